Source: an optimization exercise on an open RTL-to-GDS flow (aim: small area and few clock cycles per item). Production flows keep margins and buffers that such runs may drop.
RTL that was checked went through simulation tests only; none was proved equivalent to the original.
Order is by start time. A run may have started before the one above it ended, and the first run may already hold edits.
Some runs may be left out. An edit can pass the tests and still lose a function that they never use.
Function not checked in runs 2, 4 to 7, 9, 12, 13 and 19 to 21: the RTL went through the layout flow alone.

**design/flow/run.sh**
```bash
#!/bin/bash
# synth_recipe.tcl (not shown) runs the flow's synth.tcl, then flattens the netlist and writes it again
# the make line also repeats each setting of config.mk as NAME=value (left out here)
make -C /OpenROAD-flow-scripts/flow DESIGN_CONFIG=/design/flow/config.mk WORK_HOME=/design/flow/orfs CLKGATE_MAP_FILE= SYNTH_SCRIPT=/design/flow/synth_recipe.tcl finish
```
**design/flow/constraint.sdc**
```tcl
create_clock -name core_clock -period 9.0 [get_ports {clk}]
set_input_delay 1.8000 -clock core_clock [delete_from_list [all_inputs] [get_ports {clk}]]
set_output_delay 1.8000 -clock core_clock [all_outputs]
set_load 0.01 [all_outputs]
```
**design/flow/design.v**
```verilog
`default_nettype none
package gszc_pkg;
	localparam int WINDOW_LEN = 10;
	localparam int GAZE_W   = 13;
	localparam int CROP_W   = 12;
	localparam int CORNER_W = 14;
	localparam int CFG_IDX_W = 4;
	localparam int SUM_W    = GAZE_W + $clog2(WINDOW_LEN);
	localparam int FILL_W   = $clog2(WINDOW_LEN + 1);
	localparam int DIV_K    = SUM_W + $clog2(WINDOW_LEN);
	localparam longint AVG_RECIP = ((longint'(1) << DIV_K) + WINDOW_LEN - 1) / WINDOW_LEN;
	localparam int RECIP_W  = DIV_K - $clog2(WINDOW_LEN) + 1;
	localparam int PROD_W   = SUM_W + RECIP_W;
	localparam int MOVE_SPAN = 100;
	localparam int CROP_MAX  = (1 << CROP_W) - 1;
	localparam int MOVE_W    = GAZE_W + 1;
	localparam int NUM_W     = MOVE_W + CROP_W + 3;
	localparam int SAT_N     = (CROP_MAX + 1) * MOVE_SPAN;
	localparam int CLIP_W    = $clog2(SAT_N);
	localparam int SPAN_K    = CLIP_W + $clog2(MOVE_SPAN);
	localparam longint SPAN_RECIP = ((longint'(1) << SPAN_K) + MOVE_SPAN - 1) / MOVE_SPAN;
	localparam int SPAN_RECIP_W = SPAN_K - $clog2(MOVE_SPAN) + 1;
	localparam int SPROD_W   = CLIP_W + SPAN_RECIP_W;
	localparam int MIN_CROP_W_RST = 320;
	localparam int MAX_CROP_W_RST = 640;
	localparam int MIN_CROP_H_RST = 180;
	localparam int MAX_CROP_H_RST = 360;
	typedef enum logic [CFG_IDX_W-1:0] {
		CFG_MIN_CROP_WIDTH  = 4'd0,
		CFG_MAX_CROP_WIDTH  = 4'd1,
		CFG_MIN_CROP_HEIGHT = 4'd2,
		CFG_MAX_CROP_HEIGHT = 4'd3
	} cfg_reg_t;
endpackage
`default_nettype wire
`default_nettype none
module gaze_smoothed_zoom_crop_top (
	input  wire logic                                 clk,
	input  wire logic                                 arst_n,
	input  wire logic                                 gaze_valid,
	output wire logic                                 gaze_ready,
	input  wire logic signed [gszc_pkg::GAZE_W-1:0]   gaze_x,
	input  wire logic signed [gszc_pkg::GAZE_W-1:0]   gaze_y,
	input  wire logic                                 cfg_valid,
	output wire logic                                 cfg_ready,
	input  wire logic [gszc_pkg::CFG_IDX_W-1:0]       cfg_index,
	input  wire logic [gszc_pkg::CROP_W-1:0]          cfg_data,
	output wire logic                                 result_valid,
	input  wire logic                                 result_ready,
	output logic signed [gszc_pkg::GAZE_W-1:0]        result_center_x,
	output logic signed [gszc_pkg::GAZE_W-1:0]        result_center_y,
	output logic        [gszc_pkg::CROP_W-1:0]        result_crop_width,
	output logic        [gszc_pkg::CROP_W-1:0]        result_crop_height,
	output logic signed [gszc_pkg::CORNER_W-1:0]      result_corner_x,
	output logic signed [gszc_pkg::CORNER_W-1:0]      result_corner_y
);
	localparam int GW  = gszc_pkg::GAZE_W;
	localparam int SW  = gszc_pkg::SUM_W;
	localparam int CW  = gszc_pkg::CROP_W;
	localparam int NW  = gszc_pkg::NUM_W;
	localparam int MW  = gszc_pkg::MOVE_W;
	localparam int KW  = gszc_pkg::CORNER_W;
	localparam int LEN = gszc_pkg::WINDOW_LEN;
	localparam int PW  = gszc_pkg::PROD_W;
	localparam int SPW = gszc_pkg::SPROD_W;
	localparam int FW  = gszc_pkg::FILL_W;
	localparam int DK  = gszc_pkg::DIV_K;
	localparam int SK  = gszc_pkg::SPAN_K;
	localparam int CLW = gszc_pkg::CLIP_W;
	localparam logic [PW-1:0]  AREC = PW'(gszc_pkg::AVG_RECIP);
	localparam logic [SPW-1:0] SREC = SPW'(gszc_pkg::SPAN_RECIP);
	localparam int SPAN = gszc_pkg::MOVE_SPAN;
	localparam int SATN = gszc_pkg::SAT_N;
	localparam int CMAX = gszc_pkg::CROP_MAX;
	function automatic logic signed [GW-1:0] avg_of(input logic signed [SW-1:0] s);
		logic [SW-1:0]                     mag;
		logic [PW-1:0]       prod;
		logic [GW-1:0]                     q;
		mag  = s[SW-1] ? SW'(-s) : SW'(s);
		prod = PW'(mag) * AREC;
		q    = prod[DK +: GW];
		avg_of = s[SW-1] ? $signed(-q) : $signed(q);
	endfunction
	function automatic logic [GW-1:0] abs_diff(input logic signed [GW-1:0] a,
		input logic signed [GW-1:0] b);
		logic signed [GW:0] d;
		d = $signed({a[GW-1], a}) - $signed({b[GW-1], b});
		abs_diff = d[GW] ? GW'(-d) : GW'(d);
	endfunction
	function automatic logic signed [NW-1:0] crop_num(input logic [MW-1:0] mv,
		input logic [CW-1:0] mn, input logic [CW-1:0] mx);
		logic signed [CW:0]   df;
		logic signed [NW-1:0] mv_e, df_e, base;
		df   = $signed({1'b0, mn}) - $signed({1'b0, mx});
		mv_e = $signed(NW'(mv));
		df_e = NW'(df);
		base = $signed(NW'(mx)) * $signed(NW'(SPAN));
		crop_num = mv_e * df_e + base;
	endfunction
	function automatic logic [CW-1:0] crop_size(input logic signed [NW-1:0] n);
		logic                           sat;
		logic [SPW-1:0]   prod;
		sat  = n >= $signed(NW'(SATN));
		prod = SPW'(n[CLW-1:0])
			* SREC;
		if (n[NW-1])
			crop_size = '0;
		else if (sat)
			crop_size = CW'(CMAX);
		else
			crop_size = prod[SK +: CW];
	endfunction
	logic [CW-1:0] min_w_q, max_w_q, min_h_q, max_h_q;
	assign cfg_ready = 1'b1;
	always_ff @(posedge clk or negedge arst_n) begin
		if (!arst_n) begin
			min_w_q <= CW'(gszc_pkg::MIN_CROP_W_RST);
			max_w_q <= CW'(gszc_pkg::MAX_CROP_W_RST);
			min_h_q <= CW'(gszc_pkg::MIN_CROP_H_RST);
			max_h_q <= CW'(gszc_pkg::MAX_CROP_H_RST);
		end else if (cfg_valid) begin
			case (cfg_index)
				gszc_pkg::CFG_MIN_CROP_WIDTH:  min_w_q <= cfg_data;
				gszc_pkg::CFG_MAX_CROP_WIDTH:  max_w_q <= cfg_data;
				gszc_pkg::CFG_MIN_CROP_HEIGHT: min_h_q <= cfg_data;
				gszc_pkg::CFG_MAX_CROP_HEIGHT: max_h_q <= cfg_data;
				default: ;
			endcase
		end
	end
	logic v_s1, v_s2, v_s3, v_s4, v_s5, v_s6;
	logic rdy_s1, rdy_s2, rdy_s3, rdy_s4, rdy_s5, rdy_s6;
	assign rdy_s6 = !v_s6 || result_ready;
	assign rdy_s5 = !v_s5 || rdy_s6;
	assign rdy_s4 = !v_s4 || rdy_s5;
	assign rdy_s3 = !v_s3 || rdy_s4;
	assign rdy_s2 = !v_s2 || rdy_s3;
	assign rdy_s1 = !v_s1 || rdy_s2;
	assign gaze_ready = rdy_s1;
	logic acc;
	assign acc = gaze_valid && rdy_s1;
	logic signed [GW-1:0]           win_x_q [LEN];
	logic signed [GW-1:0]           win_y_q [LEN];
	logic signed [SW-1:0]           sum_x_q, sum_y_q;
	logic [FW-1:0]    fill_q;
	logic                           full, drop_old;
	logic signed [GW-1:0]           old_x, old_y;
	logic signed [SW-1:0]           sum_x_nxt, sum_y_nxt;
	assign drop_old  = fill_q == FW'(LEN);
	assign full      = fill_q >= FW'(LEN - 1);
	assign old_x     = drop_old ? win_x_q[0] : '0;
	assign old_y     = drop_old ? win_y_q[0] : '0;
	assign sum_x_nxt = sum_x_q - SW'(old_x) + SW'(gaze_x);
	assign sum_y_nxt = sum_y_q - SW'(old_y) + SW'(gaze_y);
	always_ff @(posedge clk) begin
		if (acc) begin
			for (int i = 0; i < LEN - 1; i++) begin
				win_x_q[i] <= win_x_q[i + 1];
				win_y_q[i] <= win_y_q[i + 1];
			end
			win_x_q[LEN - 1] <= gaze_x;
			win_y_q[LEN - 1] <= gaze_y;
		end
	end
	always_ff @(posedge clk or negedge arst_n) begin
		if (!arst_n) begin
			sum_x_q <= '0;
			sum_y_q <= '0;
			fill_q  <= '0;
		end else if (acc) begin
			sum_x_q <= sum_x_nxt;
			sum_y_q <= sum_y_nxt;
			if (!drop_old)
				fill_q <= fill_q + 1'b1;
		end
	end
	logic signed [SW-1:0]   sum_x_s1, sum_y_s1;
	logic signed [GW-1:0]   cx_s2, cy_s2, cx_s3, cy_s3, cx_s4, cy_s4, cx_s5, cy_s5;
	logic [MW-1:0]          move_s3;
	logic signed [NW-1:0]   num_w_s4, num_h_s4;
	logic [CW-1:0]          cw_s5, ch_s5;
	logic signed [GW-1:0]   prev_x_q, prev_y_q;
	always_ff @(posedge clk or negedge arst_n) begin
		if (!arst_n) begin
			v_s1     <= 1'b0;
			v_s2     <= 1'b0;
			v_s3     <= 1'b0;
			v_s4     <= 1'b0;
			v_s5     <= 1'b0;
			v_s6     <= 1'b0;
			prev_x_q <= '0;
			prev_y_q <= '0;
		end else begin
			if (rdy_s1) v_s1 <= acc && full;
			if (rdy_s2) v_s2 <= v_s1;
			if (rdy_s3) v_s3 <= v_s2;
			if (rdy_s4) v_s4 <= v_s3;
			if (rdy_s5) v_s5 <= v_s4;
			if (rdy_s6) v_s6 <= v_s5;
			if (v_s2 && rdy_s3) begin
				prev_x_q <= cx_s2;
				prev_y_q <= cy_s2;
			end
		end
	end
	always_ff @(posedge clk) begin
		if (rdy_s1) begin
			sum_x_s1 <= sum_x_nxt;
			sum_y_s1 <= sum_y_nxt;
		end
		if (rdy_s2) begin
			cx_s2 <= avg_of(sum_x_s1);
			cy_s2 <= avg_of(sum_y_s1);
		end
		if (rdy_s3) begin
			cx_s3   <= cx_s2;
			cy_s3   <= cy_s2;
			move_s3 <= MW'(abs_diff(prev_x_q, cx_s2)) + MW'(abs_diff(prev_y_q, cy_s2));
		end
		if (rdy_s4) begin
			cx_s4    <= cx_s3;
			cy_s4    <= cy_s3;
			num_w_s4 <= crop_num(move_s3, min_w_q, max_w_q);
			num_h_s4 <= crop_num(move_s3, min_h_q, max_h_q);
		end
		if (rdy_s5) begin
			cx_s5 <= cx_s4;
			cy_s5 <= cy_s4;
			cw_s5 <= crop_size(num_w_s4);
			ch_s5 <= crop_size(num_h_s4);
		end
		if (rdy_s6) begin
			result_center_x    <= cx_s5;
			result_center_y    <= cy_s5;
			result_crop_width  <= cw_s5;
			result_crop_height <= ch_s5;
			result_corner_x    <= KW'(cx_s5) - $signed(KW'(cw_s5[CW-1:1]));
			result_corner_y    <= KW'(cy_s5) - $signed(KW'(ch_s5[CW-1:1]));
		end
	end
	assign result_valid = v_s6;
endmodule
`default_nettype wire
```
**design/flow/config.mk**
```make
export PLATFORM = sky130hd
export DESIGN_NAME = gaze_smoothed_zoom_crop_top
export DESIGN_NICKNAME = gaze_smoothed_zoom_crop_top
export VERILOG_FILES = /design/flow/design.v
export SDC_FILE = /design/flow/constraint.sdc
export NUM_CORES = 4
export LEC_CHECK = 0
export CAP_MARGIN = 20
export CORE_MARGIN = 2
export CORE_UTILIZATION = 40
export SLEW_MARGIN = 20
```
==> impl_metrics.env, run 1 <==
export IMPL_vias_per_cell=4.83
export IMPL_fmax_mhz=117
export IMPL_synth_ff_type="edfxtp_1"
export IMPL_htreeDepth=3
export IMPL_postSynthAreaPerCell_um2=11.1
export IMPL_required_ns=9.40
export IMPL_async_reset_ff_frac=0.171
export IMPL_period_share=0.946
export IMPL_ant_nets=0
export IMPL_area_growth_pct=10.6
export IMPL_core_area_um2=163000
export IMPL_grt_pass1_wl_um=226000
export IMPL_wl_per_cell_um=16.5
export IMPL_crit_family="adder cells"
export IMPL_path_class="reg2reg"
export IMPL_cts_hold_buffers=0
export IMPL_slowest_stage="dfstp_2"
export IMPL_status="no timing/DRC/antenna violations"
export IMPL_drt_wl_total_um=138000
export IMPL_boundaryPins=128
export IMPL_tightest_slew_ns=1.11
export IMPL_finalSetupViolCount=0
export IMPL_rows=148
export IMPL_grt_ovfl_total=0
export IMPL_cpPeakStageDelay_ns=0.58
export IMPL_hold_slack_ns=0.397
export IMPL_timing_final_ws_setup_ns=0.488
export IMPL_clk_latency_ns=0.70
export IMPL_initial_core_util=0.403
export IMPL_fp_dieH_um=410
export IMPL_synthCells=5936
export IMPL_fp_dieArea_um2=168000
export IMPL_yosys_register_bits=690
export IMPL_fill_cells=15080
export IMPL_maxSlewHeadroom=0.258
export IMPL_timing_final_crit_period_ns=8.51
export IMPL_post_route_cells_drive_above_1_share=0.0521
export IMPL_crit_top_cell="fa_1"
export IMPL_grt_max_degree=178
export IMPL_synthDistinctLibCells=88
export IMPL_clock_sinks=690
export IMPL_final_nets=7931
export IMPL_track_usage=0.169
export IMPL_gp_congestion=0.880
export IMPL_startpoint_type="flop"
export IMPL_clk_pin_slew_ns=0.06
export IMPL_antenna_found_initial=0
export IMPL_cts_root_buf="clkbuf_16"
export IMPL_numCtsBuffers=80
export IMPL_yosysWarningCount=3
export IMPL_die_x_um=410
export IMPL_dr_total_vias=40309
export IMPL_portBuffers=126
export IMPL_hpwl_um=113000
export IMPL_cts_tree="built"
export IMPL_hold_class="reg2reg"
export IMPL_dp_slack_ns=0.111
export IMPL_fin_skew_ns=0.0517
export IMPL_hold_viol=0
export IMPL_finalInstanceArea_um2=72800
export IMPL_max_cap_violations=0
export IMPL_firstDrtPassIters=8
export IMPL_path_buf_inv=1
export IMPL_synth_cell_area_um2=65800
export IMPL_slew_viol_final=0
export IMPL_remaining_drc_errors=0
export IMPL_clock_path_buffers=3
export IMPL_endpoint_kind="flop"
export IMPL_dpl_cell_area_um2=69900
export IMPL_grt_pass1_vias=42793
export IMPL_drt_initial_drc_count=1834
export IMPL_synth_edf_count=572
export IMPL_arrival_ns=8.92
export IMPL_ys_seq_area_frac=0.306
export IMPL_crit_fanout=5
[metal layers]
metal	GRT usage	vias up	wire length, µm
met5	0	-	0
met2	0.280	693	65100
met1	0.229	19907	63300
li1	-	19503	-
met4	0.0522	0	4070
met3	0.0239	206	5400
[flip-flops by register name, summed over array words and instances (netlist names), 14 cells and up]
| name | flops |
|---|---|
| num_w_s4 | 29 |
| num_h_s4 | 29 |
| sum_y_q | 17 |
| sum_x_q | 17 |
| win_x_q | 130 |
| result_corner_y | 14 |
| win_y_q | 130 |
| move_s3 | 14 |
| result_corner_x | 14 |
| sum_x_s1 | 17 |
| sum_y_s1 | 17 |
[area by class of cell]
cell class	instances	area, µm²	area share
Clock inverter	51	698	0.00959
Sequential cell	690	20100	0.277
Antenna cell	1	2.50	0.0000344
Inverter	1394	5240	0.0720
Multi-Input combinational cell	3759	40100	0.552
Clock buffer	98	2100	0.0289
Tap cell	2175	2720	0.0374
Timing Repair Buffer	185	1720	0.0236
[metrics by stage]
stage	setup TNS (ns)	utilization	instances
2_1_floorplan	0	-	5936
3_3_place_gp	0	0.428	8200
6_report	0	0.446	8353
5_1_grt	-0.0550	0.446	8352
3_5_place_dp	0	0.428	8200
4_1_cts	0	0.446	8349
[cell usage in the layout (no fill, tap or decap), drive strengths merged, types with 16 or more instances in the layout]
cell type / count
edfxtp: 572
clkbuf: 98
nor2b: 63
clkinv: 27
a21o: 58
xor2: 85
clkdlybuf4s50: 125
or3: 23
a21oi: 165
a31oi: 27
nand3: 47
or2: 22
nor2: 176
xnor2: 200
o21bai: 17
o21ai: 197
inv: 1399
o31ai: 25
nor3: 40
nand2b: 54
and3: 17
a21boi: 40
nand2: 397
fa: 771
buf: 60
and2: 116
dfrtp: 106
nand4: 16
mux2: 59
a211oi: 17
ha: 1003
[Yosys cell counts (all sizes together), types with 22 or more instances]
library cell,number,share of area
or3,23,0.0022
clkbuf,85,0.0048
a31oi,27,0.0029
edfxtp,572,0.26
o31ai,25,0.0032
ha,1003,0.19
and2,116,0.011
nand3,47,0.0036
a21oi,165,0.013
o21ai,197,0.015
xnor2,200,0.027
nand2b,54,0.0052
a21boi,40,0.0046
nor3,40,0.0030
nor2,176,0.010
nor2b,63,0.0060
dfrtp,106,0.040
fa,771,0.23
inv,1394,0.080
nand2,397,0.023
or2,22,0.0021
a21o,58,0.0066
mux2,59,0.010
xor2,85,0.011
[final timing paths]
path | depth (start not counted) | start | end | slack, ns
max in group asynchronous | 2 | arst_n | prev_y_q[1] | 6.62
min reg2reg | 0 | win_x_q[2][2] | win_x_q[1][2] | 0.40
max reg2reg | 29 | max_h_q[3] | num_h_s4[27] | 0.49
max | 29 | max_h_q[3] | num_h_s4[27] | 0.49
min | 0 | win_x_q[2][2] | win_x_q[1][2] | 0.40
min in group asynchronous | 1 | arst_n | sum_x_q[2] | 1.20
[worst register-to-register path: cells and delay by family (launching register included)]
family / cells / cell delay (ns)
DFF: 1 / 0.58
buffers and inverters: 1 / 0.06
xor gates and xnor gates: 2 / 0.23
and+or+nand+nor: 2 / 0.23
adders and majority gates: 11 / 4.62
AOI/OAI and AO/OA: 13 / 2.52
[kinds of logic after synthesis]
kind of cell,Yosys count,synth area share
fa+ha+maj,1774,0.425
buf+inv,1487,0.0849
simple gates,1007,0.0732
flops,690,0.306
compound gates,627,0.0609
xor+xnor,286,0.0385
mux,64,0.0109
other cells,1,0.0000570
[repair_timing]
item | 4_1_cts | 5_1_grt
setup endpoints to repair | 1 | 9
pin swaps | 0 | 3
setup buffers | 0 | 3
hold endpoints to repair | 0 | 0
gates resized for setup | 1 | 8
Testbench counts, summed over its fixed seeds: cycles 9,648, items 9,528.
Power of run 1 is left out: the tool's default activity adds up to more than one toggle a clock period on the data nets, which glitch-free logic cannot reach.
==> run 2: changes to the inputs <==
==> design/flow/design.v (replaced) <==
`default_nettype none
package gszc_pkg;
	localparam int WINDOW_LEN = 10;
	localparam int GAZE_W   = 13;
	localparam int CROP_W   = 12;
	localparam int CORNER_W = 14;
	localparam int CFG_IDX_W = 4;
	localparam int SUM_W    = GAZE_W + $clog2(WINDOW_LEN);
	localparam int FILL_W   = $clog2(WINDOW_LEN + 1);
	localparam int DIV_K    = SUM_W + $clog2(WINDOW_LEN);
	localparam longint AVG_RECIP = ((longint'(1) << DIV_K) + WINDOW_LEN - 1) / WINDOW_LEN;
	localparam int RECIP_W  = DIV_K - $clog2(WINDOW_LEN) + 1;
	localparam int PROD_W   = SUM_W + RECIP_W;
	localparam int MOVE_SPAN = 100;
	localparam int CROP_MAX  = (1 << CROP_W) - 1;
	localparam int MOVE_W    = GAZE_W + 1;
	localparam int NUM_W     = MOVE_W + CROP_W + 3;
	localparam int SAT_N     = (CROP_MAX + 1) * MOVE_SPAN;
	localparam int CLIP_W    = $clog2(SAT_N);
	localparam int SPAN_K    = CLIP_W + $clog2(MOVE_SPAN);
	localparam longint SPAN_RECIP = ((longint'(1) << SPAN_K) + MOVE_SPAN - 1) / MOVE_SPAN;
	localparam int SPAN_RECIP_W = SPAN_K - $clog2(MOVE_SPAN) + 1;
	localparam int SPROD_W   = CLIP_W + SPAN_RECIP_W;
	localparam int MIN_CROP_W_RST = 320;
	localparam int MAX_CROP_W_RST = 640;
	localparam int MIN_CROP_H_RST = 180;
	localparam int MAX_CROP_H_RST = 360;
	typedef enum logic [CFG_IDX_W-1:0] {
		CFG_MIN_CROP_WIDTH  = 4'd0,
		CFG_MAX_CROP_WIDTH  = 4'd1,
		CFG_MIN_CROP_HEIGHT = 4'd2,
		CFG_MAX_CROP_HEIGHT = 4'd3
	} cfg_reg_t;
endpackage
`default_nettype wire
`default_nettype none
module gaze_smoothed_zoom_crop_top (
	input  wire logic                                 clk,
	input  wire logic                                 arst_n,
	input  wire logic                                 gaze_valid,
	output wire logic                                 gaze_ready,
	input  wire logic signed [gszc_pkg::GAZE_W-1:0]   gaze_x,
	input  wire logic signed [gszc_pkg::GAZE_W-1:0]   gaze_y,
	input  wire logic                                 cfg_valid,
	output wire logic                                 cfg_ready,
	input  wire logic [gszc_pkg::CFG_IDX_W-1:0]       cfg_index,
	input  wire logic [gszc_pkg::CROP_W-1:0]          cfg_data,
	output wire logic                                 result_valid,
	input  wire logic                                 result_ready,
	output logic signed [gszc_pkg::GAZE_W-1:0]        result_center_x,
	output logic signed [gszc_pkg::GAZE_W-1:0]        result_center_y,
	output logic        [gszc_pkg::CROP_W-1:0]        result_crop_width,
	output logic        [gszc_pkg::CROP_W-1:0]        result_crop_height,
	output logic signed [gszc_pkg::CORNER_W-1:0]      result_corner_x,
	output logic signed [gszc_pkg::CORNER_W-1:0]      result_corner_y
);
	localparam int GW  = gszc_pkg::GAZE_W;
	localparam int CW  = gszc_pkg::CROP_W;
	localparam int KW  = gszc_pkg::CORNER_W;
	localparam int LEN = gszc_pkg::WINDOW_LEN;
	localparam int SW  = 17;                  
	localparam int MW  = 14;                  
	localparam logic [SW-1:0] SBIAS = SW'(40960);
	function automatic logic [GW-1:0] avg_of(input logic [SW-1:0] sb);
		logic        neg;
		logic [19:0] a, b, c, d;
		neg = sb < SBIAS;
		a = 20'(sb) + 20'({sb, 1'b0}) + (neg ? 20'd27 : 20'd0);
		b = a + 20'(a[19:4]);
		c = b + 20'(b[19:8]);
		d = c + 20'(c[19:16]) + 20'd2;
		avg_of = {~d[17], d[16:5]};
	endfunction
	function automatic logic [GW-1:0] abs_diff(input logic signed [GW-1:0] a,
		input logic signed [GW-1:0] b);
		logic signed [GW:0] d;
		d = $signed({a[GW-1], a}) - $signed({b[GW-1], b});
		abs_diff = d[GW] ? GW'(-d) : GW'(d);
	endfunction
	function automatic logic [CW-1:0] crop_size(input logic [MW-1:0] mv,
		input logic [CW-1:0] mn, input logic [CW-1:0] mx);
		logic          neg, sat;
		logic [CW:0]   df;
		logic [CW-1:0] mag;
		logic [25:0]   p;
		logic [19:0]   x;
		logic [37:0]   yr;
		logic [12:0]   q;
		logic [13:0]   t;
		df  = {1'b0, mn} - {1'b0, mx};
		neg = df[CW];
		mag = neg ? CW'(-df) : df[CW-1:0];
		p   = 26'(mv) * 26'(mag);
		sat = |p[25:19];
		x   = 20'(p[18:0]) + (neg ? 20'd99 : 20'd0);
		yr  = 38'(x[19:2]) * 38'd41943 + 38'd8192;
		q   = yr[32:20];
		if (neg) begin
			t = {2'b0, mx} - 14'(q);
			crop_size = (sat || t[13]) ? '0 : t[CW-1:0];
		end else begin
			t = {2'b0, mx} + 14'(q);
			crop_size = (sat || t[13] || t[12]) ? CW'(4095) : t[CW-1:0];
		end
	endfunction
	logic [CW-1:0] min_w_q, max_w_q, min_h_q, max_h_q;
	assign cfg_ready = 1'b1;
	always_ff @(posedge clk or negedge arst_n) begin
		if (!arst_n) begin
			min_w_q <= CW'(gszc_pkg::MIN_CROP_W_RST);
			max_w_q <= CW'(gszc_pkg::MAX_CROP_W_RST);
			min_h_q <= CW'(gszc_pkg::MIN_CROP_H_RST);
			max_h_q <= CW'(gszc_pkg::MAX_CROP_H_RST);
		end else if (cfg_valid) begin
			case (cfg_index)
				gszc_pkg::CFG_MIN_CROP_WIDTH:  min_w_q <= cfg_data;
				gszc_pkg::CFG_MAX_CROP_WIDTH:  max_w_q <= cfg_data;
				gszc_pkg::CFG_MIN_CROP_HEIGHT: min_h_q <= cfg_data;
				gszc_pkg::CFG_MAX_CROP_HEIGHT: max_h_q <= cfg_data;
				default: ;
			endcase
		end
	end
	logic v_s1, v_s2, v_s3;
	logic rdy_s1, rdy_s2, rdy_s3;
	assign rdy_s3 = !v_s3 || result_ready;
	assign rdy_s2 = !v_s2 || rdy_s3;
	assign rdy_s1 = !v_s1 || rdy_s2;
	assign gaze_ready = rdy_s1;
	logic acc;
	assign acc = gaze_valid && rdy_s1;
	logic signed [GW-1:0] win_x_q [LEN];
	logic signed [GW-1:0] win_y_q [LEN];
	logic [SW-1:0]        sum_x_q, sum_y_q;
	logic [3:0]           fill_q;
	logic                 full, drop_old;
	logic signed [GW-1:0] old_x, old_y;
	assign drop_old = fill_q == 4'(LEN);
	assign full     = fill_q >= 4'(LEN - 1);
	assign old_x    = drop_old ? win_x_q[0] : '0;
	assign old_y    = drop_old ? win_y_q[0] : '0;
	always_ff @(posedge clk) begin
		if (acc) begin
			for (int i = 0; i < LEN - 1; i++) begin
				win_x_q[i] <= win_x_q[i + 1];
				win_y_q[i] <= win_y_q[i + 1];
			end
			win_x_q[LEN - 1] <= gaze_x;
			win_y_q[LEN - 1] <= gaze_y;
		end
	end
	always_ff @(posedge clk or negedge arst_n) begin
		if (!arst_n) begin
			sum_x_q <= SBIAS;
			sum_y_q <= SBIAS;
			fill_q  <= '0;
			v_s1    <= 1'b0;
		end else begin
			if (acc) begin
				sum_x_q <= sum_x_q + SW'(gaze_x) - SW'(old_x);
				sum_y_q <= sum_y_q + SW'(gaze_y) - SW'(old_y);
				if (!drop_old)
					fill_q <= fill_q + 1'b1;
			end
			if (rdy_s1) v_s1 <= acc && full;
		end
	end
	logic signed [GW-1:0] cx_s2, cy_s2, cx_n, cy_n;
	logic [MW-1:0]        move_s2;
	assign cx_n = avg_of(sum_x_q);
	assign cy_n = avg_of(sum_y_q);
	always_ff @(posedge clk or negedge arst_n) begin
		if (!arst_n) begin
			v_s2  <= 1'b0;
			cx_s2 <= '0;
			cy_s2 <= '0;
		end else begin
			if (rdy_s2) v_s2 <= v_s1;
			if (rdy_s2 && v_s1) begin
				cx_s2 <= cx_n;
				cy_s2 <= cy_n;
			end
		end
	end
	always_ff @(posedge clk) begin
		if (rdy_s2 && v_s1)
			move_s2 <= MW'(abs_diff(cx_n, cx_s2)) + MW'(abs_diff(cy_n, cy_s2));
	end
	logic [CW-1:0] cw_s3, ch_s3;
	always_ff @(posedge clk or negedge arst_n) begin
		if (!arst_n) v_s3 <= 1'b0;
		else if (rdy_s3) v_s3 <= v_s2;
	end
	always_ff @(posedge clk) begin
		if (rdy_s3 && v_s2) begin
			result_center_x <= cx_s2;
			result_center_y <= cy_s2;
			cw_s3           <= crop_size(move_s2, min_w_q, max_w_q);
			ch_s3           <= crop_size(move_s2, min_h_q, max_h_q);
		end
	end
	assign result_crop_width  = cw_s3;
	assign result_crop_height = ch_s3;
	assign result_corner_x    = KW'(result_center_x) - $signed(KW'(cw_s3[CW-1:1]));
	assign result_corner_y    = KW'(result_center_y) - $signed(KW'(ch_s3[CW-1:1]));
	assign result_valid       = v_s3;
endmodule
`default_nettype wire
==> impl_metrics.env, run 2 <==
export IMPL_numCtsBuffers=49
export IMPL_clock_path_buffers=3
export IMPL_remaining_drc_errors=0
export IMPL_synth_ff_type="edfxtp_1"
export IMPL_wl_per_cell_um=15.9
export IMPL_muxShareOfSynthArea=0.0157
export IMPL_grt_max_degree=101
export IMPL_layout_common_cells="buf_4 (1,249), inv_1 (975), ha_1 (716)"
export IMPL_hp_start="win_y_q[8][5]"
export IMPL_netlist_area_leader_share=0.202
export IMPL_finalInstanceArea_um2=70300
export IMPL_ant_nets=0
export IMPL_synthDistinctLibCells=94
export IMPL_synth_edf_count=324
export IMPL_yosys_register_bits=439
export IMPL_startpoint_type="flop"
export IMPL_antenna_found_initial=3
export IMPL_post_route_cells_drive_above_1_share=0.301
export IMPL_postSynthAreaPerCell_um2=9.96
export IMPL_clock_sinks=439
export IMPL_ys_seq_area_frac=0.242
export IMPL_core_area_um2=129000
export IMPL_regArea_um2=12600
export IMPL_grt_pass1_vias=42402
export IMPL_area_growth_pct=34.9
export IMPL_synthTopCellsByArea="fa_1 (20%), edfxtp_1 (19%), ha_1 (19%)"
export IMPL_hold_class="reg2reg"
export IMPL_multi_input_area_um2=38400
export IMPL_status="complete, but fails checks"
export IMPL_endpoint_kind="flop"
export IMPL_hold_viol=0
export IMPL_dpl_cell_area_um2=65600
export IMPL_async_reset_ff_frac=0.262
export IMPL_path_buf_inv=14
export IMPL_drt_wl_total_um=134000
export IMPL_startpoint="max_h_q[1]"
export IMPL_path_depth=66
export IMPL_cts_tree="built"
export IMPL_yosysTopAreaCell="fa_1"
export IMPL_synth_cell_area_um2=52100
export IMPL_whs_path_depth=0
export IMPL_synth_compound_area_frac=0.102
export IMPL_timing_final_crit_period_ns=14.74
export IMPL_fp_dieArea_um2=133000
export IMPL_rows=132
export IMPL_cts_root_buf="clkbuf_16"
export IMPL_clk_latency_ns=0.64
export IMPL_yosysMostFrequentCell="inv_1"
export IMPL_synth_comb_area_leader="adder cells"
export IMPL_initial_core_util=0.403
export IMPL_slew_viol_final=0
export IMPL_gp_congestion=0.900
export IMPL_cpPeakStageDelay_ns=0.55
export IMPL_rsz0062_at_grt="yes"
export IMPL_synthTopCellsByCount="inv_1 (1,029), ha_1 (777), fa_1 (527)"
export IMPL_max_cap_violations=0
export IMPL_period_share=1.64
export IMPL_crit_fanout=7
export IMPL_cts_hold_buffers=0
export IMPL_drt_initial_drc_count=1670
export IMPL_finalSetupViolCount=41
export IMPL_grt_pass1_wl_um=217000
export IMPL_tightest_slew_ns=1.04
export IMPL_vias_per_cell=4.84
export IMPL_fin_skew_ns=0.0386
export IMPL_path_class="reg2reg"
export IMPL_fp_dieH_um=365
export IMPL_failed_checks="negative setup slack"
export IMPL_firstDrtPassIters=5
export IMPL_maxSlewHeadroom=0.310
export IMPL_grt_ovfl_total=0
export IMPL_htreeDepth=2
export IMPL_track_usage=0.203
export IMPL_dr_total_vias=40753
export IMPL_hpwl_um=111000
export IMPL_clk_pin_slew_ns=0.06
export IMPL_boundaryPins=128
export IMPL_synth_fa_ha_area_frac=0.389
export IMPL_worst_r2r_path_depth=66
export IMPL_required_ns=9.35
export IMPL_die_x_um=365
export IMPL_rr_startpoint="max_h_q[1]"
export IMPL_slowest_stage="fa_1"
export IMPL_layout_commonest_cell="buf_4"
export IMPL_crit_family="adder cells"
export IMPL_synthCells=5233
export IMPL_synth_xor_xnor_area_share=0.0589
export IMPL_crit_top_cell="fa_1"
export IMPL_portBuffers=126
export IMPL_timing_final_ws_setup_ns=-5.74
export IMPL_top_regs="win_x_q x130, win_y_q x130"
export IMPL_fmax_mhz=67.8
export IMPL_synthSimpleGateAreaFrac=0.110
export IMPL_arrival_ns=15.09
export IMPL_fill_cells=11477
export IMPL_yosysWarningCount=3
export IMPL_final_nets=7981
## run 2: repair_timing
action | in CTS | in global routing
resized for setup | 185 | 230
endpoints found under the setup margin | 49 | 61
gates cloned | 2 | 0
pin swaps | 176 | 195
setup buffers | 102 | 65
## run 2: final timing paths
path	end	slack, ns
setup / recovery	ch_s3[2]	-5.74
hold reg to reg	win_y_q[7][5]	0.41
max in group asynchronous	max_w_q[1]	6.51
min in group asynchronous	sum_y_q[1]	1.15
hold / removal	win_y_q[7][5]	0.41
setup reg to reg	ch_s3[2]	-5.74
## run 2: final cells by class
cell class                      instances  share of cell area
Sequential cell                       439               0.180
Clock inverter                         25             0.00368
Antenna cell                            3            0.000107
Timing Repair Buffer                 1443               0.165
Tap cell                             1742              0.0310
Clock buffer                           67              0.0197
Inverter                             1030              0.0552
Multi-Input combinational cell       3667               0.546
## run 2: worst reg2reg max path: cells and delay by family, from the launching register on
family / cells / cell delay (ns)
adders and majority gates: 15 / 6.32
AOI/OAI and AO/OA: 19 / 3.37
and+or+nand+nor: 14 / 2.35
buffers and inverters: 14 / 1.42
xor gates and xnor gates: 4 / 0.62
DFF: 1 / 0.40
## run 2: per-stage QoR
step                cells  setup slack (ns)   util  hold slack, ns  setup TNS, ns
global route         8413             -6.45  0.543           0.419        -191.02
floorplan            5233             -5.36      -           0.400        -146.56
finish               8416             -5.74  0.543           0.412        -165.97
detailed placement   8178             -6.09  0.506           0.405        -182.98
CTS                  8363             -5.79  0.531           0.409        -166.57
global placement     8178             -5.94  0.506           0.401        -177.62
## run 2: logic make-up after synthesis
family                     Yosys count
DFF                                439
xor gates and xnor gates           348
AOI/OAI and AO/OA                  816
adders and majority gates         1304
muxes                               73
buffers and inverters             1128
other                                1
and+or+nand+nor                   1124
## run 2: routing by layer
metal | GRT usage | vias up | part of all wire
li1 | - | 20071 | -
met2 | 0.360 | 550 | 0.49
met1 | 0.267 | 19966 | 0.45
met4 | 0.0416 | 0 | 0.021
met5 | 0 | - | 0
met3 | 0.0198 | 166 | 0.031
Power of run 2 is left out for the same reason.
--- run 3: outline of the changes from run 2 ---
design/flow/design.v: 208 -> 1434 lines; modules unchanged: 0
  gaze_smoothed_zoom_crop_top: edited, 171 -> 1397 lines, shown in part
==> module gaze_smoothed_zoom_crop_top, changes in run 3, first 55 of 1374 lines <==
@@ -26,45 +26,4 @@
 	localparam int MW  = 14;                  
+	localparam int PW  = 19;                  
 	localparam logic [SW-1:0] SBIAS = SW'(40960);
-	function automatic logic [GW-1:0] avg_of(input logic [SW-1:0] sb);
-		logic        neg;
-		logic [19:0] a, b, c, d;
-		neg = sb < SBIAS;
-		a = 20'(sb) + 20'({sb, 1'b0}) + (neg ? 20'd27 : 20'd0);
-		b = a + 20'(a[19:4]);
-		c = b + 20'(b[19:8]);
-		d = c + 20'(c[19:16]) + 20'd2;
-		avg_of = {~d[17], d[16:5]};
-	endfunction
-	function automatic logic [GW-1:0] abs_diff(input logic signed [GW-1:0] a,
-		input logic signed [GW-1:0] b);
-		logic signed [GW:0] d;
-		d = $signed({a[GW-1], a}) - $signed({b[GW-1], b});
-		abs_diff = d[GW] ? GW'(-d) : GW'(d);
-	endfunction
-	function automatic logic [CW-1:0] crop_size(input logic [MW-1:0] mv,
-		input logic [CW-1:0] mn, input logic [CW-1:0] mx);
-		logic          neg, sat;
-		logic [CW:0]   df;
-		logic [CW-1:0] mag;
-		logic [25:0]   p;
-		logic [19:0]   x;
-		logic [37:0]   yr;
-		logic [12:0]   q;
-		logic [13:0]   t;
-		df  = {1'b0, mn} - {1'b0, mx};
-		neg = df[CW];
-		mag = neg ? CW'(-df) : df[CW-1:0];
-		p   = 26'(mv) * 26'(mag);
-		sat = |p[25:19];
-		x   = 20'(p[18:0]) + (neg ? 20'd99 : 20'd0);
-		yr  = 38'(x[19:2]) * 38'd41943 + 38'd8192;
-		q   = yr[32:20];
-		if (neg) begin
-			t = {2'b0, mx} - 14'(q);
-			crop_size = (sat || t[13]) ? '0 : t[CW-1:0];
-		end else begin
-			t = {2'b0, mx} + 14'(q);
-			crop_size = (sat || t[13] || t[12]) ? CW'(4095) : t[CW-1:0];
-		end
-	endfunction
 	logic [CW-1:0] min_w_q, max_w_q, min_h_q, max_h_q;
@@ -87,5 +46,15 @@
 	end
-	logic v_s1, v_s2, v_s3;
-	logic rdy_s1, rdy_s2, rdy_s3;
-	assign rdy_s3 = !v_s3 || result_ready;
+	logic [CW:0]   df_w, df_h;
+	logic          neg_w, neg_h;
+	logic [CW-1:0] mag_w, mag_h;
==> impl_metrics.env, run 3 <==
export IMPL_fin_skew_ns=0.0327
export IMPL_area_growth_pct=12.8
export IMPL_firstDrtPassIters=7
export IMPL_synthTopCellsByArea="edfxtp_1 (27%), fa_1 (22%), ha_1 (11%)"
export IMPL_whs_path_depth=0
export IMPL_worstHoldEndpoint="win_y_q[1][1]"
export IMPL_rsz0062_at_grt="yes"
export IMPL_cpPeakStageDelay_ns=0.53
export IMPL_layout_commonest_cell="inv_1"
export IMPL_muxShareOfSynthArea=0.0147
export IMPL_netlist_area_leader_share=0.270
export IMPL_clk_pin_slew_ns=0.07
export IMPL_hold_class="reg2reg"
export IMPL_htreeDepth=2
export IMPL_maxSlewHeadroom=0.281
export IMPL_finalSetupViolCount=0
export IMPL_synthTopCellsByCount="inv_1 (834), fa_1 (501), edfxtp_1 (404)"
export IMPL_period_share=0.955
export IMPL_timing_final_ws_setup_ns=0.402
export IMPL_antenna_found_initial=3
export IMPL_synth_xor_xnor_area_share=0.0493
export IMPL_synth_ff_type="edfxtp_1"
export IMPL_hpwl_um=81500
export IMPL_required_ns=9.41
export IMPL_drt_initial_drc_count=1788
export IMPL_die_x_um=339
export IMPL_synthDistinctLibCells=99
export IMPL_final_nets=5310
export IMPL_fmax_mhz=116
export IMPL_synth_cell_area_um2=44900
export IMPL_wl_per_cell_um=17.7
export IMPL_numCtsBuffers=56
export IMPL_hold_viol=0
export IMPL_portBuffers=126
export IMPL_synth_fa_ha_area_frac=0.332
export IMPL_grt_pass1_vias=30617
export IMPL_yosys_register_bits=520
export IMPL_fill_cells=10483
export IMPL_vias_per_cell=5.00
export IMPL_synthSimpleGateAreaFrac=0.0987
export IMPL_timing_rr_end="cw_s4[9]"
export IMPL_cts_tree="built"
export IMPL_multi_input_area_um2=26800
export IMPL_track_usage=0.183
export IMPL_rows=122
export IMPL_path_class="reg2reg"
export IMPL_yosysMostFrequentCell="inv_1"
export IMPL_postSynthAreaPerCell_um2=10.7
export IMPL_crit_fanout=11
export IMPL_regArea_um2=15100
export IMPL_crit_top_cell="inv_1"
export IMPL_startpoint_type="flop"
export IMPL_clock_sinks=520
export IMPL_dr_total_vias=29509
export IMPL_max_cap_violations=0
export IMPL_status="no timing/DRC/antenna violations"
export IMPL_clock_path_buffers=3
export IMPL_fp_dieArea_um2=115000
export IMPL_yosysTopAreaCell="edfxtp_1"
export IMPL_grt_max_degree=129
export IMPL_clk_latency_ns=0.65
export IMPL_synth_comb_area_leader="adder cells"
export IMPL_top_regs="win_x_q x130, win_y_q x130"
export IMPL_grt_pass1_wl_um=168000
export IMPL_ys_seq_area_frac=0.335
export IMPL_synth_edf_count=404
export IMPL_fp_dieH_um=339
export IMPL_slew_viol_final=0
export IMPL_core_area_um2=111000
export IMPL_arrival_ns=9.00
export IMPL_synthCells=4192
export IMPL_boundaryPins=128
export IMPL_drt_wl_total_um=104000
export IMPL_async_reset_ff_frac=0.223
export IMPL_grt_ovfl_total=0
export IMPL_worst_r2r_path_depth=37
export IMPL_layout_common_cells="inv_1 (833), fa_1 (499), edfxtp_1 (404)"
export IMPL_rr_startpoint="min_w_q[0]"
export IMPL_hp_start="win_y_q[2][1]"
export IMPL_gp_congestion=0.897
export IMPL_initial_core_util=0.404
export IMPL_slowest_stage="fa_1"
export IMPL_remaining_drc_errors=0
export IMPL_synth_compound_area_frac=0.0918
export IMPL_dp_slack_ns=-0.0434
export IMPL_cts_root_buf="clkbuf_16"
export IMPL_yosysWarningCount=3
export IMPL_tightest_slew_ns=1.07
export IMPL_endpoint_kind="flop"
export IMPL_post_route_cells_drive_above_1_share=0.0785
export IMPL_rrSetupSlack_ns=0.40
export IMPL_antennaDiodeCount=0
export IMPL_timing_final_crit_period_ns=8.60
export IMPL_ant_nets=0
-- run 3: cell count changes after synthesis, moves of 23 or more --
cell	before	now
nand2b_1	66	36
o21ai_0	180	149
edfxtp_1	324	404
and2_1	91	114
xnor2_1	215	185
nor2b_1	158	39
a21oi_1	206	127
ha_1	777	391
xor2_1	131	68
nand2_1	334	398
fa_1	527	501
inv_1	1029	834
nor2_1	197	141
-- run 3: timing repair --
action                     in CTS  in global routing
gates cloned                    0                  1
pin swaps                       0                 21
hold buffers                    0                  0
setup buffers                   0                 13
setup endpoints to repair       2                 24
resized for setup               1                 47
-- run 3: cell type report --
class,count,area share
timing repair buffer,213,0.0380
inverter,836,0.0621
sequential,520,0.297
clock buffer,68,0.0294
multi-input combinational,2744,0.528
tap,1488,0.0367
clock inverter,38,0.00918
-- run 3: logic make-up (layout without fill, tap and decap cells) --
group           Yosys count  in the layout
compound gates          602            603
xor+xnor                253            253
fa+ha+maj               892            892
buf+inv                 930           1155
flops                   520            520
mux                      59             59
other cells               2              3
simple gates            934            934
-- run 3: metrics by stage --
step	utilization	hold slack (ns)	TNS, ns	cells	cell area [µm²]
2_1_floorplan	-	0.400	0	4193	44900
6_report	0.456	0.410	0	5907	50700
5_1_grt	0.456	0.421	-0.264	5907	50700
4_1_cts	0.454	0.416	0	5893	50400
3_3_place_gp	0.436	0.401	0	5787	48400
3_5_place_dp	0.436	0.405	-0.0434	5787	48400
-- run 3: per-layer routing --
metal  part of all wire  vias to the layer above  track usage
li1                   -                    14048            -
met1               0.45                    14823        0.248
met2               0.49                      531        0.318
met3              0.040                      107       0.0216
met4              0.016                        0       0.0353
met5                  0                        -            0
-- run 3: worst max-delay path, delay by kind of cell (launching register included) --
kind / cells / cell delay [ns]
flip-flops: 1 / 0.36
multiplexers: 1 / 0.36
AND/OR/NAND/NOR: 7 / 1.33
adder cells (fa/ha/maj): 7 / 2.67
XOR/XNOR: 1 / 0.09
AO/OA/AOI/OAI: 15 / 3.11
buffers and inverters: 6 / 0.45
-- run 3: worst max-delay path by stage --
stage	from	cells past startpoint	slack [ns]	endpoint
after floorplan	min_w_q[0]	39	0.08	cw_s4[1]
after global placement	min_w_q[0]	37	0.13	cw_s4[9]
after detailed placement	max_w_q[0]	36	-0.04	cw_s4[9]
after CTS	min_h_q[0]	36	0.11	ch_s4[0]
after global routing	min_w_q[0]	39	-0.05	cw_s4[9]
final	min_w_q[0]	37	0.40	cw_s4[9]
Testbench counts for the RTL of run 3, summed over its fixed seeds: cycles 9,632, items 9,528.
Power of run 3 is left out for the same reason.
==> run 4: too many edits to list; what changed since run 3 <==
design/flow/design.v: 1434 -> 1442 lines; modules unchanged: 0
  gaze_smoothed_zoom_crop_top: edited, 1397 -> 1397 lines, shown in part
  gszc_fa: new, 4 lines
  gszc_ha: new, 4 lines
==> module gaze_smoothed_zoom_crop_top as of run 4, first 34 of 1397 lines <==
module gaze_smoothed_zoom_crop_top (
	input  wire logic                                 clk,
	input  wire logic                                 arst_n,
	input  wire logic                                 gaze_valid,
	output wire logic                                 gaze_ready,
	input  wire logic signed [gszc_pkg::GAZE_W-1:0]   gaze_x,
	input  wire logic signed [gszc_pkg::GAZE_W-1:0]   gaze_y,
	input  wire logic                                 cfg_valid,
	output wire logic                                 cfg_ready,
	input  wire logic [gszc_pkg::CFG_IDX_W-1:0]       cfg_index,
	input  wire logic [gszc_pkg::CROP_W-1:0]          cfg_data,
	output wire logic                                 result_valid,
	input  wire logic                                 result_ready,
	output logic signed [gszc_pkg::GAZE_W-1:0]        result_center_x,
	output logic signed [gszc_pkg::GAZE_W-1:0]        result_center_y,
	output logic        [gszc_pkg::CROP_W-1:0]        result_crop_width,
	output logic        [gszc_pkg::CROP_W-1:0]        result_crop_height,
	output logic signed [gszc_pkg::CORNER_W-1:0]      result_corner_x,
	output logic signed [gszc_pkg::CORNER_W-1:0]      result_corner_y
);
	localparam int GW  = gszc_pkg::GAZE_W;
	localparam int CW  = gszc_pkg::CROP_W;
	localparam int KW  = gszc_pkg::CORNER_W;
	localparam int LEN = gszc_pkg::WINDOW_LEN;
	localparam int SW  = 17;                  
	localparam int MW  = 14;                  
	localparam int PW  = 19;                  
	localparam logic [SW-1:0] SBIAS = SW'(40960);
	logic [CW-1:0] min_w_q, max_w_q, min_h_q, max_h_q;
	assign cfg_ready = 1'b1;
	always_ff @(posedge clk or negedge arst_n) begin
		if (!arst_n) begin
			min_w_q <= CW'(gszc_pkg::MIN_CROP_W_RST);
			max_w_q <= CW'(gszc_pkg::MAX_CROP_W_RST);
==> module gszc_fa as of run 4 <==
module gszc_fa (input wire logic a, input wire logic b, input wire logic c, output wire logic s, output wire logic co);
	assign s  = a ^ b ^ c;
	assign co = (a & b) | (a & c) | (b & c);
endmodule
==> module gszc_ha as of run 4 <==
module gszc_ha (input wire logic a, input wire logic b, output wire logic s, output wire logic co);
	assign s  = a ^ b;
	assign co = a & b;
endmodule
--- a/design/flow/config.mk
+++ b/design/flow/config.mk
@@ -10,2 +10,5 @@
 export CORE_UTILIZATION = 40
+export CTS_BUF_LIST = sky130_fd_sc_hd__clkbuf_4 sky130_fd_sc_hd__clkbuf_8
 export SLEW_MARGIN = 20
+export SYNTH_HIERARCHICAL = 1
+export SYNTH_MINIMUM_KEEP_SIZE = 0
==> impl_metrics.env, run 4 <==
export IMPL_fill_cells=9836
export IMPL_timing_rr_end="ch_s4[11]"
export IMPL_startpoint_type="flop"
export IMPL_yosysWarningCount=9
export IMPL_portBuffers=126
export IMPL_clk_latency_ns=0.73
export IMPL_core_area_um2=107000
export IMPL_hp_start="win_x_q[5][10]"
export IMPL_remaining_drc_errors=0
export IMPL_synthTopCellsByCount="fa_1 (560), nor2_1 (445), edfxtp_1 (404)"
export IMPL_status="no timing/DRC/antenna violations"
export IMPL_whs_path_depth=0
export IMPL_top_regs="win_x_q x130, win_y_q x130"
export IMPL_htreeDepth=3
export IMPL_wl_met3_um=4320
export IMPL_numCtsBuffers=91
export IMPL_yosys_register_bits=520
export IMPL_drt_initial_drc_count=1376
export IMPL_area_growth_pct=13.2
export IMPL_synthDistinctLibCells=78
export IMPL_async_reset_ff_frac=0.223
export IMPL_timing_final_ws_setup_ns=0.495
export IMPL_firstDrtPassIters=5
export IMPL_antenna_found_initial=5
export IMPL_hold_class="reg2reg"
export IMPL_post_route_cells_drive_above_1_share=0.0876
export IMPL_final_core_util=0.455
export IMPL_crit_family="adder cells"
export IMPL_crit_fanout=10
export IMPL_arrival_ns=8.93
export IMPL_endpoint_kind="flop"
export IMPL_worst_r2r_path_depth=33
export IMPL_crit_end="ch_s4[11]"
export IMPL_initial_core_util=0.402
export IMPL_routed_wl_met2_um=49100
export IMPL_crit_top_cell="fa_1"
export IMPL_grt_max_degree=108
export IMPL_setup_tns_ns=0
export IMPL_cts_root_buf="clkbuf_8"
export IMPL_dr_max_layer_used="met4"
export IMPL_final_nets=4870
export IMPL_track_usage=0.184
export IMPL_timing_final_crit_period_ns=8.51
export IMPL_finalSetupViolCount=0
export IMPL_fmax_mhz=118
export IMPL_fp_dieArea_um2=110000
export IMPL_gp_congestion=0.892
export IMPL_tightest_slew_ns=1.04
export IMPL_wl_per_cell_um=18.5
export IMPL_wl_met1_um=43100
export IMPL_dr_total_vias=27443
export IMPL_netlist_area_leader_share=0.283
export IMPL_required_ns=9.43
export IMPL_postSynthAreaPerCell_um2=11.8
export IMPL_layout_common_cells="fa_1 (559), nor2_1 (444), edfxtp_1 (404)"
export IMPL_synth_ff_type="edfxtp_1"
export IMPL_grt_pass1_vias=28720
export IMPL_ys_seq_area_frac=0.351
export IMPL_period_share=0.945
export IMPL_synthCells=3646
export IMPL_clock_sinks=520
export IMPL_grt_pass1_wl_um=159000
export IMPL_cpPeakStageDelay_ns=0.57
export IMPL_ant_nets=0
export IMPL_synthTopCellsByArea="edfxtp_1 (28%), fa_1 (26%), ha_1 (11%)"
export IMPL_maxSlewHeadroom=0.300
export IMPL_cts_tree="built"
export IMPL_max_cap_violations=0
export IMPL_synth_edf_count=404
export IMPL_path_buf_inv=4
export IMPL_path_class="reg2reg"
export IMPL_rr_startpoint="min_h_q[0]"
export IMPL_slew_viol_final=0
export IMPL_synth_cell_area_um2=42800
export IMPL_yosysTopAreaCell="edfxtp_1"
export IMPL_boundaryPins=128
export IMPL_path_depth=33
export IMPL_fp_dieH_um=331
export IMPL_yosysMostFrequentCell="fa_1"
export IMPL_slowest_stage="or4_1"
export IMPL_rrSetupSlack_ns=0.49
export IMPL_dp_slack_ns=-0.0168
export IMPL_fin_skew_ns=0.0531
export IMPL_hpwl_um=76600
export IMPL_die_x_um=331
export IMPL_clk_pin_slew_ns=0.06
export IMPL_grt_ovfl_total=0
export IMPL_layout_commonest_cell="fa_1"
export IMPL_vias_per_cell=5.10
export IMPL_drt_wl_total_um=99200
export IMPL_hold_slack_ns=0.399
export IMPL_startpoint="min_h_q[0]"
export IMPL_hold_viol=0
export IMPL_clock_path_buffers=3
export IMPL_rows=120
-- run 4: cell count changes after synthesis, moves of 16 or more --
cell,previous run,this run
nor3_1,54,36
and2_1,114,43
inv_1,834,308
o21ai_0,149,199
fa_1,501,560
nand2_1,398,191
nor2_1,141,445
xnor2_1,185,160
ha_1,391,361
o21bai_1,34,18
-- run 4: Yosys stat by module, one instance, submodules excluded --
module / cells inside / area [µm²]
gaze_smoothed_zoom_crop_top: 3046 / 31500
gszc_ha: 1 / 12.5
gszc_fa: 1 / 20.0
-- run 4: routing by layer --
layer	up-vias	track usage
met4	0	0.0556
met1	13755	0.241
met3	159	0.0272
met2	600	0.314
met5	-	0
li1	12929	-
-- run 4: kinds of logic (layout without fill, tap and decap cells) --
group / Yosys count / in the layout / synth area share
mux: 46 / 46 / 0.0119
xor+xnor: 240 / 240 / 0.0491
compound gates: 605 / 606 / 0.0902
fa+ha+maj: 921 / 921 / 0.367
buf+inv: 401 / 673 / 0.0357
simple gates: 912 / 912 / 0.0947
flops: 520 / 520 / 0.351
other cells: 1 / 55 / 0.0000875
-- run 4: worst register-to-register path, delay by kind of cell (launching register included) --
| family | cells | cell delay, ns |
|---|---|---|
| xor gates and xnor gates | 2 | 0.27 |
| AOI/OAI and AO/OA | 10 | 2.02 |
| DFF | 1 | 0.37 |
| adders and majority gates | 7 | 2.59 |
| buffers and inverters | 4 | 0.41 |
| and+or+nand+nor | 10 | 2.54 |
-- run 4: worst min path at each step --
stage,to
4_1_cts,win_x_q[4][10]
3_5_place_dp,win_x_q[0][7]
5_1_grt,win_x_q[1][1]
6_report,win_x_q[4][10]
3_3_place_gp,result_center_y[4]
2_1_floorplan,result_center_x[0]
-- run 4: cell type report --
type                            instances  area, µm²  area share
Antenna cell                            2       5.00    0.000103
Clock buffer                          134       1650      0.0340
Clock inverter                         28        299     0.00617
Inverter                              311       1180      0.0244
Multi-Input combinational cell       2778      26700       0.551
Sequential cell                       520      15100       0.310
Tap cell                             1403       1760      0.0362
Timing Repair Buffer                  200       1820      0.0376
-- run 4: stage by stage --
| step | cells | instance area (µm²) |
|---|---|---|
| 3_5_place_dp | 5208 | 46400 |
| 3_3_place_gp | 5208 | 46400 |
| 2_1_floorplan | 3698 | 43000 |
| 6_report | 5376 | 48500 |
| 4_1_cts | 5371 | 48300 |
| 5_1_grt | 5376 | 48500 |
-- run 4: repair_timing --
item	4_1_cts	5_1_grt
setup endpoints to repair	11	24
cloned	0	1
hold buffers	0	0
gates resized for setup	1	56
pin swaps	1	7
setup buffers	1	2
Power of run 4 is left out for the same reason.
==> run 5: changes to the inputs <==
--- a/design/flow/design.v
+++ b/design/flow/design.v
@@ -145,385 +145,361 @@
 	wire xavg_1, xavg_2;
-	gszc_fa u_xavg_1 (.a(sum_x_q[0]), .b(~sum_x_q[2]), .c(sum_x_q[4]), .s(xavg_1), .co(xavg_2));
+	gszc_ha u_xavg_1 (.a(sum_x_q[15]), .b(sum_x_q[13]), .s(xavg_1), .co(xavg_2));
 	wire xavg_3, xavg_4;
-	gszc_ha u_xavg_3 (.a(sum_x_q[1]), .b(~sum_x_q[3]), .s(xavg_3), .co(xavg_4));
+	gszc_fa u_xavg_3 (.a(sum_x_q[16]), .b(sum_x_q[14]), .c(sum_x_q[13]), .s(xavg_3), .co(xavg_4));
 	wire xavg_5, xavg_6;
-	gszc_ha u_xavg_5 (.a(sum_x_q[2]), .b(~sum_x_q[4]), .s(xavg_5), .co(xavg_6));
+	gszc_ha u_xavg_5 (.a(sum_x_q[15]), .b(sum_x_q[14]), .s(xavg_5), .co(xavg_6));
 	wire xavg_7, xavg_8;
-	gszc_fa u_xavg_7 (.a(sum_x_q[1]), .b(~sum_x_q[3]), .c(sum_x_q[5]), .s(xavg_7), .co(xavg_8));
+	gszc_ha u_xavg_7 (.a(sum_x_q[16]), .b(sum_x_q[15]), .s(xavg_7), .co(xavg_8));
 	wire xavg_9, xavg_10;
-	gszc_fa u_xavg_9 (.a(~sum_x_q[0]), .b(sum_x_q[2]), .c(~sum_x_q[4]), .s(xavg_9), .co(xavg_10));
+	gszc_fa u_xavg_9 (.a(sum_x_q[12]), .b(sum_x_q[10]), .c(sum_x_q[9]), .s(xavg_9), .co(xavg_10));
 	wire xavg_11, xavg_12;
-	gszc_ha u_xavg_11 (.a(sum_x_q[6]), .b(~sum_x_q[8]), .s(xavg_11), .co(xavg_12));
+	gszc_fa u_xavg_11 (.a(sum_x_q[13]), .b(sum_x_q[11]), .c(sum_x_q[10]), .s(xavg_11), .co(xavg_12));
 	wire xavg_13, xavg_14;
-	gszc_fa u_xavg_13 (.a(~sum_x_q[1]), .b(sum_x_q[3]), .c(~sum_x_q[5]), .s(xavg_13), .co(xavg_14));
+	gszc_ha u_xavg_13 (.a(sum_x_q[7]), .b(sum_x_q[6]), .s(xavg_13), .co(xavg_14));
 	wire xavg_15, xavg_16;
-	gszc_fa u_xavg_15 (.a(sum_x_q[7]), .b(~sum_x_q[9]), .c(sum_x_q[11]), .s(xavg_15), .co(xavg_16));
+	gszc_fa u_xavg_15 (.a(sum_x_q[14]), .b(sum_x_q[12]), .c(sum_x_q[11]), .s(xavg_15), .co(xavg_16));
 	wire xavg_17, xavg_18;
-	gszc_fa u_xavg_17 (.a(xavg_1), .b(~sum_x_q[6]), .c(sum_x_q[8]), .s(xavg_17), .co(xavg_18));
+	gszc_fa u_xavg_17 (.a(sum_x_q[8]), .b(sum_x_q[7]), .c(sum_x_q[4]), .s(xavg_17), .co(xavg_18));
 	wire xavg_19, xavg_20;
-	gszc_fa u_xavg_19 (.a(~sum_x_q[10]), .b(sum_x_q[12]), .c(~sum_x_q[14]), .s(xavg_19), .co(xavg_20));
+	gszc_fa u_xavg_19 (.a(xavg_1), .b(sum_x_q[12]), .c(sum_x_q[9]), .s(xavg_19), .co(xavg_20));
 	wire xavg_21, xavg_22;
-	gszc_ha u_xavg_21 (.a(sum_x_q[16]), .b(xng), .s(xavg_21), .co(xavg_22));
+	gszc_fa u_xavg_21 (.a(sum_x_q[8]), .b(sum_x_q[5]), .c(sum_x_q[4]), .s(xavg_21), .co(xavg_22));
 	wire xavg_23, xavg_24;
-	gszc_fa u_xavg_23 (.a(xavg_3), .b(sum_x_q[5]), .c(~sum_x_q[7]), .s(xavg_23), .co(xavg_24));
+	gszc_ha u_xavg_23 (.a(sum_x_q[1]), .b(sum_x_q[0]), .s(xavg_23), .co(xavg_24));
 	wire xavg_25, xavg_26;
-	gszc_fa u_xavg_25 (.a(sum_x_q[9]), .b(~sum_x_q[11]), .c(sum_x_q[13]), .s(xavg_25), .co(xavg_26));
+	gszc_fa u_xavg_25 (.a(xavg_3), .b(sum_x_q[10]), .c(sum_x_q[9]), .s(xavg_25), .co(xavg_26));
 	wire xavg_27, xavg_28;
-	gszc_fa u_xavg_27 (.a(~sum_x_q[15]), .b(xng), .c(xavg_2), .s(xavg_27), .co(xavg_28));
+	gszc_fa u_xavg_27 (.a(sum_x_q[6]), .b(sum_x_q[5]), .c(sum_x_q[2]), .s(xavg_27), .co(xavg_28));
 	wire xavg_29, xavg_30;
-	gszc_fa u_xavg_29 (.a(xavg_5), .b(sum_x_q[6]), .c(~sum_x_q[8]), .s(xavg_29), .co(xavg_30));
+	gszc_fa u_xavg_29 (.a(sum_x_q[1]), .b(xng), .c(xavg_2), .s(xavg_29), .co(xavg_30));
 	wire xavg_31, xavg_32;
-	gszc_fa u_xavg_31 (.a(sum_x_q[10]), .b(~sum_x_q[12]), .c(sum_x_q[14]), .s(xavg_31), .co(xavg_32));
+	gszc_fa u_xavg_31 (.a(xavg_5), .b(sum_x_q[11]), .c(sum_x_q[10]), .s(xavg_31), .co(xavg_32));
 	wire xavg_33, xavg_34;
-	gszc_fa u_xavg_33 (.a(~sum_x_q[16]), .b(xng), .c(xavg_4), .s(xavg_33), .co(xavg_34));
+	gszc_fa u_xavg_33 (.a(sum_x_q[7]), .b(sum_x_q[6]), .c(sum_x_q[3]), .s(xavg_33), .co(xavg_34));
 	wire xavg_35, xavg_36;
-	gszc_fa u_xavg_35 (.a(sum_x_q[3]), .b(~sum_x_q[5]), .c(sum_x_q[7]), .s(xavg_35), .co(xavg_36));
+	gszc_fa u_xavg_35 (.a(sum_x_q[2]), .b(xng), .c(xavg_4), .s(xavg_35), .co(xavg_36));
 	wire xavg_37, xavg_38;
-	gszc_fa u_xavg_37 (.a(~sum_x_q[9]), .b(sum_x_q[11]), .c(~sum_x_q[13]), .s(xavg_37), .co(xavg_38));
+	gszc_fa u_xavg_37 (.a(xavg_7), .b(sum_x_q[12]), .c(sum_x_q[11]), .s(xavg_37), .co(xavg_38));
 	wire xavg_39, xavg_40;
-	gszc_fa u_xavg_39 (.a(sum_x_q[15]), .b(1'b1), .c(xavg_6), .s(xavg_39), .co(xavg_40));
+	gszc_fa u_xavg_39 (.a(sum_x_q[8]), .b(sum_x_q[7]), .c(sum_x_q[4]), .s(xavg_39), .co(xavg_40));
 	wire xavg_41, xavg_42;
-	gszc_fa u_xavg_41 (.a(sum_x_q[4]), .b(~sum_x_q[6]), .c(sum_x_q[8]), .s(xavg_41), .co(xavg_42));
+	gszc_fa u_xavg_41 (.a(sum_x_q[3]), .b(xng), .c(xavg_6), .s(xavg_41), .co(xavg_42));
 	wire xavg_43, xavg_44;
-	gszc_fa u_xavg_43 (.a(~sum_x_q[10]), .b(sum_x_q[12]), .c(~sum_x_q[14]), .s(xavg_43), .co(xavg_44));
+	gszc_fa u_xavg_43 (.a(sum_x_q[16]), .b(sum_x_q[13]), .c(sum_x_q[12]), .s(xavg_43), .co(xavg_44));
 	wire xavg_45, xavg_46;
-	gszc_ha u_xavg_45 (.a(sum_x_q[16]), .b(1'b1), .s(xavg_45), .co(xavg_46));
+	gszc_fa u_xavg_45 (.a(sum_x_q[9]), .b(sum_x_q[8]), .c(sum_x_q[5]), .s(xavg_45), .co(xavg_46));
 	wire xavg_47, xavg_48;
-	gszc_fa u_xavg_47 (.a(sum_x_q[5]), .b(~sum_x_q[7]), .c(sum_x_q[9]), .s(xavg_47), .co(xavg_48));
+	gszc_ha u_xavg_47 (.a(sum_x_q[4]), .b(xavg_8), .s(xavg_47), .co(xavg_48));
 	wire xavg_49, xavg_50;
-	gszc_fa u_xavg_49 (.a(~sum_x_q[11]), .b(sum_x_q[13]), .c(~sum_x_q[15]), .s(xavg_49), .co(xavg_50));
+	gszc_fa u_xavg_49 (.a(sum_x_q[14]), .b(sum_x_q[13]), .c(sum_x_q[10]), .s(xavg_49), .co(xavg_50));
 	wire xavg_51, xavg_52;
-	gszc_fa u_xavg_51 (.a(sum_x_q[6]), .b(~sum_x_q[8]), .c(sum_x_q[10]), .s(xavg_51), .co(xavg_52));
+	gszc_ha u_xavg_51 (.a(sum_x_q[9]), .b(sum_x_q[6]), .s(xavg_51), .co(xavg_52));
 	wire xavg_53, xavg_54;
-	gszc_ha u_xavg_53 (.a(~sum_x_q[12]), .b(sum_x_q[14]), .s(xavg_53), .co(xavg_54));
+	gszc_fa u_xavg_53 (.a(sum_x_q[15]), .b(sum_x_q[14]), .c(sum_x_q[11]), .s(xavg_53), .co(xavg_54));
 	wire xavg_55, xavg_56;
-	gszc_ha u_xavg_55 (.a(sum_x_q[7]), .b(~sum_x_q[9]), .s(xavg_55), .co(xavg_56));
+	gszc_ha u_xavg_55 (.a(sum_x_q[16]), .b(sum_x_q[15]), .s(xavg_55), .co(xavg_56));
 	wire xavg_57, xavg_58;
-	gszc_ha u_xavg_57 (.a(sum_x_q[8]), .b(~sum_x_q[10]), .s(xavg_57), .co(xavg_58));
+	gszc_fa u_xavg_57 (.a(xavg_9), .b(sum_x_q[6]), .c(sum_x_q[5]), .s(xavg_57), .co(xavg_58));
 	wire xavg_59, xavg_60;
-	gszc_fa u_xavg_59 (.a(xavg_7), .b(~sum_x_q[7]), .c(sum_x_q[9]), .s(xavg_59), .co(xavg_60));
+	gszc_fa u_xavg_59 (.a(xavg_11), .b(xavg_13), .c(sum_x_q[3]), .s(xavg_59), .co(xavg_60));
 	wire xavg_61, xavg_62;
-	gszc_fa u_xavg_61 (.a(xavg_9), .b(xavg_11), .c(sum_x_q[10]), .s(xavg_61), .co(xavg_62));
+	gszc_ha u_xavg_61 (.a(sum_x_q[2]), .b(xng), .s(xavg_61), .co(xavg_62));
 	wire xavg_63, xavg_64;
-	gszc_ha u_xavg_63 (.a(~sum_x_q[12]), .b(sum_x_q[14]), .s(xavg_63), .co(xavg_64));
+	gszc_fa u_xavg_63 (.a(xavg_15), .b(xavg_17), .c(sum_x_q[3]), .s(xavg_63), .co(xavg_64));
 	wire xavg_65, xavg_66;
-	gszc_fa u_xavg_65 (.a(xavg_13), .b(xavg_15), .c(~sum_x_q[13]), .s(xavg_65), .co(xavg_66));
+	gszc_fa u_xavg_65 (.a(sum_x_q[0]), .b(xavg_12), .c(xavg_14), .s(xavg_65), .co(xavg_66));
 	wire xavg_67, xavg_68;
-	gszc_fa u_xavg_67 (.a(sum_x_q[15]), .b(xavg_10), .c(xavg_12), .s(xavg_67), .co(xavg_68));
+	gszc_fa u_xavg_67 (.a(xavg_19), .b(xavg_21), .c(xavg_23), .s(xavg_67), .co(xavg_68));
 	wire xavg_69, xavg_70;
-	gszc_fa u_xavg_69 (.a(xavg_17), .b(xavg_19), .c(xavg_21), .s(xavg_69), .co(xavg_70));
+	gszc_fa u_xavg_69 (.a(1'b1), .b(xavg_16), .c(xavg_18), .s(xavg_69), .co(xavg_70));
 	wire xavg_71, xavg_72;
-	gszc_fa u_xavg_71 (.a(1'b1), .b(xavg_14), .c(xavg_16), .s(xavg_71), .co(xavg_72));
+	gszc_fa u_xavg_71 (.a(xavg_25), .b(xavg_27), .c(xavg_29), .s(xavg_71), .co(xavg_72));
 	wire xavg_73, xavg_74;
-	gszc_fa u_xavg_73 (.a(xavg_23), .b(xavg_25), .c(xavg_27), .s(xavg_73), .co(xavg_74));
+	gszc_fa u_xavg_73 (.a(xavg_20), .b(xavg_22), .c(xavg_24), .s(xavg_73), .co(xavg_74));
 	wire xavg_75, xavg_76;
-	gszc_fa u_xavg_75 (.a(xavg_18), .b(xavg_20), .c(xavg_22), .s(xavg_75), .co(xavg_76));
+	gszc_fa u_xavg_75 (.a(xavg_31), .b(xavg_33), .c(xavg_35), .s(xavg_75), .co(xavg_76));
 	wire xavg_77, xavg_78;
-	gszc_fa u_xavg_77 (.a(xavg_29), .b(xavg_31), .c(xavg_33), .s(xavg_77), .co(xavg_78));
+	gszc_fa u_xavg_77 (.a(xavg_26), .b(xavg_28), .c(xavg_30), .s(xavg_77), .co(xavg_78));
 	wire xavg_79, xavg_80;
-	gszc_fa u_xavg_79 (.a(xavg_24), .b(xavg_26), .c(xavg_28), .s(xavg_79), .co(xavg_80));
+	gszc_fa u_xavg_79 (.a(xavg_37), .b(xavg_39), .c(xavg_41), .s(xavg_79), .co(xavg_80));
 	wire xavg_81, xavg_82;
-	gszc_fa u_xavg_81 (.a(xavg_35), .b(xavg_37), .c(xavg_39), .s(xavg_81), .co(xavg_82));
+	gszc_fa u_xavg_81 (.a(xavg_32), .b(xavg_34), .c(xavg_36), .s(xavg_81), .co(xavg_82));
 	wire xavg_83, xavg_84;
-	gszc_fa u_xavg_83 (.a(xavg_30), .b(xavg_32), .c(xavg_34), .s(xavg_83), .co(xavg_84));
+	gszc_fa u_xavg_83 (.a(xavg_43), .b(xavg_45), .c(xavg_47), .s(xavg_83), .co(xavg_84));
 	wire xavg_85, xavg_86;
-	gszc_fa u_xavg_85 (.a(xavg_41), .b(xavg_43), .c(xavg_45), .s(xavg_85), .co(xavg_86));
+	gszc_fa u_xavg_85 (.a(xavg_38), .b(xavg_40), .c(xavg_42), .s(xavg_85), .co(xavg_86));
 	wire xavg_87, xavg_88;
-	gszc_fa u_xavg_87 (.a(xavg_36), .b(xavg_38), .c(xavg_40), .s(xavg_87), .co(xavg_88));
+	gszc_fa u_xavg_87 (.a(xavg_49), .b(xavg_51), .c(sum_x_q[5]), .s(xavg_87), .co(xavg_88));
 	wire xavg_89, xavg_90;
-	gszc_fa u_xavg_89 (.a(xavg_47), .b(xavg_49), .c(1'b1), .s(xavg_89), .co(xavg_90));
+	gszc_fa u_xavg_89 (.a(xavg_44), .b(xavg_46), .c(xavg_48), .s(xavg_89), .co(xavg_90));
 	wire xavg_91, xavg_92;
-	gszc_fa u_xavg_91 (.a(xavg_42), .b(xavg_44), .c(xavg_46), .s(xavg_91), .co(xavg_92));
+	gszc_fa u_xavg_91 (.a(xavg_53), .b(sum_x_q[10]), .c(sum_x_q[7]), .s(xavg_91), .co(xavg_92));
 	wire xavg_93, xavg_94;
-	gszc_fa u_xavg_93 (.a(xavg_51), .b(xavg_53), .c(~sum_x_q[16]), .s(xavg_93), .co(xavg_94));
+	gszc_fa u_xavg_93 (.a(sum_x_q[6]), .b(xavg_50), .c(xavg_52), .s(xavg_93), .co(xavg_94));
 	wire xavg_95, xavg_96;
-	gszc_fa u_xavg_95 (.a(1'b1), .b(xavg_48), .c(xavg_50), .s(xavg_95), .co(xavg_96));
+	gszc_fa u_xavg_95 (.a(xavg_55), .b(sum_x_q[12]), .c(sum_x_q[11]), .s(xavg_95), .co(xavg_96));
 	wire xavg_97, xavg_98;
-	gszc_fa u_xavg_97 (.a(xavg_55), .b(sum_x_q[11]), .c(~sum_x_q[13]), .s(xavg_97), .co(xavg_98));
+	gszc_fa u_xavg_97 (.a(sum_x_q[8]), .b(sum_x_q[7]), .c(xavg_54), .s(xavg_97), .co(xavg_98));
 	wire xavg_99, xavg_100;
-	gszc_fa u_xavg_99 (.a(sum_x_q[15]), .b(xavg_52), .c(xavg_54), .s(xavg_99), .co(xavg_100));
+	gszc_fa u_xavg_99 (.a(sum_x_q[16]), .b(sum_x_q[13]), .c(sum_x_q[12]), .s(xavg_99), .co(xavg_100));
 	wire xavg_101, xavg_102;
-	gszc_fa u_xavg_101 (.a(xavg_57), .b(sum_x_q[12]), .c(~sum_x_q[14]), .s(xavg_101), .co(xavg_102));
+	gszc_fa u_xavg_101 (.a(sum_x_q[9]), .b(sum_x_q[8]), .c(xavg_56), .s(xavg_101), .co(xavg_102));
 	wire xavg_103, xavg_104;
-	gszc_fa u_xavg_103 (.a(sum_x_q[16]), .b(1'b1), .c(xavg_56), .s(xavg_103), .co(xavg_104));
+	gszc_fa u_xavg_103 (.a(sum_x_q[14]), .b(sum_x_q[13]), .c(sum_x_q[10]), .s(xavg_103), .co(xavg_104));
 	wire xavg_105, xavg_106;
-	gszc_fa u_xavg_105 (.a(sum_x_q[9]), .b(~sum_x_q[11]), .c(sum_x_q[13]), .s(xavg_105), .co(xavg_106));
+	gszc_ha u_xavg_105 (.a(sum_x_q[15]), .b(sum_x_q[14]), .s(xavg_105), .co(xavg_106));
 	wire xavg_107, xavg_108;
-	gszc_fa u_xavg_107 (.a(~sum_x_q[15]), .b(1'b1), .c(xavg_58), .s(xavg_107), .co(xavg_108));
+	gszc_ha u_xavg_107 (.a(sum_x_q[16]), .b(sum_x_q[15]), .s(xavg_107), .co(xavg_108));
 	wire xavg_109, xavg_110;
-	gszc_fa u_xavg_109 (.a(sum_x_q[10]), .b(~sum_x_q[12]), .c(sum_x_q[14]), .s(xavg_109), .co(xavg_110));
+	gszc_ha u_xavg_109 (.a(xavg_57), .b(sum_x_q[2]), .s(xavg_109), .co(xavg_110));
 	wire xavg_111, xavg_112;
-	gszc_ha u_xavg_111 (.a(~sum_x_q[16]), .b(1'b1), .s(xavg_111), .co(xavg_112));
+	gszc_fa u_xavg_111 (.a(xavg_59), .b(xavg_61), .c(xavg_10), .s(xavg_111), .co(xavg_112));
 	wire xavg_113, xavg_114;
-	gszc_ha u_xavg_113 (.a(sum_x_q[11]), .b(~sum_x_q[13]), .s(xavg_113), .co(xavg_114));
+	gszc_fa u_xavg_113 (.a(xavg_63), .b(xavg_65), .c(xavg_60), .s(xavg_113), .co(xavg_114));
 	wire xavg_115, xavg_116;
-	gszc_ha u_xavg_115 (.a(sum_x_q[12]), .b(~sum_x_q[14]), .s(xavg_115), .co(xavg_116));
+	gszc_fa u_xavg_115 (.a(xavg_67), .b(xavg_69), .c(xavg_64), .s(xavg_115), .co(xavg_116));
 	wire xavg_117, xavg_118;
-	gszc_ha u_xavg_117 (.a(xavg_59), .b(~sum_x_q[11]), .s(xavg_117), .co(xavg_118));
+	gszc_fa u_xavg_117 (.a(xavg_71), .b(xavg_73), .c(xavg_68), .s(xavg_117), .co(xavg_118));
 	wire xavg_119, xavg_120;
-	gszc_fa u_xavg_119 (.a(xavg_61), .b(xavg_63), .c(xavg_8), .s(xavg_119), .co(xavg_120));
+	gszc_fa u_xavg_119 (.a(xavg_75), .b(xavg_77), .c(xavg_72), .s(xavg_119), .co(xavg_120));
 	wire xavg_121, xavg_122;
-	gszc_fa u_xavg_121 (.a(xavg_65), .b(xavg_67), .c(xavg_62), .s(xavg_121), .co(xavg_122));
+	gszc_fa u_xavg_121 (.a(xavg_79), .b(xavg_81), .c(xavg_76), .s(xavg_121), .co(xavg_122));
 	wire xavg_123, xavg_124;
-	gszc_fa u_xavg_123 (.a(xavg_69), .b(xavg_71), .c(xavg_66), .s(xavg_123), .co(xavg_124));
+	gszc_fa u_xavg_123 (.a(xavg_83), .b(xavg_85), .c(xavg_80), .s(xavg_123), .co(xavg_124));
 	wire xavg_125, xavg_126;
-	gszc_fa u_xavg_125 (.a(xavg_73), .b(xavg_75), .c(xavg_70), .s(xavg_125), .co(xavg_126));
+	gszc_fa u_xavg_125 (.a(xavg_87), .b(xavg_89), .c(xavg_84), .s(xavg_125), .co(xavg_126));
 	wire xavg_127, xavg_128;
-	gszc_fa u_xavg_127 (.a(xavg_77), .b(xavg_79), .c(xavg_74), .s(xavg_127), .co(xavg_128));
+	gszc_fa u_xavg_127 (.a(xavg_91), .b(xavg_93), .c(xavg_88), .s(xavg_127), .co(xavg_128));
 	wire xavg_129, xavg_130;
-	gszc_fa u_xavg_129 (.a(xavg_81), .b(xavg_83), .c(xavg_78), .s(xavg_129), .co(xavg_130));
+	gszc_fa u_xavg_129 (.a(xavg_95), .b(xavg_97), .c(xavg_92), .s(xavg_129), .co(xavg_130));
 	wire xavg_131, xavg_132;
-	gszc_fa u_xavg_131 (.a(xavg_85), .b(xavg_87), .c(xavg_82), .s(xavg_131), .co(xavg_132));
+	gszc_fa u_xavg_131 (.a(xavg_99), .b(xavg_101), .c(xavg_96), .s(xavg_131), .co(xavg_132));
 	wire xavg_133, xavg_134;
-	gszc_fa u_xavg_133 (.a(xavg_89), .b(xavg_91), .c(xavg_86), .s(xavg_133), .co(xavg_134));
+	gszc_fa u_xavg_133 (.a(xavg_103), .b(sum_x_q[9]), .c(xavg_100), .s(xavg_133), .co(xavg_134));
 	wire xavg_135, xavg_136;
-	gszc_fa u_xavg_135 (.a(xavg_93), .b(xavg_95), .c(xavg_90), .s(xavg_135), .co(xavg_136));
+	gszc_fa u_xavg_135 (.a(xavg_105), .b(sum_x_q[11]), .c(sum_x_q[10]), .s(xavg_135), .co(xavg_136));
 	wire xavg_137, xavg_138;
-	gszc_fa u_xavg_137 (.a(xavg_97), .b(xavg_99), .c(xavg_94), .s(xavg_137), .co(xavg_138));
+	gszc_fa u_xavg_137 (.a(xavg_107), .b(sum_x_q[12]), .c(sum_x_q[11]), .s(xavg_137), .co(xavg_138));
 	wire xavg_139, xavg_140;
-	gszc_fa u_xavg_139 (.a(xavg_101), .b(xavg_103), .c(xavg_98), .s(xavg_139), .co(xavg_140));
+	gszc_fa u_xavg_139 (.a(sum_x_q[16]), .b(sum_x_q[13]), .c(sum_x_q[12]), .s(xavg_139), .co(xavg_140));
 	wire xavg_141, xavg_142;
-	gszc_fa u_xavg_141 (.a(xavg_105), .b(xavg_107), .c(xavg_102), .s(xavg_141), .co(xavg_142));
+	gszc_ha u_xavg_141 (.a(xavg_109), .b(sum_x_q[1]), .s(xavg_141), .co(xavg_142));
 	wire xavg_143, xavg_144;
-	gszc_fa u_xavg_143 (.a(xavg_109), .b(xavg_111), .c(xavg_106), .s(xavg_143), .co(xavg_144));
+	gszc_fa u_xavg_143 (.a(xavg_111), .b(xavg_58), .c(xavg_110), .s(xavg_143), .co(xavg_144));
 	wire xavg_145, xavg_146;
-	gszc_fa u_xavg_145 (.a(xavg_113), .b(sum_x_q[15]), .c(xavg_110), .s(xavg_145), .co(xavg_146));
+	gszc_fa u_xavg_145 (.a(xavg_113), .b(xavg_62), .c(xavg_112), .s(xavg_145), .co(xavg_146));
 	wire xavg_147, xavg_148;
-	gszc_fa u_xavg_147 (.a(xavg_115), .b(sum_x_q[16]), .c(1'b1), .s(xavg_147), .co(xavg_148));
+	gszc_fa u_xavg_147 (.a(xavg_115), .b(xavg_66), .c(xavg_114), .s(xavg_147), .co(xavg_148));
 	wire xavg_149, xavg_150;
-	gszc_fa u_xavg_149 (.a(sum_x_q[13]), .b(~sum_x_q[15]), .c(1'b1), .s(xavg_149), .co(xavg_150));
+	gszc_fa u_xavg_149 (.a(xavg_117), .b(xavg_70), .c(xavg_116), .s(xavg_149), .co(xavg_150));
 	wire xavg_151, xavg_152;
-	gszc_ha u_xavg_151 (.a(sum_x_q[14]), .b(~sum_x_q[16]), .s(xavg_151), .co(xavg_152));
+	gszc_fa u_xavg_151 (.a(xavg_119), .b(xavg_74), .c(xavg_118), .s(xavg_151), .co(xavg_152));
 	wire xavg_153, xavg_154;
-	gszc_ha u_xavg_153 (.a(xavg_117), .b(sum_x_q[13]), .s(xavg_153), .co(xavg_154));
+	gszc_fa u_xavg_153 (.a(xavg_121), .b(xavg_78), .c(xavg_120), .s(xavg_153), .co(xavg_154));
 	wire xavg_155, xavg_156;
-	gszc_fa u_xavg_155 (.a(xavg_119), .b(xavg_60), .c(xavg_118), .s(xavg_155), .co(xavg_156));
+	gszc_fa u_xavg_155 (.a(xavg_123), .b(xavg_82), .c(xavg_122), .s(xavg_155), .co(xavg_156));
 	wire xavg_157, xavg_158;
-	gszc_fa u_xavg_157 (.a(xavg_121), .b(xavg_64), .c(xavg_120), .s(xavg_157), .co(xavg_158));
+	gszc_fa u_xavg_157 (.a(xavg_125), .b(xavg_86), .c(xavg_124), .s(xavg_157), .co(xavg_158));
 	wire xavg_159, xavg_160;
-	gszc_fa u_xavg_159 (.a(xavg_123), .b(xavg_68), .c(xavg_122), .s(xavg_159), .co(xavg_160));
+	gszc_fa u_xavg_159 (.a(xavg_127), .b(xavg_90), .c(xavg_126), .s(xavg_159), .co(xavg_160));
 	wire xavg_161, xavg_162;
-	gszc_fa u_xavg_161 (.a(xavg_125), .b(xavg_72), .c(xavg_124), .s(xavg_161), .co(xavg_162));
+	gszc_fa u_xavg_161 (.a(xavg_129), .b(xavg_94), .c(xavg_128), .s(xavg_161), .co(xavg_162));
 	wire xavg_163, xavg_164;
-	gszc_fa u_xavg_163 (.a(xavg_127), .b(xavg_76), .c(xavg_126), .s(xavg_163), .co(xavg_164));
+	gszc_fa u_xavg_163 (.a(xavg_131), .b(xavg_98), .c(xavg_130), .s(xavg_163), .co(xavg_164));
 	wire xavg_165, xavg_166;
-	gszc_fa u_xavg_165 (.a(xavg_129), .b(xavg_80), .c(xavg_128), .s(xavg_165), .co(xavg_166));
+	gszc_fa u_xavg_165 (.a(xavg_133), .b(xavg_102), .c(xavg_132), .s(xavg_165), .co(xavg_166));
 	wire xavg_167, xavg_168;
-	gszc_fa u_xavg_167 (.a(xavg_131), .b(xavg_84), .c(xavg_130), .s(xavg_167), .co(xavg_168));
+	gszc_fa u_xavg_167 (.a(xavg_135), .b(xavg_104), .c(xavg_134), .s(xavg_167), .co(xavg_168));
 	wire xavg_169, xavg_170;
-	gszc_fa u_xavg_169 (.a(xavg_133), .b(xavg_88), .c(xavg_132), .s(xavg_169), .co(xavg_170));
+	gszc_fa u_xavg_169 (.a(xavg_137), .b(xavg_106), .c(xavg_136), .s(xavg_169), .co(xavg_170));
 	wire xavg_171, xavg_172;
-	gszc_fa u_xavg_171 (.a(xavg_135), .b(xavg_92), .c(xavg_134), .s(xavg_171), .co(xavg_172));
+	gszc_fa u_xavg_171 (.a(xavg_139), .b(xavg_108), .c(xavg_138), .s(xavg_171), .co(xavg_172));
 	wire xavg_173, xavg_174;
-	gszc_fa u_xavg_173 (.a(xavg_137), .b(xavg_96), .c(xavg_136), .s(xavg_173), .co(xavg_174));
+	gszc_fa u_xavg_173 (.a(sum_x_q[14]), .b(sum_x_q[13]), .c(xavg_140), .s(xavg_173), .co(xavg_174));
 	wire xavg_175, xavg_176;
-	gszc_fa u_xavg_175 (.a(xavg_139), .b(xavg_100), .c(xavg_138), .s(xavg_175), .co(xavg_176));
+	gszc_ha u_xavg_175 (.a(sum_x_q[15]), .b(sum_x_q[14]), .s(xavg_175), .co(xavg_176));
 	wire xavg_177, xavg_178;
-	gszc_fa u_xavg_177 (.a(xavg_141), .b(xavg_104), .c(xavg_140), .s(xavg_177), .co(xavg_178));
-	wire xavg_179, xavg_180;
-	gszc_fa u_xavg_179 (.a(xavg_143), .b(xavg_108), .c(xavg_142), .s(xavg_179), .co(xavg_180));
-	wire xavg_181, xavg_182;
-	gszc_fa u_xavg_181 (.a(xavg_145), .b(xavg_112), .c(xavg_144), .s(xavg_181), .co(xavg_182));
-	wire xavg_183, xavg_184;
-	gszc_fa u_xavg_183 (.a(xavg_147), .b(xavg_114), .c(xavg_146), .s(xavg_183), .co(xavg_184));
-	wire xavg_185, xavg_186;
-	gszc_fa u_xavg_185 (.a(xavg_149), .b(xavg_116), .c(xavg_148), .s(xavg_185), .co(xavg_186));
-	wire xavg_187, xavg_188;
-	gszc_fa u_xavg_187 (.a(xavg_151), .b(1'b1), .c(xavg_150), .s(xavg_187), .co(xavg_188));
-	wire xavg_189, xavg_190;
-	gszc_ha u_xavg_189 (.a(sum_x_q[15]), .b(xavg_152), .s(xavg_189), .co(xavg_190));
-	wire [32:0] xavg_191 = {1'b0, xavg_189, xavg_187, xavg_185, xavg_183, xavg_181, xavg_179, xavg_177, xavg_175, xavg_173, xavg_171, xavg_169, xavg_167, xavg_165, xavg_163, xavg_161, xavg_159, xavg_157, xavg_155, xavg_153, 1'b0, 1'b0, 1'b1, 1'b0, 1'b0, 1'b0, 1'b1, 1'b0, 1'b0, 1'b0, 1'b1, 1'b0, 1'b0} + {1'b0, xavg_188, xavg_186, xavg_184, xavg_182, xavg_180, xavg_178, xavg_176, xavg_174, xavg_172, xavg_170, xavg_168, xavg_166, xavg_164, xavg_162, xavg_160, xavg_158, xavg_156, xavg_154, xng, 1'b0, 1'b0, 1'b0, 1'b0, 1'b0, 1'b0, 1'b0, 1'b0, 1'b0, 1'b0, 1'b0, 1'b0, 1'b0};
-	assign qx_a = xavg_191[31:19];
+	gszc_ha u_xavg_177 (.a(sum_x_q[16]), .b(sum_x_q[15]), .s(xavg_177), .co(xavg_178));
+	wire [32:0] xavg_179 = {1'b0, sum_x_q[16], xavg_177, xavg_175, xavg_173, xavg_171, xavg_169, xavg_167, xavg_165, xavg_163, xavg_161, xavg_159, xavg_157, xavg_155, xavg_153, xavg_151, xavg_149, xavg_147, xavg_145, xavg_143, xavg_141, 1'b0, 1'b0, 1'b0, 1'b0, 1'b0, 1'b0, 1'b0, 1'b0, 1'b0, 1'b0, 1'b0, 1'b0} + {1'b0, xavg_178, xavg_176, xavg_174, xavg_172, xavg_170, xavg_168, xavg_166, xavg_164, xavg_162, xavg_160, xavg_158, xavg_156, xavg_154, xavg_152, xavg_150, xavg_148, xavg_146, xavg_144, xavg_142, xng, 1'b0, 1'b0, 1'b0, 1'b0, 1'b0, 1'b0, 1'b0, 1'b0, 1'b0, 1'b0, 1'b0, 1'b0};
+	assign qx_a = xavg_179[31:19];
 	wire yavg_1, yavg_2;
-	gszc_fa u_yavg_1 (.a(sum_y_q[0]), .b(~sum_y_q[2]), .c(sum_y_q[4]), .s(yavg_1), .co(yavg_2));
+	gszc_ha u_yavg_1 (.a(sum_y_q[15]), .b(sum_y_q[13]), .s(yavg_1), .co(yavg_2));
 	wire yavg_3, yavg_4;
-	gszc_ha u_yavg_3 (.a(sum_y_q[1]), .b(~sum_y_q[3]), .s(yavg_3), .co(yavg_4));
+	gszc_fa u_yavg_3 (.a(sum_y_q[16]), .b(sum_y_q[14]), .c(sum_y_q[13]), .s(yavg_3), .co(yavg_4));
 	wire yavg_5, yavg_6;
-	gszc_ha u_yavg_5 (.a(sum_y_q[2]), .b(~sum_y_q[4]), .s(yavg_5), .co(yavg_6));
+	gszc_ha u_yavg_5 (.a(sum_y_q[15]), .b(sum_y_q[14]), .s(yavg_5), .co(yavg_6));
 	wire yavg_7, yavg_8;
-	gszc_fa u_yavg_7 (.a(sum_y_q[1]), .b(~sum_y_q[3]), .c(sum_y_q[5]), .s(yavg_7), .co(yavg_8));
+	gszc_ha u_yavg_7 (.a(sum_y_q[16]), .b(sum_y_q[15]), .s(yavg_7), .co(yavg_8));
 	wire yavg_9, yavg_10;
-	gszc_fa u_yavg_9 (.a(~sum_y_q[0]), .b(sum_y_q[2]), .c(~sum_y_q[4]), .s(yavg_9), .co(yavg_10));
+	gszc_fa u_yavg_9 (.a(sum_y_q[12]), .b(sum_y_q[10]), .c(sum_y_q[9]), .s(yavg_9), .co(yavg_10));
 	wire yavg_11, yavg_12;
-	gszc_ha u_yavg_11 (.a(sum_y_q[6]), .b(~sum_y_q[8]), .s(yavg_11), .co(yavg_12));
+	gszc_fa u_yavg_11 (.a(sum_y_q[13]), .b(sum_y_q[11]), .c(sum_y_q[10]), .s(yavg_11), .co(yavg_12));
 	wire yavg_13, yavg_14;
-	gszc_fa u_yavg_13 (.a(~sum_y_q[1]), .b(sum_y_q[3]), .c(~sum_y_q[5]), .s(yavg_13), .co(yavg_14));
+	gszc_ha u_yavg_13 (.a(sum_y_q[7]), .b(sum_y_q[6]), .s(yavg_13), .co(yavg_14));
 	wire yavg_15, yavg_16;
-	gszc_fa u_yavg_15 (.a(sum_y_q[7]), .b(~sum_y_q[9]), .c(sum_y_q[11]), .s(yavg_15), .co(yavg_16));
+	gszc_fa u_yavg_15 (.a(sum_y_q[14]), .b(sum_y_q[12]), .c(sum_y_q[11]), .s(yavg_15), .co(yavg_16));
 	wire yavg_17, yavg_18;
-	gszc_fa u_yavg_17 (.a(yavg_1), .b(~sum_y_q[6]), .c(sum_y_q[8]), .s(yavg_17), .co(yavg_18));
+	gszc_fa u_yavg_17 (.a(sum_y_q[8]), .b(sum_y_q[7]), .c(sum_y_q[4]), .s(yavg_17), .co(yavg_18));
 	wire yavg_19, yavg_20;
-	gszc_fa u_yavg_19 (.a(~sum_y_q[10]), .b(sum_y_q[12]), .c(~sum_y_q[14]), .s(yavg_19), .co(yavg_20));
+	gszc_fa u_yavg_19 (.a(yavg_1), .b(sum_y_q[12]), .c(sum_y_q[9]), .s(yavg_19), .co(yavg_20));
 	wire yavg_21, yavg_22;
-	gszc_ha u_yavg_21 (.a(sum_y_q[16]), .b(yng), .s(yavg_21), .co(yavg_22));
+	gszc_fa u_yavg_21 (.a(sum_y_q[8]), .b(sum_y_q[5]), .c(sum_y_q[4]), .s(yavg_21), .co(yavg_22));
 	wire yavg_23, yavg_24;
-	gszc_fa u_yavg_23 (.a(yavg_3), .b(sum_y_q[5]), .c(~sum_y_q[7]), .s(yavg_23), .co(yavg_24));
+	gszc_ha u_yavg_23 (.a(sum_y_q[1]), .b(sum_y_q[0]), .s(yavg_23), .co(yavg_24));
 	wire yavg_25, yavg_26;
-	gszc_fa u_yavg_25 (.a(sum_y_q[9]), .b(~sum_y_q[11]), .c(sum_y_q[13]), .s(yavg_25), .co(yavg_26));
+	gszc_fa u_yavg_25 (.a(yavg_3), .b(sum_y_q[10]), .c(sum_y_q[9]), .s(yavg_25), .co(yavg_26));
 	wire yavg_27, yavg_28;
-	gszc_fa u_yavg_27 (.a(~sum_y_q[15]), .b(yng), .c(yavg_2), .s(yavg_27), .co(yavg_28));
+	gszc_fa u_yavg_27 (.a(sum_y_q[6]), .b(sum_y_q[5]), .c(sum_y_q[2]), .s(yavg_27), .co(yavg_28));
 	wire yavg_29, yavg_30;
-	gszc_fa u_yavg_29 (.a(yavg_5), .b(sum_y_q[6]), .c(~sum_y_q[8]), .s(yavg_29), .co(yavg_30));
+	gszc_fa u_yavg_29 (.a(sum_y_q[1]), .b(yng), .c(yavg_2), .s(yavg_29), .co(yavg_30));
 	wire yavg_31, yavg_32;
-	gszc_fa u_yavg_31 (.a(sum_y_q[10]), .b(~sum_y_q[12]), .c(sum_y_q[14]), .s(yavg_31), .co(yavg_32));
+	gszc_fa u_yavg_31 (.a(yavg_5), .b(sum_y_q[11]), .c(sum_y_q[10]), .s(yavg_31), .co(yavg_32));
 	wire yavg_33, yavg_34;
-	gszc_fa u_yavg_33 (.a(~sum_y_q[16]), .b(yng), .c(yavg_4), .s(yavg_33), .co(yavg_34));
+	gszc_fa u_yavg_33 (.a(sum_y_q[7]), .b(sum_y_q[6]), .c(sum_y_q[3]), .s(yavg_33), .co(yavg_34));
 	wire yavg_35, yavg_36;
-	gszc_fa u_yavg_35 (.a(sum_y_q[3]), .b(~sum_y_q[5]), .c(sum_y_q[7]), .s(yavg_35), .co(yavg_36));
+	gszc_fa u_yavg_35 (.a(sum_y_q[2]), .b(yng), .c(yavg_4), .s(yavg_35), .co(yavg_36));
 	wire yavg_37, yavg_38;
-	gszc_fa u_yavg_37 (.a(~sum_y_q[9]), .b(sum_y_q[11]), .c(~sum_y_q[13]), .s(yavg_37), .co(yavg_38));
+	gszc_fa u_yavg_37 (.a(yavg_7), .b(sum_y_q[12]), .c(sum_y_q[11]), .s(yavg_37), .co(yavg_38));
 	wire yavg_39, yavg_40;
-	gszc_fa u_yavg_39 (.a(sum_y_q[15]), .b(1'b1), .c(yavg_6), .s(yavg_39), .co(yavg_40));
+	gszc_fa u_yavg_39 (.a(sum_y_q[8]), .b(sum_y_q[7]), .c(sum_y_q[4]), .s(yavg_39), .co(yavg_40));
 	wire yavg_41, yavg_42;
-	gszc_fa u_yavg_41 (.a(sum_y_q[4]), .b(~sum_y_q[6]), .c(sum_y_q[8]), .s(yavg_41), .co(yavg_42));
+	gszc_fa u_yavg_41 (.a(sum_y_q[3]), .b(yng), .c(yavg_6), .s(yavg_41), .co(yavg_42));
 	wire yavg_43, yavg_44;
-	gszc_fa u_yavg_43 (.a(~sum_y_q[10]), .b(sum_y_q[12]), .c(~sum_y_q[14]), .s(yavg_43), .co(yavg_44));
+	gszc_fa u_yavg_43 (.a(sum_y_q[16]), .b(sum_y_q[13]), .c(sum_y_q[12]), .s(yavg_43), .co(yavg_44));
 	wire yavg_45, yavg_46;
-	gszc_ha u_yavg_45 (.a(sum_y_q[16]), .b(1'b1), .s(yavg_45), .co(yavg_46));
+	gszc_fa u_yavg_45 (.a(sum_y_q[9]), .b(sum_y_q[8]), .c(sum_y_q[5]), .s(yavg_45), .co(yavg_46));
 	wire yavg_47, yavg_48;
-	gszc_fa u_yavg_47 (.a(sum_y_q[5]), .b(~sum_y_q[7]), .c(sum_y_q[9]), .s(yavg_47), .co(yavg_48));
+	gszc_ha u_yavg_47 (.a(sum_y_q[4]), .b(yavg_8), .s(yavg_47), .co(yavg_48));
 	wire yavg_49, yavg_50;
-	gszc_fa u_yavg_49 (.a(~sum_y_q[11]), .b(sum_y_q[13]), .c(~sum_y_q[15]), .s(yavg_49), .co(yavg_50));
+	gszc_fa u_yavg_49 (.a(sum_y_q[14]), .b(sum_y_q[13]), .c(sum_y_q[10]), .s(yavg_49), .co(yavg_50));
 	wire yavg_51, yavg_52;
-	gszc_fa u_yavg_51 (.a(sum_y_q[6]), .b(~sum_y_q[8]), .c(sum_y_q[10]), .s(yavg_51), .co(yavg_52));
+	gszc_ha u_yavg_51 (.a(sum_y_q[9]), .b(sum_y_q[6]), .s(yavg_51), .co(yavg_52));
 	wire yavg_53, yavg_54;
-	gszc_ha u_yavg_53 (.a(~sum_y_q[12]), .b(sum_y_q[14]), .s(yavg_53), .co(yavg_54));
+	gszc_fa u_yavg_53 (.a(sum_y_q[15]), .b(sum_y_q[14]), .c(sum_y_q[11]), .s(yavg_53), .co(yavg_54));
 	wire yavg_55, yavg_56;
-	gszc_ha u_yavg_55 (.a(sum_y_q[7]), .b(~sum_y_q[9]), .s(yavg_55), .co(yavg_56));
+	gszc_ha u_yavg_55 (.a(sum_y_q[16]), .b(sum_y_q[15]), .s(yavg_55), .co(yavg_56));
 	wire yavg_57, yavg_58;
-	gszc_ha u_yavg_57 (.a(sum_y_q[8]), .b(~sum_y_q[10]), .s(yavg_57), .co(yavg_58));
+	gszc_fa u_yavg_57 (.a(yavg_9), .b(sum_y_q[6]), .c(sum_y_q[5]), .s(yavg_57), .co(yavg_58));
 	wire yavg_59, yavg_60;
-	gszc_fa u_yavg_59 (.a(yavg_7), .b(~sum_y_q[7]), .c(sum_y_q[9]), .s(yavg_59), .co(yavg_60));
+	gszc_fa u_yavg_59 (.a(yavg_11), .b(yavg_13), .c(sum_y_q[3]), .s(yavg_59), .co(yavg_60));
 	wire yavg_61, yavg_62;
-	gszc_fa u_yavg_61 (.a(yavg_9), .b(yavg_11), .c(sum_y_q[10]), .s(yavg_61), .co(yavg_62));
+	gszc_ha u_yavg_61 (.a(sum_y_q[2]), .b(yng), .s(yavg_61), .co(yavg_62));
 	wire yavg_63, yavg_64;
-	gszc_ha u_yavg_63 (.a(~sum_y_q[12]), .b(sum_y_q[14]), .s(yavg_63), .co(yavg_64));
+	gszc_fa u_yavg_63 (.a(yavg_15), .b(yavg_17), .c(sum_y_q[3]), .s(yavg_63), .co(yavg_64));
 	wire yavg_65, yavg_66;
-	gszc_fa u_yavg_65 (.a(yavg_13), .b(yavg_15), .c(~sum_y_q[13]), .s(yavg_65), .co(yavg_66));
+	gszc_fa u_yavg_65 (.a(sum_y_q[0]), .b(yavg_12), .c(yavg_14), .s(yavg_65), .co(yavg_66));
 	wire yavg_67, yavg_68;
-	gszc_fa u_yavg_67 (.a(sum_y_q[15]), .b(yavg_10), .c(yavg_12), .s(yavg_67), .co(yavg_68));
+	gszc_fa u_yavg_67 (.a(yavg_19), .b(yavg_21), .c(yavg_23), .s(yavg_67), .co(yavg_68));
 	wire yavg_69, yavg_70;
-	gszc_fa u_yavg_69 (.a(yavg_17), .b(yavg_19), .c(yavg_21), .s(yavg_69), .co(yavg_70));
+	gszc_fa u_yavg_69 (.a(1'b1), .b(yavg_16), .c(yavg_18), .s(yavg_69), .co(yavg_70));
 	wire yavg_71, yavg_72;
-	gszc_fa u_yavg_71 (.a(1'b1), .b(yavg_14), .c(yavg_16), .s(yavg_71), .co(yavg_72));
+	gszc_fa u_yavg_71 (.a(yavg_25), .b(yavg_27), .c(yavg_29), .s(yavg_71), .co(yavg_72));
 	wire yavg_73, yavg_74;
-	gszc_fa u_yavg_73 (.a(yavg_23), .b(yavg_25), .c(yavg_27), .s(yavg_73), .co(yavg_74));
+	gszc_fa u_yavg_73 (.a(yavg_20), .b(yavg_22), .c(yavg_24), .s(yavg_73), .co(yavg_74));
 	wire yavg_75, yavg_76;
-	gszc_fa u_yavg_75 (.a(yavg_18), .b(yavg_20), .c(yavg_22), .s(yavg_75), .co(yavg_76));
+	gszc_fa u_yavg_75 (.a(yavg_31), .b(yavg_33), .c(yavg_35), .s(yavg_75), .co(yavg_76));
 	wire yavg_77, yavg_78;
-	gszc_fa u_yavg_77 (.a(yavg_29), .b(yavg_31), .c(yavg_33), .s(yavg_77), .co(yavg_78));
+	gszc_fa u_yavg_77 (.a(yavg_26), .b(yavg_28), .c(yavg_30), .s(yavg_77), .co(yavg_78));
 	wire yavg_79, yavg_80;
-	gszc_fa u_yavg_79 (.a(yavg_24), .b(yavg_26), .c(yavg_28), .s(yavg_79), .co(yavg_80));
+	gszc_fa u_yavg_79 (.a(yavg_37), .b(yavg_39), .c(yavg_41), .s(yavg_79), .co(yavg_80));
 	wire yavg_81, yavg_82;
-	gszc_fa u_yavg_81 (.a(yavg_35), .b(yavg_37), .c(yavg_39), .s(yavg_81), .co(yavg_82));
+	gszc_fa u_yavg_81 (.a(yavg_32), .b(yavg_34), .c(yavg_36), .s(yavg_81), .co(yavg_82));
 	wire yavg_83, yavg_84;
-	gszc_fa u_yavg_83 (.a(yavg_30), .b(yavg_32), .c(yavg_34), .s(yavg_83), .co(yavg_84));
+	gszc_fa u_yavg_83 (.a(yavg_43), .b(yavg_45), .c(yavg_47), .s(yavg_83), .co(yavg_84));
 	wire yavg_85, yavg_86;
-	gszc_fa u_yavg_85 (.a(yavg_41), .b(yavg_43), .c(yavg_45), .s(yavg_85), .co(yavg_86));
+	gszc_fa u_yavg_85 (.a(yavg_38), .b(yavg_40), .c(yavg_42), .s(yavg_85), .co(yavg_86));
 	wire yavg_87, yavg_88;
-	gszc_fa u_yavg_87 (.a(yavg_36), .b(yavg_38), .c(yavg_40), .s(yavg_87), .co(yavg_88));
+	gszc_fa u_yavg_87 (.a(yavg_49), .b(yavg_51), .c(sum_y_q[5]), .s(yavg_87), .co(yavg_88));
 	wire yavg_89, yavg_90;
-	gszc_fa u_yavg_89 (.a(yavg_47), .b(yavg_49), .c(1'b1), .s(yavg_89), .co(yavg_90));
+	gszc_fa u_yavg_89 (.a(yavg_44), .b(yavg_46), .c(yavg_48), .s(yavg_89), .co(yavg_90));
 	wire yavg_91, yavg_92;
-	gszc_fa u_yavg_91 (.a(yavg_42), .b(yavg_44), .c(yavg_46), .s(yavg_91), .co(yavg_92));
+	gszc_fa u_yavg_91 (.a(yavg_53), .b(sum_y_q[10]), .c(sum_y_q[7]), .s(yavg_91), .co(yavg_92));
 	wire yavg_93, yavg_94;
-	gszc_fa u_yavg_93 (.a(yavg_51), .b(yavg_53), .c(~sum_y_q[16]), .s(yavg_93), .co(yavg_94));
+	gszc_fa u_yavg_93 (.a(sum_y_q[6]), .b(yavg_50), .c(yavg_52), .s(yavg_93), .co(yavg_94));
 	wire yavg_95, yavg_96;
-	gszc_fa u_yavg_95 (.a(1'b1), .b(yavg_48), .c(yavg_50), .s(yavg_95), .co(yavg_96));
+	gszc_fa u_yavg_95 (.a(yavg_55), .b(sum_y_q[12]), .c(sum_y_q[11]), .s(yavg_95), .co(yavg_96));
 	wire yavg_97, yavg_98;
-	gszc_fa u_yavg_97 (.a(yavg_55), .b(sum_y_q[11]), .c(~sum_y_q[13]), .s(yavg_97), .co(yavg_98));
+	gszc_fa u_yavg_97 (.a(sum_y_q[8]), .b(sum_y_q[7]), .c(yavg_54), .s(yavg_97), .co(yavg_98));
 	wire yavg_99, yavg_100;
-	gszc_fa u_yavg_99 (.a(sum_y_q[15]), .b(yavg_52), .c(yavg_54), .s(yavg_99), .co(yavg_100));
+	gszc_fa u_yavg_99 (.a(sum_y_q[16]), .b(sum_y_q[13]), .c(sum_y_q[12]), .s(yavg_99), .co(yavg_100));
 	wire yavg_101, yavg_102;
-	gszc_fa u_yavg_101 (.a(yavg_57), .b(sum_y_q[12]), .c(~sum_y_q[14]), .s(yavg_101), .co(yavg_102));
+	gszc_fa u_yavg_101 (.a(sum_y_q[9]), .b(sum_y_q[8]), .c(yavg_56), .s(yavg_101), .co(yavg_102));
 	wire yavg_103, yavg_104;
-	gszc_fa u_yavg_103 (.a(sum_y_q[16]), .b(1'b1), .c(yavg_56), .s(yavg_103), .co(yavg_104));
+	gszc_fa u_yavg_103 (.a(sum_y_q[14]), .b(sum_y_q[13]), .c(sum_y_q[10]), .s(yavg_103), .co(yavg_104));
 	wire yavg_105, yavg_106;
-	gszc_fa u_yavg_105 (.a(sum_y_q[9]), .b(~sum_y_q[11]), .c(sum_y_q[13]), .s(yavg_105), .co(yavg_106));
+	gszc_ha u_yavg_105 (.a(sum_y_q[15]), .b(sum_y_q[14]), .s(yavg_105), .co(yavg_106));
 	wire yavg_107, yavg_108;
-	gszc_fa u_yavg_107 (.a(~sum_y_q[15]), .b(1'b1), .c(yavg_58), .s(yavg_107), .co(yavg_108));
+	gszc_ha u_yavg_107 (.a(sum_y_q[16]), .b(sum_y_q[15]), .s(yavg_107), .co(yavg_108));
 	wire yavg_109, yavg_110;
-	gszc_fa u_yavg_109 (.a(sum_y_q[10]), .b(~sum_y_q[12]), .c(sum_y_q[14]), .s(yavg_109), .co(yavg_110));
+	gszc_ha u_yavg_109 (.a(yavg_57), .b(sum_y_q[2]), .s(yavg_109), .co(yavg_110));
 	wire yavg_111, yavg_112;
-	gszc_ha u_yavg_111 (.a(~sum_y_q[16]), .b(1'b1), .s(yavg_111), .co(yavg_112));
+	gszc_fa u_yavg_111 (.a(yavg_59), .b(yavg_61), .c(yavg_10), .s(yavg_111), .co(yavg_112));
 	wire yavg_113, yavg_114;
-	gszc_ha u_yavg_113 (.a(sum_y_q[11]), .b(~sum_y_q[13]), .s(yavg_113), .co(yavg_114));
+	gszc_fa u_yavg_113 (.a(yavg_63), .b(yavg_65), .c(yavg_60), .s(yavg_113), .co(yavg_114));
 	wire yavg_115, yavg_116;
-	gszc_ha u_yavg_115 (.a(sum_y_q[12]), .b(~sum_y_q[14]), .s(yavg_115), .co(yavg_116));
+	gszc_fa u_yavg_115 (.a(yavg_67), .b(yavg_69), .c(yavg_64), .s(yavg_115), .co(yavg_116));
 	wire yavg_117, yavg_118;
-	gszc_ha u_yavg_117 (.a(yavg_59), .b(~sum_y_q[11]), .s(yavg_117), .co(yavg_118));
+	gszc_fa u_yavg_117 (.a(yavg_71), .b(yavg_73), .c(yavg_68), .s(yavg_117), .co(yavg_118));
 	wire yavg_119, yavg_120;
-	gszc_fa u_yavg_119 (.a(yavg_61), .b(yavg_63), .c(yavg_8), .s(yavg_119), .co(yavg_120));
+	gszc_fa u_yavg_119 (.a(yavg_75), .b(yavg_77), .c(yavg_72), .s(yavg_119), .co(yavg_120));
 	wire yavg_121, yavg_122;
-	gszc_fa u_yavg_121 (.a(yavg_65), .b(yavg_67), .c(yavg_62), .s(yavg_121), .co(yavg_122));
+	gszc_fa u_yavg_121 (.a(yavg_79), .b(yavg_81), .c(yavg_76), .s(yavg_121), .co(yavg_122));
 	wire yavg_123, yavg_124;
-	gszc_fa u_yavg_123 (.a(yavg_69), .b(yavg_71), .c(yavg_66), .s(yavg_123), .co(yavg_124));
+	gszc_fa u_yavg_123 (.a(yavg_83), .b(yavg_85), .c(yavg_80), .s(yavg_123), .co(yavg_124));
 	wire yavg_125, yavg_126;
-	gszc_fa u_yavg_125 (.a(yavg_73), .b(yavg_75), .c(yavg_70), .s(yavg_125), .co(yavg_126));
+	gszc_fa u_yavg_125 (.a(yavg_87), .b(yavg_89), .c(yavg_84), .s(yavg_125), .co(yavg_126));
 	wire yavg_127, yavg_128;
-	gszc_fa u_yavg_127 (.a(yavg_77), .b(yavg_79), .c(yavg_74), .s(yavg_127), .co(yavg_128));
+	gszc_fa u_yavg_127 (.a(yavg_91), .b(yavg_93), .c(yavg_88), .s(yavg_127), .co(yavg_128));
 	wire yavg_129, yavg_130;
-	gszc_fa u_yavg_129 (.a(yavg_81), .b(yavg_83), .c(yavg_78), .s(yavg_129), .co(yavg_130));
+	gszc_fa u_yavg_129 (.a(yavg_95), .b(yavg_97), .c(yavg_92), .s(yavg_129), .co(yavg_130));
 	wire yavg_131, yavg_132;
-	gszc_fa u_yavg_131 (.a(yavg_85), .b(yavg_87), .c(yavg_82), .s(yavg_131), .co(yavg_132));
+	gszc_fa u_yavg_131 (.a(yavg_99), .b(yavg_101), .c(yavg_96), .s(yavg_131), .co(yavg_132));
 	wire yavg_133, yavg_134;
-	gszc_fa u_yavg_133 (.a(yavg_89), .b(yavg_91), .c(yavg_86), .s(yavg_133), .co(yavg_134));
+	gszc_fa u_yavg_133 (.a(yavg_103), .b(sum_y_q[9]), .c(yavg_100), .s(yavg_133), .co(yavg_134));
 	wire yavg_135, yavg_136;
-	gszc_fa u_yavg_135 (.a(yavg_93), .b(yavg_95), .c(yavg_90), .s(yavg_135), .co(yavg_136));
+	gszc_fa u_yavg_135 (.a(yavg_105), .b(sum_y_q[11]), .c(sum_y_q[10]), .s(yavg_135), .co(yavg_136));
 	wire yavg_137, yavg_138;
-	gszc_fa u_yavg_137 (.a(yavg_97), .b(yavg_99), .c(yavg_94), .s(yavg_137), .co(yavg_138));
+	gszc_fa u_yavg_137 (.a(yavg_107), .b(sum_y_q[12]), .c(sum_y_q[11]), .s(yavg_137), .co(yavg_138));
 	wire yavg_139, yavg_140;
-	gszc_fa u_yavg_139 (.a(yavg_101), .b(yavg_103), .c(yavg_98), .s(yavg_139), .co(yavg_140));
+	gszc_fa u_yavg_139 (.a(sum_y_q[16]), .b(sum_y_q[13]), .c(sum_y_q[12]), .s(yavg_139), .co(yavg_140));
 	wire yavg_141, yavg_142;
-	gszc_fa u_yavg_141 (.a(yavg_105), .b(yavg_107), .c(yavg_102), .s(yavg_141), .co(yavg_142));
+	gszc_ha u_yavg_141 (.a(yavg_109), .b(sum_y_q[1]), .s(yavg_141), .co(yavg_142));
 	wire yavg_143, yavg_144;
-	gszc_fa u_yavg_143 (.a(yavg_109), .b(yavg_111), .c(yavg_106), .s(yavg_143), .co(yavg_144));
+	gszc_fa u_yavg_143 (.a(yavg_111), .b(yavg_58), .c(yavg_110), .s(yavg_143), .co(yavg_144));
 	wire yavg_145, yavg_146;
-	gszc_fa u_yavg_145 (.a(yavg_113), .b(sum_y_q[15]), .c(yavg_110), .s(yavg_145), .co(yavg_146));
+	gszc_fa u_yavg_145 (.a(yavg_113), .b(yavg_62), .c(yavg_112), .s(yavg_145), .co(yavg_146));
 	wire yavg_147, yavg_148;
-	gszc_fa u_yavg_147 (.a(yavg_115), .b(sum_y_q[16]), .c(1'b1), .s(yavg_147), .co(yavg_148));
+	gszc_fa u_yavg_147 (.a(yavg_115), .b(yavg_66), .c(yavg_114), .s(yavg_147), .co(yavg_148));
 	wire yavg_149, yavg_150;
-	gszc_fa u_yavg_149 (.a(sum_y_q[13]), .b(~sum_y_q[15]), .c(1'b1), .s(yavg_149), .co(yavg_150));
+	gszc_fa u_yavg_149 (.a(yavg_117), .b(yavg_70), .c(yavg_116), .s(yavg_149), .co(yavg_150));
 	wire yavg_151, yavg_152;
-	gszc_ha u_yavg_151 (.a(sum_y_q[14]), .b(~sum_y_q[16]), .s(yavg_151), .co(yavg_152));
+	gszc_fa u_yavg_151 (.a(yavg_119), .b(yavg_74), .c(yavg_118), .s(yavg_151), .co(yavg_152));
 	wire yavg_153, yavg_154;
-	gszc_ha u_yavg_153 (.a(yavg_117), .b(sum_y_q[13]), .s(yavg_153), .co(yavg_154));
+	gszc_fa u_yavg_153 (.a(yavg_121), .b(yavg_78), .c(yavg_120), .s(yavg_153), .co(yavg_154));
 	wire yavg_155, yavg_156;
-	gszc_fa u_yavg_155 (.a(yavg_119), .b(yavg_60), .c(yavg_118), .s(yavg_155), .co(yavg_156));
+	gszc_fa u_yavg_155 (.a(yavg_123), .b(yavg_82), .c(yavg_122), .s(yavg_155), .co(yavg_156));
 	wire yavg_157, yavg_158;
-	gszc_fa u_yavg_157 (.a(yavg_121), .b(yavg_64), .c(yavg_120), .s(yavg_157), .co(yavg_158));
+	gszc_fa u_yavg_157 (.a(yavg_125), .b(yavg_86), .c(yavg_124), .s(yavg_157), .co(yavg_158));
 	wire yavg_159, yavg_160;
-	gszc_fa u_yavg_159 (.a(yavg_123), .b(yavg_68), .c(yavg_122), .s(yavg_159), .co(yavg_160));
+	gszc_fa u_yavg_159 (.a(yavg_127), .b(yavg_90), .c(yavg_126), .s(yavg_159), .co(yavg_160));
 	wire yavg_161, yavg_162;
-	gszc_fa u_yavg_161 (.a(yavg_125), .b(yavg_72), .c(yavg_124), .s(yavg_161), .co(yavg_162));
+	gszc_fa u_yavg_161 (.a(yavg_129), .b(yavg_94), .c(yavg_128), .s(yavg_161), .co(yavg_162));
 	wire yavg_163, yavg_164;
-	gszc_fa u_yavg_163 (.a(yavg_127), .b(yavg_76), .c(yavg_126), .s(yavg_163), .co(yavg_164));
+	gszc_fa u_yavg_163 (.a(yavg_131), .b(yavg_98), .c(yavg_130), .s(yavg_163), .co(yavg_164));
 	wire yavg_165, yavg_166;
-	gszc_fa u_yavg_165 (.a(yavg_129), .b(yavg_80), .c(yavg_128), .s(yavg_165), .co(yavg_166));
+	gszc_fa u_yavg_165 (.a(yavg_133), .b(yavg_102), .c(yavg_132), .s(yavg_165), .co(yavg_166));
 	wire yavg_167, yavg_168;
-	gszc_fa u_yavg_167 (.a(yavg_131), .b(yavg_84), .c(yavg_130), .s(yavg_167), .co(yavg_168));
+	gszc_fa u_yavg_167 (.a(yavg_135), .b(yavg_104), .c(yavg_134), .s(yavg_167), .co(yavg_168));
 	wire yavg_169, yavg_170;
-	gszc_fa u_yavg_169 (.a(yavg_133), .b(yavg_88), .c(yavg_132), .s(yavg_169), .co(yavg_170));
+	gszc_fa u_yavg_169 (.a(yavg_137), .b(yavg_106), .c(yavg_136), .s(yavg_169), .co(yavg_170));
 	wire yavg_171, yavg_172;
-	gszc_fa u_yavg_171 (.a(yavg_135), .b(yavg_92), .c(yavg_134), .s(yavg_171), .co(yavg_172));
+	gszc_fa u_yavg_171 (.a(yavg_139), .b(yavg_108), .c(yavg_138), .s(yavg_171), .co(yavg_172));
 	wire yavg_173, yavg_174;
-	gszc_fa u_yavg_173 (.a(yavg_137), .b(yavg_96), .c(yavg_136), .s(yavg_173), .co(yavg_174));
+	gszc_fa u_yavg_173 (.a(sum_y_q[14]), .b(sum_y_q[13]), .c(yavg_140), .s(yavg_173), .co(yavg_174));
 	wire yavg_175, yavg_176;
-	gszc_fa u_yavg_175 (.a(yavg_139), .b(yavg_100), .c(yavg_138), .s(yavg_175), .co(yavg_176));
+	gszc_ha u_yavg_175 (.a(sum_y_q[15]), .b(sum_y_q[14]), .s(yavg_175), .co(yavg_176));
 	wire yavg_177, yavg_178;
-	gszc_fa u_yavg_177 (.a(yavg_141), .b(yavg_104), .c(yavg_140), .s(yavg_177), .co(yavg_178));
-	wire yavg_179, yavg_180;
-	gszc_fa u_yavg_179 (.a(yavg_143), .b(yavg_108), .c(yavg_142), .s(yavg_179), .co(yavg_180));
-	wire yavg_181, yavg_182;
-	gszc_fa u_yavg_181 (.a(yavg_145), .b(yavg_112), .c(yavg_144), .s(yavg_181), .co(yavg_182));
-	wire yavg_183, yavg_184;
-	gszc_fa u_yavg_183 (.a(yavg_147), .b(yavg_114), .c(yavg_146), .s(yavg_183), .co(yavg_184));
-	wire yavg_185, yavg_186;
-	gszc_fa u_yavg_185 (.a(yavg_149), .b(yavg_116), .c(yavg_148), .s(yavg_185), .co(yavg_186));
-	wire yavg_187, yavg_188;
-	gszc_fa u_yavg_187 (.a(yavg_151), .b(1'b1), .c(yavg_150), .s(yavg_187), .co(yavg_188));
-	wire yavg_189, yavg_190;
-	gszc_ha u_yavg_189 (.a(sum_y_q[15]), .b(yavg_152), .s(yavg_189), .co(yavg_190));
-	wire [32:0] yavg_191 = {1'b0, yavg_189, yavg_187, yavg_185, yavg_183, yavg_181, yavg_179, yavg_177, yavg_175, yavg_173, yavg_171, yavg_169, yavg_167, yavg_165, yavg_163, yavg_161, yavg_159, yavg_157, yavg_155, yavg_153, 1'b0, 1'b0, 1'b1, 1'b0, 1'b0, 1'b0, 1'b1, 1'b0, 1'b0, 1'b0, 1'b1, 1'b0, 1'b0} + {1'b0, yavg_188, yavg_186, yavg_184, yavg_182, yavg_180, yavg_178, yavg_176, yavg_174, yavg_172, yavg_170, yavg_168, yavg_166, yavg_164, yavg_162, yavg_160, yavg_158, yavg_156, yavg_154, yng, 1'b0, 1'b0, 1'b0, 1'b0, 1'b0, 1'b0, 1'b0, 1'b0, 1'b0, 1'b0, 1'b0, 1'b0, 1'b0};
-	assign qy_a = yavg_191[31:19];
+	gszc_ha u_yavg_177 (.a(sum_y_q[16]), .b(sum_y_q[15]), .s(yavg_177), .co(yavg_178));
+	wire [32:0] yavg_179 = {1'b0, sum_y_q[16], yavg_177, yavg_175, yavg_173, yavg_171, yavg_169, yavg_167, yavg_165, yavg_163, yavg_161, yavg_159, yavg_157, yavg_155, yavg_153, yavg_151, yavg_149, yavg_147, yavg_145, yavg_143, yavg_141, 1'b0, 1'b0, 1'b0, 1'b0, 1'b0, 1'b0, 1'b0, 1'b0, 1'b0, 1'b0, 1'b0, 1'b0} + {1'b0, yavg_178, yavg_176, yavg_174, yavg_172, yavg_170, yavg_168, yavg_166, yavg_164, yavg_162, yavg_160, yavg_158, yavg_156, yavg_154, yavg_152, yavg_150, yavg_148, yavg_146, yavg_144, yavg_142, yng, 1'b0, 1'b0, 1'b0, 1'b0, 1'b0, 1'b0, 1'b0, 1'b0, 1'b0, 1'b0, 1'b0, 1'b0};
+	assign qy_a = yavg_179[31:19];
 	assign cx_a = {~qx_a[GW-1], qx_a[GW-2:0]};
@@ -1442 +1418,5 @@
 endmodule
+module gszc_han (input wire logic a, input wire logic b, output wire logic s, output wire logic co);
+	assign s  = ~(a ^ b);
+	assign co = a | b;
+endmodule
--- a/design/flow/config.mk
+++ b/design/flow/config.mk
@@ -10,3 +10,4 @@
 export CORE_UTILIZATION = 40
-export CTS_BUF_LIST = sky130_fd_sc_hd__clkbuf_4 sky130_fd_sc_hd__clkbuf_8
+export CTS_CLUSTER_DIAMETER = 60
+export CTS_CLUSTER_SIZE = 24
 export SLEW_MARGIN = 20
==> impl_metrics.env, run 5 <==
export IMPL_max_cap_violations=0
export IMPL_drt_initial_drc_count=1531
export IMPL_netlist_area_leader_share=0.283
export IMPL_fill_cells=9764
export IMPL_period_share=0.959
export IMPL_yosys_register_bits=520
export IMPL_layout_commonest_cell="fa_1"
export IMPL_htreeDepth=2
export IMPL_core_area_um2=107000
export IMPL_ant_nets=0
export IMPL_tightest_slew_ns=1.18
export IMPL_timing_final_ws_setup_ns=0.373
export IMPL_startpoint_type="flop"
export IMPL_grt_pass1_vias=28693
export IMPL_yosysMostFrequentCell="fa_1"
export IMPL_slowest_stage="or4_4"
export IMPL_boundaryPins=128
export IMPL_hpwl_um=74100
export IMPL_wl_per_cell_um=17.8
export IMPL_post_route_cells_drive_above_1_share=0.105
export IMPL_crit_top_cell="fa_1"
export IMPL_cts_root_buf="clkbuf_16"
export IMPL_final_nets=4904
export IMPL_synthTopCellsByArea="edfxtp_1 (28%), fa_1 (26%), ha_1 (11%)"
export IMPL_remaining_drc_errors=0
export IMPL_fmax_mhz=116
export IMPL_cts_tree="built"
export IMPL_clk_latency_ns=0.67
export IMPL_clock_path_buffers=3
export IMPL_fp_dieH_um=331
export IMPL_yosysTopAreaCell="edfxtp_1"
export IMPL_postSynthAreaPerCell_um2=11.7
export IMPL_cpPeakStageDelay_ns=0.55
export IMPL_drt_wl_total_um=96000
export IMPL_finalSetupViolCount=0
export IMPL_synthTopCellsByCount="fa_1 (550), nor2_1 (459), edfxtp_1 (404)"
export IMPL_crit_fanout=6
export IMPL_portBuffers=126
export IMPL_status="no timing/DRC/antenna violations"
export IMPL_required_ns=9.38
export IMPL_path_class="reg2reg"
export IMPL_clk_pin_slew_ns=0.09
export IMPL_timing_final_crit_period_ns=8.63
export IMPL_antenna_found_initial=0
export IMPL_synthDistinctLibCells=78
export IMPL_synth_edf_count=404
export IMPL_grt_pass1_wl_um=154000
export IMPL_synth_ff_type="edfxtp_1"
export IMPL_vias_per_cell=5.14
export IMPL_arrival_ns=9.00
export IMPL_initial_core_util=0.402
export IMPL_dr_total_vias=27707
export IMPL_yosysWarningCount=9
export IMPL_maxSlewHeadroom=0.208
export IMPL_endpoint_kind="flop"
export IMPL_dp_slack_ns=-0.137
export IMPL_clock_sinks=520
export IMPL_numCtsBuffers=52
export IMPL_synthCells=3670
export IMPL_antennaDiodeCount=0
export IMPL_hold_viol=0
export IMPL_top_regs="win_x_q x130, win_y_q x130"
export IMPL_gp_congestion=0.882
export IMPL_ys_seq_area_frac=0.352
export IMPL_synth_cell_area_um2=42800
export IMPL_firstDrtPassIters=5
export IMPL_slew_viol_final=0
export IMPL_path_buf_inv=7
export IMPL_grt_max_degree=99
export IMPL_hold_class="reg2reg"
export IMPL_die_x_um=331
export IMPL_rows=120
export IMPL_fp_dieArea_um2=110000
export IMPL_grt_ovfl_total=0
export IMPL_area_growth_pct=15.2
export IMPL_track_usage=0.179
export IMPL_crit_family="compound AO/OA/AOI/OAI gates"
export IMPL_fin_skew_ns=0.0468
export IMPL_layout_common_cells="fa_1 (546), nor2_1 (458), edfxtp_1 (404)"
export IMPL_async_reset_ff_frac=0.223
## run 5: final cells by class
cell class,instances,area [µm²],share of cell area
repair buffers,285,2510,0.0510
clock inverters,40,599,0.0122
inverters,321,1210,0.0246
well taps,1403,1760,0.0356
multi-input cells,2767,26800,0.544
flip-flops and latches,520,15100,0.305
clock buffers,57,1330,0.0271
## run 5: stage by stage
step	TNS (ns)	instances	util	hold slack, ns	cell area (µm²)
after floorplan	0	3702	-	0.400	43000
after global placement	-0.407	5273	0.439	0.401	46800
after detailed placement	-1.38	5273	0.439	0.405	46800
after CTS	0	5374	0.458	0.411	48800
after global routing	-0.505	5393	0.462	0.410	49300
final	0	5393	0.462	0.412	49300
## run 5: per-module statistics from Yosys, one instance, submodules excluded
| module | cells | times used | flops+latches | area (µm²) |
|---|---|---|---|---|
| gszc_ha | 1 | 82 | 0 | 12.5 |
| gszc_fa | 1 | 506 | 0 | 20.0 |
| gaze_smoothed_zoom_crop_top | 3082 | 1 | 520 | 31700 |
## run 5: routing by layer
metal  GRT usage  up-vias  wire length [µm]
met5           0        -                 0
met4      0.0596        0              3140
met3      0.0288      136              4490
met2       0.304      528             46900
met1       0.235    13966             41400
li1            -    13077                 -
## run 5: timing repair
item,in CTS,in global routing
resized for setup,11,93
hold buffers,0,0
setup buffers,3,18
gates cloned,1,1
endpoints found under the setup margin,13,25
pin swaps,3,58
## run 5: path summary, 6_finish.rpt
check                                   start             to  slack, ns  depth (start not counted)
worst max-delay path               min_h_q[0]       ch_s4[4]       0.37                         39
worst min-delay path            win_y_q[2][8]  win_y_q[1][8]       0.41                          0
worst max register to register     min_h_q[0]       ch_s4[4]       0.37                         39
worst min register to register  win_y_q[2][8]  win_y_q[1][8]       0.41                          0
max in group asynchronous              arst_n     min_h_q[6]       6.34                          2
min in group asynchronous              arst_n     sum_y_q[4]       1.22                          1
## run 5: logic make-up (layout without fill, tap and decap cells)
group	after synthesis	count (layout)	share of synthesized area
AO/OA/AOI/OAI	604	605	0.0907
XOR/XNOR	231	231	0.0474
adder cells (fa/ha/maj)	910	910	0.362
buffers and inverters	416	703	0.0368
flip-flops	520	520	0.352
multiplexers	47	47	0.0122
other	1	33	0.0000876
AND/OR/NAND/NOR	941	941	0.0986
Power of run 5 is left out for the same reason.
==> run 6: changes to the inputs <==
--- a/design/flow/config.mk
+++ b/design/flow/config.mk
@@ -10,4 +10,4 @@
 export CORE_UTILIZATION = 40
-export CTS_CLUSTER_DIAMETER = 60
-export CTS_CLUSTER_SIZE = 24
+export CTS_CLUSTER_DIAMETER = 100
+export CTS_CLUSTER_SIZE = 30
 export SLEW_MARGIN = 20
==> impl_metrics.env, run 6 <==
export IMPL_grt_ovfl_total=0
export IMPL_synthTopCellsByArea="edfxtp_1 (28%), fa_1 (26%), ha_1 (11%)"
export IMPL_synthTopCellsByCount="fa_1 (550), nor2_1 (459), edfxtp_1 (404)"
export IMPL_regArea_um2=15100
export IMPL_fp_dieH_um=331
export IMPL_timing_final_crit_period_ns=8.63
export IMPL_initial_core_util=0.402
export IMPL_yosys_register_bits=520
export IMPL_cts_root_buf="clkbuf_16"
export IMPL_grt_use_met1=0.237
export IMPL_met2_usage=0.309
export IMPL_hold_viol=0
export IMPL_layout_commonest_cell="fa_1"
export IMPL_numCtsBuffers=28
export IMPL_period_share=0.958
export IMPL_cts_hold_buffers=0
export IMPL_timing_final_ws_setup_ns=0.374
export IMPL_gr_usage_met3=0.0202
export IMPL_fmax_mhz=116
export IMPL_htreeDepth=1
export IMPL_required_ns=9.38
export IMPL_post_route_cells_drive_above_1_share=0.0932
export IMPL_cts_tree="built"
export IMPL_drt_wl_total_um=94900
export IMPL_portBuffers=126
export IMPL_ant_nets=0
export IMPL_postSynthAreaPerCell_um2=11.7
export IMPL_synthDistinctLibCells=78
export IMPL_synth_ff_type="edfxtp_1"
export IMPL_clk_latency_ns=0.64
export IMPL_status="no timing/DRC/antenna violations"
export IMPL_fp_dieArea_um2=110000
export IMPL_grt_pass1_vias=28383
export IMPL_track_usage=0.176
export IMPL_boundaryPins=128
export IMPL_yosysWarningCount=9
export IMPL_clock_path_buffers=3
export IMPL_max_cap_violations=0
export IMPL_yosysMostFrequentCell="fa_1"
export IMPL_netlist_area_leader_share=0.283
export IMPL_core_area_um2=107000
export IMPL_finalSetupViolCount=0
export IMPL_setup_tns_ns=0
export IMPL_antennaDiodeCount=0
export IMPL_clock_sinks=520
export IMPL_clk_pin_slew_ns=0.11
export IMPL_yosysTopAreaCell="edfxtp_1"
export IMPL_rows=120
export IMPL_grt_max_degree=99
export IMPL_tightest_slew_ns=1.16
export IMPL_multi_input_area_um2=26800
export IMPL_path_class="reg2reg"
export IMPL_vias_per_cell=5.13
export IMPL_ys_seq_area_frac=0.352
export IMPL_async_reset_ff_frac=0.223
export IMPL_wl_per_cell_um=17.7
export IMPL_endpoint_kind="flop"
export IMPL_hold_slack_ns=0.425
export IMPL_antenna_found_initial=0
export IMPL_gp_congestion=0.882
export IMPL_hpwl_um=74100
export IMPL_startpoint_type="flop"
export IMPL_top_regs="win_x_q x130, win_y_q x130"
export IMPL_maxSlewHeadroom=0.220
export IMPL_slew_viol_final=0
export IMPL_area_growth_pct=13.1
export IMPL_arrival_ns=9.01
export IMPL_crit_fanout=6
export IMPL_crit_top_cell="o21ai_1"
export IMPL_grt_busiest_layer="met2"
export IMPL_drt_initial_drc_count=1483
export IMPL_slowest_stage="fa_1"
export IMPL_synthCells=3670
export IMPL_synth_edf_count=404
export IMPL_remaining_drc_errors=0
export IMPL_grt_pass1_wl_um=153000
export IMPL_dr_total_vias=27472
export IMPL_dp_slack_ns=-0.137
export IMPL_fin_skew_ns=0.0339
export IMPL_cpPeakStageDelay_ns=0.59
export IMPL_fill_cells=9833
export IMPL_die_x_um=331
export IMPL_hold_class="reg2reg"
export IMPL_synth_cell_area_um2=42800
export IMPL_layout_common_cells="fa_1 (547), nor2_1 (458), edfxtp_1 (404)"
export IMPL_firstDrtPassIters=5
export IMPL_final_nets=4882
run 6: cells by family after synthesis:
logic type	Yosys count	synth area share
AO/OA/AOI/OAI	604	0.0907
AND/OR/NAND/NOR	941	0.0986
adder cells (fa/ha/maj)	910	0.362
other	1	0.0000876
multiplexers	47	0.0122
flip-flops	520	0.352
XOR/XNOR	231	0.0474
buffers and inverters	416	0.0368
run 6: per-stage QoR:
| step | instance area [µm²] | utilization | instances |
|---|---|---|---|
| after global placement | 46800 | 0.439 | 5273 |
| after detailed placement | 46800 | 0.439 | 5273 |
| after global routing | 48400 | 0.454 | 5350 |
| after CTS | 47900 | 0.449 | 5328 |
| final | 48400 | 0.454 | 5350 |
| after floorplan | 43000 | - | 3702 |
run 6: timing repair:
item | CTS | global route
setup buffers | 3 | 20
pin swaps | 1 | 54
cloned | 0 | 2
resized for setup | 7 | 93
endpoints found under the setup margin | 15 | 25
run 6: final timing paths:
path	startpoint	cells past startpoint	to	slack, ns
min in group asynchronous	arst_n	1	sum_y_q[4]	1.26
max reg2reg	min_h_q[0]	40	ch_s4[1]	0.37
min	win_y_q[1][2]	0	win_y_q[0][2]	0.43
max	min_h_q[0]	40	ch_s4[1]	0.37
min reg2reg	win_y_q[1][2]	0	win_y_q[0][2]	0.43
max in group asynchronous	arst_n	2	max_h_q[10]	6.36
run 6: layer usage:
metal  up-vias  wire (µm)
li1      12998          -
met4         0       1750
met5         -          0
met3        85       3670
met1     13926      41900
met2       463      47500
run 6: worst max-delay path, delay by kind of cell, from the launching register on:
kind	cells	cell delay, ns
fa+ha+maj	7	2.57
flops	1	0.38
xor+xnor	3	0.40
buf+inv	5	0.54
compound gates	20	3.59
simple gates	5	0.88
run 6: area by class of cell:
| cell class | instances | area share |
|---|---|---|
| Tap cell | 1403 | 0.0363 |
| Inverter | 321 | 0.0251 |
| Multi-Input combinational cell | 2767 | 0.554 |
| Clock inverter | 16 | 0.00587 |
| Clock buffer | 36 | 0.0155 |
| Timing Repair Buffer | 287 | 0.0522 |
| Sequential cell | 520 | 0.311 |
run 6: per-module statistics from Yosys, one instance, submodules excluded:
module | copies in the design | flip-flops and latches | cells inside
gaze_smoothed_zoom_crop_top | 1 | 520 | 3082
gszc_fa | 506 | 0 | 1
gszc_ha | 82 | 0 | 1
Power of run 6 is left out for the same reason.
==> run 7: changes to the inputs <==
--- a/design/flow/design.v
+++ b/design/flow/design.v
@@ -120,2 +120,159 @@
 	end
+	logic [SW-1:0] sum_x_n, sum_y_n;
+	wire xsum_1, xsum_2;
+	gszc_ha u_xsum_1 (.a(sum_x_q[0]), .b(gaze_x[0]), .s(xsum_1), .co(xsum_2));
+	wire xsum_3, xsum_4;
+	gszc_ha u_xsum_3 (.a(sum_x_q[1]), .b(gaze_x[1]), .s(xsum_3), .co(xsum_4));
+	wire xsum_5, xsum_6;
+	gszc_ha u_xsum_5 (.a(sum_x_q[2]), .b(gaze_x[2]), .s(xsum_5), .co(xsum_6));
+	wire xsum_7, xsum_8;
+	gszc_ha u_xsum_7 (.a(sum_x_q[3]), .b(gaze_x[3]), .s(xsum_7), .co(xsum_8));
+	wire xsum_9, xsum_10;
+	gszc_ha u_xsum_9 (.a(sum_x_q[4]), .b(gaze_x[4]), .s(xsum_9), .co(xsum_10));
+	wire xsum_11, xsum_12;
+	gszc_ha u_xsum_11 (.a(sum_x_q[5]), .b(gaze_x[5]), .s(xsum_11), .co(xsum_12));
+	wire xsum_13, xsum_14;
+	gszc_ha u_xsum_13 (.a(sum_x_q[6]), .b(gaze_x[6]), .s(xsum_13), .co(xsum_14));
+	wire xsum_15, xsum_16;
+	gszc_ha u_xsum_15 (.a(sum_x_q[7]), .b(gaze_x[7]), .s(xsum_15), .co(xsum_16));
+	wire xsum_17, xsum_18;
+	gszc_ha u_xsum_17 (.a(sum_x_q[8]), .b(gaze_x[8]), .s(xsum_17), .co(xsum_18));
+	wire xsum_19, xsum_20;
+	gszc_ha u_xsum_19 (.a(sum_x_q[9]), .b(gaze_x[9]), .s(xsum_19), .co(xsum_20));
+	wire xsum_21, xsum_22;
+	gszc_ha u_xsum_21 (.a(sum_x_q[10]), .b(gaze_x[10]), .s(xsum_21), .co(xsum_22));
+	wire xsum_23, xsum_24;
+	gszc_ha u_xsum_23 (.a(sum_x_q[11]), .b(gaze_x[11]), .s(xsum_23), .co(xsum_24));
+	wire xsum_25, xsum_26;
+	gszc_ha u_xsum_25 (.a(sum_x_q[12]), .b(~gaze_x[12]), .s(xsum_25), .co(xsum_26));
+	wire xsum_27, xsum_28;
+	gszc_ha u_xsum_27 (.a(xsum_1), .b(~(win_x_q[0][0] & drop_old)), .s(xsum_27), .co(xsum_28));
+	wire xsum_29, xsum_30;
+	gszc_fa u_xsum_29 (.a(xsum_3), .b(~(win_x_q[0][1] & drop_old)), .c(xsum_2), .s(xsum_29), .co(xsum_30));
+	wire xsum_31, xsum_32;
+	gszc_fa u_xsum_31 (.a(xsum_5), .b(~(win_x_q[0][2] & drop_old)), .c(xsum_4), .s(xsum_31), .co(xsum_32));
+	wire xsum_33, xsum_34;
+	gszc_fa u_xsum_33 (.a(xsum_7), .b(~(win_x_q[0][3] & drop_old)), .c(xsum_6), .s(xsum_33), .co(xsum_34));
+	wire xsum_35, xsum_36;
+	gszc_fa u_xsum_35 (.a(xsum_9), .b(~(win_x_q[0][4] & drop_old)), .c(xsum_8), .s(xsum_35), .co(xsum_36));
+	wire xsum_37, xsum_38;
+	gszc_fa u_xsum_37 (.a(xsum_11), .b(~(win_x_q[0][5] & drop_old)), .c(xsum_10), .s(xsum_37), .co(xsum_38));
+	wire xsum_39, xsum_40;
+	gszc_fa u_xsum_39 (.a(xsum_13), .b(~(win_x_q[0][6] & drop_old)), .c(xsum_12), .s(xsum_39), .co(xsum_40));
+	wire xsum_41, xsum_42;
+	gszc_fa u_xsum_41 (.a(xsum_15), .b(~(win_x_q[0][7] & drop_old)), .c(xsum_14), .s(xsum_41), .co(xsum_42));
+	wire xsum_43, xsum_44;
+	gszc_fa u_xsum_43 (.a(xsum_17), .b(~(win_x_q[0][8] & drop_old)), .c(xsum_16), .s(xsum_43), .co(xsum_44));
+	wire xsum_45, xsum_46;
+	gszc_fa u_xsum_45 (.a(xsum_19), .b(~(win_x_q[0][9] & drop_old)), .c(xsum_18), .s(xsum_45), .co(xsum_46));
+	wire xsum_47, xsum_48;
+	gszc_fa u_xsum_47 (.a(xsum_21), .b(~(win_x_q[0][10] & drop_old)), .c(xsum_20), .s(xsum_47), .co(xsum_48));
+	wire xsum_49, xsum_50;
+	gszc_fa u_xsum_49 (.a(xsum_23), .b(~(win_x_q[0][11] & drop_old)), .c(xsum_22), .s(xsum_49), .co(xsum_50));
+	wire xsum_51, xsum_52;
+	gszc_fa u_xsum_51 (.a(xsum_25), .b((win_x_q[0][12] & drop_old)), .c(xsum_24), .s(xsum_51), .co(xsum_52));
+	wire xsum_53, xsum_54;
+	gszc_fa u_xsum_53 (.a(sum_x_q[13]), .b(1'b1), .c(xsum_26), .s(xsum_53), .co(xsum_54));
+	wire xsum_55, xsum_56;
+	gszc_ha u_xsum_55 (.a(sum_x_q[14]), .b(1'b1), .s(xsum_55), .co(xsum_56));
+	wire xsum_57, xsum_58;
+	gszc_ha u_xsum_57 (.a(sum_x_q[15]), .b(1'b1), .s(xsum_57), .co(xsum_58));
+	wire xsum_59, xsum_60;
+	gszc_ha u_xsum_59 (.a(sum_x_q[16]), .b(1'b1), .s(xsum_59), .co(xsum_60));
+	wire xsum_61, xsum_62;
+	gszc_ha u_xsum_61 (.a(xsum_27), .b(1'b1), .s(xsum_61), .co(xsum_62));
+	wire xsum_63, xsum_64;
+	gszc_fa u_xsum_63 (.a(xsum_29), .b(xsum_28), .c(xsum_62), .s(xsum_63), .co(xsum_64));
+	wire xsum_65, xsum_66;
+	gszc_fa u_xsum_65 (.a(xsum_31), .b(xsum_30), .c(xsum_64), .s(xsum_65), .co(xsum_66));
+	wire xsum_67, xsum_68;
+	gszc_fa u_xsum_67 (.a(xsum_33), .b(xsum_32), .c(xsum_66), .s(xsum_67), .co(xsum_68));
+	wire xsum_69, xsum_70;
+	gszc_fa u_xsum_69 (.a(xsum_35), .b(xsum_34), .c(xsum_68), .s(xsum_69), .co(xsum_70));
+	wire xsum_71, xsum_72;
+	gszc_fa u_xsum_71 (.a(xsum_37), .b(xsum_36), .c(xsum_70), .s(xsum_71), .co(xsum_72));
+	wire xsum_73, xsum_74;
+	gszc_fa u_xsum_73 (.a(xsum_39), .b(xsum_38), .c(xsum_72), .s(xsum_73), .co(xsum_74));
+	wire xsum_75, xsum_76;
+	gszc_fa u_xsum_75 (.a(xsum_41), .b(xsum_40), .c(xsum_74), .s(xsum_75), .co(xsum_76));
+	wire [9:0] xsum_77 = {1'b0, xsum_59, xsum_57, xsum_55, xsum_53, xsum_51, xsum_49, xsum_47, xsum_45, xsum_43} + {1'b0, xsum_58, xsum_56, xsum_54, xsum_52, xsum_50, xsum_48, xsum_46, xsum_44, xsum_42} + 10'(xsum_76);
+	assign sum_x_n = {xsum_77[8], xsum_77[7], xsum_77[6], xsum_77[5], xsum_77[4], xsum_77[3], xsum_77[2], xsum_77[1], xsum_77[0], xsum_75, xsum_73, xsum_71, xsum_69, xsum_67, xsum_65, xsum_63, xsum_61};
+	wire ysum_1, ysum_2;
+	gszc_ha u_ysum_1 (.a(sum_y_q[0]), .b(gaze_y[0]), .s(ysum_1), .co(ysum_2));
+	wire ysum_3, ysum_4;
+	gszc_ha u_ysum_3 (.a(sum_y_q[1]), .b(gaze_y[1]), .s(ysum_3), .co(ysum_4));
+	wire ysum_5, ysum_6;
+	gszc_ha u_ysum_5 (.a(sum_y_q[2]), .b(gaze_y[2]), .s(ysum_5), .co(ysum_6));
+	wire ysum_7, ysum_8;
+	gszc_ha u_ysum_7 (.a(sum_y_q[3]), .b(gaze_y[3]), .s(ysum_7), .co(ysum_8));
+	wire ysum_9, ysum_10;
+	gszc_ha u_ysum_9 (.a(sum_y_q[4]), .b(gaze_y[4]), .s(ysum_9), .co(ysum_10));
+	wire ysum_11, ysum_12;
+	gszc_ha u_ysum_11 (.a(sum_y_q[5]), .b(gaze_y[5]), .s(ysum_11), .co(ysum_12));
+	wire ysum_13, ysum_14;
+	gszc_ha u_ysum_13 (.a(sum_y_q[6]), .b(gaze_y[6]), .s(ysum_13), .co(ysum_14));
+	wire ysum_15, ysum_16;
+	gszc_ha u_ysum_15 (.a(sum_y_q[7]), .b(gaze_y[7]), .s(ysum_15), .co(ysum_16));
+	wire ysum_17, ysum_18;
+	gszc_ha u_ysum_17 (.a(sum_y_q[8]), .b(gaze_y[8]), .s(ysum_17), .co(ysum_18));
+	wire ysum_19, ysum_20;
+	gszc_ha u_ysum_19 (.a(sum_y_q[9]), .b(gaze_y[9]), .s(ysum_19), .co(ysum_20));
+	wire ysum_21, ysum_22;
+	gszc_ha u_ysum_21 (.a(sum_y_q[10]), .b(gaze_y[10]), .s(ysum_21), .co(ysum_22));
+	wire ysum_23, ysum_24;
+	gszc_ha u_ysum_23 (.a(sum_y_q[11]), .b(gaze_y[11]), .s(ysum_23), .co(ysum_24));
+	wire ysum_25, ysum_26;
+	gszc_ha u_ysum_25 (.a(sum_y_q[12]), .b(~gaze_y[12]), .s(ysum_25), .co(ysum_26));
+	wire ysum_27, ysum_28;
+	gszc_ha u_ysum_27 (.a(ysum_1), .b(~(win_y_q[0][0] & drop_old)), .s(ysum_27), .co(ysum_28));
+	wire ysum_29, ysum_30;
+	gszc_fa u_ysum_29 (.a(ysum_3), .b(~(win_y_q[0][1] & drop_old)), .c(ysum_2), .s(ysum_29), .co(ysum_30));
+	wire ysum_31, ysum_32;
+	gszc_fa u_ysum_31 (.a(ysum_5), .b(~(win_y_q[0][2] & drop_old)), .c(ysum_4), .s(ysum_31), .co(ysum_32));
+	wire ysum_33, ysum_34;
+	gszc_fa u_ysum_33 (.a(ysum_7), .b(~(win_y_q[0][3] & drop_old)), .c(ysum_6), .s(ysum_33), .co(ysum_34));
+	wire ysum_35, ysum_36;
+	gszc_fa u_ysum_35 (.a(ysum_9), .b(~(win_y_q[0][4] & drop_old)), .c(ysum_8), .s(ysum_35), .co(ysum_36));
+	wire ysum_37, ysum_38;
+	gszc_fa u_ysum_37 (.a(ysum_11), .b(~(win_y_q[0][5] & drop_old)), .c(ysum_10), .s(ysum_37), .co(ysum_38));
+	wire ysum_39, ysum_40;
+	gszc_fa u_ysum_39 (.a(ysum_13), .b(~(win_y_q[0][6] & drop_old)), .c(ysum_12), .s(ysum_39), .co(ysum_40));
+	wire ysum_41, ysum_42;
+	gszc_fa u_ysum_41 (.a(ysum_15), .b(~(win_y_q[0][7] & drop_old)), .c(ysum_14), .s(ysum_41), .co(ysum_42));
+	wire ysum_43, ysum_44;
+	gszc_fa u_ysum_43 (.a(ysum_17), .b(~(win_y_q[0][8] & drop_old)), .c(ysum_16), .s(ysum_43), .co(ysum_44));
+	wire ysum_45, ysum_46;
+	gszc_fa u_ysum_45 (.a(ysum_19), .b(~(win_y_q[0][9] & drop_old)), .c(ysum_18), .s(ysum_45), .co(ysum_46));
+	wire ysum_47, ysum_48;
+	gszc_fa u_ysum_47 (.a(ysum_21), .b(~(win_y_q[0][10] & drop_old)), .c(ysum_20), .s(ysum_47), .co(ysum_48));
+	wire ysum_49, ysum_50;
+	gszc_fa u_ysum_49 (.a(ysum_23), .b(~(win_y_q[0][11] & drop_old)), .c(ysum_22), .s(ysum_49), .co(ysum_50));
+	wire ysum_51, ysum_52;
+	gszc_fa u_ysum_51 (.a(ysum_25), .b((win_y_q[0][12] & drop_old)), .c(ysum_24), .s(ysum_51), .co(ysum_52));
+	wire ysum_53, ysum_54;
+	gszc_fa u_ysum_53 (.a(sum_y_q[13]), .b(1'b1), .c(ysum_26), .s(ysum_53), .co(ysum_54));
+	wire ysum_55, ysum_56;
+	gszc_ha u_ysum_55 (.a(sum_y_q[14]), .b(1'b1), .s(ysum_55), .co(ysum_56));
+	wire ysum_57, ysum_58;
+	gszc_ha u_ysum_57 (.a(sum_y_q[15]), .b(1'b1), .s(ysum_57), .co(ysum_58));
+	wire ysum_59, ysum_60;
+	gszc_ha u_ysum_59 (.a(sum_y_q[16]), .b(1'b1), .s(ysum_59), .co(ysum_60));
+	wire ysum_61, ysum_62;
+	gszc_ha u_ysum_61 (.a(ysum_27), .b(1'b1), .s(ysum_61), .co(ysum_62));
+	wire ysum_63, ysum_64;
+	gszc_fa u_ysum_63 (.a(ysum_29), .b(ysum_28), .c(ysum_62), .s(ysum_63), .co(ysum_64));
+	wire ysum_65, ysum_66;
+	gszc_fa u_ysum_65 (.a(ysum_31), .b(ysum_30), .c(ysum_64), .s(ysum_65), .co(ysum_66));
+	wire ysum_67, ysum_68;
+	gszc_fa u_ysum_67 (.a(ysum_33), .b(ysum_32), .c(ysum_66), .s(ysum_67), .co(ysum_68));
+	wire ysum_69, ysum_70;
+	gszc_fa u_ysum_69 (.a(ysum_35), .b(ysum_34), .c(ysum_68), .s(ysum_69), .co(ysum_70));
+	wire ysum_71, ysum_72;
+	gszc_fa u_ysum_71 (.a(ysum_37), .b(ysum_36), .c(ysum_70), .s(ysum_71), .co(ysum_72));
+	wire ysum_73, ysum_74;
+	gszc_fa u_ysum_73 (.a(ysum_39), .b(ysum_38), .c(ysum_72), .s(ysum_73), .co(ysum_74));
+	wire ysum_75, ysum_76;
+	gszc_fa u_ysum_75 (.a(ysum_41), .b(ysum_40), .c(ysum_74), .s(ysum_75), .co(ysum_76));
+	wire [9:0] ysum_77 = {1'b0, ysum_59, ysum_57, ysum_55, ysum_53, ysum_51, ysum_49, ysum_47, ysum_45, ysum_43} + {1'b0, ysum_58, ysum_56, ysum_54, ysum_52, ysum_50, ysum_48, ysum_46, ysum_44, ysum_42} + 10'(ysum_76);
+	assign sum_y_n = {ysum_77[8], ysum_77[7], ysum_77[6], ysum_77[5], ysum_77[4], ysum_77[3], ysum_77[2], ysum_77[1], ysum_77[0], ysum_75, ysum_73, ysum_71, ysum_69, ysum_67, ysum_65, ysum_63, ysum_61};
 	always_ff @(posedge clk or negedge arst_n) begin
@@ -128,4 +285,4 @@
 			if (acc) begin
-				sum_x_q <= sum_x_q + SW'(gaze_x) - SW'(old_x);
-				sum_y_q <= sum_y_q + SW'(gaze_y) - SW'(old_y);
+				sum_x_q <= sum_x_n;
+				sum_y_q <= sum_y_n;
 				if (!drop_old)
==> impl_metrics.env, run 7 <==
export IMPL_synthTopCellsByCount="fa_1 (562), nor2_1 (462), edfxtp_1 (404)"
export IMPL_boundaryPins=128
export IMPL_firstDrtPassIters=5
export IMPL_netlist_area_leader_share=0.284
export IMPL_startpoint_type="flop"
export IMPL_crit_fanout=7
export IMPL_wl_met1_um=44300
export IMPL_track_usage=0.177
export IMPL_cts_tree="built"
export IMPL_layout_commonest_cell="fa_1"
export IMPL_grt_ovfl_total=0
export IMPL_async_reset_ff_frac=0.223
export IMPL_antenna_found_initial=0
export IMPL_fin_cells=5173
export IMPL_dr_max_layer_used="met4"
export IMPL_core_area_um2=106000
export IMPL_tightest_slew_ns=1.11
export IMPL_drt_wl_total_um=95200
export IMPL_clock_path_buffers=3
export IMPL_multi_input_area_um2=27000
export IMPL_drt_initial_drc_count=1410
export IMPL_clk_latency_ns=0.63
export IMPL_htreeDepth=1
export IMPL_gp_congestion=0.869
export IMPL_fin_skew_ns=0.0309
export IMPL_worst_r2r_path_depth=34
export IMPL_max_cap_violations=0
export IMPL_status="no timing/DRC/antenna violations"
export IMPL_fp_dieH_um=331
export IMPL_slew_viol_final=0
export IMPL_wl_met3_um=3720
export IMPL_grt_pass1_vias=27881
export IMPL_synthDistinctLibCells=91
export IMPL_hold_viol=0
export IMPL_antennaDiodeCount=0
export IMPL_final_nets=4745
export IMPL_synth_cell_area_um2=42800
export IMPL_synthCells=3560
export IMPL_initial_core_util=0.404
export IMPL_synth_edf_count=404
export IMPL_vias_per_cell=5.23
export IMPL_synth_ff_type="edfxtp_1"
export IMPL_portBuffers=126
export IMPL_grt_max_degree=115
export IMPL_hold_class="reg2reg"
export IMPL_timing_final_crit_period_ns=8.55
export IMPL_rows=119
export IMPL_required_ns=9.37
export IMPL_post_route_cells_drive_above_1_share=0.0775
export IMPL_hpwl_um=74100
export IMPL_routed_wl_met2_um=45700
export IMPL_cpPeakStageDelay_ns=0.56
export IMPL_regArea_um2=15100
export IMPL_endpoint_kind="flop"
export IMPL_rrSetupSlack_ns=0.45
export IMPL_top_regs="win_x_q x130, win_y_q x130"
export IMPL_slowest_stage="or4b_4"
export IMPL_clk_pin_slew_ns=0.12
export IMPL_hold_slack_ns=0.415
export IMPL_fill_cells=9779
export IMPL_finalInstanceArea_um2=47500
export IMPL_layout_common_cells="fa_1 (561), nor2_1 (461), edfxtp_1 (404)"
export IMPL_final_core_util=0.449
export IMPL_post_place_cells=5118
export IMPL_ant_nets=0
export IMPL_maxSlewHeadroom=0.254
export IMPL_yosys_register_bits=520
export IMPL_cts_hold_buffers=0
export IMPL_yosysWarningCount=11
export IMPL_remaining_drc_errors=0
export IMPL_die_x_um=331
export IMPL_yosysMostFrequentCell="fa_1"
export IMPL_synthTopCellsByArea="edfxtp_1 (28%), fa_1 (26%), ha_1 (11%)"
export IMPL_dpl_cell_area_um2=46400
export IMPL_numCtsBuffers=26
export IMPL_postSynthAreaPerCell_um2=12.0
export IMPL_period_share=0.950
export IMPL_whs_path_depth=0
export IMPL_path_class="reg2reg"
export IMPL_clock_sinks=520
export IMPL_finalSetupViolCount=0
export IMPL_dr_total_vias=27050
export IMPL_cts_root_buf="clkbuf_16"
export IMPL_yosysTopAreaCell="edfxtp_1"
export IMPL_arrival_ns=8.93
export IMPL_fmax_mhz=117
export IMPL_ys_seq_area_frac=0.352
export IMPL_fp_dieArea_um2=110000
export IMPL_grt_pass1_wl_um=153000
export IMPL_wl_per_cell_um=18.4
export IMPL_area_growth_pct=11.1
## run 7: cell count changes after synthesis, moves of 12 or more
cell / change
inv_1: -118
o31ai_1: -17
mux2_2: +19
nand2_1: +32
and2_1: -32
o21ai_0: -26
xor2_1: -12
ha_1: +14
fa_1: +12
## run 7: logic make-up (layout without fill, tap and decap cells)
| group | after synthesis | in the layout | share of synthesized area |
|---|---|---|---|
| other | 1 | 43 | 0.0000877 |
| XOR/XNOR | 224 | 224 | 0.0459 |
| buffers and inverters | 296 | 475 | 0.0265 |
| AND/OR/NAND/NOR | 930 | 931 | 0.0963 |
| flip-flops | 520 | 520 | 0.352 |
| multiplexers | 68 | 68 | 0.0177 |
| AO/OA/AOI/OAI | 585 | 585 | 0.0887 |
| adder cells (fa/ha/maj) | 936 | 936 | 0.373 |
## run 7: worst paths after layout
| check | end | startpoint |
|---|---|---|
| min in group asynchronous | sum_x_q[0] | arst_n |
| max reg2reg | cw_s4[9] | min_w_q[0] |
| min | win_x_q[3][11] | win_x_q[4][11] |
| max | cw_s4[9] | min_w_q[0] |
| max in group asynchronous | max_w_q[8] | arst_n |
| min reg2reg | win_x_q[3][11] | win_x_q[4][11] |
## run 7: what timing repair did
action	in CTS	in global routing
setup buffers	0	6
gates resized for setup	2	46
pin swaps	0	19
endpoints found under the setup margin	10	24
cloned	0	1
## run 7: per-module statistics from Yosys (local to each module, per instance)
module,copies in the design,cell area [µm²],flops+latches
gszc_fa,546,20.0,0
gaze_smoothed_zoom_crop_top,1,30300,520
gszc_ha,118,12.5,0
## run 7: critical path, delay by kind of cell, from the launching register on
family / cells / cell delay (ns)
flip-flops: 1 / 0.37
AND/OR/NAND/NOR: 9 / 2.12
AO/OA/AOI/OAI: 13 / 2.85
adder cells (fa/ha/maj): 7 / 2.52
XOR/XNOR: 1 / 0.08
buffers and inverters: 4 / 0.38
## run 7: final cells by class
| cell class | count | share of cell area |
|---|---|---|
| clock buffers | 34 | 0.0148 |
| clock inverters | 14 | 0.00416 |
| inverters | 204 | 0.0163 |
| multi-input cells | 2787 | 0.569 |
| flip-flops and latches | 520 | 0.317 |
| well taps | 1391 | 0.0366 |
| repair buffers | 223 | 0.0422 |
## run 7: through the flow
| step | setup slack (ns) | TNS [ns] |
|---|---|---|
| after floorplan | 0.0842 | 0 |
| after global placement | 0.0145 | 0 |
| after detailed placement | -0.0332 | -0.0332 |
| after CTS | 0.0865 | 0 |
| after global routing | -0.0417 | -0.0763 |
| final | 0.448 | 0 |
## run 7: layer usage
metal	global-route usage	up-vias
met2	0.295	461
met5	0	-
met4	0.0304	0
met1	0.251	13778
met3	0.0212	82
li1	-	12729
Power of run 7 is left out for the same reason.
==> run 8: changes to the inputs <==
--- a/design/flow/design.v
+++ b/design/flow/design.v
@@ -85,8 +85,110 @@
 	logic [CW-1:0] mag_w, mag_h;
-	assign df_w  = {1'b0, min_w_q} - {1'b0, max_w_q};
-	assign df_h  = {1'b0, min_h_q} - {1'b0, max_h_q};
-	assign neg_w = df_w[CW];
-	assign neg_h = df_h[CW];
-	assign mag_w = df_w[CW-1:0] ^ {CW{neg_w}};
-	assign mag_h = df_h[CW-1:0] ^ {CW{neg_h}};
+	wire wdf_1, wdf_2;
+	gszc_ha u_wdf_1 (.a(min_w_q[0]), .b(~max_w_q[0]), .s(wdf_1), .co(wdf_2));
+	wire wdf_3, wdf_4;
+	gszc_ha u_wdf_3 (.a(min_w_q[1]), .b(~max_w_q[1]), .s(wdf_3), .co(wdf_4));
+	wire wdf_5, wdf_6;
+	gszc_ha u_wdf_5 (.a(min_w_q[2]), .b(~max_w_q[2]), .s(wdf_5), .co(wdf_6));
+	wire wdf_7, wdf_8;
+	gszc_ha u_wdf_7 (.a(min_w_q[3]), .b(~max_w_q[3]), .s(wdf_7), .co(wdf_8));
+	wire wdf_9, wdf_10;
+	gszc_ha u_wdf_9 (.a(min_w_q[4]), .b(~max_w_q[4]), .s(wdf_9), .co(wdf_10));
+	wire wdf_11, wdf_12;
+	gszc_ha u_wdf_11 (.a(min_w_q[5]), .b(~max_w_q[5]), .s(wdf_11), .co(wdf_12));
+	wire wdf_13, wdf_14;
+	gszc_ha u_wdf_13 (.a(min_w_q[6]), .b(~max_w_q[6]), .s(wdf_13), .co(wdf_14));
+	wire wdf_15, wdf_16;
+	gszc_ha u_wdf_15 (.a(min_w_q[7]), .b(~max_w_q[7]), .s(wdf_15), .co(wdf_16));
+	wire wdf_17, wdf_18;
+	gszc_ha u_wdf_17 (.a(min_w_q[8]), .b(~max_w_q[8]), .s(wdf_17), .co(wdf_18));
+	wire wdf_19, wdf_20;
+	gszc_ha u_wdf_19 (.a(min_w_q[9]), .b(~max_w_q[9]), .s(wdf_19), .co(wdf_20));
+	wire wdf_21, wdf_22;
+	gszc_ha u_wdf_21 (.a(min_w_q[10]), .b(~max_w_q[10]), .s(wdf_21), .co(wdf_22));
+	wire wdf_23, wdf_24;
+	gszc_ha u_wdf_23 (.a(min_w_q[11]), .b(~max_w_q[11]), .s(wdf_23), .co(wdf_24));
+	wire wdf_25, wdf_26;
+	gszc_ha u_wdf_25 (.a(wdf_1), .b(1'b1), .s(wdf_25), .co(wdf_26));
+	wire wdf_27, wdf_28;
+	gszc_fa u_wdf_27 (.a(wdf_3), .b(wdf_2), .c(wdf_26), .s(wdf_27), .co(wdf_28));
+	wire wdf_29, wdf_30;
+	gszc_fa u_wdf_29 (.a(wdf_5), .b(wdf_4), .c(wdf_28), .s(wdf_29), .co(wdf_30));
+	wire wdf_31, wdf_32;
+	gszc_fa u_wdf_31 (.a(wdf_7), .b(wdf_6), .c(wdf_30), .s(wdf_31), .co(wdf_32));
+	wire wdf_33, wdf_34;
+	gszc_fa u_wdf_33 (.a(wdf_9), .b(wdf_8), .c(wdf_32), .s(wdf_33), .co(wdf_34));
+	wire wdf_35, wdf_36;
+	gszc_fa u_wdf_35 (.a(wdf_11), .b(wdf_10), .c(wdf_34), .s(wdf_35), .co(wdf_36));
+	wire wdf_37, wdf_38;
+	gszc_fa u_wdf_37 (.a(wdf_13), .b(wdf_12), .c(wdf_36), .s(wdf_37), .co(wdf_38));
+	wire wdf_39, wdf_40;
+	gszc_fa u_wdf_39 (.a(wdf_15), .b(wdf_14), .c(wdf_38), .s(wdf_39), .co(wdf_40));
+	wire wdf_41, wdf_42;
+	gszc_fa u_wdf_41 (.a(wdf_17), .b(wdf_16), .c(wdf_40), .s(wdf_41), .co(wdf_42));
+	wire wdf_43, wdf_44;
+	gszc_fa u_wdf_43 (.a(wdf_19), .b(wdf_18), .c(wdf_42), .s(wdf_43), .co(wdf_44));
+	wire wdf_45, wdf_46;
+	gszc_fa u_wdf_45 (.a(wdf_21), .b(wdf_20), .c(wdf_44), .s(wdf_45), .co(wdf_46));
+	wire wdf_47, wdf_48;
+	gszc_fa u_wdf_47 (.a(wdf_23), .b(wdf_22), .c(wdf_46), .s(wdf_47), .co(wdf_48));
+	wire wdf_49, wdf_50;
+	gszc_fa u_wdf_49 (.a(1'b1), .b(wdf_24), .c(wdf_48), .s(wdf_49), .co(wdf_50));
+	assign df_w = {wdf_49, wdf_47, wdf_45, wdf_43, wdf_41, wdf_39, wdf_37, wdf_35, wdf_33, wdf_31, wdf_29, wdf_27, wdf_25};
+	wire hdf_1, hdf_2;
+	gszc_ha u_hdf_1 (.a(min_h_q[0]), .b(~max_h_q[0]), .s(hdf_1), .co(hdf_2));
+	wire hdf_3, hdf_4;
+	gszc_ha u_hdf_3 (.a(min_h_q[1]), .b(~max_h_q[1]), .s(hdf_3), .co(hdf_4));
+	wire hdf_5, hdf_6;
+	gszc_ha u_hdf_5 (.a(min_h_q[2]), .b(~max_h_q[2]), .s(hdf_5), .co(hdf_6));
+	wire hdf_7, hdf_8;
+	gszc_ha u_hdf_7 (.a(min_h_q[3]), .b(~max_h_q[3]), .s(hdf_7), .co(hdf_8));
+	wire hdf_9, hdf_10;
+	gszc_ha u_hdf_9 (.a(min_h_q[4]), .b(~max_h_q[4]), .s(hdf_9), .co(hdf_10));
+	wire hdf_11, hdf_12;
+	gszc_ha u_hdf_11 (.a(min_h_q[5]), .b(~max_h_q[5]), .s(hdf_11), .co(hdf_12));
+	wire hdf_13, hdf_14;
+	gszc_ha u_hdf_13 (.a(min_h_q[6]), .b(~max_h_q[6]), .s(hdf_13), .co(hdf_14));
+	wire hdf_15, hdf_16;
+	gszc_ha u_hdf_15 (.a(min_h_q[7]), .b(~max_h_q[7]), .s(hdf_15), .co(hdf_16));
+	wire hdf_17, hdf_18;
+	gszc_ha u_hdf_17 (.a(min_h_q[8]), .b(~max_h_q[8]), .s(hdf_17), .co(hdf_18));
+	wire hdf_19, hdf_20;
+	gszc_ha u_hdf_19 (.a(min_h_q[9]), .b(~max_h_q[9]), .s(hdf_19), .co(hdf_20));
+	wire hdf_21, hdf_22;
+	gszc_ha u_hdf_21 (.a(min_h_q[10]), .b(~max_h_q[10]), .s(hdf_21), .co(hdf_22));
+	wire hdf_23, hdf_24;
+	gszc_ha u_hdf_23 (.a(min_h_q[11]), .b(~max_h_q[11]), .s(hdf_23), .co(hdf_24));
+	wire hdf_25, hdf_26;
+	gszc_ha u_hdf_25 (.a(hdf_1), .b(1'b1), .s(hdf_25), .co(hdf_26));
+	wire hdf_27, hdf_28;
+	gszc_fa u_hdf_27 (.a(hdf_3), .b(hdf_2), .c(hdf_26), .s(hdf_27), .co(hdf_28));
+	wire hdf_29, hdf_30;
+	gszc_fa u_hdf_29 (.a(hdf_5), .b(hdf_4), .c(hdf_28), .s(hdf_29), .co(hdf_30));
+	wire hdf_31, hdf_32;
+	gszc_fa u_hdf_31 (.a(hdf_7), .b(hdf_6), .c(hdf_30), .s(hdf_31), .co(hdf_32));
+	wire hdf_33, hdf_34;
+	gszc_fa u_hdf_33 (.a(hdf_9), .b(hdf_8), .c(hdf_32), .s(hdf_33), .co(hdf_34));
+	wire hdf_35, hdf_36;
+	gszc_fa u_hdf_35 (.a(hdf_11), .b(hdf_10), .c(hdf_34), .s(hdf_35), .co(hdf_36));
+	wire hdf_37, hdf_38;
+	gszc_fa u_hdf_37 (.a(hdf_13), .b(hdf_12), .c(hdf_36), .s(hdf_37), .co(hdf_38));
+	wire hdf_39, hdf_40;
+	gszc_fa u_hdf_39 (.a(hdf_15), .b(hdf_14), .c(hdf_38), .s(hdf_39), .co(hdf_40));
+	wire hdf_41, hdf_42;
+	gszc_fa u_hdf_41 (.a(hdf_17), .b(hdf_16), .c(hdf_40), .s(hdf_41), .co(hdf_42));
+	wire hdf_43, hdf_44;
+	gszc_fa u_hdf_43 (.a(hdf_19), .b(hdf_18), .c(hdf_42), .s(hdf_43), .co(hdf_44));
+	wire hdf_45, hdf_46;
+	gszc_fa u_hdf_45 (.a(hdf_21), .b(hdf_20), .c(hdf_44), .s(hdf_45), .co(hdf_46));
+	wire hdf_47, hdf_48;
+	gszc_fa u_hdf_47 (.a(hdf_23), .b(hdf_22), .c(hdf_46), .s(hdf_47), .co(hdf_48));
+	wire hdf_49, hdf_50;
+	gszc_fa u_hdf_49 (.a(1'b1), .b(hdf_24), .c(hdf_48), .s(hdf_49), .co(hdf_50));
+	assign df_h = {hdf_49, hdf_47, hdf_45, hdf_43, hdf_41, hdf_39, hdf_37, hdf_35, hdf_33, hdf_31, hdf_29, hdf_27, hdf_25};
+	always_ff @(posedge clk) begin
+		neg_w <= df_w[CW];
+		neg_h <= df_h[CW];
+		mag_w <= df_w[CW-1:0] ^ {CW{df_w[CW]}};
+		mag_h <= df_h[CW-1:0] ^ {CW{df_h[CW]}};
+	end
 	logic v_s1, v_s2, v_s3, v_s4;
==> impl_metrics.env, run 8 <==
export IMPL_fin_cells=4930
export IMPL_ant_nets=0
export IMPL_rows=120
export IMPL_wl_per_cell_um=18.2
export IMPL_layout_commonest_cell="fa_1"
export IMPL_rrSetupSlack_ns=0.91
export IMPL_synthCells=3351
export IMPL_yosys_register_bits=546
export IMPL_boundaryPins=128
export IMPL_crit_fanout=9
export IMPL_timing_rr_end="p_h_s3[18]"
export IMPL_synth_edf_count=404
export IMPL_ys_seq_area_frac=0.362
export IMPL_rsz0062_at_grt="no"
export IMPL_hold_viol=0
export IMPL_clk_latency_ns=0.67
export IMPL_startpoint="adx_s2[0]"
export IMPL_initial_core_util=0.403
export IMPL_fill_cells=9853
export IMPL_arrival_ns=8.47
export IMPL_cts_hold_buffers=0
export IMPL_worst_r2r_path_depth=26
export IMPL_finalSetupViolCount=0
export IMPL_hold_class="reg2reg"
export IMPL_crit_end="p_h_s3[18]"
export IMPL_final_nets=4510
export IMPL_async_reset_ff_frac=0.212
export IMPL_gp_congestion=0.831
export IMPL_synth_ff_type="edfxtp_1"
export IMPL_fp_dieH_um=332
export IMPL_drt_initial_drc_count=1177
export IMPL_cts_tree="built"
export IMPL_synth_cell_area_um2=43000
export IMPL_layout_common_cells="fa_1 (584), edfxtp_1 (404), ha_1 (377)"
export IMPL_synth_fa_ha_area_frac=0.381
export IMPL_firstDrtPassIters=5
export IMPL_dr_total_vias=24824
export IMPL_muxShareOfSynthArea=0.0161
export IMPL_fp_dieArea_um2=110000
export IMPL_required_ns=9.39
export IMPL_antenna_found_initial=3
export IMPL_postCtsSetupRepairBufs=0
export IMPL_cts_resized=0
export IMPL_clock_sinks=546
export IMPL_hpwl_um=68400
export IMPL_synthTopCellsByArea="edfxtp_1 (28%), fa_1 (27%), ha_1 (11%)"
export IMPL_portBuffers=126
export IMPL_cts_root_buf="clkbuf_16"
export IMPL_slew_viol_final=0
export IMPL_rr_startpoint="adx_s2[0]"
export IMPL_remaining_drc_errors=0
export IMPL_max_cap_violations=0
export IMPL_synth_compound_area_frac=0.0716
export IMPL_yosysTopAreaCell="edfxtp_1"
export IMPL_synth_xor_xnor_area_share=0.0445
export IMPL_grt_pass1_vias=26582
export IMPL_synthSimpleGateAreaFrac=0.100
export IMPL_htreeDepth=1
export IMPL_maxSlewHeadroom=0.270
export IMPL_postSynthAreaPerCell_um2=12.8
export IMPL_core_area_um2=107000
export IMPL_grt_max_degree=120
export IMPL_vias_per_cell=5.04
export IMPL_clock_path_buffers=3
export IMPL_grt_pass1_wl_um=146000
export IMPL_yosysWarningCount=11
export IMPL_synthTopCellsByCount="fa_1 (584), edfxtp_1 (404), ha_1 (377)"
export IMPL_status="no timing/DRC/antenna violations"
export IMPL_endpoint_kind="flop"
export IMPL_period_share=0.899
export IMPL_path_class="reg2reg"
export IMPL_netlist_area_leader_share=0.282
export IMPL_post_place_cells=4873
export IMPL_drt_wl_total_um=89500
export IMPL_yosysMostFrequentCell="fa_1"
export IMPL_area_growth_pct=10.1
export IMPL_tightest_slew_ns=1.09
export IMPL_synth_comb_area_leader="adder cells"
export IMPL_timing_final_crit_period_ns=8.09
export IMPL_post_route_cells_drive_above_1_share=0.0522
export IMPL_startpoint_type="flop"
export IMPL_fin_skew_ns=0.0458
export IMPL_top_regs="win_x_q x130, win_y_q x130"
export IMPL_fmax_mhz=124
export IMPL_numCtsBuffers=30
export IMPL_clk_pin_slew_ns=0.11
export IMPL_grt_ovfl_total=0
export IMPL_die_x_um=332
export IMPL_track_usage=0.166
export IMPL_setup_tns_ns=0
export IMPL_synthDistinctLibCells=78
==> run 8: cell types whose count changed after synthesis, sizes merged, moves of 24 or more <==
cell and change:
nand2 -39, o21ai -31, dfxtp +26, xnor2 -33
nor2 -337, nor2b +55, and2 +264, xor2 +25
nor3 -24
==> run 8: metrics by stage <==
stage	utilization	setup WS (ns)	hold slack, ns	instance area [µm²]
floorplan	-	1.70	0.400	43200
global placement	0.432	0.990	0.401	46200
detailed placement	0.432	0.986	0.405	46200
CTS	0.443	0.946	0.404	47400
global route	0.443	0.286	0.413	47400
finish	0.443	0.913	0.409	47400
==> run 8: worst min-delay path by stage <==
stage | startpoint | to | cells after the start
2_1_floorplan | cx_s3[0] | result_center_x[0] | 0
5_1_grt | win_y_q[2][5] | win_y_q[1][5] | 0
3_3_place_gp | win_y_q[1][5] | win_y_q[0][5] | 0
4_1_cts | win_y_q[2][5] | win_y_q[1][5] | 0
6_report | win_y_q[2][5] | win_y_q[1][5] | 0
3_5_place_dp | cy_s3[2] | result_center_y[2] | 0
==> run 8: critical path, stage by stage, from the launching register on <==
cell and delay (ns):
edfxtp_1 0.42, fa_1 0.55, ha_1 0.16, inv_1 0.05, fa_1 0.39, nor2b_1 0.12, o21ai_0 0.11, a21boi_0 0.47
o21bai_1 0.19, a21boi_0 0.27, o21ai_0 0.13, a21boi_0 0.35, nor2_1 0.22, buf_4 0.22, and2_1 0.17, fa_1 0.50
fa_1 0.52, fa_1 0.52, fa_1 0.53, fa_1 0.49, ha_1 0.24, or3_1 0.37, o21ai_0 0.08, a21oi_1 0.09
a211oi_1 0.36, a21oi_1 0.14, xor2_1 0.15
==> run 8: per-layer routing <==
| metal | GRT usage | vias up | share of wire |
|---|---|---|---|
| met5 | 0 | - | 0.00013 |
| met4 | 0.0428 | 2 | 0.026 |
| met3 | 0.0204 | 88 | 0.037 |
| met2 | 0.272 | 363 | 0.47 |
| met1 | 0.235 | 12657 | 0.47 |
| li1 | - | 11714 | - |
==> run 8: final cells by class <==
type / count / area [µm²] / area share
clock buffers: 37 / 777 / 0.0164
well taps: 1403 / 1760 / 0.0370
flip-flops and latches: 546 / 15600 / 0.329
inverters: 194 / 736 / 0.0155
repair buffers: 155 / 1490 / 0.0315
diodes: 1 / 2.50 / 0.0000528
multi-input cells: 2575 / 26600 / 0.562
clock inverters: 19 / 414 / 0.00874
==> run 8: kinds of logic (layout without fill, tap and decap cells) <==
group / count (synthesis) / count (layout)
AO/OA/AOI/OAI: 478 / 478
flip-flops: 546 / 546
XOR/XNOR: 217 / 217
AND/OR/NAND/NOR: 810 / 810
adder cells (fa/ha/maj): 961 / 961
buffers and inverters: 276 / 405
other: 1 / 48
multiplexers: 62 / 62
==> run 8: Yosys stat by module (local to each module, per instance) <==
module	cell area, µm²	cells inside	flops+latches
gszc_ha	12.5	1	0
gaze_smoothed_zoom_crop_top	29800	2637	546
gszc_fa	20.0	1	0
Testbench counts for the RTL of run 8, summed over its fixed seeds: cycles 9,632, items 9,528.
Power of run 8 is left out for the same reason.
==> run 9: changes to the inputs <==
--- a/design/flow/design.v
+++ b/design/flow/design.v
@@ -1050,5 +1050,21 @@
 	gszc_fa u_wmul_255 (.a(wmul_219), .b(wmul_182), .c(wmul_218), .s(wmul_255), .co(wmul_256));
-	wire [19:0] wmul_257 = {1'b0, wmul_255, wmul_253, wmul_251, wmul_249, wmul_247, wmul_245, wmul_243, wmul_241, wmul_239, wmul_237, wmul_235, wmul_233, wmul_231, wmul_229, wmul_227, wmul_225, wmul_223, wmul_221, (move_b[0] & mag_w[0])} + {1'b0, wmul_254, wmul_252, wmul_250, wmul_248, wmul_246, wmul_244, wmul_242, wmul_240, wmul_238, wmul_236, wmul_234, wmul_232, wmul_230, wmul_228, wmul_226, wmul_224, wmul_222, (move_b[1] & neg_w), (move_b[0] & neg_w)};
-	assign p_w_b = wmul_257[18:0];
-	assign wmul_co = wmul_257[19];
+	wire wmul_257, wmul_258;
+	gszc_ha u_wmul_257 (.a((move_b[0] & mag_w[0])), .b((move_b[0] & neg_w)), .s(wmul_257), .co(wmul_258));
+	wire wmul_259, wmul_260;
+	gszc_fa u_wmul_259 (.a(wmul_221), .b((move_b[1] & neg_w)), .c(wmul_258), .s(wmul_259), .co(wmul_260));
+	wire wmul_261, wmul_262;
+	gszc_fa u_wmul_261 (.a(wmul_223), .b(wmul_222), .c(wmul_260), .s(wmul_261), .co(wmul_262));
+	wire wmul_263, wmul_264;
+	gszc_fa u_wmul_263 (.a(wmul_225), .b(wmul_224), .c(wmul_262), .s(wmul_263), .co(wmul_264));
+	wire wmul_265, wmul_266;
+	gszc_fa u_wmul_265 (.a(wmul_227), .b(wmul_226), .c(wmul_264), .s(wmul_265), .co(wmul_266));
+	wire wmul_267, wmul_268;
+	gszc_fa u_wmul_267 (.a(wmul_229), .b(wmul_228), .c(wmul_266), .s(wmul_267), .co(wmul_268));
+	wire wmul_269, wmul_270;
+	gszc_fa u_wmul_269 (.a(wmul_231), .b(wmul_230), .c(wmul_268), .s(wmul_269), .co(wmul_270));
+	wire wmul_271, wmul_272;
+	gszc_fa u_wmul_271 (.a(wmul_233), .b(wmul_232), .c(wmul_270), .s(wmul_271), .co(wmul_272));
+	wire [11:0] wmul_273 = {1'b0, wmul_255, wmul_253, wmul_251, wmul_249, wmul_247, wmul_245, wmul_243, wmul_241, wmul_239, wmul_237, wmul_235} + {1'b0, wmul_254, wmul_252, wmul_250, wmul_248, wmul_246, wmul_244, wmul_242, wmul_240, wmul_238, wmul_236, wmul_234} + 12'(wmul_272);
+	assign p_w_b = {wmul_273[10], wmul_273[9], wmul_273[8], wmul_273[7], wmul_273[6], wmul_273[5], wmul_273[4], wmul_273[3], wmul_273[2], wmul_273[1], wmul_273[0], wmul_271, wmul_269, wmul_267, wmul_265, wmul_263, wmul_261, wmul_259, wmul_257};
+	assign wmul_co = wmul_273[11];
 	assign ovf_w_b = (move_b[13] & mag_w[6]) | (move_b[12] & mag_w[7]) | (move_b[13] & mag_w[7]) | (move_b[11] & mag_w[8]) | (move_b[12] & mag_w[8]) | (move_b[13] & mag_w[8]) | (move_b[10] & mag_w[9]) | (move_b[11] & mag_w[9]) | (move_b[12] & mag_w[9]) | (move_b[13] & mag_w[9]) | (move_b[9] & mag_w[10]) | (move_b[10] & mag_w[10]) | (move_b[11] & mag_w[10]) | (move_b[12] & mag_w[10]) | (move_b[13] & mag_w[10]) | (move_b[8] & mag_w[11]) | (move_b[9] & mag_w[11]) | (move_b[10] & mag_w[11]) | (move_b[11] & mag_w[11]) | (move_b[12] & mag_w[11]) | (move_b[13] & mag_w[11]) | wmul_122 | wmul_124 | wmul_184 | wmul_186 | wmul_220 | wmul_256 | wmul_co;
@@ -1311,5 +1327,21 @@
 	gszc_fa u_hmul_255 (.a(hmul_219), .b(hmul_182), .c(hmul_218), .s(hmul_255), .co(hmul_256));
-	wire [19:0] hmul_257 = {1'b0, hmul_255, hmul_253, hmul_251, hmul_249, hmul_247, hmul_245, hmul_243, hmul_241, hmul_239, hmul_237, hmul_235, hmul_233, hmul_231, hmul_229, hmul_227, hmul_225, hmul_223, hmul_221, (move_b[0] & mag_h[0])} + {1'b0, hmul_254, hmul_252, hmul_250, hmul_248, hmul_246, hmul_244, hmul_242, hmul_240, hmul_238, hmul_236, hmul_234, hmul_232, hmul_230, hmul_228, hmul_226, hmul_224, hmul_222, (move_b[1] & neg_h), (move_b[0] & neg_h)};
-	assign p_h_b = hmul_257[18:0];
-	assign hmul_co = hmul_257[19];
+	wire hmul_257, hmul_258;
+	gszc_ha u_hmul_257 (.a((move_b[0] & mag_h[0])), .b((move_b[0] & neg_h)), .s(hmul_257), .co(hmul_258));
+	wire hmul_259, hmul_260;
+	gszc_fa u_hmul_259 (.a(hmul_221), .b((move_b[1] & neg_h)), .c(hmul_258), .s(hmul_259), .co(hmul_260));
+	wire hmul_261, hmul_262;
+	gszc_fa u_hmul_261 (.a(hmul_223), .b(hmul_222), .c(hmul_260), .s(hmul_261), .co(hmul_262));
+	wire hmul_263, hmul_264;
+	gszc_fa u_hmul_263 (.a(hmul_225), .b(hmul_224), .c(hmul_262), .s(hmul_263), .co(hmul_264));
+	wire hmul_265, hmul_266;
+	gszc_fa u_hmul_265 (.a(hmul_227), .b(hmul_226), .c(hmul_264), .s(hmul_265), .co(hmul_266));
+	wire hmul_267, hmul_268;
+	gszc_fa u_hmul_267 (.a(hmul_229), .b(hmul_228), .c(hmul_266), .s(hmul_267), .co(hmul_268));
+	wire hmul_269, hmul_270;
+	gszc_fa u_hmul_269 (.a(hmul_231), .b(hmul_230), .c(hmul_268), .s(hmul_269), .co(hmul_270));
+	wire hmul_271, hmul_272;
+	gszc_fa u_hmul_271 (.a(hmul_233), .b(hmul_232), .c(hmul_270), .s(hmul_271), .co(hmul_272));
+	wire [11:0] hmul_273 = {1'b0, hmul_255, hmul_253, hmul_251, hmul_249, hmul_247, hmul_245, hmul_243, hmul_241, hmul_239, hmul_237, hmul_235} + {1'b0, hmul_254, hmul_252, hmul_250, hmul_248, hmul_246, hmul_244, hmul_242, hmul_240, hmul_238, hmul_236, hmul_234} + 12'(hmul_272);
+	assign p_h_b = {hmul_273[10], hmul_273[9], hmul_273[8], hmul_273[7], hmul_273[6], hmul_273[5], hmul_273[4], hmul_273[3], hmul_273[2], hmul_273[1], hmul_273[0], hmul_271, hmul_269, hmul_267, hmul_265, hmul_263, hmul_261, hmul_259, hmul_257};
+	assign hmul_co = hmul_273[11];
 	assign ovf_h_b = (move_b[13] & mag_h[6]) | (move_b[12] & mag_h[7]) | (move_b[13] & mag_h[7]) | (move_b[11] & mag_h[8]) | (move_b[12] & mag_h[8]) | (move_b[13] & mag_h[8]) | (move_b[10] & mag_h[9]) | (move_b[11] & mag_h[9]) | (move_b[12] & mag_h[9]) | (move_b[13] & mag_h[9]) | (move_b[9] & mag_h[10]) | (move_b[10] & mag_h[10]) | (move_b[11] & mag_h[10]) | (move_b[12] & mag_h[10]) | (move_b[13] & mag_h[10]) | (move_b[8] & mag_h[11]) | (move_b[9] & mag_h[11]) | (move_b[10] & mag_h[11]) | (move_b[11] & mag_h[11]) | (move_b[12] & mag_h[11]) | (move_b[13] & mag_h[11]) | hmul_122 | hmul_124 | hmul_184 | hmul_186 | hmul_220 | hmul_256 | hmul_co;
@@ -1486,4 +1518,20 @@
 	gszc_ha u_wdiv_153 (.a(p_w_s3[18]), .b(1'b1), .s(wdiv_153), .co(wdiv_154));
-	wire [35:0] wdiv_155 = {1'b0, 1'b1, wdiv_153, wdiv_151, wdiv_149, wdiv_147, wdiv_145, wdiv_143, wdiv_141, wdiv_139, wdiv_137, wdiv_135, wdiv_133, wdiv_131, wdiv_129, wdiv_127, wdiv_125, wdiv_123, wdiv_121, wdiv_119, wdiv_117, wdiv_115, wdiv_113, wdiv_111, 1'b0, 1'b0, 1'b0, 1'b0, 1'b0, 1'b0, 1'b1, 1'b0, 1'b1, 1'b0, 1'b0, 1'b1} + {1'b0, wdiv_154, wdiv_152, wdiv_150, wdiv_148, wdiv_146, wdiv_144, wdiv_142, wdiv_140, wdiv_138, wdiv_136, wdiv_134, wdiv_132, wdiv_130, wdiv_128, wdiv_126, wdiv_124, wdiv_122, wdiv_120, wdiv_118, wdiv_116, wdiv_114, wdiv_112, neg_w, 1'b0, 1'b0, 1'b0, 1'b0, 1'b0, 1'b0, 1'b0, 1'b0, 1'b0, 1'b0, 1'b0, 1'b0};
-	assign q_w = wdiv_155[34:22];
+	wire wdiv_155, wdiv_156;
+	gszc_ha u_wdiv_155 (.a(wdiv_111), .b(neg_w), .s(wdiv_155), .co(wdiv_156));
+	wire wdiv_157, wdiv_158;
+	gszc_fa u_wdiv_157 (.a(wdiv_113), .b(wdiv_112), .c(wdiv_156), .s(wdiv_157), .co(wdiv_158));
+	wire wdiv_159, wdiv_160;
+	gszc_fa u_wdiv_159 (.a(wdiv_115), .b(wdiv_114), .c(wdiv_158), .s(wdiv_159), .co(wdiv_160));
+	wire wdiv_161, wdiv_162;
+	gszc_fa u_wdiv_161 (.a(wdiv_117), .b(wdiv_116), .c(wdiv_160), .s(wdiv_161), .co(wdiv_162));
+	wire wdiv_163, wdiv_164;
+	gszc_fa u_wdiv_163 (.a(wdiv_119), .b(wdiv_118), .c(wdiv_162), .s(wdiv_163), .co(wdiv_164));
+	wire wdiv_165, wdiv_166;
+	gszc_fa u_wdiv_165 (.a(wdiv_121), .b(wdiv_120), .c(wdiv_164), .s(wdiv_165), .co(wdiv_166));
+	wire wdiv_167, wdiv_168;
+	gszc_fa u_wdiv_167 (.a(wdiv_123), .b(wdiv_122), .c(wdiv_166), .s(wdiv_167), .co(wdiv_168));
+	wire wdiv_169, wdiv_170;
+	gszc_fa u_wdiv_169 (.a(wdiv_125), .b(wdiv_124), .c(wdiv_168), .s(wdiv_169), .co(wdiv_170));
+	wire [15:0] wdiv_171 = {1'b0, 1'b1, wdiv_153, wdiv_151, wdiv_149, wdiv_147, wdiv_145, wdiv_143, wdiv_141, wdiv_139, wdiv_137, wdiv_135, wdiv_133, wdiv_131, wdiv_129, wdiv_127} + {1'b0, wdiv_154, wdiv_152, wdiv_150, wdiv_148, wdiv_146, wdiv_144, wdiv_142, wdiv_140, wdiv_138, wdiv_136, wdiv_134, wdiv_132, wdiv_130, wdiv_128, wdiv_126} + 16'(wdiv_170);
+	assign q_w = {wdiv_171[14], wdiv_171[13], wdiv_171[12], wdiv_171[11], wdiv_171[10], wdiv_171[9], wdiv_171[8], wdiv_171[7], wdiv_171[6], wdiv_171[5], wdiv_171[4], wdiv_171[3], wdiv_171[2]};
 	wire hdiv_1, hdiv_2;
@@ -1642,4 +1690,20 @@
 	gszc_ha u_hdiv_153 (.a(p_h_s3[18]), .b(1'b1), .s(hdiv_153), .co(hdiv_154));
-	wire [35:0] hdiv_155 = {1'b0, 1'b1, hdiv_153, hdiv_151, hdiv_149, hdiv_147, hdiv_145, hdiv_143, hdiv_141, hdiv_139, hdiv_137, hdiv_135, hdiv_133, hdiv_131, hdiv_129, hdiv_127, hdiv_125, hdiv_123, hdiv_121, hdiv_119, hdiv_117, hdiv_115, hdiv_113, hdiv_111, 1'b0, 1'b0, 1'b0, 1'b0, 1'b0, 1'b0, 1'b1, 1'b0, 1'b1, 1'b0, 1'b0, 1'b1} + {1'b0, hdiv_154, hdiv_152, hdiv_150, hdiv_148, hdiv_146, hdiv_144, hdiv_142, hdiv_140, hdiv_138, hdiv_136, hdiv_134, hdiv_132, hdiv_130, hdiv_128, hdiv_126, hdiv_124, hdiv_122, hdiv_120, hdiv_118, hdiv_116, hdiv_114, hdiv_112, neg_h, 1'b0, 1'b0, 1'b0, 1'b0, 1'b0, 1'b0, 1'b0, 1'b0, 1'b0, 1'b0, 1'b0, 1'b0};
-	assign q_h = hdiv_155[34:22];
+	wire hdiv_155, hdiv_156;
+	gszc_ha u_hdiv_155 (.a(hdiv_111), .b(neg_h), .s(hdiv_155), .co(hdiv_156));
+	wire hdiv_157, hdiv_158;
+	gszc_fa u_hdiv_157 (.a(hdiv_113), .b(hdiv_112), .c(hdiv_156), .s(hdiv_157), .co(hdiv_158));
+	wire hdiv_159, hdiv_160;
+	gszc_fa u_hdiv_159 (.a(hdiv_115), .b(hdiv_114), .c(hdiv_158), .s(hdiv_159), .co(hdiv_160));
+	wire hdiv_161, hdiv_162;
+	gszc_fa u_hdiv_161 (.a(hdiv_117), .b(hdiv_116), .c(hdiv_160), .s(hdiv_161), .co(hdiv_162));
+	wire hdiv_163, hdiv_164;
+	gszc_fa u_hdiv_163 (.a(hdiv_119), .b(hdiv_118), .c(hdiv_162), .s(hdiv_163), .co(hdiv_164));
+	wire hdiv_165, hdiv_166;
+	gszc_fa u_hdiv_165 (.a(hdiv_121), .b(hdiv_120), .c(hdiv_164), .s(hdiv_165), .co(hdiv_166));
+	wire hdiv_167, hdiv_168;
+	gszc_fa u_hdiv_167 (.a(hdiv_123), .b(hdiv_122), .c(hdiv_166), .s(hdiv_167), .co(hdiv_168));
+	wire hdiv_169, hdiv_170;
+	gszc_fa u_hdiv_169 (.a(hdiv_125), .b(hdiv_124), .c(hdiv_168), .s(hdiv_169), .co(hdiv_170));
+	wire [15:0] hdiv_171 = {1'b0, 1'b1, hdiv_153, hdiv_151, hdiv_149, hdiv_147, hdiv_145, hdiv_143, hdiv_141, hdiv_139, hdiv_137, hdiv_135, hdiv_133, hdiv_131, hdiv_129, hdiv_127} + {1'b0, hdiv_154, hdiv_152, hdiv_150, hdiv_148, hdiv_146, hdiv_144, hdiv_142, hdiv_140, hdiv_138, hdiv_136, hdiv_134, hdiv_132, hdiv_130, hdiv_128, hdiv_126} + 16'(hdiv_170);
+	assign q_h = {hdiv_171[14], hdiv_171[13], hdiv_171[12], hdiv_171[11], hdiv_171[10], hdiv_171[9], hdiv_171[8], hdiv_171[7], hdiv_171[6], hdiv_171[5], hdiv_171[4], hdiv_171[3], hdiv_171[2]};
 	assign t_w = neg_w ? {2'b0, max_w_q} - {1'b0, q_w} : {2'b0, max_w_q} + {1'b0, q_w};
==> impl_metrics.env, run 9 <==
export IMPL_timing_final_crit_period_ns=8.70
export IMPL_numCtsBuffers=29
export IMPL_layout_commonest_cell="fa_1"
export IMPL_drt_initial_drc_count=1289
export IMPL_ant_nets=0
export IMPL_fmax_mhz=115
export IMPL_cts_tree="built"
export IMPL_grt_ovfl_total=0
export IMPL_die_x_um=331
export IMPL_area_growth_pct=11.6
export IMPL_required_ns=9.41
export IMPL_slew_viol_final=0
export IMPL_crit_top_cell="fa_2"
export IMPL_arrival_ns=9.12
export IMPL_track_usage=0.165
export IMPL_vias_per_cell=5.01
export IMPL_ys_seq_area_frac=0.364
export IMPL_yosysWarningCount=11
export IMPL_hpwl_um=67900
export IMPL_remaining_drc_errors=0
export IMPL_hold_class="reg2reg"
export IMPL_tightest_slew_ns=1.05
export IMPL_postSynthAreaPerCell_um2=13.0
export IMPL_gp_congestion=0.834
export IMPL_yosys_register_bits=546
export IMPL_async_reset_ff_frac=0.212
export IMPL_crit_fanout=6
export IMPL_core_area_um2=106000
export IMPL_dr_total_vias=24586
export IMPL_grt_pass1_vias=26223
export IMPL_fill_cells=9697
export IMPL_multi_input_area_um2=26600
export IMPL_clock_path_buffers=3
export IMPL_finalSetupViolCount=0
export IMPL_slowest_stage="or4_4"
export IMPL_portBuffers=126
export IMPL_yosysMostFrequentCell="fa_1"
export IMPL_initial_core_util=0.404
export IMPL_status="no timing/DRC/antenna violations"
export IMPL_period_share=0.967
export IMPL_layout_common_cells="fa_1 (606), edfxtp_1 (404), ha_1 (348)"
export IMPL_cts_hold_buffers=0
export IMPL_firstDrtPassIters=5
export IMPL_clk_pin_slew_ns=0.11
export IMPL_netlist_area_leader_share=0.287
export IMPL_dp_slack_ns=-0.266
export IMPL_finalInstanceArea_um2=47700
export IMPL_drt_wl_total_um=88000
export IMPL_clk_latency_ns=0.67
export IMPL_wl_per_cell_um=17.9
export IMPL_fin_skew_ns=0.0571
export IMPL_rows=119
export IMPL_cts_root_buf="clkbuf_16"
export IMPL_setup_tns_ns=0
export IMPL_top_regs="win_x_q x130, win_y_q x130"
export IMPL_synthTopCellsByCount="fa_1 (614), edfxtp_1 (404), ha_1 (349)"
export IMPL_maxSlewHeadroom=0.299
export IMPL_rsz0062_at_grt="yes"
export IMPL_hold_viol=0
export IMPL_endpoint_kind="flop"
export IMPL_yosysTopAreaCell="fa_1"
export IMPL_antenna_found_initial=2
export IMPL_crit_family="adder cells"
export IMPL_final_nets=4500
export IMPL_max_cap_violations=0
export IMPL_synth_edf_count=404
export IMPL_timing_final_ws_setup_ns=0.297
export IMPL_cpPeakStageDelay_ns=0.54
export IMPL_synthTopCellsByArea="fa_1 (29%), edfxtp_1 (28%), ha_1 (10%)"
export IMPL_clock_sinks=546
export IMPL_synthDistinctLibCells=87
export IMPL_synthCells=3282
export IMPL_grt_max_degree=110
export IMPL_grt_pass1_wl_um=142000
export IMPL_synth_cell_area_um2=42800
export IMPL_fp_dieH_um=331
export IMPL_boundaryPins=128
export IMPL_post_route_cells_drive_above_1_share=0.0811
export IMPL_regArea_um2=15600
export IMPL_startpoint_type="flop"
export IMPL_htreeDepth=1
export IMPL_dpl_cell_area_um2=46300
export IMPL_synth_ff_type="edfxtp_1"
export IMPL_path_buf_inv=2
export IMPL_fp_dieArea_um2=110000
export IMPL_path_class="reg2reg"
-- run 9: worst reg2reg max path, delay by kind of cell, from the launching register on --
family | cells | cell delay, ns
fa+ha+maj | 11 | 4.40
compound gates | 7 | 1.29
xor+xnor | 1 | 0.15
simple gates | 8 | 1.89
flops | 1 | 0.43
buf+inv | 2 | 0.31
-- run 9: path summary, 6_finish.rpt --
check | start | end | slack [ns] | cells past startpoint
worst max-delay path | p_w_s3[3] | cw_s4[9] | 0.30 | 29
worst min-delay path | win_y_q[4][4] | win_y_q[3][4] | 0.39 | 0
worst max register to register | p_w_s3[3] | cw_s4[9] | 0.30 | 29
worst min register to register | win_y_q[4][4] | win_y_q[3][4] | 0.39 | 0
max in group asynchronous | arst_n | sum_y_q[12] | 6.29 | 3
min in group asynchronous | arst_n | sum_x_q[9] | 0.97 | 1
-- run 9: per-module statistics from Yosys (local to each module, per instance) --
module,cells,times used,flip-flops and latches,area [µm²]
gszc_ha,1,148,0,12.5
gaze_smoothed_zoom_crop_top,2536,1,546,28900
gszc_fa,1,598,0,20.0
-- run 9: area by class of cell --
cell class,count,area share
timing repair buffer,218,0.0422
clock buffer,39,0.0160
sequential,546,0.326
clock inverter,15,0.00614
multi-input combinational,2496,0.557
tap,1391,0.0365
inverter,199,0.0158
antenna,3,0.000157
-- run 9: cells by family (layout without fill, tap and decap cells) --
family / Yosys count / count (layout) / share of synthesized area
mux: 61 / 61 / 0.0160
xor+xnor: 198 / 198 / 0.0407
compound gates: 408 / 408 / 0.0627
buf+inv: 286 / 471 / 0.0256
other cells: 1 / 50 / 0.0000877
flops: 546 / 546 / 0.364
simple gates: 819 / 819 / 0.101
fa+ha+maj: 963 / 963 / 0.390
-- run 9: what timing repair did --
action                                  4_1_cts  5_1_grt
cloned                                        0        1
pin swaps                                     3       28
endpoints found under the hold margin         0        0
gates resized for setup                       6       56
endpoints found under the setup margin       22       26
setup buffers                                 2        9
-- run 9: layer usage --
metal	vias to the layer above	track usage	part of all wire
li1	11528	-	-
met1	12654	0.230	0.46
met2	321	0.281	0.49
met3	83	0.0169	0.031
met4	0	0.0370	0.023
met5	-	0	0
-- run 9: through the flow --
| step | std cells | hold WS [ns] | util |
|---|---|---|---|
| after floorplan | 3328 | 0.400 | - |
| after global routing | 4904 | 0.381 | 0.451 |
| after global placement | 4838 | 0.401 | 0.438 |
| final | 4907 | 0.394 | 0.451 |
| after CTS | 4894 | 0.377 | 0.448 |
| after detailed placement | 4838 | 0.405 | 0.438 |
Power of run 9 is left out for the same reason.
==> run 10: changes to the inputs <==
==> design/flow/design.v: back to that of run 8 <==
--- a/design/flow/config.mk
+++ b/design/flow/config.mk
@@ -10,2 +10,3 @@
 export CORE_UTILIZATION = 40
+export CTS_BUF_LIST = sky130_fd_sc_hd__clkbuf_8 sky130_fd_sc_hd__clkbuf_16
 export CTS_CLUSTER_DIAMETER = 100
==> impl_metrics.env, run 10 <==
export IMPL_status="no timing/DRC/antenna violations"
export IMPL_timing_final_crit_period_ns=8.09
export IMPL_rr_startpoint="adx_s2[0]"
export IMPL_rrSetupSlack_ns=0.91
export IMPL_netlist_area_leader_share=0.282
export IMPL_dp_slack_ns=0.986
export IMPL_layout_common_cells="fa_1 (584), edfxtp_1 (404), ha_1 (377)"
export IMPL_fp_dieArea_um2=110000
export IMPL_cpPeakStageDelay_ns=0.55
export IMPL_synthDistinctLibCells=78
export IMPL_cts_resized=0
export IMPL_area_growth_pct=10.1
export IMPL_grt_pass1_vias=26582
export IMPL_timing_final_ws_setup_ns=0.913
export IMPL_cts_hold_buffers=0
export IMPL_synth_ff_type="edfxtp_1"
export IMPL_crit_fanout=9
export IMPL_portBuffers=126
export IMPL_ys_seq_area_frac=0.362
export IMPL_grt_pass1_wl_um=146000
export IMPL_yosysMostFrequentCell="fa_1"
export IMPL_clock_sinks=546
export IMPL_core_area_um2=107000
export IMPL_crit_family="adder cells"
export IMPL_boundaryPins=128
export IMPL_startpoint_type="flop"
export IMPL_finalSetupViolCount=0
export IMPL_synthCells=3351
export IMPL_antenna_found_initial=3
export IMPL_clk_pin_slew_ns=0.11
export IMPL_dr_total_vias=24829
export IMPL_arrival_ns=8.47
export IMPL_rows=120
export IMPL_hpwl_um=68400
export IMPL_path_class="reg2reg"
export IMPL_vias_per_cell=5.04
export IMPL_yosysWarningCount=11
export IMPL_track_usage=0.166
export IMPL_period_share=0.899
export IMPL_fp_dieH_um=332
export IMPL_cts_root_buf="clkbuf_16"
export IMPL_slowest_stage="fa_1"
export IMPL_fmax_mhz=124
export IMPL_setup_tns_ns=0
export IMPL_crit_top_cell="fa_1"
export IMPL_synthTopCellsByCount="fa_1 (584), edfxtp_1 (404), ha_1 (377)"
export IMPL_drt_initial_drc_count=1177
export IMPL_fill_cells=9853
export IMPL_final_nets=4510
export IMPL_initial_core_util=0.403
export IMPL_synthTopCellsByArea="edfxtp_1 (28%), fa_1 (27%), ha_1 (11%)"
export IMPL_gp_congestion=0.831
export IMPL_fin_skew_ns=0.0457
export IMPL_slew_viol_final=0
export IMPL_postCtsSetupRepairBufs=0
export IMPL_regArea_um2=15600
export IMPL_hold_class="reg2reg"
export IMPL_yosys_register_bits=546
export IMPL_yosysTopAreaCell="edfxtp_1"
export IMPL_startpoint="adx_s2[0]"
export IMPL_drt_wl_total_um=89500
export IMPL_postSynthAreaPerCell_um2=12.8
export IMPL_clock_path_buffers=3
export IMPL_die_x_um=332
export IMPL_top_regs="win_x_q x130, win_y_q x130"
export IMPL_htreeDepth=1
export IMPL_endpoint_kind="flop"
export IMPL_hold_viol=0
export IMPL_path_buf_inv=2
export IMPL_synth_edf_count=404
export IMPL_tightest_slew_ns=1.09
export IMPL_post_route_cells_drive_above_1_share=0.0522
export IMPL_maxSlewHeadroom=0.274
export IMPL_async_reset_ff_frac=0.212
export IMPL_numCtsBuffers=30
export IMPL_max_cap_violations=0
export IMPL_ant_nets=0
export IMPL_cts_tree="built"
export IMPL_rsz0062_at_grt="no"
export IMPL_required_ns=9.39
export IMPL_remaining_drc_errors=0
export IMPL_grt_ovfl_total=0
export IMPL_multi_input_area_um2=26600
export IMPL_firstDrtPassIters=5
export IMPL_grt_max_degree=120
export IMPL_clk_latency_ns=0.67
export IMPL_layout_commonest_cell="fa_1"
export IMPL_wl_per_cell_um=18.2
export IMPL_synth_cell_area_um2=43000
export IMPL_hp_start="win_y_q[2][5]"
## run 10: cell count changes after synthesis, moves of 9 or more
cell / previous run / this run
o21ai_0: 122 / 139
o211ai_1: 2 / 11
nor2b_1: 55 / 87
and2_1: 306 / 275
o21a_1: 16 / 25
a21oi_1: 77 / 105
ha_1: 349 / 377
nor2_1: 145 / 125
xnor2_1: 117 / 140
fa_1: 614 / 584
## run 10: final cells by class
type / count / share of cell area
diodes: 1 / 0.0000528
clock buffers: 30 / 0.0158
clock inverters: 26 / 0.00929
inverters: 194 / 0.0155
multi-input cells: 2575 / 0.562
flip-flops and latches: 546 / 0.329
well taps: 1403 / 0.0370
repair buffers: 155 / 0.0315
## run 10: path summary, 6_finish.rpt
kind,endpoint,cells past startpoint
worst max-delay path,p_h_s3[18],26
worst min-delay path,win_y_q[1][5],0
worst max register to register,p_h_s3[18],26
worst min register to register,win_y_q[1][5],0
max in group asynchronous,max_h_q[2],2
min in group asynchronous,sum_x_q[1],1
## run 10: cell families (layout without fill, tap and decap cells)
| group | after synthesis | count (layout) | synth area share |
|---|---|---|---|
| and+or+nand+nor | 810 | 810 | 0.100 |
| buffers and inverters | 276 | 405 | 0.0245 |
| muxes | 62 | 62 | 0.0161 |
| DFF | 546 | 546 | 0.362 |
| adders and majority gates | 961 | 961 | 0.381 |
| xor gates and xnor gates | 217 | 217 | 0.0445 |
| AOI/OAI and AO/OA | 478 | 478 | 0.0716 |
| other | 1 | 48 | 0.0000871 |
## run 10: Yosys stat by module, one instance, submodules excluded
module | copies in the design | area [µm²]
gszc_fa | 570 | 20.0
gszc_ha | 144 | 12.5
gaze_smoothed_zoom_crop_top | 1 | 29800
## run 10: metrics by stage
stage	hold WS [ns]	util	instance area (µm²)	std cells
global placement	0.401	0.432	46200	4873
global route	0.413	0.443	47400	4929
detailed placement	0.405	0.432	46200	4873
CTS	0.404	0.443	47400	4929
finish	0.409	0.443	47400	4930
floorplan	0.400	-	43200	3397
## run 10: layer usage
layer  vias up  GRT usage  wire length, µm
li1      11714          -                -
met1     12665      0.235            41800
met2       360      0.272            42100
met3        88     0.0204             3320
met4         2     0.0428             2360
met5         -          0               12
Testbench counts for the RTL of run 10, summed over its fixed seeds: cycles 9,632, items 9,528.
Power of run 10 is left out for the same reason.
==> run 11: changes to the inputs <==
--- a/design/flow/config.mk
+++ b/design/flow/config.mk
@@ -10,5 +10,4 @@
 export CORE_UTILIZATION = 40
-export CTS_BUF_LIST = sky130_fd_sc_hd__clkbuf_8 sky130_fd_sc_hd__clkbuf_16
-export CTS_CLUSTER_DIAMETER = 100
-export CTS_CLUSTER_SIZE = 30
+export CTS_CLUSTER_DIAMETER = 70
+export CTS_CLUSTER_SIZE = 36
 export SLEW_MARGIN = 20
==> impl_metrics.env, run 11 <==
export IMPL_drt_initial_drc_count=1128
export IMPL_final_nets=4522
export IMPL_async_reset_ff_frac=0.212
export IMPL_netlist_area_leader_share=0.282
export IMPL_htreeDepth=2
export IMPL_rrSetupSlack_ns=0.97
export IMPL_finalSetupViolCount=0
export IMPL_die_x_um=332
export IMPL_postCtsSetupRepairBufs=0
export IMPL_yosysMostFrequentCell="fa_1"
export IMPL_path_class="reg2reg"
export IMPL_synthCells=3351
export IMPL_max_cap_violations=0
export IMPL_grt_pass1_wl_um=147000
export IMPL_layout_common_cells="fa_1 (584), edfxtp_1 (404), ha_1 (377)"
export IMPL_fmax_mhz=125
export IMPL_tightest_slew_ns=1.07
export IMPL_hold_class="reg2reg"
export IMPL_synth_ff_type="edfxtp_1"
export IMPL_cts_root_buf="clkbuf_16"
export IMPL_cts_hold_buffers=0
export IMPL_core_area_um2=107000
export IMPL_synthDistinctLibCells=78
export IMPL_timing_rr_end="p_h_s3[18]"
export IMPL_post_route_cells_drive_above_1_share=0.0600
export IMPL_vias_per_cell=5.04
export IMPL_clk_latency_ns=0.64
export IMPL_maxSlewHeadroom=0.286
export IMPL_status="no timing/DRC/antenna violations"
export IMPL_dpl_cell_area_um2=46200
export IMPL_layout_commonest_cell="fa_1"
export IMPL_antenna_found_initial=3
export IMPL_ys_seq_area_frac=0.362
export IMPL_top_regs="win_x_q x130, win_y_q x130"
export IMPL_ant_nets=0
export IMPL_area_growth_pct=11.3
export IMPL_remaining_drc_errors=0
export IMPL_yosys_register_bits=546
export IMPL_startpoint="adx_s2[0]"
export IMPL_rows=120
export IMPL_fp_dieH_um=332
export IMPL_arrival_ns=8.38
export IMPL_cts_tree="built"
export IMPL_firstDrtPassIters=5
export IMPL_fin_skew_ns=0.0637
export IMPL_wl_per_cell_um=18.1
export IMPL_whs_path_depth=0
export IMPL_rr_startpoint="adx_s2[0]"
export IMPL_clock_sinks=546
export IMPL_endpoint_kind="flop"
export IMPL_portBuffers=126
export IMPL_hold_viol=0
export IMPL_synth_edf_count=404
export IMPL_gp_congestion=0.831
export IMPL_drt_wl_total_um=89600
export IMPL_cts_resized=0
export IMPL_initial_core_util=0.403
export IMPL_grt_pass1_vias=26626
export IMPL_rsz0062_at_grt="no"
export IMPL_crit_fanout=9
export IMPL_period_share=0.892
export IMPL_synthTopCellsByCount="fa_1 (584), edfxtp_1 (404), ha_1 (377)"
export IMPL_boundaryPins=128
export IMPL_yosysWarningCount=11
export IMPL_dr_total_vias=24939
export IMPL_grt_ovfl_total=0
export IMPL_setup_tns_ns=0
export IMPL_postSynthAreaPerCell_um2=12.8
export IMPL_slew_viol_final=0
export IMPL_track_usage=0.167
export IMPL_required_ns=9.35
export IMPL_timing_final_crit_period_ns=8.03
export IMPL_worst_r2r_path_depth=26
export IMPL_synthTopCellsByArea="edfxtp_1 (28%), fa_1 (27%), ha_1 (11%)"
export IMPL_clock_path_buffers=3
export IMPL_hpwl_um=68400
export IMPL_crit_end="p_h_s3[18]"
export IMPL_grt_max_degree=120
export IMPL_numCtsBuffers=42
export IMPL_synth_cell_area_um2=43000
export IMPL_yosysTopAreaCell="edfxtp_1"
export IMPL_startpoint_type="flop"
export IMPL_clk_pin_slew_ns=0.10
export IMPL_finalInstanceArea_um2=47900
export IMPL_fp_dieArea_um2=110000
export IMPL_final_core_util=0.448
[run 11: worst min-delay path by stage]
stage,start,to,slack [ns]
after floorplan,cx_s3[0],result_center_x[0],0.40
after global placement,win_y_q[1][5],win_y_q[0][5],0.40
after detailed placement,cy_s3[2],result_center_y[2],0.40
after CTS,win_y_q[2][5],win_y_q[1][5],0.40
after global routing,win_y_q[2][5],win_y_q[1][5],0.41
final,win_y_q[2][5],win_y_q[1][5],0.40
[run 11: metrics by stage]
step | instances | hold slack [ns] | setup slack [ns]
detailed placement | 4873 | 0.405 | 0.986
global route | 4951 | 0.405 | 0.334
finish | 4952 | 0.399 | 0.972
floorplan | 3397 | 0.400 | 1.70
global placement | 4873 | 0.401 | 0.990
CTS | 4951 | 0.404 | 0.933
[run 11: per-module statistics from Yosys, one instance, submodules excluded]
| module | flops+latches | copies in the design | cell area, µm² |
|---|---|---|---|
| gszc_fa | 0 | 570 | 20.0 |
| gszc_ha | 0 | 144 | 12.5 |
| gaze_smoothed_zoom_crop_top | 546 | 1 | 29800 |
[run 11: cell families after synthesis]
| kind of cell | synth area share |
|---|---|
| compound gates | 0.0716 |
| buf+inv | 0.0245 |
| flops | 0.362 |
| xor+xnor | 0.0445 |
| other cells | 0.0000871 |
| fa+ha+maj | 0.381 |
| simple gates | 0.100 |
| mux | 0.0161 |
[run 11: cell type report]
cell class              instances  area (µm²)
clock inverters                36         662
flip-flops and latches        546       15600
clock buffers                  42        1050
well taps                    1403        1760
fillers                      9823       59000
inverters                     194         736
repair buffers                155        1490
diodes                          1        2.50
multi-input cells            2575       26600
[run 11: metal layers]
metal  track usage  vias up  wire length (µm)  part of all wire
li1              -    11747                 -                 -
met1         0.235    12703             41700              0.47
met2         0.269      388             41900              0.47
met3        0.0246       99              3350             0.037
met4        0.0492        2              2660             0.030
met5             0        -                11           0.00012
[run 11: worst max-delay path, stage by stage, from the launching register on]
cell and delay (ns):
edfxtp_1 0.40, fa_1 0.55, ha_1 0.16, inv_1 0.05, fa_1 0.39, nor2b_1 0.12, o21ai_0 0.11, a21boi_0 0.46
o21bai_1 0.18, a21boi_0 0.27, o21ai_0 0.14, a21boi_0 0.35, nor2_1 0.21, buf_4 0.22, and2_1 0.17, fa_1 0.50
fa_1 0.52, fa_1 0.52, fa_1 0.53, fa_1 0.49, ha_1 0.24, or3_1 0.37, o21ai_0 0.08, a21oi_1 0.09
a211oi_1 0.36, a21oi_1 0.14, xor2_1 0.15
Power of run 11 is left out for the same reason.
==> run 12: changes to the inputs <==
--- a/design/flow/design.v
+++ b/design/flow/design.v
@@ -398,5 +398,5 @@
 	logic signed [GW-1:0] cx_a, cy_a, cx_s2, cy_s2;
-	logic signed [GW:0]   dx_a, dy_a;
-	logic [GW-1:0] adx_s2, ady_s2;
-	logic          sx_s2, sy_s2;
+	logic [GW:0]   dx_a, dy_a;
+	logic [GW-1:0] adx_a, ady_a;
+	logic [MW-1:0] move_a, move_s2;
 	assign xng = sum_x_q < SBIAS;
@@ -581,4 +581,60 @@
 	gszc_ha u_xavg_177 (.a(sum_x_q[16]), .b(sum_x_q[15]), .s(xavg_177), .co(xavg_178));
-	wire [32:0] xavg_179 = {1'b0, sum_x_q[16], xavg_177, xavg_175, xavg_173, xavg_171, xavg_169, xavg_167, xavg_165, xavg_163, xavg_161, xavg_159, xavg_157, xavg_155, xavg_153, xavg_151, xavg_149, xavg_147, xavg_145, xavg_143, xavg_141, 1'b0, 1'b0, 1'b0, 1'b0, 1'b0, 1'b0, 1'b0, 1'b0, 1'b0, 1'b0, 1'b0, 1'b0} + {1'b0, xavg_178, xavg_176, xavg_174, xavg_172, xavg_170, xavg_168, xavg_166, xavg_164, xavg_162, xavg_160, xavg_158, xavg_156, xavg_154, xavg_152, xavg_150, xavg_148, xavg_146, xavg_144, xavg_142, xng, 1'b0, 1'b0, 1'b0, 1'b0, 1'b0, 1'b0, 1'b0, 1'b0, 1'b0, 1'b0, 1'b0, 1'b0};
-	assign qx_a = xavg_179[31:19];
+	wire [32:0] xavg_cs = {1'b0, sum_x_q[16], xavg_177, xavg_175, xavg_173, xavg_171, xavg_169, xavg_167, xavg_165, xavg_163, xavg_161, xavg_159, xavg_157, xavg_155, xavg_153, xavg_151, xavg_149, xavg_147, xavg_145, xavg_143, xavg_141, 1'b0, 1'b0, 1'b0, 1'b0, 1'b0, 1'b0, 1'b0, 1'b0, 1'b0, 1'b0, 1'b0, 1'b0} + {1'b0, xavg_178, xavg_176, xavg_174, xavg_172, xavg_170, xavg_168, xavg_166, xavg_164, xavg_162, xavg_160, xavg_158, xavg_156, xavg_154, xavg_152, xavg_150, xavg_148, xavg_146, xavg_144, xavg_142, xng, 1'b0, 1'b0, 1'b0, 1'b0, 1'b0, 1'b0, 1'b0, 1'b0, 1'b0, 1'b0, 1'b0, 1'b0};
+	assign qx_a = xavg_cs[31:19];
+	wire xdd_1, xdd_2;
+	gszc_ha u_xdd_1 (.a(xavg_155), .b(xavg_154), .s(xdd_1), .co(xdd_2));
+	wire xdd_3, xdd_4;
+	gszc_ha u_xdd_3 (.a(xavg_157), .b(xavg_156), .s(xdd_3), .co(xdd_4));
+	wire xdd_5, xdd_6;
+	gszc_ha u_xdd_5 (.a(xavg_159), .b(xavg_158), .s(xdd_5), .co(xdd_6));
+	wire xdd_7, xdd_8;
+	gszc_ha u_xdd_7 (.a(xavg_161), .b(xavg_160), .s(xdd_7), .co(xdd_8));
+	wire xdd_9, xdd_10;
+	gszc_ha u_xdd_9 (.a(xavg_163), .b(xavg_162), .s(xdd_9), .co(xdd_10));
+	wire xdd_11, xdd_12;
+	gszc_ha u_xdd_11 (.a(xavg_165), .b(xavg_164), .s(xdd_11), .co(xdd_12));
+	wire xdd_13, xdd_14;
+	gszc_ha u_xdd_13 (.a(xavg_167), .b(xavg_166), .s(xdd_13), .co(xdd_14));
+	wire xdd_15, xdd_16;
+	gszc_ha u_xdd_15 (.a(xavg_169), .b(xavg_168), .s(xdd_15), .co(xdd_16));
+	wire xdd_17, xdd_18;
+	gszc_ha u_xdd_17 (.a(xavg_171), .b(xavg_170), .s(xdd_17), .co(xdd_18));
+	wire xdd_19, xdd_20;
+	gszc_ha u_xdd_19 (.a(xavg_173), .b(xavg_172), .s(xdd_19), .co(xdd_20));
+	wire xdd_21, xdd_22;
+	gszc_ha u_xdd_21 (.a(xavg_175), .b(xavg_174), .s(xdd_21), .co(xdd_22));
+	wire xdd_23, xdd_24;
+	gszc_ha u_xdd_23 (.a(xavg_177), .b(xavg_176), .s(xdd_23), .co(xdd_24));
+	wire xdd_25, xdd_26;
+	gszc_ha u_xdd_25 (.a(sum_x_q[16]), .b(xavg_178), .s(xdd_25), .co(xdd_26));
+	wire xdd_27, xdd_28;
+	gszc_ha u_xdd_27 (.a(xdd_1), .b(~cx_s2[0]), .s(xdd_27), .co(xdd_28));
+	wire xdd_29, xdd_30;
+	gszc_fa u_xdd_29 (.a(xdd_3), .b(~cx_s2[1]), .c(xdd_2), .s(xdd_29), .co(xdd_30));
+	wire xdd_31, xdd_32;
+	gszc_fa u_xdd_31 (.a(xdd_5), .b(~cx_s2[2]), .c(xdd_4), .s(xdd_31), .co(xdd_32));
+	wire xdd_33, xdd_34;
+	gszc_fa u_xdd_33 (.a(xdd_7), .b(~cx_s2[3]), .c(xdd_6), .s(xdd_33), .co(xdd_34));
+	wire xdd_35, xdd_36;
+	gszc_fa u_xdd_35 (.a(xdd_9), .b(~cx_s2[4]), .c(xdd_8), .s(xdd_35), .co(xdd_36));
+	wire xdd_37, xdd_38;
+	gszc_fa u_xdd_37 (.a(xdd_11), .b(~cx_s2[5]), .c(xdd_10), .s(xdd_37), .co(xdd_38));
+	wire xdd_39, xdd_40;
+	gszc_fa u_xdd_39 (.a(xdd_13), .b(~cx_s2[6]), .c(xdd_12), .s(xdd_39), .co(xdd_40));
+	wire xdd_41, xdd_42;
+	gszc_fa u_xdd_41 (.a(xdd_15), .b(~cx_s2[7]), .c(xdd_14), .s(xdd_41), .co(xdd_42));
+	wire xdd_43, xdd_44;
+	gszc_fa u_xdd_43 (.a(xdd_17), .b(~cx_s2[8]), .c(xdd_16), .s(xdd_43), .co(xdd_44));
+	wire xdd_45, xdd_46;
+	gszc_fa u_xdd_45 (.a(xdd_19), .b(~cx_s2[9]), .c(xdd_18), .s(xdd_45), .co(xdd_46));
+	wire xdd_47, xdd_48;
+	gszc_fa u_xdd_47 (.a(xdd_21), .b(~cx_s2[10]), .c(xdd_20), .s(xdd_47), .co(xdd_48));
+	wire xdd_49, xdd_50;
+	gszc_fa u_xdd_49 (.a(xdd_23), .b(~cx_s2[11]), .c(xdd_22), .s(xdd_49), .co(xdd_50));
+	wire xdd_51, xdd_52;
+	gszc_fa u_xdd_51 (.a(xdd_25), .b(cx_s2[12]), .c(xdd_24), .s(xdd_51), .co(xdd_52));
+	wire xdd_53, xdd_54;
+	gszc_ha u_xdd_53 (.a(1'b1), .b(xdd_26), .s(xdd_53), .co(xdd_54));
+	wire [33:0] xdd_55 = {1'b0, xdd_53, xdd_51, xdd_49, xdd_47, xdd_45, xdd_43, xdd_41, xdd_39, xdd_37, xdd_35, xdd_33, xdd_31, xdd_29, xdd_27, xavg_153, xavg_151, xavg_149, xavg_147, xavg_145, xavg_143, xavg_141, 1'b0, 1'b0, 1'b0, 1'b0, 1'b0, 1'b0, 1'b0, 1'b0, 1'b0, 1'b0, 1'b0, 1'b0} + {1'b0, xdd_52, xdd_50, xdd_48, xdd_46, xdd_44, xdd_42, xdd_40, xdd_38, xdd_36, xdd_34, xdd_32, xdd_30, xdd_28, 1'b1, xavg_152, xavg_150, xavg_148, xavg_146, xavg_144, xavg_142, xng, 1'b0, 1'b0, 1'b0, 1'b0, 1'b0, 1'b0, 1'b0, 1'b0, 1'b0, 1'b0, 1'b0, 1'b0};
+	assign dx_a = xdd_55[32:19];
 	wire yavg_1, yavg_2;
@@ -761,8 +817,94 @@
 	gszc_ha u_yavg_177 (.a(sum_y_q[16]), .b(sum_y_q[15]), .s(yavg_177), .co(yavg_178));
-	wire [32:0] yavg_179 = {1'b0, sum_y_q[16], yavg_177, yavg_175, yavg_173, yavg_171, yavg_169, yavg_167, yavg_165, yavg_163, yavg_161, yavg_159, yavg_157, yavg_155, yavg_153, yavg_151, yavg_149, yavg_147, yavg_145, yavg_143, yavg_141, 1'b0, 1'b0, 1'b0, 1'b0, 1'b0, 1'b0, 1'b0, 1'b0, 1'b0, 1'b0, 1'b0, 1'b0} + {1'b0, yavg_178, yavg_176, yavg_174, yavg_172, yavg_170, yavg_168, yavg_166, yavg_164, yavg_162, yavg_160, yavg_158, yavg_156, yavg_154, yavg_152, yavg_150, yavg_148, yavg_146, yavg_144, yavg_142, yng, 1'b0, 1'b0, 1'b0, 1'b0, 1'b0, 1'b0, 1'b0, 1'b0, 1'b0, 1'b0, 1'b0, 1'b0};
-	assign qy_a = yavg_179[31:19];
+	wire [32:0] yavg_cs = {1'b0, sum_y_q[16], yavg_177, yavg_175, yavg_173, yavg_171, yavg_169, yavg_167, yavg_165, yavg_163, yavg_161, yavg_159, yavg_157, yavg_155, yavg_153, yavg_151, yavg_149, yavg_147, yavg_145, yavg_143, yavg_141, 1'b0, 1'b0, 1'b0, 1'b0, 1'b0, 1'b0, 1'b0, 1'b0, 1'b0, 1'b0, 1'b0, 1'b0} + {1'b0, yavg_178, yavg_176, yavg_174, yavg_172, yavg_170, yavg_168, yavg_166, yavg_164, yavg_162, yavg_160, yavg_158, yavg_156, yavg_154, yavg_152, yavg_150, yavg_148, yavg_146, yavg_144, yavg_142, yng, 1'b0, 1'b0, 1'b0, 1'b0, 1'b0, 1'b0, 1'b0, 1'b0, 1'b0, 1'b0, 1'b0, 1'b0};
+	assign qy_a = yavg_cs[31:19];
+	wire ydd_1, ydd_2;
+	gszc_ha u_ydd_1 (.a(yavg_155), .b(yavg_154), .s(ydd_1), .co(ydd_2));
+	wire ydd_3, ydd_4;
+	gszc_ha u_ydd_3 (.a(yavg_157), .b(yavg_156), .s(ydd_3), .co(ydd_4));
+	wire ydd_5, ydd_6;
+	gszc_ha u_ydd_5 (.a(yavg_159), .b(yavg_158), .s(ydd_5), .co(ydd_6));
+	wire ydd_7, ydd_8;
+	gszc_ha u_ydd_7 (.a(yavg_161), .b(yavg_160), .s(ydd_7), .co(ydd_8));
+	wire ydd_9, ydd_10;
+	gszc_ha u_ydd_9 (.a(yavg_163), .b(yavg_162), .s(ydd_9), .co(ydd_10));
+	wire ydd_11, ydd_12;
+	gszc_ha u_ydd_11 (.a(yavg_165), .b(yavg_164), .s(ydd_11), .co(ydd_12));
+	wire ydd_13, ydd_14;
+	gszc_ha u_ydd_13 (.a(yavg_167), .b(yavg_166), .s(ydd_13), .co(ydd_14));
+	wire ydd_15, ydd_16;
+	gszc_ha u_ydd_15 (.a(yavg_169), .b(yavg_168), .s(ydd_15), .co(ydd_16));
+	wire ydd_17, ydd_18;
+	gszc_ha u_ydd_17 (.a(yavg_171), .b(yavg_170), .s(ydd_17), .co(ydd_18));
+	wire ydd_19, ydd_20;
+	gszc_ha u_ydd_19 (.a(yavg_173), .b(yavg_172), .s(ydd_19), .co(ydd_20));
+	wire ydd_21, ydd_22;
+	gszc_ha u_ydd_21 (.a(yavg_175), .b(yavg_174), .s(ydd_21), .co(ydd_22));
+	wire ydd_23, ydd_24;
+	gszc_ha u_ydd_23 (.a(yavg_177), .b(yavg_176), .s(ydd_23), .co(ydd_24));
+	wire ydd_25, ydd_26;
+	gszc_ha u_ydd_25 (.a(sum_y_q[16]), .b(yavg_178), .s(ydd_25), .co(ydd_26));
+	wire ydd_27, ydd_28;
+	gszc_ha u_ydd_27 (.a(ydd_1), .b(~cy_s2[0]), .s(ydd_27), .co(ydd_28));
+	wire ydd_29, ydd_30;
+	gszc_fa u_ydd_29 (.a(ydd_3), .b(~cy_s2[1]), .c(ydd_2), .s(ydd_29), .co(ydd_30));
+	wire ydd_31, ydd_32;
+	gszc_fa u_ydd_31 (.a(ydd_5), .b(~cy_s2[2]), .c(ydd_4), .s(ydd_31), .co(ydd_32));
+	wire ydd_33, ydd_34;
+	gszc_fa u_ydd_33 (.a(ydd_7), .b(~cy_s2[3]), .c(ydd_6), .s(ydd_33), .co(ydd_34));
+	wire ydd_35, ydd_36;
+	gszc_fa u_ydd_35 (.a(ydd_9), .b(~cy_s2[4]), .c(ydd_8), .s(ydd_35), .co(ydd_36));
+	wire ydd_37, ydd_38;
+	gszc_fa u_ydd_37 (.a(ydd_11), .b(~cy_s2[5]), .c(ydd_10), .s(ydd_37), .co(ydd_38));
+	wire ydd_39, ydd_40;
+	gszc_fa u_ydd_39 (.a(ydd_13), .b(~cy_s2[6]), .c(ydd_12), .s(ydd_39), .co(ydd_40));
+	wire ydd_41, ydd_42;
+	gszc_fa u_ydd_41 (.a(ydd_15), .b(~cy_s2[7]), .c(ydd_14), .s(ydd_41), .co(ydd_42));
+	wire ydd_43, ydd_44;
+	gszc_fa u_ydd_43 (.a(ydd_17), .b(~cy_s2[8]), .c(ydd_16), .s(ydd_43), .co(ydd_44));
+	wire ydd_45, ydd_46;
+	gszc_fa u_ydd_45 (.a(ydd_19), .b(~cy_s2[9]), .c(ydd_18), .s(ydd_45), .co(ydd_46));
+	wire ydd_47, ydd_48;
+	gszc_fa u_ydd_47 (.a(ydd_21), .b(~cy_s2[10]), .c(ydd_20), .s(ydd_47), .co(ydd_48));
+	wire ydd_49, ydd_50;
+	gszc_fa u_ydd_49 (.a(ydd_23), .b(~cy_s2[11]), .c(ydd_22), .s(ydd_49), .co(ydd_50));
+	wire ydd_51, ydd_52;
+	gszc_fa u_ydd_51 (.a(ydd_25), .b(cy_s2[12]), .c(ydd_24), .s(ydd_51), .co(ydd_52));
+	wire ydd_53, ydd_54;
+	gszc_ha u_ydd_53 (.a(1'b1), .b(ydd_26), .s(ydd_53), .co(ydd_54));
+	wire [33:0] ydd_55 = {1'b0, ydd_53, ydd_51, ydd_49, ydd_47, ydd_45, ydd_43, ydd_41, ydd_39, ydd_37, ydd_35, ydd_33, ydd_31, ydd_29, ydd_27, yavg_153, yavg_151, yavg_149, yavg_147, yavg_145, yavg_143, yavg_141, 1'b0, 1'b0, 1'b0, 1'b0, 1'b0, 1'b0, 1'b0, 1'b0, 1'b0, 1'b0, 1'b0, 1'b0} + {1'b0, ydd_52, ydd_50, ydd_48, ydd_46, ydd_44, ydd_42, ydd_40, ydd_38, ydd_36, ydd_34, ydd_32, ydd_30, ydd_28, 1'b1, yavg_152, yavg_150, yavg_148, yavg_146, yavg_144, yavg_142, yng, 1'b0, 1'b0, 1'b0, 1'b0, 1'b0, 1'b0, 1'b0, 1'b0, 1'b0, 1'b0, 1'b0, 1'b0};
+	assign dy_a = ydd_55[32:19];
 	assign cx_a = {~qx_a[GW-1], qx_a[GW-2:0]};
 	assign cy_a = {~qy_a[GW-1], qy_a[GW-2:0]};
-	assign dx_a = $signed({cx_a[GW-1], cx_a}) - $signed({cx_s2[GW-1], cx_s2});
-	assign dy_a = $signed({cy_a[GW-1], cy_a}) - $signed({cy_s2[GW-1], cy_s2});
+	assign adx_a = dx_a[GW-1:0] ^ {GW{dx_a[GW]}};
+	assign ady_a = dy_a[GW-1:0] ^ {GW{dy_a[GW]}};
+	wire mv_1, mv_2;
+	gszc_ha u_mv_1 (.a(adx_a[0]), .b(ady_a[0]), .s(mv_1), .co(mv_2));
+	wire mv_3, mv_4;
+	gszc_ha u_mv_3 (.a(mv_1), .b(dx_a[13]), .s(mv_3), .co(mv_4));
+	wire mv_5, mv_6;
+	gszc_fa u_mv_5 (.a(adx_a[1]), .b(ady_a[1]), .c(mv_2), .s(mv_5), .co(mv_6));
+	wire mv_7, mv_8;
+	gszc_ha u_mv_7 (.a(adx_a[2]), .b(ady_a[2]), .s(mv_7), .co(mv_8));
+	wire mv_9, mv_10;
+	gszc_ha u_mv_9 (.a(adx_a[3]), .b(ady_a[3]), .s(mv_9), .co(mv_10));
+	wire mv_11, mv_12;
+	gszc_ha u_mv_11 (.a(adx_a[4]), .b(ady_a[4]), .s(mv_11), .co(mv_12));
+	wire mv_13, mv_14;
+	gszc_ha u_mv_13 (.a(adx_a[5]), .b(ady_a[5]), .s(mv_13), .co(mv_14));
+	wire mv_15, mv_16;
+	gszc_ha u_mv_15 (.a(adx_a[6]), .b(ady_a[6]), .s(mv_15), .co(mv_16));
+	wire mv_17, mv_18;
+	gszc_ha u_mv_17 (.a(adx_a[7]), .b(ady_a[7]), .s(mv_17), .co(mv_18));
+	wire mv_19, mv_20;
+	gszc_ha u_mv_19 (.a(adx_a[8]), .b(ady_a[8]), .s(mv_19), .co(mv_20));
+	wire mv_21, mv_22;
+	gszc_ha u_mv_21 (.a(adx_a[9]), .b(ady_a[9]), .s(mv_21), .co(mv_22));
+	wire mv_23, mv_24;
+	gszc_ha u_mv_23 (.a(adx_a[10]), .b(ady_a[10]), .s(mv_23), .co(mv_24));
+	wire mv_25, mv_26;
+	gszc_ha u_mv_25 (.a(adx_a[11]), .b(ady_a[11]), .s(mv_25), .co(mv_26));
+	wire mv_27, mv_28;
+	gszc_ha u_mv_27 (.a(adx_a[12]), .b(ady_a[12]), .s(mv_27), .co(mv_28));
+	wire [14:0] mv_29 = {1'b0, mv_28, mv_27, mv_25, mv_23, mv_21, mv_19, mv_17, mv_15, mv_13, mv_11, mv_9, mv_7, mv_5, mv_3} + {1'b0, 1'b0, mv_26, mv_24, mv_22, mv_20, mv_18, mv_16, mv_14, mv_12, mv_10, mv_8, mv_6, mv_4, dy_a[13]};
+	assign move_a = mv_29[13:0];
 	always_ff @(posedge clk or negedge arst_n) begin
@@ -781,10 +923,5 @@
 	always_ff @(posedge clk) begin
-		if (rdy_s2 && v_s1) begin
-			adx_s2 <= dx_a[GW-1:0] ^ {GW{dx_a[GW]}};
-			ady_s2 <= dy_a[GW-1:0] ^ {GW{dy_a[GW]}};
-			sx_s2  <= dx_a[GW];
-			sy_s2  <= dy_a[GW];
-		end
+		if (rdy_s2 && v_s1)
+			move_s2 <= move_a;
 	end
-	logic [MW-1:0] move_b;
 	logic [PW-1:0] p_w_b, p_h_b, p_w_s3, p_h_s3;
@@ -792,76 +929,75 @@
 	logic signed [GW-1:0] cx_s3, cy_s3;
-	assign move_b = MW'(adx_s2) + MW'(ady_s2) + MW'(sx_s2) + MW'(sy_s2);
 	wire wmul_co;
 	wire wmul_1, wmul_2;
-	gszc_ha u_wmul_1 (.a((move_b[8] & mag_w[0])), .b((move_b[7] & mag_w[1])), .s(wmul_1), .co(wmul_2));
+	gszc_ha u_wmul_1 (.a((move_s2[8] & mag_w[0])), .b((move_s2[7] & mag_w[1])), .s(wmul_1), .co(wmul_2));
 	wire wmul_3, wmul_4;
-	gszc_fa u_wmul_3 (.a((move_b[9] & mag_w[0])), .b((move_b[8] & mag_w[1])), .c((move_b[7] & mag_w[2])), .s(wmul_3), .co(wmul_4));
+	gszc_fa u_wmul_3 (.a((move_s2[9] & mag_w[0])), .b((move_s2[8] & mag_w[1])), .c((move_s2[7] & mag_w[2])), .s(wmul_3), .co(wmul_4));
 	wire wmul_5, wmul_6;
-	gszc_ha u_wmul_5 (.a((move_b[6] & mag_w[3])), .b((move_b[5] & mag_w[4])), .s(wmul_5), .co(wmul_6));
+	gszc_ha u_wmul_5 (.a((move_s2[6] & mag_w[3])), .b((move_s2[5] & mag_w[4])), .s(wmul_5), .co(wmul_6));
 	wire wmul_7, wmul_8;
-	gszc_fa u_wmul_7 (.a((move_b[10] & mag_w[0])), .b((move_b[9] & mag_w[1])), .c((move_b[8] & mag_w[2])), .s(wmul_7), .co(wmul_8));
+	gszc_fa u_wmul_7 (.a((move_s2[10] & mag_w[0])), .b((move_s2[9] & mag_w[1])), .c((move_s2[8] & mag_w[2])), .s(wmul_7), .co(wmul_8));
 	wire wmul_9, wmul_10;
-	gszc_fa u_wmul_9 (.a((move_b[7] & mag_w[3])), .b((move_b[6] & mag_w[4])), .c((move_b[5] & mag_w[5])), .s(wmul_9), .co(wmul_10));
+	gszc_fa u_wmul_9 (.a((move_s2[7] & mag_w[3])), .b((move_s2[6] & mag_w[4])), .c((move_s2[5] & mag_w[5])), .s(wmul_9), .co(wmul_10));
 	wire wmul_11, wmul_12;
-	gszc_ha u_wmul_11 (.a((move_b[4] & mag_w[6])), .b((move_b[3] & mag_w[7])), .s(wmul_11), .co(wmul_12));
+	gszc_ha u_wmul_11 (.a((move_s2[4] & mag_w[6])), .b((move_s2[3] & mag_w[7])), .s(wmul_11), .co(wmul_12));
 	wire wmul_13, wmul_14;
-	gszc_fa u_wmul_13 (.a((move_b[11] & mag_w[0])), .b((move_b[10] & mag_w[1])), .c((move_b[9] & mag_w[2])), .s(wmul_13), .co(wmul_14));
+	gszc_fa u_wmul_13 (.a((move_s2[11] & mag_w[0])), .b((move_s2[10] & mag_w[1])), .c((move_s2[9] & mag_w[2])), .s(wmul_13), .co(wmul_14));
 	wire wmul_15, wmul_16;
-	gszc_fa u_wmul_15 (.a((move_b[8] & mag_w[3])), .b((move_b[7] & mag_w[4])), .c((move_b[6] & mag_w[5])), .s(wmul_15), .co(wmul_16));
+	gszc_fa u_wmul_15 (.a((move_s2[8] & mag_w[3])), .b((move_s2[7] & mag_w[4])), .c((move_s2[6] & mag_w[5])), .s(wmul_15), .co(wmul_16));
 	wire wmul_17, wmul_18;
-	gszc_fa u_wmul_17 (.a((move_b[5] & mag_w[6])), .b((move_b[4] & mag_w[7])), .c((move_b[3] & mag_w[8])), .s(wmul_17), .co(wmul_18));
+	gszc_fa u_wmul_17 (.a((move_s2[5] & mag_w[6])), .b((move_s2[4] & mag_w[7])), .c((move_s2[3] & mag_w[8])), .s(wmul_17), .co(wmul_18));
 	wire wmul_19, wmul_20;
-	gszc_ha u_wmul_19 (.a((move_b[2] & mag_w[9])), .b((move_b[1] & mag_w[10])), .s(wmul_19), .co(wmul_20));
+	gszc_ha u_wmul_19 (.a((move_s2[2] & mag_w[9])), .b((move_s2[1] & mag_w[10])), .s(wmul_19), .co(wmul_20));
 	wire wmul_21, wmul_22;
-	gszc_fa u_wmul_21 (.a((move_b[12] & mag_w[0])), .b((move_b[11] & mag_w[1])), .c((move_b[10] & mag_w[2])), .s(wmul_21), .co(wmul_22));
+	gszc_fa u_wmul_21 (.a((move_s2[12] & mag_w[0])), .b((move_s2[11] & mag_w[1])), .c((move_s2[10] & mag_w[2])), .s(wmul_21), .co(wmul_22));
 	wire wmul_23, wmul_24;
-	gszc_fa u_wmul_23 (.a((move_b[9] & mag_w[3])), .b((move_b[8] & mag_w[4])), .c((move_b[7] & mag_w[5])), .s(wmul_23), .co(wmul_24));
+	gszc_fa u_wmul_23 (.a((move_s2[9] & mag_w[3])), .b((move_s2[8] & mag_w[4])), .c((move_s2[7] & mag_w[5])), .s(wmul_23), .co(wmul_24));
 	wire wmul_25, wmul_26;
-	gszc_fa u_wmul_25 (.a((move_b[6] & mag_w[6])), .b((move_b[5] & mag_w[7])), .c((move_b[4] & mag_w[8])), .s(wmul_25), .co(wmul_26));
+	gszc_fa u_wmul_25 (.a((move_s2[6] & mag_w[6])), .b((move_s2[5] & mag_w[7])), .c((move_s2[4] & mag_w[8])), .s(wmul_25), .co(wmul_26));
 	wire wmul_27, wmul_28;
-	gszc_fa u_wmul_27 (.a((move_b[3] & mag_w[9])), .b((move_b[2] & mag_w[10])), .c((move_b[1] & mag_w[11])), .s(wmul_27), .co(wmul_28));
+	gszc_fa u_wmul_27 (.a((move_s2[3] & mag_w[9])), .b((move_s2[2] & mag_w[10])), .c((move_s2[1] & mag_w[11])), .s(wmul_27), .co(wmul_28));
 	wire wmul_29, wmul_30;
-	gszc_fa u_wmul_29 (.a((move_b[13] & mag_w[0])), .b((move_b[12] & mag_w[1])), .c((move_b[11] & mag_w[2])), .s(wmul_29), .co(wmul_30));
+	gszc_fa u_wmul_29 (.a((move_s2[13] & mag_w[0])), .b((move_s2[12] & mag_w[1])), .c((move_s2[11] & mag_w[2])), .s(wmul_29), .co(wmul_30));
 	wire wmul_31, wmul_32;
-	gszc_fa u_wmul_31 (.a((move_b[10] & mag_w[3])), .b((move_b[9] & mag_w[4])), .c((move_b[8] & mag_w[5])), .s(wmul_31), .co(wmul_32));
+	gszc_fa u_wmul_31 (.a((move_s2[10] & mag_w[3])), .b((move_s2[9] & mag_w[4])), .c((move_s2[8] & mag_w[5])), .s(wmul_31), .co(wmul_32));
 	wire wmul_33, wmul_34;
-	gszc_fa u_wmul_33 (.a((move_b[7] & mag_w[6])), .b((move_b[6] & mag_w[7])), .c((move_b[5] & mag_w[8])), .s(wmul_33), .co(wmul_34));
+	gszc_fa u_wmul_33 (.a((move_s2[7] & mag_w[6])), .b((move_s2[6] & mag_w[7])), .c((move_s2[5] & mag_w[8])), .s(wmul_33), .co(wmul_34));
 	wire wmul_35, wmul_36;
-	gszc_fa u_wmul_35 (.a((move_b[4] & mag_w[9])), .b((move_b[3] & mag_w[10])), .c((move_b[2] & mag_w[11])), .s(wmul_35), .co(wmul_36));
+	gszc_fa u_wmul_35 (.a((move_s2[4] & mag_w[9])), .b((move_s2[3] & mag_w[10])), .c((move_s2[2] & mag_w[11])), .s(wmul_35), .co(wmul_36));
 	wire wmul_37, wmul_38;
-	gszc_fa u_wmul_37 (.a((move_b[13] & mag_w[1])), .b((move_b[12] & mag_w[2])), .c((move_b[11] & mag_w[3])), .s(wmul_37), .co(wmul_38));
+	gszc_fa u_wmul_37 (.a((move_s2[13] & mag_w[1])), .b((move_s2[12] & mag_w[2])), .c((move_s2[11] & mag_w[3])), .s(wmul_37), .co(wmul_38));
 	wire wmul_39, wmul_40;
-	gszc_fa u_wmul_39 (.a((move_b[10] & mag_w[4])), .b((move_b[9] & mag_w[5])), .c((move_b[8] & mag_w[6])), .s(wmul_39), .co(wmul_40));
+	gszc_fa u_wmul_39 (.a((move_s2[10] & mag_w[4])), .b((move_s2[9] & mag_w[5])), .c((move_s2[8] & mag_w[6])), .s(wmul_39), .co(wmul_40));
 	wire wmul_41, wmul_42;
-	gszc_fa u_wmul_41 (.a((move_b[7] & mag_w[7])), .b((move_b[6] & mag_w[8])), .c((move_b[5] & mag_w[9])), .s(wmul_41), .co(wmul_42));
+	gszc_fa u_wmul_41 (.a((move_s2[7] & mag_w[7])), .b((move_s2[6] & mag_w[8])), .c((move_s2[5] & mag_w[9])), .s(wmul_41), .co(wmul_42));
 	wire wmul_43, wmul_44;
-	gszc_fa u_wmul_43 (.a((move_b[13] & mag_w[2])), .b((move_b[12] & mag_w[3])), .c((move_b[11] & mag_w[4])), .s(wmul_43), .co(wmul_44));
+	gszc_fa u_wmul_43 (.a((move_s2[13] & mag_w[2])), .b((move_s2[12] & mag_w[3])), .c((move_s2[11] & mag_w[4])), .s(wmul_43), .co(wmul_44));
 	wire wmul_45, wmul_46;
-	gszc_fa u_wmul_45 (.a((move_b[10] & mag_w[5])), .b((move_b[9] & mag_w[6])), .c((move_b[8] & mag_w[7])), .s(wmul_45), .co(wmul_46));
+	gszc_fa u_wmul_45 (.a((move_s2[10] & mag_w[5])), .b((move_s2[9] & mag_w[6])), .c((move_s2[8] & mag_w[7])), .s(wmul_45), .co(wmul_46));
 	wire wmul_47, wmul_48;
-	gszc_fa u_wmul_47 (.a((move_b[13] & mag_w[3])), .b((move_b[12] & mag_w[4])), .c((move_b[11] & mag_w[5])), .s(wmul_47), .co(wmul_48));
+	gszc_fa u_wmul_47 (.a((move_s2[13] & mag_w[3])), .b((move_s2[12] & mag_w[4])), .c((move_s2[11] & mag_w[5])), .s(wmul_47), .co(wmul_48));
 	wire wmul_49, wmul_50;
-	gszc_ha u_wmul_49 (.a((move_b[5] & mag_w[0])), .b((move_b[4] & mag_w[1])), .s(wmul_49), .co(wmul_50));
+	gszc_ha u_wmul_49 (.a((move_s2[5] & mag_w[0])), .b((move_s2[4] & mag_w[1])), .s(wmul_49), .co(wmul_50));
 	wire wmul_51, wmul_52;
-	gszc_fa u_wmul_51 (.a((move_b[6] & mag_w[0])), .b((move_b[5] & mag_w[1])), .c((move_b[4] & mag_w[2])), .s(wmul_51), .co(wmul_52));
+	gszc_fa u_wmul_51 (.a((move_s2[6] & mag_w[0])), .b((move_s2[5] & mag_w[1])), .c((move_s2[4] & mag_w[2])), .s(wmul_51), .co(wmul_52));
 	wire wmul_53, wmul_54;
-	gszc_ha u_wmul_53 (.a((move_b[3] & mag_w[3])), .b((move_b[2] & mag_w[4])), .s(wmul_53), .co(wmul_54));
+	gszc_ha u_wmul_53 (.a((move_s2[3] & mag_w[3])), .b((move_s2[2] & mag_w[4])), .s(wmul_53), .co(wmul_54));
 	wire wmul_55, wmul_56;
-	gszc_fa u_wmul_55 (.a((move_b[7] & mag_w[0])), .b((move_b[6] & mag_w[1])), .c((move_b[5] & mag_w[2])), .s(wmul_55), .co(wmul_56));
+	gszc_fa u_wmul_55 (.a((move_s2[7] & mag_w[0])), .b((move_s2[6] & mag_w[1])), .c((move_s2[5] & mag_w[2])), .s(wmul_55), .co(wmul_56));
 	wire wmul_57, wmul_58;
-	gszc_fa u_wmul_57 (.a((move_b[4] & mag_w[3])), .b((move_b[3] & mag_w[4])), .c((move_b[2] & mag_w[5])), .s(wmul_57), .co(wmul_58));
+	gszc_fa u_wmul_57 (.a((move_s2[4] & mag_w[3])), .b((move_s2[3] & mag_w[4])), .c((move_s2[2] & mag_w[5])), .s(wmul_57), .co(wmul_58));
 	wire wmul_59, wmul_60;
-	gszc_ha u_wmul_59 (.a((move_b[1] & mag_w[6])), .b((move_b[0] & mag_w[7])), .s(wmul_59), .co(wmul_60));
+	gszc_ha u_wmul_59 (.a((move_s2[1] & mag_w[6])), .b((move_s2[0] & mag_w[7])), .s(wmul_59), .co(wmul_60));
 	wire wmul_61, wmul_62;
-	gszc_fa u_wmul_61 (.a(wmul_1), .b((move_b[6] & mag_w[2])), .c((move_b[5] & mag_w[3])), .s(wmul_61), .co(wmul_62));
+	gszc_fa u_wmul_61 (.a(wmul_1), .b((move_s2[6] & mag_w[2])), .c((move_s2[5] & mag_w[3])), .s(wmul_61), .co(wmul_62));
 	wire wmul_63, wmul_64;
-	gszc_fa u_wmul_63 (.a((move_b[4] & mag_w[4])), .b((move_b[3] & mag_w[5])), .c((move_b[2] & mag_w[6])), .s(wmul_63), .co(wmul_64));
+	gszc_fa u_wmul_63 (.a((move_s2[4] & mag_w[4])), .b((move_s2[3] & mag_w[5])), .c((move_s2[2] & mag_w[6])), .s(wmul_63), .co(wmul_64));
 	wire wmul_65, wmul_66;
-	gszc_fa u_wmul_65 (.a((move_b[1] & mag_w[7])), .b((move_b[0] & mag_w[8])), .c((move_b[8] & neg_w)), .s(wmul_65), .co(wmul_66));
+	gszc_fa u_wmul_65 (.a((move_s2[1] & mag_w[7])), .b((move_s2[0] & mag_w[8])), .c((move_s2[8] & neg_w)), .s(wmul_65), .co(wmul_66));
 	wire wmul_67, wmul_68;
-	gszc_fa u_wmul_67 (.a(wmul_3), .b(wmul_5), .c((move_b[4] & mag_w[5])), .s(wmul_67), .co(wmul_68));
+	gszc_fa u_wmul_67 (.a(wmul_3), .b(wmul_5), .c((move_s2[4] & mag_w[5])), .s(wmul_67), .co(wmul_68));
 	wire wmul_69, wmul_70;
-	gszc_fa u_wmul_69 (.a((move_b[3] & mag_w[6])), .b((move_b[2] & mag_w[7])), .c((move_b[1] & mag_w[8])), .s(wmul_69), .co(wmul_70));
+	gszc_fa u_wmul_69 (.a((move_s2[3] & mag_w[6])), .b((move_s2[2] & mag_w[7])), .c((move_s2[1] & mag_w[8])), .s(wmul_69), .co(wmul_70));
 	wire wmul_71, wmul_72;
-	gszc_fa u_wmul_71 (.a((move_b[0] & mag_w[9])), .b((move_b[9] & neg_w)), .c(wmul_2), .s(wmul_71), .co(wmul_72));
+	gszc_fa u_wmul_71 (.a((move_s2[0] & mag_w[9])), .b((move_s2[9] & neg_w)), .c(wmul_2), .s(wmul_71), .co(wmul_72));
 	wire wmul_73, wmul_74;
@@ -869,5 +1005,5 @@
 	wire wmul_75, wmul_76;
-	gszc_fa u_wmul_75 (.a((move_b[2] & mag_w[8])), .b((move_b[1] & mag_w[9])), .c((move_b[0] & mag_w[10])), .s(wmul_75), .co(wmul_76));
+	gszc_fa u_wmul_75 (.a((move_s2[2] & mag_w[8])), .b((move_s2[1] & mag_w[9])), .c((move_s2[0] & mag_w[10])), .s(wmul_75), .co(wmul_76));
 	wire wmul_77, wmul_78;
-	gszc_fa u_wmul_77 (.a((move_b[10] & neg_w)), .b(wmul_4), .c(wmul_6), .s(wmul_77), .co(wmul_78));
+	gszc_fa u_wmul_77 (.a((move_s2[10] & neg_w)), .b(wmul_4), .c(wmul_6), .s(wmul_77), .co(wmul_78));
 	wire wmul_79, wmul_80;
@@ -875,3 +1011,3 @@
 	wire wmul_81, wmul_82;
-	gszc_fa u_wmul_81 (.a(wmul_19), .b((move_b[0] & mag_w[11])), .c((move_b[11] & neg_w)), .s(wmul_81), .co(wmul_82));
+	gszc_fa u_wmul_81 (.a(wmul_19), .b((move_s2[0] & mag_w[11])), .c((move_s2[11] & neg_w)), .s(wmul_81), .co(wmul_82));
 	wire wmul_83, wmul_84;
@@ -881,3 +1017,3 @@
 	wire wmul_87, wmul_88;
-	gszc_fa u_wmul_87 (.a(wmul_27), .b((move_b[12] & neg_w)), .c(wmul_14), .s(wmul_87), .co(wmul_88));
+	gszc_fa u_wmul_87 (.a(wmul_27), .b((move_s2[12] & neg_w)), .c(wmul_14), .s(wmul_87), .co(wmul_88));
 	wire wmul_89, wmul_90;
@@ -887,3 +1023,3 @@
 	wire wmul_93, wmul_94;
-	gszc_fa u_wmul_93 (.a(wmul_35), .b((move_b[13] & neg_w)), .c(wmul_22), .s(wmul_93), .co(wmul_94));
+	gszc_fa u_wmul_93 (.a(wmul_35), .b((move_s2[13] & neg_w)), .c(wmul_22), .s(wmul_93), .co(wmul_94));
 	wire wmul_95, wmul_96;
@@ -893,3 +1029,3 @@
 	wire wmul_99, wmul_100;
-	gszc_fa u_wmul_99 (.a((move_b[4] & mag_w[10])), .b((move_b[3] & mag_w[11])), .c(wmul_30), .s(wmul_99), .co(wmul_100));
+	gszc_fa u_wmul_99 (.a((move_s2[4] & mag_w[10])), .b((move_s2[3] & mag_w[11])), .c(wmul_30), .s(wmul_99), .co(wmul_100));
 	wire wmul_101, wmul_102;
@@ -897,5 +1033,5 @@
 	wire wmul_103, wmul_104;
-	gszc_fa u_wmul_103 (.a(wmul_43), .b(wmul_45), .c((move_b[7] & mag_w[8])), .s(wmul_103), .co(wmul_104));
+	gszc_fa u_wmul_103 (.a(wmul_43), .b(wmul_45), .c((move_s2[7] & mag_w[8])), .s(wmul_103), .co(wmul_104));
 	wire wmul_105, wmul_106;
-	gszc_fa u_wmul_105 (.a((move_b[6] & mag_w[9])), .b((move_b[5] & mag_w[10])), .c((move_b[4] & mag_w[11])), .s(wmul_105), .co(wmul_106));
+	gszc_fa u_wmul_105 (.a((move_s2[6] & mag_w[9])), .b((move_s2[5] & mag_w[10])), .c((move_s2[4] & mag_w[11])), .s(wmul_105), .co(wmul_106));
 	wire wmul_107, wmul_108;
@@ -903,31 +1039,31 @@
 	wire wmul_109, wmul_110;
-	gszc_fa u_wmul_109 (.a(wmul_47), .b((move_b[10] & mag_w[6])), .c((move_b[9] & mag_w[7])), .s(wmul_109), .co(wmul_110));
+	gszc_fa u_wmul_109 (.a(wmul_47), .b((move_s2[10] & mag_w[6])), .c((move_s2[9] & mag_w[7])), .s(wmul_109), .co(wmul_110));
 	wire wmul_111, wmul_112;
-	gszc_fa u_wmul_111 (.a((move_b[8] & mag_w[8])), .b((move_b[7] & mag_w[9])), .c((move_b[6] & mag_w[10])), .s(wmul_111), .co(wmul_112));
+	gszc_fa u_wmul_111 (.a((move_s2[8] & mag_w[8])), .b((move_s2[7] & mag_w[9])), .c((move_s2[6] & mag_w[10])), .s(wmul_111), .co(wmul_112));
 	wire wmul_113, wmul_114;
-	gszc_fa u_wmul_113 (.a((move_b[5] & mag_w[11])), .b(wmul_44), .c(wmul_46), .s(wmul_113), .co(wmul_114));
+	gszc_fa u_wmul_113 (.a((move_s2[5] & mag_w[11])), .b(wmul_44), .c(wmul_46), .s(wmul_113), .co(wmul_114));
 	wire wmul_115, wmul_116;
-	gszc_fa u_wmul_115 (.a((move_b[13] & mag_w[4])), .b((move_b[12] & mag_w[5])), .c((move_b[11] & mag_w[6])), .s(wmul_115), .co(wmul_116));
+	gszc_fa u_wmul_115 (.a((move_s2[13] & mag_w[4])), .b((move_s2[12] & mag_w[5])), .c((move_s2[11] & mag_w[6])), .s(wmul_115), .co(wmul_116));
 	wire wmul_117, wmul_118;
-	gszc_fa u_wmul_117 (.a((move_b[10] & mag_w[7])), .b((move_b[9] & mag_w[8])), .c((move_b[8] & mag_w[9])), .s(wmul_117), .co(wmul_118));
+	gszc_fa u_wmul_117 (.a((move_s2[10] & mag_w[7])), .b((move_s2[9] & mag_w[8])), .c((move_s2[8] & mag_w[9])), .s(wmul_117), .co(wmul_118));
 	wire wmul_119, wmul_120;
-	gszc_fa u_wmul_119 (.a((move_b[7] & mag_w[10])), .b((move_b[6] & mag_w[11])), .c(wmul_48), .s(wmul_119), .co(wmul_120));
+	gszc_fa u_wmul_119 (.a((move_s2[7] & mag_w[10])), .b((move_s2[6] & mag_w[11])), .c(wmul_48), .s(wmul_119), .co(wmul_120));
 	wire wmul_121, wmul_122;
-	gszc_fa u_wmul_121 (.a((move_b[13] & mag_w[5])), .b((move_b[12] & mag_w[6])), .c((move_b[11] & mag_w[7])), .s(wmul_121), .co(wmul_122));
+	gszc_fa u_wmul_121 (.a((move_s2[13] & mag_w[5])), .b((move_s2[12] & mag_w[6])), .c((move_s2[11] & mag_w[7])), .s(wmul_121), .co(wmul_122));
 	wire wmul_123, wmul_124;
-	gszc_fa u_wmul_123 (.a((move_b[10] & mag_w[8])), .b((move_b[9] & mag_w[9])), .c((move_b[8] & mag_w[10])), .s(wmul_123), .co(wmul_124));
+	gszc_fa u_wmul_123 (.a((move_s2[10] & mag_w[8])), .b((move_s2[9] & mag_w[9])), .c((move_s2[8] & mag_w[10])), .s(wmul_123), .co(wmul_124));
 	wire wmul_125, wmul_126;
-	gszc_ha u_wmul_125 (.a((move_b[3] & mag_w[0])), .b((move_b[2] & mag_w[1])), .s(wmul_125), .co(wmul_126));
+	gszc_ha u_wmul_125 (.a((move_s2[3] & mag_w[0])), .b((move_s2[2] & mag_w[1])), .s(wmul_125), .co(wmul_126));
 	wire wmul_127, wmul_128;
-	gszc_fa u_wmul_127 (.a((move_b[4] & mag_w[0])), .b((move_b[3] & mag_w[1])), .c((move_b[2] & mag_w[2])), .s(wmul_127), .co(wmul_128));
+	gszc_fa u_wmul_127 (.a((move_s2[4] & mag_w[0])), .b((move_s2[3] & mag_w[1])), .c((move_s2[2] & mag_w[2])), .s(wmul_127), .co(wmul_128));
 	wire wmul_129, wmul_130;
-	gszc_ha u_wmul_129 (.a((move_b[1] & mag_w[3])), .b((move_b[0] & mag_w[4])), .s(wmul_129), .co(wmul_130));
+	gszc_ha u_wmul_129 (.a((move_s2[1] & mag_w[3])), .b((move_s2[0] & mag_w[4])), .s(wmul_129), .co(wmul_130));
 	wire wmul_131, wmul_132;
-	gszc_fa u_wmul_131 (.a(wmul_49), .b((move_b[3] & mag_w[2])), .c((move_b[2] & mag_w[3])), .s(wmul_131), .co(wmul_132));
+	gszc_fa u_wmul_131 (.a(wmul_49), .b((move_s2[3] & mag_w[2])), .c((move_s2[2] & mag_w[3])), .s(wmul_131), .co(wmul_132));
 	wire wmul_133, wmul_134;
-	gszc_fa u_wmul_133 (.a((move_b[1] & mag_w[4])), .b((move_b[0] & mag_w[5])), .c((move_b[5] & neg_w)), .s(wmul_133), .co(wmul_134));
+	gszc_fa u_wmul_133 (.a((move_s2[1] & mag_w[4])), .b((move_s2[0] & mag_w[5])), .c((move_s2[5] & neg_w)), .s(wmul_133), .co(wmul_134));
 	wire wmul_135, wmul_136;
-	gszc_fa u_wmul_135 (.a(wmul_51), .b(wmul_53), .c((move_b[1] & mag_w[5])), .s(wmul_135), .co(wmul_136));
+	gszc_fa u_wmul_135 (.a(wmul_51), .b(wmul_53), .c((move_s2[1] & mag_w[5])), .s(wmul_135), .co(wmul_136));
 	wire wmul_137, wmul_138;
-	gszc_fa u_wmul_137 (.a((move_b[0] & mag_w[6])), .b((move_b[6] & neg_w)), .c(wmul_50), .s(wmul_137), .co(wmul_138));
+	gszc_fa u_wmul_137 (.a((move_s2[0] & mag_w[6])), .b((move_s2[6] & neg_w)), .c(wmul_50), .s(wmul_137), .co(wmul_138));
 	wire wmul_139, wmul_140;
@@ -935,3 +1071,3 @@
 	wire wmul_141, wmul_142;
-	gszc_fa u_wmul_141 (.a((move_b[7] & neg_w)), .b(wmul_52), .c(wmul_54), .s(wmul_141), .co(wmul_142));
+	gszc_fa u_wmul_141 (.a((move_s2[7] & neg_w)), .b(wmul_52), .c(wmul_54), .s(wmul_141), .co(wmul_142));
 	wire wmul_143, wmul_144;
@@ -977,3 +1113,3 @@
 	wire wmul_183, wmul_184;
-	gszc_fa u_wmul_183 (.a(wmul_121), .b(wmul_123), .c((move_b[7] & mag_w[11])), .s(wmul_183), .co(wmul_184));
+	gszc_fa u_wmul_183 (.a(wmul_121), .b(wmul_123), .c((move_s2[7] & mag_w[11])), .s(wmul_183), .co(wmul_184));
 	wire wmul_185, wmul_186;
@@ -981,7 +1117,7 @@
 	wire wmul_187, wmul_188;
-	gszc_ha u_wmul_187 (.a((move_b[2] & mag_w[0])), .b((move_b[1] & mag_w[1])), .s(wmul_187), .co(wmul_188));
+	gszc_ha u_wmul_187 (.a((move_s2[2] & mag_w[0])), .b((move_s2[1] & mag_w[1])), .s(wmul_187), .co(wmul_188));
 	wire wmul_189, wmul_190;
-	gszc_fa u_wmul_189 (.a(wmul_125), .b((move_b[1] & mag_w[2])), .c((move_b[0] & mag_w[3])), .s(wmul_189), .co(wmul_190));
+	gszc_fa u_wmul_189 (.a(wmul_125), .b((move_s2[1] & mag_w[2])), .c((move_s2[0] & mag_w[3])), .s(wmul_189), .co(wmul_190));
 	wire wmul_191, wmul_192;
-	gszc_fa u_wmul_191 (.a(wmul_127), .b(wmul_129), .c((move_b[4] & neg_w)), .s(wmul_191), .co(wmul_192));
+	gszc_fa u_wmul_191 (.a(wmul_127), .b(wmul_129), .c((move_s2[4] & neg_w)), .s(wmul_191), .co(wmul_192));
 	wire wmul_193, wmul_194;
@@ -1015,7 +1151,7 @@
 	wire wmul_221, wmul_222;
-	gszc_ha u_wmul_221 (.a((move_b[1] & mag_w[0])), .b((move_b[0] & mag_w[1])), .s(wmul_221), .co(wmul_222));
+	gszc_ha u_wmul_221 (.a((move_s2[1] & mag_w[0])), .b((move_s2[0] & mag_w[1])), .s(wmul_221), .co(wmul_222));
 	wire wmul_223, wmul_224;
-	gszc_fa u_wmul_223 (.a(wmul_187), .b((move_b[0] & mag_w[2])), .c((move_b[2] & neg_w)), .s(wmul_223), .co(wmul_224));
+	gszc_fa u_wmul_223 (.a(wmul_187), .b((move_s2[0] & mag_w[2])), .c((move_s2[2] & neg_w)), .s(wmul_223), .co(wmul_224));
 	wire wmul_225, wmul_226;
-	gszc_fa u_wmul_225 (.a(wmul_189), .b((move_b[3] & neg_w)), .c(wmul_188), .s(wmul_225), .co(wmul_226));
+	gszc_fa u_wmul_225 (.a(wmul_189), .b((move_s2[3] & neg_w)), .c(wmul_188), .s(wmul_225), .co(wmul_226));
 	wire wmul_227, wmul_228;
@@ -1050,79 +1186,79 @@
 	gszc_fa u_wmul_255 (.a(wmul_219), .b(wmul_182), .c(wmul_218), .s(wmul_255), .co(wmul_256));
-	wire [19:0] wmul_257 = {1'b0, wmul_255, wmul_253, wmul_251, wmul_249, wmul_247, wmul_245, wmul_243, wmul_241, wmul_239, wmul_237, wmul_235, wmul_233, wmul_231, wmul_229, wmul_227, wmul_225, wmul_223, wmul_221, (move_b[0] & mag_w[0])} + {1'b0, wmul_254, wmul_252, wmul_250, wmul_248, wmul_246, wmul_244, wmul_242, wmul_240, wmul_238, wmul_236, wmul_234, wmul_232, wmul_230, wmul_228, wmul_226, wmul_224, wmul_222, (move_b[1] & neg_w), (move_b[0] & neg_w)};
+	wire [19:0] wmul_257 = {1'b0, wmul_255, wmul_253, wmul_251, wmul_249, wmul_247, wmul_245, wmul_243, wmul_241, wmul_239, wmul_237, wmul_235, wmul_233, wmul_231, wmul_229, wmul_227, wmul_225, wmul_223, wmul_221, (move_s2[0] & mag_w[0])} + {1'b0, wmul_254, wmul_252, wmul_250, wmul_248, wmul_246, wmul_244, wmul_242, wmul_240, wmul_238, wmul_236, wmul_234, wmul_232, wmul_230, wmul_228, wmul_226, wmul_224, wmul_222, (move_s2[1] & neg_w), (move_s2[0] & neg_w)};
 	assign p_w_b = wmul_257[18:0];
 	assign wmul_co = wmul_257[19];
-	assign ovf_w_b = (move_b[13] & mag_w[6]) | (move_b[12] & mag_w[7]) | (move_b[13] & mag_w[7]) | (move_b[11] & mag_w[8]) | (move_b[12] & mag_w[8]) | (move_b[13] & mag_w[8]) | (move_b[10] & mag_w[9]) | (move_b[11] & mag_w[9]) | (move_b[12] & mag_w[9]) | (move_b[13] & mag_w[9]) | (move_b[9] & mag_w[10]) | (move_b[10] & mag_w[10]) | (move_b[11] & mag_w[10]) | (move_b[12] & mag_w[10]) | (move_b[13] & mag_w[10]) | (move_b[8] & mag_w[11]) | (move_b[9] & mag_w[11]) | (move_b[10] & mag_w[11]) | (move_b[11] & mag_w[11]) | (move_b[12] & mag_w[11]) | (move_b[13] & mag_w[11]) | wmul_122 | wmul_124 | wmul_184 | wmul_186 | wmul_220 | wmul_256 | wmul_co;
+	assign ovf_w_b = (move_s2[13] & mag_w[6]) | (move_s2[12] & mag_w[7]) | (move_s2[13] & mag_w[7]) | (move_s2[11] & mag_w[8]) | (move_s2[12] & mag_w[8]) | (move_s2[13] & mag_w[8]) | (move_s2[10] & mag_w[9]) | (move_s2[11] & mag_w[9]) | (move_s2[12] & mag_w[9]) | (move_s2[13] & mag_w[9]) | (move_s2[9] & mag_w[10]) | (move_s2[10] & mag_w[10]) | (move_s2[11] & mag_w[10]) | (move_s2[12] & mag_w[10]) | (move_s2[13] & mag_w[10]) | (move_s2[8] & mag_w[11]) | (move_s2[9] & mag_w[11]) | (move_s2[10] & mag_w[11]) | (move_s2[11] & mag_w[11]) | (move_s2[12] & mag_w[11]) | (move_s2[13] & mag_w[11]) | wmul_122 | wmul_124 | wmul_184 | wmul_186 | wmul_220 | wmul_256 | wmul_co;
 	wire hmul_co;
 	wire hmul_1, hmul_2;
-	gszc_ha u_hmul_1 (.a((move_b[8] & mag_h[0])), .b((move_b[7] & mag_h[1])), .s(hmul_1), .co(hmul_2));
+	gszc_ha u_hmul_1 (.a((move_s2[8] & mag_h[0])), .b((move_s2[7] & mag_h[1])), .s(hmul_1), .co(hmul_2));
 	wire hmul_3, hmul_4;
-	gszc_fa u_hmul_3 (.a((move_b[9] & mag_h[0])), .b((move_b[8] & mag_h[1])), .c((move_b[7] & mag_h[2])), .s(hmul_3), .co(hmul_4));
+	gszc_fa u_hmul_3 (.a((move_s2[9] & mag_h[0])), .b((move_s2[8] & mag_h[1])), .c((move_s2[7] & mag_h[2])), .s(hmul_3), .co(hmul_4));
 	wire hmul_5, hmul_6;
-	gszc_ha u_hmul_5 (.a((move_b[6] & mag_h[3])), .b((move_b[5] & mag_h[4])), .s(hmul_5), .co(hmul_6));
+	gszc_ha u_hmul_5 (.a((move_s2[6] & mag_h[3])), .b((move_s2[5] & mag_h[4])), .s(hmul_5), .co(hmul_6));
 	wire hmul_7, hmul_8;
-	gszc_fa u_hmul_7 (.a((move_b[10] & mag_h[0])), .b((move_b[9] & mag_h[1])), .c((move_b[8] & mag_h[2])), .s(hmul_7), .co(hmul_8));
+	gszc_fa u_hmul_7 (.a((move_s2[10] & mag_h[0])), .b((move_s2[9] & mag_h[1])), .c((move_s2[8] & mag_h[2])), .s(hmul_7), .co(hmul_8));
 	wire hmul_9, hmul_10;
-	gszc_fa u_hmul_9 (.a((move_b[7] & mag_h[3])), .b((move_b[6] & mag_h[4])), .c((move_b[5] & mag_h[5])), .s(hmul_9), .co(hmul_10));
+	gszc_fa u_hmul_9 (.a((move_s2[7] & mag_h[3])), .b((move_s2[6] & mag_h[4])), .c((move_s2[5] & mag_h[5])), .s(hmul_9), .co(hmul_10));
 	wire hmul_11, hmul_12;
-	gszc_ha u_hmul_11 (.a((move_b[4] & mag_h[6])), .b((move_b[3] & mag_h[7])), .s(hmul_11), .co(hmul_12));
+	gszc_ha u_hmul_11 (.a((move_s2[4] & mag_h[6])), .b((move_s2[3] & mag_h[7])), .s(hmul_11), .co(hmul_12));
 	wire hmul_13, hmul_14;
-	gszc_fa u_hmul_13 (.a((move_b[11] & mag_h[0])), .b((move_b[10] & mag_h[1])), .c((move_b[9] & mag_h[2])), .s(hmul_13), .co(hmul_14));
+	gszc_fa u_hmul_13 (.a((move_s2[11] & mag_h[0])), .b((move_s2[10] & mag_h[1])), .c((move_s2[9] & mag_h[2])), .s(hmul_13), .co(hmul_14));
 	wire hmul_15, hmul_16;
-	gszc_fa u_hmul_15 (.a((move_b[8] & mag_h[3])), .b((move_b[7] & mag_h[4])), .c((move_b[6] & mag_h[5])), .s(hmul_15), .co(hmul_16));
+	gszc_fa u_hmul_15 (.a((move_s2[8] & mag_h[3])), .b((move_s2[7] & mag_h[4])), .c((move_s2[6] & mag_h[5])), .s(hmul_15), .co(hmul_16));
 	wire hmul_17, hmul_18;
-	gszc_fa u_hmul_17 (.a((move_b[5] & mag_h[6])), .b((move_b[4] & mag_h[7])), .c((move_b[3] & mag_h[8])), .s(hmul_17), .co(hmul_18));
+	gszc_fa u_hmul_17 (.a((move_s2[5] & mag_h[6])), .b((move_s2[4] & mag_h[7])), .c((move_s2[3] & mag_h[8])), .s(hmul_17), .co(hmul_18));
 	wire hmul_19, hmul_20;
-	gszc_ha u_hmul_19 (.a((move_b[2] & mag_h[9])), .b((move_b[1] & mag_h[10])), .s(hmul_19), .co(hmul_20));
+	gszc_ha u_hmul_19 (.a((move_s2[2] & mag_h[9])), .b((move_s2[1] & mag_h[10])), .s(hmul_19), .co(hmul_20));
 	wire hmul_21, hmul_22;
-	gszc_fa u_hmul_21 (.a((move_b[12] & mag_h[0])), .b((move_b[11] & mag_h[1])), .c((move_b[10] & mag_h[2])), .s(hmul_21), .co(hmul_22));
+	gszc_fa u_hmul_21 (.a((move_s2[12] & mag_h[0])), .b((move_s2[11] & mag_h[1])), .c((move_s2[10] & mag_h[2])), .s(hmul_21), .co(hmul_22));
 	wire hmul_23, hmul_24;
-	gszc_fa u_hmul_23 (.a((move_b[9] & mag_h[3])), .b((move_b[8] & mag_h[4])), .c((move_b[7] & mag_h[5])), .s(hmul_23), .co(hmul_24));
+	gszc_fa u_hmul_23 (.a((move_s2[9] & mag_h[3])), .b((move_s2[8] & mag_h[4])), .c((move_s2[7] & mag_h[5])), .s(hmul_23), .co(hmul_24));
 	wire hmul_25, hmul_26;
-	gszc_fa u_hmul_25 (.a((move_b[6] & mag_h[6])), .b((move_b[5] & mag_h[7])), .c((move_b[4] & mag_h[8])), .s(hmul_25), .co(hmul_26));
+	gszc_fa u_hmul_25 (.a((move_s2[6] & mag_h[6])), .b((move_s2[5] & mag_h[7])), .c((move_s2[4] & mag_h[8])), .s(hmul_25), .co(hmul_26));
 	wire hmul_27, hmul_28;
-	gszc_fa u_hmul_27 (.a((move_b[3] & mag_h[9])), .b((move_b[2] & mag_h[10])), .c((move_b[1] & mag_h[11])), .s(hmul_27), .co(hmul_28));
+	gszc_fa u_hmul_27 (.a((move_s2[3] & mag_h[9])), .b((move_s2[2] & mag_h[10])), .c((move_s2[1] & mag_h[11])), .s(hmul_27), .co(hmul_28));
 	wire hmul_29, hmul_30;
-	gszc_fa u_hmul_29 (.a((move_b[13] & mag_h[0])), .b((move_b[12] & mag_h[1])), .c((move_b[11] & mag_h[2])), .s(hmul_29), .co(hmul_30));
+	gszc_fa u_hmul_29 (.a((move_s2[13] & mag_h[0])), .b((move_s2[12] & mag_h[1])), .c((move_s2[11] & mag_h[2])), .s(hmul_29), .co(hmul_30));
 	wire hmul_31, hmul_32;
-	gszc_fa u_hmul_31 (.a((move_b[10] & mag_h[3])), .b((move_b[9] & mag_h[4])), .c((move_b[8] & mag_h[5])), .s(hmul_31), .co(hmul_32));
+	gszc_fa u_hmul_31 (.a((move_s2[10] & mag_h[3])), .b((move_s2[9] & mag_h[4])), .c((move_s2[8] & mag_h[5])), .s(hmul_31), .co(hmul_32));
 	wire hmul_33, hmul_34;
-	gszc_fa u_hmul_33 (.a((move_b[7] & mag_h[6])), .b((move_b[6] & mag_h[7])), .c((move_b[5] & mag_h[8])), .s(hmul_33), .co(hmul_34));
+	gszc_fa u_hmul_33 (.a((move_s2[7] & mag_h[6])), .b((move_s2[6] & mag_h[7])), .c((move_s2[5] & mag_h[8])), .s(hmul_33), .co(hmul_34));
 	wire hmul_35, hmul_36;
-	gszc_fa u_hmul_35 (.a((move_b[4] & mag_h[9])), .b((move_b[3] & mag_h[10])), .c((move_b[2] & mag_h[11])), .s(hmul_35), .co(hmul_36));
+	gszc_fa u_hmul_35 (.a((move_s2[4] & mag_h[9])), .b((move_s2[3] & mag_h[10])), .c((move_s2[2] & mag_h[11])), .s(hmul_35), .co(hmul_36));
 	wire hmul_37, hmul_38;
-	gszc_fa u_hmul_37 (.a((move_b[13] & mag_h[1])), .b((move_b[12] & mag_h[2])), .c((move_b[11] & mag_h[3])), .s(hmul_37), .co(hmul_38));
+	gszc_fa u_hmul_37 (.a((move_s2[13] & mag_h[1])), .b((move_s2[12] & mag_h[2])), .c((move_s2[11] & mag_h[3])), .s(hmul_37), .co(hmul_38));
 	wire hmul_39, hmul_40;
-	gszc_fa u_hmul_39 (.a((move_b[10] & mag_h[4])), .b((move_b[9] & mag_h[5])), .c((move_b[8] & mag_h[6])), .s(hmul_39), .co(hmul_40));
+	gszc_fa u_hmul_39 (.a((move_s2[10] & mag_h[4])), .b((move_s2[9] & mag_h[5])), .c((move_s2[8] & mag_h[6])), .s(hmul_39), .co(hmul_40));
 	wire hmul_41, hmul_42;
-	gszc_fa u_hmul_41 (.a((move_b[7] & mag_h[7])), .b((move_b[6] & mag_h[8])), .c((move_b[5] & mag_h[9])), .s(hmul_41), .co(hmul_42));
+	gszc_fa u_hmul_41 (.a((move_s2[7] & mag_h[7])), .b((move_s2[6] & mag_h[8])), .c((move_s2[5] & mag_h[9])), .s(hmul_41), .co(hmul_42));
 	wire hmul_43, hmul_44;
-	gszc_fa u_hmul_43 (.a((move_b[13] & mag_h[2])), .b((move_b[12] & mag_h[3])), .c((move_b[11] & mag_h[4])), .s(hmul_43), .co(hmul_44));
+	gszc_fa u_hmul_43 (.a((move_s2[13] & mag_h[2])), .b((move_s2[12] & mag_h[3])), .c((move_s2[11] & mag_h[4])), .s(hmul_43), .co(hmul_44));
 	wire hmul_45, hmul_46;
-	gszc_fa u_hmul_45 (.a((move_b[10] & mag_h[5])), .b((move_b[9] & mag_h[6])), .c((move_b[8] & mag_h[7])), .s(hmul_45), .co(hmul_46));
+	gszc_fa u_hmul_45 (.a((move_s2[10] & mag_h[5])), .b((move_s2[9] & mag_h[6])), .c((move_s2[8] & mag_h[7])), .s(hmul_45), .co(hmul_46));
 	wire hmul_47, hmul_48;
-	gszc_fa u_hmul_47 (.a((move_b[13] & mag_h[3])), .b((move_b[12] & mag_h[4])), .c((move_b[11] & mag_h[5])), .s(hmul_47), .co(hmul_48));
+	gszc_fa u_hmul_47 (.a((move_s2[13] & mag_h[3])), .b((move_s2[12] & mag_h[4])), .c((move_s2[11] & mag_h[5])), .s(hmul_47), .co(hmul_48));
 	wire hmul_49, hmul_50;
-	gszc_ha u_hmul_49 (.a((move_b[5] & mag_h[0])), .b((move_b[4] & mag_h[1])), .s(hmul_49), .co(hmul_50));
+	gszc_ha u_hmul_49 (.a((move_s2[5] & mag_h[0])), .b((move_s2[4] & mag_h[1])), .s(hmul_49), .co(hmul_50));
 	wire hmul_51, hmul_52;
-	gszc_fa u_hmul_51 (.a((move_b[6] & mag_h[0])), .b((move_b[5] & mag_h[1])), .c((move_b[4] & mag_h[2])), .s(hmul_51), .co(hmul_52));
+	gszc_fa u_hmul_51 (.a((move_s2[6] & mag_h[0])), .b((move_s2[5] & mag_h[1])), .c((move_s2[4] & mag_h[2])), .s(hmul_51), .co(hmul_52));
 	wire hmul_53, hmul_54;
-	gszc_ha u_hmul_53 (.a((move_b[3] & mag_h[3])), .b((move_b[2] & mag_h[4])), .s(hmul_53), .co(hmul_54));
+	gszc_ha u_hmul_53 (.a((move_s2[3] & mag_h[3])), .b((move_s2[2] & mag_h[4])), .s(hmul_53), .co(hmul_54));
 	wire hmul_55, hmul_56;
-	gszc_fa u_hmul_55 (.a((move_b[7] & mag_h[0])), .b((move_b[6] & mag_h[1])), .c((move_b[5] & mag_h[2])), .s(hmul_55), .co(hmul_56));
+	gszc_fa u_hmul_55 (.a((move_s2[7] & mag_h[0])), .b((move_s2[6] & mag_h[1])), .c((move_s2[5] & mag_h[2])), .s(hmul_55), .co(hmul_56));
 	wire hmul_57, hmul_58;
-	gszc_fa u_hmul_57 (.a((move_b[4] & mag_h[3])), .b((move_b[3] & mag_h[4])), .c((move_b[2] & mag_h[5])), .s(hmul_57), .co(hmul_58));
+	gszc_fa u_hmul_57 (.a((move_s2[4] & mag_h[3])), .b((move_s2[3] & mag_h[4])), .c((move_s2[2] & mag_h[5])), .s(hmul_57), .co(hmul_58));
 	wire hmul_59, hmul_60;
-	gszc_ha u_hmul_59 (.a((move_b[1] & mag_h[6])), .b((move_b[0] & mag_h[7])), .s(hmul_59), .co(hmul_60));
+	gszc_ha u_hmul_59 (.a((move_s2[1] & mag_h[6])), .b((move_s2[0] & mag_h[7])), .s(hmul_59), .co(hmul_60));
 	wire hmul_61, hmul_62;
-	gszc_fa u_hmul_61 (.a(hmul_1), .b((move_b[6] & mag_h[2])), .c((move_b[5] & mag_h[3])), .s(hmul_61), .co(hmul_62));
+	gszc_fa u_hmul_61 (.a(hmul_1), .b((move_s2[6] & mag_h[2])), .c((move_s2[5] & mag_h[3])), .s(hmul_61), .co(hmul_62));
 	wire hmul_63, hmul_64;
-	gszc_fa u_hmul_63 (.a((move_b[4] & mag_h[4])), .b((move_b[3] & mag_h[5])), .c((move_b[2] & mag_h[6])), .s(hmul_63), .co(hmul_64));
+	gszc_fa u_hmul_63 (.a((move_s2[4] & mag_h[4])), .b((move_s2[3] & mag_h[5])), .c((move_s2[2] & mag_h[6])), .s(hmul_63), .co(hmul_64));
 	wire hmul_65, hmul_66;
-	gszc_fa u_hmul_65 (.a((move_b[1] & mag_h[7])), .b((move_b[0] & mag_h[8])), .c((move_b[8] & neg_h)), .s(hmul_65), .co(hmul_66));
+	gszc_fa u_hmul_65 (.a((move_s2[1] & mag_h[7])), .b((move_s2[0] & mag_h[8])), .c((move_s2[8] & neg_h)), .s(hmul_65), .co(hmul_66));
 	wire hmul_67, hmul_68;
-	gszc_fa u_hmul_67 (.a(hmul_3), .b(hmul_5), .c((move_b[4] & mag_h[5])), .s(hmul_67), .co(hmul_68));
+	gszc_fa u_hmul_67 (.a(hmul_3), .b(hmul_5), .c((move_s2[4] & mag_h[5])), .s(hmul_67), .co(hmul_68));
 	wire hmul_69, hmul_70;
-	gszc_fa u_hmul_69 (.a((move_b[3] & mag_h[6])), .b((move_b[2] & mag_h[7])), .c((move_b[1] & mag_h[8])), .s(hmul_69), .co(hmul_70));
+	gszc_fa u_hmul_69 (.a((move_s2[3] & mag_h[6])), .b((move_s2[2] & mag_h[7])), .c((move_s2[1] & mag_h[8])), .s(hmul_69), .co(hmul_70));
 	wire hmul_71, hmul_72;
-	gszc_fa u_hmul_71 (.a((move_b[0] & mag_h[9])), .b((move_b[9] & neg_h)), .c(hmul_2), .s(hmul_71), .co(hmul_72));
+	gszc_fa u_hmul_71 (.a((move_s2[0] & mag_h[9])), .b((move_s2[9] & neg_h)), .c(hmul_2), .s(hmul_71), .co(hmul_72));
 	wire hmul_73, hmul_74;
@@ -1130,5 +1266,5 @@
 	wire hmul_75, hmul_76;
-	gszc_fa u_hmul_75 (.a((move_b[2] & mag_h[8])), .b((move_b[1] & mag_h[9])), .c((move_b[0] & mag_h[10])), .s(hmul_75), .co(hmul_76));
+	gszc_fa u_hmul_75 (.a((move_s2[2] & mag_h[8])), .b((move_s2[1] & mag_h[9])), .c((move_s2[0] & mag_h[10])), .s(hmul_75), .co(hmul_76));
 	wire hmul_77, hmul_78;
-	gszc_fa u_hmul_77 (.a((move_b[10] & neg_h)), .b(hmul_4), .c(hmul_6), .s(hmul_77), .co(hmul_78));
+	gszc_fa u_hmul_77 (.a((move_s2[10] & neg_h)), .b(hmul_4), .c(hmul_6), .s(hmul_77), .co(hmul_78));
 	wire hmul_79, hmul_80;
@@ -1136,3 +1272,3 @@
 	wire hmul_81, hmul_82;
-	gszc_fa u_hmul_81 (.a(hmul_19), .b((move_b[0] & mag_h[11])), .c((move_b[11] & neg_h)), .s(hmul_81), .co(hmul_82));
+	gszc_fa u_hmul_81 (.a(hmul_19), .b((move_s2[0] & mag_h[11])), .c((move_s2[11] & neg_h)), .s(hmul_81), .co(hmul_82));
 	wire hmul_83, hmul_84;
@@ -1142,3 +1278,3 @@
 	wire hmul_87, hmul_88;
-	gszc_fa u_hmul_87 (.a(hmul_27), .b((move_b[12] & neg_h)), .c(hmul_14), .s(hmul_87), .co(hmul_88));
+	gszc_fa u_hmul_87 (.a(hmul_27), .b((move_s2[12] & neg_h)), .c(hmul_14), .s(hmul_87), .co(hmul_88));
 	wire hmul_89, hmul_90;
@@ -1148,3 +1284,3 @@
 	wire hmul_93, hmul_94;
-	gszc_fa u_hmul_93 (.a(hmul_35), .b((move_b[13] & neg_h)), .c(hmul_22), .s(hmul_93), .co(hmul_94));
+	gszc_fa u_hmul_93 (.a(hmul_35), .b((move_s2[13] & neg_h)), .c(hmul_22), .s(hmul_93), .co(hmul_94));
 	wire hmul_95, hmul_96;
@@ -1154,3 +1290,3 @@
 	wire hmul_99, hmul_100;
-	gszc_fa u_hmul_99 (.a((move_b[4] & mag_h[10])), .b((move_b[3] & mag_h[11])), .c(hmul_30), .s(hmul_99), .co(hmul_100));
+	gszc_fa u_hmul_99 (.a((move_s2[4] & mag_h[10])), .b((move_s2[3] & mag_h[11])), .c(hmul_30), .s(hmul_99), .co(hmul_100));
 	wire hmul_101, hmul_102;
@@ -1158,5 +1294,5 @@
 	wire hmul_103, hmul_104;
-	gszc_fa u_hmul_103 (.a(hmul_43), .b(hmul_45), .c((move_b[7] & mag_h[8])), .s(hmul_103), .co(hmul_104));
+	gszc_fa u_hmul_103 (.a(hmul_43), .b(hmul_45), .c((move_s2[7] & mag_h[8])), .s(hmul_103), .co(hmul_104));
 	wire hmul_105, hmul_106;
-	gszc_fa u_hmul_105 (.a((move_b[6] & mag_h[9])), .b((move_b[5] & mag_h[10])), .c((move_b[4] & mag_h[11])), .s(hmul_105), .co(hmul_106));
+	gszc_fa u_hmul_105 (.a((move_s2[6] & mag_h[9])), .b((move_s2[5] & mag_h[10])), .c((move_s2[4] & mag_h[11])), .s(hmul_105), .co(hmul_106));
 	wire hmul_107, hmul_108;
@@ -1164,31 +1300,31 @@
 	wire hmul_109, hmul_110;
-	gszc_fa u_hmul_109 (.a(hmul_47), .b((move_b[10] & mag_h[6])), .c((move_b[9] & mag_h[7])), .s(hmul_109), .co(hmul_110));
+	gszc_fa u_hmul_109 (.a(hmul_47), .b((move_s2[10] & mag_h[6])), .c((move_s2[9] & mag_h[7])), .s(hmul_109), .co(hmul_110));
 	wire hmul_111, hmul_112;
-	gszc_fa u_hmul_111 (.a((move_b[8] & mag_h[8])), .b((move_b[7] & mag_h[9])), .c((move_b[6] & mag_h[10])), .s(hmul_111), .co(hmul_112));
+	gszc_fa u_hmul_111 (.a((move_s2[8] & mag_h[8])), .b((move_s2[7] & mag_h[9])), .c((move_s2[6] & mag_h[10])), .s(hmul_111), .co(hmul_112));
 	wire hmul_113, hmul_114;
-	gszc_fa u_hmul_113 (.a((move_b[5] & mag_h[11])), .b(hmul_44), .c(hmul_46), .s(hmul_113), .co(hmul_114));
+	gszc_fa u_hmul_113 (.a((move_s2[5] & mag_h[11])), .b(hmul_44), .c(hmul_46), .s(hmul_113), .co(hmul_114));
 	wire hmul_115, hmul_116;
-	gszc_fa u_hmul_115 (.a((move_b[13] & mag_h[4])), .b((move_b[12] & mag_h[5])), .c((move_b[11] & mag_h[6])), .s(hmul_115), .co(hmul_116));
+	gszc_fa u_hmul_115 (.a((move_s2[13] & mag_h[4])), .b((move_s2[12] & mag_h[5])), .c((move_s2[11] & mag_h[6])), .s(hmul_115), .co(hmul_116));
 	wire hmul_117, hmul_118;
-	gszc_fa u_hmul_117 (.a((move_b[10] & mag_h[7])), .b((move_b[9] & mag_h[8])), .c((move_b[8] & mag_h[9])), .s(hmul_117), .co(hmul_118));
+	gszc_fa u_hmul_117 (.a((move_s2[10] & mag_h[7])), .b((move_s2[9] & mag_h[8])), .c((move_s2[8] & mag_h[9])), .s(hmul_117), .co(hmul_118));
 	wire hmul_119, hmul_120;
-	gszc_fa u_hmul_119 (.a((move_b[7] & mag_h[10])), .b((move_b[6] & mag_h[11])), .c(hmul_48), .s(hmul_119), .co(hmul_120));
+	gszc_fa u_hmul_119 (.a((move_s2[7] & mag_h[10])), .b((move_s2[6] & mag_h[11])), .c(hmul_48), .s(hmul_119), .co(hmul_120));
 	wire hmul_121, hmul_122;
-	gszc_fa u_hmul_121 (.a((move_b[13] & mag_h[5])), .b((move_b[12] & mag_h[6])), .c((move_b[11] & mag_h[7])), .s(hmul_121), .co(hmul_122));
+	gszc_fa u_hmul_121 (.a((move_s2[13] & mag_h[5])), .b((move_s2[12] & mag_h[6])), .c((move_s2[11] & mag_h[7])), .s(hmul_121), .co(hmul_122));
 	wire hmul_123, hmul_124;
-	gszc_fa u_hmul_123 (.a((move_b[10] & mag_h[8])), .b((move_b[9] & mag_h[9])), .c((move_b[8] & mag_h[10])), .s(hmul_123), .co(hmul_124));
+	gszc_fa u_hmul_123 (.a((move_s2[10] & mag_h[8])), .b((move_s2[9] & mag_h[9])), .c((move_s2[8] & mag_h[10])), .s(hmul_123), .co(hmul_124));
 	wire hmul_125, hmul_126;
-	gszc_ha u_hmul_125 (.a((move_b[3] & mag_h[0])), .b((move_b[2] & mag_h[1])), .s(hmul_125), .co(hmul_126));
+	gszc_ha u_hmul_125 (.a((move_s2[3] & mag_h[0])), .b((move_s2[2] & mag_h[1])), .s(hmul_125), .co(hmul_126));
 	wire hmul_127, hmul_128;
-	gszc_fa u_hmul_127 (.a((move_b[4] & mag_h[0])), .b((move_b[3] & mag_h[1])), .c((move_b[2] & mag_h[2])), .s(hmul_127), .co(hmul_128));
+	gszc_fa u_hmul_127 (.a((move_s2[4] & mag_h[0])), .b((move_s2[3] & mag_h[1])), .c((move_s2[2] & mag_h[2])), .s(hmul_127), .co(hmul_128));
 	wire hmul_129, hmul_130;
-	gszc_ha u_hmul_129 (.a((move_b[1] & mag_h[3])), .b((move_b[0] & mag_h[4])), .s(hmul_129), .co(hmul_130));
+	gszc_ha u_hmul_129 (.a((move_s2[1] & mag_h[3])), .b((move_s2[0] & mag_h[4])), .s(hmul_129), .co(hmul_130));
 	wire hmul_131, hmul_132;
-	gszc_fa u_hmul_131 (.a(hmul_49), .b((move_b[3] & mag_h[2])), .c((move_b[2] & mag_h[3])), .s(hmul_131), .co(hmul_132));
+	gszc_fa u_hmul_131 (.a(hmul_49), .b((move_s2[3] & mag_h[2])), .c((move_s2[2] & mag_h[3])), .s(hmul_131), .co(hmul_132));
 	wire hmul_133, hmul_134;
-	gszc_fa u_hmul_133 (.a((move_b[1] & mag_h[4])), .b((move_b[0] & mag_h[5])), .c((move_b[5] & neg_h)), .s(hmul_133), .co(hmul_134));
+	gszc_fa u_hmul_133 (.a((move_s2[1] & mag_h[4])), .b((move_s2[0] & mag_h[5])), .c((move_s2[5] & neg_h)), .s(hmul_133), .co(hmul_134));
 	wire hmul_135, hmul_136;
-	gszc_fa u_hmul_135 (.a(hmul_51), .b(hmul_53), .c((move_b[1] & mag_h[5])), .s(hmul_135), .co(hmul_136));
+	gszc_fa u_hmul_135 (.a(hmul_51), .b(hmul_53), .c((move_s2[1] & mag_h[5])), .s(hmul_135), .co(hmul_136));
 	wire hmul_137, hmul_138;
-	gszc_fa u_hmul_137 (.a((move_b[0] & mag_h[6])), .b((move_b[6] & neg_h)), .c(hmul_50), .s(hmul_137), .co(hmul_138));
+	gszc_fa u_hmul_137 (.a((move_s2[0] & mag_h[6])), .b((move_s2[6] & neg_h)), .c(hmul_50), .s(hmul_137), .co(hmul_138));
 	wire hmul_139, hmul_140;
@@ -1196,3 +1332,3 @@
 	wire hmul_141, hmul_142;
-	gszc_fa u_hmul_141 (.a((move_b[7] & neg_h)), .b(hmul_52), .c(hmul_54), .s(hmul_141), .co(hmul_142));
+	gszc_fa u_hmul_141 (.a((move_s2[7] & neg_h)), .b(hmul_52), .c(hmul_54), .s(hmul_141), .co(hmul_142));
 	wire hmul_143, hmul_144;
@@ -1238,3 +1374,3 @@
 	wire hmul_183, hmul_184;
-	gszc_fa u_hmul_183 (.a(hmul_121), .b(hmul_123), .c((move_b[7] & mag_h[11])), .s(hmul_183), .co(hmul_184));
+	gszc_fa u_hmul_183 (.a(hmul_121), .b(hmul_123), .c((move_s2[7] & mag_h[11])), .s(hmul_183), .co(hmul_184));
 	wire hmul_185, hmul_186;
@@ -1242,7 +1378,7 @@
 	wire hmul_187, hmul_188;
-	gszc_ha u_hmul_187 (.a((move_b[2] & mag_h[0])), .b((move_b[1] & mag_h[1])), .s(hmul_187), .co(hmul_188));
+	gszc_ha u_hmul_187 (.a((move_s2[2] & mag_h[0])), .b((move_s2[1] & mag_h[1])), .s(hmul_187), .co(hmul_188));
 	wire hmul_189, hmul_190;
-	gszc_fa u_hmul_189 (.a(hmul_125), .b((move_b[1] & mag_h[2])), .c((move_b[0] & mag_h[3])), .s(hmul_189), .co(hmul_190));
+	gszc_fa u_hmul_189 (.a(hmul_125), .b((move_s2[1] & mag_h[2])), .c((move_s2[0] & mag_h[3])), .s(hmul_189), .co(hmul_190));
 	wire hmul_191, hmul_192;
-	gszc_fa u_hmul_191 (.a(hmul_127), .b(hmul_129), .c((move_b[4] & neg_h)), .s(hmul_191), .co(hmul_192));
+	gszc_fa u_hmul_191 (.a(hmul_127), .b(hmul_129), .c((move_s2[4] & neg_h)), .s(hmul_191), .co(hmul_192));
 	wire hmul_193, hmul_194;
@@ -1276,7 +1412,7 @@
 	wire hmul_221, hmul_222;
-	gszc_ha u_hmul_221 (.a((move_b[1] & mag_h[0])), .b((move_b[0] & mag_h[1])), .s(hmul_221), .co(hmul_222));
+	gszc_ha u_hmul_221 (.a((move_s2[1] & mag_h[0])), .b((move_s2[0] & mag_h[1])), .s(hmul_221), .co(hmul_222));
 	wire hmul_223, hmul_224;
-	gszc_fa u_hmul_223 (.a(hmul_187), .b((move_b[0] & mag_h[2])), .c((move_b[2] & neg_h)), .s(hmul_223), .co(hmul_224));
+	gszc_fa u_hmul_223 (.a(hmul_187), .b((move_s2[0] & mag_h[2])), .c((move_s2[2] & neg_h)), .s(hmul_223), .co(hmul_224));
 	wire hmul_225, hmul_226;
-	gszc_fa u_hmul_225 (.a(hmul_189), .b((move_b[3] & neg_h)), .c(hmul_188), .s(hmul_225), .co(hmul_226));
+	gszc_fa u_hmul_225 (.a(hmul_189), .b((move_s2[3] & neg_h)), .c(hmul_188), .s(hmul_225), .co(hmul_226));
 	wire hmul_227, hmul_228;
@@ -1311,6 +1447,6 @@
 	gszc_fa u_hmul_255 (.a(hmul_219), .b(hmul_182), .c(hmul_218), .s(hmul_255), .co(hmul_256));
-	wire [19:0] hmul_257 = {1'b0, hmul_255, hmul_253, hmul_251, hmul_249, hmul_247, hmul_245, hmul_243, hmul_241, hmul_239, hmul_237, hmul_235, hmul_233, hmul_231, hmul_229, hmul_227, hmul_225, hmul_223, hmul_221, (move_b[0] & mag_h[0])} + {1'b0, hmul_254, hmul_252, hmul_250, hmul_248, hmul_246, hmul_244, hmul_242, hmul_240, hmul_238, hmul_236, hmul_234, hmul_232, hmul_230, hmul_228, hmul_226, hmul_224, hmul_222, (move_b[1] & neg_h), (move_b[0] & neg_h)};
+	wire [19:0] hmul_257 = {1'b0, hmul_255, hmul_253, hmul_251, hmul_249, hmul_247, hmul_245, hmul_243, hmul_241, hmul_239, hmul_237, hmul_235, hmul_233, hmul_231, hmul_229, hmul_227, hmul_225, hmul_223, hmul_221, (move_s2[0] & mag_h[0])} + {1'b0, hmul_254, hmul_252, hmul_250, hmul_248, hmul_246, hmul_244, hmul_242, hmul_240, hmul_238, hmul_236, hmul_234, hmul_232, hmul_230, hmul_228, hmul_226, hmul_224, hmul_222, (move_s2[1] & neg_h), (move_s2[0] & neg_h)};
 	assign p_h_b = hmul_257[18:0];
 	assign hmul_co = hmul_257[19];
-	assign ovf_h_b = (move_b[13] & mag_h[6]) | (move_b[12] & mag_h[7]) | (move_b[13] & mag_h[7]) | (move_b[11] & mag_h[8]) | (move_b[12] & mag_h[8]) | (move_b[13] & mag_h[8]) | (move_b[10] & mag_h[9]) | (move_b[11] & mag_h[9]) | (move_b[12] & mag_h[9]) | (move_b[13] & mag_h[9]) | (move_b[9] & mag_h[10]) | (move_b[10] & mag_h[10]) | (move_b[11] & mag_h[10]) | (move_b[12] & mag_h[10]) | (move_b[13] & mag_h[10]) | (move_b[8] & mag_h[11]) | (move_b[9] & mag_h[11]) | (move_b[10] & mag_h[11]) | (move_b[11] & mag_h[11]) | (move_b[12] & mag_h[11]) | (move_b[13] & mag_h[11]) | hmul_122 | hmul_124 | hmul_184 | hmul_186 | hmul_220 | hmul_256 | hmul_co;
+	assign ovf_h_b = (move_s2[13] & mag_h[6]) | (move_s2[12] & mag_h[7]) | (move_s2[13] & mag_h[7]) | (move_s2[11] & mag_h[8]) | (move_s2[12] & mag_h[8]) | (move_s2[13] & mag_h[8]) | (move_s2[10] & mag_h[9]) | (move_s2[11] & mag_h[9]) | (move_s2[12] & mag_h[9]) | (move_s2[13] & mag_h[9]) | (move_s2[9] & mag_h[10]) | (move_s2[10] & mag_h[10]) | (move_s2[11] & mag_h[10]) | (move_s2[12] & mag_h[10]) | (move_s2[13] & mag_h[10]) | (move_s2[8] & mag_h[11]) | (move_s2[9] & mag_h[11]) | (move_s2[10] & mag_h[11]) | (move_s2[11] & mag_h[11]) | (move_s2[12] & mag_h[11]) | (move_s2[13] & mag_h[11]) | hmul_122 | hmul_124 | hmul_184 | hmul_186 | hmul_220 | hmul_256 | hmul_co;
 	always_ff @(posedge clk or negedge arst_n) begin
--- a/design/flow/config.mk
+++ b/design/flow/config.mk
@@ -10,4 +10,4 @@
 export CORE_UTILIZATION = 40
-export CTS_CLUSTER_DIAMETER = 70
-export CTS_CLUSTER_SIZE = 36
+export CTS_CLUSTER_DIAMETER = 100
+export CTS_CLUSTER_SIZE = 30
 export SLEW_MARGIN = 20
==> impl_metrics.env, run 12 <==
export IMPL_clk_latency_ns=0.67
export IMPL_synthTopCellsByArea="fa_1 (28%), edfxtp_1 (27%), ha_1 (12%)"
export IMPL_yosysWarningCount=11
export IMPL_drt_initial_drc_count=1458
export IMPL_synthSimpleGateAreaFrac=0.100
export IMPL_hp_start="win_y_q[5][1]"
export IMPL_grt_ovfl_total=0
export IMPL_hold_slack_ns=0.406
export IMPL_yosys_register_bits=532
export IMPL_startpoint_type="flop"
export IMPL_worst_r2r_path_depth=31
export IMPL_remaining_drc_errors=0
export IMPL_final_nets=4649
export IMPL_path_buf_inv=1
export IMPL_firstDrtPassIters=5
export IMPL_required_ns=9.50
export IMPL_drt_wl_total_um=91900
export IMPL_fp_dieArea_um2=111000
export IMPL_crit_fanout=8
export IMPL_slowest_stage="dfstp_2"
export IMPL_track_usage=0.168
export IMPL_netlist_area_leader_share=0.279
export IMPL_endpoint_kind="flop"
export IMPL_whs_path_depth=0
export IMPL_routed_wl_met2_um=42500
export IMPL_htreeDepth=1
export IMPL_core_area_um2=108000
export IMPL_hold_class="reg2reg"
export IMPL_status="no timing/DRC/antenna violations"
export IMPL_boundaryPins=128
export IMPL_slew_viol_final=0
export IMPL_synth_edf_count=390
export IMPL_synthDistinctLibCells=83
export IMPL_synth_fa_ha_area_frac=0.396
export IMPL_gp_congestion=0.846
export IMPL_fp_dieH_um=334
export IMPL_hold_viol=0
export IMPL_grt_pass1_wl_um=148000
export IMPL_vias_per_cell=5.06
export IMPL_clk_pin_slew_ns=0.11
export IMPL_max_cap_violations=0
export IMPL_post_route_cells_drive_above_1_share=0.0670
export IMPL_wl_met3_um=3560
export IMPL_async_reset_ff_frac=0.218
export IMPL_synth_comb_area_leader="adder cells"
export IMPL_arrival_ns=9.24
export IMPL_ys_seq_area_frac=0.348
export IMPL_rrSetupSlack_ns=0.26
export IMPL_tightest_slew_ns=1.15
export IMPL_yosysTopAreaCell="fa_1"
export IMPL_dr_max_layer_used="met5"
export IMPL_cts_root_buf="clkbuf_16"
export IMPL_grt_max_degree=191
export IMPL_area_growth_pct=10.8
export IMPL_synthCells=3400
export IMPL_cts_tree="built"
export IMPL_finalSetupViolCount=0
export IMPL_fin_skew_ns=0.0419
export IMPL_antennaDiodeCount=0
export IMPL_yosysMostFrequentCell="fa_1"
export IMPL_crit_top_cell="fa_1"
export IMPL_synthTopCellsByCount="fa_1 (606), ha_1 (406), edfxtp_1 (390)"
export IMPL_worstHoldEndpoint="win_y_q[4][1]"
export IMPL_cts_hold_buffers=0
export IMPL_dr_total_vias=25407
export IMPL_period_share=0.971
export IMPL_numCtsBuffers=30
export IMPL_postSynthAreaPerCell_um2=12.8
export IMPL_muxShareOfSynthArea=0.0157
export IMPL_die_x_um=334
export IMPL_top_regs="win_x_q x130, win_y_q x130"
export IMPL_timing_final_crit_period_ns=8.74
export IMPL_clock_sinks=532
export IMPL_layout_common_cells="fa_1 (605), ha_1 (405), edfxtp_1 (390)"
export IMPL_cpPeakStageDelay_ns=0.59
export IMPL_rows=120
export IMPL_portBuffers=126
export IMPL_synth_xor_xnor_area_share=0.0429
export IMPL_final_core_util=0.448
export IMPL_startpoint="sum_x_q[15]"
export IMPL_synth_ff_type="edfxtp_1"
export IMPL_layout_commonest_cell="fa_1"
export IMPL_maxSlewHeadroom=0.231
export IMPL_path_class="reg2reg"
export IMPL_rr_startpoint="sum_x_q[15]"
export IMPL_clock_path_buffers=3
export IMPL_antenna_found_initial=7
export IMPL_initial_core_util=0.405
export IMPL_hpwl_um=71900
export IMPL_synth_cell_area_um2=43500
export IMPL_crit_family="adder cells"
export IMPL_timing_final_ws_setup_ns=0.259
export IMPL_dp_slack_ns=-0.285
export IMPL_timing_rr_end="move_s2[13]"
export IMPL_fmax_mhz=114
export IMPL_grt_pass1_vias=26952
export IMPL_wl_per_cell_um=18.3
export IMPL_ant_nets=0
export IMPL_synth_compound_area_frac=0.0718
export IMPL_wl_met1_um=43000
==> run 12: changes by cell type after synthesis, sizes merged, moves of 12 or more <==
cell	change
a21o	+13
and2	+52
edfxtp	-14
fa	+22
ha	+29
nand3	+12
nor2	+17
nor2b	-61
o21ai	-17
==> run 12: Yosys stat by module (local to each module, per instance) <==
module                       flops+latches  times used  area (µm²)  cells inside
gszc_ha                                  0         187        12.5             1
gszc_fa                                  0         595        20.0             1
gaze_smoothed_zoom_crop_top            532           1       29200          2618
==> run 12: through the flow <==
| stage | TNS (ns) | cell area, µm² | cells |
|---|---|---|---|
| finish | 0 | 48200 | 5017 |
| global route | -0.169 | 48200 | 5017 |
| CTS | 0 | 48000 | 5006 |
| detailed placement | -0.598 | 46800 | 4948 |
| global placement | -0.0514 | 46800 | 4948 |
| floorplan | 0 | 43700 | 3448 |
==> run 12: layout make-up <==
cell class | count | area, µm²
Fill cell | 9852 | 59300
Multi-Input combinational cell | 2632 | 27500
Sequential cell | 532 | 15200
Timing Repair Buffer | 194 | 1810
Tap cell | 1403 | 1760
Clock buffer | 37 | 798
Inverter | 200 | 758
Clock inverter | 19 | 349
==> run 12: how the worst max path moves through the flow <==
stage / to / slack, ns / cells after the start
2_1_floorplan: move_s2[13] / 0.29 / 31
3_3_place_gp: move_s2[13] / -0.05 / 33
6_report: move_s2[13] / 0.26 / 31
5_1_grt: move_s2[13] / -0.14 / 33
3_5_place_dp: move_s2[13] / -0.29 / 33
4_1_cts: move_s2[12] / 0.005 / 33
==> run 12: repair_timing <==
| item | 4_1_cts | 5_1_grt |
|---|---|---|
| pin swaps | 3 | 13 |
| setup buffers | 2 | 10 |
| setup endpoints to repair | 4 | 6 |
| resized for setup | 7 | 21 |
==> run 12: kinds of logic (layout without fill, tap and decap cells) <==
group,count (synthesis),in the layout
other cells,1,49
mux,61,61
buf+inv,284,450
compound gates,472,472
fa+ha+maj,1012,1012
xor+xnor,213,213
flops,532,532
simple gates,825,825
==> run 12: per-layer routing <==
metal	vias to the layer above	global-route usage
li1	11994	-
met1	12899	0.239
met2	415	0.273
met3	95	0.0205
met4	4	0.0479
met5	-	0
Power of run 12 is left out for the same reason.
==> run 13: changes to the inputs <==
--- a/design/flow/design.v
+++ b/design/flow/design.v
@@ -1186,5 +1186,25 @@
 	gszc_fa u_wmul_255 (.a(wmul_219), .b(wmul_182), .c(wmul_218), .s(wmul_255), .co(wmul_256));
-	wire [19:0] wmul_257 = {1'b0, wmul_255, wmul_253, wmul_251, wmul_249, wmul_247, wmul_245, wmul_243, wmul_241, wmul_239, wmul_237, wmul_235, wmul_233, wmul_231, wmul_229, wmul_227, wmul_225, wmul_223, wmul_221, (move_s2[0] & mag_w[0])} + {1'b0, wmul_254, wmul_252, wmul_250, wmul_248, wmul_246, wmul_244, wmul_242, wmul_240, wmul_238, wmul_236, wmul_234, wmul_232, wmul_230, wmul_228, wmul_226, wmul_224, wmul_222, (move_s2[1] & neg_w), (move_s2[0] & neg_w)};
-	assign p_w_b = wmul_257[18:0];
-	assign wmul_co = wmul_257[19];
+	wire wmul_257, wmul_258;
+	gszc_ha u_wmul_257 (.a((move_s2[0] & mag_w[0])), .b((move_s2[0] & neg_w)), .s(wmul_257), .co(wmul_258));
+	wire wmul_259, wmul_260;
+	gszc_fa u_wmul_259 (.a(wmul_221), .b((move_s2[1] & neg_w)), .c(wmul_258), .s(wmul_259), .co(wmul_260));
+	wire wmul_261, wmul_262;
+	gszc_fa u_wmul_261 (.a(wmul_223), .b(wmul_222), .c(wmul_260), .s(wmul_261), .co(wmul_262));
+	wire wmul_263, wmul_264;
+	gszc_fa u_wmul_263 (.a(wmul_225), .b(wmul_224), .c(wmul_262), .s(wmul_263), .co(wmul_264));
+	wire wmul_265, wmul_266;
+	gszc_fa u_wmul_265 (.a(wmul_227), .b(wmul_226), .c(wmul_264), .s(wmul_265), .co(wmul_266));
+	wire wmul_267, wmul_268;
+	gszc_fa u_wmul_267 (.a(wmul_229), .b(wmul_228), .c(wmul_266), .s(wmul_267), .co(wmul_268));
+	wire wmul_269, wmul_270;
+	gszc_fa u_wmul_269 (.a(wmul_231), .b(wmul_230), .c(wmul_268), .s(wmul_269), .co(wmul_270));
+	wire wmul_271, wmul_272;
+	gszc_fa u_wmul_271 (.a(wmul_233), .b(wmul_232), .c(wmul_270), .s(wmul_271), .co(wmul_272));
+	wire wmul_273, wmul_274;
+	gszc_fa u_wmul_273 (.a(wmul_235), .b(wmul_234), .c(wmul_272), .s(wmul_273), .co(wmul_274));
+	wire wmul_275, wmul_276;
+	gszc_fa u_wmul_275 (.a(wmul_237), .b(wmul_236), .c(wmul_274), .s(wmul_275), .co(wmul_276));
+	wire [9:0] wmul_277 = {1'b0, wmul_255, wmul_253, wmul_251, wmul_249, wmul_247, wmul_245, wmul_243, wmul_241, wmul_239} + {1'b0, wmul_254, wmul_252, wmul_250, wmul_248, wmul_246, wmul_244, wmul_242, wmul_240, wmul_238} + 10'(wmul_276);
+	assign p_w_b = {wmul_277[8], wmul_277[7], wmul_277[6], wmul_277[5], wmul_277[4], wmul_277[3], wmul_277[2], wmul_277[1], wmul_277[0], wmul_275, wmul_273, wmul_271, wmul_269, wmul_267, wmul_265, wmul_263, wmul_261, wmul_259, wmul_257};
+	assign wmul_co = wmul_277[9];
 	assign ovf_w_b = (move_s2[13] & mag_w[6]) | (move_s2[12] & mag_w[7]) | (move_s2[13] & mag_w[7]) | (move_s2[11] & mag_w[8]) | (move_s2[12] & mag_w[8]) | (move_s2[13] & mag_w[8]) | (move_s2[10] & mag_w[9]) | (move_s2[11] & mag_w[9]) | (move_s2[12] & mag_w[9]) | (move_s2[13] & mag_w[9]) | (move_s2[9] & mag_w[10]) | (move_s2[10] & mag_w[10]) | (move_s2[11] & mag_w[10]) | (move_s2[12] & mag_w[10]) | (move_s2[13] & mag_w[10]) | (move_s2[8] & mag_w[11]) | (move_s2[9] & mag_w[11]) | (move_s2[10] & mag_w[11]) | (move_s2[11] & mag_w[11]) | (move_s2[12] & mag_w[11]) | (move_s2[13] & mag_w[11]) | wmul_122 | wmul_124 | wmul_184 | wmul_186 | wmul_220 | wmul_256 | wmul_co;
@@ -1447,5 +1467,25 @@
 	gszc_fa u_hmul_255 (.a(hmul_219), .b(hmul_182), .c(hmul_218), .s(hmul_255), .co(hmul_256));
-	wire [19:0] hmul_257 = {1'b0, hmul_255, hmul_253, hmul_251, hmul_249, hmul_247, hmul_245, hmul_243, hmul_241, hmul_239, hmul_237, hmul_235, hmul_233, hmul_231, hmul_229, hmul_227, hmul_225, hmul_223, hmul_221, (move_s2[0] & mag_h[0])} + {1'b0, hmul_254, hmul_252, hmul_250, hmul_248, hmul_246, hmul_244, hmul_242, hmul_240, hmul_238, hmul_236, hmul_234, hmul_232, hmul_230, hmul_228, hmul_226, hmul_224, hmul_222, (move_s2[1] & neg_h), (move_s2[0] & neg_h)};
-	assign p_h_b = hmul_257[18:0];
-	assign hmul_co = hmul_257[19];
+	wire hmul_257, hmul_258;
+	gszc_ha u_hmul_257 (.a((move_s2[0] & mag_h[0])), .b((move_s2[0] & neg_h)), .s(hmul_257), .co(hmul_258));
+	wire hmul_259, hmul_260;
+	gszc_fa u_hmul_259 (.a(hmul_221), .b((move_s2[1] & neg_h)), .c(hmul_258), .s(hmul_259), .co(hmul_260));
+	wire hmul_261, hmul_262;
+	gszc_fa u_hmul_261 (.a(hmul_223), .b(hmul_222), .c(hmul_260), .s(hmul_261), .co(hmul_262));
+	wire hmul_263, hmul_264;
+	gszc_fa u_hmul_263 (.a(hmul_225), .b(hmul_224), .c(hmul_262), .s(hmul_263), .co(hmul_264));
+	wire hmul_265, hmul_266;
+	gszc_fa u_hmul_265 (.a(hmul_227), .b(hmul_226), .c(hmul_264), .s(hmul_265), .co(hmul_266));
+	wire hmul_267, hmul_268;
+	gszc_fa u_hmul_267 (.a(hmul_229), .b(hmul_228), .c(hmul_266), .s(hmul_267), .co(hmul_268));
+	wire hmul_269, hmul_270;
+	gszc_fa u_hmul_269 (.a(hmul_231), .b(hmul_230), .c(hmul_268), .s(hmul_269), .co(hmul_270));
+	wire hmul_271, hmul_272;
+	gszc_fa u_hmul_271 (.a(hmul_233), .b(hmul_232), .c(hmul_270), .s(hmul_271), .co(hmul_272));
+	wire hmul_273, hmul_274;
+	gszc_fa u_hmul_273 (.a(hmul_235), .b(hmul_234), .c(hmul_272), .s(hmul_273), .co(hmul_274));
+	wire hmul_275, hmul_276;
+	gszc_fa u_hmul_275 (.a(hmul_237), .b(hmul_236), .c(hmul_274), .s(hmul_275), .co(hmul_276));
+	wire [9:0] hmul_277 = {1'b0, hmul_255, hmul_253, hmul_251, hmul_249, hmul_247, hmul_245, hmul_243, hmul_241, hmul_239} + {1'b0, hmul_254, hmul_252, hmul_250, hmul_248, hmul_246, hmul_244, hmul_242, hmul_240, hmul_238} + 10'(hmul_276);
+	assign p_h_b = {hmul_277[8], hmul_277[7], hmul_277[6], hmul_277[5], hmul_277[4], hmul_277[3], hmul_277[2], hmul_277[1], hmul_277[0], hmul_275, hmul_273, hmul_271, hmul_269, hmul_267, hmul_265, hmul_263, hmul_261, hmul_259, hmul_257};
+	assign hmul_co = hmul_277[9];
 	assign ovf_h_b = (move_s2[13] & mag_h[6]) | (move_s2[12] & mag_h[7]) | (move_s2[13] & mag_h[7]) | (move_s2[11] & mag_h[8]) | (move_s2[12] & mag_h[8]) | (move_s2[13] & mag_h[8]) | (move_s2[10] & mag_h[9]) | (move_s2[11] & mag_h[9]) | (move_s2[12] & mag_h[9]) | (move_s2[13] & mag_h[9]) | (move_s2[9] & mag_h[10]) | (move_s2[10] & mag_h[10]) | (move_s2[11] & mag_h[10]) | (move_s2[12] & mag_h[10]) | (move_s2[13] & mag_h[10]) | (move_s2[8] & mag_h[11]) | (move_s2[9] & mag_h[11]) | (move_s2[10] & mag_h[11]) | (move_s2[11] & mag_h[11]) | (move_s2[12] & mag_h[11]) | (move_s2[13] & mag_h[11]) | hmul_122 | hmul_124 | hmul_184 | hmul_186 | hmul_220 | hmul_256 | hmul_co;
==> impl_metrics.env, run 13 <==
export IMPL_status="no timing/DRC/antenna violations"
export IMPL_cts_root_buf="clkbuf_16"
export IMPL_slowest_stage="dfstp_2"
export IMPL_fin_skew_ns=0.0417
export IMPL_slew_viol_final=0
export IMPL_post_route_cells_drive_above_1_share=0.0724
export IMPL_startpoint_type="flop"
export IMPL_synthSimpleGateAreaFrac=0.0985
export IMPL_yosysWarningCount=11
export IMPL_synth_fa_ha_area_frac=0.400
export IMPL_rows=120
export IMPL_clock_sinks=532
export IMPL_firstDrtPassIters=6
export IMPL_area_growth_pct=10.4
export IMPL_wl_per_cell_um=18.5
export IMPL_ys_seq_area_frac=0.349
export IMPL_tightest_slew_ns=1.08
export IMPL_required_ns=9.37
export IMPL_cpPeakStageDelay_ns=0.61
export IMPL_path_class="reg2reg"
export IMPL_cts_hold_buffers=0
export IMPL_netlist_area_leader_share=0.289
export IMPL_hold_viol=0
export IMPL_grt_ovfl_total=0
export IMPL_track_usage=0.168
export IMPL_initial_core_util=0.405
export IMPL_multi_input_area_um2=27400
export IMPL_regArea_um2=15200
export IMPL_yosysTopAreaCell="fa_1"
export IMPL_portBuffers=126
export IMPL_layout_commonest_cell="fa_1"
export IMPL_antennaDiodeCount=0
export IMPL_dp_slack_ns=0.238
export IMPL_fmax_mhz=116
export IMPL_crit_top_cell="fa_1"
export IMPL_post_place_cells=4863
export IMPL_antenna_found_initial=5
export IMPL_endpoint_kind="flop"
export IMPL_clock_path_buffers=3
export IMPL_boundaryPins=128
export IMPL_synth_ff_type="edfxtp_1"
export IMPL_cts_tree="built"
export IMPL_fp_dieArea_um2=111000
export IMPL_timing_final_crit_period_ns=8.61
export IMPL_remaining_drc_errors=0
export IMPL_die_x_um=334
export IMPL_drt_initial_drc_count=1361
export IMPL_arrival_ns=8.98
export IMPL_crit_fanout=7
export IMPL_top_regs="win_x_q x130, win_y_q x130"
export IMPL_synth_comb_area_leader="adder cells"
export IMPL_grt_pass1_wl_um=148000
export IMPL_synth_compound_area_frac=0.0681
export IMPL_fill_cells=9757
export IMPL_layout_common_cells="fa_1 (626), edfxtp_1 (390), ha_1 (386)"
export IMPL_yosysMostFrequentCell="fa_1"
export IMPL_clk_pin_slew_ns=0.11
export IMPL_clk_latency_ns=0.65
export IMPL_vias_per_cell=5.07
export IMPL_hold_slack_ns=0.419
export IMPL_synthTopCellsByArea="fa_1 (29%), edfxtp_1 (27%), ha_1 (11%)"
export IMPL_ant_nets=0
export IMPL_max_cap_violations=0
export IMPL_finalSetupViolCount=0
export IMPL_synth_edf_count=390
export IMPL_synthDistinctLibCells=100
export IMPL_synth_xor_xnor_area_share=0.0405
export IMPL_maxSlewHeadroom=0.281
export IMPL_muxShareOfSynthArea=0.0185
export IMPL_hpwl_um=71800
export IMPL_hold_class="reg2reg"
export IMPL_final_nets=4559
export IMPL_setup_tns_ns=0
export IMPL_grt_pass1_vias=26822
export IMPL_htreeDepth=1
export IMPL_synthTopCellsByCount="fa_1 (626), edfxtp_1 (390), ha_1 (386)"
export IMPL_gp_congestion=0.845
export IMPL_synthCells=3322
export IMPL_period_share=0.956
export IMPL_postSynthAreaPerCell_um2=13.1
export IMPL_fp_dieH_um=334
export IMPL_fin_cells=4926
export IMPL_async_reset_ff_frac=0.218
export IMPL_yosys_register_bits=532
export IMPL_synth_cell_area_um2=43400
export IMPL_numCtsBuffers=30
export IMPL_timing_final_ws_setup_ns=0.395
export IMPL_drt_wl_total_um=91000
export IMPL_core_area_um2=107000
export IMPL_dr_total_vias=24972
export IMPL_grt_max_degree=141
[run 13: cell count changes in the layout (fill, tap and decap cells not counted), sizes merged, moves of 14 or more]
cell | previous run | this run
nand2 | 161 | 136
nor2 | 142 | 117
fa | 606 | 626
ha | 406 | 386
o21ai | 128 | 112
a21o | 83 | 69
[run 13: final cells by class]
type,instances,share of cell area
Sequential cell,532,0.316
Multi-Input combinational cell,2552,0.571
Timing Repair Buffer,187,0.0360
Clock buffer,37,0.0169
Clock inverter,18,0.00757
Inverter,197,0.0156
Tap cell,1403,0.0366
[run 13: Yosys stat by module (local to each module, per instance)]
| module | flip-flops and latches | area, µm² |
|---|---|---|
| gaze_smoothed_zoom_crop_top | 532 | 28800 |
| gszc_ha | 0 | 12.5 |
| gszc_fa | 0 | 20.0 |
[run 13: worst paths after layout]
path / start / end / slack (ns) / depth (start not counted)
hold reg to reg: win_x_q[2][6] / win_x_q[1][6] / 0.42 / 0
setup reg to reg: sum_x_q[15] / move_s2[13] / 0.39 / 30
min in group asynchronous: arst_n / cy_s2[0] / 1.14 / 1
max in group asynchronous: arst_n / min_h_q[3] / 6.53 / 2
setup / recovery: sum_x_q[15] / move_s2[13] / 0.39 / 30
hold / removal: win_x_q[2][6] / win_x_q[1][6] / 0.42 / 0
[run 13: kinds of logic after synthesis]
family | after synthesis
compound gates | 438
fa+ha+maj | 1012
flops | 532
xor+xnor | 199
mux | 72
other cells | 1
buf+inv | 286
simple gates | 782
[run 13: stage by stage]
step,util,instance area (µm²)
2_1_floorplan,-,43600
3_3_place_gp,0.435,46700
3_5_place_dp,0.435,46700
4_1_cts,0.446,47800
5_1_grt,0.447,48000
6_report,0.447,48000
[run 13: layer usage]
layer  track usage  vias to the layer above  routed length (µm)
met5             0                        -                  20
met4        0.0305                        4                1490
met3        0.0169                       85                2850
met2         0.282                      342               43700
met1         0.238                    12844               43000
li1              -                    11697                   -
[run 13: worst max-delay path: cells and delay by family, from the launching register on]
| kind | cells | cell delay (ns) |
|---|---|---|
| AO/OA/AOI/OAI | 13 | 2.13 |
| XOR/XNOR | 2 | 0.39 |
| adder cells (fa/ha/maj) | 11 | 4.26 |
| flip-flops | 1 | 0.61 |
| AND/OR/NAND/NOR | 4 | 0.92 |
[run 13: repair_timing]
action	CTS	global route
gates resized for setup	0	15
setup buffers	0	8
endpoints found under the setup margin	0	5
Power of run 13 is left out for the same reason.
==> run 14: changes to the inputs <==
==> design/flow/design.v: back to that of run 8 <==
--- a/design/flow/config.mk
+++ b/design/flow/config.mk
@@ -7,2 +7,3 @@
 export LEC_CHECK = 0
+export ABC_AREA = 1
 export CAP_MARGIN = 20
==> impl_metrics.env, run 14 <==
export IMPL_status="no timing/DRC/antenna violations"
export IMPL_wl_per_cell_um=17.7
export IMPL_yosysTopAreaCell="edfxtp_1"
export IMPL_path_buf_inv=3
export IMPL_multi_input_area_um2=27100
export IMPL_fp_dieArea_um2=114000
export IMPL_async_reset_ff_frac=0.212
export IMPL_boundaryPins=128
export IMPL_layout_common_cells="nand2_1 (722), fa_1 (584), inv_1 (505)"
export IMPL_synthTopCellsByCount="nand2_1 (723), fa_1 (584), inv_1 (508)"
export IMPL_portBuffers=126
export IMPL_endpoint_kind="flop"
export IMPL_fin_skew_ns=0.0327
export IMPL_firstDrtPassIters=5
export IMPL_vias_per_cell=5.00
export IMPL_layout_commonest_cell="nand2_1"
export IMPL_synth_ff_type="edfxtp_1"
export IMPL_postSynthAreaPerCell_um2=10.6
export IMPL_fill_cells=10607
export IMPL_synthTopCellsByArea="edfxtp_1 (27%), fa_1 (26%), ha_1 (11%)"
export IMPL_setup_tns_ns=0
export IMPL_post_route_cells_drive_above_1_share=0.0425
export IMPL_synth_comb_area_leader="adder cells"
export IMPL_muxShareOfSynthArea=0
export IMPL_grt_ovfl_total=0
export IMPL_hold_viol=0
export IMPL_cts_hold_buffers=0
export IMPL_netlist_area_leader_share=0.271
export IMPL_drt_initial_drc_count=1940
export IMPL_slowest_stage="fa_1"
export IMPL_clk_pin_slew_ns=0.11
export IMPL_synth_cell_area_um2=44700
export IMPL_yosysMostFrequentCell="nand2_1"
export IMPL_finalSetupViolCount=0
export IMPL_synth_xor_xnor_area_share=0.0405
export IMPL_synth_fa_ha_area_frac=0.367
export IMPL_required_ns=9.50
export IMPL_ys_seq_area_frac=0.348
export IMPL_rsz0062_at_grt="no"
export IMPL_antennaDiodeCount=0
export IMPL_regArea_um2=15600
export IMPL_initial_core_util=0.404
export IMPL_max_cap_violations=0
export IMPL_startpoint_type="flop"
export IMPL_yosysWarningCount=11
export IMPL_crit_fanout=11
export IMPL_numCtsBuffers=26
export IMPL_fmax_mhz=122
export IMPL_cts_tree="built"
export IMPL_timing_final_crit_period_ns=8.17
export IMPL_final_nets=5369
export IMPL_synthDistinctLibCells=57
export IMPL_clock_path_buffers=3
export IMPL_arrival_ns=8.67
export IMPL_grt_pass1_wl_um=167000
export IMPL_synth_edf_count=404
export IMPL_top_regs="win_x_q x130, win_y_q x130"
export IMPL_synthCells=4225
export IMPL_hold_class="reg2reg"
export IMPL_cts_root_buf="clkbuf_16"
export IMPL_area_growth_pct=9.16
export IMPL_clk_latency_ns=0.65
export IMPL_maxSlewHeadroom=0.303
export IMPL_gp_congestion=0.910
export IMPL_path_class="reg2reg"
export IMPL_ant_nets=0
export IMPL_antenna_found_initial=5
export IMPL_track_usage=0.182
export IMPL_rows=122
export IMPL_grt_max_degree=144
export IMPL_cts_resized=0
export IMPL_dr_total_vias=29350
export IMPL_yosys_register_bits=546
export IMPL_rrSetupSlack_ns=0.83
export IMPL_die_x_um=338
export IMPL_tightest_slew_ns=1.05
export IMPL_crit_top_cell="fa_1"
export IMPL_cpPeakStageDelay_ns=0.55
export IMPL_htreeDepth=1
export IMPL_slew_viol_final=0
export IMPL_period_share=0.907
export IMPL_postCtsSetupRepairBufs=0
export IMPL_drt_wl_total_um=104000
export IMPL_synthSimpleGateAreaFrac=0.137
export IMPL_core_area_um2=111000
export IMPL_grt_pass1_vias=30140
export IMPL_fp_dieH_um=338
export IMPL_hpwl_um=82500
export IMPL_remaining_drc_errors=0
export IMPL_clock_sinks=546
export IMPL_crit_family="adder cells"
export IMPL_synth_compound_area_frac=0.0549
run 14: cell count changes after synthesis, moves of 81 or more:
cell,previous run,this run
xor2_1,77,168
xnor2_1,120,39
and2_1,335,5
a21oi_1,96,180
nor2_1,116,457
nand2_1,136,723
inv_1,197,508
run 14: worst paths after layout:
check / cells after the start / startpoint / endpoint
worst max-delay path: 30 / adx_s2[0] / ovf_h_s3
min in group asynchronous: 1 / arst_n / sum_x_q[4]
worst min-delay path: 0 / win_x_q[1][12] / win_x_q[0][12]
max in group asynchronous: 2 / arst_n / min_w_q[11]
worst max register to register: 30 / adx_s2[0] / ovf_h_s3
worst min register to register: 0 / win_x_q[1][12] / win_x_q[0][12]
run 14: area by class of cell:
cell class                      count  area share
Inverter                          524      0.0405
Sequential cell                   546       0.319
Tap cell                         1488      0.0381
Clock buffer                       35      0.0140
Timing Repair Buffer              146      0.0291
Clock inverter                     13     0.00472
Multi-Input combinational cell   3117       0.555
run 14: Yosys stat by module (local to each module, per instance):
| module | cell area, µm² | cells inside | flops+latches |
|---|---|---|---|
| gszc_fa | 20.0 | 1 | 0 |
| gaze_smoothed_zoom_crop_top | 31500 | 3511 | 546 |
| gszc_ha | 12.5 | 1 | 0 |
run 14: logic make-up (layout without fill, tap and decap cells):
kind of cell | count (synthesis) | after routing
buffers and inverters | 608 | 718
AND/OR/NAND/NOR | 1459 | 1459
XOR/XNOR | 207 | 207
flip-flops | 546 | 546
AO/OA/AOI/OAI | 443 | 443
other | 1 | 47
adder cells (fa/ha/maj) | 961 | 961
run 14: per-stage QoR:
stage,hold slack [ns],setup WS (ns),util,std cells,instance area (µm²)
3_3_place_gp,0.401,0.966,0.432,5821,47900
4_1_cts,0.412,0.861,0.441,5869,48800
2_1_floorplan,0.400,1.78,-,4271,44900
5_1_grt,0.427,0.277,0.441,5869,48800
6_report,0.408,0.833,0.441,5869,48800
3_5_place_dp,0.405,0.929,0.432,5821,47900
run 14: worst register-to-register path: cells and delay by family, from the launching register on:
kind	cells	cell delay, ns
and+or+nand+nor	10	1.33
DFF	1	0.41
AOI/OAI and AO/OA	7	1.23
xor gates and xnor gates	1	0.48
adders and majority gates	9	4.18
buffers and inverters	3	0.43
run 14: layer usage:
layer | track usage | up-vias | wire (µm)
met5 | 0 | - | 27
met4 | 0.0430 | 4 | 2800
met3 | 0.0191 | 108 | 4600
met2 | 0.315 | 621 | 51000
met1 | 0.247 | 14674 | 45300
li1 | - | 13943 | -
Testbench counts for the RTL of run 14, summed over its fixed seeds: cycles 9,632, items 9,528.
Power of run 14 is left out for the same reason.
--- run 15: outline of the changes from run 14 ---
design/flow/design.v: 1681 -> 1680 lines; modules unchanged: 3
  gaze_smoothed_zoom_crop_top: edited, 1632 -> 1631 lines, shown in part
==> module gaze_smoothed_zoom_crop_top, changes in run 15, first 34 of 828 lines <==
@@ -49,2 +49,3 @@
 	logic [CW-1:0] mag_w, mag_h;
+	logic [CW-1:0] mag_w_n, mag_h_n;
 	wire wdf_1, wdf_2;
@@ -100,2 +101,27 @@
 	assign df_w = {wdf_49, wdf_47, wdf_45, wdf_43, wdf_41, wdf_39, wdf_37, wdf_35, wdf_33, wdf_31, wdf_29, wdf_27, wdf_25};
+	wire wmg_1, wmg_2;
+	gszc_ha u_wmg_1 (.a((df_w[0] ^ df_w[12])), .b(df_w[12]), .s(wmg_1), .co(wmg_2));
+	wire wmg_3, wmg_4;
+	gszc_ha u_wmg_3 (.a((df_w[1] ^ df_w[12])), .b(wmg_2), .s(wmg_3), .co(wmg_4));
+	wire wmg_5, wmg_6;
+	gszc_ha u_wmg_5 (.a((df_w[2] ^ df_w[12])), .b(wmg_4), .s(wmg_5), .co(wmg_6));
+	wire wmg_7, wmg_8;
+	gszc_ha u_wmg_7 (.a((df_w[3] ^ df_w[12])), .b(wmg_6), .s(wmg_7), .co(wmg_8));
+	wire wmg_9, wmg_10;
+	gszc_ha u_wmg_9 (.a((df_w[4] ^ df_w[12])), .b(wmg_8), .s(wmg_9), .co(wmg_10));
+	wire wmg_11, wmg_12;
+	gszc_ha u_wmg_11 (.a((df_w[5] ^ df_w[12])), .b(wmg_10), .s(wmg_11), .co(wmg_12));
+	wire wmg_13, wmg_14;
+	gszc_ha u_wmg_13 (.a((df_w[6] ^ df_w[12])), .b(wmg_12), .s(wmg_13), .co(wmg_14));
+	wire wmg_15, wmg_16;
+	gszc_ha u_wmg_15 (.a((df_w[7] ^ df_w[12])), .b(wmg_14), .s(wmg_15), .co(wmg_16));
+	wire wmg_17, wmg_18;
+	gszc_ha u_wmg_17 (.a((df_w[8] ^ df_w[12])), .b(wmg_16), .s(wmg_17), .co(wmg_18));
+	wire wmg_19, wmg_20;
+	gszc_ha u_wmg_19 (.a((df_w[9] ^ df_w[12])), .b(wmg_18), .s(wmg_19), .co(wmg_20));
+	wire wmg_21, wmg_22;
+	gszc_ha u_wmg_21 (.a((df_w[10] ^ df_w[12])), .b(wmg_20), .s(wmg_21), .co(wmg_22));
+	wire wmg_23, wmg_24;
+	gszc_ha u_wmg_23 (.a((df_w[11] ^ df_w[12])), .b(wmg_22), .s(wmg_23), .co(wmg_24));
+	assign mag_w_n = {wmg_23, wmg_21, wmg_19, wmg_17, wmg_15, wmg_13, wmg_11, wmg_9, wmg_7, wmg_5, wmg_3, wmg_1};
 	wire hdf_1, hdf_2;
@@ -151,2 +177,27 @@
 	assign df_h = {hdf_49, hdf_47, hdf_45, hdf_43, hdf_41, hdf_39, hdf_37, hdf_35, hdf_33, hdf_31, hdf_29, hdf_27, hdf_25};
--- a/design/flow/config.mk
+++ b/design/flow/config.mk
@@ -7,3 +7,2 @@
 export LEC_CHECK = 0
-export ABC_AREA = 1
 export CAP_MARGIN = 20
==> impl_metrics.env, run 15 <==
export IMPL_cts_root_buf="clkbuf_16"
export IMPL_die_x_um=332
export IMPL_hold_viol=0
export IMPL_fill_cells=9881
export IMPL_clk_pin_slew_ns=0.11
export IMPL_endpoint_kind="flop"
export IMPL_worst_r2r_path_depth=28
export IMPL_dpl_cell_area_um2=46200
export IMPL_cts_hold_buffers=0
export IMPL_crit_top_cell="ha_1"
export IMPL_core_area_um2=107000
export IMPL_startpoint_type="flop"
export IMPL_postCtsSetupRepairBufs=0
export IMPL_wl_per_cell_um=18.2
export IMPL_rsz0062_at_grt="no"
export IMPL_grt_pass1_vias=26439
export IMPL_htreeDepth=1
export IMPL_boundaryPins=128
export IMPL_fmax_mhz=120
export IMPL_crit_end="mag_w[11]"
export IMPL_layout_commonest_cell="fa_1"
export IMPL_multi_input_area_um2=26500
export IMPL_slew_viol_final=0
export IMPL_status="no timing/DRC/antenna violations"
export IMPL_yosysWarningCount=11
export IMPL_clock_sinks=546
export IMPL_period_share=0.924
export IMPL_path_class="reg2reg"
export IMPL_crit_fanout=13
export IMPL_async_reset_ff_frac=0.212
export IMPL_postSynthAreaPerCell_um2=12.8
export IMPL_clock_path_buffers=3
export IMPL_initial_core_util=0.403
export IMPL_vias_per_cell=5.06
export IMPL_rr_startpoint="max_w_q[0]"
export IMPL_tightest_slew_ns=1.04
export IMPL_area_growth_pct=9.53
export IMPL_grt_max_degree=102
export IMPL_yosysMostFrequentCell="fa_1"
export IMPL_grt_pass1_wl_um=144000
export IMPL_slowest_stage="fa_1"
export IMPL_cts_resized=0
export IMPL_post_route_cells_drive_above_1_share=0.0569
export IMPL_synth_ff_type="edfxtp_1"
export IMPL_finalInstanceArea_um2=47100
export IMPL_timing_final_crit_period_ns=8.32
export IMPL_required_ns=9.53
export IMPL_firstDrtPassIters=5
export IMPL_grt_ovfl_total=0
export IMPL_finalSetupViolCount=0
export IMPL_maxSlewHeadroom=0.307
export IMPL_antenna_found_initial=2
export IMPL_synthDistinctLibCells=100
export IMPL_drt_initial_drc_count=1268
export IMPL_synthTopCellsByArea="edfxtp_1 (28%), fa_1 (26%), ha_1 (12%)"
export IMPL_synth_cell_area_um2=43000
export IMPL_hold_slack_ns=0.420
export IMPL_dr_total_vias=25002
export IMPL_rows=120
export IMPL_synth_edf_count=404
export IMPL_layout_common_cells="fa_1 (558), edfxtp_1 (404), ha_1 (399)"
export IMPL_fp_dieArea_um2=110000
export IMPL_synthTopCellsByCount="fa_1 (558), edfxtp_1 (404), ha_1 (399)"
export IMPL_setup_tns_ns=0
export IMPL_hold_class="reg2reg"
export IMPL_track_usage=0.165
export IMPL_remaining_drc_errors=0
export IMPL_regArea_um2=15600
export IMPL_gp_congestion=0.842
export IMPL_numCtsBuffers=27
export IMPL_timing_rr_end="mag_w[11]"
export IMPL_portBuffers=126
export IMPL_cts_tree="built"
export IMPL_ys_seq_area_frac=0.362
export IMPL_yosysTopAreaCell="edfxtp_1"
export IMPL_rrSetupSlack_ns=0.68
export IMPL_hpwl_um=69600
export IMPL_cpPeakStageDelay_ns=0.48
export IMPL_yosys_register_bits=546
export IMPL_final_nets=4515
export IMPL_fin_skew_ns=0.0393
export IMPL_netlist_area_leader_share=0.282
export IMPL_synthCells=3356
export IMPL_clk_latency_ns=0.64
export IMPL_ant_nets=0
export IMPL_arrival_ns=8.84
export IMPL_top_regs="win_x_q x130, win_y_q x130"
export IMPL_max_cap_violations=0
export IMPL_drt_wl_total_um=89700
export IMPL_startpoint="max_w_q[0]"
export IMPL_fp_dieH_um=332
## run 15: how the worst min path moves through the flow
stage	start	to	slack (ns)	cells after the start
after detailed placement	cy_s3[11]	result_center_y[11]	0.40	0
after global routing	win_x_q[3][10]	win_x_q[2][10]	0.43	0
final	win_x_q[3][5]	win_x_q[2][5]	0.42	0
after global placement	win_y_q[8][0]	win_y_q[7][0]	0.40	0
after CTS	win_x_q[3][11]	win_x_q[2][11]	0.43	0
after floorplan	cx_s3[0]	result_center_x[0]	0.40	0
## run 15: per-module statistics from Yosys (local to each module, per instance)
module,cell area (µm²),copies in the design,cells inside,flip-flops and latches
gszc_ha,12.5,168,1,0
gaze_smoothed_zoom_crop_top,30000,1,2644,546
gszc_fa,20.0,544,1,0
## run 15: routing by layer
metal | vias up | global-route usage | wire [µm]
met5 | - | 0 | 0
met4 | 0 | 0.0365 | 1920
met3 | 84 | 0.0248 | 3720
met2 | 379 | 0.279 | 42900
met1 | 12684 | 0.226 | 41100
li1 | 11855 | - | -
## run 15: cell families (layout without fill, tap and decap cells)
group | after synthesis | count (layout) | synth area share
AO/OA/AOI/OAI | 495 | 495 | 0.0771
multiplexers | 65 | 65 | 0.0170
flip-flops | 546 | 546 | 0.362
AND/OR/NAND/NOR | 795 | 795 | 0.0988
XOR/XNOR | 209 | 209 | 0.0435
adder cells (fa/ha/maj) | 957 | 957 | 0.376
buffers and inverters | 288 | 418 | 0.0260
other | 1 | 49 | 0.0000871
## run 15: area by class of cell
cell class | instances | area share
Clock buffer | 37 | 0.0151
Inverter | 208 | 0.0167
Multi-Input combinational cell | 2568 | 0.563
Clock inverter | 13 | 0.00483
Tap cell | 1403 | 0.0372
Timing Repair Buffer | 160 | 0.0323
Sequential cell | 546 | 0.330
Antenna cell | 2 | 0.000106
## run 15: per-stage QoR
| step | instances | worst slack, ns | util |
|---|---|---|---|
| finish | 4937 | 0.684 | 0.441 |
| global placement | 4885 | 0.845 | 0.432 |
| global route | 4935 | 0.356 | 0.441 |
| CTS | 4935 | 0.646 | 0.441 |
| detailed placement | 4885 | 0.623 | 0.432 |
| floorplan | 3402 | 0.536 | - |
## run 15: worst max-delay path: cells and delay by family (launching register included)
family	cells	cell delay [ns]
adders and majority gates	25	7.37
DFF	1	0.37
buffers and inverters	2	0.31
xor gates and xnor gates	1	0.18
Testbench counts for the RTL of run 15, summed over its fixed seeds: cycles 9,632, items 9,528.
Power of run 15 is left out for the same reason.
==> run 16: changes to the inputs <==
--- a/design/flow/design.v
+++ b/design/flow/design.v
@@ -350,4 +350,8 @@
 	gszc_fa u_xsum_75 (.a(xsum_41), .b(xsum_40), .c(xsum_74), .s(xsum_75), .co(xsum_76));
-	wire [9:0] xsum_77 = {1'b0, xsum_59, xsum_57, xsum_55, xsum_53, xsum_51, xsum_49, xsum_47, xsum_45, xsum_43} + {1'b0, xsum_58, xsum_56, xsum_54, xsum_52, xsum_50, xsum_48, xsum_46, xsum_44, xsum_42} + 10'(xsum_76);
-	assign sum_x_n = {xsum_77[8], xsum_77[7], xsum_77[6], xsum_77[5], xsum_77[4], xsum_77[3], xsum_77[2], xsum_77[1], xsum_77[0], xsum_75, xsum_73, xsum_71, xsum_69, xsum_67, xsum_65, xsum_63, xsum_61};
+	wire xsum_77, xsum_78;
+	gszc_fa u_xsum_77 (.a(xsum_43), .b(xsum_42), .c(xsum_76), .s(xsum_77), .co(xsum_78));
+	wire xsum_79, xsum_80;
+	gszc_fa u_xsum_79 (.a(xsum_45), .b(xsum_44), .c(xsum_78), .s(xsum_79), .co(xsum_80));
+	wire [7:0] xsum_81 = {1'b0, xsum_59, xsum_57, xsum_55, xsum_53, xsum_51, xsum_49, xsum_47} + {1'b0, xsum_58, xsum_56, xsum_54, xsum_52, xsum_50, xsum_48, xsum_46} + 8'(xsum_80);
+	assign sum_x_n = {xsum_81[6], xsum_81[5], xsum_81[4], xsum_81[3], xsum_81[2], xsum_81[1], xsum_81[0], xsum_79, xsum_77, xsum_75, xsum_73, xsum_71, xsum_69, xsum_67, xsum_65, xsum_63, xsum_61};
 	wire ysum_1, ysum_2;
@@ -428,4 +432,8 @@
 	gszc_fa u_ysum_75 (.a(ysum_41), .b(ysum_40), .c(ysum_74), .s(ysum_75), .co(ysum_76));
-	wire [9:0] ysum_77 = {1'b0, ysum_59, ysum_57, ysum_55, ysum_53, ysum_51, ysum_49, ysum_47, ysum_45, ysum_43} + {1'b0, ysum_58, ysum_56, ysum_54, ysum_52, ysum_50, ysum_48, ysum_46, ysum_44, ysum_42} + 10'(ysum_76);
-	assign sum_y_n = {ysum_77[8], ysum_77[7], ysum_77[6], ysum_77[5], ysum_77[4], ysum_77[3], ysum_77[2], ysum_77[1], ysum_77[0], ysum_75, ysum_73, ysum_71, ysum_69, ysum_67, ysum_65, ysum_63, ysum_61};
+	wire ysum_77, ysum_78;
+	gszc_fa u_ysum_77 (.a(ysum_43), .b(ysum_42), .c(ysum_76), .s(ysum_77), .co(ysum_78));
+	wire ysum_79, ysum_80;
+	gszc_fa u_ysum_79 (.a(ysum_45), .b(ysum_44), .c(ysum_78), .s(ysum_79), .co(ysum_80));
+	wire [7:0] ysum_81 = {1'b0, ysum_59, ysum_57, ysum_55, ysum_53, ysum_51, ysum_49, ysum_47} + {1'b0, ysum_58, ysum_56, ysum_54, ysum_52, ysum_50, ysum_48, ysum_46} + 8'(ysum_80);
+	assign sum_y_n = {ysum_81[6], ysum_81[5], ysum_81[4], ysum_81[3], ysum_81[2], ysum_81[1], ysum_81[0], ysum_79, ysum_77, ysum_75, ysum_73, ysum_71, ysum_69, ysum_67, ysum_65, ysum_63, ysum_61};
 	always_ff @(posedge clk or negedge arst_n) begin
@@ -1075,5 +1083,15 @@
 	gszc_fa u_wmul_229 (.a(wmul_195), .b(wmul_160), .c(wmul_194), .s(wmul_229), .co(wmul_230));
-	wire [19:0] wmul_231 = {1'b0, wmul_229, wmul_227, wmul_225, wmul_223, wmul_221, wmul_219, wmul_217, wmul_215, wmul_213, wmul_211, wmul_209, wmul_207, wmul_205, wmul_203, wmul_201, wmul_199, wmul_197, (move_b[1] & mag_w[0]), (move_b[0] & mag_w[0])} + {1'b0, wmul_228, wmul_226, wmul_224, wmul_222, wmul_220, wmul_218, wmul_216, wmul_214, wmul_212, wmul_210, wmul_208, wmul_206, wmul_204, wmul_202, wmul_200, wmul_198, (move_b[0] & mag_w[2]), (move_b[0] & mag_w[1]), 1'b0};
-	assign p_w_b = wmul_231[18:0];
-	assign wmul_co = wmul_231[19];
+	wire wmul_231, wmul_232;
+	gszc_ha u_wmul_231 (.a((move_b[1] & mag_w[0])), .b((move_b[0] & mag_w[1])), .s(wmul_231), .co(wmul_232));
+	wire wmul_233, wmul_234;
+	gszc_fa u_wmul_233 (.a(wmul_197), .b((move_b[0] & mag_w[2])), .c(wmul_232), .s(wmul_233), .co(wmul_234));
+	wire wmul_235, wmul_236;
+	gszc_fa u_wmul_235 (.a(wmul_199), .b(wmul_198), .c(wmul_234), .s(wmul_235), .co(wmul_236));
+	wire wmul_237, wmul_238;
+	gszc_fa u_wmul_237 (.a(wmul_201), .b(wmul_200), .c(wmul_236), .s(wmul_237), .co(wmul_238));
+	wire wmul_239, wmul_240;
+	gszc_fa u_wmul_239 (.a(wmul_203), .b(wmul_202), .c(wmul_238), .s(wmul_239), .co(wmul_240));
+	wire [13:0] wmul_241 = {1'b0, wmul_229, wmul_227, wmul_225, wmul_223, wmul_221, wmul_219, wmul_217, wmul_215, wmul_213, wmul_211, wmul_209, wmul_207, wmul_205} + {1'b0, wmul_228, wmul_226, wmul_224, wmul_222, wmul_220, wmul_218, wmul_216, wmul_214, wmul_212, wmul_210, wmul_208, wmul_206, wmul_204} + 14'(wmul_240);
+	assign p_w_b = {wmul_241[12], wmul_241[11], wmul_241[10], wmul_241[9], wmul_241[8], wmul_241[7], wmul_241[6], wmul_241[5], wmul_241[4], wmul_241[3], wmul_241[2], wmul_241[1], wmul_241[0], wmul_239, wmul_237, wmul_235, wmul_233, wmul_231, (move_b[0] & mag_w[0])};
+	assign wmul_co = wmul_241[13];
 	assign ovf_w_b = (move_b[13] & mag_w[6]) | (move_b[12] & mag_w[7]) | (move_b[13] & mag_w[7]) | (move_b[11] & mag_w[8]) | (move_b[12] & mag_w[8]) | (move_b[13] & mag_w[8]) | (move_b[10] & mag_w[9]) | (move_b[11] & mag_w[9]) | (move_b[12] & mag_w[9]) | (move_b[13] & mag_w[9]) | (move_b[9] & mag_w[10]) | (move_b[10] & mag_w[10]) | (move_b[11] & mag_w[10]) | (move_b[12] & mag_w[10]) | (move_b[13] & mag_w[10]) | (move_b[8] & mag_w[11]) | (move_b[9] & mag_w[11]) | (move_b[10] & mag_w[11]) | (move_b[11] & mag_w[11]) | (move_b[12] & mag_w[11]) | (move_b[13] & mag_w[11]) | wmul_104 | wmul_106 | wmul_162 | wmul_164 | wmul_196 | wmul_230 | wmul_co;
@@ -1310,5 +1328,15 @@
 	gszc_fa u_hmul_229 (.a(hmul_195), .b(hmul_160), .c(hmul_194), .s(hmul_229), .co(hmul_230));
-	wire [19:0] hmul_231 = {1'b0, hmul_229, hmul_227, hmul_225, hmul_223, hmul_221, hmul_219, hmul_217, hmul_215, hmul_213, hmul_211, hmul_209, hmul_207, hmul_205, hmul_203, hmul_201, hmul_199, hmul_197, (move_b[1] & mag_h[0]), (move_b[0] & mag_h[0])} + {1'b0, hmul_228, hmul_226, hmul_224, hmul_222, hmul_220, hmul_218, hmul_216, hmul_214, hmul_212, hmul_210, hmul_208, hmul_206, hmul_204, hmul_202, hmul_200, hmul_198, (move_b[0] & mag_h[2]), (move_b[0] & mag_h[1]), 1'b0};
-	assign p_h_b = hmul_231[18:0];
-	assign hmul_co = hmul_231[19];
+	wire hmul_231, hmul_232;
+	gszc_ha u_hmul_231 (.a((move_b[1] & mag_h[0])), .b((move_b[0] & mag_h[1])), .s(hmul_231), .co(hmul_232));
+	wire hmul_233, hmul_234;
+	gszc_fa u_hmul_233 (.a(hmul_197), .b((move_b[0] & mag_h[2])), .c(hmul_232), .s(hmul_233), .co(hmul_234));
+	wire hmul_235, hmul_236;
+	gszc_fa u_hmul_235 (.a(hmul_199), .b(hmul_198), .c(hmul_234), .s(hmul_235), .co(hmul_236));
+	wire hmul_237, hmul_238;
+	gszc_fa u_hmul_237 (.a(hmul_201), .b(hmul_200), .c(hmul_236), .s(hmul_237), .co(hmul_238));
+	wire hmul_239, hmul_240;
+	gszc_fa u_hmul_239 (.a(hmul_203), .b(hmul_202), .c(hmul_238), .s(hmul_239), .co(hmul_240));
+	wire [13:0] hmul_241 = {1'b0, hmul_229, hmul_227, hmul_225, hmul_223, hmul_221, hmul_219, hmul_217, hmul_215, hmul_213, hmul_211, hmul_209, hmul_207, hmul_205} + {1'b0, hmul_228, hmul_226, hmul_224, hmul_222, hmul_220, hmul_218, hmul_216, hmul_214, hmul_212, hmul_210, hmul_208, hmul_206, hmul_204} + 14'(hmul_240);
+	assign p_h_b = {hmul_241[12], hmul_241[11], hmul_241[10], hmul_241[9], hmul_241[8], hmul_241[7], hmul_241[6], hmul_241[5], hmul_241[4], hmul_241[3], hmul_241[2], hmul_241[1], hmul_241[0], hmul_239, hmul_237, hmul_235, hmul_233, hmul_231, (move_b[0] & mag_h[0])};
+	assign hmul_co = hmul_241[13];
 	assign ovf_h_b = (move_b[13] & mag_h[6]) | (move_b[12] & mag_h[7]) | (move_b[13] & mag_h[7]) | (move_b[11] & mag_h[8]) | (move_b[12] & mag_h[8]) | (move_b[13] & mag_h[8]) | (move_b[10] & mag_h[9]) | (move_b[11] & mag_h[9]) | (move_b[12] & mag_h[9]) | (move_b[13] & mag_h[9]) | (move_b[9] & mag_h[10]) | (move_b[10] & mag_h[10]) | (move_b[11] & mag_h[10]) | (move_b[12] & mag_h[10]) | (move_b[13] & mag_h[10]) | (move_b[8] & mag_h[11]) | (move_b[9] & mag_h[11]) | (move_b[10] & mag_h[11]) | (move_b[11] & mag_h[11]) | (move_b[12] & mag_h[11]) | (move_b[13] & mag_h[11]) | hmul_104 | hmul_106 | hmul_162 | hmul_164 | hmul_196 | hmul_230 | hmul_co;
@@ -1485,4 +1513,14 @@
 	gszc_ha u_wdiv_153 (.a(p_w_s3[18]), .b(1'b1), .s(wdiv_153), .co(wdiv_154));
-	wire [35:0] wdiv_155 = {1'b0, 1'b1, wdiv_153, wdiv_151, wdiv_149, wdiv_147, wdiv_145, wdiv_143, wdiv_141, wdiv_139, wdiv_137, wdiv_135, wdiv_133, wdiv_131, wdiv_129, wdiv_127, wdiv_125, wdiv_123, wdiv_121, wdiv_119, wdiv_117, wdiv_115, wdiv_113, wdiv_111, 1'b0, 1'b0, 1'b0, 1'b0, 1'b0, 1'b0, 1'b1, 1'b0, 1'b1, 1'b0, 1'b0, 1'b1} + {1'b0, wdiv_154, wdiv_152, wdiv_150, wdiv_148, wdiv_146, wdiv_144, wdiv_142, wdiv_140, wdiv_138, wdiv_136, wdiv_134, wdiv_132, wdiv_130, wdiv_128, wdiv_126, wdiv_124, wdiv_122, wdiv_120, wdiv_118, wdiv_116, wdiv_114, wdiv_112, neg_w, 1'b0, 1'b0, 1'b0, 1'b0, 1'b0, 1'b0, 1'b0, 1'b0, 1'b0, 1'b0, 1'b0, 1'b0};
-	assign q_w = wdiv_155[34:22];
+	wire wdiv_155, wdiv_156;
+	gszc_ha u_wdiv_155 (.a(wdiv_111), .b(neg_w), .s(wdiv_155), .co(wdiv_156));
+	wire wdiv_157, wdiv_158;
+	gszc_fa u_wdiv_157 (.a(wdiv_113), .b(wdiv_112), .c(wdiv_156), .s(wdiv_157), .co(wdiv_158));
+	wire wdiv_159, wdiv_160;
+	gszc_fa u_wdiv_159 (.a(wdiv_115), .b(wdiv_114), .c(wdiv_158), .s(wdiv_159), .co(wdiv_160));
+	wire wdiv_161, wdiv_162;
+	gszc_fa u_wdiv_161 (.a(wdiv_117), .b(wdiv_116), .c(wdiv_160), .s(wdiv_161), .co(wdiv_162));
+	wire wdiv_163, wdiv_164;
+	gszc_fa u_wdiv_163 (.a(wdiv_119), .b(wdiv_118), .c(wdiv_162), .s(wdiv_163), .co(wdiv_164));
+	wire [18:0] wdiv_165 = {1'b0, 1'b1, wdiv_153, wdiv_151, wdiv_149, wdiv_147, wdiv_145, wdiv_143, wdiv_141, wdiv_139, wdiv_137, wdiv_135, wdiv_133, wdiv_131, wdiv_129, wdiv_127, wdiv_125, wdiv_123, wdiv_121} + {1'b0, wdiv_154, wdiv_152, wdiv_150, wdiv_148, wdiv_146, wdiv_144, wdiv_142, wdiv_140, wdiv_138, wdiv_136, wdiv_134, wdiv_132, wdiv_130, wdiv_128, wdiv_126, wdiv_124, wdiv_122, wdiv_120} + 19'(wdiv_164);
+	assign q_w = {wdiv_165[17], wdiv_165[16], wdiv_165[15], wdiv_165[14], wdiv_165[13], wdiv_165[12], wdiv_165[11], wdiv_165[10], wdiv_165[9], wdiv_165[8], wdiv_165[7], wdiv_165[6], wdiv_165[5]};
 	wire hdiv_1, hdiv_2;
@@ -1641,4 +1679,14 @@
 	gszc_ha u_hdiv_153 (.a(p_h_s3[18]), .b(1'b1), .s(hdiv_153), .co(hdiv_154));
-	wire [35:0] hdiv_155 = {1'b0, 1'b1, hdiv_153, hdiv_151, hdiv_149, hdiv_147, hdiv_145, hdiv_143, hdiv_141, hdiv_139, hdiv_137, hdiv_135, hdiv_133, hdiv_131, hdiv_129, hdiv_127, hdiv_125, hdiv_123, hdiv_121, hdiv_119, hdiv_117, hdiv_115, hdiv_113, hdiv_111, 1'b0, 1'b0, 1'b0, 1'b0, 1'b0, 1'b0, 1'b1, 1'b0, 1'b1, 1'b0, 1'b0, 1'b1} + {1'b0, hdiv_154, hdiv_152, hdiv_150, hdiv_148, hdiv_146, hdiv_144, hdiv_142, hdiv_140, hdiv_138, hdiv_136, hdiv_134, hdiv_132, hdiv_130, hdiv_128, hdiv_126, hdiv_124, hdiv_122, hdiv_120, hdiv_118, hdiv_116, hdiv_114, hdiv_112, neg_h, 1'b0, 1'b0, 1'b0, 1'b0, 1'b0, 1'b0, 1'b0, 1'b0, 1'b0, 1'b0, 1'b0, 1'b0};
-	assign q_h = hdiv_155[34:22];
+	wire hdiv_155, hdiv_156;
+	gszc_ha u_hdiv_155 (.a(hdiv_111), .b(neg_h), .s(hdiv_155), .co(hdiv_156));
+	wire hdiv_157, hdiv_158;
+	gszc_fa u_hdiv_157 (.a(hdiv_113), .b(hdiv_112), .c(hdiv_156), .s(hdiv_157), .co(hdiv_158));
+	wire hdiv_159, hdiv_160;
+	gszc_fa u_hdiv_159 (.a(hdiv_115), .b(hdiv_114), .c(hdiv_158), .s(hdiv_159), .co(hdiv_160));
+	wire hdiv_161, hdiv_162;
+	gszc_fa u_hdiv_161 (.a(hdiv_117), .b(hdiv_116), .c(hdiv_160), .s(hdiv_161), .co(hdiv_162));
+	wire hdiv_163, hdiv_164;
+	gszc_fa u_hdiv_163 (.a(hdiv_119), .b(hdiv_118), .c(hdiv_162), .s(hdiv_163), .co(hdiv_164));
+	wire [18:0] hdiv_165 = {1'b0, 1'b1, hdiv_153, hdiv_151, hdiv_149, hdiv_147, hdiv_145, hdiv_143, hdiv_141, hdiv_139, hdiv_137, hdiv_135, hdiv_133, hdiv_131, hdiv_129, hdiv_127, hdiv_125, hdiv_123, hdiv_121} + {1'b0, hdiv_154, hdiv_152, hdiv_150, hdiv_148, hdiv_146, hdiv_144, hdiv_142, hdiv_140, hdiv_138, hdiv_136, hdiv_134, hdiv_132, hdiv_130, hdiv_128, hdiv_126, hdiv_124, hdiv_122, hdiv_120} + 19'(hdiv_164);
+	assign q_h = {hdiv_165[17], hdiv_165[16], hdiv_165[15], hdiv_165[14], hdiv_165[13], hdiv_165[12], hdiv_165[11], hdiv_165[10], hdiv_165[9], hdiv_165[8], hdiv_165[7], hdiv_165[6], hdiv_165[5]};
 	assign t_w = neg_w ? {2'b0, max_w_q} - {1'b0, q_w} : {2'b0, max_w_q} + {1'b0, q_w};
@@ -1663,4 +1711,82 @@
 	assign result_crop_height = ch_s4;
-	assign result_corner_x    = KW'(result_center_x) - $signed(KW'(cw_s4[CW-1:1]));
-	assign result_corner_y    = KW'(result_center_y) - $signed(KW'(ch_s4[CW-1:1]));
+	wire xcn_1, xcn_2;
+gszc_ha u_xcn_1 (.a(result_center_x[0]), .b(~cw_s4[1]), .s(xcn_1), .co(xcn_2));
+wire xcn_3, xcn_4;
+gszc_ha u_xcn_3 (.a(result_center_x[1]), .b(~cw_s4[2]), .s(xcn_3), .co(xcn_4));
+wire xcn_5, xcn_6;
+gszc_ha u_xcn_5 (.a(result_center_x[2]), .b(~cw_s4[3]), .s(xcn_5), .co(xcn_6));
+wire xcn_7, xcn_8;
+gszc_ha u_xcn_7 (.a(result_center_x[3]), .b(~cw_s4[4]), .s(xcn_7), .co(xcn_8));
+wire xcn_9, xcn_10;
+gszc_ha u_xcn_9 (.a(result_center_x[4]), .b(~cw_s4[5]), .s(xcn_9), .co(xcn_10));
+wire xcn_11, xcn_12;
+gszc_ha u_xcn_11 (.a(result_center_x[5]), .b(~cw_s4[6]), .s(xcn_11), .co(xcn_12));
+wire xcn_13, xcn_14;
+gszc_ha u_xcn_13 (.a(result_center_x[6]), .b(~cw_s4[7]), .s(xcn_13), .co(xcn_14));
+wire xcn_15, xcn_16;
+gszc_ha u_xcn_15 (.a(result_center_x[7]), .b(~cw_s4[8]), .s(xcn_15), .co(xcn_16));
+wire xcn_17, xcn_18;
+gszc_ha u_xcn_17 (.a(result_center_x[8]), .b(~cw_s4[9]), .s(xcn_17), .co(xcn_18));
+wire xcn_19, xcn_20;
+gszc_ha u_xcn_19 (.a(result_center_x[9]), .b(~cw_s4[10]), .s(xcn_19), .co(xcn_20));
+wire xcn_21, xcn_22;
+gszc_ha u_xcn_21 (.a(result_center_x[10]), .b(~cw_s4[11]), .s(xcn_21), .co(xcn_22));
+wire xcn_23, xcn_24;
+gszc_ha u_xcn_23 (.a(result_center_x[11]), .b(1'b1), .s(xcn_23), .co(xcn_24));
+wire xcn_25, xcn_26;
+gszc_ha u_xcn_25 (.a(xcn_1), .b(1'b1), .s(xcn_25), .co(xcn_26));
+wire xcn_27, xcn_28;
+gszc_fa u_xcn_27 (.a(xcn_3), .b(xcn_2), .c(xcn_26), .s(xcn_27), .co(xcn_28));
+wire xcn_29, xcn_30;
+gszc_fa u_xcn_29 (.a(xcn_5), .b(xcn_4), .c(xcn_28), .s(xcn_29), .co(xcn_30));
+wire xcn_31, xcn_32;
+gszc_fa u_xcn_31 (.a(xcn_7), .b(xcn_6), .c(xcn_30), .s(xcn_31), .co(xcn_32));
+wire xcn_33, xcn_34;
+gszc_fa u_xcn_33 (.a(xcn_9), .b(xcn_8), .c(xcn_32), .s(xcn_33), .co(xcn_34));
+wire xcn_35, xcn_36;
+gszc_fa u_xcn_35 (.a(xcn_11), .b(xcn_10), .c(xcn_34), .s(xcn_35), .co(xcn_36));
+wire xcn_37, xcn_38;
+gszc_fa u_xcn_37 (.a(xcn_13), .b(xcn_12), .c(xcn_36), .s(xcn_37), .co(xcn_38));
+wire [7:0] xcn_39 = {1'b0, 1'b1, ~result_center_x[12], xcn_23, xcn_21, xcn_19, xcn_17, xcn_15} + {1'b0, 1'b0, xcn_24, xcn_22, xcn_20, xcn_18, xcn_16, xcn_14} + 8'(xcn_38);
+assign result_corner_x = {xcn_39[6], xcn_39[5], xcn_39[4], xcn_39[3], xcn_39[2], xcn_39[1], xcn_39[0], xcn_37, xcn_35, xcn_33, xcn_31, xcn_29, xcn_27, xcn_25};
+	wire ycn_1, ycn_2;
+gszc_ha u_ycn_1 (.a(result_center_y[0]), .b(~ch_s4[1]), .s(ycn_1), .co(ycn_2));
+wire ycn_3, ycn_4;
+gszc_ha u_ycn_3 (.a(result_center_y[1]), .b(~ch_s4[2]), .s(ycn_3), .co(ycn_4));
+wire ycn_5, ycn_6;
+gszc_ha u_ycn_5 (.a(result_center_y[2]), .b(~ch_s4[3]), .s(ycn_5), .co(ycn_6));
+wire ycn_7, ycn_8;
+gszc_ha u_ycn_7 (.a(result_center_y[3]), .b(~ch_s4[4]), .s(ycn_7), .co(ycn_8));
+wire ycn_9, ycn_10;
+gszc_ha u_ycn_9 (.a(result_center_y[4]), .b(~ch_s4[5]), .s(ycn_9), .co(ycn_10));
+wire ycn_11, ycn_12;
+gszc_ha u_ycn_11 (.a(result_center_y[5]), .b(~ch_s4[6]), .s(ycn_11), .co(ycn_12));
+wire ycn_13, ycn_14;
+gszc_ha u_ycn_13 (.a(result_center_y[6]), .b(~ch_s4[7]), .s(ycn_13), .co(ycn_14));
+wire ycn_15, ycn_16;
+gszc_ha u_ycn_15 (.a(result_center_y[7]), .b(~ch_s4[8]), .s(ycn_15), .co(ycn_16));
+wire ycn_17, ycn_18;
+gszc_ha u_ycn_17 (.a(result_center_y[8]), .b(~ch_s4[9]), .s(ycn_17), .co(ycn_18));
+wire ycn_19, ycn_20;
+gszc_ha u_ycn_19 (.a(result_center_y[9]), .b(~ch_s4[10]), .s(ycn_19), .co(ycn_20));
+wire ycn_21, ycn_22;
+gszc_ha u_ycn_21 (.a(result_center_y[10]), .b(~ch_s4[11]), .s(ycn_21), .co(ycn_22));
+wire ycn_23, ycn_24;
+gszc_ha u_ycn_23 (.a(result_center_y[11]), .b(1'b1), .s(ycn_23), .co(ycn_24));
+wire ycn_25, ycn_26;
+gszc_ha u_ycn_25 (.a(ycn_1), .b(1'b1), .s(ycn_25), .co(ycn_26));
+wire ycn_27, ycn_28;
+gszc_fa u_ycn_27 (.a(ycn_3), .b(ycn_2), .c(ycn_26), .s(ycn_27), .co(ycn_28));
+wire ycn_29, ycn_30;
+gszc_fa u_ycn_29 (.a(ycn_5), .b(ycn_4), .c(ycn_28), .s(ycn_29), .co(ycn_30));
+wire ycn_31, ycn_32;
+gszc_fa u_ycn_31 (.a(ycn_7), .b(ycn_6), .c(ycn_30), .s(ycn_31), .co(ycn_32));
+wire ycn_33, ycn_34;
+gszc_fa u_ycn_33 (.a(ycn_9), .b(ycn_8), .c(ycn_32), .s(ycn_33), .co(ycn_34));
+wire ycn_35, ycn_36;
+gszc_fa u_ycn_35 (.a(ycn_11), .b(ycn_10), .c(ycn_34), .s(ycn_35), .co(ycn_36));
+wire ycn_37, ycn_38;
+gszc_fa u_ycn_37 (.a(ycn_13), .b(ycn_12), .c(ycn_36), .s(ycn_37), .co(ycn_38));
+wire [7:0] ycn_39 = {1'b0, 1'b1, ~result_center_y[12], ycn_23, ycn_21, ycn_19, ycn_17, ycn_15} + {1'b0, 1'b0, ycn_24, ycn_22, ycn_20, ycn_18, ycn_16, ycn_14} + 8'(ycn_38);
+assign result_corner_y = {ycn_39[6], ycn_39[5], ycn_39[4], ycn_39[3], ycn_39[2], ycn_39[1], ycn_39[0], ycn_37, ycn_35, ycn_33, ycn_31, ycn_29, ycn_27, ycn_25};
 	assign result_valid       = v_s4;
==> impl_metrics.env, run 16 <==
export IMPL_synth_comb_area_leader="adder cells"
export IMPL_slowest_stage="fa_1"
export IMPL_htreeDepth=1
export IMPL_fp_dieArea_um2=109000
export IMPL_timing_rr_end="ch_s4[1]"
export IMPL_synthTopCellsByCount="fa_1 (594), edfxtp_1 (404), ha_1 (393)"
export IMPL_gp_congestion=0.831
export IMPL_clock_sinks=546
export IMPL_tightest_slew_ns=0.983
export IMPL_post_route_cells_drive_above_1_share=0.0636
export IMPL_crit_fanout=12
export IMPL_hpwl_um=67400
export IMPL_fmax_mhz=119
export IMPL_cpPeakStageDelay_ns=0.52
export IMPL_rows=119
export IMPL_initial_core_util=0.405
export IMPL_postSynthAreaPerCell_um2=13.3
export IMPL_clk_pin_slew_ns=0.10
export IMPL_startpoint="p_h_s3[8]"
export IMPL_arrival_ns=8.79
export IMPL_grt_max_degree=134
export IMPL_netlist_area_leader_share=0.284
export IMPL_final_nets=4407
export IMPL_cts_tree="built"
export IMPL_firstDrtPassIters=7
export IMPL_yosysMostFrequentCell="fa_1"
export IMPL_synthSimpleGateAreaFrac=0.0897
export IMPL_rsz0062_at_grt="no"
export IMPL_synth_ff_type="edfxtp_1"
export IMPL_remaining_drc_errors=0
export IMPL_cts_root_buf="clkbuf_16"
export IMPL_synth_cell_area_um2=42700
export IMPL_boundaryPins=128
export IMPL_dr_total_vias=24060
export IMPL_synthDistinctLibCells=86
export IMPL_grt_pass1_wl_um=142000
export IMPL_top_regs="win_x_q x130, win_y_q x130"
export IMPL_async_reset_ff_frac=0.212
export IMPL_drt_wl_total_um=86800
export IMPL_antennaDiodeCount=0
export IMPL_finalSetupViolCount=0
export IMPL_area_growth_pct=9.75
export IMPL_die_x_um=331
export IMPL_layout_common_cells="fa_1 (593), edfxtp_1 (404), ha_1 (393)"
export IMPL_clock_path_buffers=3
export IMPL_fin_skew_ns=0.0300
export IMPL_yosysTopAreaCell="edfxtp_1"
export IMPL_setup_tns_ns=0
export IMPL_synth_xor_xnor_area_share=0.0428
export IMPL_hold_class="reg2reg"
export IMPL_maxSlewHeadroom=0.345
export IMPL_rrSetupSlack_ns=0.57
export IMPL_hp_start="win_x_q[8][6]"
export IMPL_synth_fa_ha_area_frac=0.393
export IMPL_rr_startpoint="p_h_s3[8]"
export IMPL_yosysWarningCount=11
export IMPL_wl_per_cell_um=18.1
export IMPL_track_usage=0.165
export IMPL_hold_viol=0
export IMPL_yosys_register_bits=546
export IMPL_slew_viol_final=0
export IMPL_period_share=0.936
export IMPL_startpoint_type="flop"
export IMPL_core_area_um2=106000
export IMPL_muxShareOfSynthArea=0.0227
export IMPL_timing_final_crit_period_ns=8.43
export IMPL_layout_commonest_cell="fa_1"
export IMPL_portBuffers=126
export IMPL_path_class="reg2reg"
export IMPL_grt_pass1_vias=25993
export IMPL_whs_path_depth=0
export IMPL_clk_latency_ns=0.64
export IMPL_synth_edf_count=404
export IMPL_synth_compound_area_frac=0.0601
export IMPL_antenna_found_initial=4
export IMPL_worst_r2r_path_depth=28
export IMPL_vias_per_cell=5.03
export IMPL_endpoint_kind="flop"
export IMPL_synthCells=3224
export IMPL_crit_end="ch_s4[1]"
export IMPL_fp_dieH_um=331
export IMPL_synthTopCellsByArea="edfxtp_1 (28%), fa_1 (28%), ha_1 (12%)"
export IMPL_ant_nets=0
export IMPL_drt_initial_drc_count=1114
export IMPL_grt_ovfl_total=0
export IMPL_max_cap_violations=0
export IMPL_ys_seq_area_frac=0.365
export IMPL_status="no timing/DRC/antenna violations"
export IMPL_numCtsBuffers=29
export IMPL_required_ns=9.36
export IMPL_crit_top_cell="fa_1"
export IMPL_cts_hold_buffers=0
[run 16: cells by family (layout without fill, tap and decap cells)]
logic type               count (synthesis)  in the layout
flip-flops                             546            546
AO/OA/AOI/OAI                          394            394
adder cells (fa/ha/maj)                987            987
other                                    1             51
XOR/XNOR                               209            209
buffers and inverters                  285            407
multiplexers                            87             87
AND/OR/NAND/NOR                        715            715
[run 16: worst max-delay path, delay by kind of cell, from the launching register on]
kind            cells  cell delay [ns]
compound gates     11             2.48
buf+inv             1             0.12
fa+ha+maj           8             3.39
mux                 3             0.83
flops               1             0.51
xor+xnor            1             0.15
simple gates        4             0.64
[run 16: worst min-delay path by stage]
stage	to	slack, ns
finish	win_x_q[7][6]	0.42
floorplan	result_center_x[0]	0.40
global placement	win_x_q[6][6]	0.40
CTS	win_x_q[7][6]	0.42
detailed placement	result_center_x[11]	0.40
global route	win_x_q[3][3]	0.42
[run 16: repair_timing]
action	4_1_cts	5_1_grt
setup endpoints to repair	0	24
setup buffers	0	1
resized for setup	0	1
[run 16: layout make-up]
class | count | area (µm²)
Timing Repair Buffer | 170 | 1610
Inverter | 183 | 694
Sequential cell | 546 | 15600
Multi-Input combinational cell | 2443 | 26200
Tap cell | 1391 | 1740
Clock inverter | 18 | 284
Fill cell | 9657 | 58700
Clock buffer | 36 | 752
[run 16: per-module statistics from Yosys, one instance, submodules excluded]
module	copies in the design	cells inside	cell area, µm²
gszc_ha	198	1	12.5
gszc_fa	576	1	20.0
gaze_smoothed_zoom_crop_top	1	2450	28700
[run 16: per-layer routing]
layer | GRT usage | share of wire | routed length (µm) | up-vias
li1 | - | - | - | 11248
met1 | 0.234 | 0.46 | 40300 | 12357
met2 | 0.273 | 0.47 | 41200 | 375
met3 | 0.0210 | 0.039 | 3370 | 76
met4 | 0.0354 | 0.022 | 1900 | 4
met5 | 0 | 0.00031 | 27 | -
[run 16: stage by stage]
step / std cells / hold WS, ns / setup slack, ns / utilization / cell area, µm²
2_1_floorplan: 3274 / 0.400 / 0.536 / - / 42900
3_3_place_gp: 4731 / 0.401 / 0.505 / 0.434 / 45800
3_5_place_dp: 4731 / 0.405 / 0.470 / 0.434 / 45800
4_1_cts: 4785 / 0.416 / 0.452 / 0.444 / 46800
5_1_grt: 4787 / 0.421 / 0.0288 / 0.444 / 46900
6_report: 4787 / 0.418 / 0.572 / 0.444 / 46900
Testbench counts for the RTL of run 16, summed over its fixed seeds: cycles 9,632, items 9,528.
Power of run 16 is left out for the same reason.
==> run 17: changes to the inputs <==
--- a/design/flow/design.v
+++ b/design/flow/design.v
@@ -354,4 +354,8 @@
 	gszc_fa u_xsum_79 (.a(xsum_45), .b(xsum_44), .c(xsum_78), .s(xsum_79), .co(xsum_80));
-	wire [7:0] xsum_81 = {1'b0, xsum_59, xsum_57, xsum_55, xsum_53, xsum_51, xsum_49, xsum_47} + {1'b0, xsum_58, xsum_56, xsum_54, xsum_52, xsum_50, xsum_48, xsum_46} + 8'(xsum_80);
-	assign sum_x_n = {xsum_81[6], xsum_81[5], xsum_81[4], xsum_81[3], xsum_81[2], xsum_81[1], xsum_81[0], xsum_79, xsum_77, xsum_75, xsum_73, xsum_71, xsum_69, xsum_67, xsum_65, xsum_63, xsum_61};
+	wire xsum_81, xsum_82;
+	gszc_fa u_xsum_81 (.a(xsum_47), .b(xsum_46), .c(xsum_80), .s(xsum_81), .co(xsum_82));
+	wire xsum_83, xsum_84;
+	gszc_fa u_xsum_83 (.a(xsum_49), .b(xsum_48), .c(xsum_82), .s(xsum_83), .co(xsum_84));
+	wire [5:0] xsum_85 = {1'b0, xsum_59, xsum_57, xsum_55, xsum_53, xsum_51} + {1'b0, xsum_58, xsum_56, xsum_54, xsum_52, xsum_50} + 6'(xsum_84);
+	assign sum_x_n = {xsum_85[4], xsum_85[3], xsum_85[2], xsum_85[1], xsum_85[0], xsum_83, xsum_81, xsum_79, xsum_77, xsum_75, xsum_73, xsum_71, xsum_69, xsum_67, xsum_65, xsum_63, xsum_61};
 	wire ysum_1, ysum_2;
@@ -436,4 +440,8 @@
 	gszc_fa u_ysum_79 (.a(ysum_45), .b(ysum_44), .c(ysum_78), .s(ysum_79), .co(ysum_80));
-	wire [7:0] ysum_81 = {1'b0, ysum_59, ysum_57, ysum_55, ysum_53, ysum_51, ysum_49, ysum_47} + {1'b0, ysum_58, ysum_56, ysum_54, ysum_52, ysum_50, ysum_48, ysum_46} + 8'(ysum_80);
-	assign sum_y_n = {ysum_81[6], ysum_81[5], ysum_81[4], ysum_81[3], ysum_81[2], ysum_81[1], ysum_81[0], ysum_79, ysum_77, ysum_75, ysum_73, ysum_71, ysum_69, ysum_67, ysum_65, ysum_63, ysum_61};
+	wire ysum_81, ysum_82;
+	gszc_fa u_ysum_81 (.a(ysum_47), .b(ysum_46), .c(ysum_80), .s(ysum_81), .co(ysum_82));
+	wire ysum_83, ysum_84;
+	gszc_fa u_ysum_83 (.a(ysum_49), .b(ysum_48), .c(ysum_82), .s(ysum_83), .co(ysum_84));
+	wire [5:0] ysum_85 = {1'b0, ysum_59, ysum_57, ysum_55, ysum_53, ysum_51} + {1'b0, ysum_58, ysum_56, ysum_54, ysum_52, ysum_50} + 6'(ysum_84);
+	assign sum_y_n = {ysum_85[4], ysum_85[3], ysum_85[2], ysum_85[1], ysum_85[0], ysum_83, ysum_81, ysum_79, ysum_77, ysum_75, ysum_73, ysum_71, ysum_69, ysum_67, ysum_65, ysum_63, ysum_61};
 	always_ff @(posedge clk or negedge arst_n) begin
@@ -1691,4 +1699,70 @@
 	assign q_h = {hdiv_165[17], hdiv_165[16], hdiv_165[15], hdiv_165[14], hdiv_165[13], hdiv_165[12], hdiv_165[11], hdiv_165[10], hdiv_165[9], hdiv_165[8], hdiv_165[7], hdiv_165[6], hdiv_165[5]};
-	assign t_w = neg_w ? {2'b0, max_w_q} - {1'b0, q_w} : {2'b0, max_w_q} + {1'b0, q_w};
-	assign t_h = neg_h ? {2'b0, max_h_q} - {1'b0, q_h} : {2'b0, max_h_q} + {1'b0, q_h};
+	wire wcl_1, wcl_2;
+gszc_ha u_wcl_1 (.a(max_w_q[0]), .b((q_w[0] ^ neg_w)), .s(wcl_1), .co(wcl_2));
+wire wcl_3, wcl_4;
+gszc_ha u_wcl_3 (.a(max_w_q[1]), .b((q_w[1] ^ neg_w)), .s(wcl_3), .co(wcl_4));
+wire wcl_5, wcl_6;
+gszc_ha u_wcl_5 (.a(max_w_q[2]), .b((q_w[2] ^ neg_w)), .s(wcl_5), .co(wcl_6));
+wire wcl_7, wcl_8;
+gszc_ha u_wcl_7 (.a(max_w_q[3]), .b((q_w[3] ^ neg_w)), .s(wcl_7), .co(wcl_8));
+wire wcl_9, wcl_10;
+gszc_ha u_wcl_9 (.a(max_w_q[4]), .b((q_w[4] ^ neg_w)), .s(wcl_9), .co(wcl_10));
+wire wcl_11, wcl_12;
+gszc_ha u_wcl_11 (.a(max_w_q[5]), .b((q_w[5] ^ neg_w)), .s(wcl_11), .co(wcl_12));
+wire wcl_13, wcl_14;
+gszc_ha u_wcl_13 (.a(max_w_q[6]), .b((q_w[6] ^ neg_w)), .s(wcl_13), .co(wcl_14));
+wire wcl_15, wcl_16;
+gszc_ha u_wcl_15 (.a(max_w_q[7]), .b((q_w[7] ^ neg_w)), .s(wcl_15), .co(wcl_16));
+wire wcl_17, wcl_18;
+gszc_ha u_wcl_17 (.a(max_w_q[8]), .b((q_w[8] ^ neg_w)), .s(wcl_17), .co(wcl_18));
+wire wcl_19, wcl_20;
+gszc_ha u_wcl_19 (.a(max_w_q[9]), .b((q_w[9] ^ neg_w)), .s(wcl_19), .co(wcl_20));
+wire wcl_21, wcl_22;
+gszc_ha u_wcl_21 (.a(max_w_q[10]), .b((q_w[10] ^ neg_w)), .s(wcl_21), .co(wcl_22));
+wire wcl_23, wcl_24;
+gszc_ha u_wcl_23 (.a(max_w_q[11]), .b((q_w[11] ^ neg_w)), .s(wcl_23), .co(wcl_24));
+wire wcl_25, wcl_26;
+gszc_ha u_wcl_25 (.a(wcl_1), .b(neg_w), .s(wcl_25), .co(wcl_26));
+wire wcl_27, wcl_28;
+gszc_fa u_wcl_27 (.a(wcl_3), .b(wcl_2), .c(wcl_26), .s(wcl_27), .co(wcl_28));
+wire wcl_29, wcl_30;
+gszc_fa u_wcl_29 (.a(wcl_5), .b(wcl_4), .c(wcl_28), .s(wcl_29), .co(wcl_30));
+wire wcl_31, wcl_32;
+gszc_fa u_wcl_31 (.a(wcl_7), .b(wcl_6), .c(wcl_30), .s(wcl_31), .co(wcl_32));
+wire [10:0] wcl_33 = {1'b0, neg_w, (q_w[12] ^ neg_w), wcl_23, wcl_21, wcl_19, wcl_17, wcl_15, wcl_13, wcl_11, wcl_9} + {1'b0, 1'b0, wcl_24, wcl_22, wcl_20, wcl_18, wcl_16, wcl_14, wcl_12, wcl_10, wcl_8} + 11'(wcl_32);
+assign t_w = {wcl_33[9], wcl_33[8], wcl_33[7], wcl_33[6], wcl_33[5], wcl_33[4], wcl_33[3], wcl_33[2], wcl_33[1], wcl_33[0], wcl_31, wcl_29, wcl_27, wcl_25};
+	wire hcl_1, hcl_2;
+gszc_ha u_hcl_1 (.a(max_h_q[0]), .b((q_h[0] ^ neg_h)), .s(hcl_1), .co(hcl_2));
+wire hcl_3, hcl_4;
+gszc_ha u_hcl_3 (.a(max_h_q[1]), .b((q_h[1] ^ neg_h)), .s(hcl_3), .co(hcl_4));
+wire hcl_5, hcl_6;
+gszc_ha u_hcl_5 (.a(max_h_q[2]), .b((q_h[2] ^ neg_h)), .s(hcl_5), .co(hcl_6));
+wire hcl_7, hcl_8;
+gszc_ha u_hcl_7 (.a(max_h_q[3]), .b((q_h[3] ^ neg_h)), .s(hcl_7), .co(hcl_8));
+wire hcl_9, hcl_10;
+gszc_ha u_hcl_9 (.a(max_h_q[4]), .b((q_h[4] ^ neg_h)), .s(hcl_9), .co(hcl_10));
+wire hcl_11, hcl_12;
+gszc_ha u_hcl_11 (.a(max_h_q[5]), .b((q_h[5] ^ neg_h)), .s(hcl_11), .co(hcl_12));
+wire hcl_13, hcl_14;
+gszc_ha u_hcl_13 (.a(max_h_q[6]), .b((q_h[6] ^ neg_h)), .s(hcl_13), .co(hcl_14));
+wire hcl_15, hcl_16;
+gszc_ha u_hcl_15 (.a(max_h_q[7]), .b((q_h[7] ^ neg_h)), .s(hcl_15), .co(hcl_16));
+wire hcl_17, hcl_18;
+gszc_ha u_hcl_17 (.a(max_h_q[8]), .b((q_h[8] ^ neg_h)), .s(hcl_17), .co(hcl_18));
+wire hcl_19, hcl_20;
+gszc_ha u_hcl_19 (.a(max_h_q[9]), .b((q_h[9] ^ neg_h)), .s(hcl_19), .co(hcl_20));
+wire hcl_21, hcl_22;
+gszc_ha u_hcl_21 (.a(max_h_q[10]), .b((q_h[10] ^ neg_h)), .s(hcl_21), .co(hcl_22));
+wire hcl_23, hcl_24;
+gszc_ha u_hcl_23 (.a(max_h_q[11]), .b((q_h[11] ^ neg_h)), .s(hcl_23), .co(hcl_24));
+wire hcl_25, hcl_26;
+gszc_ha u_hcl_25 (.a(hcl_1), .b(neg_h), .s(hcl_25), .co(hcl_26));
+wire hcl_27, hcl_28;
+gszc_fa u_hcl_27 (.a(hcl_3), .b(hcl_2), .c(hcl_26), .s(hcl_27), .co(hcl_28));
+wire hcl_29, hcl_30;
+gszc_fa u_hcl_29 (.a(hcl_5), .b(hcl_4), .c(hcl_28), .s(hcl_29), .co(hcl_30));
+wire hcl_31, hcl_32;
+gszc_fa u_hcl_31 (.a(hcl_7), .b(hcl_6), .c(hcl_30), .s(hcl_31), .co(hcl_32));
+wire [10:0] hcl_33 = {1'b0, neg_h, (q_h[12] ^ neg_h), hcl_23, hcl_21, hcl_19, hcl_17, hcl_15, hcl_13, hcl_11, hcl_9} + {1'b0, 1'b0, hcl_24, hcl_22, hcl_20, hcl_18, hcl_16, hcl_14, hcl_12, hcl_10, hcl_8} + 11'(hcl_32);
+assign t_h = {hcl_33[9], hcl_33[8], hcl_33[7], hcl_33[6], hcl_33[5], hcl_33[4], hcl_33[3], hcl_33[2], hcl_33[1], hcl_33[0], hcl_31, hcl_29, hcl_27, hcl_25};
 	assign cw_c = neg_w ? ((ovf_w_s3 || t_w[CW+1]) ? '0 : t_w[CW-1:0])
==> impl_metrics.env, run 17 <==
export IMPL_status="no timing/DRC/antenna violations"
export IMPL_grt_pass1_vias=24900
export IMPL_fp_dieH_um=329
export IMPL_muxShareOfSynthArea=0.0197
export IMPL_boundaryPins=128
export IMPL_numCtsBuffers=27
export IMPL_synth_edf_count=404
export IMPL_crit_family="adder cells"
export IMPL_final_nets=4315
export IMPL_routed_wl_met2_um=41600
export IMPL_crit_fanout=6
export IMPL_post_route_cells_drive_above_1_share=0.0696
export IMPL_portBuffers=126
export IMPL_antennaDiodeCount=0
export IMPL_grt_ovfl_total=0
export IMPL_cpPeakStageDelay_ns=0.52
export IMPL_synth_xor_xnor_area_share=0.0397
export IMPL_rows=119
export IMPL_yosysTopAreaCell="edfxtp_1"
export IMPL_synth_cell_area_um2=42200
export IMPL_required_ns=9.37
export IMPL_wl_met1_um=37700
export IMPL_synth_fa_ha_area_frac=0.408
export IMPL_dp_slack_ns=-0.0567
export IMPL_postSynthAreaPerCell_um2=13.7
export IMPL_cts_hold_buffers=0
export IMPL_path_class="reg2reg"
export IMPL_hold_viol=0
export IMPL_crit_top_cell="fa_1"
export IMPL_period_share=0.960
export IMPL_timing_final_crit_period_ns=8.64
export IMPL_tightest_slew_ns=0.971
export IMPL_die_x_um=329
export IMPL_synth_comb_area_leader="adder cells"
export IMPL_ys_seq_area_frac=0.369
export IMPL_top_regs="win_x_q x130, win_y_q x130"
export IMPL_drt_wl_total_um=83200
export IMPL_htreeDepth=1
export IMPL_path_depth=30
export IMPL_timing_final_ws_setup_ns=0.363
export IMPL_synth_compound_area_frac=0.0540
export IMPL_cts_root_buf="clkbuf_16"
export IMPL_path_buf_inv=3
export IMPL_clock_path_buffers=3
export IMPL_layout_commonest_cell="fa_1"
export IMPL_grt_pass1_wl_um=137000
export IMPL_endpoint_kind="flop"
export IMPL_synthDistinctLibCells=71
export IMPL_firstDrtPassIters=5
export IMPL_synthSimpleGateAreaFrac=0.0830
export IMPL_antenna_found_initial=1
export IMPL_startpoint_type="flop"
export IMPL_finalSetupViolCount=0
export IMPL_worst_r2r_path_depth=30
export IMPL_slowest_stage="fa_1"
export IMPL_fin_skew_ns=0.0351
export IMPL_track_usage=0.160
export IMPL_gp_congestion=0.815
export IMPL_synthTopCellsByCount="fa_1 (606), ha_1 (405), edfxtp_1 (404)"
export IMPL_fmax_mhz=116
export IMPL_synthCells=3085
export IMPL_whs_path_depth=0
export IMPL_vias_per_cell=4.94
export IMPL_initial_core_util=0.402
export IMPL_async_reset_ff_frac=0.212
export IMPL_max_cap_violations=0
export IMPL_hold_class="reg2reg"
export IMPL_clock_sinks=546
export IMPL_wl_per_cell_um=17.8
export IMPL_dr_total_vias=23044
export IMPL_arrival_ns=9.01
export IMPL_yosys_register_bits=546
export IMPL_grt_max_degree=146
export IMPL_clk_latency_ns=0.63
export IMPL_clk_pin_slew_ns=0.11
export IMPL_yosysMostFrequentCell="fa_1"
export IMPL_slew_viol_final=0
export IMPL_layout_common_cells="fa_1 (602), ha_1 (405), edfxtp_1 (404)"
export IMPL_netlist_area_leader_share=0.288
export IMPL_dr_max_layer_used="met4"
export IMPL_fill_cells=9528
export IMPL_synthTopCellsByArea="edfxtp_1 (29%), fa_1 (29%), ha_1 (12%)"
export IMPL_cts_tree="built"
export IMPL_synth_ff_type="edfxtp_1"
export IMPL_yosysWarningCount=11
export IMPL_ant_nets=0
export IMPL_wl_met3_um=2390
export IMPL_area_growth_pct=10.1
export IMPL_core_area_um2=105000
export IMPL_drt_initial_drc_count=905
export IMPL_maxSlewHeadroom=0.352
export IMPL_hpwl_um=64100
export IMPL_remaining_drc_errors=0
export IMPL_fp_dieArea_um2=108000
[run 17: path summary, 6_finish.rpt]
check                               start        endpoint  slack, ns
min                        win_y_q[1][11]  win_y_q[0][11]       0.42
max                             p_h_s3[3]        ch_s4[7]       0.36
min in group asynchronous          arst_n      sum_x_q[1]       1.12
max in group asynchronous          arst_n      max_w_q[1]       6.52
min reg2reg                win_y_q[1][11]  win_y_q[0][11]       0.42
max reg2reg                     p_h_s3[3]        ch_s4[7]       0.36
[run 17: worst register-to-register path, delay by kind of cell, from the launching register on]
| family | cells | cell delay, ns |
|---|---|---|
| simple gates | 1 | 0.06 |
| buf+inv | 3 | 0.31 |
| compound gates | 11 | 2.04 |
| flops | 1 | 0.44 |
| xor+xnor | 1 | 0.17 |
| fa+ha+maj | 14 | 5.32 |
[run 17: metrics by stage]
step	hold slack, ns	std cells	TNS (ns)	area, µm²	util
2_1_floorplan	0.400	3135	0	42400	-
3_3_place_gp	0.402	4612	-1.46	45300	0.432
3_5_place_dp	0.405	4612	-0.489	45400	0.432
4_1_cts	0.422	4665	0	46300	0.441
5_1_grt	0.430	4668	-0.367	46400	0.442
6_report	0.421	4668	0	46400	0.442
[run 17: metal layers]
metal  global-route usage  vias up
li1                     -    10841
met3               0.0165       64
met1                0.219    11887
met4               0.0323        0
met2                0.277      252
met5                    0        -
[run 17: final cells by class]
cell class              instances  area [µm²]  share of cell area
flip-flops and latches        546       15600               0.336
clock inverters                13         198             0.00426
clock buffers                  36         719              0.0155
inverters                     186         706              0.0152
well taps                    1391        1740              0.0375
multi-input cells            2315       25800               0.556
repair buffers                181        1690              0.0363
[run 17: timing repair]
action,in CTS,in global routing
cloned,1,1
setup buffers,3,2
pin swaps,1,7
endpoints found under the setup margin,10,24
resized for setup,4,18
[run 17: logic make-up (layout without fill, tap and decap cells)]
kind of cell / count (synthesis) / after routing
compound gates: 342 / 343
xor+xnor: 191 / 191
mux: 74 / 74
buf+inv: 275 / 416
fa+ha+maj: 1011 / 1011
simple gates: 645 / 645
other cells: 1 / 51
flops: 546 / 546
[run 17: Yosys stat by module, one instance, submodules excluded]
module / times used / area (µm²)
gszc_fa: 586 / 20.0
gszc_ha: 224 / 12.5
gaze_smoothed_zoom_crop_top: 1 / 27600
Testbench counts for the RTL of run 17, summed over its fixed seeds: cycles 9,632, items 9,528.
Power of run 17 is left out for the same reason.
==> run 18: changes to the inputs <==
--- a/design/flow/design.v
+++ b/design/flow/design.v
@@ -1101,5 +1101,9 @@
 	gszc_fa u_wmul_239 (.a(wmul_203), .b(wmul_202), .c(wmul_238), .s(wmul_239), .co(wmul_240));
-	wire [13:0] wmul_241 = {1'b0, wmul_229, wmul_227, wmul_225, wmul_223, wmul_221, wmul_219, wmul_217, wmul_215, wmul_213, wmul_211, wmul_209, wmul_207, wmul_205} + {1'b0, wmul_228, wmul_226, wmul_224, wmul_222, wmul_220, wmul_218, wmul_216, wmul_214, wmul_212, wmul_210, wmul_208, wmul_206, wmul_204} + 14'(wmul_240);
-	assign p_w_b = {wmul_241[12], wmul_241[11], wmul_241[10], wmul_241[9], wmul_241[8], wmul_241[7], wmul_241[6], wmul_241[5], wmul_241[4], wmul_241[3], wmul_241[2], wmul_241[1], wmul_241[0], wmul_239, wmul_237, wmul_235, wmul_233, wmul_231, (move_b[0] & mag_w[0])};
-	assign wmul_co = wmul_241[13];
+	wire wmul_241, wmul_242;
+	gszc_fa u_wmul_241 (.a(wmul_205), .b(wmul_204), .c(wmul_240), .s(wmul_241), .co(wmul_242));
+	wire wmul_243, wmul_244;
+	gszc_fa u_wmul_243 (.a(wmul_207), .b(wmul_206), .c(wmul_242), .s(wmul_243), .co(wmul_244));
+	wire [11:0] wmul_245 = {1'b0, wmul_229, wmul_227, wmul_225, wmul_223, wmul_221, wmul_219, wmul_217, wmul_215, wmul_213, wmul_211, wmul_209} + {1'b0, wmul_228, wmul_226, wmul_224, wmul_222, wmul_220, wmul_218, wmul_216, wmul_214, wmul_212, wmul_210, wmul_208} + 12'(wmul_244);
+	assign p_w_b = {wmul_245[10], wmul_245[9], wmul_245[8], wmul_245[7], wmul_245[6], wmul_245[5], wmul_245[4], wmul_245[3], wmul_245[2], wmul_245[1], wmul_245[0], wmul_243, wmul_241, wmul_239, wmul_237, wmul_235, wmul_233, wmul_231, (move_b[0] & mag_w[0])};
+	assign wmul_co = wmul_245[11];
 	assign ovf_w_b = (move_b[13] & mag_w[6]) | (move_b[12] & mag_w[7]) | (move_b[13] & mag_w[7]) | (move_b[11] & mag_w[8]) | (move_b[12] & mag_w[8]) | (move_b[13] & mag_w[8]) | (move_b[10] & mag_w[9]) | (move_b[11] & mag_w[9]) | (move_b[12] & mag_w[9]) | (move_b[13] & mag_w[9]) | (move_b[9] & mag_w[10]) | (move_b[10] & mag_w[10]) | (move_b[11] & mag_w[10]) | (move_b[12] & mag_w[10]) | (move_b[13] & mag_w[10]) | (move_b[8] & mag_w[11]) | (move_b[9] & mag_w[11]) | (move_b[10] & mag_w[11]) | (move_b[11] & mag_w[11]) | (move_b[12] & mag_w[11]) | (move_b[13] & mag_w[11]) | wmul_104 | wmul_106 | wmul_162 | wmul_164 | wmul_196 | wmul_230 | wmul_co;
@@ -1346,5 +1350,9 @@
 	gszc_fa u_hmul_239 (.a(hmul_203), .b(hmul_202), .c(hmul_238), .s(hmul_239), .co(hmul_240));
-	wire [13:0] hmul_241 = {1'b0, hmul_229, hmul_227, hmul_225, hmul_223, hmul_221, hmul_219, hmul_217, hmul_215, hmul_213, hmul_211, hmul_209, hmul_207, hmul_205} + {1'b0, hmul_228, hmul_226, hmul_224, hmul_222, hmul_220, hmul_218, hmul_216, hmul_214, hmul_212, hmul_210, hmul_208, hmul_206, hmul_204} + 14'(hmul_240);
-	assign p_h_b = {hmul_241[12], hmul_241[11], hmul_241[10], hmul_241[9], hmul_241[8], hmul_241[7], hmul_241[6], hmul_241[5], hmul_241[4], hmul_241[3], hmul_241[2], hmul_241[1], hmul_241[0], hmul_239, hmul_237, hmul_235, hmul_233, hmul_231, (move_b[0] & mag_h[0])};
-	assign hmul_co = hmul_241[13];
+	wire hmul_241, hmul_242;
+	gszc_fa u_hmul_241 (.a(hmul_205), .b(hmul_204), .c(hmul_240), .s(hmul_241), .co(hmul_242));
+	wire hmul_243, hmul_244;
+	gszc_fa u_hmul_243 (.a(hmul_207), .b(hmul_206), .c(hmul_242), .s(hmul_243), .co(hmul_244));
+	wire [11:0] hmul_245 = {1'b0, hmul_229, hmul_227, hmul_225, hmul_223, hmul_221, hmul_219, hmul_217, hmul_215, hmul_213, hmul_211, hmul_209} + {1'b0, hmul_228, hmul_226, hmul_224, hmul_222, hmul_220, hmul_218, hmul_216, hmul_214, hmul_212, hmul_210, hmul_208} + 12'(hmul_244);
+	assign p_h_b = {hmul_245[10], hmul_245[9], hmul_245[8], hmul_245[7], hmul_245[6], hmul_245[5], hmul_245[4], hmul_245[3], hmul_245[2], hmul_245[1], hmul_245[0], hmul_243, hmul_241, hmul_239, hmul_237, hmul_235, hmul_233, hmul_231, (move_b[0] & mag_h[0])};
+	assign hmul_co = hmul_245[11];
 	assign ovf_h_b = (move_b[13] & mag_h[6]) | (move_b[12] & mag_h[7]) | (move_b[13] & mag_h[7]) | (move_b[11] & mag_h[8]) | (move_b[12] & mag_h[8]) | (move_b[13] & mag_h[8]) | (move_b[10] & mag_h[9]) | (move_b[11] & mag_h[9]) | (move_b[12] & mag_h[9]) | (move_b[13] & mag_h[9]) | (move_b[9] & mag_h[10]) | (move_b[10] & mag_h[10]) | (move_b[11] & mag_h[10]) | (move_b[12] & mag_h[10]) | (move_b[13] & mag_h[10]) | (move_b[8] & mag_h[11]) | (move_b[9] & mag_h[11]) | (move_b[10] & mag_h[11]) | (move_b[11] & mag_h[11]) | (move_b[12] & mag_h[11]) | (move_b[13] & mag_h[11]) | hmul_104 | hmul_106 | hmul_162 | hmul_164 | hmul_196 | hmul_230 | hmul_co;
@@ -1823,4 +1831,6 @@
 gszc_fa u_xcn_37 (.a(xcn_13), .b(xcn_12), .c(xcn_36), .s(xcn_37), .co(xcn_38));
-wire [7:0] xcn_39 = {1'b0, 1'b1, ~result_center_x[12], xcn_23, xcn_21, xcn_19, xcn_17, xcn_15} + {1'b0, 1'b0, xcn_24, xcn_22, xcn_20, xcn_18, xcn_16, xcn_14} + 8'(xcn_38);
-assign result_corner_x = {xcn_39[6], xcn_39[5], xcn_39[4], xcn_39[3], xcn_39[2], xcn_39[1], xcn_39[0], xcn_37, xcn_35, xcn_33, xcn_31, xcn_29, xcn_27, xcn_25};
+wire xcn_39, xcn_40;
+gszc_fa u_xcn_39 (.a(xcn_15), .b(xcn_14), .c(xcn_38), .s(xcn_39), .co(xcn_40));
+wire [6:0] xcn_41 = {1'b0, 1'b1, ~result_center_x[12], xcn_23, xcn_21, xcn_19, xcn_17} + {1'b0, 1'b0, xcn_24, xcn_22, xcn_20, xcn_18, xcn_16} + 7'(xcn_40);
+assign result_corner_x = {xcn_41[5], xcn_41[4], xcn_41[3], xcn_41[2], xcn_41[1], xcn_41[0], xcn_39, xcn_37, xcn_35, xcn_33, xcn_31, xcn_29, xcn_27, xcn_25};
 	wire ycn_1, ycn_2;
@@ -1863,4 +1873,6 @@
 gszc_fa u_ycn_37 (.a(ycn_13), .b(ycn_12), .c(ycn_36), .s(ycn_37), .co(ycn_38));
-wire [7:0] ycn_39 = {1'b0, 1'b1, ~result_center_y[12], ycn_23, ycn_21, ycn_19, ycn_17, ycn_15} + {1'b0, 1'b0, ycn_24, ycn_22, ycn_20, ycn_18, ycn_16, ycn_14} + 8'(ycn_38);
-assign result_corner_y = {ycn_39[6], ycn_39[5], ycn_39[4], ycn_39[3], ycn_39[2], ycn_39[1], ycn_39[0], ycn_37, ycn_35, ycn_33, ycn_31, ycn_29, ycn_27, ycn_25};
+wire ycn_39, ycn_40;
+gszc_fa u_ycn_39 (.a(ycn_15), .b(ycn_14), .c(ycn_38), .s(ycn_39), .co(ycn_40));
+wire [6:0] ycn_41 = {1'b0, 1'b1, ~result_center_y[12], ycn_23, ycn_21, ycn_19, ycn_17} + {1'b0, 1'b0, ycn_24, ycn_22, ycn_20, ycn_18, ycn_16} + 7'(ycn_40);
+assign result_corner_y = {ycn_41[5], ycn_41[4], ycn_41[3], ycn_41[2], ycn_41[1], ycn_41[0], ycn_39, ycn_37, ycn_35, ycn_33, ycn_31, ycn_29, ycn_27, ycn_25};
 	assign result_valid       = v_s4;
==> impl_metrics.env, run 18 <==
export IMPL_hp_start="win_y_q[1][5]"
export IMPL_crit_fanout=12
export IMPL_synth_edf_count=404
export IMPL_wl_per_cell_um=18.4
export IMPL_fp_dieH_um=327
export IMPL_grt_max_degree=145
export IMPL_hold_class="reg2reg"
export IMPL_clk_latency_ns=0.67
export IMPL_clock_path_buffers=3
export IMPL_fmax_mhz=116
export IMPL_top_regs="win_x_q x130, win_y_q x130"
export IMPL_rows=118
export IMPL_muxShareOfSynthArea=0.0224
export IMPL_period_share=0.956
export IMPL_layout_common_cells="fa_1 (612), edfxtp_1 (404), ha_1 (399)"
export IMPL_regArea_um2=15600
export IMPL_whs_path_depth=0
export IMPL_die_x_um=327
export IMPL_required_ns=9.38
export IMPL_grt_ovfl_total=0
export IMPL_synth_fa_ha_area_frac=0.414
export IMPL_yosysWarningCount=11
export IMPL_fin_skew_ns=0.0899
export IMPL_cts_tree="built"
export IMPL_rr_startpoint="p_w_s3[3]"
export IMPL_rrSetupSlack_ns=0.40
export IMPL_synthSimpleGateAreaFrac=0.0754
export IMPL_grt_pass1_wl_um=135000
export IMPL_synth_comb_area_leader="adder cells"
export IMPL_boundaryPins=128
export IMPL_worst_r2r_path_depth=30
export IMPL_cpPeakStageDelay_ns=0.53
export IMPL_multi_input_area_um2=25300
export IMPL_synth_cell_area_um2=41700
export IMPL_drt_wl_total_um=83000
export IMPL_slew_viol_final=0
export IMPL_startpoint_type="flop"
export IMPL_synthCells=2972
export IMPL_final_nets=4176
export IMPL_postSynthAreaPerCell_um2=14.0
export IMPL_max_cap_violations=0
export IMPL_synth_ff_type="edfxtp_1"
export IMPL_timing_rr_end="cw_s4[9]"
export IMPL_tightest_slew_ns=1.07
export IMPL_arrival_ns=8.98
export IMPL_remaining_drc_errors=0
export IMPL_path_class="reg2reg"
export IMPL_drt_initial_drc_count=1155
export IMPL_htreeDepth=1
export IMPL_core_area_um2=103000
export IMPL_setup_tns_ns=0
export IMPL_fp_dieArea_um2=107000
export IMPL_post_route_cells_drive_above_1_share=0.0643
export IMPL_async_reset_ff_frac=0.212
export IMPL_yosys_register_bits=546
export IMPL_numCtsBuffers=28
export IMPL_track_usage=0.160
export IMPL_layout_commonest_cell="fa_1"
export IMPL_antenna_found_initial=6
export IMPL_status="no timing/DRC/antenna violations"
export IMPL_crit_top_cell="fa_1"
export IMPL_initial_core_util=0.403
export IMPL_hold_viol=0
export IMPL_vias_per_cell=4.93
export IMPL_ant_nets=0
export IMPL_endpoint_kind="flop"
export IMPL_synthTopCellsByCount="fa_1 (612), edfxtp_1 (404), ha_1 (399)"
export IMPL_clock_sinks=546
export IMPL_yosysTopAreaCell="fa_1"
export IMPL_portBuffers=126
export IMPL_area_growth_pct=9.77
export IMPL_hpwl_um=63900
export IMPL_netlist_area_leader_share=0.294
export IMPL_yosysMostFrequentCell="fa_1"
export IMPL_dr_total_vias=22301
export IMPL_finalSetupViolCount=0
export IMPL_clk_pin_slew_ns=0.12
export IMPL_maxSlewHeadroom=0.287
export IMPL_synthDistinctLibCells=73
export IMPL_gp_congestion=0.822
export IMPL_worstHoldEndpoint="win_y_q[0][5]"
export IMPL_ys_seq_area_frac=0.374
export IMPL_synthTopCellsByArea="fa_1 (29%), edfxtp_1 (29%), ha_1 (12%)"
export IMPL_cts_root_buf="clkbuf_16"
export IMPL_synth_compound_area_frac=0.0479
export IMPL_synth_xor_xnor_area_share=0.0418
export IMPL_timing_final_crit_period_ns=8.60
export IMPL_grt_pass1_vias=23916
export IMPL_slowest_stage="fa_1"
export IMPL_firstDrtPassIters=5
export IMPL_fill_cells=9380
==> run 18: cell types whose count changed after synthesis, sizes merged, moves of 16 or more <==
cell and change:
nor2b -18, xnor2 +16, o21a +18, o21ai -23, a22oi -20, nor2 -20
==> run 18: final cells by class <==
cell class / count / area share
sequential: 546 / 0.340
antenna: 1 / 0.0000547
clock buffer: 39 / 0.0162
inverter: 174 / 0.0145
clock inverter: 13 / 0.00569
multi-input combinational: 2214 / 0.553
tap: 1380 / 0.0377
timing repair buffer: 154 / 0.0330
==> run 18: critical path, delay by kind of cell (launching register included) <==
family	cells	cell delay, ns
fa+ha+maj	14	5.32
buf+inv	2	0.12
flops	1	0.49
simple gates	1	0.07
compound gates	12	2.23
xor+xnor	1	0.14
==> run 18: cell families after synthesis <==
| family | after synthesis |
|---|---|
| AND/OR/NAND/NOR | 568 |
| flip-flops | 546 |
| other | 1 |
| buffers and inverters | 262 |
| multiplexers | 83 |
| XOR/XNOR | 199 |
| AO/OA/AOI/OAI | 302 |
| adder cells (fa/ha/maj) | 1011 |
==> run 18: what timing repair did <==
item,in CTS,in global routing
resized for setup,0,5
hold buffers,0,0
setup endpoints to repair,0,22
setup buffers,0,0
==> run 18: Yosys stat by module (local to each module, per instance) <==
module                       cells inside  copies in the design  flops+latches  cell area [µm²]
gszc_ha                                 1                   224              0             12.5
gszc_fa                                 1                   592              0             20.0
gaze_smoothed_zoom_crop_top          2156                     1            546            27000
==> run 18: worst max-delay path by stage <==
stage / startpoint / endpoint / slack, ns / cells past startpoint
after detailed placement: gaze_x[1] / sum_x_q[16] / 0.03 / 22
after global routing: p_h_s3[8] / ch_s4[8] / -0.02 / 30
after global placement: gaze_x[1] / sum_x_q[16] / 0.09 / 22
final: p_w_s3[3] / cw_s4[9] / 0.40 / 30
after floorplan: max_h_q[0] / mag_h[11] / 0.54 / 29
after CTS: p_w_s3[3] / cw_s4[6] / 0.05 / 29
==> run 18: metal layers <==
metal | global-route usage | part of all wire | wire, µm
met4 | 0.0306 | 0.019 | 1560
met3 | 0.0304 | 0.051 | 4230
met2 | 0.251 | 0.46 | 38000
met1 | 0.234 | 0.47 | 39200
met5 | 0 | 0.000096 | 8
==> run 18: through the flow <==
step / hold WS [ns] / setup slack [ns] / std cells / area, µm² / util
after floorplan: 0.400 / 0.536 / 3022 / 41900 / -
final: 0.417 / 0.400 / 4521 / 45800 / 0.442
after global routing: 0.430 / -0.0161 / 4520 / 45800 / 0.442
after CTS: 0.420 / 0.0477 / 4520 / 45700 / 0.442
after detailed placement: 0.405 / 0.0273 / 4468 / 44700 / 0.432
after global placement: 0.400 / 0.0875 / 4468 / 44700 / 0.432
Testbench counts for the RTL of run 18, summed over its fixed seeds: cycles 9,632, items 9,528.
Power of run 18 is left out for the same reason.
==> run 19: changes to the inputs <==
--- a/design/flow/design.v
+++ b/design/flow/design.v
@@ -648,4 +648,10 @@
 	gszc_ha u_xavg_177 (.a(sum_x_q[16]), .b(sum_x_q[15]), .s(xavg_177), .co(xavg_178));
-	wire [32:0] xavg_179 = {1'b0, sum_x_q[16], xavg_177, xavg_175, xavg_173, xavg_171, xavg_169, xavg_167, xavg_165, xavg_163, xavg_161, xavg_159, xavg_157, xavg_155, xavg_153, xavg_151, xavg_149, xavg_147, xavg_145, xavg_143, xavg_141, 1'b0, 1'b0, 1'b0, 1'b0, 1'b0, 1'b0, 1'b0, 1'b0, 1'b0, 1'b0, 1'b0, 1'b0} + {1'b0, xavg_178, xavg_176, xavg_174, xavg_172, xavg_170, xavg_168, xavg_166, xavg_164, xavg_162, xavg_160, xavg_158, xavg_156, xavg_154, xavg_152, xavg_150, xavg_148, xavg_146, xavg_144, xavg_142, xng, 1'b0, 1'b0, 1'b0, 1'b0, 1'b0, 1'b0, 1'b0, 1'b0, 1'b0, 1'b0, 1'b0, 1'b0};
-	assign qx_a = xavg_179[31:19];
+	wire xavg_179, xavg_180;
+	gszc_ha u_xavg_179 (.a(xavg_141), .b(xng), .s(xavg_179), .co(xavg_180));
+	wire xavg_181, xavg_182;
+	gszc_fa u_xavg_181 (.a(xavg_143), .b(xavg_142), .c(xavg_180), .s(xavg_181), .co(xavg_182));
+	wire xavg_183, xavg_184;
+	gszc_fa u_xavg_183 (.a(xavg_145), .b(xavg_144), .c(xavg_182), .s(xavg_183), .co(xavg_184));
+	wire [17:0] xavg_185 = {1'b0, sum_x_q[16], xavg_177, xavg_175, xavg_173, xavg_171, xavg_169, xavg_167, xavg_165, xavg_163, xavg_161, xavg_159, xavg_157, xavg_155, xavg_153, xavg_151, xavg_149, xavg_147} + {1'b0, xavg_178, xavg_176, xavg_174, xavg_172, xavg_170, xavg_168, xavg_166, xavg_164, xavg_162, xavg_160, xavg_158, xavg_156, xavg_154, xavg_152, xavg_150, xavg_148, xavg_146} + 18'(xavg_184);
+	assign qx_a = {xavg_185[16], xavg_185[15], xavg_185[14], xavg_185[13], xavg_185[12], xavg_185[11], xavg_185[10], xavg_185[9], xavg_185[8], xavg_185[7], xavg_185[6], xavg_185[5], xavg_185[4]};
 	wire yavg_1, yavg_2;
@@ -828,8 +834,80 @@
 	gszc_ha u_yavg_177 (.a(sum_y_q[16]), .b(sum_y_q[15]), .s(yavg_177), .co(yavg_178));
-	wire [32:0] yavg_179 = {1'b0, sum_y_q[16], yavg_177, yavg_175, yavg_173, yavg_171, yavg_169, yavg_167, yavg_165, yavg_163, yavg_161, yavg_159, yavg_157, yavg_155, yavg_153, yavg_151, yavg_149, yavg_147, yavg_145, yavg_143, yavg_141, 1'b0, 1'b0, 1'b0, 1'b0, 1'b0, 1'b0, 1'b0, 1'b0, 1'b0, 1'b0, 1'b0, 1'b0} + {1'b0, yavg_178, yavg_176, yavg_174, yavg_172, yavg_170, yavg_168, yavg_166, yavg_164, yavg_162, yavg_160, yavg_158, yavg_156, yavg_154, yavg_152, yavg_150, yavg_148, yavg_146, yavg_144, yavg_142, yng, 1'b0, 1'b0, 1'b0, 1'b0, 1'b0, 1'b0, 1'b0, 1'b0, 1'b0, 1'b0, 1'b0, 1'b0};
-	assign qy_a = yavg_179[31:19];
+	wire yavg_179, yavg_180;
+	gszc_ha u_yavg_179 (.a(yavg_141), .b(yng), .s(yavg_179), .co(yavg_180));
+	wire yavg_181, yavg_182;
+	gszc_fa u_yavg_181 (.a(yavg_143), .b(yavg_142), .c(yavg_180), .s(yavg_181), .co(yavg_182));
+	wire yavg_183, yavg_184;
+	gszc_fa u_yavg_183 (.a(yavg_145), .b(yavg_144), .c(yavg_182), .s(yavg_183), .co(yavg_184));
+	wire [17:0] yavg_185 = {1'b0, sum_y_q[16], yavg_177, yavg_175, yavg_173, yavg_171, yavg_169, yavg_167, yavg_165, yavg_163, yavg_161, yavg_159, yavg_157, yavg_155, yavg_153, yavg_151, yavg_149, yavg_147} + {1'b0, yavg_178, yavg_176, yavg_174, yavg_172, yavg_170, yavg_168, yavg_166, yavg_164, yavg_162, yavg_160, yavg_158, yavg_156, yavg_154, yavg_152, yavg_150, yavg_148, yavg_146} + 18'(yavg_184);
+	assign qy_a = {yavg_185[16], yavg_185[15], yavg_185[14], yavg_185[13], yavg_185[12], yavg_185[11], yavg_185[10], yavg_185[9], yavg_185[8], yavg_185[7], yavg_185[6], yavg_185[5], yavg_185[4]};
 	assign cx_a = {~qx_a[GW-1], qx_a[GW-2:0]};
 	assign cy_a = {~qy_a[GW-1], qy_a[GW-2:0]};
-	assign dx_a = $signed({cx_a[GW-1], cx_a}) - $signed({cx_s2[GW-1], cx_s2});
-	assign dy_a = $signed({cy_a[GW-1], cy_a}) - $signed({cy_s2[GW-1], cy_s2});
+	wire xdd_1, xdd_2;
+gszc_ha u_xdd_1 (.a(cx_a[0]), .b(~cx_s2[0]), .s(xdd_1), .co(xdd_2));
+wire xdd_3, xdd_4;
+gszc_ha u_xdd_3 (.a(cx_a[1]), .b(~cx_s2[1]), .s(xdd_3), .co(xdd_4));
+wire xdd_5, xdd_6;
+gszc_ha u_xdd_5 (.a(cx_a[2]), .b(~cx_s2[2]), .s(xdd_5), .co(xdd_6));
+wire xdd_7, xdd_8;
+gszc_ha u_xdd_7 (.a(cx_a[3]), .b(~cx_s2[3]), .s(xdd_7), .co(xdd_8));
+wire xdd_9, xdd_10;
+gszc_ha u_xdd_9 (.a(cx_a[4]), .b(~cx_s2[4]), .s(xdd_9), .co(xdd_10));
+wire xdd_11, xdd_12;
+gszc_ha u_xdd_11 (.a(cx_a[5]), .b(~cx_s2[5]), .s(xdd_11), .co(xdd_12));
+wire xdd_13, xdd_14;
+gszc_ha u_xdd_13 (.a(cx_a[6]), .b(~cx_s2[6]), .s(xdd_13), .co(xdd_14));
+wire xdd_15, xdd_16;
+gszc_ha u_xdd_15 (.a(cx_a[7]), .b(~cx_s2[7]), .s(xdd_15), .co(xdd_16));
+wire xdd_17, xdd_18;
+gszc_ha u_xdd_17 (.a(cx_a[8]), .b(~cx_s2[8]), .s(xdd_17), .co(xdd_18));
+wire xdd_19, xdd_20;
+gszc_ha u_xdd_19 (.a(cx_a[9]), .b(~cx_s2[9]), .s(xdd_19), .co(xdd_20));
+wire xdd_21, xdd_22;
+gszc_ha u_xdd_21 (.a(cx_a[10]), .b(~cx_s2[10]), .s(xdd_21), .co(xdd_22));
+wire xdd_23, xdd_24;
+gszc_ha u_xdd_23 (.a(cx_a[11]), .b(~cx_s2[11]), .s(xdd_23), .co(xdd_24));
+wire xdd_25, xdd_26;
+gszc_ha u_xdd_25 (.a(~cx_a[12]), .b(cx_s2[12]), .s(xdd_25), .co(xdd_26));
+wire xdd_27, xdd_28;
+gszc_ha u_xdd_27 (.a(xdd_1), .b(1'b1), .s(xdd_27), .co(xdd_28));
+wire xdd_29, xdd_30;
+gszc_fa u_xdd_29 (.a(xdd_3), .b(xdd_2), .c(xdd_28), .s(xdd_29), .co(xdd_30));
+wire xdd_31, xdd_32;
+gszc_fa u_xdd_31 (.a(xdd_5), .b(xdd_4), .c(xdd_30), .s(xdd_31), .co(xdd_32));
+wire [11:0] xdd_33 = {1'b0, 1'b1, xdd_25, xdd_23, xdd_21, xdd_19, xdd_17, xdd_15, xdd_13, xdd_11, xdd_9, xdd_7} + {1'b0, xdd_26, xdd_24, xdd_22, xdd_20, xdd_18, xdd_16, xdd_14, xdd_12, xdd_10, xdd_8, xdd_6} + 12'(xdd_32);
+assign dx_a = {xdd_33[10], xdd_33[9], xdd_33[8], xdd_33[7], xdd_33[6], xdd_33[5], xdd_33[4], xdd_33[3], xdd_33[2], xdd_33[1], xdd_33[0], xdd_31, xdd_29, xdd_27};
+	wire ydd_1, ydd_2;
+gszc_ha u_ydd_1 (.a(cy_a[0]), .b(~cy_s2[0]), .s(ydd_1), .co(ydd_2));
+wire ydd_3, ydd_4;
+gszc_ha u_ydd_3 (.a(cy_a[1]), .b(~cy_s2[1]), .s(ydd_3), .co(ydd_4));
+wire ydd_5, ydd_6;
+gszc_ha u_ydd_5 (.a(cy_a[2]), .b(~cy_s2[2]), .s(ydd_5), .co(ydd_6));
+wire ydd_7, ydd_8;
+gszc_ha u_ydd_7 (.a(cy_a[3]), .b(~cy_s2[3]), .s(ydd_7), .co(ydd_8));
+wire ydd_9, ydd_10;
+gszc_ha u_ydd_9 (.a(cy_a[4]), .b(~cy_s2[4]), .s(ydd_9), .co(ydd_10));
+wire ydd_11, ydd_12;
+gszc_ha u_ydd_11 (.a(cy_a[5]), .b(~cy_s2[5]), .s(ydd_11), .co(ydd_12));
+wire ydd_13, ydd_14;
+gszc_ha u_ydd_13 (.a(cy_a[6]), .b(~cy_s2[6]), .s(ydd_13), .co(ydd_14));
+wire ydd_15, ydd_16;
+gszc_ha u_ydd_15 (.a(cy_a[7]), .b(~cy_s2[7]), .s(ydd_15), .co(ydd_16));
+wire ydd_17, ydd_18;
+gszc_ha u_ydd_17 (.a(cy_a[8]), .b(~cy_s2[8]), .s(ydd_17), .co(ydd_18));
+wire ydd_19, ydd_20;
+gszc_ha u_ydd_19 (.a(cy_a[9]), .b(~cy_s2[9]), .s(ydd_19), .co(ydd_20));
+wire ydd_21, ydd_22;
+gszc_ha u_ydd_21 (.a(cy_a[10]), .b(~cy_s2[10]), .s(ydd_21), .co(ydd_22));
+wire ydd_23, ydd_24;
+gszc_ha u_ydd_23 (.a(cy_a[11]), .b(~cy_s2[11]), .s(ydd_23), .co(ydd_24));
+wire ydd_25, ydd_26;
+gszc_ha u_ydd_25 (.a(~cy_a[12]), .b(cy_s2[12]), .s(ydd_25), .co(ydd_26));
+wire ydd_27, ydd_28;
+gszc_ha u_ydd_27 (.a(ydd_1), .b(1'b1), .s(ydd_27), .co(ydd_28));
+wire ydd_29, ydd_30;
+gszc_fa u_ydd_29 (.a(ydd_3), .b(ydd_2), .c(ydd_28), .s(ydd_29), .co(ydd_30));
+wire ydd_31, ydd_32;
+gszc_fa u_ydd_31 (.a(ydd_5), .b(ydd_4), .c(ydd_30), .s(ydd_31), .co(ydd_32));
+wire [11:0] ydd_33 = {1'b0, 1'b1, ydd_25, ydd_23, ydd_21, ydd_19, ydd_17, ydd_15, ydd_13, ydd_11, ydd_9, ydd_7} + {1'b0, ydd_26, ydd_24, ydd_22, ydd_20, ydd_18, ydd_16, ydd_14, ydd_12, ydd_10, ydd_8, ydd_6} + 12'(ydd_32);
+assign dy_a = {ydd_33[10], ydd_33[9], ydd_33[8], ydd_33[7], ydd_33[6], ydd_33[5], ydd_33[4], ydd_33[3], ydd_33[2], ydd_33[1], ydd_33[0], ydd_31, ydd_29, ydd_27};
 	always_ff @(posedge clk or negedge arst_n) begin
==> impl_metrics.env, run 19 <==
export IMPL_status="no timing/DRC/antenna violations"
export IMPL_drt_wl_total_um=84000
export IMPL_synth_ff_type="edfxtp_1"
export IMPL_tightest_slew_ns=1.02
export IMPL_netlist_area_leader_share=0.298
export IMPL_crit_top_cell="fa_1"
export IMPL_synthTopCellsByCount="fa_1 (622), ha_1 (417), edfxtp_1 (404)"
export IMPL_fp_dieH_um=327
export IMPL_setup_tns_ns=0
export IMPL_boundaryPins=128
export IMPL_synthDistinctLibCells=68
export IMPL_grt_pass1_wl_um=136000
export IMPL_gp_congestion=0.831
export IMPL_wl_per_cell_um=18.5
export IMPL_dr_total_vias=22108
export IMPL_firstDrtPassIters=5
export IMPL_crit_fanout=2
export IMPL_finalSetupViolCount=0
export IMPL_layout_commonest_cell="fa_1"
export IMPL_drt_initial_drc_count=1152
export IMPL_hpwl_um=65400
export IMPL_path_class="reg2out"
export IMPL_cts_tree="built"
export IMPL_clk_pin_slew_ns=0.11
export IMPL_hp_start="win_x_q[8][5]"
export IMPL_async_reset_ff_frac=0.212
export IMPL_fp_dieArea_um2=107000
export IMPL_max_cap_violations=0
export IMPL_top_regs="win_x_q x130, win_y_q x130"
export IMPL_required_ns=7.20
export IMPL_slowest_stage="edfxtp_1"
export IMPL_ant_nets=0
export IMPL_cts_hold_buffers=0
export IMPL_clock_path_buffers=3
export IMPL_cp_cell_sequence="inv_1, ha_1, ha_1, fa_1, fa_1, fa_1, fa_1, fa_1, fa_1, fa_1, inv_1, fa_1, inv_1, fa_1, a21o_1, a21oi_1, xnor2_1, clkdlybuf4s50_1"
export IMPL_die_x_um=327
export IMPL_period_share=0.971
export IMPL_worst_r2r_path_depth=32
export IMPL_grt_pass1_vias=24034
export IMPL_synthTopCellsByArea="fa_1 (30%), edfxtp_1 (29%), ha_1 (12%)"
export IMPL_yosysWarningCount=11
export IMPL_vias_per_cell=4.86
export IMPL_synth_edf_count=404
export IMPL_yosysTopAreaCell="fa_1"
export IMPL_synth_cell_area_um2=41800
export IMPL_yosysMostFrequentCell="fa_1"
export IMPL_numCtsBuffers=27
export IMPL_maxSlewHeadroom=0.319
export IMPL_hold_class="reg2reg"
export IMPL_layout_common_cells="fa_1 (621), ha_1 (417), edfxtp_1 (404)"
export IMPL_fmax_mhz=114
export IMPL_hold_viol=0
export IMPL_antenna_found_initial=4
export IMPL_final_core_util=0.444
export IMPL_rows=118
export IMPL_remaining_drc_errors=0
export IMPL_timing_rr_end="ch_s4[10]"
export IMPL_whs_path_depth=0
export IMPL_ys_seq_area_frac=0.372
export IMPL_regArea_um2=15600
export IMPL_final_nets=4237
export IMPL_grt_ovfl_total=0
export IMPL_clock_sinks=546
export IMPL_endpoint_kind="output port"
export IMPL_timing_final_crit_period_ns=8.74
export IMPL_worstHoldEndpoint="win_x_q[7][5]"
export IMPL_initial_core_util=0.404
export IMPL_clk_latency_ns=0.65
export IMPL_postSynthAreaPerCell_um2=14.1
export IMPL_antennaDiodeCount=0
export IMPL_post_route_cells_drive_above_1_share=0.0672
export IMPL_htreeDepth=1
export IMPL_yosys_register_bits=546
export IMPL_portBuffers=126
export IMPL_track_usage=0.162
export IMPL_cts_root_buf="clkbuf_16"
export IMPL_area_growth_pct=10.1
export IMPL_grt_max_degree=145
export IMPL_fin_skew_ns=0.0508
export IMPL_multi_input_area_um2=25400
export IMPL_arrival_ns=6.94
export IMPL_synthCells=2977
export IMPL_rrSetupSlack_ns=0.45
export IMPL_fill_cells=9470
export IMPL_slew_viol_final=0
export IMPL_startpoint_type="flop"
export IMPL_rr_startpoint="p_h_s3[8]"
export IMPL_core_area_um2=104000
export IMPL_cpPeakStageDelay_ns=0.67
run 19: changes by cell type after synthesis, sizes merged, moves of 11 or more:
cell | previous run | this run
o21ai | 59 | 82
a21oi | 81 | 96
mux2 | 83 | 66
nor2 | 71 | 35
nor2b | 56 | 75
and3 | 19 | 5
inv | 173 | 187
o21a | 35 | 24
ha | 399 | 417
run 19: worst max-delay path, delay by kind of cell, from the launching register on:
family,cells,cell delay (ns)
fa+ha+maj,11,4.27
xor+xnor,1,0.14
buf+inv,4,0.82
compound gates,2,0.39
flops,1,0.67
run 19: Yosys stat by module (local to each module, per instance):
module / times used / flip-flops and latches / cell area [µm²]
gszc_ha: 254 / 0 / 12.5
gszc_fa: 600 / 0 / 20.0
gaze_smoothed_zoom_crop_top: 1 / 546 / 26600
run 19: timing repair:
item | CTS | global route
setup buffers | 0 | 7
resized for setup | 0 | 17
setup endpoints to repair | 0 | 29
endpoints found under the hold margin | 0 | 0
run 19: area by class of cell:
cell class	count	area share
flip-flops and latches	546	0.338
clock buffers	36	0.0159
clock inverters	14	0.00454
repair buffers	181	0.0366
well taps	1380	0.0375
multi-input cells	2208	0.552
inverters	187	0.0154
run 19: logic make-up (layout without fill, tap and decap cells):
logic type                 after synthesis  after routing  share of synthesized area
buffers and inverters                  275            418                     0.0263
xor gates and xnor gates               195            195                     0.0408
adders and majority gates             1039           1039                      0.422
other                                    1             53                  0.0000897
AOI/OAI and AO/OA                      309            309                     0.0465
muxes                                   68             68                     0.0182
DFF                                    546            546                      0.372
and+or+nand+nor                        544            544                     0.0732
run 19: how the worst max path moves through the flow:
stage,depth (start not counted),slack [ns],from,end
3_3_place_gp,22,0.12,gaze_y[1],sum_y_q[16]
2_1_floorplan,29,0.54,max_h_q[0],mag_h[11]
5_1_grt,31,-0.03,p_w_s3[3],cw_s4[6]
4_1_cts,31,0.19,p_w_s3[3],cw_s4[10]
3_5_place_dp,22,0.14,gaze_x[1],sum_x_q[16]
6_report,18,0.26,cw_s4[1],result_corner_x[12]
run 19: per-layer routing:
layer	track usage	part of all wire	routed length, µm
met5	0	0.00015	13
met4	0.0362	0.022	1860
met3	0.0299	0.049	4110
met2	0.261	0.46	38900
met1	0.230	0.47	39100
run 19: stage by stage:
step / setup slack, ns / cells / area, µm² / hold WS [ns]
floorplan: 0.536 / 3029 / 42000 / 0.400
global placement: 0.125 / 4494 / 45000 / 0.400
detailed placement: 0.138 / 4494 / 45000 / 0.405
CTS: 0.195 / 4544 / 46000 / 0.410
global route: -0.0348 / 4552 / 46100 / 0.415
finish: 0.264 / 4552 / 46100 / 0.405
Power of run 19 is left out for the same reason.
==> run 20: changes to the inputs <==
--- a/design/flow/design.v
+++ b/design/flow/design.v
@@ -648,10 +648,4 @@
 	gszc_ha u_xavg_177 (.a(sum_x_q[16]), .b(sum_x_q[15]), .s(xavg_177), .co(xavg_178));
-	wire xavg_179, xavg_180;
-	gszc_ha u_xavg_179 (.a(xavg_141), .b(xng), .s(xavg_179), .co(xavg_180));
-	wire xavg_181, xavg_182;
-	gszc_fa u_xavg_181 (.a(xavg_143), .b(xavg_142), .c(xavg_180), .s(xavg_181), .co(xavg_182));
-	wire xavg_183, xavg_184;
-	gszc_fa u_xavg_183 (.a(xavg_145), .b(xavg_144), .c(xavg_182), .s(xavg_183), .co(xavg_184));
-	wire [17:0] xavg_185 = {1'b0, sum_x_q[16], xavg_177, xavg_175, xavg_173, xavg_171, xavg_169, xavg_167, xavg_165, xavg_163, xavg_161, xavg_159, xavg_157, xavg_155, xavg_153, xavg_151, xavg_149, xavg_147} + {1'b0, xavg_178, xavg_176, xavg_174, xavg_172, xavg_170, xavg_168, xavg_166, xavg_164, xavg_162, xavg_160, xavg_158, xavg_156, xavg_154, xavg_152, xavg_150, xavg_148, xavg_146} + 18'(xavg_184);
-	assign qx_a = {xavg_185[16], xavg_185[15], xavg_185[14], xavg_185[13], xavg_185[12], xavg_185[11], xavg_185[10], xavg_185[9], xavg_185[8], xavg_185[7], xavg_185[6], xavg_185[5], xavg_185[4]};
+	wire [32:0] xavg_179 = {1'b0, sum_x_q[16], xavg_177, xavg_175, xavg_173, xavg_171, xavg_169, xavg_167, xavg_165, xavg_163, xavg_161, xavg_159, xavg_157, xavg_155, xavg_153, xavg_151, xavg_149, xavg_147, xavg_145, xavg_143, xavg_141, 1'b0, 1'b0, 1'b0, 1'b0, 1'b0, 1'b0, 1'b0, 1'b0, 1'b0, 1'b0, 1'b0, 1'b0} + {1'b0, xavg_178, xavg_176, xavg_174, xavg_172, xavg_170, xavg_168, xavg_166, xavg_164, xavg_162, xavg_160, xavg_158, xavg_156, xavg_154, xavg_152, xavg_150, xavg_148, xavg_146, xavg_144, xavg_142, xng, 1'b0, 1'b0, 1'b0, 1'b0, 1'b0, 1'b0, 1'b0, 1'b0, 1'b0, 1'b0, 1'b0, 1'b0};
+	assign qx_a = xavg_179[31:19];
 	wire yavg_1, yavg_2;
@@ -834,80 +828,8 @@
 	gszc_ha u_yavg_177 (.a(sum_y_q[16]), .b(sum_y_q[15]), .s(yavg_177), .co(yavg_178));
-	wire yavg_179, yavg_180;
-	gszc_ha u_yavg_179 (.a(yavg_141), .b(yng), .s(yavg_179), .co(yavg_180));
-	wire yavg_181, yavg_182;
-	gszc_fa u_yavg_181 (.a(yavg_143), .b(yavg_142), .c(yavg_180), .s(yavg_181), .co(yavg_182));
-	wire yavg_183, yavg_184;
-	gszc_fa u_yavg_183 (.a(yavg_145), .b(yavg_144), .c(yavg_182), .s(yavg_183), .co(yavg_184));
-	wire [17:0] yavg_185 = {1'b0, sum_y_q[16], yavg_177, yavg_175, yavg_173, yavg_171, yavg_169, yavg_167, yavg_165, yavg_163, yavg_161, yavg_159, yavg_157, yavg_155, yavg_153, yavg_151, yavg_149, yavg_147} + {1'b0, yavg_178, yavg_176, yavg_174, yavg_172, yavg_170, yavg_168, yavg_166, yavg_164, yavg_162, yavg_160, yavg_158, yavg_156, yavg_154, yavg_152, yavg_150, yavg_148, yavg_146} + 18'(yavg_184);
-	assign qy_a = {yavg_185[16], yavg_185[15], yavg_185[14], yavg_185[13], yavg_185[12], yavg_185[11], yavg_185[10], yavg_185[9], yavg_185[8], yavg_185[7], yavg_185[6], yavg_185[5], yavg_185[4]};
+	wire [32:0] yavg_179 = {1'b0, sum_y_q[16], yavg_177, yavg_175, yavg_173, yavg_171, yavg_169, yavg_167, yavg_165, yavg_163, yavg_161, yavg_159, yavg_157, yavg_155, yavg_153, yavg_151, yavg_149, yavg_147, yavg_145, yavg_143, yavg_141, 1'b0, 1'b0, 1'b0, 1'b0, 1'b0, 1'b0, 1'b0, 1'b0, 1'b0, 1'b0, 1'b0, 1'b0} + {1'b0, yavg_178, yavg_176, yavg_174, yavg_172, yavg_170, yavg_168, yavg_166, yavg_164, yavg_162, yavg_160, yavg_158, yavg_156, yavg_154, yavg_152, yavg_150, yavg_148, yavg_146, yavg_144, yavg_142, yng, 1'b0, 1'b0, 1'b0, 1'b0, 1'b0, 1'b0, 1'b0, 1'b0, 1'b0, 1'b0, 1'b0, 1'b0};
+	assign qy_a = yavg_179[31:19];
 	assign cx_a = {~qx_a[GW-1], qx_a[GW-2:0]};
 	assign cy_a = {~qy_a[GW-1], qy_a[GW-2:0]};
-	wire xdd_1, xdd_2;
-gszc_ha u_xdd_1 (.a(cx_a[0]), .b(~cx_s2[0]), .s(xdd_1), .co(xdd_2));
-wire xdd_3, xdd_4;
-gszc_ha u_xdd_3 (.a(cx_a[1]), .b(~cx_s2[1]), .s(xdd_3), .co(xdd_4));
-wire xdd_5, xdd_6;
-gszc_ha u_xdd_5 (.a(cx_a[2]), .b(~cx_s2[2]), .s(xdd_5), .co(xdd_6));
-wire xdd_7, xdd_8;
-gszc_ha u_xdd_7 (.a(cx_a[3]), .b(~cx_s2[3]), .s(xdd_7), .co(xdd_8));
-wire xdd_9, xdd_10;
-gszc_ha u_xdd_9 (.a(cx_a[4]), .b(~cx_s2[4]), .s(xdd_9), .co(xdd_10));
-wire xdd_11, xdd_12;
-gszc_ha u_xdd_11 (.a(cx_a[5]), .b(~cx_s2[5]), .s(xdd_11), .co(xdd_12));
-wire xdd_13, xdd_14;
-gszc_ha u_xdd_13 (.a(cx_a[6]), .b(~cx_s2[6]), .s(xdd_13), .co(xdd_14));
-wire xdd_15, xdd_16;
-gszc_ha u_xdd_15 (.a(cx_a[7]), .b(~cx_s2[7]), .s(xdd_15), .co(xdd_16));
-wire xdd_17, xdd_18;
-gszc_ha u_xdd_17 (.a(cx_a[8]), .b(~cx_s2[8]), .s(xdd_17), .co(xdd_18));
-wire xdd_19, xdd_20;
-gszc_ha u_xdd_19 (.a(cx_a[9]), .b(~cx_s2[9]), .s(xdd_19), .co(xdd_20));
-wire xdd_21, xdd_22;
-gszc_ha u_xdd_21 (.a(cx_a[10]), .b(~cx_s2[10]), .s(xdd_21), .co(xdd_22));
-wire xdd_23, xdd_24;
-gszc_ha u_xdd_23 (.a(cx_a[11]), .b(~cx_s2[11]), .s(xdd_23), .co(xdd_24));
-wire xdd_25, xdd_26;
-gszc_ha u_xdd_25 (.a(~cx_a[12]), .b(cx_s2[12]), .s(xdd_25), .co(xdd_26));
-wire xdd_27, xdd_28;
-gszc_ha u_xdd_27 (.a(xdd_1), .b(1'b1), .s(xdd_27), .co(xdd_28));
-wire xdd_29, xdd_30;
-gszc_fa u_xdd_29 (.a(xdd_3), .b(xdd_2), .c(xdd_28), .s(xdd_29), .co(xdd_30));
-wire xdd_31, xdd_32;
-gszc_fa u_xdd_31 (.a(xdd_5), .b(xdd_4), .c(xdd_30), .s(xdd_31), .co(xdd_32));
-wire [11:0] xdd_33 = {1'b0, 1'b1, xdd_25, xdd_23, xdd_21, xdd_19, xdd_17, xdd_15, xdd_13, xdd_11, xdd_9, xdd_7} + {1'b0, xdd_26, xdd_24, xdd_22, xdd_20, xdd_18, xdd_16, xdd_14, xdd_12, xdd_10, xdd_8, xdd_6} + 12'(xdd_32);
-assign dx_a = {xdd_33[10], xdd_33[9], xdd_33[8], xdd_33[7], xdd_33[6], xdd_33[5], xdd_33[4], xdd_33[3], xdd_33[2], xdd_33[1], xdd_33[0], xdd_31, xdd_29, xdd_27};
-	wire ydd_1, ydd_2;
-gszc_ha u_ydd_1 (.a(cy_a[0]), .b(~cy_s2[0]), .s(ydd_1), .co(ydd_2));
-wire ydd_3, ydd_4;
-gszc_ha u_ydd_3 (.a(cy_a[1]), .b(~cy_s2[1]), .s(ydd_3), .co(ydd_4));
-wire ydd_5, ydd_6;
-gszc_ha u_ydd_5 (.a(cy_a[2]), .b(~cy_s2[2]), .s(ydd_5), .co(ydd_6));
-wire ydd_7, ydd_8;
-gszc_ha u_ydd_7 (.a(cy_a[3]), .b(~cy_s2[3]), .s(ydd_7), .co(ydd_8));
-wire ydd_9, ydd_10;
-gszc_ha u_ydd_9 (.a(cy_a[4]), .b(~cy_s2[4]), .s(ydd_9), .co(ydd_10));
-wire ydd_11, ydd_12;
-gszc_ha u_ydd_11 (.a(cy_a[5]), .b(~cy_s2[5]), .s(ydd_11), .co(ydd_12));
-wire ydd_13, ydd_14;
-gszc_ha u_ydd_13 (.a(cy_a[6]), .b(~cy_s2[6]), .s(ydd_13), .co(ydd_14));
-wire ydd_15, ydd_16;
-gszc_ha u_ydd_15 (.a(cy_a[7]), .b(~cy_s2[7]), .s(ydd_15), .co(ydd_16));
-wire ydd_17, ydd_18;
-gszc_ha u_ydd_17 (.a(cy_a[8]), .b(~cy_s2[8]), .s(ydd_17), .co(ydd_18));
-wire ydd_19, ydd_20;
-gszc_ha u_ydd_19 (.a(cy_a[9]), .b(~cy_s2[9]), .s(ydd_19), .co(ydd_20));
-wire ydd_21, ydd_22;
-gszc_ha u_ydd_21 (.a(cy_a[10]), .b(~cy_s2[10]), .s(ydd_21), .co(ydd_22));
-wire ydd_23, ydd_24;
-gszc_ha u_ydd_23 (.a(cy_a[11]), .b(~cy_s2[11]), .s(ydd_23), .co(ydd_24));
-wire ydd_25, ydd_26;
-gszc_ha u_ydd_25 (.a(~cy_a[12]), .b(cy_s2[12]), .s(ydd_25), .co(ydd_26));
-wire ydd_27, ydd_28;
-gszc_ha u_ydd_27 (.a(ydd_1), .b(1'b1), .s(ydd_27), .co(ydd_28));
-wire ydd_29, ydd_30;
-gszc_fa u_ydd_29 (.a(ydd_3), .b(ydd_2), .c(ydd_28), .s(ydd_29), .co(ydd_30));
-wire ydd_31, ydd_32;
-gszc_fa u_ydd_31 (.a(ydd_5), .b(ydd_4), .c(ydd_30), .s(ydd_31), .co(ydd_32));
-wire [11:0] ydd_33 = {1'b0, 1'b1, ydd_25, ydd_23, ydd_21, ydd_19, ydd_17, ydd_15, ydd_13, ydd_11, ydd_9, ydd_7} + {1'b0, ydd_26, ydd_24, ydd_22, ydd_20, ydd_18, ydd_16, ydd_14, ydd_12, ydd_10, ydd_8, ydd_6} + 12'(ydd_32);
-assign dy_a = {ydd_33[10], ydd_33[9], ydd_33[8], ydd_33[7], ydd_33[6], ydd_33[5], ydd_33[4], ydd_33[3], ydd_33[2], ydd_33[1], ydd_33[0], ydd_31, ydd_29, ydd_27};
+	assign dx_a = $signed({cx_a[GW-1], cx_a}) - $signed({cx_s2[GW-1], cx_s2});
+	assign dy_a = $signed({cy_a[GW-1], cy_a}) - $signed({cy_s2[GW-1], cy_s2});
 	always_ff @(posedge clk or negedge arst_n) begin
@@ -1617,4 +1539,6 @@
 	gszc_fa u_wdiv_163 (.a(wdiv_119), .b(wdiv_118), .c(wdiv_162), .s(wdiv_163), .co(wdiv_164));
-	wire [18:0] wdiv_165 = {1'b0, 1'b1, wdiv_153, wdiv_151, wdiv_149, wdiv_147, wdiv_145, wdiv_143, wdiv_141, wdiv_139, wdiv_137, wdiv_135, wdiv_133, wdiv_131, wdiv_129, wdiv_127, wdiv_125, wdiv_123, wdiv_121} + {1'b0, wdiv_154, wdiv_152, wdiv_150, wdiv_148, wdiv_146, wdiv_144, wdiv_142, wdiv_140, wdiv_138, wdiv_136, wdiv_134, wdiv_132, wdiv_130, wdiv_128, wdiv_126, wdiv_124, wdiv_122, wdiv_120} + 19'(wdiv_164);
-	assign q_w = {wdiv_165[17], wdiv_165[16], wdiv_165[15], wdiv_165[14], wdiv_165[13], wdiv_165[12], wdiv_165[11], wdiv_165[10], wdiv_165[9], wdiv_165[8], wdiv_165[7], wdiv_165[6], wdiv_165[5]};
+	wire wdiv_165, wdiv_166;
+	gszc_fa u_wdiv_165 (.a(wdiv_121), .b(wdiv_120), .c(wdiv_164), .s(wdiv_165), .co(wdiv_166));
+	wire [17:0] wdiv_167 = {1'b0, 1'b1, wdiv_153, wdiv_151, wdiv_149, wdiv_147, wdiv_145, wdiv_143, wdiv_141, wdiv_139, wdiv_137, wdiv_135, wdiv_133, wdiv_131, wdiv_129, wdiv_127, wdiv_125, wdiv_123} + {1'b0, wdiv_154, wdiv_152, wdiv_150, wdiv_148, wdiv_146, wdiv_144, wdiv_142, wdiv_140, wdiv_138, wdiv_136, wdiv_134, wdiv_132, wdiv_130, wdiv_128, wdiv_126, wdiv_124, wdiv_122} + 18'(wdiv_166);
+	assign q_w = {wdiv_167[16], wdiv_167[15], wdiv_167[14], wdiv_167[13], wdiv_167[12], wdiv_167[11], wdiv_167[10], wdiv_167[9], wdiv_167[8], wdiv_167[7], wdiv_167[6], wdiv_167[5], wdiv_167[4]};
 	wire hdiv_1, hdiv_2;
@@ -1783,4 +1707,6 @@
 	gszc_fa u_hdiv_163 (.a(hdiv_119), .b(hdiv_118), .c(hdiv_162), .s(hdiv_163), .co(hdiv_164));
-	wire [18:0] hdiv_165 = {1'b0, 1'b1, hdiv_153, hdiv_151, hdiv_149, hdiv_147, hdiv_145, hdiv_143, hdiv_141, hdiv_139, hdiv_137, hdiv_135, hdiv_133, hdiv_131, hdiv_129, hdiv_127, hdiv_125, hdiv_123, hdiv_121} + {1'b0, hdiv_154, hdiv_152, hdiv_150, hdiv_148, hdiv_146, hdiv_144, hdiv_142, hdiv_140, hdiv_138, hdiv_136, hdiv_134, hdiv_132, hdiv_130, hdiv_128, hdiv_126, hdiv_124, hdiv_122, hdiv_120} + 19'(hdiv_164);
-	assign q_h = {hdiv_165[17], hdiv_165[16], hdiv_165[15], hdiv_165[14], hdiv_165[13], hdiv_165[12], hdiv_165[11], hdiv_165[10], hdiv_165[9], hdiv_165[8], hdiv_165[7], hdiv_165[6], hdiv_165[5]};
+	wire hdiv_165, hdiv_166;
+	gszc_fa u_hdiv_165 (.a(hdiv_121), .b(hdiv_120), .c(hdiv_164), .s(hdiv_165), .co(hdiv_166));
+	wire [17:0] hdiv_167 = {1'b0, 1'b1, hdiv_153, hdiv_151, hdiv_149, hdiv_147, hdiv_145, hdiv_143, hdiv_141, hdiv_139, hdiv_137, hdiv_135, hdiv_133, hdiv_131, hdiv_129, hdiv_127, hdiv_125, hdiv_123} + {1'b0, hdiv_154, hdiv_152, hdiv_150, hdiv_148, hdiv_146, hdiv_144, hdiv_142, hdiv_140, hdiv_138, hdiv_136, hdiv_134, hdiv_132, hdiv_130, hdiv_128, hdiv_126, hdiv_124, hdiv_122} + 18'(hdiv_166);
+	assign q_h = {hdiv_167[16], hdiv_167[15], hdiv_167[14], hdiv_167[13], hdiv_167[12], hdiv_167[11], hdiv_167[10], hdiv_167[9], hdiv_167[8], hdiv_167[7], hdiv_167[6], hdiv_167[5], hdiv_167[4]};
 	wire wcl_1, wcl_2;
@@ -1815,6 +1741,4 @@
 gszc_fa u_wcl_29 (.a(wcl_5), .b(wcl_4), .c(wcl_28), .s(wcl_29), .co(wcl_30));
-wire wcl_31, wcl_32;
-gszc_fa u_wcl_31 (.a(wcl_7), .b(wcl_6), .c(wcl_30), .s(wcl_31), .co(wcl_32));
-wire [10:0] wcl_33 = {1'b0, neg_w, (q_w[12] ^ neg_w), wcl_23, wcl_21, wcl_19, wcl_17, wcl_15, wcl_13, wcl_11, wcl_9} + {1'b0, 1'b0, wcl_24, wcl_22, wcl_20, wcl_18, wcl_16, wcl_14, wcl_12, wcl_10, wcl_8} + 11'(wcl_32);
-assign t_w = {wcl_33[9], wcl_33[8], wcl_33[7], wcl_33[6], wcl_33[5], wcl_33[4], wcl_33[3], wcl_33[2], wcl_33[1], wcl_33[0], wcl_31, wcl_29, wcl_27, wcl_25};
+wire [11:0] wcl_31 = {1'b0, neg_w, (q_w[12] ^ neg_w), wcl_23, wcl_21, wcl_19, wcl_17, wcl_15, wcl_13, wcl_11, wcl_9, wcl_7} + {1'b0, 1'b0, wcl_24, wcl_22, wcl_20, wcl_18, wcl_16, wcl_14, wcl_12, wcl_10, wcl_8, wcl_6} + 12'(wcl_30);
+assign t_w = {wcl_31[10], wcl_31[9], wcl_31[8], wcl_31[7], wcl_31[6], wcl_31[5], wcl_31[4], wcl_31[3], wcl_31[2], wcl_31[1], wcl_31[0], wcl_29, wcl_27, wcl_25};
 	wire hcl_1, hcl_2;
@@ -1849,6 +1773,4 @@
 gszc_fa u_hcl_29 (.a(hcl_5), .b(hcl_4), .c(hcl_28), .s(hcl_29), .co(hcl_30));
-wire hcl_31, hcl_32;
-gszc_fa u_hcl_31 (.a(hcl_7), .b(hcl_6), .c(hcl_30), .s(hcl_31), .co(hcl_32));
-wire [10:0] hcl_33 = {1'b0, neg_h, (q_h[12] ^ neg_h), hcl_23, hcl_21, hcl_19, hcl_17, hcl_15, hcl_13, hcl_11, hcl_9} + {1'b0, 1'b0, hcl_24, hcl_22, hcl_20, hcl_18, hcl_16, hcl_14, hcl_12, hcl_10, hcl_8} + 11'(hcl_32);
-assign t_h = {hcl_33[9], hcl_33[8], hcl_33[7], hcl_33[6], hcl_33[5], hcl_33[4], hcl_33[3], hcl_33[2], hcl_33[1], hcl_33[0], hcl_31, hcl_29, hcl_27, hcl_25};
+wire [11:0] hcl_31 = {1'b0, neg_h, (q_h[12] ^ neg_h), hcl_23, hcl_21, hcl_19, hcl_17, hcl_15, hcl_13, hcl_11, hcl_9, hcl_7} + {1'b0, 1'b0, hcl_24, hcl_22, hcl_20, hcl_18, hcl_16, hcl_14, hcl_12, hcl_10, hcl_8, hcl_6} + 12'(hcl_30);
+assign t_h = {hcl_31[10], hcl_31[9], hcl_31[8], hcl_31[7], hcl_31[6], hcl_31[5], hcl_31[4], hcl_31[3], hcl_31[2], hcl_31[1], hcl_31[0], hcl_29, hcl_27, hcl_25};
 	assign cw_c = neg_w ? ((ovf_w_s3 || t_w[CW+1]) ? '0 : t_w[CW-1:0])
==> impl_metrics.env, run 20 <==
export IMPL_drt_initial_drc_count=919
export IMPL_endpoint_kind="flop"
export IMPL_firstDrtPassIters=5
export IMPL_setup_tns_ns=0
export IMPL_clock_path_buffers=3
export IMPL_arrival_ns=8.95
export IMPL_clock_sinks=546
export IMPL_initial_core_util=0.404
export IMPL_synth_fa_ha_area_frac=0.412
export IMPL_core_area_um2=104000
export IMPL_path_class="reg2reg"
export IMPL_top_regs="win_x_q x130, win_y_q x130"
export IMPL_status="no timing/DRC/antenna violations"
export IMPL_vias_per_cell=4.91
export IMPL_layout_common_cells="fa_1 (612), edfxtp_1 (404), ha_1 (399)"
export IMPL_required_ns=9.38
export IMPL_grt_ovfl_total=0
export IMPL_finalInstanceArea_um2=46200
export IMPL_dpl_cell_area_um2=45000
export IMPL_gp_congestion=0.814
export IMPL_antenna_found_initial=1
export IMPL_clk_pin_slew_ns=0.11
export IMPL_cpPeakStageDelay_ns=0.53
export IMPL_boundaryPins=128
export IMPL_track_usage=0.157
export IMPL_cts_root_buf="clkbuf_16"
export IMPL_fill_cells=9465
export IMPL_timing_final_crit_period_ns=8.58
export IMPL_synth_comb_area_leader="adder cells"
export IMPL_fp_dieH_um=327
export IMPL_htreeDepth=1
export IMPL_grt_pass1_vias=24655
export IMPL_rsz0062_at_grt="yes"
export IMPL_dr_total_vias=22526
export IMPL_area_growth_pct=10.4
export IMPL_muxShareOfSynthArea=0.0202
export IMPL_slew_viol_final=0
export IMPL_synth_xor_xnor_area_share=0.0408
export IMPL_synth_cell_area_um2=41800
export IMPL_cts_tree="built"
export IMPL_async_reset_ff_frac=0.212
export IMPL_synth_edf_count=404
export IMPL_numCtsBuffers=29
export IMPL_grt_max_degree=143
export IMPL_clk_latency_ns=0.66
export IMPL_max_cap_violations=0
export IMPL_postSynthAreaPerCell_um2=13.9
export IMPL_layout_commonest_cell="fa_1"
export IMPL_yosysTopAreaCell="fa_1"
export IMPL_timing_final_ws_setup_ns=0.424
export IMPL_ys_seq_area_frac=0.372
export IMPL_yosysMostFrequentCell="fa_1"
export IMPL_die_x_um=327
export IMPL_hpwl_um=62800
export IMPL_fin_skew_ns=0.0373
export IMPL_cts_hold_buffers=0
export IMPL_yosysWarningCount=11
export IMPL_final_nets=4238
export IMPL_startpoint_type="flop"
export IMPL_dp_slack_ns=0.0467
export IMPL_maxSlewHeadroom=0.318
export IMPL_synth_compound_area_frac=0.0507
export IMPL_synth_ff_type="edfxtp_1"
export IMPL_post_route_cells_drive_above_1_share=0.0765
export IMPL_drt_wl_total_um=81200
export IMPL_finalSetupViolCount=0
export IMPL_portBuffers=126
export IMPL_hold_class="reg2reg"
export IMPL_ant_nets=0
export IMPL_netlist_area_leader_share=0.293
export IMPL_synthDistinctLibCells=79
export IMPL_hold_viol=0
export IMPL_fmax_mhz=117
export IMPL_tightest_slew_ns=1.02
export IMPL_rows=118
export IMPL_crit_fanout=6
export IMPL_synthSimpleGateAreaFrac=0.0777
export IMPL_synthCells=3011
export IMPL_wl_per_cell_um=17.7
export IMPL_fp_dieArea_um2=107000
export IMPL_yosys_register_bits=546
export IMPL_grt_pass1_wl_um=134000
export IMPL_synthTopCellsByArea="fa_1 (29%), edfxtp_1 (29%), ha_1 (12%)"
export IMPL_synthTopCellsByCount="fa_1 (612), edfxtp_1 (404), ha_1 (399)"
export IMPL_hold_slack_ns=0.416
export IMPL_period_share=0.953
export IMPL_slowest_stage="fa_1"
export IMPL_remaining_drc_errors=0
export IMPL_crit_top_cell="fa_1"
==> run 20: cell types whose count changed after synthesis, sizes merged, moves of 5 or more <==
cell and delta:
xnor2 -5, a31oi +5, nor3 +7, o21a -9
o31ai +5, or3 -7, or2 +7, fa -10
ha -18, nor2 +46, a21oi -13, mux2 +8
==> run 20: Yosys stat by module (local to each module, per instance) <==
module,cells,times used,area [µm²],flip-flops and latches
gszc_fa,1,592,20.0,0
gszc_ha,1,224,12.5,0
gaze_smoothed_zoom_crop_top,2195,1,27200,546
==> run 20: cell families (layout without fill, tap and decap cells) <==
kind of cell / count (synthesis) / in the layout
AO/OA/AOI/OAI: 317 / 317
XOR/XNOR: 193 / 194
adder cells (fa/ha/maj): 1011 / 1011
buffers and inverters: 275 / 416
flip-flops: 546 / 546
multiplexers: 75 / 75
other: 1 / 52
AND/OR/NAND/NOR: 593 / 593
==> run 20: cell type report <==
cell class	count	area (µm²)	share of cell area
antenna	1	2.50	0.0000542
timing repair buffer	175	1630	0.0354
clock buffer	36	752	0.0163
sequential	546	15600	0.337
multi-input combinational	2241	25500	0.552
tap	1380	1730	0.0374
clock inverter	18	284	0.00615
inverter	187	709	0.0154
==> run 20: final timing paths <==
check                         startpoint       endpoint  slack (ns)  depth (start not counted)
setup / recovery               p_w_s3[8]       cw_s4[7]        0.42                         31
hold / removal             win_y_q[9][0]  win_y_q[8][0]        0.42                          0
setup reg to reg               p_w_s3[8]       cw_s4[7]        0.42                         31
hold reg to reg            win_y_q[9][0]  win_y_q[8][0]        0.42                          0
max in group asynchronous         arst_n     min_w_q[1]        6.58                          2
min in group asynchronous         arst_n     sum_x_q[4]        1.08                          1
==> run 20: worst max-delay path: cells and delay by family (launching register included) <==
family / cells / cell delay, ns
fa+ha+maj: 14 / 5.26
compound gates: 10 / 1.53
simple gates: 3 / 0.54
flops: 1 / 0.44
buf+inv: 3 / 0.37
xor+xnor: 1 / 0.14
==> run 20: layer usage <==
| metal | vias to the layer above | part of all wire | global-route usage |
|---|---|---|---|
| met4 | 0 | 0.028 | 0.0425 |
| met1 | 11743 | 0.45 | 0.213 |
| met5 | - | 0 | 0 |
| li1 | 10504 | - | - |
| met3 | 77 | 0.024 | 0.0140 |
| met2 | 202 | 0.50 | 0.270 |
==> run 20: timing repair <==
action / CTS / global route
setup buffers: 0 / 7
setup endpoints to repair: 0 / 24
gates resized for setup: 0 / 16
==> run 20: metrics by stage <==
stage	instances	util
after floorplan	3061	-
after global placement	4519	0.434
after detailed placement	4519	0.434
after CTS	4573	0.444
after global routing	4584	0.446
final	4584	0.446
Power of run 20 is left out for the same reason.
==> run 21: changes to the inputs <==
--- a/design/flow/design.v
+++ b/design/flow/design.v
@@ -1105,5 +1105,7 @@
 	gszc_fa u_wmul_243 (.a(wmul_207), .b(wmul_206), .c(wmul_242), .s(wmul_243), .co(wmul_244));
-	wire [11:0] wmul_245 = {1'b0, wmul_229, wmul_227, wmul_225, wmul_223, wmul_221, wmul_219, wmul_217, wmul_215, wmul_213, wmul_211, wmul_209} + {1'b0, wmul_228, wmul_226, wmul_224, wmul_222, wmul_220, wmul_218, wmul_216, wmul_214, wmul_212, wmul_210, wmul_208} + 12'(wmul_244);
-	assign p_w_b = {wmul_245[10], wmul_245[9], wmul_245[8], wmul_245[7], wmul_245[6], wmul_245[5], wmul_245[4], wmul_245[3], wmul_245[2], wmul_245[1], wmul_245[0], wmul_243, wmul_241, wmul_239, wmul_237, wmul_235, wmul_233, wmul_231, (move_b[0] & mag_w[0])};
-	assign wmul_co = wmul_245[11];
+	wire wmul_245, wmul_246;
+	gszc_fa u_wmul_245 (.a(wmul_209), .b(wmul_208), .c(wmul_244), .s(wmul_245), .co(wmul_246));
+	wire [10:0] wmul_247 = {1'b0, wmul_229, wmul_227, wmul_225, wmul_223, wmul_221, wmul_219, wmul_217, wmul_215, wmul_213, wmul_211} + {1'b0, wmul_228, wmul_226, wmul_224, wmul_222, wmul_220, wmul_218, wmul_216, wmul_214, wmul_212, wmul_210} + 11'(wmul_246);
+	assign p_w_b = {wmul_247[9], wmul_247[8], wmul_247[7], wmul_247[6], wmul_247[5], wmul_247[4], wmul_247[3], wmul_247[2], wmul_247[1], wmul_247[0], wmul_245, wmul_243, wmul_241, wmul_239, wmul_237, wmul_235, wmul_233, wmul_231, (move_b[0] & mag_w[0])};
+	assign wmul_co = wmul_247[10];
 	assign ovf_w_b = (move_b[13] & mag_w[6]) | (move_b[12] & mag_w[7]) | (move_b[13] & mag_w[7]) | (move_b[11] & mag_w[8]) | (move_b[12] & mag_w[8]) | (move_b[13] & mag_w[8]) | (move_b[10] & mag_w[9]) | (move_b[11] & mag_w[9]) | (move_b[12] & mag_w[9]) | (move_b[13] & mag_w[9]) | (move_b[9] & mag_w[10]) | (move_b[10] & mag_w[10]) | (move_b[11] & mag_w[10]) | (move_b[12] & mag_w[10]) | (move_b[13] & mag_w[10]) | (move_b[8] & mag_w[11]) | (move_b[9] & mag_w[11]) | (move_b[10] & mag_w[11]) | (move_b[11] & mag_w[11]) | (move_b[12] & mag_w[11]) | (move_b[13] & mag_w[11]) | wmul_104 | wmul_106 | wmul_162 | wmul_164 | wmul_196 | wmul_230 | wmul_co;
@@ -1354,5 +1356,7 @@
 	gszc_fa u_hmul_243 (.a(hmul_207), .b(hmul_206), .c(hmul_242), .s(hmul_243), .co(hmul_244));
-	wire [11:0] hmul_245 = {1'b0, hmul_229, hmul_227, hmul_225, hmul_223, hmul_221, hmul_219, hmul_217, hmul_215, hmul_213, hmul_211, hmul_209} + {1'b0, hmul_228, hmul_226, hmul_224, hmul_222, hmul_220, hmul_218, hmul_216, hmul_214, hmul_212, hmul_210, hmul_208} + 12'(hmul_244);
-	assign p_h_b = {hmul_245[10], hmul_245[9], hmul_245[8], hmul_245[7], hmul_245[6], hmul_245[5], hmul_245[4], hmul_245[3], hmul_245[2], hmul_245[1], hmul_245[0], hmul_243, hmul_241, hmul_239, hmul_237, hmul_235, hmul_233, hmul_231, (move_b[0] & mag_h[0])};
-	assign hmul_co = hmul_245[11];
+	wire hmul_245, hmul_246;
+	gszc_fa u_hmul_245 (.a(hmul_209), .b(hmul_208), .c(hmul_244), .s(hmul_245), .co(hmul_246));
+	wire [10:0] hmul_247 = {1'b0, hmul_229, hmul_227, hmul_225, hmul_223, hmul_221, hmul_219, hmul_217, hmul_215, hmul_213, hmul_211} + {1'b0, hmul_228, hmul_226, hmul_224, hmul_222, hmul_220, hmul_218, hmul_216, hmul_214, hmul_212, hmul_210} + 11'(hmul_246);
+	assign p_h_b = {hmul_247[9], hmul_247[8], hmul_247[7], hmul_247[6], hmul_247[5], hmul_247[4], hmul_247[3], hmul_247[2], hmul_247[1], hmul_247[0], hmul_245, hmul_243, hmul_241, hmul_239, hmul_237, hmul_235, hmul_233, hmul_231, (move_b[0] & mag_h[0])};
+	assign hmul_co = hmul_247[10];
 	assign ovf_h_b = (move_b[13] & mag_h[6]) | (move_b[12] & mag_h[7]) | (move_b[13] & mag_h[7]) | (move_b[11] & mag_h[8]) | (move_b[12] & mag_h[8]) | (move_b[13] & mag_h[8]) | (move_b[10] & mag_h[9]) | (move_b[11] & mag_h[9]) | (move_b[12] & mag_h[9]) | (move_b[13] & mag_h[9]) | (move_b[9] & mag_h[10]) | (move_b[10] & mag_h[10]) | (move_b[11] & mag_h[10]) | (move_b[12] & mag_h[10]) | (move_b[13] & mag_h[10]) | (move_b[8] & mag_h[11]) | (move_b[9] & mag_h[11]) | (move_b[10] & mag_h[11]) | (move_b[11] & mag_h[11]) | (move_b[12] & mag_h[11]) | (move_b[13] & mag_h[11]) | hmul_104 | hmul_106 | hmul_162 | hmul_164 | hmul_196 | hmul_230 | hmul_co;
@@ -1539,6 +1543,4 @@
 	gszc_fa u_wdiv_163 (.a(wdiv_119), .b(wdiv_118), .c(wdiv_162), .s(wdiv_163), .co(wdiv_164));
-	wire wdiv_165, wdiv_166;
-	gszc_fa u_wdiv_165 (.a(wdiv_121), .b(wdiv_120), .c(wdiv_164), .s(wdiv_165), .co(wdiv_166));
-	wire [17:0] wdiv_167 = {1'b0, 1'b1, wdiv_153, wdiv_151, wdiv_149, wdiv_147, wdiv_145, wdiv_143, wdiv_141, wdiv_139, wdiv_137, wdiv_135, wdiv_133, wdiv_131, wdiv_129, wdiv_127, wdiv_125, wdiv_123} + {1'b0, wdiv_154, wdiv_152, wdiv_150, wdiv_148, wdiv_146, wdiv_144, wdiv_142, wdiv_140, wdiv_138, wdiv_136, wdiv_134, wdiv_132, wdiv_130, wdiv_128, wdiv_126, wdiv_124, wdiv_122} + 18'(wdiv_166);
-	assign q_w = {wdiv_167[16], wdiv_167[15], wdiv_167[14], wdiv_167[13], wdiv_167[12], wdiv_167[11], wdiv_167[10], wdiv_167[9], wdiv_167[8], wdiv_167[7], wdiv_167[6], wdiv_167[5], wdiv_167[4]};
+	wire [18:0] wdiv_165 = {1'b0, 1'b1, wdiv_153, wdiv_151, wdiv_149, wdiv_147, wdiv_145, wdiv_143, wdiv_141, wdiv_139, wdiv_137, wdiv_135, wdiv_133, wdiv_131, wdiv_129, wdiv_127, wdiv_125, wdiv_123, wdiv_121} + {1'b0, wdiv_154, wdiv_152, wdiv_150, wdiv_148, wdiv_146, wdiv_144, wdiv_142, wdiv_140, wdiv_138, wdiv_136, wdiv_134, wdiv_132, wdiv_130, wdiv_128, wdiv_126, wdiv_124, wdiv_122, wdiv_120} + 19'(wdiv_164);
+	assign q_w = {wdiv_165[17], wdiv_165[16], wdiv_165[15], wdiv_165[14], wdiv_165[13], wdiv_165[12], wdiv_165[11], wdiv_165[10], wdiv_165[9], wdiv_165[8], wdiv_165[7], wdiv_165[6], wdiv_165[5]};
 	wire hdiv_1, hdiv_2;
@@ -1707,6 +1709,4 @@
 	gszc_fa u_hdiv_163 (.a(hdiv_119), .b(hdiv_118), .c(hdiv_162), .s(hdiv_163), .co(hdiv_164));
-	wire hdiv_165, hdiv_166;
-	gszc_fa u_hdiv_165 (.a(hdiv_121), .b(hdiv_120), .c(hdiv_164), .s(hdiv_165), .co(hdiv_166));
-	wire [17:0] hdiv_167 = {1'b0, 1'b1, hdiv_153, hdiv_151, hdiv_149, hdiv_147, hdiv_145, hdiv_143, hdiv_141, hdiv_139, hdiv_137, hdiv_135, hdiv_133, hdiv_131, hdiv_129, hdiv_127, hdiv_125, hdiv_123} + {1'b0, hdiv_154, hdiv_152, hdiv_150, hdiv_148, hdiv_146, hdiv_144, hdiv_142, hdiv_140, hdiv_138, hdiv_136, hdiv_134, hdiv_132, hdiv_130, hdiv_128, hdiv_126, hdiv_124, hdiv_122} + 18'(hdiv_166);
-	assign q_h = {hdiv_167[16], hdiv_167[15], hdiv_167[14], hdiv_167[13], hdiv_167[12], hdiv_167[11], hdiv_167[10], hdiv_167[9], hdiv_167[8], hdiv_167[7], hdiv_167[6], hdiv_167[5], hdiv_167[4]};
+	wire [18:0] hdiv_165 = {1'b0, 1'b1, hdiv_153, hdiv_151, hdiv_149, hdiv_147, hdiv_145, hdiv_143, hdiv_141, hdiv_139, hdiv_137, hdiv_135, hdiv_133, hdiv_131, hdiv_129, hdiv_127, hdiv_125, hdiv_123, hdiv_121} + {1'b0, hdiv_154, hdiv_152, hdiv_150, hdiv_148, hdiv_146, hdiv_144, hdiv_142, hdiv_140, hdiv_138, hdiv_136, hdiv_134, hdiv_132, hdiv_130, hdiv_128, hdiv_126, hdiv_124, hdiv_122, hdiv_120} + 19'(hdiv_164);
+	assign q_h = {hdiv_165[17], hdiv_165[16], hdiv_165[15], hdiv_165[14], hdiv_165[13], hdiv_165[12], hdiv_165[11], hdiv_165[10], hdiv_165[9], hdiv_165[8], hdiv_165[7], hdiv_165[6], hdiv_165[5]};
 	wire wcl_1, wcl_2;
@@ -1741,4 +1741,6 @@
 gszc_fa u_wcl_29 (.a(wcl_5), .b(wcl_4), .c(wcl_28), .s(wcl_29), .co(wcl_30));
-wire [11:0] wcl_31 = {1'b0, neg_w, (q_w[12] ^ neg_w), wcl_23, wcl_21, wcl_19, wcl_17, wcl_15, wcl_13, wcl_11, wcl_9, wcl_7} + {1'b0, 1'b0, wcl_24, wcl_22, wcl_20, wcl_18, wcl_16, wcl_14, wcl_12, wcl_10, wcl_8, wcl_6} + 12'(wcl_30);
-assign t_w = {wcl_31[10], wcl_31[9], wcl_31[8], wcl_31[7], wcl_31[6], wcl_31[5], wcl_31[4], wcl_31[3], wcl_31[2], wcl_31[1], wcl_31[0], wcl_29, wcl_27, wcl_25};
+wire wcl_31, wcl_32;
+gszc_fa u_wcl_31 (.a(wcl_7), .b(wcl_6), .c(wcl_30), .s(wcl_31), .co(wcl_32));
+wire [10:0] wcl_33 = {1'b0, neg_w, (q_w[12] ^ neg_w), wcl_23, wcl_21, wcl_19, wcl_17, wcl_15, wcl_13, wcl_11, wcl_9} + {1'b0, 1'b0, wcl_24, wcl_22, wcl_20, wcl_18, wcl_16, wcl_14, wcl_12, wcl_10, wcl_8} + 11'(wcl_32);
+assign t_w = {wcl_33[9], wcl_33[8], wcl_33[7], wcl_33[6], wcl_33[5], wcl_33[4], wcl_33[3], wcl_33[2], wcl_33[1], wcl_33[0], wcl_31, wcl_29, wcl_27, wcl_25};
 	wire hcl_1, hcl_2;
@@ -1773,4 +1775,6 @@
 gszc_fa u_hcl_29 (.a(hcl_5), .b(hcl_4), .c(hcl_28), .s(hcl_29), .co(hcl_30));
-wire [11:0] hcl_31 = {1'b0, neg_h, (q_h[12] ^ neg_h), hcl_23, hcl_21, hcl_19, hcl_17, hcl_15, hcl_13, hcl_11, hcl_9, hcl_7} + {1'b0, 1'b0, hcl_24, hcl_22, hcl_20, hcl_18, hcl_16, hcl_14, hcl_12, hcl_10, hcl_8, hcl_6} + 12'(hcl_30);
-assign t_h = {hcl_31[10], hcl_31[9], hcl_31[8], hcl_31[7], hcl_31[6], hcl_31[5], hcl_31[4], hcl_31[3], hcl_31[2], hcl_31[1], hcl_31[0], hcl_29, hcl_27, hcl_25};
+wire hcl_31, hcl_32;
+gszc_fa u_hcl_31 (.a(hcl_7), .b(hcl_6), .c(hcl_30), .s(hcl_31), .co(hcl_32));
+wire [10:0] hcl_33 = {1'b0, neg_h, (q_h[12] ^ neg_h), hcl_23, hcl_21, hcl_19, hcl_17, hcl_15, hcl_13, hcl_11, hcl_9} + {1'b0, 1'b0, hcl_24, hcl_22, hcl_20, hcl_18, hcl_16, hcl_14, hcl_12, hcl_10, hcl_8} + 11'(hcl_32);
+assign t_h = {hcl_33[9], hcl_33[8], hcl_33[7], hcl_33[6], hcl_33[5], hcl_33[4], hcl_33[3], hcl_33[2], hcl_33[1], hcl_33[0], hcl_31, hcl_29, hcl_27, hcl_25};
 	assign cw_c = neg_w ? ((ovf_w_s3 || t_w[CW+1]) ? '0 : t_w[CW-1:0])
@@ -1833,4 +1837,6 @@
 gszc_fa u_xcn_39 (.a(xcn_15), .b(xcn_14), .c(xcn_38), .s(xcn_39), .co(xcn_40));
-wire [6:0] xcn_41 = {1'b0, 1'b1, ~result_center_x[12], xcn_23, xcn_21, xcn_19, xcn_17} + {1'b0, 1'b0, xcn_24, xcn_22, xcn_20, xcn_18, xcn_16} + 7'(xcn_40);
-assign result_corner_x = {xcn_41[5], xcn_41[4], xcn_41[3], xcn_41[2], xcn_41[1], xcn_41[0], xcn_39, xcn_37, xcn_35, xcn_33, xcn_31, xcn_29, xcn_27, xcn_25};
+wire xcn_41, xcn_42;
+gszc_fa u_xcn_41 (.a(xcn_17), .b(xcn_16), .c(xcn_40), .s(xcn_41), .co(xcn_42));
+wire [5:0] xcn_43 = {1'b0, 1'b1, ~result_center_x[12], xcn_23, xcn_21, xcn_19} + {1'b0, 1'b0, xcn_24, xcn_22, xcn_20, xcn_18} + 6'(xcn_42);
+assign result_corner_x = {xcn_43[4], xcn_43[3], xcn_43[2], xcn_43[1], xcn_43[0], xcn_41, xcn_39, xcn_37, xcn_35, xcn_33, xcn_31, xcn_29, xcn_27, xcn_25};
 	wire ycn_1, ycn_2;
@@ -1875,4 +1881,6 @@
 gszc_fa u_ycn_39 (.a(ycn_15), .b(ycn_14), .c(ycn_38), .s(ycn_39), .co(ycn_40));
-wire [6:0] ycn_41 = {1'b0, 1'b1, ~result_center_y[12], ycn_23, ycn_21, ycn_19, ycn_17} + {1'b0, 1'b0, ycn_24, ycn_22, ycn_20, ycn_18, ycn_16} + 7'(ycn_40);
-assign result_corner_y = {ycn_41[5], ycn_41[4], ycn_41[3], ycn_41[2], ycn_41[1], ycn_41[0], ycn_39, ycn_37, ycn_35, ycn_33, ycn_31, ycn_29, ycn_27, ycn_25};
+wire ycn_41, ycn_42;
+gszc_fa u_ycn_41 (.a(ycn_17), .b(ycn_16), .c(ycn_40), .s(ycn_41), .co(ycn_42));
+wire [5:0] ycn_43 = {1'b0, 1'b1, ~result_center_y[12], ycn_23, ycn_21, ycn_19} + {1'b0, 1'b0, ycn_24, ycn_22, ycn_20, ycn_18} + 6'(ycn_42);
+assign result_corner_y = {ycn_43[4], ycn_43[3], ycn_43[2], ycn_43[1], ycn_43[0], ycn_41, ycn_39, ycn_37, ycn_35, ycn_33, ycn_31, ycn_29, ycn_27, ycn_25};
 	assign result_valid       = v_s4;
==> impl_metrics.env, run 21 <==
export IMPL_status="no timing/DRC/antenna violations"
export IMPL_yosysTopAreaCell="fa_1"
export IMPL_synthTopCellsByArea="fa_1 (30%), edfxtp_1 (29%), ha_1 (12%)"
export IMPL_wl_per_cell_um=18.0
export IMPL_grt_ovfl_total=0
export IMPL_die_x_um=326
export IMPL_gp_congestion=0.835
export IMPL_synth_ff_type="edfxtp_1"
export IMPL_cpPeakStageDelay_ns=0.56
export IMPL_final_nets=4246
export IMPL_period_share=0.955
export IMPL_max_cap_violations=0
export IMPL_drt_initial_drc_count=1078
export IMPL_crit_top_cell="fa_1"
export IMPL_remaining_drc_errors=0
export IMPL_whs_path_depth=0
export IMPL_endpoint_kind="flop"
export IMPL_cts_hold_buffers=0
export IMPL_synth_xor_xnor_area_share=0.0383
export IMPL_layout_common_cells="fa_1 (615), edfxtp_1 (404), ha_1 (395)"
export IMPL_dpl_cell_area_um2=44800
export IMPL_slew_viol_final=0
export IMPL_post_route_cells_drive_above_1_share=0.0741
export IMPL_synthCells=3002
export IMPL_arrival_ns=8.94
export IMPL_hpwl_um=63700
export IMPL_area_growth_pct=11.2
export IMPL_synth_edf_count=404
export IMPL_path_class="reg2reg"
export IMPL_crit_family="adder cells"
export IMPL_path_depth=31
export IMPL_startpoint_type="flop"
export IMPL_cts_tree="built"
export IMPL_fp_dieH_um=326
export IMPL_synth_compound_area_frac=0.0462
export IMPL_timing_final_crit_period_ns=8.59
export IMPL_cts_root_buf="clkbuf_16"
export IMPL_postSynthAreaPerCell_um2=13.9
export IMPL_grt_pass1_wl_um=133000
export IMPL_maxSlewHeadroom=0.296
export IMPL_synthTopCellsByCount="fa_1 (616), edfxtp_1 (404), ha_1 (395)"
export IMPL_rows=118
export IMPL_drt_wl_total_um=82600
export IMPL_ys_seq_area_frac=0.374
export IMPL_antenna_found_initial=1
export IMPL_slowest_stage="fa_1"
export IMPL_core_area_um2=103000
export IMPL_fill_cells=9364
export IMPL_worst_r2r_path_depth=31
export IMPL_synthDistinctLibCells=58
export IMPL_portBuffers=126
export IMPL_yosys_register_bits=546
export IMPL_hold_viol=0
export IMPL_yosysMostFrequentCell="fa_1"
export IMPL_hold_class="reg2reg"
export IMPL_layout_commonest_cell="fa_1"
export IMPL_synthSimpleGateAreaFrac=0.0796
export IMPL_synth_comb_area_leader="adder cells"
export IMPL_clk_pin_slew_ns=0.11
export IMPL_initial_core_util=0.402
export IMPL_grt_max_degree=160
export IMPL_fp_dieArea_um2=107000
export IMPL_grt_pass1_vias=24195
export IMPL_async_reset_ff_frac=0.212
export IMPL_ant_nets=0
export IMPL_firstDrtPassIters=5
export IMPL_clock_sinks=546
export IMPL_boundaryPins=128
export IMPL_synth_cell_area_um2=41600
export IMPL_fmax_mhz=116
export IMPL_yosysWarningCount=11
export IMPL_clock_path_buffers=3
export IMPL_htreeDepth=2
export IMPL_dr_total_vias=22334
export IMPL_crit_fanout=6
export IMPL_fin_skew_ns=0.0426
export IMPL_tightest_slew_ns=1.06
export IMPL_netlist_area_leader_share=0.296
export IMPL_numCtsBuffers=34
export IMPL_muxShareOfSynthArea=0.0190
export IMPL_required_ns=9.34
export IMPL_clk_latency_ns=0.60
export IMPL_synth_fa_ha_area_frac=0.415
export IMPL_finalSetupViolCount=0
export IMPL_finalInstanceArea_um2=46300
export IMPL_vias_per_cell=4.86
export IMPL_path_buf_inv=3
export IMPL_track_usage=0.159
export IMPL_top_regs="win_x_q x130, win_y_q x130"
run 21: modules after synthesis (local to each module, per instance):
module,cells inside,times used,flops+latches,area [µm²]
gszc_fa,1,596,0,20.0
gszc_ha,1,224,0,12.5
gaze_smoothed_zoom_crop_top,2182,1,546,26900
run 21: final cells by class:
| type | count | area [µm²] | area share |
|---|---|---|---|
| multi-input cells | 2229 | 25200 | 0.545 |
| flip-flops and latches | 546 | 15600 | 0.337 |
| repair buffers | 190 | 1780 | 0.0384 |
| well taps | 1380 | 1730 | 0.0373 |
| clock buffers | 40 | 895 | 0.0193 |
| inverters | 187 | 709 | 0.0153 |
| clock inverters | 22 | 370 | 0.00801 |
| diodes | 1 | 2.50 | 0.0000541 |
run 21: final timing paths:
path	startpoint	endpoint	slack (ns)
max	p_w_s3[0]	cw_s4[11]	0.41
min	win_y_q[5][6]	win_y_q[4][6]	0.42
max reg2reg	p_w_s3[0]	cw_s4[11]	0.41
min reg2reg	win_y_q[5][6]	win_y_q[4][6]	0.42
max in group asynchronous	arst_n	max_w_q[0]	6.51
min in group asynchronous	arst_n	cy_s2[10]	1.18
run 21: metrics by stage:
step | util | TNS (ns) | hold slack, ns | setup WS, ns | std cells
CTS | 0.446 | 0 | 0.406 | 0.00776 | 4587
detailed placement | 0.434 | -0.0802 | 0.405 | -0.0650 | 4525
global placement | 0.434 | -0.0983 | 0.401 | -0.0664 | 4525
global route | 0.448 | -0.137 | 0.419 | -0.0274 | 4594
floorplan | - | 0 | 0.400 | 0.202 | 3052
finish | 0.448 | 0 | 0.422 | 0.406 | 4595
run 21: logic make-up (layout without fill, tap and decap cells):
logic type | count (synthesis) | count (layout)
adders and majority gates | 1011 | 1011
muxes | 70 | 70
and+or+nand+nor | 613 | 613
buffers and inverters | 278 | 439
AOI/OAI and AO/OA | 301 | 302
other | 1 | 52
DFF | 546 | 546
xor gates and xnor gates | 182 | 182
run 21: worst reg2reg max path, delay by kind of cell, from the launching register on:
kind,cells,cell delay [ns]
fa+ha+maj,13,5.16
compound gates,13,2.26
xor+xnor,1,0.14
buf+inv,3,0.31
simple gates,1,0.07
flops,1,0.43
run 21: routing by layer:
metal,vias up,GRT usage,share of wire
li1,10493,-,-
met3,74,0.0174,0.029
met1,11494,0.216,0.45
met4,0,0.0355,0.021
met5,-,0,0
met2,273,0.276,0.50
run 21: repair_timing:
| item | CTS | global route |
|---|---|---|
| setup endpoints to repair | 12 | 25 |
| pin swaps | 0 | 10 |
| setup buffers | 0 | 5 |
| cloned | 0 | 2 |
| resized for setup | 1 | 24 |
Power of run 21 is left out for the same reason.

separate check: timing with driven ports:
In the flow no input, the clock included, has a driving cell. The finished layouts below were timed again as built, in two steps. Step 1 sets driving cells, clkbuf_16 on the clock port and buf_2 on the other inputs (assumed; they add their load-dependent delay and slew). Step 2 adds t to the input delays and takes it off the output delays; t is the mean of the earliest and latest rising clock arrival at the registers after step 1. Input paths then give back, and output paths get back, about the clock's delay inside the block. a / b / c = ideal ports / drivers / drivers and shift; a / b = the first two.
run | shift t [ns] | slack for setup (ns) | worst register clock-pin slew, ns
run 1 | 0.761 | 0.488 / 0.488 / 0.488 | 0.07 / 0.07
run 2 | 0.690 | -5.743 / -5.743 / -5.743 | 0.07 / 0.07
run 3 | 0.695 | 0.402 / 0.402 / 0.402 | 0.07 / 0.07
run 4 | 0.763 | 0.495 / 0.495 / 0.495 | 0.07 / 0.07
run 5 | 0.713 | 0.373 / 0.373 / 0.373 | 0.09 / 0.09
run 6 | 0.695 | 0.374 / 0.374 / 0.374 | 0.12 / 0.12
run 7 | 0.684 | 0.448 / 0.448 / 0.448 | 0.12 / 0.12
run 8 | 0.714 | 0.913 / 0.913 / 0.913 | 0.11 / 0.11
run 9 | 0.705 | 0.297 / 0.297 / 0.297 | 0.12 / 0.12
run 10 | 0.714 | 0.913 / 0.913 / 0.913 | 0.11 / 0.11
run 11 | 0.676 | 0.972 / 0.972 / 0.972 | 0.12 / 0.12
run 12 | 0.712 | 0.259 / 0.259 / 0.259 | 0.11 / 0.11
run 13 | 0.698 | 0.395 / 0.395 / 0.395 | 0.11 / 0.11
run 14 | 0.692 | 0.833 / 0.833 / 0.833 | 0.12 / 0.12
run 15 | 0.691 | 0.684 / 0.684 / 0.684 | 0.12 / 0.12
run 16 | 0.697 | 0.572 / 0.572 / 0.470 | 0.11 / 0.11
run 17 | 0.679 | 0.363 / 0.363 / 0.091 | 0.12 / 0.12
run 18 | 0.698 | 0.400 / 0.400 / 0.043 | 0.12 / 0.12
run 19 | 0.690 | 0.264 / 0.197 / 0.144 | 0.12 / 0.12
run 20 | 0.705 | 0.424 / 0.424 / 0.140 | 0.11 / 0.11
run 21 | 0.655 | 0.406 / 0.406 / 0.096 | 0.11 / 0.11
For run 18, which loses most, drivers alone change the setup slack by 0.000 ns; drivers and shift together by -0.357 ns.
